What follows belongs to an exercise in optimizing a design on an open flow for small area, a short achievable clock period and few clock cycles per item; a production flow would make more cautious choices.
RTL that was checked went through simulation tests only; none was proved equivalent to the original.
The runs stand in the order in which they began. Some may have run side by side, so a run need not build on the results above it, and the first need not be the original design.
Not every run is shown, and edits may drop behaviour that the tests do not exercise.
Only the layout flow was run in runs 2 and 3; the RTL was not checked for function there.
No driver is modelled on the clock port, so clock power and skew are understated where the tree is cut down; a real chip needs a root buffer or a tree.

<file path="flow/design.v">
package mul_pkg;
   localparam int OPERAND_W = 48;
   localparam int PRODUCT_W = 2 * OPERAND_W;
   localparam int WORD_W = 32;
   localparam int WORDS_PER_PRODUCT = 3;
   localparam int SPLIT_ROW = 24;
   localparam int FIFO_DEPTH = 4;
   localparam int CREDIT_W = 3;
   typedef logic [OPERAND_W-1:0] operand_t;
   typedef logic [PRODUCT_W-1:0] product_t;
   typedef logic [WORD_W-1:0] word_t;
   typedef logic [CREDIT_W-1:0] credit_t;
   typedef enum logic [1:0] {SER_IDLE, SER_WORD0, SER_WORD1, SER_WORD2} ser_state_t;
endpackage
`timescale 1ns/100ps
module operand_issue (
   input  logic     clk,
   input  logic     reset,
   input  logic     op_valid,
   input  mul_pkg::operand_t op_a,
   input  mul_pkg::operand_t op_b,
   input  logic     fifo_pop,
   output logic     busy,
   output logic     issue_valid,
   output mul_pkg::operand_t issue_a,
   output mul_pkg::operand_t issue_b
);
   mul_pkg::credit_t credit;
   logic    accept;
   assign busy = (credit == '0);
   assign accept = op_valid && !busy;
   always_ff @(posedge clk) begin
      if (reset) begin
         issue_valid <= 1'b0;
      end else begin
         issue_valid <= accept;
      end
   end
   always_ff @(posedge clk) begin
      if (accept) begin
         issue_a <= op_a;
         issue_b <= op_b;
      end
   end
   always_ff @(posedge clk) begin
      if (reset) begin
         credit <= mul_pkg::credit_t'(mul_pkg::FIFO_DEPTH);
      end else if (accept && !fifo_pop) begin
         credit <= credit - 1'b1;
      end else if (!accept && fifo_pop) begin
         credit <= credit + 1'b1;
      end
   end
endmodule
`timescale 1ns/100ps
module array_multiplier (
   input  logic     clk,
   input  logic     reset,
   input  logic     issue_valid,
   input  mul_pkg::operand_t issue_a,
   input  mul_pkg::operand_t issue_b,
   output logic     prod_valid,
   output mul_pkg::product_t prod_data
);
   mul_pkg::operand_t                          s1_sum_d;
   mul_pkg::operand_t                          s1_carry_d;
   logic [mul_pkg::SPLIT_ROW-1:0]              s1_low_d;
   logic                              s1_valid;
   mul_pkg::operand_t                          s1_sum;
   mul_pkg::operand_t                          s1_carry;
   logic [mul_pkg::SPLIT_ROW-1:0]              s1_low;
   logic [mul_pkg::OPERAND_W-mul_pkg::SPLIT_ROW-1:0]    s1_a_hi;
   mul_pkg::operand_t                          s1_b;
   mul_pkg::product_t prod_d;
   function automatic logic [2*mul_pkg::OPERAND_W-1:0] csa_row(
      input mul_pkg::operand_t sum_in,
      input mul_pkg::operand_t carry_in,
      input mul_pkg::operand_t pp
   );
      mul_pkg::operand_t shifted;
      mul_pkg::operand_t sum_out;
      mul_pkg::operand_t carry_out;
      shifted = sum_in >> 1;
      sum_out = shifted ^ pp ^ carry_in;
      carry_out = (shifted & pp) | (shifted & carry_in) | (pp & carry_in);
      csa_row = {carry_out, sum_out};
   endfunction
   always_comb begin
      mul_pkg::operand_t sum_v;
      mul_pkg::operand_t carry_v;
      mul_pkg::operand_t pp;
      sum_v = '0;
      carry_v = '0;
      s1_low_d = '0;
      for (int i = 0; i < mul_pkg::SPLIT_ROW; i++) begin
         pp = issue_a[i] ? issue_b : '0;
         {carry_v, sum_v} = csa_row(sum_v, carry_v, pp);
         s1_low_d[i] = sum_v[0];
      end
      s1_sum_d = sum_v;
      s1_carry_d = carry_v;
   end
   always_ff @(posedge clk) begin
      if (reset) begin
         s1_valid <= 1'b0;
      end else begin
         s1_valid <= issue_valid;
      end
   end
   always_ff @(posedge clk) begin
      if (issue_valid) begin
         s1_sum <= s1_sum_d;
         s1_carry <= s1_carry_d;
         s1_low <= s1_low_d;
         s1_a_hi <= issue_a[mul_pkg::OPERAND_W-1:mul_pkg::SPLIT_ROW];
         s1_b <= issue_b;
      end
   end
   always_comb begin
      mul_pkg::operand_t sum_v;
      mul_pkg::operand_t carry_v;
      mul_pkg::operand_t pp;
      logic     rc;
      prod_d = '0;
      prod_d[mul_pkg::SPLIT_ROW-1:0] = s1_low;
      sum_v = s1_sum;
      carry_v = s1_carry;
      for (int i = mul_pkg::SPLIT_ROW; i < mul_pkg::OPERAND_W; i++) begin
         pp = s1_a_hi[i-mul_pkg::SPLIT_ROW] ? s1_b : '0;
         {carry_v, sum_v} = csa_row(sum_v, carry_v, pp);
         prod_d[i] = sum_v[0];
      end
      rc = 1'b0;
      for (int j = 0; j < mul_pkg::OPERAND_W-1; j++) begin
         prod_d[mul_pkg::OPERAND_W+j] = carry_v[j] ^ sum_v[j+1] ^ rc;
         rc = (carry_v[j] & sum_v[j+1]) | (carry_v[j] & rc) | (sum_v[j+1] & rc);
      end
      prod_d[mul_pkg::PRODUCT_W-1] = carry_v[mul_pkg::OPERAND_W-1] ^ rc;
   end
   always_ff @(posedge clk) begin
      if (reset) begin
         prod_valid <= 1'b0;
      end else begin
         prod_valid <= s1_valid;
      end
   end
   always_ff @(posedge clk) begin
      if (s1_valid) begin
         prod_data <= prod_d;
      end
   end
endmodule
`timescale 1ns/100ps
module product_fifo (
   input  logic     clk,
   input  logic     reset,
   input  logic     prod_valid,
   input  mul_pkg::product_t prod_data,
   input  logic     fifo_pop,
   output logic     fifo_empty,
   output mul_pkg::product_t fifo_data
);
   mul_pkg::product_t                      mem [mul_pkg::FIFO_DEPTH];
   logic [$clog2(mul_pkg::FIFO_DEPTH)-1:0] wr_ptr;
   logic [$clog2(mul_pkg::FIFO_DEPTH)-1:0] rd_ptr;
   logic [mul_pkg::CREDIT_W-1:0]           count;
   assign fifo_empty = (count == '0);
   assign fifo_data = mem[rd_ptr];
   always_ff @(posedge clk) begin
      if (prod_valid) begin
         mem[wr_ptr] <= prod_data;
      end
   end
   always_ff @(posedge clk) begin
      if (reset) begin
         wr_ptr <= '0;
         rd_ptr <= '0;
      end else begin
         if (prod_valid) begin
            wr_ptr <= wr_ptr + 1'b1;
         end
         if (fifo_pop) begin
            rd_ptr <= rd_ptr + 1'b1;
         end
      end
   end
   always_ff @(posedge clk) begin
      if (reset) begin
         count <= '0;
      end else if (prod_valid && !fifo_pop) begin
         count <= count + 1'b1;
      end else if (!prod_valid && fifo_pop) begin
         count <= count - 1'b1;
      end
   end
endmodule
`timescale 1ns/100ps
module word_serializer (
   input  logic     clk,
   input  logic     reset,
   input  logic     fifo_empty,
   input  mul_pkg::product_t fifo_data,
   output logic     fifo_pop,
   output mul_pkg::word_t    res_word,
   output logic     res_valid,
   output logic     res_last
);
   mul_pkg::ser_state_t state;
   mul_pkg::ser_state_t state_next;
   mul_pkg::product_t   hold;
   always_comb begin
      fifo_pop = 1'b0;
      state_next = state;
      case (state)
         mul_pkg::SER_IDLE: begin
            if (!fifo_empty) begin
               fifo_pop = 1'b1;
               state_next = mul_pkg::SER_WORD0;
            end
         end
         mul_pkg::SER_WORD0: state_next = mul_pkg::SER_WORD1;
         mul_pkg::SER_WORD1: state_next = mul_pkg::SER_WORD2;
         mul_pkg::SER_WORD2: begin
            if (!fifo_empty) begin
               fifo_pop = 1'b1;
               state_next = mul_pkg::SER_WORD0;
            end else begin
               state_next = mul_pkg::SER_IDLE;
            end
         end
         default: state_next = mul_pkg::SER_IDLE;
      endcase
   end
   always_ff @(posedge clk) begin
      if (reset) begin
         state <= mul_pkg::SER_IDLE;
      end else begin
         state <= state_next;
      end
   end
   always_ff @(posedge clk) begin
      if (fifo_pop) begin
         hold <= fifo_data;
      end
   end
   always_comb begin
      case (state)
         mul_pkg::SER_WORD1: res_word = hold[mul_pkg::WORD_W +: mul_pkg::WORD_W];
         mul_pkg::SER_WORD2: res_word = hold[2*mul_pkg::WORD_W +: mul_pkg::WORD_W];
         default:   res_word = hold[0 +: mul_pkg::WORD_W];
      endcase
   end
   assign res_valid = (state != mul_pkg::SER_IDLE);
   assign res_last = (state == mul_pkg::SER_WORD2);
endmodule
`timescale 1ns/100ps
module mul_unit (
   input  logic     clk,
   input  logic     reset,
   input  logic     op_valid,
   input  mul_pkg::operand_t op_a,
   input  mul_pkg::operand_t op_b,
   output logic     busy,
   output mul_pkg::word_t    res_word,
   output logic     res_valid,
   output logic     res_last
);
   logic     issue_valid;
   mul_pkg::operand_t issue_a;
   mul_pkg::operand_t issue_b;
   logic     prod_valid;
   mul_pkg::product_t prod_data;
   logic     fifo_empty;
   mul_pkg::product_t fifo_data;
   logic     fifo_pop;
   operand_issue operand_issue_i (
      .clk         (clk),
      .reset       (reset),
      .op_valid    (op_valid),
      .op_a        (op_a),
      .op_b        (op_b),
      .fifo_pop    (fifo_pop),
      .busy        (busy),
      .issue_valid (issue_valid),
      .issue_a     (issue_a),
      .issue_b     (issue_b)
   );
   array_multiplier array_multiplier_i (
      .clk         (clk),
      .reset       (reset),
      .issue_valid (issue_valid),
      .issue_a     (issue_a),
      .issue_b     (issue_b),
      .prod_valid  (prod_valid),
      .prod_data   (prod_data)
   );
   product_fifo product_fifo_i (
      .clk        (clk),
      .reset      (reset),
      .prod_valid (prod_valid),
      .prod_data  (prod_data),
      .fifo_pop   (fifo_pop),
      .fifo_empty (fifo_empty),
      .fifo_data  (fifo_data)
   );
   word_serializer word_serializer_i (
      .clk        (clk),
      .reset      (reset),
      .fifo_empty (fifo_empty),
      .fifo_data  (fifo_data),
      .fifo_pop   (fifo_pop),
      .res_word   (res_word),
      .res_valid  (res_valid),
      .res_last   (res_last)
   );
endmodule
</file>
<file path="flow/run.sh">
#!/bin/bash
# synth_recipe.tcl (not shown) runs the flow's synth.tcl, then flattens the netlist and writes it again
# the make line also repeats each setting of config.mk as NAME=value (left out here)
make -C /OpenROAD-flow-scripts/flow DESIGN_CONFIG=/design/flow/config.mk WORK_HOME=/design/flow/orfs CLKGATE_MAP_FILE= SYNTH_SCRIPT=/design/flow/synth_recipe.tcl finish
</file>
<file path="flow/config.mk">
export PLATFORM = sky130hd
export DESIGN_NAME = mul_unit
export DESIGN_NICKNAME = mul_unit
export VERILOG_FILES = /design/flow/design.v
export SDC_FILE = /design/flow/constraint.sdc
export NUM_CORES = 4
export LEC_CHECK = 0
export CAP_MARGIN = 20
export CORE_MARGIN = 2
export CORE_UTILIZATION = 40
export SLEW_MARGIN = 20
</file>
<file path="flow/constraint.sdc">
create_clock -name core_clock -period 33.0 [get_ports {clk}]
set_input_delay 6.6000 -clock core_clock [delete_from_list [all_inputs] [get_ports {clk}]]
set_output_delay 6.6000 -clock core_clock [all_outputs]
set_load 0.01 [all_outputs]
</file>
==> results of run 1 <==
through the flow:
stage | cells | TNS, ns | utilization [%]
finish | 9627 | 0 | 43.6
global route | 9626 | 0 | 43.6
CTS | 9623 | 0 | 43.6
detailed placement | 9444 | -1.57 | 42.1
global placement | 9444 | -1.28 | 42.1
floorplan | 6664 | 0 | -
flip-flops by register name, summed over array words and instances, names as in the netlist, 47 cells and up:
| register | count |
|---|---|
| array_multiplier_i.s1_carry | 47 |
| array_multiplier_i.prod_data | 96 |
| word_serializer_i.hold | 96 |
| array_multiplier_i.s1_sum | 48 |
| array_multiplier_i.s1_b | 48 |
| product_fifo_i.mem | 384 |
| operand_issue_i.issue_b | 48 |
| operand_issue_i.issue_a | 48 |
worst paths after layout:
check / slack (ns) / startpoint / to
hold reg to reg: 0.39 / operand_issue_i.issue_a[38]$_DFFE_PP_ / array_multiplier_i.s1_a_hi[14]$_DFFE_PP_
setup reg to reg: 0.96 / array_multiplier_i.s1_a_hi[0]$_DFFE_PP_ / array_multiplier_i.prod_data[94]$_DFFE_PP_
hold / removal: 0.39 / operand_issue_i.issue_a[38]$_DFFE_PP_ / array_multiplier_i.s1_a_hi[14]$_DFFE_PP_
setup / recovery: 0.96 / array_multiplier_i.s1_a_hi[0]$_DFFE_PP_ / array_multiplier_i.prod_data[94]$_DFFE_PP_
cell families (layout without fill, tap and decap cells):
logic type | Yosys count | count (layout)
and+or+nand+nor | 2397 | 2397
adders and majority gates | 2268 | 2268
buffers and inverters | 975 | 926
DFF | 877 | 877
muxes | 100 | 100
AOI/OAI and AO/OA | 42 | 42
xor gates and xnor gates | 5 | 5
other | 0 | 3
cells in the final DEF (no fill, tap or decap), types with 5 or more instances in the layout:
cell and instances:
bufinv_16 11, nor2_1 9, ha_1 58, inv_6 9, inv_1 509, and2_1 2045, nor2b_1 5, clkbuf_1 14
clkdlybuf4s50_1 133, a22oi_1 32, clkbuf_16 98, edfxtp_1 862, clkinv_4 8, fa_2 69, buf_4 100, clkinv_1 16
fa_1 2141, clkinv_2 10, clkinvlp_4 5, mux4_2 96, dfxtp_1 11, clkinv_16 6, nand2_1 323
worst reg2reg max path: cells and delay by family, from the launching register on:
kind,cells,cell delay [ns]
AND/OR/NAND/NOR,1,0.15
buffers and inverters,7,0.46
adder cells (fa/ha/maj),71,30.81
flip-flops,1,0.41
layer usage:
metal / track usage (%) / wire [um] / vias up
met5: 0 / 0 / -
met4: 2.76 / 2710 / 0
met3: 1.80 / 4850 / 144
met2: 26.6 / 83000 / 478
met1: 21.4 / 77500 / 25908
li1: - / - / 20214
area by class of cell:
cell class	instances	area share [%]
Antenna cell	3	0.00756
Clock buffer	112	2.52
Clock inverter	67	0.849
Inverter	509	1.92
Multi-Input combinational cell	4812	62.3
Sequential cell	877	26.4
Tap cell	3009	3.79
Timing Repair Buffer	238	2.19
Yosys cell counts (all sizes together):
cell,number,share of area [%]
mux4,96,2.4
dfxtp,15,0.33
or3b,1,0.0096
nor2,11,0.045
or3,2,0.014
clkbuf,446,1.8
nand2,323,1.3
o21ai,4,0.022
edfxtp,862,28
a22oi,32,0.26
a21oi,4,0.022
xor2,4,0.038
o31a,1,0.0096
nor3b,1,0.0082
o21bai,1,0.0082
xnor2,1,0.0096
mux2,1,0.012
fa,2210,48
and2,2049,14
nor4b,1,0.0096
inv,509,2.1
buf,20,0.17
nor3,3,0.016
ha,58,0.79
mux2i,3,0.033
nor2b,6,0.041
timing repair:
action	in CTS	in global routing
endpoints found under the setup margin	3	4
resized for setup	20	26
pin swaps	0	1
==> results by group, run 1 <==
STA
  – Fin. Hold Viols: 0
  – RSZ-0062 raised after global routing: false
  – Fin crit share: around 97%
  – Slew of the pin with the lowest slew margin: 1.10 ns
  – Fin worst setup slack: 0.959 ns
  – Final Skew: 0.0590 ns
  – Fin crit period: 32.04 ns
  – Max-Slew Margin vs Limit: 26.9%
  – Final Hold Slack: 0.394 ns
  – Final-report setup violation count: 0
  – FMAX: 31.2 MHz
  – Max Slew Vio Count: 0

Synth
  – Sequential share of the synthesized area: 28.6%
  – Adder-cell share of the synthesized area: between 40 and 50%
  – Combinational family with the most area after synthesis: adder cells
  – Post-synthesis compound-gate area fraction: 0.324%
  – Post-synthesis cell area: between 90,000 and 100,000 um2
  – Cells after Synth: 6,664
  – Distinct cells, synth: 30
  – Ys Warns: 4
  – Post-synthesis xor/xnor area fraction: 0.0478%
  – Mux cell area share after synthesis: 2.41%
  – Simple logic cell fraction of the synthesized area: between 10% and 20%
  – Yosys reg bits: 877
  – Syn avg cell area: 13.7 um2

Routing
  – Via Count: 46,744
  – Number of nets still failing antenna checks after routing: 0
  – DR WL/cell: 17.5 um
  – Initial DRC count: 1,894
  – Vias per cell: around 4.9
  – DRC errors left: 0
  – Pre-antenna DRT Iters: 6
  – Drt total wl: 168,000 um

Setup path
  – CP top delay family: adder cells
  – Buf/Inv on CP: 7
  – Worst setup path category: register to register
  – CP Launch Type: register
  – Crit end category: register
  – Crit-path max FO: 12
  – Critical path's slowest cell: fa_2
  – Most used cell, CP: fa_2
  – Reg2reg path depth: between 70 and 80
  – Worst EP required: approximately 34 ns
  – Critical Path AT: between 30 and 40 ns
  – Crit path depth: 79
  – Slowest Stage Delay on Critical Path: approximately 0.57 ns

Layout
  – Reg area: 26,200 um2
  – # nets final: 8,903
  – Area delta synth->final: 8.39%
  – Multi-input logic area: around 62,000 um2
  – Filler instances: 20,674
  – Layout cell share with drive strength beyond 1: 6.53%
  – Final instance area: 99,300 um2

CTS
  – Worst skew pair latency: 0.76 ns
  – Bufs on Longest Clock Path: 3
  – H-tree Lvls: 3
  – Setup bufs post-CTS: 0
  – Cts hold-fix bufs: 0
  – CTS Buf Count: 98
  – CTS Root Buffer Type: clkbuf_16
  – CTS Sinks: 877
  – CTS tree: done
  – CTS clk-pin slew, worst paths: 0.07 ns

Placement
  – IO Port Bufs: 133
  – Area post-placement: 95,800 um2
  – Placer Congestion: 0.772
  – Pre-CTS worst setup slack: -0.729 ns
  – Detailed placer's ending HPWL: approximately 140,000 um

GRT
  – Largest net degree at the start of global routing: 78
  – GRT Total Usage: approximately 15%
  – Initial antenna violation count: 10
  – Vias in the first global route: 55,571
  – Grt ovf: 0
  – First-pass GRT wire length: between 200,000 and 300,000 um

Floorplanning
  – Initial Util: 40.3%
  – FP Rows: 175
  – Die Ht: between 400 and 500 um
  – Die width: 483 um
  – # IOs: 134
  – Core Box Area: ~230,000 um2
  – Die ar.: between 200,000 and 250,000 um2

Outcome
  – Outcome: timing/DRC/antenna clean

Hold path
  – Hold Path Class: register to register
  – Hold depth: 0

Run
  – Max cap viols: 0
Testbench counts, summed over its fixed seeds: cycles 4,840, items 1,600.
Power of run 1 is not shown: default switching activity piles up to over one toggle a cycle in this logic, so the estimate is an artifact.
## Run 2: large edit since run 1, in outline
flow/design.v: 316 -> 2843 lines; modules unchanged: 0
  operand_issue: edited, 39 -> 41 lines
  array_multiplier: edited, 97 -> 2659 lines, shown in part
  csa_fa: new, 10 lines
  csa_ha: new, 9 lines
  product_fifo: edited, 43 -> 14 lines
  word_serializer: edited, 58 -> 34 lines
  mul_unit: edited, 60 -> 58 lines
  code outside the modules changed too, not shown
==> module operand_issue as of run 2 <==
module operand_issue (
   input  logic     clk,
   input  logic     reset,
   input  logic     op_valid,
   input  mul_pkg::operand_t op_a,
   input  mul_pkg::operand_t op_b,
   output logic     busy,
   output logic     ph_k0,
   output logic     ph_k1,
   output logic     ph_k2,
   output mul_pkg::operand_t a_q,
   output mul_pkg::digit_t   b_digit
);
   mul_pkg::operand_t b_q;
   logic accept;
   logic load;
   assign accept = op_valid && !busy;
   always_ff @(posedge clk) begin
      if (reset) begin
         busy  <= 1'b0;
         ph_k0 <= 1'b0;
         ph_k1 <= 1'b0;
         ph_k2 <= 1'b0;
      end else begin
         busy  <= accept || ph_k0;
         ph_k0 <= accept;
         ph_k1 <= ph_k0;
         ph_k2 <= ph_k1;
      end
   end
   assign load = !(ph_k0 || ph_k1);
   always_ff @(posedge clk) begin
      if (load) begin
         a_q <= op_a;
         b_q <= op_b;
      end else begin
         b_q <= b_q >> mul_pkg::DIGIT_W;
      end
   end
   assign b_digit = b_q[mul_pkg::DIGIT_W-1:0];
endmodule
==> module array_multiplier, changes in run 2, first 46 of 2754 lines <==
@@ -1,97 +1,2659 @@
 module array_multiplier (
-   input  logic     clk,
-   input  logic     reset,
-   input  logic     issue_valid,
-   input  mul_pkg::operand_t issue_a,
-   input  mul_pkg::operand_t issue_b,
-   output logic     prod_valid,
-   output mul_pkg::product_t prod_data
+   input  mul_pkg::operand_t a,
+   input  mul_pkg::digit_t   digit,
+   input  mul_pkg::operand_t addend,
+   output mul_pkg::acc_t     sum
 );
-   mul_pkg::operand_t                          s1_sum_d;
-   mul_pkg::operand_t                          s1_carry_d;
-   logic [mul_pkg::SPLIT_ROW-1:0]              s1_low_d;
-   logic                              s1_valid;
-   mul_pkg::operand_t                          s1_sum;
-   mul_pkg::operand_t                          s1_carry;
-   logic [mul_pkg::SPLIT_ROW-1:0]              s1_low;
-   logic [mul_pkg::OPERAND_W-mul_pkg::SPLIT_ROW-1:0]    s1_a_hi;
-   mul_pkg::operand_t                          s1_b;
-   mul_pkg::product_t prod_d;
-   function automatic logic [2*mul_pkg::OPERAND_W-1:0] csa_row(
-      input mul_pkg::operand_t sum_in,
-      input mul_pkg::operand_t carry_in,
-      input mul_pkg::operand_t pp
-   );
-      mul_pkg::operand_t shifted;
-      mul_pkg::operand_t sum_out;
-      mul_pkg::operand_t carry_out;
-      shifted = sum_in >> 1;
-      sum_out = shifted ^ pp ^ carry_in;
-      carry_out = (shifted & pp) | (shifted & carry_in) | (pp & carry_in);
-      csa_row = {carry_out, sum_out};
-   endfunction
-   always_comb begin
-      mul_pkg::operand_t sum_v;
-      mul_pkg::operand_t carry_v;
-      mul_pkg::operand_t pp;
-      sum_v = '0;
-      carry_v = '0;
-      s1_low_d = '0;
-      for (int i = 0; i < mul_pkg::SPLIT_ROW; i++) begin
-         pp = issue_a[i] ? issue_b : '0;
==> module csa_fa as of run 2 <==
module csa_fa (
   input  logic a,
   input  logic b,
   input  logic c,
   output logic s,
   output logic co
);
   assign s = a ^ b ^ c;
   assign co = (a & b) | (a & c) | (b & c);
endmodule
==> module csa_ha as of run 2 <==
module csa_ha (
   input  logic a,
   input  logic b,
   output logic s,
   output logic co
);
   assign s = a ^ b;
   assign co = a & b;
endmodule
==> module product_fifo as of run 2 <==
module product_fifo (
   input  logic     clk,
   input  logic     ph_k0,
   input  mul_pkg::acc_t     step_sum,
   output mul_pkg::operand_t addend,
   output mul_pkg::acc_t     acc_q,
   output mul_pkg::digit_t   low_q
);
   always_ff @(posedge clk) begin
      acc_q <= step_sum;
      low_q <= step_sum[mul_pkg::DIGIT_W-1:0];
   end
   assign addend = ph_k0 ? '0 : acc_q[mul_pkg::ACC_W-1:mul_pkg::DIGIT_W];
endmodule
==> module word_serializer as of run 2 <==
module word_serializer (
   input  logic     clk,
   input  logic     reset,
   input  logic     ph_k1,
   input  logic     ph_k2,
   input  mul_pkg::acc_t     step_sum,
   input  mul_pkg::acc_t     acc_q,
   input  mul_pkg::digit_t   low_q,
   output mul_pkg::word_t    res_word,
   output logic     res_valid,
   output logic     res_last
);
   logic ph_w2;
   always_ff @(posedge clk) begin
      if (reset) begin
         ph_w2     <= 1'b0;
         res_valid <= 1'b0;
         res_last  <= 1'b0;
      end else begin
         ph_w2     <= ph_k2;
         res_valid <= ph_k1 || ph_k2 || ph_w2;
         res_last  <= ph_w2;
      end
   end
   always_ff @(posedge clk) begin
      if (ph_k1) begin
         res_word <= {step_sum[mul_pkg::DIGIT_W-1:0], low_q};
      end else if (ph_k2) begin
         res_word <= step_sum[mul_pkg::WORD_W-1:0];
      end else begin
         res_word <= acc_q[mul_pkg::ACC_W-1 -: mul_pkg::WORD_W];
      end
   end
endmodule
==> module mul_unit as of run 2 <==
module mul_unit (
   input  logic     clk,
   input  logic     reset,
   input  logic     op_valid,
   input  mul_pkg::operand_t op_a,
   input  mul_pkg::operand_t op_b,
   output logic     busy,
   output mul_pkg::word_t    res_word,
   output logic     res_valid,
   output logic     res_last
);
   logic ph_k0, ph_k1, ph_k2;
   mul_pkg::operand_t a_q;
   mul_pkg::digit_t   b_digit;
   mul_pkg::operand_t addend;
   mul_pkg::acc_t     step_sum;
   mul_pkg::acc_t     acc_q;
   mul_pkg::digit_t   low_q;
   operand_issue operand_issue_i (
      .clk     (clk),
      .reset   (reset),
      .op_valid(op_valid),
      .op_a    (op_a),
      .op_b    (op_b),
      .busy    (busy),
      .ph_k0   (ph_k0),
      .ph_k1   (ph_k1),
      .ph_k2   (ph_k2),
      .a_q     (a_q),
      .b_digit (b_digit)
   );
   array_multiplier array_multiplier_i (
      .a      (a_q),
      .digit  (b_digit),
      .addend (addend),
      .sum    (step_sum)
   );
   product_fifo product_fifo_i (
      .clk      (clk),
      .ph_k0    (ph_k0),
      .step_sum (step_sum),
      .addend   (addend),
      .acc_q    (acc_q),
      .low_q    (low_q)
   );
   word_serializer word_serializer_i (
      .clk      (clk),
      .reset    (reset),
      .ph_k1    (ph_k1),
      .ph_k2    (ph_k2),
      .step_sum (step_sum),
      .acc_q    (acc_q),
      .low_q    (low_q),
      .res_word (res_word),
      .res_valid(res_valid),
      .res_last (res_last)
   );
endmodule
--- a/flow/config.mk
+++ b/flow/config.mk
@@ -6,6 +6,8 @@
 export NUM_CORES = 4
 export LEC_CHECK = 0
+export ABC_AREA = 1
 export CAP_MARGIN = 20
 export CORE_MARGIN = 2
 export CORE_UTILIZATION = 40
 export SLEW_MARGIN = 20
+export SYNTH_HIERARCHICAL = 1
==> run 2 against run 1 <==
Compared with the run above: still clean on timing, DRC and antenna; clock skew down 0.035 ns; utilization up 0.22 points; worst hold slack better by 0.034 ns; synthesized area down 73%; wire length down 54%; maximum frequency rose to 4.0 times the previous value; sequential share of layout area down 9.8 points; setup slack better by 24 ns; critical path depth down 78; non-clock buffer count down 76; critical path type is now register to output port; largest cell class unchanged; highest routed layer unchanged.
==> results by group, run 2 <==
Placement
  – Area post-placement: around 26,000 um2
  – Placer Congestion: approximately 0.9
  – Detailed placer's ending HPWL: approximately 57,000 um
  – IO Port Bufs: between 100 and 150

Routing
  – DRC errors left: 0
  – DR WL/cell: 22.3 um
  – Drt total wl: 77,100 um
  – Initial DRC count: 1,981
  – Vias per cell: between 5 and 6
  – Via Count: 19,445
  – Pre-antenna DRT Iters: 9
  – Number of nets still failing antenna checks after routing: 0

Synth
  – Top-count cell post-synth: fa_1
  – Sequential share of the synthesized area: around 18%
  – Most frequent cells after synthesis: fa_1, xor2_1, o22ai_1, nand2_1, inv_1
  – Top cell type's share of synthesized area: 33.3%
  – Async SR Flop Fraction: 0%
  – Cells after Synth: 2,657
  – EDFF count, synth: 48
  – Synth top area cells: fa_1, xor2_1, dfxtp_1
  – Yosys reg bits: 199
  – Post-synthesis cell area: 24,900 um2
  – Distinct cells, synth: 42
  – Post-synth top area cell: fa_1
  – Syn avg cell area: around 9.4 um2
  – Ys Warns: 9
  – Ys flop type: dfxtp_1

Setup path
  – Critical path's slowest cell: clkdlybuf4s50_1
  – Crit-path max FO: 1
  – Worst EP required: between 20 and 30 ns
  – Buf/Inv on CP: 1
  – Worst setup path category: register to output port
  – Slowest Stage Delay on Critical Path: 0.56 ns
  – CP top delay family: buffers and inverters
  – Critical-path cell list: clkdlybuf4s50_1
  – Crit end category: output port
  – CP Launch Type: register
  – FF-to-FF setup slack: 25.35 ns
  – Critical Path AT: 1.45 ns

STA
  – Fin crit period: between 8 and 9 ns
  – Fin crit share: 24.4%
  – Setup TNS: 0 ns
  – FMAX: about 120 MHz
  – RSZ-0062 raised after global routing: false
  – Final Hold Slack: 0.428 ns
  – Max-Slew Margin vs Limit: 20.8%
  – Fin. Hold Viols: 0
  – Max Slew Vio Count: 0
  – Slew of the pin with the lowest slew margin: 1.19 ns
  – Final-report setup violation count: 0
  – Final Skew: 0.0241 ns

CTS
  – Setup bufs post-CTS: 0
  – CTS Buf Count: 17
  – CTS Root Buffer Type: clkbuf_16
  – CTS clk-pin slew, worst paths: 0.08 ns
  – CTS Sinks: 199
  – Worst skew pair latency: 0.51 ns
  – Cts hold-fix bufs: 0
  – CTS tree: done
  – H-tree Lvls: 4
  – # resized after CTS: 0
  – Bufs on Longest Clock Path: 2

Layout
  – Area delta synth->final: 8.46%
  – Final instance area: 27,000 um2
  – Diode count: 0
  – Most frequent cells in the layout: fa_1, xor2_1, o22ai_1
  – Biggest register: product_fifo_i.acc_q
  – Max reg flops: 49
  – Top flop regs: product_fifo_i.acc_q (49), operand_issue_i.a_q (48), operand_issue_i.b_q (48)
  – Commonest non-fill, non-tap cell in the layout: fa_1
  – Layout cell share with drive strength beyond 1: 4.82%
  – # nets final: 3,201
  – Filler instances: 5,978

Floorplanning
  – Initial Util: 40.4%
  – FP Rows: a little over 90
  – Die width: between 200 and 300 um
  – Core Box Area: about 62,000 um2
  – Die ar.: 64,300 um2
  – # IOs: 134
  – Die Ht: 254 um

GRT
  – Vias in the first global route: 20,411
  – GRT Total Usage: 24.6%
  – Largest net degree at the start of global routing: 68
  – Grt ovf: 0
  – Initial antenna violation count: 0
  – First-pass GRT wire length: 120,000 um

Hold path
  – Hold Path Class: register to register

Outcome
  – Outcome: timing/DRC/antenna clean

Run
  – Max cap viols: 0
run 2: cell count changes after synthesis, sizes merged, moves of 40 or more:
cell,delta
dfxtp,+136
o22ai,+376
inv,-189
buf,+114
fa,-1795
mux4,-96
xor2,+402
o21ai,+40
edfxtp,-814
nand3,+46
clkbuf,-337
and2,-2049
nor2,+93
run 2: final timing paths:
path	start	to	cells past startpoint
worst min-delay path	product_fifo_i.low_q[5]$_DFF_P_	word_serializer_i.res_word[5]$_DFF_P_	2
worst min register to register	product_fifo_i.low_q[5]$_DFF_P_	word_serializer_i.res_word[5]$_DFF_P_	2
worst max-delay path	word_serializer_i.res_word[31]$_DFF_P_	res_word[31]	1
worst max register to register	operand_issue_i.b_q[3]$_DFF_P_	product_fifo_i.acc_q[63]$_DFF_P_	28
run 2: layout make-up:
| cell class | instances | area (um2) | area share (%) |
|---|---|---|---|
| clock buffers | 18 | 439 | 1.63 |
| clock inverters | 13 | 181 | 0.671 |
| inverters | 321 | 1210 | 4.49 |
| multi-input cells | 1901 | 18100 | 67.0 |
| flip-flops and latches | 199 | 4480 | 16.6 |
| well taps | 837 | 1050 | 3.88 |
| repair buffers | 162 | 1550 | 5.73 |
run 2: per-module statistics from Yosys (local to each module, per instance), excerpt:
| module | cell area, um2 | times used | flip-flops and latches |
|---|---|---|---|
| operand_issue | 3230 | 1 | 100 |
| product_fifo | 1810 | 1 | 64 |
| csa_ha | 12.5 | 24 | 0 |
| array_multiplier | 10200 | 1 | 0 |
| word_serializer | 1750 | 1 | 35 |
| csa_fa | 20.0 | 383 | 0 |
run 2: kinds of logic after synthesis:
kind of cell,count (synthesis),synth area share (%)
other,1,0.0151
XOR/XNOR,416,14.6
flip-flops,199,17.9
AO/OA/AOI/OAI,468,11.6
AND/OR/NAND/NOR,509,8.44
buffers and inverters,564,9.80
adder cells (fa/ha/maj),500,37.6
run 2: metrics by stage:
| stage | worst slack [ns] | cells | util [%] |
|---|---|---|---|
| after floorplan | 26.06 | 2664 | - |
| after global placement | 25.45 | 3420 | 42.9 |
| after detailed placement | 25.47 | 3420 | 42.9 |
| after CTS | 24.90 | 3451 | 43.9 |
| after global routing | 24.93 | 3451 | 43.9 |
| final | 24.95 | 3451 | 43.9 |
run 2: routing by layer:
metal / vias up / wire [um] / track usage [%]
met3: 220 / 7520 / 6.41
met4: 0 / 2970 / 10.6
met5: - / 0 / 0
met2: 1092 / 35900 / 38.9
li1: 8408 / - / -
met1: 9725 / 30700 / 31.8
Power of run 2 is left out for the same reason.
==> inputs of run 3 (changes only) <==
==> flow/flow/run.sh (new file) <==
#!/bin/bash
# The standard layout, with buf_2 cells as the port buffers instead of the default
# clkdlybuf4s50_1 (smaller and faster). Each make step logs into orfs/logs as usual; the
# make output itself goes to standard.log.
set -euo pipefail
export BUFFER_PORTS_ARGS="-buffer_cell sky130_fd_sc_hd__buf_2"
bash standard.sh > standard.log 2>&1
==> flow/standard.sh (new file) <==
#!/bin/bash
# synth_recipe.tcl (not shown) runs the flow's synth.tcl, then flattens the netlist and writes it again
# the make line also repeats each setting of config.mk as NAME=value (left out here)
make -C /OpenROAD-flow-scripts/flow DESIGN_CONFIG=/design/flow/config.mk WORK_HOME=/design/flow/orfs CLKGATE_MAP_FILE= SYNTH_SCRIPT=/design/flow/synth_recipe.tcl "${@:-finish}"
removed: flow/run.sh
==> run 3 against run 2 <==
Compared with the run above: register-to-register slack better by 0.03 ns; count of clock-buffer cells in the layout is 1 lower; via count is 0.81% lower; highest routed layer unchanged.
==> results by group, run 3 <==
Outcome
  – Outcome: timing/DRC/antenna clean

Setup path
  – Buf/Inv on CP: 1
  – Worst EP required: approximately 26 ns
  – Critical path's slowest cell: dfxtp_1
  – Slowest Stage Delay on Critical Path: 0.43 ns
  – Critical Path AT: 1.10 ns
  – CP Launch Type: register
  – Critical-path cell list: buf_2
  – Crit-path max FO: 1
  – Crit end category: output port
  – CP top delay family: flip-flops
  – FF-to-FF setup slack: 25.38 ns
  – Worst setup path category: register to output port
  – Reg2reg path depth: 27
  – R2r endpoint: product_fifo_i.acc_q[63]$_DFF_P_
  – Worst R2R Start: operand_issue_i.b_q[3]$_DFF_P_

STA
  – Max Slew Vio Count: 0
  – RSZ-0062 raised after global routing: false
  – Slew of the pin with the lowest slew margin: about 1.1 ns
  – Fin. Hold Viols: 0
  – Fin crit period: about 7.7 ns
  – Fin crit share: between 20% and 30%
  – Final Skew: approximately 0.024 ns
  – Setup TNS: 0 ns
  – Max-Slew Margin vs Limit: 28.4%
  – FMAX: 130 MHz
  – Final-report setup violation count: 0

Synth
  – Synth top area cells: fa_1, xor2_1, dfxtp_1
  – EDFF count, synth: 48
  – Ys flop type: dfxtp_1
  – Post-synth top area cell: fa_1
  – Async SR Flop Fraction: 0%
  – Cells after Synth: 2,657
  – Top-count cell post-synth: fa_1
  – Distinct cells, synth: 42
  – Sequential share of the synthesized area: 17.9%
  – Syn avg cell area: 9.38 um2
  – Ys Warns: 9
  – Post-synthesis cell area: 24,900 um2
  – Yosys reg bits: 199
  – Most frequent cells after synthesis: fa_1, xor2_1, o22ai_1, nand2_1, inv_1
  – Top cell type's share of synthesized area: between 30% and 40%

CTS
  – CTS tree: done
  – CTS clk-pin slew, worst paths: 0.08 ns
  – CTS Sinks: 199
  – # resized after CTS: 0
  – CTS Buf Count: 17
  – CTS Root Buffer Type: clkbuf_16
  – Setup bufs post-CTS: 0
  – H-tree Lvls: 4
  – Bufs on Longest Clock Path: 2
  – Worst skew pair latency: approximately 0.5 ns
  – Cts hold-fix bufs: 0

Layout
  – Commonest non-fill, non-tap cell in the layout: fa_1
  – Filler instances: 6,002
  – Layout cell share with drive strength beyond 1: 9.94%
  – Fin cells: approximately 3,500
  – Biggest register: product_fifo_i.acc_q
  – # nets final: 3,202
  – Diode count: 0
  – Post-layout util: 42.8%
  – Final instance area: 26,400 um2
  – Area delta synth->final: 5.79%
  – Most frequent cells in the layout: fa_1, xor2_1, o22ai_1
  – Max reg flops: just under 50
  – Top flop regs: product_fifo_i.acc_q (49), operand_issue_i.a_q (48), operand_issue_i.b_q (48)

Placement
  – IO Port Bufs: 133
  – Area post-placement: 25,700 um2
  – Detailed placer's ending HPWL: 56,600 um
  – Inst Count DP: 3,421
  – Placer Congestion: 0.935

GRT
  – GRT Total Usage: about a quarter
  – Grt ovf: 0
  – Initial antenna violation count: 0
  – Largest net degree at the start of global routing: 72
  – First-pass GRT wire length: between 100,000 and 150,000 um
  – Vias in the first global route: 20,401

Run
  – Max cap viols: 0

Floorplanning
  – # IOs: 134
  – Initial Util: 40.4%
  – Die Ht: around 250 um
  – Die ar.: roughly 64,000 um2
  – Core Box Area: 61,600 um2
  – FP Rows: 91
  – Die width: ~250 um

Hold path
  – Endpoint, Worst Hold: operand_issue_i.b_q[13]$_DFF_P_
  – Hold depth: 2
  – Min-delay src: operand_issue_i.b_q[29]$_DFF_P_
  – Hold Path Class: register to register

Routing
  – Via Count: about 19,000
  – DRC errors left: 0
  – Vias per cell: 5.59
  – Number of nets still failing antenna checks after routing: 0
  – Initial DRC count: 2,037
  – Pre-antenna DRT Iters: 6
  – DR WL/cell: 22.1 um
  – Drt total wl: 76,200 um
[run 3: layout make-up]
cell class                 count  area (um2)  area share [%]
clock buffer                  17         425            1.61
clock inverter                14         185           0.703
inverter                     321        1210            4.60
multi-input combinational   1901       18100            68.7
sequential                   199        4480            17.0
tap                          837        1050            3.97
timing repair buffer         163         891            3.38
[run 3: routing by layer]
layer	global-route usage (%)	vias up	wire [um]
met5	0	-	0
met4	8.83	0	2570
met3	5.95	167	6840
met2	39.7	1010	36200
met1	31.5	9716	30600
li1	-	8395	-
[run 3: worst max-delay path by stage]
stage | end | startpoint | slack, ns | depth (start not counted)
floorplan | busy | operand_issue_i.busy$_SDFF_PP0_ | 26.06 | 0
global placement | product_fifo_i.acc_q[63]$_DFF_P_ | operand_issue_i.b_q[3]$_DFF_P_ | 25.67 | 27
detailed placement | product_fifo_i.acc_q[63]$_DFF_P_ | operand_issue_i.b_q[3]$_DFF_P_ | 25.54 | 27
CTS | res_word[31] | word_serializer_i.res_word[31]$_DFF_P_ | 25.25 | 1
global route | product_fifo_i.acc_q[63]$_DFF_P_ | operand_issue_i.b_q[3]$_DFF_P_ | 24.96 | 26
finish | res_word[31] | word_serializer_i.res_word[31]$_DFF_P_ | 25.30 | 1
[run 3: worst min-delay path: stages (launching register included)]
cell and delay [ns]:
dfxtp_1 0.30, o21ai_0 0.06, nand2_1 0.05
[run 3: through the flow]
step	hold WS (ns)	setup WS (ns)
finish	0.431	25.30
CTS	0.435	25.25
global route	0.450	24.96
floorplan	0.403	26.06
detailed placement	0.418	25.54
global placement	0.412	25.67
[run 3: Yosys stat by module (local to each module, per instance), a selection]
module	area, um2	flip-flops and latches	copies in the design
csa_fa	20.0	0	383
word_serializer	1750	35	1
csa_ha	12.5	0	24
operand_issue	3230	100	1
product_fifo	1810	64	1
array_multiplier	10200	0	1
[run 3: kinds of logic after synthesis]
group / after synthesis / share of synthesized area [%]
fa+ha+maj: 500 / 37.6
buf+inv: 564 / 9.80
compound gates: 468 / 11.6
flops: 199 / 17.9
xor+xnor: 416 / 14.6
simple gates: 509 / 8.44
other cells: 1 / 0.0151
Power of run 3 is left out for the same reason.
--- run 4: outline of the changes from run 3 ---
flow/design.v: 2843 -> 2821 lines; modules unchanged: 4
  operand_issue: edited, 41 -> 57 lines
  array_multiplier: edited, 2659 -> 2614 lines, shown in part
  mul_unit: edited, 58 -> 65 lines
==> module operand_issue as of run 4 <==
module operand_issue (
   input  logic     clk,
   input  logic     reset,
   input  logic     op_valid,
   input  mul_pkg::operand_t op_a,
   input  mul_pkg::operand_t op_b,
   output logic     busy,
   output logic     ph_k0,
   output logic     ph_k1,
   output logic     ph_k2,
   output mul_pkg::operand_t a_q,
   output logic [mul_pkg::DIGIT_W/2-1:0] sel_one,
   output logic [mul_pkg::DIGIT_W/2-1:0] sel_two,
   output logic [mul_pkg::DIGIT_W/2-1:0] sel_neg,
   output logic     sel_top
);
   logic [mul_pkg::OPERAND_W-mul_pkg::DIGIT_W-1:0] bh_q;
   mul_pkg::digit_t next_digit;
   logic accept;
   logic load;
   assign accept = op_valid && !busy;
   always_ff @(posedge clk) begin
      if (reset) begin
         busy  <= 1'b0;
         ph_k0 <= 1'b0;
         ph_k1 <= 1'b0;
         ph_k2 <= 1'b0;
      end else begin
         busy  <= accept || ph_k0;
         ph_k0 <= accept;
         ph_k1 <= ph_k0;
         ph_k2 <= ph_k1;
      end
   end
   assign load = !(ph_k0 || ph_k1);
   assign next_digit = load ? op_b[mul_pkg::DIGIT_W-1:0] : bh_q[mul_pkg::DIGIT_W-1:0];
   always_ff @(posedge clk) begin
      if (load) begin
         a_q  <= op_a;
         bh_q <= op_b[mul_pkg::OPERAND_W-1:mul_pkg::DIGIT_W];
      end else begin
         bh_q <= bh_q >> mul_pkg::DIGIT_W;
      end
   end
   always_ff @(posedge clk) begin
      for (int j = 0; j < mul_pkg::DIGIT_W/2; j++) begin
         logic b2, b1, b0;
         b2 = next_digit[2*j+1];
         b1 = next_digit[2*j];
         b0 = (j == 0) ? 1'b0 : next_digit[2*j-1];
         sel_one[j] <= b1 ^ b0;
         sel_two[j] <= (b2 && !b1 && !b0) || (!b2 && b1 && b0);
         sel_neg[j] <= b2;
      end
      sel_top <= next_digit[mul_pkg::DIGIT_W-1];
   end
endmodule
==> module array_multiplier, changes in run 4, first 96 of 2569 lines <==
@@ -1,11 +1,14 @@
 module array_multiplier (
    input  mul_pkg::operand_t a,
-   input  mul_pkg::digit_t   digit,
+   input  logic [7:0] sel_one,
+   input  logic [7:0] sel_two,
+   input  logic [7:0] sel_neg,
+   input  logic       sel_top,
    input  mul_pkg::operand_t addend,
    output mul_pkg::acc_t     sum
 );
-   logic one1;
-   logic two2;
-   logic neg3;
+   logic pp1;
+   logic pp2;
+   logic pp3;
    logic pp4;
    logic pp5;
@@ -54,11 +57,11 @@
    logic pp48;
    logic pp49;
-   logic pp50;
+   logic nneg50;
    logic pp51;
    logic pp52;
-   logic nneg53;
-   logic one54;
-   logic two55;
-   logic neg56;
+   logic pp53;
+   logic pp54;
+   logic pp55;
+   logic pp56;
    logic pp57;
    logic pp58;
@@ -104,5 +107,5 @@
    logic pp98;
    logic pp99;
-   logic pp100;
+   logic nneg100;
    logic pp101;
    logic pp102;
@@ -110,8 +113,8 @@
    logic pp104;
    logic pp105;
-   logic nneg106;
-   logic one107;
-   logic two108;
-   logic neg109;
+   logic pp106;
+   logic pp107;
+   logic pp108;
+   logic pp109;
    logic pp110;
    logic pp111;
@@ -154,5 +157,5 @@
    logic pp148;
    logic pp149;
-   logic pp150;
+   logic nneg150;
    logic pp151;
    logic pp152;
@@ -163,8 +166,8 @@
    logic pp157;
    logic pp158;
-   logic nneg159;
-   logic one160;
-   logic two161;
-   logic neg162;
+   logic pp159;
+   logic pp160;
+   logic pp161;
+   logic pp162;
    logic pp163;
    logic pp164;
@@ -204,5 +207,5 @@
    logic pp198;
    logic pp199;
-   logic pp200;
+   logic nneg200;
    logic pp201;
    logic pp202;
@@ -216,8 +219,8 @@
    logic pp210;
    logic pp211;
-   logic nneg212;
-   logic one213;
-   logic two214;
-   logic neg215;
+   logic pp212;
+   logic pp213;
+   logic pp214;
+   logic pp215;
    logic pp216;
    logic pp217;
==> module mul_unit, changes in run 4 <==
@@ -12,5 +12,6 @@
    logic ph_k0, ph_k1, ph_k2;
    mul_pkg::operand_t a_q;
-   mul_pkg::digit_t   b_digit;
+   logic [mul_pkg::DIGIT_W/2-1:0] sel_one, sel_two, sel_neg;
+   logic              sel_top;
    mul_pkg::operand_t addend;
    mul_pkg::acc_t     step_sum;
@@ -28,9 +29,15 @@
       .ph_k2   (ph_k2),
       .a_q     (a_q),
-      .b_digit (b_digit)
+      .sel_one (sel_one),
+      .sel_two (sel_two),
+      .sel_neg (sel_neg),
+      .sel_top (sel_top)
    );
    array_multiplier array_multiplier_i (
       .a      (a_q),
-      .digit  (b_digit),
+      .sel_one(sel_one),
+      .sel_two(sel_two),
+      .sel_neg(sel_neg),
+      .sel_top(sel_top),
       .addend (addend),
       .sum    (step_sum)
==> flow/flow/run.sh (replaced) <==
#!/bin/bash
# The standard layout, with buf_2 cells as the port buffers instead of the default
# clkdlybuf4s50_1 (smaller and faster), and timing repair aiming at a setup slack of
# SETUP_SLACK_MARGIN ns instead of 0. The make output goes to standard.log; each step
# logs into orfs/logs as usual.
set -euo pipefail
export BUFFER_PORTS_ARGS="-buffer_cell sky130_fd_sc_hd__buf_2"
export SETUP_SLACK_MARGIN=26
bash standard.sh > standard.log 2>&1
==> run 4 against run 3 <==
Compared with the run above: still clean; wire length rose by 1.8%; count of clock-buffer cells in the layout rose by 17; final cell count rose by 3.4%; clock skew fell by 0.0036 ns; register-to-register slack improved by 0.86 ns; sequential share of layout area rose by 0.11 points; global-route usage fell by 0.38 points; utilization rose by 0.57 points; worst hold slack got worse by 0.017 ns; first-iteration DRC count fell by 15%; via count rose by 1.6%; critical endpoint is now busy; highest routed layer unchanged.
==> results by group, run 4 <==
Outcome
  – Outcome: timing/DRC/antenna clean

Synth
  – Simple logic cell fraction of the synthesized area: 9.52%
  – Mux cell area share after synthesis: 0%
  – Post-synthesis xor/xnor area fraction: ~15%
  – Distinct cells, synth: 40
  – Top-count cell post-synth: fa_1
  – Synth top area cells: fa_1, xor2_1, dfxtp_1
  – Ys Warns: 9
  – Ys flop type: dfxtp_1
  – Cells after Synth: approximately 2,700
  – Post-synthesis compound-gate area fraction: 10.7%
  – Async SR Flop Fraction: 0%
  – Post-synthesis cell area: 25,200 um2
  – Combinational family with the most area after synthesis: adder cells
  – Most frequent cells after synthesis: fa_1, nand2_1, xor2_1, o22ai_1, inv_1
  – Top cell type's share of synthesized area: 33.0%
  – Adder-cell share of the synthesized area: 37.2%
  – Sequential share of the synthesized area: 18.3%
  – EDFF count, synth: 48
  – Syn avg cell area: 9.25 um2
  – Post-synth top area cell: fa_1
  – Yosys reg bits: between 200 and 250

STA
  – RSZ-0062 raised after global routing: true
  – Final-report setup violation count: 0
  – FMAX: 131 MHz
  – Fin crit share: 23.1%
  – Final Skew: 0.0204 ns
  – Fin. Hold Viols: 0
  – Max Slew Vio Count: 0
  – Setup TNS: 0 ns
  – Slew of the pin with the lowest slew margin: 1.09 ns
  – Fin crit period: 7.63 ns
  – Max-Slew Margin vs Limit: around 28%

Layout
  – Diode count: 0
  – Filler instances: 6,063
  – Commonest non-fill, non-tap cell in the layout: fa_1
  – Most frequent cells in the layout: fa_1, xor2_1, nand2_1
  – # nets final: 3,306
  – Max reg flops: between 40 and 50
  – Top flop regs: product_fifo_i.acc_q (49), operand_issue_i.a_q (48)
  – Layout cell share with drive strength beyond 1: 10.6%
  – Biggest register: product_fifo_i.acc_q
  – Post-layout util: 43.4%
  – Area delta synth->final: 7.88%

Setup path
  – CP top delay family: flip-flops
  – Reg2reg path depth: 25
  – Worst setup path category: register to output port
  – Critical Path AT: 1.03 ns
  – Crit end category: output port
  – Critical path's slowest cell: dfxtp_2
  – Critical-path cell list: buf_6
  – CP Launch Type: register
  – FF-to-FF setup slack: 26.24 ns
  – Slowest Stage Delay on Critical Path: 0.33 ns
  – Worst EP required: roughly 26 ns
  – Worst R2R Start: operand_issue_i.sel_one[0]$_DFF_P_
  – Buf/Inv on CP: 1
  – Crit path from: operand_issue_i.busy$_SDFF_PP0_
  – R2r endpoint: word_serializer_i.res_word[31]$_DFF_P_
  – Crit-path max FO: 2

Routing
  – DR WL/cell: 21.7 um
  – Drt total wl: 77,600 um
  – Vias per cell: 5.49
  – Pre-antenna DRT Iters: 6
  – DRC errors left: 0
  – Via Count: 19,589
  – Number of nets still failing antenna checks after routing: 0
  – Initial DRC count: between 1,500 and 2,000

CTS
  – CTS Buf Count: 27
  – CTS Sinks: ~210
  – CTS Root Buffer Type: clkbuf_16
  – Bufs on Longest Clock Path: 3
  – CTS tree: done
  – Worst skew pair latency: roughly 0.6 ns
  – Cts hold-fix bufs: 0
  – CTS clk-pin slew, worst paths: 0.06 ns
  – H-tree Lvls: 1

Hold path
  – Min-delay src: operand_issue_i.bh_q[30]$_SDFF_PN0_
  – Hold depth: 2
  – Endpoint, Worst Hold: operand_issue_i.bh_q[14]$_DFF_P_
  – Hold Path Class: register to register

Placement
  – Placer Congestion: 0.954
  – Detailed placer's ending HPWL: about 55,000 um
  – IO Port Bufs: 133

GRT
  – Grt ovf: 0
  – GRT Total Usage: approximately a quarter
  – Initial antenna violation count: 0
  – Vias in the first global route: 20,629
  – First-pass GRT wire length: approximately 120,000 um
  – Largest net degree at the start of global routing: 95

Floorplanning
  – Die width: 255 um
  – # IOs: 134
  – Die Ht: 255 um
  – Initial Util: 40.2%
  – FP Rows: 92
  – Core Box Area: 62,700 um2
  – Die ar.: ~65,000 um2

Run
  – Max cap viols: 0
==> run 4: cell types whose count changed after synthesis, sizes merged, moves of 2 or more <==
| cell | before | now |
|---|---|---|
| o21ai | 44 | 9 |
| a21oi | 30 | 21 |
| xor2 | 406 | 414 |
| inv | 320 | 350 |
| nor2 | 104 | 87 |
| clkbuf | 109 | 129 |
| a21o | 4 | 7 |
| a31oi | 0 | 2 |
| nand2 | 350 | 436 |
| nand3 | 46 | 56 |
| buf | 134 | 99 |
| dfxtp | 151 | 159 |
==> run 4: modules after synthesis, one instance, submodules excluded, excerpt <==
module | area [um2] | flops+latches | copies in the design
csa_ha | 12.5 | 0 | 24
csa_fa | 20.0 | 0 | 383
word_serializer | 1750 | 35 | 1
operand_issue | 3710 | 108 | 1
product_fifo | 1810 | 64 | 1
array_multiplier | 9980 | 0 | 1
==> run 4: cell families (layout without fill, tap and decap cells) <==
kind of cell               count (synthesis)  in the layout
and+or+nand+nor                          587            587
DFF                                      207            207
AOI/OAI and AO/OA                        430            430
adders and majority gates                500            500
xor gates and xnor gates                 424            424
buffers and inverters                    578            569
other                                      1              8
==> run 4: what timing repair did <==
item	CTS	global route
setup endpoints to repair	35	37
cloned	0	3
setup buffers	0	3
resized for setup	6	23
==> run 4: final cells by class <==
cell class | instances | area, um2 | share of cell area (%)
multi-input cells | 1949 | 18200 | 67.0
well taps | 846 | 1060 | 3.89
flip-flops and latches | 207 | 4650 | 17.1
repair inverters | 3 | 15.0 | 0.0552
clock inverters | 13 | 141 | 0.520
clock buffers | 34 | 743 | 2.73
inverters | 350 | 1340 | 4.91
repair buffers | 169 | 1010 | 3.73
==> run 4: metrics by stage <==
| stage | instances | cell area (um2) | hold slack (ns) | setup WS (ns) |
|---|---|---|---|---|
| 2_1_floorplan | 2734 | 25200 | 0.396 | 26.03 |
| 3_3_place_gp | 3518 | 26200 | 0.400 | 25.83 |
| 3_5_place_dp | 3518 | 26200 | 0.403 | 25.79 |
| 4_1_cts | 3565 | 27100 | 0.418 | 25.32 |
| 5_1_grt | 3571 | 27200 | 0.436 | 25.33 |
| 6_report | 3571 | 27200 | 0.414 | 25.37 |
==> run 4: how the worst max path moves through the flow <==
stage | endpoint | slack (ns) | depth (start not counted)
5_1_grt | busy | 25.33 | 1
4_1_cts | res_word[26] | 25.32 | 1
2_1_floorplan | operand_issue_i.sel_two[1]$_DFF_P_ | 26.03 | 5
6_report | busy | 25.37 | 1
3_3_place_gp | operand_issue_i.sel_two[3]$_DFF_P_ | 25.83 | 6
3_5_place_dp | operand_issue_i.sel_two[1]$_DFF_P_ | 25.79 | 6
==> run 4: routing by layer <==
layer	routed length (um)	vias to the layer above	global-route usage [%]
met1	30300	9668	30.6
met5	0	-	0
met4	3580	0	10.5
li1	-	8645	-
met3	7180	245	5.06
met2	36600	1031	39.5
Testbench counts for the RTL of run 4, summed over its fixed seeds: cycles 4,824, items 1,600.
Power of run 4 is left out for the same reason.
==> inputs of run 5 (changes only) <==
==> flow/flow/run.sh (replaced) <==
#!/bin/bash
# The standard layout, with buf_2 cells as the port buffers instead of the default
# clkdlybuf4s50_1 (smaller and faster). Each make step logs into orfs/logs as usual; the
# make output itself goes to standard.log.
set -euo pipefail
export BUFFER_PORTS_ARGS="-buffer_cell sky130_fd_sc_hd__buf_2"
bash standard.sh > standard.log 2>&1
==> run 5 against run 4 <==
Compared with the run above: still clean; first-iteration DRC count decreased by 5.9%; register-to-register slack got worse by 0.22 ns; via count increased by 0.22%; critical path type unchanged; highest routed layer unchanged.
==> results by group, run 5 <==
Outcome
  – Outcome: timing/DRC/antenna clean

Synth
  – Syn avg cell area: 9.25 um2
  – Post-synth top area cell: fa_1
  – Synth top area cells: fa_1, xor2_1, dfxtp_1
  – Ys flop type: dfxtp_1
  – Ys Warns: 9
  – Cells after Synth: 2,727
  – Top cell type's share of synthesized area: 33.0%
  – EDFF count, synth: 48
  – Post-synthesis cell area: approximately 25,000 um2
  – Sequential share of the synthesized area: roughly 18%
  – Async SR Flop Fraction: 0%
  – Top-count cell post-synth: fa_1
  – Yosys reg bits: 207
  – Distinct cells, synth: 40
  – Most frequent cells after synthesis: fa_1, nand2_1, xor2_1, o22ai_1, inv_1

Routing
  – WL met1: 30,400 um
  – Met3 WL: 6840 um
  – Met2 routed WL: 36,100 um
  – Initial DRC count: approximately 1,600
  – Number of nets still failing antenna checks after routing: 0
  – Pre-antenna DRT Iters: 5
  – Vias per cell: 5.51
  – Via Count: 19,632
  – Top sig layer: met4
  – DR WL/cell: 21.6 um
  – Drt total wl: 77,000 um
  – DRC errors left: 0

Floorplanning
  – FP Rows: 92
  – Die Ht: 255 um
  – # IOs: 134
  – Initial Util: 40.2%
  – Core Box Area: 62,700 um2
  – Die width: between 200 and 300 um
  – Die ar.: 65,100 um2

Setup path
  – Crit end category: output port
  – Critical path's slowest cell: dfxtp_1
  – Buf/Inv on CP: 1
  – Worst setup path category: register to output port
  – Critical-path cell list: buf_2
  – Slowest Stage Delay on Critical Path: roughly 0.33 ns
  – Worst R2R Start: operand_issue_i.sel_one[1]$_DFF_P_
  – Critical Path AT: 1.05 ns
  – CP top delay family: flip-flops
  – Crit path from: operand_issue_i.busy$_SDFF_PP0_
  – Crit-path max FO: 2
  – CP Launch Type: register
  – Worst EP required: around 26 ns

Layout
  – Diode count: 0
  – Fin cells: 3,565
  – Top flop regs: product_fifo_i.acc_q (49), operand_issue_i.a_q (48)
  – Biggest register: product_fifo_i.acc_q
  – Commonest non-fill, non-tap cell in the layout: fa_1
  – # nets final: around 3,300
  – Area delta synth->final: 7.31%
  – Layout cell share with drive strength beyond 1: 9.75%
  – Most frequent cells in the layout: fa_1, xor2_1, nand2_1
  – Max reg flops: 49

CTS
  – Setup bufs post-CTS: 0
  – CTS Root Buffer Type: clkbuf_16
  – # resized after CTS: 0
  – Cts hold-fix bufs: 0
  – CTS tree: done
  – CTS Buf Count: 27
  – Bufs on Longest Clock Path: 3
  – CTS Sinks: 207
  – CTS clk-pin slew, worst paths: approximately 0.060 ns
  – Worst skew pair latency: 0.60 ns
  – H-tree Lvls: 1

GRT
  – Largest net degree at the start of global routing: 95
  – Initial antenna violation count: 0
  – First-pass GRT wire length: ~120,000 um
  – GRT Total Usage: between 20% and 30%
  – Vias in the first global route: 20,624
  – Grt ovf: 0

STA
  – Fin. Hold Viols: 0
  – Setup TNS: 0 ns
  – Max Slew Vio Count: 0
  – Fin crit period: 7.65 ns
  – FMAX: 131 MHz
  – Final Skew: 0.0213 ns
  – Final-report setup violation count: 0
  – Max-Slew Margin vs Limit: between 20 and 30%
  – Fin crit share: 23.2%
  – RSZ-0062 raised after global routing: false
  – Final Hold Slack: 0.415 ns
  – Slew of the pin with the lowest slew margin: 1.08 ns

Hold path
  – Min-delay src: operand_issue_i.bh_q[30]$_SDFF_PN0_
  – Hold Path Class: register to register

Placement
  – Placer Congestion: 0.954
  – Detailed placer's ending HPWL: 55,100 um
  – IO Port Bufs: 133
  – Inst Count DP: 3,518

Run
  – Max cap viols: 0
run 5: cell counts after synthesis:
No cell type changed its count.
run 5: per-module statistics from Yosys (local to each module, per instance), a selection:
module,flops+latches,cell area [um2],cells,copies in the design
array_multiplier,0,9980,1483,1
word_serializer,35,1750,280,1
operand_issue,108,3710,376,1
product_fifo,64,1810,181,1
csa_ha,0,12.5,1,24
csa_fa,0,20.0,1,383
run 5: tightest hold or removal path: stages (launching register included):
cell and delay, ns:
dfxtp_1 0.30, nand2_1 0.05, nand2_1 0.05
run 5: metal layers:
layer	up-vias	global-route usage, %
li1	8630	-
met2	1042	39.4
met3	242	5.04
met5	-	0
met1	9718	30.6
met4	0	10.4
run 5: area by class of cell:
cell class	instances	area, um2
inverters	350	1320
repair buffers	166	917
flip-flops and latches	207	4640
well taps	846	1060
fillers	6084	35700
clock buffers	34	743
clock inverters	13	141
multi-input cells	1949	18200
run 5: cells by family after synthesis:
group	Yosys count	share of synthesized area, %
AO/OA/AOI/OAI	430	10.7
XOR/XNOR	424	14.7
adder cells (fa/ha/maj)	500	37.2
buffers and inverters	578	9.48
flip-flops	207	18.3
other	1	0.0149
AND/OR/NAND/NOR	587	9.52
run 5: path summary, 6_finish.rpt:
path / end / slack (ns) / depth (start not counted)
max: busy / 25.35 / 1
min: operand_issue_i.bh_q[14]$_DFF_P_ / 0.41 / 2
max reg2reg: word_serializer_i.res_word[31]$_DFF_P_ / 26.02 / 25
min reg2reg: operand_issue_i.bh_q[14]$_DFF_P_ / 0.41 / 2
run 5: metrics by stage:
| stage | setup slack [ns] | area, um2 | util (%) |
|---|---|---|---|
| final | 25.35 | 27100 | 43.1 |
| after global routing | 25.29 | 27100 | 43.1 |
| after CTS | 25.31 | 27000 | 43.1 |
| after detailed placement | 25.79 | 26200 | 41.7 |
| after global placement | 25.83 | 26200 | 41.7 |
| after floorplan | 26.03 | 25200 | - |
Power of run 5 is left out for the same reason.
==> inputs of run 6 (changes only) <==
--- a/flow/config.mk
+++ b/flow/config.mk
@@ -10,4 +10,6 @@
 export CORE_MARGIN = 2
 export CORE_UTILIZATION = 40
+export CTS_CLUSTER_DIAMETER = 150
+export CTS_CLUSTER_SIZE = 22
 export SLEW_MARGIN = 20
 export SYNTH_HIERARCHICAL = 1
==> run 6 against run 5 <==
Compared with the run above: clock skew shrank 0.0024 ns; non-clock buffer count did not move; still clean; global-route usage fell by 0.076 points; wire length fell by 0.41%; setup slack improved by 0.062 ns; sequential share of layout area grew 0.29 points; synthesized cell count unchanged; first-iteration DRC count up 6.5%; largest cell class unchanged; final cell count down 0.73%; critical path type unchanged; critical path depth stayed put; cell area down 1.7%; register-to-register slack got worse by 0.02 ns.
==> results by group, run 6 <==
Routing
  – Drt total wl: 76,600 um
  – Vias per cell: between 5 and 6
  – Number of nets still failing antenna checks after routing: 0
  – DR WL/cell: 21.7 um
  – Initial DRC count: 1,740
  – DRC errors left: 0
  – Pre-antenna DRT Iters: 6
  – Via Count: slightly below 20,000

Setup path
  – Critical Path End: busy
  – Critical Path AT: between 0.9 and 1 ns
  – Buf/Inv on CP: 1
  – Critical-path cell list: buf_2
  – Reg2reg path depth: 25
  – CP top delay family: flip-flops
  – Crit end category: output port
  – Crit path from: operand_issue_i.busy$_SDFF_PP0_
  – Crit path depth: 1
  – Worst R2R Start: operand_issue_i.sel_one[1]$_DFF_P_
  – Slowest Stage Delay on Critical Path: 0.34 ns
  – R2r endpoint: word_serializer_i.res_word[31]$_DFF_P_
  – Worst EP required: 26.40 ns
  – Crit-path max FO: 2
  – Critical path's slowest cell: dfxtp_1
  – CP Launch Type: register
  – FF-to-FF setup slack: between 20 and 30 ns
  – Worst setup path category: register to output port

CTS
  – Cts hold-fix bufs: 0
  – H-tree Lvls: 1
  – Worst skew pair latency: between 0.5 and 0.6 ns
  – # resized after CTS: 0
  – CTS Buf Count: 14
  – CTS Sinks: 207
  – CTS Root Buffer Type: clkbuf_16
  – Setup bufs post-CTS: 0
  – CTS clk-pin slew, worst paths: 0.09 ns
  – Bufs on Longest Clock Path: 3
  – CTS tree: done

Synth
  – Ys Warns: 9
  – Top cell type's share of synthesized area: 33.0%
  – Ys flop type: dfxtp_1
  – Post-synth top area cell: fa_1
  – Distinct cells, synth: 40
  – Cells after Synth: 2,727
  – Syn avg cell area: 9.25 um2
  – Most frequent cells after synthesis: fa_1, nand2_1, xor2_1, o22ai_1, inv_1
  – Top-count cell post-synth: fa_1
  – Synth top area cells: fa_1, xor2_1, dfxtp_1
  – Async SR Flop Fraction: 0%
  – Post-synthesis cell area: between 20,000 and 30,000 um2
  – EDFF count, synth: 48
  – Yosys reg bits: 207
  – Sequential share of the synthesized area: between 10% and 20%

GRT
  – Initial antenna violation count: 1
  – Grt met1 use: a little under a third
  – First-pass GRT wire length: 119,000 um
  – Most Crowded Layer GR: met2
  – Vias in the first global route: ~20,000
  – Largest net degree at the start of global routing: 95
  – M3 GR Usage: under 10%
  – GRT Total Usage: a little under a quarter
  – Met2 GRT Util: 39.4%
  – Grt ovf: 0

Outcome
  – Outcome: timing/DRC/antenna clean

Floorplanning
  – Die Ht: around 260 um
  – Die width: 255 um
  – FP Rows: 92
  – # IOs: 134
  – Core Box Area: 62,700 um2
  – Initial Util: 40.2%
  – Die ar.: 65,100 um2

STA
  – FMAX: between 100 and 150 MHz
  – Fin crit period: 7.59 ns
  – Fin crit share: 23.0%
  – Slew of the pin with the lowest slew margin: 1.06 ns
  – Setup TNS: 0 ns
  – Final Skew: between 0.015 and 0.02 ns
  – Max-Slew Margin vs Limit: 29.1%
  – RSZ-0062 raised after global routing: false
  – Final-report setup violation count: 0
  – Fin. Hold Viols: 0
  – Max Slew Vio Count: 0

Hold path
  – Min-delay src: operand_issue_i.bh_q[26]$_SDFF_PN0_
  – Hold Path Class: register to register
  – Hold depth: 2

Layout
  – Diode count: 0
  – # nets final: 3,287
  – Most frequent cells in the layout: fa_1, xor2_1, nand2_1
  – Area delta synth->final: 5.50%
  – Layout cell share with drive strength beyond 1: 8.99%
  – Max reg flops: roughly 50
  – Filler instances: slightly above 6,000
  – Commonest non-fill, non-tap cell in the layout: fa_1
  – Top flop regs: product_fifo_i.acc_q (49), operand_issue_i.a_q (48)
  – Biggest register: product_fifo_i.acc_q

Run
  – Max cap viols: 0

Placement
  – Detailed placer's ending HPWL: 55,100 um
  – IO Port Bufs: 133
  – Placer Congestion: 0.954
## run 6: cell counts after synthesis
Identical to the previous run, type by type.
## run 6: worst min path at each step
stage                                                  end  slack (ns)
after global placement     operand_issue_i.bh_q[0]$_DFF_P_        0.40
after detailed placement   operand_issue_i.bh_q[6]$_DFF_P_        0.40
after global routing      operand_issue_i.bh_q[10]$_DFF_P_        0.44
final                     operand_issue_i.bh_q[10]$_DFF_P_        0.41
after floorplan            operand_issue_i.bh_q[0]$_DFF_P_        0.40
after CTS                 operand_issue_i.bh_q[10]$_DFF_P_        0.42
## run 6: layer usage
metal,vias to the layer above,wire (um)
met3,224,6980
met2,1004,36000
met4,2,3210
met5,-,13
li1,8588,-
met1,9706,30500
## run 6: logic make-up after synthesis
logic type      Yosys count  synth area share, %
simple gates            587                 9.52
buf+inv                 578                 9.48
fa+ha+maj               500                 37.2
compound gates          430                 10.7
xor+xnor                424                 14.7
flops                   207                 18.3
other cells               1               0.0149
## run 6: area by class of cell
cell class	instances	area [um2]	area share, %
clock buffer	17	372	1.40
clock inverter	4	57.6	0.216
inverter	350	1320	4.97
sequential	207	4640	17.4
tap	846	1060	3.98
multi-input combinational	1949	18200	68.6
timing repair buffer	166	917	3.45
## run 6: worst reg2reg max path, stage by stage, from the launching register on
cell and delay [ns]:
dfxtp_1 0.36, inv_1 0.64, buf_4 0.50, o22ai_1 0.16
xor2_1 0.20, fa_1 0.59, fa_1 0.45, fa_1 0.41
fa_1 0.53, fa_1 0.42, ha_1 0.34, a21oi_1 0.24
nand2_1 0.09, nand2_1 0.06, nand2_1 0.08, o21bai_1 0.21
nand2_1 0.08, nand3_1 0.13, nand3_1 0.11, nand2_1 0.07
fa_1 0.37, xor2_1 0.45, inv_1 0.08, nand2_1 0.07
nand3_1 0.11, nand2_1 0.15
## run 6: per-stage QoR
step / worst slack, ns / instance area, um2 / hold WS [ns] / instances / utilization (%)
3_3_place_gp: 25.83 / 26200 / 0.400 / 3518 / 41.7
4_1_cts: 25.39 / 26600 / 0.418 / 3539 / 42.4
2_1_floorplan: 26.03 / 25200 / 0.396 / 2734 / -
5_1_grt: 25.35 / 26600 / 0.444 / 3539 / 42.4
6_report: 25.41 / 26600 / 0.414 / 3539 / 42.4
3_5_place_dp: 25.79 / 26200 / 0.403 / 3518 / 41.7
## run 6: Yosys stat by module, one instance, submodules excluded, excerpt
module / cells / times used / cell area (um2) / flops+latches
array_multiplier: 1483 / 1 / 9980 / 0
operand_issue: 376 / 1 / 3710 / 108
word_serializer: 280 / 1 / 1750 / 35
csa_fa: 1 / 383 / 20.0 / 0
product_fifo: 181 / 1 / 1810 / 64
csa_ha: 1 / 24 / 12.5 / 0
Power of run 6 is left out for the same reason.
==> inputs of run 7 (changes only) <==
--- a/flow/config.mk
+++ b/flow/config.mk
@@ -9,5 +9,5 @@
 export CAP_MARGIN = 20
 export CORE_MARGIN = 2
-export CORE_UTILIZATION = 40
+export CORE_UTILIZATION = 70
 export CTS_CLUSTER_DIAMETER = 150
 export CTS_CLUSTER_SIZE = 22
==> run 7 against run 6 <==
Compared with the run above: cell area down 1.9%; count of clock-buffer cells in the layout up 1; global-route usage up 16 points; setup slack better by 0.021 ns; sequential share of layout area up 0.34 points; sequential cell count unchanged; register-to-register slack better by 0.38 ns; synthesized cell count unchanged; die area down 42%; via count up 3.2%; non-clock buffer count unchanged.
==> results by group, run 7 <==
STA
  – FMAX: 132 MHz
  – Fin crit period: 7.57 ns
  – Max-Slew Margin vs Limit: 27.6%
  – Fin. Hold Viols: 0
  – Final-report setup violation count: 0
  – RSZ-0062 raised after global routing: false
  – Max Slew Vio Count: 0
  – Slew of the pin with the lowest slew margin: ~1.1 ns
  – Setup TNS: 0 ns
  – Final Skew: 0.0250 ns
  – Fin crit share: 22.9%

Setup path
  – Critical path's slowest cell: dfxtp_1
  – Critical-path cell list: buf_2
  – Buf/Inv on CP: 1
  – Slowest Stage Delay on Critical Path: 0.34 ns
  – CP top delay family: flip-flops
  – Crit end category: output port
  – FF-to-FF setup slack: ~26 ns
  – Crit-path max FO: 2
  – Critical Path AT: 0.97 ns
  – CP Launch Type: register
  – Worst EP required: 26.40 ns
  – Worst setup path category: register to output port

Floorplanning
  – Initial Util: 71.1%
  – Die width: 194 um
  – Core Box Area: 35,500 um2
  – Die Ht: 194 um
  – # IOs: approximately 130
  – Die ar.: around 38,000 um2
  – FP Rows: 69

GRT
  – Vias in the first global route: 21,104
  – GRT Total Usage: 40.1%
  – Initial antenna violation count: 0
  – First-pass GRT wire length: 117,000 um
  – Grt ovf: 0
  – Largest net degree at the start of global routing: around 80

Synth
  – Yosys reg bits: between 200 and 250
  – Post-synthesis cell area: 25,200 um2
  – Top cell type's share of synthesized area: 33.0%
  – Combinational family with the most area after synthesis: adder cells
  – Ys flop type: dfxtp_1
  – Syn avg cell area: 9.25 um2
  – Top-count cell post-synth: fa_1
  – Mux cell area share after synthesis: 0%
  – Simple logic cell fraction of the synthesized area: 9.52%
  – Synth top area cells: fa_1, xor2_1, dfxtp_1
  – Adder-cell share of the synthesized area: 37.2%
  – Post-synthesis xor/xnor area fraction: between 10% and 20%
  – Post-synth top area cell: fa_1
  – Ys Warns: 9
  – Async SR Flop Fraction: 0%
  – Cells after Synth: 2,727
  – Post-synthesis compound-gate area fraction: 10.7%
  – Most frequent cells after synthesis: fa_1, nand2_1, xor2_1, o22ai_1, inv_1
  – EDFF count, synth: between 40 and 50
  – Distinct cells, synth: 40
  – Sequential share of the synthesized area: between 10% and 20%

CTS
  – CTS Buf Count: 13
  – CTS clk-pin slew, worst paths: 0.08 ns
  – CTS Sinks: slightly above 200
  – Cts hold-fix bufs: 0
  – CTS tree: done
  – # resized after CTS: 0
  – Setup bufs post-CTS: 0
  – H-tree Lvls: 1
  – Bufs on Longest Clock Path: 3
  – Worst skew pair latency: approximately 0.52 ns
  – CTS Root Buffer Type: clkbuf_16

Layout
  – Commonest non-fill, non-tap cell in the layout: fa_1
  – Layout cell share with drive strength beyond 1: 8.91%
  – Biggest register: product_fifo_i.acc_q
  – # nets final: approximately 3,300
  – Top flop regs: product_fifo_i.acc_q (49), operand_issue_i.a_q (48)
  – Max reg flops: 49
  – Diode count: 0
  – Most frequent cells in the layout: fa_1, xor2_1, nand2_1
  – Area delta synth->final: 3.46%

Routing
  – DR WL/cell: 23.6 um
  – Pre-antenna DRT Iters: 8
  – Via Count: 20,153
  – Drt total wl: 74,500 um
  – Number of nets still failing antenna checks after routing: 0
  – Initial DRC count: about 2,100
  – DRC errors left: 0
  – Vias per cell: between 6 and 7

Placement
  – Detailed placer's ending HPWL: 52,300 um
  – Placer Congestion: 0.953
  – IO Port Bufs: 133

Run
  – Max cap viols: 0

Outcome
  – Outcome: timing/DRC/antenna clean

Hold path
  – Hold Path Class: register to register
==> run 7: cell counts after synthesis <==
Identical to the previous run, type by type.
==> run 7: kinds of logic (layout without fill, tap and decap cells) <==
kind of cell             after synthesis  in the layout
AO/OA/AOI/OAI                        430            430
XOR/XNOR                             424            424
adder cells (fa/ha/maj)              500            500
buffers and inverters                578            537
flip-flops                           207            207
other                                  1              8
AND/OR/NAND/NOR                      587            587
==> run 7: cell type report <==
type | instances | area (um2)
clock buffers | 18 | 365
clock inverters | 3 | 35.0
fillers | 2708 | 9400
inverters | 350 | 1320
multi-input cells | 1949 | 18200
flip-flops and latches | 207 | 4640
well taps | 461 | 577
repair buffers | 166 | 913
==> run 7: final timing paths <==
kind	start	end	cells after the start
max	operand_issue_i.busy$_SDFF_PP0_	busy	1
max reg2reg	operand_issue_i.sel_two[3]$_DFF_P_	word_serializer_i.res_word[25]$_DFF_P_	24
min reg2reg	operand_issue_i.bh_q[20]$_SDFF_PN0_	operand_issue_i.bh_q[4]$_DFF_P_	2
min	operand_issue_i.bh_q[20]$_SDFF_PN0_	operand_issue_i.bh_q[4]$_DFF_P_	2
==> run 7: metal layers <==
layer,track usage (%),vias to the layer above,routed length (um)
li1,-,8589,-
met1,52.7,9780,27000
met2,60.8,1453,33300
met3,8.61,331,8640
met4,25.5,0,5450
met5,0,-,0
==> run 7: per-module statistics from Yosys, one instance, submodules excluded, a selection <==
| module | cells inside | times used | area [um2] | flip-flops and latches |
|---|---|---|---|---|
| operand_issue | 376 | 1 | 3710 | 108 |
| csa_ha | 1 | 24 | 12.5 | 0 |
| product_fifo | 181 | 1 | 1810 | 64 |
| word_serializer | 280 | 1 | 1750 | 35 |
| array_multiplier | 1483 | 1 | 9980 | 0 |
| csa_fa | 1 | 383 | 20.0 | 0 |
==> run 7: metrics by stage <==
step | instances | area [um2] | hold WS, ns | worst slack, ns | util, %
floorplan | 2734 | 25200 | 0.396 | 26.03 | -
global placement | 3133 | 25700 | 0.401 | 25.84 | 72.4
detailed placement | 3133 | 25700 | 0.403 | 25.82 | 72.4
CTS | 3154 | 26100 | 0.422 | 25.41 | 73.5
global route | 3154 | 26100 | 0.444 | 25.39 | 73.5
finish | 3154 | 26100 | 0.417 | 25.43 | 73.5
Power of run 7 is left out for the same reason.
==> inputs of run 8 (changes only) <==
--- a/flow/config.mk
+++ b/flow/config.mk
@@ -9,5 +9,5 @@
 export CAP_MARGIN = 20
 export CORE_MARGIN = 2
-export CORE_UTILIZATION = 70
+export CORE_UTILIZATION = 55
 export CTS_CLUSTER_DIAMETER = 150
 export CTS_CLUSTER_SIZE = 22
==> run 8 against run 7 <==
Compared with the run above: still clean; wire length is 3.4% higher; critical path depth unchanged; cell area is 0.82% higher; worst hold slack improved by 0.0034 ns; maximum frequency decreased by 0.37%; first-iteration DRC count is 16% lower; setup slack worse by 0.028 ns; final cell count is 4.6% higher; non-clock buffer count increased by 3; die area up 27%; clock skew grew 0.015 ns; utilization shrank 15 points; critical path type unchanged.
==> results by group, run 8 <==
Routing
  – Top sig layer: met4
  – Via Count: 19,738
  – DR WL/cell: approximately 23 um
  – Met3 WL: roughly 6600 um
  – Pre-antenna DRT Iters: 5
  – Vias per cell: 5.98
  – Met2 routed WL: 35,800 um
  – Initial DRC count: 1,769
  – Drt total wl: 77,000 um
  – DRC errors left: 0
  – WL met1: 30,200 um
  – Number of nets still failing antenna checks after routing: 0

Synth
  – Syn avg cell area: 9.25 um2
  – Cells after Synth: 2,727
  – Top-count cell post-synth: fa_1
  – Post-synth top area cell: fa_1
  – Top cell type's share of synthesized area: about 33%
  – Ys Warns: 9
  – Yosys reg bits: 207
  – Sequential share of the synthesized area: between 10% and 20%
  – Post-synthesis compound-gate area fraction: 10.7%
  – Synth top area cells: fa_1, xor2_1, dfxtp_1
  – Post-synthesis cell area: 25,200 um2
  – Simple logic cell fraction of the synthesized area: 9.52%
  – EDFF count, synth: 48
  – Combinational family with the most area after synthesis: adder cells
  – Adder-cell share of the synthesized area: 37.2%
  – Async SR Flop Fraction: 0%
  – Post-synthesis xor/xnor area fraction: 14.7%
  – Ys flop type: dfxtp_1
  – Distinct cells, synth: 40
  – Most frequent cells after synthesis: fa_1, nand2_1, xor2_1, o22ai_1, inv_1
  – Mux cell area share after synthesis: 0%

Floorplanning
  – # IOs: 134
  – Die Ht: 218 um
  – FP Rows: 78
  – Die width: 218 um
  – Initial Util: 55.7%
  – Core Box Area: 45,300 um2
  – Die ar.: 47,600 um2

Layout
  – Area delta synth->final: 4.31%
  – Max reg flops: 49
  – Top flop regs: product_fifo_i.acc_q (49), operand_issue_i.a_q (48)
  – # nets final: 3,290
  – Final instance area: 26,300 um2
  – Biggest register: product_fifo_i.acc_q
  – Commonest non-fill, non-tap cell in the layout: fa_1
  – Post-layout util: 58.1%
  – Most frequent cells in the layout: fa_1, xor2_1, nand2_1
  – Layout cell share with drive strength beyond 1: just over 9%

GRT
  – First-pass GRT wire length: about 120,000 um
  – Vias in the first global route: roughly 21,000
  – Largest net degree at the start of global routing: 78
  – Grt ovf: 0
  – Initial antenna violation count: 1
  – GRT Total Usage: 33.3%

Setup path
  – Worst EP required: 26.40 ns
  – FF-to-FF setup slack: about 26 ns
  – Critical Path AT: 0.99 ns
  – CP Launch Type: register
  – Reg2reg path depth: 25
  – Worst R2R Start: operand_issue_i.sel_two[1]$_DFF_P_
  – R2r endpoint: word_serializer_i.res_word[31]$_DFF_P_
  – Slowest Stage Delay on Critical Path: 0.33 ns
  – Critical-path cell list: buf_2
  – Crit end category: output port
  – Critical path's slowest cell: dfxtp_1
  – Buf/Inv on CP: 1
  – CP top delay family: flip-flops
  – Crit-path max FO: 1
  – Worst setup path category: register to output port

STA
  – Setup TNS: 0 ns
  – Fin. Hold Viols: 0
  – Fin crit share: between 20% and 30%
  – Max-Slew Margin vs Limit: 24.9%
  – RSZ-0062 raised after global routing: false
  – FMAX: 132 MHz
  – Final-report setup violation count: 0
  – Final Skew: 0.0399 ns
  – Max Slew Vio Count: 0
  – Fin crit period: 7.59 ns
  – Slew of the pin with the lowest slew margin: 1.13 ns
  – Fin worst setup slack: 25.41 ns

CTS
  – H-tree Lvls: 1
  – CTS Root Buffer Type: clkbuf_16
  – Bufs on Longest Clock Path: 3
  – CTS tree: done
  – CTS Sinks: 207
  – CTS clk-pin slew, worst paths: roughly 0.1 ns
  – Setup bufs post-CTS: 0
  – # resized after CTS: 0
  – Cts hold-fix bufs: 0
  – Worst skew pair latency: 0.54 ns
  – CTS Buf Count: 14

Hold path
  – Hold depth: 2
  – Min-delay src: operand_issue_i.bh_q[16]$_SDFF_PN0_
  – Endpoint, Worst Hold: operand_issue_i.bh_q[0]$_DFF_P_
  – Hold Path Class: register to register

Placement
  – Pre-CTS worst setup slack: 25.82 ns
  – IO Port Bufs: 133
  – Area post-placement: 25,900 um2
  – Placer Congestion: 0.911
  – Detailed placer's ending HPWL: 54,200 um

Run
  – Max cap viols: 0

Outcome
  – Outcome: timing/DRC/antenna clean
==> run 8: cell counts after synthesis <==
No cell type changed its count.
==> run 8: logic make-up after synthesis <==
| kind of cell | count (synthesis) |
|---|---|
| other cells | 1 |
| compound gates | 430 |
| flops | 207 |
| buf+inv | 578 |
| fa+ha+maj | 500 |
| simple gates | 587 |
| xor+xnor | 424 |
==> run 8: modules after synthesis, one instance, submodules excluded, excerpt <==
module            area, um2  times used  flip-flops and latches
array_multiplier       9980           1                       0
csa_ha                 12.5          24                       0
operand_issue          3710           1                     108
product_fifo           1810           1                      64
word_serializer        1750           1                      35
csa_fa                 20.0         383                       0
==> run 8: cell type report <==
class                           instances  area, um2
Clock buffer                           17        362
Clock inverter                          5       53.8
Fill cell                            4098      19000
Inverter                              350       1320
Antenna cell                            1       2.50
Multi-Input combinational cell       1949      18200
Timing Repair Buffer                  169        936
Tap cell                              600        751
Sequential cell                       207       4640
==> run 8: worst max path at each step <==
stage / cells after the start / to / startpoint
after floorplan: 5 / operand_issue_i.sel_two[1]$_DFF_P_ / op_b[1]
after global placement: 6 / operand_issue_i.sel_two[3]$_DFF_P_ / op_b[5]
after detailed placement: 6 / operand_issue_i.sel_two[3]$_DFF_P_ / op_b[5]
after CTS: 1 / res_word[25] / word_serializer_i.res_word[25]$_DFF_P_
after global routing: 1 / busy / operand_issue_i.busy$_SDFF_PP0_
final: 1 / res_word[25] / word_serializer_i.res_word[25]$_DFF_P_
==> run 8: routing by layer <==
layer | global-route usage (%) | up-vias
li1 | - | 8603
met1 | 44.0 | 9866
met2 | 52.9 | 1030
met3 | 5.15 | 239
met4 | 17.7 | 0
met5 | 0 | -
==> run 8: metrics by stage <==
stage | hold slack (ns) | cells
CTS | 0.425 | 3297
floorplan | 0.396 | 2734
global placement | 0.404 | 3275
finish | 0.420 | 3298
global route | 0.452 | 3298
detailed placement | 0.405 | 3275
Power of run 8 is left out for the same reason.
==> inputs of run 9 (changes only) <==
==> flow/flow/run.sh (replaced) <==
#!/bin/bash
# The standard layout with smaller, faster port buffers: buffer_ports inserts buf_2 cells
# instead of the default clkdlybuf4s50_1, and after global placement the input ports'
# buffers become buf_1 cells (flow/small_inbuf.tcl). Every port keeps its buffer.
# The make output goes to standard.log; each step logs into orfs/logs as usual.
set -euo pipefail
export BUFFER_PORTS_ARGS="-buffer_cell sky130_fd_sc_hd__buf_2"
export POST_GLOBAL_PLACE_TCL="$(pwd)/flow/small_inbuf.tcl"
bash standard.sh > standard.log 2>&1
==> flow/flow/small_inbuf.tcl (new file) <==
# Sourced after global placement (POST_GLOBAL_PLACE_TCL). The port buffers are buf_2 cells;
# the input ports' buffers each drive a register input or a gate close by and have plenty of
# slack, so they become buf_1 cells. Output port buffers stay buf_2.
set block [ord::get_db_block]
set n 0
foreach bt [$block getBTerms] {
  if {[$bt getIoType] ne "INPUT" || [$bt getName] eq "clk"} { continue }
  set net [$bt getNet]
  foreach it [$net getITerms] {
    set inst [$it getInst]
    if {[[$inst getMaster] getName] eq "sky130_fd_sc_hd__buf_2"} {
      replace_cell [$inst getName] sky130_fd_sc_hd__buf_1
      incr n
    }
  }
}
puts "small_inbuf: $n input port buffers are now buf_1"
--- a/flow/config.mk
+++ b/flow/config.mk
@@ -9,5 +9,5 @@
 export CAP_MARGIN = 20
 export CORE_MARGIN = 2
-export CORE_UTILIZATION = 55
+export CORE_UTILIZATION = 40
 export CTS_CLUSTER_DIAMETER = 150
 export CTS_CLUSTER_SIZE = 22
==> run 9 against run 8 <==
Compared with the run above: still clean; clock skew shrank 0.017 ns; first-iteration DRC count up 4.2%; register-to-register slack got worse by 0.03 ns; maximum frequency rose by 0.13%; wire length is 0.92% lower; critical path type unchanged; largest cell class unchanged.
==> results by group, run 9 <==
Hold path
  – Hold Path Class: register to register

GRT
  – GRT Total Usage: a little under a quarter
  – Grt ovf: 0
  – Initial antenna violation count: 1
  – Largest net degree at the start of global routing: 95
  – Vias in the first global route: 20,571
  – First-pass GRT wire length: 120,000 um

Layout
  – Commonest non-fill, non-tap cell in the layout: fa_1
  – Top flop regs: product_fifo_i.acc_q (49), operand_issue_i.a_q (48)
  – # nets final: 3,287
  – Biggest register: product_fifo_i.acc_q
  – Area delta synth->final: 4.99%
  – Most frequent cells in the layout: fa_1, xor2_1, nand2_1
  – Final instance area: 26,500 um2
  – Max reg flops: 49
  – Layout cell share with drive strength beyond 1: between 5 and 6%

Routing
  – Number of nets still failing antenna checks after routing: 0
  – Drt total wl: 76,300 um
  – Initial DRC count: 1,844
  – DRC errors left: 0
  – Pre-antenna DRT Iters: 5
  – Via Count: 19,677
  – Vias per cell: approximately 5.6
  – DR WL/cell: 21.5 um

Setup path
  – Worst EP required: between 20 and 30 ns
  – Worst setup path category: register to output port
  – FF-to-FF setup slack: 26.01 ns
  – Buf/Inv on CP: 1
  – Crit end category: output port
  – CP Launch Type: register
  – Critical path's slowest cell: dfxtp_1
  – CP top delay family: flip-flops
  – Slowest Stage Delay on Critical Path: 0.34 ns
  – Crit-path max FO: 2
  – Critical Path AT: a little under 1 ns
  – Critical-path cell list: buf_2

CTS
  – H-tree Lvls: 1
  – Setup bufs post-CTS: 0
  – CTS Buf Count: 14
  – CTS clk-pin slew, worst paths: around 0.09 ns
  – CTS tree: done
  – Cts hold-fix bufs: 0
  – CTS Root Buffer Type: clkbuf_16
  – Bufs on Longest Clock Path: 3
  – CTS Sinks: 207
  – Worst skew pair latency: roughly 0.53 ns
  – # resized after CTS: 0

Synth
  – Sequential share of the synthesized area: a little under a fifth
  – Top-count cell post-synth: fa_1
  – Synth top area cells: fa_1, xor2_1, dfxtp_1
  – Syn avg cell area: 9.25 um2
  – Post-synthesis cell area: 25,200 um2
  – Top cell type's share of synthesized area: 33.0%
  – Most frequent cells after synthesis: fa_1, nand2_1, xor2_1, o22ai_1, inv_1
  – Yosys reg bits: 207
  – Cells after Synth: about 2,700
  – EDFF count, synth: 48
  – Post-synth top area cell: fa_1
  – Ys flop type: dfxtp_1
  – Distinct cells, synth: 40
  – Async SR Flop Fraction: 0%
  – Ys Warns: 9

STA
  – Final Skew: 0.0227 ns
  – Fin crit period: about 7.6 ns
  – Slew of the pin with the lowest slew margin: 1.09 ns
  – Fin. Hold Viols: 0
  – FMAX: 132 MHz
  – Final Hold Slack: 0.418 ns
  – Max Slew Vio Count: 0
  – Fin crit share: 23.0%
  – Setup TNS: 0 ns
  – RSZ-0062 raised after global routing: false
  – Final-report setup violation count: 0
  – Fin worst setup slack: roughly 25 ns
  – Max-Slew Margin vs Limit: 27.2%

Outcome
  – Outcome: timing/DRC/antenna clean

Run
  – Max cap viols: 0

Floorplanning
  – # IOs: approximately 130
  – Core Box Area: 62,700 um2
  – Die width: 255 um
  – Die ar.: 65,100 um2
  – Die Ht: 255 um
  – FP Rows: 92
  – Initial Util: 40.2%

Placement
  – Pre-CTS worst setup slack: 25.79 ns
  – Detailed placer's ending HPWL: 55,200 um
  – IO Port Bufs: ~130
  – Area post-placement: 26,000 um2
==> run 9: per-module statistics from Yosys, one instance, submodules excluded, excerpt <==
| module | times used | cells inside | flip-flops and latches |
|---|---|---|---|
| word_serializer | 1 | 280 | 35 |
| csa_ha | 24 | 1 | 0 |
| csa_fa | 383 | 1 | 0 |
| array_multiplier | 1 | 1483 | 0 |
| operand_issue | 1 | 376 | 108 |
| product_fifo | 1 | 181 | 64 |
==> run 9: per-layer routing <==
| metal | up-vias | global-route usage [%] | routed length, um |
|---|---|---|---|
| li1 | 8586 | - | - |
| met1 | 9833 | 31.1 | 30300 |
| met2 | 1011 | 39.4 | 35800 |
| met3 | 245 | 4.87 | 6740 |
| met4 | 2 | 9.29 | 3470 |
| met5 | - | 0 | 13 |
==> run 9: cells by family after synthesis <==
kind of cell	share of synthesized area, %
other	0.0149
buffers and inverters	9.48
and+or+nand+nor	9.52
adders and majority gates	37.2
xor gates and xnor gates	14.7
AOI/OAI and AO/OA	10.7
DFF	18.3
==> run 9: final timing paths <==
kind / start / endpoint / depth (start not counted)
setup / recovery: operand_issue_i.busy$_SDFF_PP0_ / busy / 1
hold / removal: operand_issue_i.bh_q[26]$_SDFF_PN0_ / operand_issue_i.bh_q[10]$_DFF_P_ / 2
setup reg to reg: operand_issue_i.sel_two[2]$_DFF_P_ / word_serializer_i.res_word[31]$_DFF_P_ / 25
hold reg to reg: operand_issue_i.bh_q[26]$_SDFF_PN0_ / operand_issue_i.bh_q[10]$_DFF_P_ / 2
==> run 9: per-stage QoR <==
step           cells  util (%)
6_report        3540      42.2
5_1_grt         3539      42.2
4_1_cts         3539      42.2
3_5_place_dp    3518      41.5
3_3_place_gp    3518      41.7
2_1_floorplan   2734         -
==> run 9: layout make-up <==
| type | instances | area, um2 |
|---|---|---|
| inverters | 350 | 1320 |
| diodes | 1 | 2.50 |
| clock buffers | 16 | 358 |
| repair buffers | 166 | 795 |
| fillers | 6129 | 36300 |
| flip-flops and latches | 207 | 4640 |
| multi-input cells | 1949 | 18200 |
| well taps | 846 | 1060 |
| clock inverters | 5 | 62.6 |
Power of run 9 is left out for the same reason.
==> run 10: too many edits to list; what changed since run 9 <==
flow/design.v: 2821 -> 2686 lines; modules unchanged: 2
  operand_issue: edited, 57 -> 57 lines
  array_multiplier: edited, 2614 -> 2478 lines, shown in part
  product_fifo: edited, 14 -> 17 lines
  word_serializer: edited, 34 -> 30 lines
  mul_unit: edited, 65 -> 66 lines
  code outside the modules changed too, not shown
==> module operand_issue as of run 10 <==
module operand_issue (
   input  logic     clk,
   input  logic     reset,
   input  logic     op_valid,
   input  mul_pkg::operand_t op_a,
   input  mul_pkg::operand_t op_b,
   output logic     busy,
   output logic     ph_k0,
   output logic     ph_k1,
   output logic     ph_k2,
   output mul_pkg::operand_t a_q,
   output logic [mul_pkg::DIGIT_W/2-1:0] sel_one,
   output logic [mul_pkg::DIGIT_W/2-1:0] sel_two,
   output logic [mul_pkg::DIGIT_W/2-1:0] sel_neg,
   output logic     b0_q
);
   logic [mul_pkg::OPERAND_W-mul_pkg::DIGIT_W-1:0] bh_q;
   logic [mul_pkg::DIGIT_W:0] window;
   logic accept;
   logic load;
   assign accept = op_valid && !busy;
   always_ff @(posedge clk) begin
      if (reset) begin
         busy  <= 1'b0;
         ph_k0 <= 1'b0;
         ph_k1 <= 1'b0;
         ph_k2 <= 1'b0;
      end else begin
         busy  <= accept || ph_k0;
         ph_k0 <= accept;
         ph_k1 <= ph_k0;
         ph_k2 <= ph_k1;
      end
   end
   assign load = !(ph_k0 || ph_k1);
   assign window = load ? {op_b[mul_pkg::DIGIT_W:1], 1'b0} : bh_q[mul_pkg::DIGIT_W:0];
   always_ff @(posedge clk) begin
      if (load) begin
         a_q  <= op_a;
         b0_q <= op_b[0];
         bh_q <= op_b[mul_pkg::OPERAND_W-1:mul_pkg::DIGIT_W];
      end else begin
         bh_q <= bh_q >> mul_pkg::DIGIT_W;
      end
   end
   always_ff @(posedge clk) begin
      for (int j = 0; j < mul_pkg::DIGIT_W/2; j++) begin
         logic b2, b1, b0;
         b2 = window[2*j+2];
         b1 = window[2*j+1];
         b0 = window[2*j];
         sel_one[j] <= b1 ^ b0;
         sel_two[j] <= (b2 && !b1 && !b0) || (!b2 && b1 && b0);
         sel_neg[j] <= b2;
      end
   end
endmodule
==> module array_multiplier as of run 10, first 113 of 2478 lines <==
module array_multiplier (
   input  mul_pkg::operand_t a,
   input  logic [7:0] sel_one,
   input  logic [7:0] sel_two,
   input  logic [7:0] sel_neg,
   input  logic [48:0] addend,
   output logic [64:0] sum
);
   logic pp1;
   logic pp2;
   logic pp3;
   logic pp4;
   logic pp5;
   logic pp6;
   logic pp7;
   logic pp8;
   logic pp9;
   logic pp10;
   logic pp11;
   logic pp12;
   logic pp13;
   logic pp14;
   logic pp15;
   logic pp16;
   logic pp17;
   logic pp18;
   logic pp19;
   logic pp20;
   logic pp21;
   logic pp22;
   logic pp23;
   logic pp24;
   logic pp25;
   logic pp26;
   logic pp27;
   logic pp28;
   logic pp29;
   logic pp30;
   logic pp31;
   logic pp32;
   logic pp33;
   logic pp34;
   logic pp35;
   logic pp36;
   logic pp37;
   logic pp38;
   logic pp39;
   logic pp40;
   logic pp41;
   logic pp42;
   logic pp43;
   logic pp44;
   logic pp45;
   logic pp46;
   logic pp47;
   logic pp48;
   logic pp49;
   logic nneg50;
   logic pp51;
   logic pp52;
   logic pp53;
   logic pp54;
   logic pp55;
   logic pp56;
   logic pp57;
   logic pp58;
   logic pp59;
   logic pp60;
   logic pp61;
   logic pp62;
   logic pp63;
   logic pp64;
   logic pp65;
   logic pp66;
   logic pp67;
   logic pp68;
   logic pp69;
   logic pp70;
   logic pp71;
   logic pp72;
   logic pp73;
   logic pp74;
   logic pp75;
   logic pp76;
   logic pp77;
   logic pp78;
   logic pp79;
   logic pp80;
   logic pp81;
   logic pp82;
   logic pp83;
   logic pp84;
   logic pp85;
   logic pp86;
   logic pp87;
   logic pp88;
   logic pp89;
   logic pp90;
   logic pp91;
   logic pp92;
   logic pp93;
   logic pp94;
   logic pp95;
   logic pp96;
   logic pp97;
   logic pp98;
   logic pp99;
   logic nneg100;
   logic pp101;
   logic pp102;
   logic pp103;
   logic pp104;
   logic pp105;
==> module product_fifo as of run 10 <==
module product_fifo (
   input  logic     clk,
   input  logic     ph_k0,
   input  mul_pkg::operand_t a_q,
   input  logic     b0_q,
   input  mul_pkg::acc_t     step_sum,
   output logic [mul_pkg::ADDEND_W-1:0] addend,
   output mul_pkg::acc_t     acc_q,
   output mul_pkg::digit_t   low_q
);
   always_ff @(posedge clk) begin
      acc_q <= step_sum;
      low_q <= step_sum[mul_pkg::DIGIT_W-1:0];
   end
   assign addend = ph_k0 ? {1'b0, a_q & {mul_pkg::OPERAND_W{b0_q}}}
                         : acc_q[mul_pkg::ACC_W-1:mul_pkg::DIGIT_W];
endmodule
==> module word_serializer, changes in run 10 <==
@@ -24,11 +24,7 @@
    end
    always_ff @(posedge clk) begin
-      if (ph_k1) begin
-         res_word <= {step_sum[mul_pkg::DIGIT_W-1:0], low_q};
-      end else if (ph_k2) begin
-         res_word <= step_sum[mul_pkg::WORD_W-1:0];
-      end else begin
-         res_word <= acc_q[mul_pkg::ACC_W-1 -: mul_pkg::WORD_W];
-      end
+      res_word <= ({mul_pkg::WORD_W{ph_k1}} & {step_sum[mul_pkg::DIGIT_W-1:0], low_q})
+                | ({mul_pkg::WORD_W{ph_k2}} & step_sum[mul_pkg::WORD_W-1:0])
+                | ({mul_pkg::WORD_W{ph_w2}} & acc_q[mul_pkg::WORD_W +: mul_pkg::WORD_W]);
    end
 endmodule
==> module mul_unit, changes in run 10 <==
@@ -13,6 +13,6 @@
    mul_pkg::operand_t a_q;
    logic [mul_pkg::DIGIT_W/2-1:0] sel_one, sel_two, sel_neg;
-   logic              sel_top;
-   mul_pkg::operand_t addend;
+   logic              b0_q;
+   logic [mul_pkg::ADDEND_W-1:0] addend;
    mul_pkg::acc_t     step_sum;
    mul_pkg::acc_t     acc_q;
@@ -32,5 +32,5 @@
       .sel_two (sel_two),
       .sel_neg (sel_neg),
-      .sel_top (sel_top)
+      .b0_q    (b0_q)
    );
    array_multiplier array_multiplier_i (
@@ -39,5 +39,4 @@
       .sel_two(sel_two),
       .sel_neg(sel_neg),
-      .sel_top(sel_top),
       .addend (addend),
       .sum    (step_sum)
@@ -46,4 +45,6 @@
       .clk      (clk),
       .ph_k0    (ph_k0),
+      .a_q      (a_q),
+      .b0_q     (b0_q),
       .step_sum (step_sum),
       .addend   (addend),
--- a/flow/config.mk
+++ b/flow/config.mk
@@ -9,5 +9,5 @@
 export CAP_MARGIN = 20
 export CORE_MARGIN = 2
-export CORE_UTILIZATION = 40
+export CORE_UTILIZATION = 70
 export CTS_CLUSTER_DIAMETER = 150
 export CTS_CLUSTER_SIZE = 22
==> run 10 against run 9 <==
Compared with the run above: critical path depth did not move; count of clock-buffer cells in the layout grew 4; sequential cell count grew 1; register-to-register slack better by 0.06 ns; first-iteration DRC count increased by 40%; synthesized area fell by 3.5%; clock skew is 0.0077 ns higher; utilization grew 30 points; still clean on timing, DRC and antenna; cell area decreased by 5.7%; worst hold slack better by 0.0059 ns; via count increased by 2.7%.
==> results by group, run 10 <==
STA
  – Max Slew Vio Count: 0
  – FMAX: 132 MHz
  – Final-report setup violation count: 0
  – Fin. Hold Viols: 0
  – RSZ-0062 raised after global routing: false
  – Fin crit share: 23.0%
  – Max-Slew Margin vs Limit: around 22%
  – Setup TNS: 0 ns
  – Final Skew: 0.0304 ns
  – Slew of the pin with the lowest slew margin: 1.16 ns
  – Fin crit period: 7.58 ns

Setup path
  – CP top delay family: flip-flops
  – R2r endpoint: product_fifo_i.acc_q[47]$_DFF_P_
  – Slowest Stage Delay on Critical Path: between 0.3 and 0.4 ns
  – Crit end category: output port
  – Worst setup path category: register to output port
  – Reg2reg path depth: 21
  – Critical-path cell list: buf_2
  – FF-to-FF setup slack: 26.07 ns
  – Crit-path max FO: 1
  – Critical path's slowest cell: dfxtp_1
  – CP Launch Type: register
  – Worst EP required: roughly 26 ns
  – Buf/Inv on CP: 1
  – Critical Path AT: just under 1 ns
  – Worst R2R Start: operand_issue_i.sel_two[0]$_DFF_P_

Layout
  – Area delta synth->final: 2.65%
  – Most frequent cells in the layout: nand2_1, xor2_1, o22ai_1
  – Commonest non-fill, non-tap cell in the layout: nand2_1
  – # nets final: around 3,100
  – Diode count: 0
  – Max reg flops: 50
  – Top flop regs: product_fifo_i.acc_q (50), operand_issue_i.a_q (48)
  – Layout cell share with drive strength beyond 1: under 10%
  – Biggest register: product_fifo_i.acc_q

Hold path
  – Hold Path Class: register to register
  – Min-delay src: operand_issue_i.bh_q[19]$_SDFF_PN0_
  – Hold depth: 2
  – Endpoint, Worst Hold: operand_issue_i.bh_q[3]$_DFF_P_

GRT
  – Vias in the first global route: 20,982
  – GRT Total Usage: 44.9%
  – Grt ovf: 0
  – Largest net degree at the start of global routing: 84
  – Initial antenna violation count: 0
  – First-pass GRT wire length: 122,000 um

CTS
  – Bufs on Longest Clock Path: 3
  – CTS Root Buffer Type: clkbuf_16
  – CTS Buf Count: 13
  – H-tree Lvls: 1
  – # resized after CTS: 0
  – CTS Sinks: 208
  – Worst skew pair latency: 0.52 ns
  – Setup bufs post-CTS: 0
  – CTS clk-pin slew, worst paths: about 0.10 ns
  – CTS tree: done
  – Cts hold-fix bufs: 0

Routing
  – Vias per cell: about 6.7
  – Via Count: roughly 20,000
  – Initial DRC count: 2,584
  – Pre-antenna DRT Iters: 7
  – Number of nets still failing antenna checks after routing: 0
  – WL met1: 28,100 um
  – DR WL/cell: between 20 and 30 um
  – Drt total wl: 79,600 um
  – DRC errors left: 0
  – Met3 WL: 11,500 um
  – Met2 routed WL: 34,200 um
  – Top sig layer: met4

Synth
  – Syn avg cell area: 9.41 um2
  – Most frequent cells after synthesis: nand2_1, xor2_1, o22ai_1, fa_1, inv_1
  – Synth top area cells: fa_1, xor2_1, dfxtp_1
  – EDFF count, synth: between 40 and 50
  – Yosys reg bits: 208
  – Post-synth top area cell: fa_1
  – Top-count cell post-synth: nand2_1
  – Distinct cells, synth: 34
  – Top cell type's share of synthesized area: 30.3%
  – Post-synthesis cell area: around 24,000 um2
  – Ys Warns: 9
  – Sequential share of the synthesized area: about a fifth
  – Cells after Synth: approximately 2,600
  – Ys flop type: dfxtp_1
  – Async SR Flop Fraction: 0%

Floorplanning
  – FP Rows: 68
  – Core Box Area: 34,400 um2
  – # IOs: 134
  – Die Ht: 190 um
  – Die width: about 190 um
  – Die ar.: ~36,000 um2
  – Initial Util: 70.8%

Outcome
  – Outcome: timing/DRC/antenna clean

Placement
  – Detailed placer's ending HPWL: ~54,000 um
  – IO Port Bufs: 133

Run
  – Max cap viols: 0
run 10: cell type report:
cell class / instances / area (um2)
clock buffer: 20 / 352
fill: 2684 / 9410
inverter: 185 / 694
sequential: 208 / 4670
tap: 455 / 569
clock inverter: 2 / 25.0
timing repair buffer: 165 / 783
multi-input combinational: 1966 / 17900
run 10: cell families after synthesis:
family                   count (synthesis)  synth area share [%]
AO/OA/AOI/OAI                          432                  11.2
XOR/XNOR                               424                  15.3
adder cells (fa/ha/maj)                486                  36.4
buffers and inverters                  418                  7.53
flip-flops                             208                  19.1
other                                    1                0.0154
AND/OR/NAND/NOR                        615                  10.5
run 10: stage by stage:
step / util, % / cells / setup WS (ns) / hold WS (ns) / instance area, um2
floorplan: - / 2592 / 26.03 / 0.396 / 24400
global placement: 71.9 / 2979 / 25.84 / 0.400 / 24700
detailed placement: 71.5 / 2979 / 25.79 / 0.405 / 24600
CTS: 72.6 / 3001 / 25.42 / 0.425 / 25000
global route: 72.6 / 3001 / 25.39 / 0.435 / 25000
finish: 72.6 / 3001 / 25.42 / 0.423 / 25000
run 10: per-layer routing:
metal | up-vias | track usage [%]
li1 | 8407 | -
met1 | 9600 | 58.6
met2 | 1756 | 67.4
met3 | 450 | 13.4
met4 | 0 | 25.0
met5 | - | 0
run 10: modules after synthesis, one instance, submodules excluded, a selection:
module	cells	copies in the design	area, um2	flip-flops and latches
array_multiplier	1385	1	9620	0
operand_issue	382	1	3740	108
product_fifo	244	1	2150	65
word_serializer	181	1	1380	35
csa_fa	1	337	20.0	0
csa_ha	1	55	12.5	0
run 10: worst max path at each step:
stage                                           startpoint                            endpoint  slack [ns]  cells past startpoint
floorplan                                          op_b[2]  operand_issue_i.sel_two[1]$_DFF_P_       26.03                      5
global placement                                   op_b[8]  operand_issue_i.sel_two[4]$_DFF_P_       25.84                      6
detailed placement                                 op_b[8]  operand_issue_i.sel_two[4]$_DFF_P_       25.79                      6
CTS                 word_serializer_i.res_word[21]$_DFF_P_                        res_word[21]       25.42                      1
global route        word_serializer_i.res_word[15]$_DFF_P_                        res_word[15]       25.39                      1
finish              word_serializer_i.res_word[21]$_DFF_P_                        res_word[21]       25.42                      1
Testbench counts for the RTL of run 10, summed over its fixed seeds: cycles 4,824, items 1,600.
Power of run 10 is left out for the same reason.
==> inputs of run 11 (changes only) <==
==> flow/flow/run.sh (replaced) <==
#!/bin/bash
# The standard layout with two changes:
#  - smaller, faster port buffers: buffer_ports inserts buf_2 cells instead of the default
#    clkdlybuf4s50_1, and after global placement the input ports' buffers become buf_1
#    cells (flow/small_inbuf.tcl). Every port keeps its buffer.
#  - after CTS, the clock tree's branching level and its dummy loads are removed, so the
#    leaf buffers hang off the root buffer (flow/flatten_clock.tcl). Every register's clock
#    arrives earlier by about the same amount.
# The make output goes to standard.log; each step logs into orfs/logs as usual.
set -euo pipefail
export BUFFER_PORTS_ARGS="-buffer_cell sky130_fd_sc_hd__buf_2"
export POST_GLOBAL_PLACE_TCL="$(pwd)/flow/small_inbuf.tcl"
export POST_CTS_TCL="$(pwd)/flow/flatten_clock.tcl"
bash standard.sh > standard.log 2>&1
==> flow/flow/flatten_clock.tcl (new file) <==
# Sourced at the end of the CTS step (POST_CTS_TCL). CTS builds the clock tree as a root
# buffer after the port, a level of branching buffers and the leaf buffers that drive the
# registers, and hangs dummy loads on some nets to balance them. On a design this small the
# branching level only adds delay: its buffers and the dummy loads are removed and the leaf
# buffers hang straight off the root buffer's net, so every register's clock arrives earlier
# by about the same amount.
proc fc_out_net {inst} {
  foreach it [$inst getITerms] {
    if {[$it isOutputSignal]} { return [$it getNet] }
  }
  return "NULL"
}
proc fc_is_buf {inst} {
  return [string match "sky130_fd_sc_hd__clkbuf_*" [[$inst getMaster] getName]]
}
set block [ord::get_db_block]
set port_net "NULL"
foreach bt [$block getBTerms] {
  if {[$bt getName] eq "clk"} { set port_net [$bt getNet] }
}
# clock nets: everything reachable from the port through clock buffers
set clock_nets [list $port_net]
set todo [list $port_net]
while {[llength $todo]} {
  set net [lindex $todo 0]
  set todo [lrange $todo 1 end]
  foreach it [$net getITerms] {
    if {![$it isInputSignal]} { continue }
    set inst [$it getInst]
    set out [fc_out_net $inst]
    if {[fc_is_buf $inst] && $out ne "NULL"} {
      lappend clock_nets $out
      lappend todo $out
    }
  }
}
# dummy loads: cells on a clock net whose output drives nothing
set dummies 0
foreach net $clock_nets {
  foreach it [$net getITerms] {
    if {![$it isInputSignal]} { continue }
    set inst [$it getInst]
    set out [fc_out_net $inst]
    if {[string match "*dfxtp*" [[$inst getMaster] getName]]} { continue }
    if {$out eq "NULL" || [llength [$out getITerms]] <= 1} {
      odb::dbInst_destroy $inst
      if {$out ne "NULL"} { odb::dbNet_destroy $out }
      incr dummies
    }
  }
}
set port_loads [$port_net getITerms]
set mids {}
if {[llength $port_loads] == 1 && [fc_is_buf [[lindex $port_loads 0] getInst]]} {
  set root [[lindex $port_loads 0] getInst]
  set root_net [fc_out_net $root]
  foreach it [$root_net getITerms] {
    if {![$it isInputSignal]} { continue }
    set inst [$it getInst]
    if {![fc_is_buf $inst]} { continue }
    set only_bufs 1
    foreach jt [[fc_out_net $inst] getITerms] {
      if {[$jt isInputSignal] && ![fc_is_buf [$jt getInst]]} { set only_bufs 0 }
    }
    if {$only_bufs} { lappend mids $inst }
  }
  foreach mid $mids {
    set mid_net [fc_out_net $mid]
    foreach jt [$mid_net getITerms] {
      if {[$jt isInputSignal]} {
        $jt disconnect
        $jt connect $root_net
      }
    }
    odb::dbInst_destroy $mid
    odb::dbNet_destroy $mid_net
  }
  puts "flatten_clock: removed $dummies dummy loads and [llength $mids] branching buffers; [expr {[llength [$root_net getITerms]] - 1}] buffers now on [$root_net getName]"
}
==> run 11 against run 10 <==
Compared with the run above: setup slack improved by 0.071 ns; non-clock buffer count did not move; critical endpoint is now res_word[1]; global-route usage rose by 0.44 points; sequential share of layout area rose by 0.076 points; sequential cell count did not move; synthesized cell count did not move; count of clock-buffer cells in the layout fell by 9; cell area fell by 0.41%; synthesized area did not move; still clean; utilization fell by 0.29 points.
==> results by group, run 11 <==
Setup path
  – Critical Path AT: 0.91 ns
  – Crit-path max FO: 1
  – Crit end category: output port
  – Critical path's slowest cell: dfxtp_1
  – Worst EP required: 26.40 ns
  – Buf/Inv on CP: 1
  – Slowest Stage Delay on Critical Path: about 0.33 ns
  – Worst setup path category: register to output port
  – Critical-path cell list: buf_2
  – CP top delay family: flip-flops
  – Crit path depth: 1
  – Reg2reg path depth: 21
  – CP Launch Type: register

Routing
  – DRC errors left: 0
  – Initial DRC count: 2,774
  – Pre-antenna DRT Iters: 8
  – DR WL/cell: between 20 and 30 um
  – Number of nets still failing antenna checks after routing: 0
  – Drt total wl: 79,600 um
  – Vias per cell: 6.72
  – Via Count: 20,103

Layout
  – Most frequent cells in the layout: nand2_1, xor2_1, o22ai_1
  – Max reg flops: 50
  – Layout cell share with drive strength beyond 1: 4.89%
  – Top flop regs: product_fifo_i.acc_q (50), operand_issue_i.a_q (48)
  – # nets final: between 3,000 and 4,000
  – Area delta synth->final: 2.23%
  – Diode count: 0
  – Biggest register: product_fifo_i.acc_q
  – Commonest non-fill, non-tap cell in the layout: nand2_1

STA
  – RSZ-0062 raised after global routing: false
  – Fin crit period: approximately 7.5 ns
  – FMAX: 133 MHz
  – Final Skew: between 0.05 and 0.06 ns
  – Max Slew Vio Count: 0
  – Fin crit share: 22.8%
  – Final-report setup violation count: 0
  – Slew of the pin with the lowest slew margin: 1.18 ns
  – Max-Slew Margin vs Limit: 21.5%
  – Fin. Hold Viols: 0
  – Setup TNS: 0 ns

Synth
  – Ys Warns: 9
  – Most frequent cells after synthesis: nand2_1, xor2_1, o22ai_1, fa_1, inv_1
  – Syn avg cell area: ~9.4 um2
  – Yosys reg bits: 208
  – Top-count cell post-synth: nand2_1
  – Distinct cells, synth: 34
  – Async SR Flop Fraction: 0%
  – Sequential share of the synthesized area: 19.1%
  – Post-synth top area cell: fa_1
  – Top cell type's share of synthesized area: between 30 and 40%
  – Cells after Synth: 2,584
  – Synth top area cells: fa_1, xor2_1, dfxtp_1
  – Ys flop type: dfxtp_1
  – Post-synthesis cell area: around 24,000 um2
  – EDFF count, synth: 49

GRT
  – Initial antenna violation count: 1
  – First-pass GRT wire length: ~120,000 um
  – GRT Total Usage: a little under half
  – Grt ovf: 0
  – Vias in the first global route: 20,968
  – Largest net degree at the start of global routing: 84

Floorplanning
  – # IOs: around 130
  – Core Box Area: 34,400 um2
  – Die ar.: 36,300 um2
  – FP Rows: 68
  – Die width: 190 um
  – Initial Util: between 70% and 80%
  – Die Ht: around 190 um

CTS
  – CTS Sinks: 208
  – CTS clk-pin slew, worst paths: ~0.12 ns
  – Worst skew pair latency: 0.46 ns

Placement
  – Detailed placer's ending HPWL: 54,100 um
  – IO Port Bufs: around 130

Hold path
  – Hold Path Class: register to register
  – Hold depth: 2

Outcome
  – Outcome: timing/DRC/antenna clean

Run
  – Max cap viols: 0
run 11: cell counts after synthesis:
No cell type changed its count.
run 11: path summary, 6_finish.rpt:
path	from	endpoint	slack (ns)
setup / recovery	word_serializer_i.res_word[1]$_DFF_P_	res_word[1]	25.49
hold / removal	operand_issue_i.bh_q[29]$_SDFF_PN0_	operand_issue_i.bh_q[13]$_DFF_P_	0.42
setup reg to reg	operand_issue_i.sel_two[0]$_DFF_P_	product_fifo_i.acc_q[47]$_DFF_P_	26.09
hold reg to reg	operand_issue_i.bh_q[29]$_SDFF_PN0_	operand_issue_i.bh_q[13]$_DFF_P_	0.42
run 11: stage by stage:
step                      instance area [um2]  hold slack, ns  setup slack, ns  utilization (%)  cells
after floorplan                         24400           0.396            26.03                -   2592
after detailed placement                24600           0.405            25.79             71.5   2979
after global routing                    24900           0.435            25.46             72.3   2990
final                                   24900           0.424            25.49             72.3   2990
after global placement                  24700           0.400            25.84             71.9   2979
run 11: metal layers:
layer | wire, um | global-route usage (%) | vias to the layer above
met5 | 0 | 0 | -
met4 | 5230 | 26.5 | 0
met3 | 11900 | 14.5 | 381
met2 | 34600 | 67.4 | 1753
met1 | 27900 | 58.6 | 9573
li1 | - | - | 8396
run 11: cell families (layout without fill, tap and decap cells):
family                     Yosys count  after routing  synth area share, %
and+or+nand+nor                    615            615                 10.5
adders and majority gates          486            486                 36.4
AOI/OAI and AO/OA                  432            432                 11.2
xor gates and xnor gates           424            424                 15.3
buffers and inverters              418            361                 7.53
DFF                                208            208                 19.1
other                                1              9               0.0154
run 11: final cells by class:
type | instances | area (um2)
multi-input cells | 1966 | 17900
flip-flops and latches | 208 | 4670
well taps | 455 | 569
fillers | 2688 | 9510
repair buffers | 165 | 783
clock buffers | 11 | 275
inverters | 185 | 694
run 11: Yosys stat by module, one instance, submodules excluded, a selection:
module | flops+latches | times used | cell area, um2 | cells
array_multiplier | 0 | 1 | 9620 | 1385
csa_fa | 0 | 337 | 20.0 | 1
csa_ha | 0 | 55 | 12.5 | 1
operand_issue | 108 | 1 | 3740 | 382
product_fifo | 65 | 1 | 2150 | 244
word_serializer | 35 | 1 | 1380 | 181
Power of run 11 is left out for the same reason.
==> inputs of run 12 (changes only) <==
--- a/flow/config.mk
+++ b/flow/config.mk
@@ -7,9 +7,9 @@
 export LEC_CHECK = 0
 export ABC_AREA = 1
-export CAP_MARGIN = 20
+export CAP_MARGIN = 0
 export CORE_MARGIN = 2
 export CORE_UTILIZATION = 70
 export CTS_CLUSTER_DIAMETER = 150
 export CTS_CLUSTER_SIZE = 22
-export SLEW_MARGIN = 20
+export SLEW_MARGIN = 0
 export SYNTH_HIERARCHICAL = 1
==> run 12 against run 11 <==
Compared with the run above: still clean on timing, DRC and antenna; sequential cell count unchanged; synthesized area unchanged; critical path depth unchanged; worst hold slack worse by 0.00050 ns; critical path type unchanged; critical endpoint is now res_word[15]; largest cell class unchanged; highest routed layer unchanged.
==> results by group, run 12 <==
Routing
  – DRC errors left: 0
  – DR WL/cell: 26.7 um
  – Via Count: 20,107
  – Number of nets still failing antenna checks after routing: 0
  – Pre-antenna DRT Iters: 8
  – Vias per cell: 6.72
  – Initial DRC count: 2,808
  – Drt total wl: 79,700 um

Synth
  – Top cell type's share of synthesized area: 30.3%
  – Top-count cell post-synth: nand2_1
  – Post-synthesis cell area: 24,300 um2
  – Yosys reg bits: ~210
  – Most frequent cells after synthesis: nand2_1, xor2_1, o22ai_1, fa_1, inv_1
  – Ys Warns: 9
  – Post-synth top area cell: fa_1
  – Distinct cells, synth: 34
  – Syn avg cell area: 9.41 um2
  – EDFF count, synth: 49
  – Ys flop type: dfxtp_1
  – Synth top area cells: fa_1, xor2_1, dfxtp_1
  – Async SR Flop Fraction: 0%
  – Cells after Synth: 2,584
  – Sequential share of the synthesized area: 19.1%

Floorplanning
  – Die ar.: 36,300 um2
  – # IOs: 134
  – Die Ht: about 190 um
  – FP Rows: 68
  – Die width: 190 um
  – Initial Util: 70.8%
  – Core Box Area: roughly 34,000 um2

Layout
  – Area delta synth->final: 2.23%
  – # nets final: 3,122
  – Most frequent cells in the layout: nand2_1, xor2_1, o22ai_1
  – Reg area: 4670 um2
  – Filler instances: 2,688
  – Multi-input logic area: about 18,000 um2
  – Biggest register: product_fifo_i.acc_q
  – Commonest non-fill, non-tap cell in the layout: nand2_1
  – Layout cell share with drive strength beyond 1: 4.85%
  – Top flop regs: product_fifo_i.acc_q (50), operand_issue_i.a_q (48)
  – Diode count: 0
  – Fin cells: 2,990
  – Max reg flops: 50

CTS
  – Worst skew pair latency: 0.45 ns
  – CTS clk-pin slew, worst paths: 0.11 ns
  – CTS Sinks: 208

Setup path
  – R2r endpoint: product_fifo_i.acc_q[47]$_DFF_P_
  – Critical-path cell list: buf_2
  – Crit end category: output port
  – Crit-path max FO: 1
  – CP Launch Type: register
  – Reg2reg path depth: 21
  – Critical path's slowest cell: dfxtp_1
  – FF-to-FF setup slack: 26.14 ns
  – CP top delay family: flip-flops
  – Slowest Stage Delay on Critical Path: roughly 0.33 ns
  – Worst setup path category: register to output port
  – Buf/Inv on CP: 1
  – Worst EP required: 26.40 ns
  – Worst R2R Start: operand_issue_i.sel_two[0]$_DFF_P_
  – Critical Path AT: 0.91 ns

GRT
  – Vias in the first global route: 20,968
  – Largest net degree at the start of global routing: 84
  – First-pass GRT wire length: 122,000 um
  – Initial antenna violation count: 1
  – Grt ovf: 0
  – GRT Total Usage: between 40% and 50%

STA
  – Fin. Hold Viols: 0
  – Max-Slew Margin vs Limit: 10.1%
  – Setup TNS: 0 ns
  – Slew of the pin with the lowest slew margin: 1.35 ns
  – Fin crit share: 22.8%
  – Final-report setup violation count: 0
  – Final Skew: 0.0524 ns
  – FMAX: ~130 MHz
  – Fin crit period: 7.51 ns
  – Max Slew Vio Count: 0
  – RSZ-0062 raised after global routing: false

Outcome
  – Outcome: timing/DRC/antenna clean

Hold path
  – Hold Path Class: register to register
  – Min-delay src: operand_issue_i.bh_q[19]$_SDFF_PN0_
  – Endpoint, Worst Hold: operand_issue_i.bh_q[3]$_DFF_P_
  – Hold depth: 2

Placement
  – Inst Count DP: 2,979
  – IO Port Bufs: between 100 and 150
  – Detailed placer's ending HPWL: roughly 54,000 um

Run
  – Max cap viols: 0
run 12: cell counts after synthesis:
No cell type changed its count.
run 12: worst max path at each step:
stage | from | endpoint | cells after the start
global placement | op_b[8] | operand_issue_i.sel_two[4]$_DFF_P_ | 6
finish | word_serializer_i.res_word[15]$_DFF_P_ | res_word[15] | 1
floorplan | op_b[2] | operand_issue_i.sel_two[1]$_DFF_P_ | 5
global route | word_serializer_i.res_word[15]$_DFF_P_ | res_word[15] | 1
detailed placement | op_b[8] | operand_issue_i.sel_two[4]$_DFF_P_ | 6
run 12: per-module statistics from Yosys, one instance, submodules excluded, excerpt:
module,cell area (um2),times used,cells
array_multiplier,9620,1,1385
csa_fa,20.0,337,1
csa_ha,12.5,55,1
operand_issue,3740,1,382
product_fifo,2150,1,244
word_serializer,1380,1,181
run 12: cell families after synthesis:
| logic type | count (synthesis) | share of synthesized area, % |
|---|---|---|
| and+or+nand+nor | 615 | 10.5 |
| adders and majority gates | 486 | 36.4 |
| AOI/OAI and AO/OA | 432 | 11.2 |
| xor gates and xnor gates | 424 | 15.3 |
| buffers and inverters | 418 | 7.53 |
| DFF | 208 | 19.1 |
| other | 1 | 0.0154 |
run 12: final cells by class:
type,count,area share [%]
timing repair buffer,165,3.15
inverter,185,2.79
clock buffer,11,1.11
multi-input combinational,1966,71.9
sequential,208,18.8
tap,455,2.29
run 12: stage by stage:
stage / area (um2) / util [%] / hold slack (ns) / worst slack, ns
after floorplan: 24400 / - / 0.396 / 26.03
after global routing: 24900 / 72.3 / 0.435 / 25.46
after detailed placement: 24600 / 71.5 / 0.405 / 25.79
after global placement: 24700 / 71.9 / 0.400 / 25.84
final: 24900 / 72.3 / 0.424 / 25.49
run 12: metal layers:
metal	up-vias	share of wire, %	track usage (%)
met5	-	0	0
met4	0	6.9	26.5
met1	9531	35	58.6
li1	8396	-	-
met2	1764	43	67.4
met3	416	15	14.5
Power of run 12 is left out for the same reason.
==> inputs of run 13 (changes only) <==
--- a/flow/design.v
+++ b/flow/design.v
@@ -50,14 +50,18 @@
    assign load = !(ph_k0 || ph_k1);
    assign window = load ? {op_b[mul_pkg::DIGIT_W:1], 1'b0} : bh_q[mul_pkg::DIGIT_W:0];
+   localparam int BH_W = mul_pkg::OPERAND_W - mul_pkg::DIGIT_W;
    always_ff @(posedge clk) begin
       if (load) begin
-         a_q  <= op_a;
-         b0_q <= op_b[0];
-         bh_q <= op_b[mul_pkg::OPERAND_W-1:mul_pkg::DIGIT_W];
-      end else begin
-         bh_q <= bh_q >> mul_pkg::DIGIT_W;
+         a_q <= op_a;
       end
    end
    always_ff @(posedge clk) begin
+      b0_q <= op_b[0];
+      bh_q[BH_W-1:mul_pkg::DIGIT_W+1] <= op_b[mul_pkg::OPERAND_W-1:mul_pkg::DIGIT_W+mul_pkg::DIGIT_W+1];
+      bh_q[mul_pkg::DIGIT_W] <= load && op_b[mul_pkg::DIGIT_W+mul_pkg::DIGIT_W];
+      bh_q[mul_pkg::DIGIT_W-1:0] <= load ? op_b[mul_pkg::DIGIT_W+mul_pkg::DIGIT_W-1:mul_pkg::DIGIT_W]
+                                         : bh_q[BH_W-1:mul_pkg::DIGIT_W];
+   end
+   always_ff @(posedge clk) begin
       for (int j = 0; j < mul_pkg::DIGIT_W/2; j++) begin
          logic b2, b1, b0;
--- a/flow/config.mk
+++ b/flow/config.mk
@@ -7,9 +7,9 @@
 export LEC_CHECK = 0
 export ABC_AREA = 1
-export CAP_MARGIN = 0
+export CAP_MARGIN = 20
 export CORE_MARGIN = 2
 export CORE_UTILIZATION = 70
 export CTS_CLUSTER_DIAMETER = 150
 export CTS_CLUSTER_SIZE = 22
-export SLEW_MARGIN = 0
+export SLEW_MARGIN = 20
 export SYNTH_HIERARCHICAL = 1
==> run 13 against run 12 <==
Compared with the run above: synthesized cell count is 1.1% lower; die area is 0.39% lower; critical path depth stayed put; wire length is 0.77% lower; via count is 0.32% higher; clock skew is 0.0098 ns lower; cell area is 0.46% lower; first-iteration DRC count is 10% lower; critical endpoint is now res_word[13]; setup slack worse by 0.0076 ns.
==> results by group, run 13 <==
Outcome
  – Outcome: timing/DRC/antenna clean

Setup path
  – Critical-path cell list: buf_2
  – Slowest Stage Delay on Critical Path: 0.34 ns
  – Crit end category: output port
  – Worst EP required: approximately 26 ns
  – Worst setup path category: register to output port
  – Critical Path AT: 0.92 ns
  – Buf/Inv on CP: 1
  – Crit-path max FO: 1
  – CP Launch Type: register
  – CP top delay family: flip-flops
  – Critical path's slowest cell: dfxtp_1

Routing
  – Pre-antenna DRT Iters: 9
  – Vias per cell: 6.81
  – DR WL/cell: around 27 um
  – Initial DRC count: 2,519
  – Number of nets still failing antenna checks after routing: 0
  – Drt total wl: 79,100 um
  – Via Count: 20,171
  – DRC errors left: 0

CTS
  – Worst skew pair latency: 0.45 ns
  – CTS clk-pin slew, worst paths: 0.10 ns
  – CTS Sinks: 208

Placement
  – Detailed placer's ending HPWL: 53,300 um
  – IO Port Bufs: ~130

Layout
  – Commonest non-fill, non-tap cell in the layout: nand2_1
  – Top flop regs: product_fifo_i.acc_q (50), operand_issue_i.a_q (48)
  – Filler instances: 2,643
  – Layout cell share with drive strength beyond 1: ~5.2%
  – # nets final: between 3,000 and 4,000
  – Area delta synth->final: 2.17%
  – Most frequent cells in the layout: nand2_1, xor2_1, o22ai_1
  – Diode count: 0
  – Biggest register: product_fifo_i.acc_q
  – Max reg flops: 50

STA
  – FMAX: 133 MHz
  – Slew of the pin with the lowest slew margin: 1.14 ns
  – Fin crit period: 7.52 ns
  – RSZ-0062 raised after global routing: false
  – Final Skew: 0.0425 ns
  – Max-Slew Margin vs Limit: 24.0%
  – Final-report setup violation count: 0
  – Max Slew Vio Count: 0
  – Setup TNS: 0 ns
  – Fin. Hold Viols: 0
  – Fin crit share: approximately 23%
  – Final Hold Slack: between 0.3 and 0.4 ns

GRT
  – GRT Total Usage: 44.8%
  – First-pass GRT wire length: 120,000 um
  – Initial antenna violation count: 2
  – Grt ovf: 0
  – Vias in the first global route: around 21,000
  – Largest net degree at the start of global routing: 61

Synth
  – Synth top area cells: fa_1, xor2_1, dfxtp_1
  – Post-synth top area cell: fa_1
  – Post-synthesis cell area: 24,200 um2
  – Cells after Synth: ~2,600
  – Ys flop type: dfxtp_1
  – Top-count cell post-synth: nand2_1
  – Ys Warns: 9
  – EDFF count, synth: between 40 and 50
  – Syn avg cell area: roughly 9.5 um2
  – Async SR Flop Fraction: 0%
  – Yosys reg bits: 208
  – Top cell type's share of synthesized area: 30.4%
  – Most frequent cells after synthesis: nand2_1, xor2_1, o22ai_1, fa_1, inv_1
  – Sequential share of the synthesized area: 19.2%
  – Distinct cells, synth: 38

Floorplanning
  – Die Ht: 190 um
  – Core Box Area: roughly 34,000 um2
  – Die width: 190 um
  – Initial Util: a little over two thirds
  – Die ar.: approximately 36,000 um2
  – FP Rows: a little under 70
  – # IOs: 134

Hold path
  – Hold Path Class: register to register

Run
  – Max cap viols: 0
==> run 13: Yosys stat by module (local to each module, per instance), a selection <==
module / area [um2] / flops+latches
word_serializer: 1380 / 35
operand_issue: 3640 / 108
array_multiplier: 9630 / 0
csa_ha: 12.5 / 0
csa_fa: 20.0 / 0
product_fifo: 2150 / 65
==> run 13: stage by stage <==
| stage | utilization [%] | cell area, um2 | cells | setup slack (ns) |
|---|---|---|---|---|
| 2_1_floorplan | - | 24300 | 2564 | 26.03 |
| 3_3_place_gp | 71.7 | 24600 | 2951 | 25.86 |
| 3_5_place_dp | 71.4 | 24500 | 2951 | 25.82 |
| 5_1_grt | 72.2 | 24800 | 2962 | 25.45 |
| 6_report | 72.2 | 24800 | 2962 | 25.48 |
==> run 13: cells by family (layout without fill, tap and decap cells) <==
| logic type | Yosys count | in the layout | synth area share [%] |
|---|---|---|---|
| AO/OA/AOI/OAI | 433 | 433 | 11.3 |
| XOR/XNOR | 425 | 425 | 15.4 |
| AND/OR/NAND/NOR | 597 | 597 | 10.3 |
| flip-flops | 208 | 208 | 19.2 |
| buffers and inverters | 406 | 349 | 7.40 |
| adder cells (fa/ha/maj) | 486 | 486 | 36.5 |
| other | 1 | 9 | 0.0155 |
==> run 13: final timing paths <==
check / start / to / slack, ns / cells past startpoint
max: word_serializer_i.res_word[13]$_DFF_P_ / res_word[13] / 25.48 / 1
min: operand_issue_i.bh_q[24]$_DFF_P_ / operand_issue_i.bh_q[8]$_DFF_P_ / 0.38 / 2
max reg2reg: operand_issue_i.bh_q[0]$_DFF_P_ / product_fifo_i.acc_q[47]$_DFF_P_ / 26.13 / 22
min reg2reg: operand_issue_i.bh_q[24]$_DFF_P_ / operand_issue_i.bh_q[8]$_DFF_P_ / 0.38 / 2
==> run 13: final cells by class <==
class | count | area, um2 | area share (%)
multi-input cells | 1950 | 17800 | 72.0
flip-flops and latches | 208 | 4660 | 18.8
repair buffers | 163 | 768 | 3.10
inverters | 175 | 657 | 2.65
well taps | 455 | 569 | 2.30
clock buffers | 11 | 275 | 1.11
==> run 13: tightest hold or removal path: cells and delay by family (launching register included) <==
| kind | cells | cell delay (ns) |
|---|---|---|
| DFF | 1 | 0.30 |
| and+or+nand+nor | 2 | 0.09 |
==> run 13: metal layers <==
metal | GRT usage, % | vias to the layer above | wire (um)
met5 | 0 | - | 11
met4 | 27.7 | 2 | 5940
met3 | 14.2 | 456 | 11300
met2 | 66.3 | 1727 | 34100
met1 | 57.4 | 9656 | 27800
li1 | - | 8330 | -
Testbench counts for the RTL of run 13, summed over its fixed seeds: cycles 4,824, items 1,600.
Power of run 13 is left out for the same reason.
==> inputs of run 14 (changes only) <==
--- a/flow/design.v
+++ b/flow/design.v
@@ -25,6 +25,6 @@
    output logic     ph_k2,
    output mul_pkg::operand_t a_q,
-   output logic [mul_pkg::DIGIT_W/2-1:0] sel_one,
-   output logic [mul_pkg::DIGIT_W/2-1:0] sel_two,
+   output logic [mul_pkg::DIGIT_W/2-1:0] sel_none,
+   output logic [mul_pkg::DIGIT_W/2-1:0] sel_ntwo,
    output logic [mul_pkg::DIGIT_W/2-1:0] sel_neg,
    output logic     b0_q
@@ -69,6 +69,6 @@
          b1 = window[2*j+1];
          b0 = window[2*j];
-         sel_one[j] <= b1 ^ b0;
-         sel_two[j] <= (b2 && !b1 && !b0) || (!b2 && b1 && b0);
+         sel_none[j] <= !(b1 ^ b0);
+         sel_ntwo[j] <= !((b2 && !b1 && !b0) || (!b2 && b1 && b0));
          sel_neg[j] <= b2;
       end
@@ -78,6 +78,6 @@
 module array_multiplier (
    input  mul_pkg::operand_t a,
-   input  logic [7:0] sel_one,
-   input  logic [7:0] sel_two,
+   input  logic [7:0] sel_none,
+   input  logic [7:0] sel_ntwo,
    input  logic [7:0] sel_neg,
    input  logic [48:0] addend,
@@ -1511,403 +1511,403 @@
    logic gg1426;
    logic pg1427;
-   assign pp1 = ((sel_one[0] & a[0])) ^ sel_neg[0];
-   assign pp2 = ((sel_one[0] & a[1]) | (sel_two[0] & a[0])) ^ sel_neg[0];
-   assign pp3 = ((sel_one[0] & a[2]) | (sel_two[0] & a[1])) ^ sel_neg[0];
-   assign pp4 = ((sel_one[0] & a[3]) | (sel_two[0] & a[2])) ^ sel_neg[0];
-   assign pp5 = ((sel_one[0] & a[4]) | (sel_two[0] & a[3])) ^ sel_neg[0];
-   assign pp6 = ((sel_one[0] & a[5]) | (sel_two[0] & a[4])) ^ sel_neg[0];
-   assign pp7 = ((sel_one[0] & a[6]) | (sel_two[0] & a[5])) ^ sel_neg[0];
-   assign pp8 = ((sel_one[0] & a[7]) | (sel_two[0] & a[6])) ^ sel_neg[0];
-   assign pp9 = ((sel_one[0] & a[8]) | (sel_two[0] & a[7])) ^ sel_neg[0];
-   assign pp10 = ((sel_one[0] & a[9]) | (sel_two[0] & a[8])) ^ sel_neg[0];
-   assign pp11 = ((sel_one[0] & a[10]) | (sel_two[0] & a[9])) ^ sel_neg[0];
-   assign pp12 = ((sel_one[0] & a[11]) | (sel_two[0] & a[10])) ^ sel_neg[0];
-   assign pp13 = ((sel_one[0] & a[12]) | (sel_two[0] & a[11])) ^ sel_neg[0];
-   assign pp14 = ((sel_one[0] & a[13]) | (sel_two[0] & a[12])) ^ sel_neg[0];
-   assign pp15 = ((sel_one[0] & a[14]) | (sel_two[0] & a[13])) ^ sel_neg[0];
-   assign pp16 = ((sel_one[0] & a[15]) | (sel_two[0] & a[14])) ^ sel_neg[0];
-   assign pp17 = ((sel_one[0] & a[16]) | (sel_two[0] & a[15])) ^ sel_neg[0];
-   assign pp18 = ((sel_one[0] & a[17]) | (sel_two[0] & a[16])) ^ sel_neg[0];
-   assign pp19 = ((sel_one[0] & a[18]) | (sel_two[0] & a[17])) ^ sel_neg[0];
-   assign pp20 = ((sel_one[0] & a[19]) | (sel_two[0] & a[18])) ^ sel_neg[0];
-   assign pp21 = ((sel_one[0] & a[20]) | (sel_two[0] & a[19])) ^ sel_neg[0];
-   assign pp22 = ((sel_one[0] & a[21]) | (sel_two[0] & a[20])) ^ sel_neg[0];
-   assign pp23 = ((sel_one[0] & a[22]) | (sel_two[0] & a[21])) ^ sel_neg[0];
-   assign pp24 = ((sel_one[0] & a[23]) | (sel_two[0] & a[22])) ^ sel_neg[0];
-   assign pp25 = ((sel_one[0] & a[24]) | (sel_two[0] & a[23])) ^ sel_neg[0];
-   assign pp26 = ((sel_one[0] & a[25]) | (sel_two[0] & a[24])) ^ sel_neg[0];
-   assign pp27 = ((sel_one[0] & a[26]) | (sel_two[0] & a[25])) ^ sel_neg[0];
-   assign pp28 = ((sel_one[0] & a[27]) | (sel_two[0] & a[26])) ^ sel_neg[0];
-   assign pp29 = ((sel_one[0] & a[28]) | (sel_two[0] & a[27])) ^ sel_neg[0];
-   assign pp30 = ((sel_one[0] & a[29]) | (sel_two[0] & a[28])) ^ sel_neg[0];
-   assign pp31 = ((sel_one[0] & a[30]) | (sel_two[0] & a[29])) ^ sel_neg[0];
-   assign pp32 = ((sel_one[0] & a[31]) | (sel_two[0] & a[30])) ^ sel_neg[0];
-   assign pp33 = ((sel_one[0] & a[32]) | (sel_two[0] & a[31])) ^ sel_neg[0];
-   assign pp34 = ((sel_one[0] & a[33]) | (sel_two[0] & a[32])) ^ sel_neg[0];
-   assign pp35 = ((sel_one[0] & a[34]) | (sel_two[0] & a[33])) ^ sel_neg[0];
-   assign pp36 = ((sel_one[0] & a[35]) | (sel_two[0] & a[34])) ^ sel_neg[0];
-   assign pp37 = ((sel_one[0] & a[36]) | (sel_two[0] & a[35])) ^ sel_neg[0];
-   assign pp38 = ((sel_one[0] & a[37]) | (sel_two[0] & a[36])) ^ sel_neg[0];
-   assign pp39 = ((sel_one[0] & a[38]) | (sel_two[0] & a[37])) ^ sel_neg[0];
-   assign pp40 = ((sel_one[0] & a[39]) | (sel_two[0] & a[38])) ^ sel_neg[0];
-   assign pp41 = ((sel_one[0] & a[40]) | (sel_two[0] & a[39])) ^ sel_neg[0];
-   assign pp42 = ((sel_one[0] & a[41]) | (sel_two[0] & a[40])) ^ sel_neg[0];
-   assign pp43 = ((sel_one[0] & a[42]) | (sel_two[0] & a[41])) ^ sel_neg[0];
-   assign pp44 = ((sel_one[0] & a[43]) | (sel_two[0] & a[42])) ^ sel_neg[0];
-   assign pp45 = ((sel_one[0] & a[44]) | (sel_two[0] & a[43])) ^ sel_neg[0];
-   assign pp46 = ((sel_one[0] & a[45]) | (sel_two[0] & a[44])) ^ sel_neg[0];
-   assign pp47 = ((sel_one[0] & a[46]) | (sel_two[0] & a[45])) ^ sel_neg[0];
-   assign pp48 = ((sel_one[0] & a[47]) | (sel_two[0] & a[46])) ^ sel_neg[0];
-   assign pp49 = ((sel_two[0] & a[47])) ^ sel_neg[0];
+   assign pp1 = ((~sel_none[0] & a[0])) ^ sel_neg[0];
+   assign pp2 = ((~sel_none[0] & a[1]) | (~sel_ntwo[0] & a[0])) ^ sel_neg[0];
+   assign pp3 = ((~sel_none[0] & a[2]) | (~sel_ntwo[0] & a[1])) ^ sel_neg[0];
+   assign pp4 = ((~sel_none[0] & a[3]) | (~sel_ntwo[0] & a[2])) ^ sel_neg[0];
+   assign pp5 = ((~sel_none[0] & a[4]) | (~sel_ntwo[0] & a[3])) ^ sel_neg[0];
+   assign pp6 = ((~sel_none[0] & a[5]) | (~sel_ntwo[0] & a[4])) ^ sel_neg[0];
+   assign pp7 = ((~sel_none[0] & a[6]) | (~sel_ntwo[0] & a[5])) ^ sel_neg[0];
+   assign pp8 = ((~sel_none[0] & a[7]) | (~sel_ntwo[0] & a[6])) ^ sel_neg[0];
+   assign pp9 = ((~sel_none[0] & a[8]) | (~sel_ntwo[0] & a[7])) ^ sel_neg[0];
+   assign pp10 = ((~sel_none[0] & a[9]) | (~sel_ntwo[0] & a[8])) ^ sel_neg[0];
+   assign pp11 = ((~sel_none[0] & a[10]) | (~sel_ntwo[0] & a[9])) ^ sel_neg[0];
+   assign pp12 = ((~sel_none[0] & a[11]) | (~sel_ntwo[0] & a[10])) ^ sel_neg[0];
+   assign pp13 = ((~sel_none[0] & a[12]) | (~sel_ntwo[0] & a[11])) ^ sel_neg[0];
+   assign pp14 = ((~sel_none[0] & a[13]) | (~sel_ntwo[0] & a[12])) ^ sel_neg[0];
+   assign pp15 = ((~sel_none[0] & a[14]) | (~sel_ntwo[0] & a[13])) ^ sel_neg[0];
+   assign pp16 = ((~sel_none[0] & a[15]) | (~sel_ntwo[0] & a[14])) ^ sel_neg[0];
+   assign pp17 = ((~sel_none[0] & a[16]) | (~sel_ntwo[0] & a[15])) ^ sel_neg[0];
+   assign pp18 = ((~sel_none[0] & a[17]) | (~sel_ntwo[0] & a[16])) ^ sel_neg[0];
+   assign pp19 = ((~sel_none[0] & a[18]) | (~sel_ntwo[0] & a[17])) ^ sel_neg[0];
+   assign pp20 = ((~sel_none[0] & a[19]) | (~sel_ntwo[0] & a[18])) ^ sel_neg[0];
+   assign pp21 = ((~sel_none[0] & a[20]) | (~sel_ntwo[0] & a[19])) ^ sel_neg[0];
+   assign pp22 = ((~sel_none[0] & a[21]) | (~sel_ntwo[0] & a[20])) ^ sel_neg[0];
+   assign pp23 = ((~sel_none[0] & a[22]) | (~sel_ntwo[0] & a[21])) ^ sel_neg[0];
+   assign pp24 = ((~sel_none[0] & a[23]) | (~sel_ntwo[0] & a[22])) ^ sel_neg[0];
+   assign pp25 = ((~sel_none[0] & a[24]) | (~sel_ntwo[0] & a[23])) ^ sel_neg[0];
+   assign pp26 = ((~sel_none[0] & a[25]) | (~sel_ntwo[0] & a[24])) ^ sel_neg[0];
+   assign pp27 = ((~sel_none[0] & a[26]) | (~sel_ntwo[0] & a[25])) ^ sel_neg[0];
+   assign pp28 = ((~sel_none[0] & a[27]) | (~sel_ntwo[0] & a[26])) ^ sel_neg[0];
+   assign pp29 = ((~sel_none[0] & a[28]) | (~sel_ntwo[0] & a[27])) ^ sel_neg[0];
+   assign pp30 = ((~sel_none[0] & a[29]) | (~sel_ntwo[0] & a[28])) ^ sel_neg[0];
+   assign pp31 = ((~sel_none[0] & a[30]) | (~sel_ntwo[0] & a[29])) ^ sel_neg[0];
+   assign pp32 = ((~sel_none[0] & a[31]) | (~sel_ntwo[0] & a[30])) ^ sel_neg[0];
+   assign pp33 = ((~sel_none[0] & a[32]) | (~sel_ntwo[0] & a[31])) ^ sel_neg[0];
+   assign pp34 = ((~sel_none[0] & a[33]) | (~sel_ntwo[0] & a[32])) ^ sel_neg[0];
+   assign pp35 = ((~sel_none[0] & a[34]) | (~sel_ntwo[0] & a[33])) ^ sel_neg[0];
+   assign pp36 = ((~sel_none[0] & a[35]) | (~sel_ntwo[0] & a[34])) ^ sel_neg[0];
+   assign pp37 = ((~sel_none[0] & a[36]) | (~sel_ntwo[0] & a[35])) ^ sel_neg[0];
+   assign pp38 = ((~sel_none[0] & a[37]) | (~sel_ntwo[0] & a[36])) ^ sel_neg[0];
+   assign pp39 = ((~sel_none[0] & a[38]) | (~sel_ntwo[0] & a[37])) ^ sel_neg[0];
+   assign pp40 = ((~sel_none[0] & a[39]) | (~sel_ntwo[0] & a[38])) ^ sel_neg[0];
+   assign pp41 = ((~sel_none[0] & a[40]) | (~sel_ntwo[0] & a[39])) ^ sel_neg[0];
+   assign pp42 = ((~sel_none[0] & a[41]) | (~sel_ntwo[0] & a[40])) ^ sel_neg[0];
+   assign pp43 = ((~sel_none[0] & a[42]) | (~sel_ntwo[0] & a[41])) ^ sel_neg[0];
+   assign pp44 = ((~sel_none[0] & a[43]) | (~sel_ntwo[0] & a[42])) ^ sel_neg[0];
+   assign pp45 = ((~sel_none[0] & a[44]) | (~sel_ntwo[0] & a[43])) ^ sel_neg[0];
+   assign pp46 = ((~sel_none[0] & a[45]) | (~sel_ntwo[0] & a[44])) ^ sel_neg[0];
+   assign pp47 = ((~sel_none[0] & a[46]) | (~sel_ntwo[0] & a[45])) ^ sel_neg[0];
+   assign pp48 = ((~sel_none[0] & a[47]) | (~sel_ntwo[0] & a[46])) ^ sel_neg[0];
+   assign pp49 = ((~sel_ntwo[0] & a[47])) ^ sel_neg[0];
    assign nneg50 = ~sel_neg[0];
-   assign pp51 = ((sel_one[1] & a[0])) ^ sel_neg[1];
-   assign pp52 = ((sel_one[1] & a[1]) | (sel_two[1] & a[0])) ^ sel_neg[1];
-   assign pp53 = ((sel_one[1] & a[2]) | (sel_two[1] & a[1])) ^ sel_neg[1];
-   assign pp54 = ((sel_one[1] & a[3]) | (sel_two[1] & a[2])) ^ sel_neg[1];
-   assign pp55 = ((sel_one[1] & a[4]) | (sel_two[1] & a[3])) ^ sel_neg[1];
-   assign pp56 = ((sel_one[1] & a[5]) | (sel_two[1] & a[4])) ^ sel_neg[1];
-   assign pp57 = ((sel_one[1] & a[6]) | (sel_two[1] & a[5])) ^ sel_neg[1];
-   assign pp58 = ((sel_one[1] & a[7]) | (sel_two[1] & a[6])) ^ sel_neg[1];
-   assign pp59 = ((sel_one[1] & a[8]) | (sel_two[1] & a[7])) ^ sel_neg[1];
-   assign pp60 = ((sel_one[1] & a[9]) | (sel_two[1] & a[8])) ^ sel_neg[1];
-   assign pp61 = ((sel_one[1] & a[10]) | (sel_two[1] & a[9])) ^ sel_neg[1];
-   assign pp62 = ((sel_one[1] & a[11]) | (sel_two[1] & a[10])) ^ sel_neg[1];
-   assign pp63 = ((sel_one[1] & a[12]) | (sel_two[1] & a[11])) ^ sel_neg[1];
-   assign pp64 = ((sel_one[1] & a[13]) | (sel_two[1] & a[12])) ^ sel_neg[1];
-   assign pp65 = ((sel_one[1] & a[14]) | (sel_two[1] & a[13])) ^ sel_neg[1];
-   assign pp66 = ((sel_one[1] & a[15]) | (sel_two[1] & a[14])) ^ sel_neg[1];
-   assign pp67 = ((sel_one[1] & a[16]) | (sel_two[1] & a[15])) ^ sel_neg[1];
-   assign pp68 = ((sel_one[1] & a[17]) | (sel_two[1] & a[16])) ^ sel_neg[1];
-   assign pp69 = ((sel_one[1] & a[18]) | (sel_two[1] & a[17])) ^ sel_neg[1];
-   assign pp70 = ((sel_one[1] & a[19]) | (sel_two[1] & a[18])) ^ sel_neg[1];
-   assign pp71 = ((sel_one[1] & a[20]) | (sel_two[1] & a[19])) ^ sel_neg[1];
-   assign pp72 = ((sel_one[1] & a[21]) | (sel_two[1] & a[20])) ^ sel_neg[1];
-   assign pp73 = ((sel_one[1] & a[22]) | (sel_two[1] & a[21])) ^ sel_neg[1];
-   assign pp74 = ((sel_one[1] & a[23]) | (sel_two[1] & a[22])) ^ sel_neg[1];
-   assign pp75 = ((sel_one[1] & a[24]) | (sel_two[1] & a[23])) ^ sel_neg[1];
-   assign pp76 = ((sel_one[1] & a[25]) | (sel_two[1] & a[24])) ^ sel_neg[1];
-   assign pp77 = ((sel_one[1] & a[26]) | (sel_two[1] & a[25])) ^ sel_neg[1];
-   assign pp78 = ((sel_one[1] & a[27]) | (sel_two[1] & a[26])) ^ sel_neg[1];
-   assign pp79 = ((sel_one[1] & a[28]) | (sel_two[1] & a[27])) ^ sel_neg[1];
-   assign pp80 = ((sel_one[1] & a[29]) | (sel_two[1] & a[28])) ^ sel_neg[1];
-   assign pp81 = ((sel_one[1] & a[30]) | (sel_two[1] & a[29])) ^ sel_neg[1];
-   assign pp82 = ((sel_one[1] & a[31]) | (sel_two[1] & a[30])) ^ sel_neg[1];
-   assign pp83 = ((sel_one[1] & a[32]) | (sel_two[1] & a[31])) ^ sel_neg[1];
-   assign pp84 = ((sel_one[1] & a[33]) | (sel_two[1] & a[32])) ^ sel_neg[1];
-   assign pp85 = ((sel_one[1] & a[34]) | (sel_two[1] & a[33])) ^ sel_neg[1];
-   assign pp86 = ((sel_one[1] & a[35]) | (sel_two[1] & a[34])) ^ sel_neg[1];
-   assign pp87 = ((sel_one[1] & a[36]) | (sel_two[1] & a[35])) ^ sel_neg[1];
-   assign pp88 = ((sel_one[1] & a[37]) | (sel_two[1] & a[36])) ^ sel_neg[1];
-   assign pp89 = ((sel_one[1] & a[38]) | (sel_two[1] & a[37])) ^ sel_neg[1];
-   assign pp90 = ((sel_one[1] & a[39]) | (sel_two[1] & a[38])) ^ sel_neg[1];
-   assign pp91 = ((sel_one[1] & a[40]) | (sel_two[1] & a[39])) ^ sel_neg[1];
-   assign pp92 = ((sel_one[1] & a[41]) | (sel_two[1] & a[40])) ^ sel_neg[1];
-   assign pp93 = ((sel_one[1] & a[42]) | (sel_two[1] & a[41])) ^ sel_neg[1];
-   assign pp94 = ((sel_one[1] & a[43]) | (sel_two[1] & a[42])) ^ sel_neg[1];
-   assign pp95 = ((sel_one[1] & a[44]) | (sel_two[1] & a[43])) ^ sel_neg[1];
-   assign pp96 = ((sel_one[1] & a[45]) | (sel_two[1] & a[44])) ^ sel_neg[1];
-   assign pp97 = ((sel_one[1] & a[46]) | (sel_two[1] & a[45])) ^ sel_neg[1];
-   assign pp98 = ((sel_one[1] & a[47]) | (sel_two[1] & a[46])) ^ sel_neg[1];
-   assign pp99 = ((sel_two[1] & a[47])) ^ sel_neg[1];
+   assign pp51 = ((~sel_none[1] & a[0])) ^ sel_neg[1];
+   assign pp52 = ((~sel_none[1] & a[1]) | (~sel_ntwo[1] & a[0])) ^ sel_neg[1];
+   assign pp53 = ((~sel_none[1] & a[2]) | (~sel_ntwo[1] & a[1])) ^ sel_neg[1];
+   assign pp54 = ((~sel_none[1] & a[3]) | (~sel_ntwo[1] & a[2])) ^ sel_neg[1];
+   assign pp55 = ((~sel_none[1] & a[4]) | (~sel_ntwo[1] & a[3])) ^ sel_neg[1];
+   assign pp56 = ((~sel_none[1] & a[5]) | (~sel_ntwo[1] & a[4])) ^ sel_neg[1];
+   assign pp57 = ((~sel_none[1] & a[6]) | (~sel_ntwo[1] & a[5])) ^ sel_neg[1];
+   assign pp58 = ((~sel_none[1] & a[7]) | (~sel_ntwo[1] & a[6])) ^ sel_neg[1];
+   assign pp59 = ((~sel_none[1] & a[8]) | (~sel_ntwo[1] & a[7])) ^ sel_neg[1];
+   assign pp60 = ((~sel_none[1] & a[9]) | (~sel_ntwo[1] & a[8])) ^ sel_neg[1];
+   assign pp61 = ((~sel_none[1] & a[10]) | (~sel_ntwo[1] & a[9])) ^ sel_neg[1];
+   assign pp62 = ((~sel_none[1] & a[11]) | (~sel_ntwo[1] & a[10])) ^ sel_neg[1];
+   assign pp63 = ((~sel_none[1] & a[12]) | (~sel_ntwo[1] & a[11])) ^ sel_neg[1];
+   assign pp64 = ((~sel_none[1] & a[13]) | (~sel_ntwo[1] & a[12])) ^ sel_neg[1];
+   assign pp65 = ((~sel_none[1] & a[14]) | (~sel_ntwo[1] & a[13])) ^ sel_neg[1];
+   assign pp66 = ((~sel_none[1] & a[15]) | (~sel_ntwo[1] & a[14])) ^ sel_neg[1];
+   assign pp67 = ((~sel_none[1] & a[16]) | (~sel_ntwo[1] & a[15])) ^ sel_neg[1];
+   assign pp68 = ((~sel_none[1] & a[17]) | (~sel_ntwo[1] & a[16])) ^ sel_neg[1];
+   assign pp69 = ((~sel_none[1] & a[18]) | (~sel_ntwo[1] & a[17])) ^ sel_neg[1];
+   assign pp70 = ((~sel_none[1] & a[19]) | (~sel_ntwo[1] & a[18])) ^ sel_neg[1];
+   assign pp71 = ((~sel_none[1] & a[20]) | (~sel_ntwo[1] & a[19])) ^ sel_neg[1];
+   assign pp72 = ((~sel_none[1] & a[21]) | (~sel_ntwo[1] & a[20])) ^ sel_neg[1];
+   assign pp73 = ((~sel_none[1] & a[22]) | (~sel_ntwo[1] & a[21])) ^ sel_neg[1];
+   assign pp74 = ((~sel_none[1] & a[23]) | (~sel_ntwo[1] & a[22])) ^ sel_neg[1];
+   assign pp75 = ((~sel_none[1] & a[24]) | (~sel_ntwo[1] & a[23])) ^ sel_neg[1];
+   assign pp76 = ((~sel_none[1] & a[25]) | (~sel_ntwo[1] & a[24])) ^ sel_neg[1];
+   assign pp77 = ((~sel_none[1] & a[26]) | (~sel_ntwo[1] & a[25])) ^ sel_neg[1];
+   assign pp78 = ((~sel_none[1] & a[27]) | (~sel_ntwo[1] & a[26])) ^ sel_neg[1];
+   assign pp79 = ((~sel_none[1] & a[28]) | (~sel_ntwo[1] & a[27])) ^ sel_neg[1];
+   assign pp80 = ((~sel_none[1] & a[29]) | (~sel_ntwo[1] & a[28])) ^ sel_neg[1];
+   assign pp81 = ((~sel_none[1] & a[30]) | (~sel_ntwo[1] & a[29])) ^ sel_neg[1];
+   assign pp82 = ((~sel_none[1] & a[31]) | (~sel_ntwo[1] & a[30])) ^ sel_neg[1];
+   assign pp83 = ((~sel_none[1] & a[32]) | (~sel_ntwo[1] & a[31])) ^ sel_neg[1];
+   assign pp84 = ((~sel_none[1] & a[33]) | (~sel_ntwo[1] & a[32])) ^ sel_neg[1];
+   assign pp85 = ((~sel_none[1] & a[34]) | (~sel_ntwo[1] & a[33])) ^ sel_neg[1];
+   assign pp86 = ((~sel_none[1] & a[35]) | (~sel_ntwo[1] & a[34])) ^ sel_neg[1];
+   assign pp87 = ((~sel_none[1] & a[36]) | (~sel_ntwo[1] & a[35])) ^ sel_neg[1];
+   assign pp88 = ((~sel_none[1] & a[37]) | (~sel_ntwo[1] & a[36])) ^ sel_neg[1];
+   assign pp89 = ((~sel_none[1] & a[38]) | (~sel_ntwo[1] & a[37])) ^ sel_neg[1];
+   assign pp90 = ((~sel_none[1] & a[39]) | (~sel_ntwo[1] & a[38])) ^ sel_neg[1];
+   assign pp91 = ((~sel_none[1] & a[40]) | (~sel_ntwo[1] & a[39])) ^ sel_neg[1];
+   assign pp92 = ((~sel_none[1] & a[41]) | (~sel_ntwo[1] & a[40])) ^ sel_neg[1];
+   assign pp93 = ((~sel_none[1] & a[42]) | (~sel_ntwo[1] & a[41])) ^ sel_neg[1];
+   assign pp94 = ((~sel_none[1] & a[43]) | (~sel_ntwo[1] & a[42])) ^ sel_neg[1];
+   assign pp95 = ((~sel_none[1] & a[44]) | (~sel_ntwo[1] & a[43])) ^ sel_neg[1];
+   assign pp96 = ((~sel_none[1] & a[45]) | (~sel_ntwo[1] & a[44])) ^ sel_neg[1];
+   assign pp97 = ((~sel_none[1] & a[46]) | (~sel_ntwo[1] & a[45])) ^ sel_neg[1];
+   assign pp98 = ((~sel_none[1] & a[47]) | (~sel_ntwo[1] & a[46])) ^ sel_neg[1];
+   assign pp99 = ((~sel_ntwo[1] & a[47])) ^ sel_neg[1];
    assign nneg100 = ~sel_neg[1];
-   assign pp101 = ((sel_one[2] & a[0])) ^ sel_neg[2];
-   assign pp102 = ((sel_one[2] & a[1]) | (sel_two[2] & a[0])) ^ sel_neg[2];
-   assign pp103 = ((sel_one[2] & a[2]) | (sel_two[2] & a[1])) ^ sel_neg[2];
-   assign pp104 = ((sel_one[2] & a[3]) | (sel_two[2] & a[2])) ^ sel_neg[2];
-   assign pp105 = ((sel_one[2] & a[4]) | (sel_two[2] & a[3])) ^ sel_neg[2];
-   assign pp106 = ((sel_one[2] & a[5]) | (sel_two[2] & a[4])) ^ sel_neg[2];
-   assign pp107 = ((sel_one[2] & a[6]) | (sel_two[2] & a[5])) ^ sel_neg[2];
-   assign pp108 = ((sel_one[2] & a[7]) | (sel_two[2] & a[6])) ^ sel_neg[2];
-   assign pp109 = ((sel_one[2] & a[8]) | (sel_two[2] & a[7])) ^ sel_neg[2];
-   assign pp110 = ((sel_one[2] & a[9]) | (sel_two[2] & a[8])) ^ sel_neg[2];
-   assign pp111 = ((sel_one[2] & a[10]) | (sel_two[2] & a[9])) ^ sel_neg[2];
-   assign pp112 = ((sel_one[2] & a[11]) | (sel_two[2] & a[10])) ^ sel_neg[2];
-   assign pp113 = ((sel_one[2] & a[12]) | (sel_two[2] & a[11])) ^ sel_neg[2];
-   assign pp114 = ((sel_one[2] & a[13]) | (sel_two[2] & a[12])) ^ sel_neg[2];
-   assign pp115 = ((sel_one[2] & a[14]) | (sel_two[2] & a[13])) ^ sel_neg[2];
-   assign pp116 = ((sel_one[2] & a[15]) | (sel_two[2] & a[14])) ^ sel_neg[2];
-   assign pp117 = ((sel_one[2] & a[16]) | (sel_two[2] & a[15])) ^ sel_neg[2];
-   assign pp118 = ((sel_one[2] & a[17]) | (sel_two[2] & a[16])) ^ sel_neg[2];
-   assign pp119 = ((sel_one[2] & a[18]) | (sel_two[2] & a[17])) ^ sel_neg[2];
-   assign pp120 = ((sel_one[2] & a[19]) | (sel_two[2] & a[18])) ^ sel_neg[2];
-   assign pp121 = ((sel_one[2] & a[20]) | (sel_two[2] & a[19])) ^ sel_neg[2];
-   assign pp122 = ((sel_one[2] & a[21]) | (sel_two[2] & a[20])) ^ sel_neg[2];
-   assign pp123 = ((sel_one[2] & a[22]) | (sel_two[2] & a[21])) ^ sel_neg[2];
-   assign pp124 = ((sel_one[2] & a[23]) | (sel_two[2] & a[22])) ^ sel_neg[2];
-   assign pp125 = ((sel_one[2] & a[24]) | (sel_two[2] & a[23])) ^ sel_neg[2];
-   assign pp126 = ((sel_one[2] & a[25]) | (sel_two[2] & a[24])) ^ sel_neg[2];
-   assign pp127 = ((sel_one[2] & a[26]) | (sel_two[2] & a[25])) ^ sel_neg[2];
-   assign pp128 = ((sel_one[2] & a[27]) | (sel_two[2] & a[26])) ^ sel_neg[2];
-   assign pp129 = ((sel_one[2] & a[28]) | (sel_two[2] & a[27])) ^ sel_neg[2];
-   assign pp130 = ((sel_one[2] & a[29]) | (sel_two[2] & a[28])) ^ sel_neg[2];
-   assign pp131 = ((sel_one[2] & a[30]) | (sel_two[2] & a[29])) ^ sel_neg[2];
-   assign pp132 = ((sel_one[2] & a[31]) | (sel_two[2] & a[30])) ^ sel_neg[2];
-   assign pp133 = ((sel_one[2] & a[32]) | (sel_two[2] & a[31])) ^ sel_neg[2];
-   assign pp134 = ((sel_one[2] & a[33]) | (sel_two[2] & a[32])) ^ sel_neg[2];
-   assign pp135 = ((sel_one[2] & a[34]) | (sel_two[2] & a[33])) ^ sel_neg[2];
-   assign pp136 = ((sel_one[2] & a[35]) | (sel_two[2] & a[34])) ^ sel_neg[2];
-   assign pp137 = ((sel_one[2] & a[36]) | (sel_two[2] & a[35])) ^ sel_neg[2];
-   assign pp138 = ((sel_one[2] & a[37]) | (sel_two[2] & a[36])) ^ sel_neg[2];
-   assign pp139 = ((sel_one[2] & a[38]) | (sel_two[2] & a[37])) ^ sel_neg[2];
-   assign pp140 = ((sel_one[2] & a[39]) | (sel_two[2] & a[38])) ^ sel_neg[2];
-   assign pp141 = ((sel_one[2] & a[40]) | (sel_two[2] & a[39])) ^ sel_neg[2];
-   assign pp142 = ((sel_one[2] & a[41]) | (sel_two[2] & a[40])) ^ sel_neg[2];
-   assign pp143 = ((sel_one[2] & a[42]) | (sel_two[2] & a[41])) ^ sel_neg[2];
-   assign pp144 = ((sel_one[2] & a[43]) | (sel_two[2] & a[42])) ^ sel_neg[2];
-   assign pp145 = ((sel_one[2] & a[44]) | (sel_two[2] & a[43])) ^ sel_neg[2];
-   assign pp146 = ((sel_one[2] & a[45]) | (sel_two[2] & a[44])) ^ sel_neg[2];
-   assign pp147 = ((sel_one[2] & a[46]) | (sel_two[2] & a[45])) ^ sel_neg[2];
-   assign pp148 = ((sel_one[2] & a[47]) | (sel_two[2] & a[46])) ^ sel_neg[2];
-   assign pp149 = ((sel_two[2] & a[47])) ^ sel_neg[2];
+   assign pp101 = ((~sel_none[2] & a[0])) ^ sel_neg[2];
+   assign pp102 = ((~sel_none[2] & a[1]) | (~sel_ntwo[2] & a[0])) ^ sel_neg[2];
+   assign pp103 = ((~sel_none[2] & a[2]) | (~sel_ntwo[2] & a[1])) ^ sel_neg[2];
+   assign pp104 = ((~sel_none[2] & a[3]) | (~sel_ntwo[2] & a[2])) ^ sel_neg[2];
+   assign pp105 = ((~sel_none[2] & a[4]) | (~sel_ntwo[2] & a[3])) ^ sel_neg[2];
+   assign pp106 = ((~sel_none[2] & a[5]) | (~sel_ntwo[2] & a[4])) ^ sel_neg[2];
+   assign pp107 = ((~sel_none[2] & a[6]) | (~sel_ntwo[2] & a[5])) ^ sel_neg[2];
+   assign pp108 = ((~sel_none[2] & a[7]) | (~sel_ntwo[2] & a[6])) ^ sel_neg[2];
+   assign pp109 = ((~sel_none[2] & a[8]) | (~sel_ntwo[2] & a[7])) ^ sel_neg[2];
+   assign pp110 = ((~sel_none[2] & a[9]) | (~sel_ntwo[2] & a[8])) ^ sel_neg[2];
+   assign pp111 = ((~sel_none[2] & a[10]) | (~sel_ntwo[2] & a[9])) ^ sel_neg[2];
+   assign pp112 = ((~sel_none[2] & a[11]) | (~sel_ntwo[2] & a[10])) ^ sel_neg[2];
+   assign pp113 = ((~sel_none[2] & a[12]) | (~sel_ntwo[2] & a[11])) ^ sel_neg[2];
+   assign pp114 = ((~sel_none[2] & a[13]) | (~sel_ntwo[2] & a[12])) ^ sel_neg[2];
+   assign pp115 = ((~sel_none[2] & a[14]) | (~sel_ntwo[2] & a[13])) ^ sel_neg[2];
+   assign pp116 = ((~sel_none[2] & a[15]) | (~sel_ntwo[2] & a[14])) ^ sel_neg[2];
+   assign pp117 = ((~sel_none[2] & a[16]) | (~sel_ntwo[2] & a[15])) ^ sel_neg[2];
+   assign pp118 = ((~sel_none[2] & a[17]) | (~sel_ntwo[2] & a[16])) ^ sel_neg[2];
+   assign pp119 = ((~sel_none[2] & a[18]) | (~sel_ntwo[2] & a[17])) ^ sel_neg[2];
+   assign pp120 = ((~sel_none[2] & a[19]) | (~sel_ntwo[2] & a[18])) ^ sel_neg[2];
+   assign pp121 = ((~sel_none[2] & a[20]) | (~sel_ntwo[2] & a[19])) ^ sel_neg[2];
+   assign pp122 = ((~sel_none[2] & a[21]) | (~sel_ntwo[2] & a[20])) ^ sel_neg[2];
+   assign pp123 = ((~sel_none[2] & a[22]) | (~sel_ntwo[2] & a[21])) ^ sel_neg[2];
+   assign pp124 = ((~sel_none[2] & a[23]) | (~sel_ntwo[2] & a[22])) ^ sel_neg[2];
+   assign pp125 = ((~sel_none[2] & a[24]) | (~sel_ntwo[2] & a[23])) ^ sel_neg[2];
+   assign pp126 = ((~sel_none[2] & a[25]) | (~sel_ntwo[2] & a[24])) ^ sel_neg[2];
+   assign pp127 = ((~sel_none[2] & a[26]) | (~sel_ntwo[2] & a[25])) ^ sel_neg[2];
+   assign pp128 = ((~sel_none[2] & a[27]) | (~sel_ntwo[2] & a[26])) ^ sel_neg[2];
+   assign pp129 = ((~sel_none[2] & a[28]) | (~sel_ntwo[2] & a[27])) ^ sel_neg[2];
+   assign pp130 = ((~sel_none[2] & a[29]) | (~sel_ntwo[2] & a[28])) ^ sel_neg[2];
+   assign pp131 = ((~sel_none[2] & a[30]) | (~sel_ntwo[2] & a[29])) ^ sel_neg[2];
+   assign pp132 = ((~sel_none[2] & a[31]) | (~sel_ntwo[2] & a[30])) ^ sel_neg[2];
+   assign pp133 = ((~sel_none[2] & a[32]) | (~sel_ntwo[2] & a[31])) ^ sel_neg[2];
+   assign pp134 = ((~sel_none[2] & a[33]) | (~sel_ntwo[2] & a[32])) ^ sel_neg[2];
+   assign pp135 = ((~sel_none[2] & a[34]) | (~sel_ntwo[2] & a[33])) ^ sel_neg[2];
+   assign pp136 = ((~sel_none[2] & a[35]) | (~sel_ntwo[2] & a[34])) ^ sel_neg[2];
+   assign pp137 = ((~sel_none[2] & a[36]) | (~sel_ntwo[2] & a[35])) ^ sel_neg[2];
+   assign pp138 = ((~sel_none[2] & a[37]) | (~sel_ntwo[2] & a[36])) ^ sel_neg[2];
+   assign pp139 = ((~sel_none[2] & a[38]) | (~sel_ntwo[2] & a[37])) ^ sel_neg[2];
+   assign pp140 = ((~sel_none[2] & a[39]) | (~sel_ntwo[2] & a[38])) ^ sel_neg[2];
+   assign pp141 = ((~sel_none[2] & a[40]) | (~sel_ntwo[2] & a[39])) ^ sel_neg[2];
+   assign pp142 = ((~sel_none[2] & a[41]) | (~sel_ntwo[2] & a[40])) ^ sel_neg[2];
+   assign pp143 = ((~sel_none[2] & a[42]) | (~sel_ntwo[2] & a[41])) ^ sel_neg[2];
+   assign pp144 = ((~sel_none[2] & a[43]) | (~sel_ntwo[2] & a[42])) ^ sel_neg[2];
+   assign pp145 = ((~sel_none[2] & a[44]) | (~sel_ntwo[2] & a[43])) ^ sel_neg[2];
+   assign pp146 = ((~sel_none[2] & a[45]) | (~sel_ntwo[2] & a[44])) ^ sel_neg[2];
+   assign pp147 = ((~sel_none[2] & a[46]) | (~sel_ntwo[2] & a[45])) ^ sel_neg[2];
+   assign pp148 = ((~sel_none[2] & a[47]) | (~sel_ntwo[2] & a[46])) ^ sel_neg[2];
+   assign pp149 = ((~sel_ntwo[2] & a[47])) ^ sel_neg[2];
    assign nneg150 = ~sel_neg[2];
-   assign pp151 = ((sel_one[3] & a[0])) ^ sel_neg[3];
-   assign pp152 = ((sel_one[3] & a[1]) | (sel_two[3] & a[0])) ^ sel_neg[3];
-   assign pp153 = ((sel_one[3] & a[2]) | (sel_two[3] & a[1])) ^ sel_neg[3];
-   assign pp154 = ((sel_one[3] & a[3]) | (sel_two[3] & a[2])) ^ sel_neg[3];
-   assign pp155 = ((sel_one[3] & a[4]) | (sel_two[3] & a[3])) ^ sel_neg[3];
-   assign pp156 = ((sel_one[3] & a[5]) | (sel_two[3] & a[4])) ^ sel_neg[3];
-   assign pp157 = ((sel_one[3] & a[6]) | (sel_two[3] & a[5])) ^ sel_neg[3];
-   assign pp158 = ((sel_one[3] & a[7]) | (sel_two[3] & a[6])) ^ sel_neg[3];
-   assign pp159 = ((sel_one[3] & a[8]) | (sel_two[3] & a[7])) ^ sel_neg[3];
-   assign pp160 = ((sel_one[3] & a[9]) | (sel_two[3] & a[8])) ^ sel_neg[3];
-   assign pp161 = ((sel_one[3] & a[10]) | (sel_two[3] & a[9])) ^ sel_neg[3];
-   assign pp162 = ((sel_one[3] & a[11]) | (sel_two[3] & a[10])) ^ sel_neg[3];
-   assign pp163 = ((sel_one[3] & a[12]) | (sel_two[3] & a[11])) ^ sel_neg[3];
-   assign pp164 = ((sel_one[3] & a[13]) | (sel_two[3] & a[12])) ^ sel_neg[3];
-   assign pp165 = ((sel_one[3] & a[14]) | (sel_two[3] & a[13])) ^ sel_neg[3];
-   assign pp166 = ((sel_one[3] & a[15]) | (sel_two[3] & a[14])) ^ sel_neg[3];
-   assign pp167 = ((sel_one[3] & a[16]) | (sel_two[3] & a[15])) ^ sel_neg[3];
-   assign pp168 = ((sel_one[3] & a[17]) | (sel_two[3] & a[16])) ^ sel_neg[3];
-   assign pp169 = ((sel_one[3] & a[18]) | (sel_two[3] & a[17])) ^ sel_neg[3];
-   assign pp170 = ((sel_one[3] & a[19]) | (sel_two[3] & a[18])) ^ sel_neg[3];
-   assign pp171 = ((sel_one[3] & a[20]) | (sel_two[3] & a[19])) ^ sel_neg[3];
-   assign pp172 = ((sel_one[3] & a[21]) | (sel_two[3] & a[20])) ^ sel_neg[3];
-   assign pp173 = ((sel_one[3] & a[22]) | (sel_two[3] & a[21])) ^ sel_neg[3];
-   assign pp174 = ((sel_one[3] & a[23]) | (sel_two[3] & a[22])) ^ sel_neg[3];
-   assign pp175 = ((sel_one[3] & a[24]) | (sel_two[3] & a[23])) ^ sel_neg[3];
-   assign pp176 = ((sel_one[3] & a[25]) | (sel_two[3] & a[24])) ^ sel_neg[3];
-   assign pp177 = ((sel_one[3] & a[26]) | (sel_two[3] & a[25])) ^ sel_neg[3];
-   assign pp178 = ((sel_one[3] & a[27]) | (sel_two[3] & a[26])) ^ sel_neg[3];
-   assign pp179 = ((sel_one[3] & a[28]) | (sel_two[3] & a[27])) ^ sel_neg[3];
-   assign pp180 = ((sel_one[3] & a[29]) | (sel_two[3] & a[28])) ^ sel_neg[3];
-   assign pp181 = ((sel_one[3] & a[30]) | (sel_two[3] & a[29])) ^ sel_neg[3];
-   assign pp182 = ((sel_one[3] & a[31]) | (sel_two[3] & a[30])) ^ sel_neg[3];
-   assign pp183 = ((sel_one[3] & a[32]) | (sel_two[3] & a[31])) ^ sel_neg[3];
-   assign pp184 = ((sel_one[3] & a[33]) | (sel_two[3] & a[32])) ^ sel_neg[3];
-   assign pp185 = ((sel_one[3] & a[34]) | (sel_two[3] & a[33])) ^ sel_neg[3];
-   assign pp186 = ((sel_one[3] & a[35]) | (sel_two[3] & a[34])) ^ sel_neg[3];
-   assign pp187 = ((sel_one[3] & a[36]) | (sel_two[3] & a[35])) ^ sel_neg[3];
-   assign pp188 = ((sel_one[3] & a[37]) | (sel_two[3] & a[36])) ^ sel_neg[3];
-   assign pp189 = ((sel_one[3] & a[38]) | (sel_two[3] & a[37])) ^ sel_neg[3];
-   assign pp190 = ((sel_one[3] & a[39]) | (sel_two[3] & a[38])) ^ sel_neg[3];
-   assign pp191 = ((sel_one[3] & a[40]) | (sel_two[3] & a[39])) ^ sel_neg[3];
-   assign pp192 = ((sel_one[3] & a[41]) | (sel_two[3] & a[40])) ^ sel_neg[3];
-   assign pp193 = ((sel_one[3] & a[42]) | (sel_two[3] & a[41])) ^ sel_neg[3];
-   assign pp194 = ((sel_one[3] & a[43]) | (sel_two[3] & a[42])) ^ sel_neg[3];
-   assign pp195 = ((sel_one[3] & a[44]) | (sel_two[3] & a[43])) ^ sel_neg[3];
-   assign pp196 = ((sel_one[3] & a[45]) | (sel_two[3] & a[44])) ^ sel_neg[3];
-   assign pp197 = ((sel_one[3] & a[46]) | (sel_two[3] & a[45])) ^ sel_neg[3];
-   assign pp198 = ((sel_one[3] & a[47]) | (sel_two[3] & a[46])) ^ sel_neg[3];
-   assign pp199 = ((sel_two[3] & a[47])) ^ sel_neg[3];
+   assign pp151 = ((~sel_none[3] & a[0])) ^ sel_neg[3];
+   assign pp152 = ((~sel_none[3] & a[1]) | (~sel_ntwo[3] & a[0])) ^ sel_neg[3];
+   assign pp153 = ((~sel_none[3] & a[2]) | (~sel_ntwo[3] & a[1])) ^ sel_neg[3];
+   assign pp154 = ((~sel_none[3] & a[3]) | (~sel_ntwo[3] & a[2])) ^ sel_neg[3];
+   assign pp155 = ((~sel_none[3] & a[4]) | (~sel_ntwo[3] & a[3])) ^ sel_neg[3];
+   assign pp156 = ((~sel_none[3] & a[5]) | (~sel_ntwo[3] & a[4])) ^ sel_neg[3];
+   assign pp157 = ((~sel_none[3] & a[6]) | (~sel_ntwo[3] & a[5])) ^ sel_neg[3];
+   assign pp158 = ((~sel_none[3] & a[7]) | (~sel_ntwo[3] & a[6])) ^ sel_neg[3];
+   assign pp159 = ((~sel_none[3] & a[8]) | (~sel_ntwo[3] & a[7])) ^ sel_neg[3];
+   assign pp160 = ((~sel_none[3] & a[9]) | (~sel_ntwo[3] & a[8])) ^ sel_neg[3];
+   assign pp161 = ((~sel_none[3] & a[10]) | (~sel_ntwo[3] & a[9])) ^ sel_neg[3];
+   assign pp162 = ((~sel_none[3] & a[11]) | (~sel_ntwo[3] & a[10])) ^ sel_neg[3];
+   assign pp163 = ((~sel_none[3] & a[12]) | (~sel_ntwo[3] & a[11])) ^ sel_neg[3];
+   assign pp164 = ((~sel_none[3] & a[13]) | (~sel_ntwo[3] & a[12])) ^ sel_neg[3];
+   assign pp165 = ((~sel_none[3] & a[14]) | (~sel_ntwo[3] & a[13])) ^ sel_neg[3];
+   assign pp166 = ((~sel_none[3] & a[15]) | (~sel_ntwo[3] & a[14])) ^ sel_neg[3];
+   assign pp167 = ((~sel_none[3] & a[16]) | (~sel_ntwo[3] & a[15])) ^ sel_neg[3];
+   assign pp168 = ((~sel_none[3] & a[17]) | (~sel_ntwo[3] & a[16])) ^ sel_neg[3];
+   assign pp169 = ((~sel_none[3] & a[18]) | (~sel_ntwo[3] & a[17])) ^ sel_neg[3];
+   assign pp170 = ((~sel_none[3] & a[19]) | (~sel_ntwo[3] & a[18])) ^ sel_neg[3];
+   assign pp171 = ((~sel_none[3] & a[20]) | (~sel_ntwo[3] & a[19])) ^ sel_neg[3];
+   assign pp172 = ((~sel_none[3] & a[21]) | (~sel_ntwo[3] & a[20])) ^ sel_neg[3];
+   assign pp173 = ((~sel_none[3] & a[22]) | (~sel_ntwo[3] & a[21])) ^ sel_neg[3];
+   assign pp174 = ((~sel_none[3] & a[23]) | (~sel_ntwo[3] & a[22])) ^ sel_neg[3];
+   assign pp175 = ((~sel_none[3] & a[24]) | (~sel_ntwo[3] & a[23])) ^ sel_neg[3];
+   assign pp176 = ((~sel_none[3] & a[25]) | (~sel_ntwo[3] & a[24])) ^ sel_neg[3];
+   assign pp177 = ((~sel_none[3] & a[26]) | (~sel_ntwo[3] & a[25])) ^ sel_neg[3];
+   assign pp178 = ((~sel_none[3] & a[27]) | (~sel_ntwo[3] & a[26])) ^ sel_neg[3];
+   assign pp179 = ((~sel_none[3] & a[28]) | (~sel_ntwo[3] & a[27])) ^ sel_neg[3];
+   assign pp180 = ((~sel_none[3] & a[29]) | (~sel_ntwo[3] & a[28])) ^ sel_neg[3];
+   assign pp181 = ((~sel_none[3] & a[30]) | (~sel_ntwo[3] & a[29])) ^ sel_neg[3];
+   assign pp182 = ((~sel_none[3] & a[31]) | (~sel_ntwo[3] & a[30])) ^ sel_neg[3];
+   assign pp183 = ((~sel_none[3] & a[32]) | (~sel_ntwo[3] & a[31])) ^ sel_neg[3];
+   assign pp184 = ((~sel_none[3] & a[33]) | (~sel_ntwo[3] & a[32])) ^ sel_neg[3];
+   assign pp185 = ((~sel_none[3] & a[34]) | (~sel_ntwo[3] & a[33])) ^ sel_neg[3];
+   assign pp186 = ((~sel_none[3] & a[35]) | (~sel_ntwo[3] & a[34])) ^ sel_neg[3];
+   assign pp187 = ((~sel_none[3] & a[36]) | (~sel_ntwo[3] & a[35])) ^ sel_neg[3];
+   assign pp188 = ((~sel_none[3] & a[37]) | (~sel_ntwo[3] & a[36])) ^ sel_neg[3];
+   assign pp189 = ((~sel_none[3] & a[38]) | (~sel_ntwo[3] & a[37])) ^ sel_neg[3];
+   assign pp190 = ((~sel_none[3] & a[39]) | (~sel_ntwo[3] & a[38])) ^ sel_neg[3];
+   assign pp191 = ((~sel_none[3] & a[40]) | (~sel_ntwo[3] & a[39])) ^ sel_neg[3];
+   assign pp192 = ((~sel_none[3] & a[41]) | (~sel_ntwo[3] & a[40])) ^ sel_neg[3];
+   assign pp193 = ((~sel_none[3] & a[42]) | (~sel_ntwo[3] & a[41])) ^ sel_neg[3];
+   assign pp194 = ((~sel_none[3] & a[43]) | (~sel_ntwo[3] & a[42])) ^ sel_neg[3];
+   assign pp195 = ((~sel_none[3] & a[44]) | (~sel_ntwo[3] & a[43])) ^ sel_neg[3];
+   assign pp196 = ((~sel_none[3] & a[45]) | (~sel_ntwo[3] & a[44])) ^ sel_neg[3];
+   assign pp197 = ((~sel_none[3] & a[46]) | (~sel_ntwo[3] & a[45])) ^ sel_neg[3];
+   assign pp198 = ((~sel_none[3] & a[47]) | (~sel_ntwo[3] & a[46])) ^ sel_neg[3];
+   assign pp199 = ((~sel_ntwo[3] & a[47])) ^ sel_neg[3];
    assign nneg200 = ~sel_neg[3];
-   assign pp201 = ((sel_one[4] & a[0])) ^ sel_neg[4];
-   assign pp202 = ((sel_one[4] & a[1]) | (sel_two[4] & a[0])) ^ sel_neg[4];
-   assign pp203 = ((sel_one[4] & a[2]) | (sel_two[4] & a[1])) ^ sel_neg[4];
-   assign pp204 = ((sel_one[4] & a[3]) | (sel_two[4] & a[2])) ^ sel_neg[4];
-   assign pp205 = ((sel_one[4] & a[4]) | (sel_two[4] & a[3])) ^ sel_neg[4];
-   assign pp206 = ((sel_one[4] & a[5]) | (sel_two[4] & a[4])) ^ sel_neg[4];
-   assign pp207 = ((sel_one[4] & a[6]) | (sel_two[4] & a[5])) ^ sel_neg[4];
-   assign pp208 = ((sel_one[4] & a[7]) | (sel_two[4] & a[6])) ^ sel_neg[4];
-   assign pp209 = ((sel_one[4] & a[8]) | (sel_two[4] & a[7])) ^ sel_neg[4];
-   assign pp210 = ((sel_one[4] & a[9]) | (sel_two[4] & a[8])) ^ sel_neg[4];
-   assign pp211 = ((sel_one[4] & a[10]) | (sel_two[4] & a[9])) ^ sel_neg[4];
-   assign pp212 = ((sel_one[4] & a[11]) | (sel_two[4] & a[10])) ^ sel_neg[4];
-   assign pp213 = ((sel_one[4] & a[12]) | (sel_two[4] & a[11])) ^ sel_neg[4];
-   assign pp214 = ((sel_one[4] & a[13]) | (sel_two[4] & a[12])) ^ sel_neg[4];
-   assign pp215 = ((sel_one[4] & a[14]) | (sel_two[4] & a[13])) ^ sel_neg[4];
-   assign pp216 = ((sel_one[4] & a[15]) | (sel_two[4] & a[14])) ^ sel_neg[4];
-   assign pp217 = ((sel_one[4] & a[16]) | (sel_two[4] & a[15])) ^ sel_neg[4];
-   assign pp218 = ((sel_one[4] & a[17]) | (sel_two[4] & a[16])) ^ sel_neg[4];
-   assign pp219 = ((sel_one[4] & a[18]) | (sel_two[4] & a[17])) ^ sel_neg[4];
-   assign pp220 = ((sel_one[4] & a[19]) | (sel_two[4] & a[18])) ^ sel_neg[4];
-   assign pp221 = ((sel_one[4] & a[20]) | (sel_two[4] & a[19])) ^ sel_neg[4];
-   assign pp222 = ((sel_one[4] & a[21]) | (sel_two[4] & a[20])) ^ sel_neg[4];
-   assign pp223 = ((sel_one[4] & a[22]) | (sel_two[4] & a[21])) ^ sel_neg[4];
-   assign pp224 = ((sel_one[4] & a[23]) | (sel_two[4] & a[22])) ^ sel_neg[4];
-   assign pp225 = ((sel_one[4] & a[24]) | (sel_two[4] & a[23])) ^ sel_neg[4];
-   assign pp226 = ((sel_one[4] & a[25]) | (sel_two[4] & a[24])) ^ sel_neg[4];
-   assign pp227 = ((sel_one[4] & a[26]) | (sel_two[4] & a[25])) ^ sel_neg[4];
-   assign pp228 = ((sel_one[4] & a[27]) | (sel_two[4] & a[26])) ^ sel_neg[4];
-   assign pp229 = ((sel_one[4] & a[28]) | (sel_two[4] & a[27])) ^ sel_neg[4];
-   assign pp230 = ((sel_one[4] & a[29]) | (sel_two[4] & a[28])) ^ sel_neg[4];
-   assign pp231 = ((sel_one[4] & a[30]) | (sel_two[4] & a[29])) ^ sel_neg[4];
-   assign pp232 = ((sel_one[4] & a[31]) | (sel_two[4] & a[30])) ^ sel_neg[4];
-   assign pp233 = ((sel_one[4] & a[32]) | (sel_two[4] & a[31])) ^ sel_neg[4];
-   assign pp234 = ((sel_one[4] & a[33]) | (sel_two[4] & a[32])) ^ sel_neg[4];
-   assign pp235 = ((sel_one[4] & a[34]) | (sel_two[4] & a[33])) ^ sel_neg[4];
-   assign pp236 = ((sel_one[4] & a[35]) | (sel_two[4] & a[34])) ^ sel_neg[4];
-   assign pp237 = ((sel_one[4] & a[36]) | (sel_two[4] & a[35])) ^ sel_neg[4];
-   assign pp238 = ((sel_one[4] & a[37]) | (sel_two[4] & a[36])) ^ sel_neg[4];
-   assign pp239 = ((sel_one[4] & a[38]) | (sel_two[4] & a[37])) ^ sel_neg[4];
-   assign pp240 = ((sel_one[4] & a[39]) | (sel_two[4] & a[38])) ^ sel_neg[4];
-   assign pp241 = ((sel_one[4] & a[40]) | (sel_two[4] & a[39])) ^ sel_neg[4];
-   assign pp242 = ((sel_one[4] & a[41]) | (sel_two[4] & a[40])) ^ sel_neg[4];
-   assign pp243 = ((sel_one[4] & a[42]) | (sel_two[4] & a[41])) ^ sel_neg[4];
-   assign pp244 = ((sel_one[4] & a[43]) | (sel_two[4] & a[42])) ^ sel_neg[4];
-   assign pp245 = ((sel_one[4] & a[44]) | (sel_two[4] & a[43])) ^ sel_neg[4];
-   assign pp246 = ((sel_one[4] & a[45]) | (sel_two[4] & a[44])) ^ sel_neg[4];
-   assign pp247 = ((sel_one[4] & a[46]) | (sel_two[4] & a[45])) ^ sel_neg[4];
-   assign pp248 = ((sel_one[4] & a[47]) | (sel_two[4] & a[46])) ^ sel_neg[4];
-   assign pp249 = ((sel_two[4] & a[47])) ^ sel_neg[4];
+   assign pp201 = ((~sel_none[4] & a[0])) ^ sel_neg[4];
+   assign pp202 = ((~sel_none[4] & a[1]) | (~sel_ntwo[4] & a[0])) ^ sel_neg[4];
+   assign pp203 = ((~sel_none[4] & a[2]) | (~sel_ntwo[4] & a[1])) ^ sel_neg[4];
+   assign pp204 = ((~sel_none[4] & a[3]) | (~sel_ntwo[4] & a[2])) ^ sel_neg[4];
+   assign pp205 = ((~sel_none[4] & a[4]) | (~sel_ntwo[4] & a[3])) ^ sel_neg[4];
+   assign pp206 = ((~sel_none[4] & a[5]) | (~sel_ntwo[4] & a[4])) ^ sel_neg[4];
+   assign pp207 = ((~sel_none[4] & a[6]) | (~sel_ntwo[4] & a[5])) ^ sel_neg[4];
+   assign pp208 = ((~sel_none[4] & a[7]) | (~sel_ntwo[4] & a[6])) ^ sel_neg[4];
+   assign pp209 = ((~sel_none[4] & a[8]) | (~sel_ntwo[4] & a[7])) ^ sel_neg[4];
+   assign pp210 = ((~sel_none[4] & a[9]) | (~sel_ntwo[4] & a[8])) ^ sel_neg[4];
+   assign pp211 = ((~sel_none[4] & a[10]) | (~sel_ntwo[4] & a[9])) ^ sel_neg[4];
+   assign pp212 = ((~sel_none[4] & a[11]) | (~sel_ntwo[4] & a[10])) ^ sel_neg[4];
+   assign pp213 = ((~sel_none[4] & a[12]) | (~sel_ntwo[4] & a[11])) ^ sel_neg[4];
+   assign pp214 = ((~sel_none[4] & a[13]) | (~sel_ntwo[4] & a[12])) ^ sel_neg[4];
+   assign pp215 = ((~sel_none[4] & a[14]) | (~sel_ntwo[4] & a[13])) ^ sel_neg[4];
+   assign pp216 = ((~sel_none[4] & a[15]) | (~sel_ntwo[4] & a[14])) ^ sel_neg[4];
+   assign pp217 = ((~sel_none[4] & a[16]) | (~sel_ntwo[4] & a[15])) ^ sel_neg[4];
+   assign pp218 = ((~sel_none[4] & a[17]) | (~sel_ntwo[4] & a[16])) ^ sel_neg[4];
+   assign pp219 = ((~sel_none[4] & a[18]) | (~sel_ntwo[4] & a[17])) ^ sel_neg[4];
+   assign pp220 = ((~sel_none[4] & a[19]) | (~sel_ntwo[4] & a[18])) ^ sel_neg[4];
+   assign pp221 = ((~sel_none[4] & a[20]) | (~sel_ntwo[4] & a[19])) ^ sel_neg[4];
+   assign pp222 = ((~sel_none[4] & a[21]) | (~sel_ntwo[4] & a[20])) ^ sel_neg[4];
+   assign pp223 = ((~sel_none[4] & a[22]) | (~sel_ntwo[4] & a[21])) ^ sel_neg[4];
+   assign pp224 = ((~sel_none[4] & a[23]) | (~sel_ntwo[4] & a[22])) ^ sel_neg[4];
+   assign pp225 = ((~sel_none[4] & a[24]) | (~sel_ntwo[4] & a[23])) ^ sel_neg[4];
+   assign pp226 = ((~sel_none[4] & a[25]) | (~sel_ntwo[4] & a[24])) ^ sel_neg[4];
+   assign pp227 = ((~sel_none[4] & a[26]) | (~sel_ntwo[4] & a[25])) ^ sel_neg[4];
+   assign pp228 = ((~sel_none[4] & a[27]) | (~sel_ntwo[4] & a[26])) ^ sel_neg[4];
+   assign pp229 = ((~sel_none[4] & a[28]) | (~sel_ntwo[4] & a[27])) ^ sel_neg[4];
+   assign pp230 = ((~sel_none[4] & a[29]) | (~sel_ntwo[4] & a[28])) ^ sel_neg[4];
+   assign pp231 = ((~sel_none[4] & a[30]) | (~sel_ntwo[4] & a[29])) ^ sel_neg[4];
+   assign pp232 = ((~sel_none[4] & a[31]) | (~sel_ntwo[4] & a[30])) ^ sel_neg[4];
+   assign pp233 = ((~sel_none[4] & a[32]) | (~sel_ntwo[4] & a[31])) ^ sel_neg[4];
+   assign pp234 = ((~sel_none[4] & a[33]) | (~sel_ntwo[4] & a[32])) ^ sel_neg[4];
+   assign pp235 = ((~sel_none[4] & a[34]) | (~sel_ntwo[4] & a[33])) ^ sel_neg[4];
+   assign pp236 = ((~sel_none[4] & a[35]) | (~sel_ntwo[4] & a[34])) ^ sel_neg[4];
+   assign pp237 = ((~sel_none[4] & a[36]) | (~sel_ntwo[4] & a[35])) ^ sel_neg[4];
+   assign pp238 = ((~sel_none[4] & a[37]) | (~sel_ntwo[4] & a[36])) ^ sel_neg[4];
+   assign pp239 = ((~sel_none[4] & a[38]) | (~sel_ntwo[4] & a[37])) ^ sel_neg[4];
+   assign pp240 = ((~sel_none[4] & a[39]) | (~sel_ntwo[4] & a[38])) ^ sel_neg[4];
+   assign pp241 = ((~sel_none[4] & a[40]) | (~sel_ntwo[4] & a[39])) ^ sel_neg[4];
+   assign pp242 = ((~sel_none[4] & a[41]) | (~sel_ntwo[4] & a[40])) ^ sel_neg[4];
+   assign pp243 = ((~sel_none[4] & a[42]) | (~sel_ntwo[4] & a[41])) ^ sel_neg[4];
+   assign pp244 = ((~sel_none[4] & a[43]) | (~sel_ntwo[4] & a[42])) ^ sel_neg[4];
+   assign pp245 = ((~sel_none[4] & a[44]) | (~sel_ntwo[4] & a[43])) ^ sel_neg[4];
+   assign pp246 = ((~sel_none[4] & a[45]) | (~sel_ntwo[4] & a[44])) ^ sel_neg[4];
+   assign pp247 = ((~sel_none[4] & a[46]) | (~sel_ntwo[4] & a[45])) ^ sel_neg[4];
+   assign pp248 = ((~sel_none[4] & a[47]) | (~sel_ntwo[4] & a[46])) ^ sel_neg[4];
+   assign pp249 = ((~sel_ntwo[4] & a[47])) ^ sel_neg[4];
    assign nneg250 = ~sel_neg[4];
-   assign pp251 = ((sel_one[5] & a[0])) ^ sel_neg[5];
-   assign pp252 = ((sel_one[5] & a[1]) | (sel_two[5] & a[0])) ^ sel_neg[5];
-   assign pp253 = ((sel_one[5] & a[2]) | (sel_two[5] & a[1])) ^ sel_neg[5];
-   assign pp254 = ((sel_one[5] & a[3]) | (sel_two[5] & a[2])) ^ sel_neg[5];
-   assign pp255 = ((sel_one[5] & a[4]) | (sel_two[5] & a[3])) ^ sel_neg[5];
-   assign pp256 = ((sel_one[5] & a[5]) | (sel_two[5] & a[4])) ^ sel_neg[5];
-   assign pp257 = ((sel_one[5] & a[6]) | (sel_two[5] & a[5])) ^ sel_neg[5];
-   assign pp258 = ((sel_one[5] & a[7]) | (sel_two[5] & a[6])) ^ sel_neg[5];
-   assign pp259 = ((sel_one[5] & a[8]) | (sel_two[5] & a[7])) ^ sel_neg[5];
-   assign pp260 = ((sel_one[5] & a[9]) | (sel_two[5] & a[8])) ^ sel_neg[5];
-   assign pp261 = ((sel_one[5] & a[10]) | (sel_two[5] & a[9])) ^ sel_neg[5];
-   assign pp262 = ((sel_one[5] & a[11]) | (sel_two[5] & a[10])) ^ sel_neg[5];
-   assign pp263 = ((sel_one[5] & a[12]) | (sel_two[5] & a[11])) ^ sel_neg[5];
-   assign pp264 = ((sel_one[5] & a[13]) | (sel_two[5] & a[12])) ^ sel_neg[5];
-   assign pp265 = ((sel_one[5] & a[14]) | (sel_two[5] & a[13])) ^ sel_neg[5];
-   assign pp266 = ((sel_one[5] & a[15]) | (sel_two[5] & a[14])) ^ sel_neg[5];
-   assign pp267 = ((sel_one[5] & a[16]) | (sel_two[5] & a[15])) ^ sel_neg[5];
-   assign pp268 = ((sel_one[5] & a[17]) | (sel_two[5] & a[16])) ^ sel_neg[5];
-   assign pp269 = ((sel_one[5] & a[18]) | (sel_two[5] & a[17])) ^ sel_neg[5];
-   assign pp270 = ((sel_one[5] & a[19]) | (sel_two[5] & a[18])) ^ sel_neg[5];
-   assign pp271 = ((sel_one[5] & a[20]) | (sel_two[5] & a[19])) ^ sel_neg[5];
-   assign pp272 = ((sel_one[5] & a[21]) | (sel_two[5] & a[20])) ^ sel_neg[5];
-   assign pp273 = ((sel_one[5] & a[22]) | (sel_two[5] & a[21])) ^ sel_neg[5];
-   assign pp274 = ((sel_one[5] & a[23]) | (sel_two[5] & a[22])) ^ sel_neg[5];
-   assign pp275 = ((sel_one[5] & a[24]) | (sel_two[5] & a[23])) ^ sel_neg[5];
-   assign pp276 = ((sel_one[5] & a[25]) | (sel_two[5] & a[24])) ^ sel_neg[5];
-   assign pp277 = ((sel_one[5] & a[26]) | (sel_two[5] & a[25])) ^ sel_neg[5];
-   assign pp278 = ((sel_one[5] & a[27]) | (sel_two[5] & a[26])) ^ sel_neg[5];
-   assign pp279 = ((sel_one[5] & a[28]) | (sel_two[5] & a[27])) ^ sel_neg[5];
-   assign pp280 = ((sel_one[5] & a[29]) | (sel_two[5] & a[28])) ^ sel_neg[5];
-   assign pp281 = ((sel_one[5] & a[30]) | (sel_two[5] & a[29])) ^ sel_neg[5];
-   assign pp282 = ((sel_one[5] & a[31]) | (sel_two[5] & a[30])) ^ sel_neg[5];
-   assign pp283 = ((sel_one[5] & a[32]) | (sel_two[5] & a[31])) ^ sel_neg[5];
-   assign pp284 = ((sel_one[5] & a[33]) | (sel_two[5] & a[32])) ^ sel_neg[5];
-   assign pp285 = ((sel_one[5] & a[34]) | (sel_two[5] & a[33])) ^ sel_neg[5];
-   assign pp286 = ((sel_one[5] & a[35]) | (sel_two[5] & a[34])) ^ sel_neg[5];
-   assign pp287 = ((sel_one[5] & a[36]) | (sel_two[5] & a[35])) ^ sel_neg[5];
-   assign pp288 = ((sel_one[5] & a[37]) | (sel_two[5] & a[36])) ^ sel_neg[5];
-   assign pp289 = ((sel_one[5] & a[38]) | (sel_two[5] & a[37])) ^ sel_neg[5];
-   assign pp290 = ((sel_one[5] & a[39]) | (sel_two[5] & a[38])) ^ sel_neg[5];
-   assign pp291 = ((sel_one[5] & a[40]) | (sel_two[5] & a[39])) ^ sel_neg[5];
-   assign pp292 = ((sel_one[5] & a[41]) | (sel_two[5] & a[40])) ^ sel_neg[5];
-   assign pp293 = ((sel_one[5] & a[42]) | (sel_two[5] & a[41])) ^ sel_neg[5];
-   assign pp294 = ((sel_one[5] & a[43]) | (sel_two[5] & a[42])) ^ sel_neg[5];
-   assign pp295 = ((sel_one[5] & a[44]) | (sel_two[5] & a[43])) ^ sel_neg[5];
-   assign pp296 = ((sel_one[5] & a[45]) | (sel_two[5] & a[44])) ^ sel_neg[5];
-   assign pp297 = ((sel_one[5] & a[46]) | (sel_two[5] & a[45])) ^ sel_neg[5];
-   assign pp298 = ((sel_one[5] & a[47]) | (sel_two[5] & a[46])) ^ sel_neg[5];
-   assign pp299 = ((sel_two[5] & a[47])) ^ sel_neg[5];
+   assign pp251 = ((~sel_none[5] & a[0])) ^ sel_neg[5];
+   assign pp252 = ((~sel_none[5] & a[1]) | (~sel_ntwo[5] & a[0])) ^ sel_neg[5];
+   assign pp253 = ((~sel_none[5] & a[2]) | (~sel_ntwo[5] & a[1])) ^ sel_neg[5];
+   assign pp254 = ((~sel_none[5] & a[3]) | (~sel_ntwo[5] & a[2])) ^ sel_neg[5];
+   assign pp255 = ((~sel_none[5] & a[4]) | (~sel_ntwo[5] & a[3])) ^ sel_neg[5];
+   assign pp256 = ((~sel_none[5] & a[5]) | (~sel_ntwo[5] & a[4])) ^ sel_neg[5];
+   assign pp257 = ((~sel_none[5] & a[6]) | (~sel_ntwo[5] & a[5])) ^ sel_neg[5];
+   assign pp258 = ((~sel_none[5] & a[7]) | (~sel_ntwo[5] & a[6])) ^ sel_neg[5];
+   assign pp259 = ((~sel_none[5] & a[8]) | (~sel_ntwo[5] & a[7])) ^ sel_neg[5];
+   assign pp260 = ((~sel_none[5] & a[9]) | (~sel_ntwo[5] & a[8])) ^ sel_neg[5];
+   assign pp261 = ((~sel_none[5] & a[10]) | (~sel_ntwo[5] & a[9])) ^ sel_neg[5];
+   assign pp262 = ((~sel_none[5] & a[11]) | (~sel_ntwo[5] & a[10])) ^ sel_neg[5];
+   assign pp263 = ((~sel_none[5] & a[12]) | (~sel_ntwo[5] & a[11])) ^ sel_neg[5];
+   assign pp264 = ((~sel_none[5] & a[13]) | (~sel_ntwo[5] & a[12])) ^ sel_neg[5];
+   assign pp265 = ((~sel_none[5] & a[14]) | (~sel_ntwo[5] & a[13])) ^ sel_neg[5];
+   assign pp266 = ((~sel_none[5] & a[15]) | (~sel_ntwo[5] & a[14])) ^ sel_neg[5];
+   assign pp267 = ((~sel_none[5] & a[16]) | (~sel_ntwo[5] & a[15])) ^ sel_neg[5];
+   assign pp268 = ((~sel_none[5] & a[17]) | (~sel_ntwo[5] & a[16])) ^ sel_neg[5];
+   assign pp269 = ((~sel_none[5] & a[18]) | (~sel_ntwo[5] & a[17])) ^ sel_neg[5];
+   assign pp270 = ((~sel_none[5] & a[19]) | (~sel_ntwo[5] & a[18])) ^ sel_neg[5];
+   assign pp271 = ((~sel_none[5] & a[20]) | (~sel_ntwo[5] & a[19])) ^ sel_neg[5];
+   assign pp272 = ((~sel_none[5] & a[21]) | (~sel_ntwo[5] & a[20])) ^ sel_neg[5];
+   assign pp273 = ((~sel_none[5] & a[22]) | (~sel_ntwo[5] & a[21])) ^ sel_neg[5];
+   assign pp274 = ((~sel_none[5] & a[23]) | (~sel_ntwo[5] & a[22])) ^ sel_neg[5];
+   assign pp275 = ((~sel_none[5] & a[24]) | (~sel_ntwo[5] & a[23])) ^ sel_neg[5];
+   assign pp276 = ((~sel_none[5] & a[25]) | (~sel_ntwo[5] & a[24])) ^ sel_neg[5];
+   assign pp277 = ((~sel_none[5] & a[26]) | (~sel_ntwo[5] & a[25])) ^ sel_neg[5];
+   assign pp278 = ((~sel_none[5] & a[27]) | (~sel_ntwo[5] & a[26])) ^ sel_neg[5];
+   assign pp279 = ((~sel_none[5] & a[28]) | (~sel_ntwo[5] & a[27])) ^ sel_neg[5];
+   assign pp280 = ((~sel_none[5] & a[29]) | (~sel_ntwo[5] & a[28])) ^ sel_neg[5];
+   assign pp281 = ((~sel_none[5] & a[30]) | (~sel_ntwo[5] & a[29])) ^ sel_neg[5];
+   assign pp282 = ((~sel_none[5] & a[31]) | (~sel_ntwo[5] & a[30])) ^ sel_neg[5];
+   assign pp283 = ((~sel_none[5] & a[32]) | (~sel_ntwo[5] & a[31])) ^ sel_neg[5];
+   assign pp284 = ((~sel_none[5] & a[33]) | (~sel_ntwo[5] & a[32])) ^ sel_neg[5];
+   assign pp285 = ((~sel_none[5] & a[34]) | (~sel_ntwo[5] & a[33])) ^ sel_neg[5];
+   assign pp286 = ((~sel_none[5] & a[35]) | (~sel_ntwo[5] & a[34])) ^ sel_neg[5];
+   assign pp287 = ((~sel_none[5] & a[36]) | (~sel_ntwo[5] & a[35])) ^ sel_neg[5];
+   assign pp288 = ((~sel_none[5] & a[37]) | (~sel_ntwo[5] & a[36])) ^ sel_neg[5];
+   assign pp289 = ((~sel_none[5] & a[38]) | (~sel_ntwo[5] & a[37])) ^ sel_neg[5];
+   assign pp290 = ((~sel_none[5] & a[39]) | (~sel_ntwo[5] & a[38])) ^ sel_neg[5];
+   assign pp291 = ((~sel_none[5] & a[40]) | (~sel_ntwo[5] & a[39])) ^ sel_neg[5];
+   assign pp292 = ((~sel_none[5] & a[41]) | (~sel_ntwo[5] & a[40])) ^ sel_neg[5];
+   assign pp293 = ((~sel_none[5] & a[42]) | (~sel_ntwo[5] & a[41])) ^ sel_neg[5];
+   assign pp294 = ((~sel_none[5] & a[43]) | (~sel_ntwo[5] & a[42])) ^ sel_neg[5];
+   assign pp295 = ((~sel_none[5] & a[44]) | (~sel_ntwo[5] & a[43])) ^ sel_neg[5];
+   assign pp296 = ((~sel_none[5] & a[45]) | (~sel_ntwo[5] & a[44])) ^ sel_neg[5];
+   assign pp297 = ((~sel_none[5] & a[46]) | (~sel_ntwo[5] & a[45])) ^ sel_neg[5];
+   assign pp298 = ((~sel_none[5] & a[47]) | (~sel_ntwo[5] & a[46])) ^ sel_neg[5];
+   assign pp299 = ((~sel_ntwo[5] & a[47])) ^ sel_neg[5];
    assign nneg300 = ~sel_neg[5];
-   assign pp301 = ((sel_one[6] & a[0])) ^ sel_neg[6];
-   assign pp302 = ((sel_one[6] & a[1]) | (sel_two[6] & a[0])) ^ sel_neg[6];
-   assign pp303 = ((sel_one[6] & a[2]) | (sel_two[6] & a[1])) ^ sel_neg[6];
-   assign pp304 = ((sel_one[6] & a[3]) | (sel_two[6] & a[2])) ^ sel_neg[6];
-   assign pp305 = ((sel_one[6] & a[4]) | (sel_two[6] & a[3])) ^ sel_neg[6];
-   assign pp306 = ((sel_one[6] & a[5]) | (sel_two[6] & a[4])) ^ sel_neg[6];
-   assign pp307 = ((sel_one[6] & a[6]) | (sel_two[6] & a[5])) ^ sel_neg[6];
-   assign pp308 = ((sel_one[6] & a[7]) | (sel_two[6] & a[6])) ^ sel_neg[6];
-   assign pp309 = ((sel_one[6] & a[8]) | (sel_two[6] & a[7])) ^ sel_neg[6];
-   assign pp310 = ((sel_one[6] & a[9]) | (sel_two[6] & a[8])) ^ sel_neg[6];
-   assign pp311 = ((sel_one[6] & a[10]) | (sel_two[6] & a[9])) ^ sel_neg[6];
-   assign pp312 = ((sel_one[6] & a[11]) | (sel_two[6] & a[10])) ^ sel_neg[6];
-   assign pp313 = ((sel_one[6] & a[12]) | (sel_two[6] & a[11])) ^ sel_neg[6];
-   assign pp314 = ((sel_one[6] & a[13]) | (sel_two[6] & a[12])) ^ sel_neg[6];
-   assign pp315 = ((sel_one[6] & a[14]) | (sel_two[6] & a[13])) ^ sel_neg[6];
-   assign pp316 = ((sel_one[6] & a[15]) | (sel_two[6] & a[14])) ^ sel_neg[6];
-   assign pp317 = ((sel_one[6] & a[16]) | (sel_two[6] & a[15])) ^ sel_neg[6];
-   assign pp318 = ((sel_one[6] & a[17]) | (sel_two[6] & a[16])) ^ sel_neg[6];
-   assign pp319 = ((sel_one[6] & a[18]) | (sel_two[6] & a[17])) ^ sel_neg[6];
-   assign pp320 = ((sel_one[6] & a[19]) | (sel_two[6] & a[18])) ^ sel_neg[6];
-   assign pp321 = ((sel_one[6] & a[20]) | (sel_two[6] & a[19])) ^ sel_neg[6];
-   assign pp322 = ((sel_one[6] & a[21]) | (sel_two[6] & a[20])) ^ sel_neg[6];
-   assign pp323 = ((sel_one[6] & a[22]) | (sel_two[6] & a[21])) ^ sel_neg[6];
-   assign pp324 = ((sel_one[6] & a[23]) | (sel_two[6] & a[22])) ^ sel_neg[6];
-   assign pp325 = ((sel_one[6] & a[24]) | (sel_two[6] & a[23])) ^ sel_neg[6];
-   assign pp326 = ((sel_one[6] & a[25]) | (sel_two[6] & a[24])) ^ sel_neg[6];
-   assign pp327 = ((sel_one[6] & a[26]) | (sel_two[6] & a[25])) ^ sel_neg[6];
-   assign pp328 = ((sel_one[6] & a[27]) | (sel_two[6] & a[26])) ^ sel_neg[6];
-   assign pp329 = ((sel_one[6] & a[28]) | (sel_two[6] & a[27])) ^ sel_neg[6];
-   assign pp330 = ((sel_one[6] & a[29]) | (sel_two[6] & a[28])) ^ sel_neg[6];
-   assign pp331 = ((sel_one[6] & a[30]) | (sel_two[6] & a[29])) ^ sel_neg[6];
-   assign pp332 = ((sel_one[6] & a[31]) | (sel_two[6] & a[30])) ^ sel_neg[6];
-   assign pp333 = ((sel_one[6] & a[32]) | (sel_two[6] & a[31])) ^ sel_neg[6];
-   assign pp334 = ((sel_one[6] & a[33]) | (sel_two[6] & a[32])) ^ sel_neg[6];
-   assign pp335 = ((sel_one[6] & a[34]) | (sel_two[6] & a[33])) ^ sel_neg[6];
-   assign pp336 = ((sel_one[6] & a[35]) | (sel_two[6] & a[34])) ^ sel_neg[6];
-   assign pp337 = ((sel_one[6] & a[36]) | (sel_two[6] & a[35])) ^ sel_neg[6];
-   assign pp338 = ((sel_one[6] & a[37]) | (sel_two[6] & a[36])) ^ sel_neg[6];
-   assign pp339 = ((sel_one[6] & a[38]) | (sel_two[6] & a[37])) ^ sel_neg[6];
-   assign pp340 = ((sel_one[6] & a[39]) | (sel_two[6] & a[38])) ^ sel_neg[6];
-   assign pp341 = ((sel_one[6] & a[40]) | (sel_two[6] & a[39])) ^ sel_neg[6];
-   assign pp342 = ((sel_one[6] & a[41]) | (sel_two[6] & a[40])) ^ sel_neg[6];
-   assign pp343 = ((sel_one[6] & a[42]) | (sel_two[6] & a[41])) ^ sel_neg[6];
-   assign pp344 = ((sel_one[6] & a[43]) | (sel_two[6] & a[42])) ^ sel_neg[6];
-   assign pp345 = ((sel_one[6] & a[44]) | (sel_two[6] & a[43])) ^ sel_neg[6];
-   assign pp346 = ((sel_one[6] & a[45]) | (sel_two[6] & a[44])) ^ sel_neg[6];
-   assign pp347 = ((sel_one[6] & a[46]) | (sel_two[6] & a[45])) ^ sel_neg[6];
-   assign pp348 = ((sel_one[6] & a[47]) | (sel_two[6] & a[46])) ^ sel_neg[6];
-   assign pp349 = ((sel_two[6] & a[47])) ^ sel_neg[6];
+   assign pp301 = ((~sel_none[6] & a[0])) ^ sel_neg[6];
+   assign pp302 = ((~sel_none[6] & a[1]) | (~sel_ntwo[6] & a[0])) ^ sel_neg[6];
+   assign pp303 = ((~sel_none[6] & a[2]) | (~sel_ntwo[6] & a[1])) ^ sel_neg[6];
+   assign pp304 = ((~sel_none[6] & a[3]) | (~sel_ntwo[6] & a[2])) ^ sel_neg[6];
+   assign pp305 = ((~sel_none[6] & a[4]) | (~sel_ntwo[6] & a[3])) ^ sel_neg[6];
+   assign pp306 = ((~sel_none[6] & a[5]) | (~sel_ntwo[6] & a[4])) ^ sel_neg[6];
+   assign pp307 = ((~sel_none[6] & a[6]) | (~sel_ntwo[6] & a[5])) ^ sel_neg[6];
+   assign pp308 = ((~sel_none[6] & a[7]) | (~sel_ntwo[6] & a[6])) ^ sel_neg[6];
+   assign pp309 = ((~sel_none[6] & a[8]) | (~sel_ntwo[6] & a[7])) ^ sel_neg[6];
+   assign pp310 = ((~sel_none[6] & a[9]) | (~sel_ntwo[6] & a[8])) ^ sel_neg[6];
+   assign pp311 = ((~sel_none[6] & a[10]) | (~sel_ntwo[6] & a[9])) ^ sel_neg[6];
+   assign pp312 = ((~sel_none[6] & a[11]) | (~sel_ntwo[6] & a[10])) ^ sel_neg[6];
+   assign pp313 = ((~sel_none[6] & a[12]) | (~sel_ntwo[6] & a[11])) ^ sel_neg[6];
+   assign pp314 = ((~sel_none[6] & a[13]) | (~sel_ntwo[6] & a[12])) ^ sel_neg[6];
+   assign pp315 = ((~sel_none[6] & a[14]) | (~sel_ntwo[6] & a[13])) ^ sel_neg[6];
+   assign pp316 = ((~sel_none[6] & a[15]) | (~sel_ntwo[6] & a[14])) ^ sel_neg[6];
+   assign pp317 = ((~sel_none[6] & a[16]) | (~sel_ntwo[6] & a[15])) ^ sel_neg[6];
+   assign pp318 = ((~sel_none[6] & a[17]) | (~sel_ntwo[6] & a[16])) ^ sel_neg[6];
+   assign pp319 = ((~sel_none[6] & a[18]) | (~sel_ntwo[6] & a[17])) ^ sel_neg[6];
+   assign pp320 = ((~sel_none[6] & a[19]) | (~sel_ntwo[6] & a[18])) ^ sel_neg[6];
+   assign pp321 = ((~sel_none[6] & a[20]) | (~sel_ntwo[6] & a[19])) ^ sel_neg[6];
+   assign pp322 = ((~sel_none[6] & a[21]) | (~sel_ntwo[6] & a[20])) ^ sel_neg[6];
+   assign pp323 = ((~sel_none[6] & a[22]) | (~sel_ntwo[6] & a[21])) ^ sel_neg[6];
+   assign pp324 = ((~sel_none[6] & a[23]) | (~sel_ntwo[6] & a[22])) ^ sel_neg[6];
+   assign pp325 = ((~sel_none[6] & a[24]) | (~sel_ntwo[6] & a[23])) ^ sel_neg[6];
+   assign pp326 = ((~sel_none[6] & a[25]) | (~sel_ntwo[6] & a[24])) ^ sel_neg[6];
+   assign pp327 = ((~sel_none[6] & a[26]) | (~sel_ntwo[6] & a[25])) ^ sel_neg[6];
+   assign pp328 = ((~sel_none[6] & a[27]) | (~sel_ntwo[6] & a[26])) ^ sel_neg[6];
+   assign pp329 = ((~sel_none[6] & a[28]) | (~sel_ntwo[6] & a[27])) ^ sel_neg[6];
+   assign pp330 = ((~sel_none[6] & a[29]) | (~sel_ntwo[6] & a[28])) ^ sel_neg[6];
+   assign pp331 = ((~sel_none[6] & a[30]) | (~sel_ntwo[6] & a[29])) ^ sel_neg[6];
+   assign pp332 = ((~sel_none[6] & a[31]) | (~sel_ntwo[6] & a[30])) ^ sel_neg[6];
+   assign pp333 = ((~sel_none[6] & a[32]) | (~sel_ntwo[6] & a[31])) ^ sel_neg[6];
+   assign pp334 = ((~sel_none[6] & a[33]) | (~sel_ntwo[6] & a[32])) ^ sel_neg[6];
+   assign pp335 = ((~sel_none[6] & a[34]) | (~sel_ntwo[6] & a[33])) ^ sel_neg[6];
+   assign pp336 = ((~sel_none[6] & a[35]) | (~sel_ntwo[6] & a[34])) ^ sel_neg[6];
+   assign pp337 = ((~sel_none[6] & a[36]) | (~sel_ntwo[6] & a[35])) ^ sel_neg[6];
+   assign pp338 = ((~sel_none[6] & a[37]) | (~sel_ntwo[6] & a[36])) ^ sel_neg[6];
+   assign pp339 = ((~sel_none[6] & a[38]) | (~sel_ntwo[6] & a[37])) ^ sel_neg[6];
+   assign pp340 = ((~sel_none[6] & a[39]) | (~sel_ntwo[6] & a[38])) ^ sel_neg[6];
+   assign pp341 = ((~sel_none[6] & a[40]) | (~sel_ntwo[6] & a[39])) ^ sel_neg[6];
+   assign pp342 = ((~sel_none[6] & a[41]) | (~sel_ntwo[6] & a[40])) ^ sel_neg[6];
+   assign pp343 = ((~sel_none[6] & a[42]) | (~sel_ntwo[6] & a[41])) ^ sel_neg[6];
+   assign pp344 = ((~sel_none[6] & a[43]) | (~sel_ntwo[6] & a[42])) ^ sel_neg[6];
+   assign pp345 = ((~sel_none[6] & a[44]) | (~sel_ntwo[6] & a[43])) ^ sel_neg[6];
+   assign pp346 = ((~sel_none[6] & a[45]) | (~sel_ntwo[6] & a[44])) ^ sel_neg[6];
+   assign pp347 = ((~sel_none[6] & a[46]) | (~sel_ntwo[6] & a[45])) ^ sel_neg[6];
+   assign pp348 = ((~sel_none[6] & a[47]) | (~sel_ntwo[6] & a[46])) ^ sel_neg[6];
+   assign pp349 = ((~sel_ntwo[6] & a[47])) ^ sel_neg[6];
    assign nneg350 = ~sel_neg[6];
-   assign pp351 = ((sel_one[7] & a[0])) ^ sel_neg[7];
-   assign pp352 = ((sel_one[7] & a[1]) | (sel_two[7] & a[0])) ^ sel_neg[7];
-   assign pp353 = ((sel_one[7] & a[2]) | (sel_two[7] & a[1])) ^ sel_neg[7];
-   assign pp354 = ((sel_one[7] & a[3]) | (sel_two[7] & a[2])) ^ sel_neg[7];
-   assign pp355 = ((sel_one[7] & a[4]) | (sel_two[7] & a[3])) ^ sel_neg[7];
-   assign pp356 = ((sel_one[7] & a[5]) | (sel_two[7] & a[4])) ^ sel_neg[7];
-   assign pp357 = ((sel_one[7] & a[6]) | (sel_two[7] & a[5])) ^ sel_neg[7];
-   assign pp358 = ((sel_one[7] & a[7]) | (sel_two[7] & a[6])) ^ sel_neg[7];
-   assign pp359 = ((sel_one[7] & a[8]) | (sel_two[7] & a[7])) ^ sel_neg[7];
-   assign pp360 = ((sel_one[7] & a[9]) | (sel_two[7] & a[8])) ^ sel_neg[7];
-   assign pp361 = ((sel_one[7] & a[10]) | (sel_two[7] & a[9])) ^ sel_neg[7];
-   assign pp362 = ((sel_one[7] & a[11]) | (sel_two[7] & a[10])) ^ sel_neg[7];
-   assign pp363 = ((sel_one[7] & a[12]) | (sel_two[7] & a[11])) ^ sel_neg[7];
-   assign pp364 = ((sel_one[7] & a[13]) | (sel_two[7] & a[12])) ^ sel_neg[7];
-   assign pp365 = ((sel_one[7] & a[14]) | (sel_two[7] & a[13])) ^ sel_neg[7];
-   assign pp366 = ((sel_one[7] & a[15]) | (sel_two[7] & a[14])) ^ sel_neg[7];
-   assign pp367 = ((sel_one[7] & a[16]) | (sel_two[7] & a[15])) ^ sel_neg[7];
-   assign pp368 = ((sel_one[7] & a[17]) | (sel_two[7] & a[16])) ^ sel_neg[7];
-   assign pp369 = ((sel_one[7] & a[18]) | (sel_two[7] & a[17])) ^ sel_neg[7];
-   assign pp370 = ((sel_one[7] & a[19]) | (sel_two[7] & a[18])) ^ sel_neg[7];
-   assign pp371 = ((sel_one[7] & a[20]) | (sel_two[7] & a[19])) ^ sel_neg[7];
-   assign pp372 = ((sel_one[7] & a[21]) | (sel_two[7] & a[20])) ^ sel_neg[7];
-   assign pp373 = ((sel_one[7] & a[22]) | (sel_two[7] & a[21])) ^ sel_neg[7];
-   assign pp374 = ((sel_one[7] & a[23]) | (sel_two[7] & a[22])) ^ sel_neg[7];
-   assign pp375 = ((sel_one[7] & a[24]) | (sel_two[7] & a[23])) ^ sel_neg[7];
-   assign pp376 = ((sel_one[7] & a[25]) | (sel_two[7] & a[24])) ^ sel_neg[7];
-   assign pp377 = ((sel_one[7] & a[26]) | (sel_two[7] & a[25])) ^ sel_neg[7];
-   assign pp378 = ((sel_one[7] & a[27]) | (sel_two[7] & a[26])) ^ sel_neg[7];
-   assign pp379 = ((sel_one[7] & a[28]) | (sel_two[7] & a[27])) ^ sel_neg[7];
-   assign pp380 = ((sel_one[7] & a[29]) | (sel_two[7] & a[28])) ^ sel_neg[7];
-   assign pp381 = ((sel_one[7] & a[30]) | (sel_two[7] & a[29])) ^ sel_neg[7];
-   assign pp382 = ((sel_one[7] & a[31]) | (sel_two[7] & a[30])) ^ sel_neg[7];
-   assign pp383 = ((sel_one[7] & a[32]) | (sel_two[7] & a[31])) ^ sel_neg[7];
-   assign pp384 = ((sel_one[7] & a[33]) | (sel_two[7] & a[32])) ^ sel_neg[7];
-   assign pp385 = ((sel_one[7] & a[34]) | (sel_two[7] & a[33])) ^ sel_neg[7];
-   assign pp386 = ((sel_one[7] & a[35]) | (sel_two[7] & a[34])) ^ sel_neg[7];
-   assign pp387 = ((sel_one[7] & a[36]) | (sel_two[7] & a[35])) ^ sel_neg[7];
-   assign pp388 = ((sel_one[7] & a[37]) | (sel_two[7] & a[36])) ^ sel_neg[7];
-   assign pp389 = ((sel_one[7] & a[38]) | (sel_two[7] & a[37])) ^ sel_neg[7];
-   assign pp390 = ((sel_one[7] & a[39]) | (sel_two[7] & a[38])) ^ sel_neg[7];
-   assign pp391 = ((sel_one[7] & a[40]) | (sel_two[7] & a[39])) ^ sel_neg[7];
-   assign pp392 = ((sel_one[7] & a[41]) | (sel_two[7] & a[40])) ^ sel_neg[7];
-   assign pp393 = ((sel_one[7] & a[42]) | (sel_two[7] & a[41])) ^ sel_neg[7];
-   assign pp394 = ((sel_one[7] & a[43]) | (sel_two[7] & a[42])) ^ sel_neg[7];
-   assign pp395 = ((sel_one[7] & a[44]) | (sel_two[7] & a[43])) ^ sel_neg[7];
-   assign pp396 = ((sel_one[7] & a[45]) | (sel_two[7] & a[44])) ^ sel_neg[7];
-   assign pp397 = ((sel_one[7] & a[46]) | (sel_two[7] & a[45])) ^ sel_neg[7];
-   assign pp398 = ((sel_one[7] & a[47]) | (sel_two[7] & a[46])) ^ sel_neg[7];
-   assign pp399 = ((sel_two[7] & a[47])) ^ sel_neg[7];
+   assign pp351 = ((~sel_none[7] & a[0])) ^ sel_neg[7];
+   assign pp352 = ((~sel_none[7] & a[1]) | (~sel_ntwo[7] & a[0])) ^ sel_neg[7];
+   assign pp353 = ((~sel_none[7] & a[2]) | (~sel_ntwo[7] & a[1])) ^ sel_neg[7];
+   assign pp354 = ((~sel_none[7] & a[3]) | (~sel_ntwo[7] & a[2])) ^ sel_neg[7];
+   assign pp355 = ((~sel_none[7] & a[4]) | (~sel_ntwo[7] & a[3])) ^ sel_neg[7];
+   assign pp356 = ((~sel_none[7] & a[5]) | (~sel_ntwo[7] & a[4])) ^ sel_neg[7];
+   assign pp357 = ((~sel_none[7] & a[6]) | (~sel_ntwo[7] & a[5])) ^ sel_neg[7];
+   assign pp358 = ((~sel_none[7] & a[7]) | (~sel_ntwo[7] & a[6])) ^ sel_neg[7];
+   assign pp359 = ((~sel_none[7] & a[8]) | (~sel_ntwo[7] & a[7])) ^ sel_neg[7];
+   assign pp360 = ((~sel_none[7] & a[9]) | (~sel_ntwo[7] & a[8])) ^ sel_neg[7];
+   assign pp361 = ((~sel_none[7] & a[10]) | (~sel_ntwo[7] & a[9])) ^ sel_neg[7];
+   assign pp362 = ((~sel_none[7] & a[11]) | (~sel_ntwo[7] & a[10])) ^ sel_neg[7];
+   assign pp363 = ((~sel_none[7] & a[12]) | (~sel_ntwo[7] & a[11])) ^ sel_neg[7];
+   assign pp364 = ((~sel_none[7] & a[13]) | (~sel_ntwo[7] & a[12])) ^ sel_neg[7];
+   assign pp365 = ((~sel_none[7] & a[14]) | (~sel_ntwo[7] & a[13])) ^ sel_neg[7];
+   assign pp366 = ((~sel_none[7] & a[15]) | (~sel_ntwo[7] & a[14])) ^ sel_neg[7];
+   assign pp367 = ((~sel_none[7] & a[16]) | (~sel_ntwo[7] & a[15])) ^ sel_neg[7];
+   assign pp368 = ((~sel_none[7] & a[17]) | (~sel_ntwo[7] & a[16])) ^ sel_neg[7];
+   assign pp369 = ((~sel_none[7] & a[18]) | (~sel_ntwo[7] & a[17])) ^ sel_neg[7];
+   assign pp370 = ((~sel_none[7] & a[19]) | (~sel_ntwo[7] & a[18])) ^ sel_neg[7];
+   assign pp371 = ((~sel_none[7] & a[20]) | (~sel_ntwo[7] & a[19])) ^ sel_neg[7];
+   assign pp372 = ((~sel_none[7] & a[21]) | (~sel_ntwo[7] & a[20])) ^ sel_neg[7];
+   assign pp373 = ((~sel_none[7] & a[22]) | (~sel_ntwo[7] & a[21])) ^ sel_neg[7];
+   assign pp374 = ((~sel_none[7] & a[23]) | (~sel_ntwo[7] & a[22])) ^ sel_neg[7];
+   assign pp375 = ((~sel_none[7] & a[24]) | (~sel_ntwo[7] & a[23])) ^ sel_neg[7];
+   assign pp376 = ((~sel_none[7] & a[25]) | (~sel_ntwo[7] & a[24])) ^ sel_neg[7];
+   assign pp377 = ((~sel_none[7] & a[26]) | (~sel_ntwo[7] & a[25])) ^ sel_neg[7];
+   assign pp378 = ((~sel_none[7] & a[27]) | (~sel_ntwo[7] & a[26])) ^ sel_neg[7];
+   assign pp379 = ((~sel_none[7] & a[28]) | (~sel_ntwo[7] & a[27])) ^ sel_neg[7];
+   assign pp380 = ((~sel_none[7] & a[29]) | (~sel_ntwo[7] & a[28])) ^ sel_neg[7];
+   assign pp381 = ((~sel_none[7] & a[30]) | (~sel_ntwo[7] & a[29])) ^ sel_neg[7];
+   assign pp382 = ((~sel_none[7] & a[31]) | (~sel_ntwo[7] & a[30])) ^ sel_neg[7];
+   assign pp383 = ((~sel_none[7] & a[32]) | (~sel_ntwo[7] & a[31])) ^ sel_neg[7];
+   assign pp384 = ((~sel_none[7] & a[33]) | (~sel_ntwo[7] & a[32])) ^ sel_neg[7];
+   assign pp385 = ((~sel_none[7] & a[34]) | (~sel_ntwo[7] & a[33])) ^ sel_neg[7];
+   assign pp386 = ((~sel_none[7] & a[35]) | (~sel_ntwo[7] & a[34])) ^ sel_neg[7];
+   assign pp387 = ((~sel_none[7] & a[36]) | (~sel_ntwo[7] & a[35])) ^ sel_neg[7];
+   assign pp388 = ((~sel_none[7] & a[37]) | (~sel_ntwo[7] & a[36])) ^ sel_neg[7];
+   assign pp389 = ((~sel_none[7] & a[38]) | (~sel_ntwo[7] & a[37])) ^ sel_neg[7];
+   assign pp390 = ((~sel_none[7] & a[39]) | (~sel_ntwo[7] & a[38])) ^ sel_neg[7];
+   assign pp391 = ((~sel_none[7] & a[40]) | (~sel_ntwo[7] & a[39])) ^ sel_neg[7];
+   assign pp392 = ((~sel_none[7] & a[41]) | (~sel_ntwo[7] & a[40])) ^ sel_neg[7];
+   assign pp393 = ((~sel_none[7] & a[42]) | (~sel_ntwo[7] & a[41])) ^ sel_neg[7];
+   assign pp394 = ((~sel_none[7] & a[43]) | (~sel_ntwo[7] & a[42])) ^ sel_neg[7];
+   assign pp395 = ((~sel_none[7] & a[44]) | (~sel_ntwo[7] & a[43])) ^ sel_neg[7];
+   assign pp396 = ((~sel_none[7] & a[45]) | (~sel_ntwo[7] & a[44])) ^ sel_neg[7];
+   assign pp397 = ((~sel_none[7] & a[46]) | (~sel_ntwo[7] & a[45])) ^ sel_neg[7];
+   assign pp398 = ((~sel_none[7] & a[47]) | (~sel_ntwo[7] & a[46])) ^ sel_neg[7];
+   assign pp399 = ((~sel_ntwo[7] & a[47])) ^ sel_neg[7];
    assign nneg400 = ~sel_neg[7];
    assign nsgn401 = ~addend[48];
@@ -2636,5 +2636,5 @@
    logic ph_k0, ph_k1, ph_k2;
    mul_pkg::operand_t a_q;
-   logic [mul_pkg::DIGIT_W/2-1:0] sel_one, sel_two, sel_neg;
+   logic [mul_pkg::DIGIT_W/2-1:0] sel_none, sel_ntwo, sel_neg;
    logic              b0_q;
    logic [mul_pkg::ADDEND_W-1:0] addend;
@@ -2653,6 +2653,6 @@
       .ph_k2   (ph_k2),
       .a_q     (a_q),
-      .sel_one (sel_one),
-      .sel_two (sel_two),
+      .sel_none(sel_none),
+      .sel_ntwo(sel_ntwo),
       .sel_neg (sel_neg),
       .b0_q    (b0_q)
@@ -2660,6 +2660,6 @@
    array_multiplier array_multiplier_i (
       .a      (a_q),
-      .sel_one(sel_one),
-      .sel_two(sel_two),
+      .sel_none(sel_none),
+      .sel_ntwo(sel_ntwo),
       .sel_neg(sel_neg),
       .addend (addend),
==> run 14 against run 13 <==
Compared with the run above: highest routed layer unchanged; synthesized cell count fell by 0.98%; global-route usage fell by 0.28 points; setup slack improved by 0.0027 ns; synthesized area fell by 0.21%; wire length fell by 1.8%; non-clock buffer count rose by 1; utilization fell by 0.28 points; critical path depth did not move; register-to-register slack improved by 0.55 ns.
==> results by group, run 14 <==
Outcome
  – Outcome: timing/DRC/antenna clean

STA
  – Fin crit share: 22.8%
  – Final-report setup violation count: 0
  – Setup TNS: 0 ns
  – Final Skew: 0.0332 ns
  – Final Hold Slack: approximately 0.42 ns
  – Max Slew Vio Count: 0
  – RSZ-0062 raised after global routing: false
  – FMAX: roughly 130 MHz
  – Fin crit period: between 7 and 8 ns
  – Fin. Hold Viols: 0
  – Max-Slew Margin vs Limit: 20.2%
  – Slew of the pin with the lowest slew margin: 1.20 ns

Synth
  – Distinct cells, synth: 38
  – Ys flop type: dfxtp_1
  – Combinational family with the most area after synthesis: adder cells
  – Sequential share of the synthesized area: 19.2%
  – Top cell type's share of synthesized area: between 30% and 40%
  – Cells after Synth: 2,531
  – Syn avg cell area: 9.55 um2
  – Post-synthesis cell area: 24,200 um2
  – Async SR Flop Fraction: 0%
  – Yosys reg bits: roughly 210
  – Simple logic cell fraction of the synthesized area: 10.4%
  – Post-synth top area cell: fa_1
  – EDFF count, synth: 48
  – Post-synthesis xor/xnor area fraction: 15.4%
  – Ys Warns: 9
  – Post-synthesis compound-gate area fraction: between 10% and 20%
  – Most frequent cells after synthesis: nand2_1, xor2_1, o22ai_1, fa_1, dfxtp_1
  – Top-count cell post-synth: nand2_1
  – Adder-cell share of the synthesized area: 36.6%
  – Synth top area cells: fa_1, xor2_1, dfxtp_1
  – Mux cell area share after synthesis: 0%

Hold path
  – Hold Path Class: register to register

Layout
  – Area delta synth->final: 1.98%
  – Final instance area: 24,700 um2
  – Post-layout util: 71.9%
  – Layout cell share with drive strength beyond 1: under 10%
  – # nets final: a little over 3,000
  – Commonest non-fill, non-tap cell in the layout: nand2_1
  – Biggest register: product_fifo_i.acc_q
  – Top flop regs: product_fifo_i.acc_q (50), operand_issue_i.a_q (48)
  – Diode count: 0
  – Max reg flops: 50
  – Most frequent cells in the layout: nand2_1, xor2_1, o22ai_1

Floorplanning
  – # IOs: 134
  – Die Ht: 190 um
  – Core Box Area: 34,300 um2
  – Die ar.: approximately 36,000 um2
  – Initial Util: ~71%
  – FP Rows: 68
  – Die width: 190 um

Setup path
  – Critical Path AT: 0.91 ns
  – Worst EP required: 26.40 ns
  – Buf/Inv on CP: 1
  – Crit-path max FO: 1
  – CP top delay family: flip-flops
  – CP Launch Type: register
  – Crit end category: output port
  – Critical path's slowest cell: dfxtp_1
  – Slowest Stage Delay on Critical Path: ~0.34 ns
  – Critical-path cell list: buf_2
  – Worst setup path category: register to output port

Routing
  – Drt total wl: 77,700 um
  – DR WL/cell: 26.4 um
  – Pre-antenna DRT Iters: 10
  – DRC errors left: 0
  – Vias per cell: 6.76
  – Number of nets still failing antenna checks after routing: 0
  – Initial DRC count: between 2,000 and 2,500
  – Via Count: 19,863

GRT
  – Vias in the first global route: 21,129
  – Most Crowded Layer GR: met2
  – GRT Total Usage: 44.5%
  – Largest net degree at the start of global routing: 78
  – Grt met1 use: 55.6%
  – First-pass GRT wire length: 120,000 um
  – Met2 GRT Util: 66.0%
  – M3 GR Usage: roughly 16%
  – Initial antenna violation count: 2
  – Grt ovf: 0

CTS
  – Worst skew pair latency: 0.46 ns
  – CTS clk-pin slew, worst paths: approximately 0.080 ns
  – CTS Sinks: 208

Run
  – Max cap viols: 0

Placement
  – Detailed placer's ending HPWL: 51,600 um
  – Area post-placement: 24,400 um2
  – IO Port Bufs: around 130
-- run 14: layout make-up --
cell class | count | area (um2)
clock buffers | 11 | 275
fillers | 2606 | 9630
inverters | 152 | 571
multi-input cells | 1947 | 17800
flip-flops and latches | 208 | 4660
well taps | 455 | 569
repair buffers | 164 | 776
-- run 14: kinds of logic (layout without fill, tap and decap cells) --
logic type | Yosys count | count (layout)
AND/OR/NAND/NOR | 597 | 597
adder cells (fa/ha/maj) | 486 | 486
AO/OA/AOI/OAI | 431 | 431
XOR/XNOR | 424 | 424
buffers and inverters | 384 | 327
flip-flops | 208 | 208
other | 1 | 9
-- run 14: worst paths after layout --
check | startpoint | endpoint | slack [ns] | cells after the start
hold / removal | operand_issue_i.bh_q[26]$_DFF_P_ | operand_issue_i.bh_q[10]$_DFF_P_ | 0.42 | 2
setup / recovery | word_serializer_i.res_word[8]$_DFF_P_ | res_word[8] | 25.49 | 1
hold reg to reg | operand_issue_i.bh_q[26]$_DFF_P_ | operand_issue_i.bh_q[10]$_DFF_P_ | 0.42 | 2
setup reg to reg | operand_issue_i.sel_neg[3]$_DFF_P_ | word_serializer_i.res_word[27]$_DFF_P_ | 26.68 | 19
-- run 14: per-layer routing --
layer,up-vias,routed length (um)
met5,-,22
met2,1621,33600
li1,8248,-
met4,4,5630
met1,9541,27600
met3,449,10900
-- run 14: through the flow --
step | instances | setup slack, ns
6_report | 2937 | 25.49
3_5_place_dp | 2926 | 25.77
2_1_floorplan | 2539 | 25.96
3_3_place_gp | 2926 | 25.79
5_1_grt | 2937 | 25.45
-- run 14: worst reg2reg max path: stages (launching register included) --
cell and delay [ns]:
dfxtp_2 0.56, buf_4 0.79, xor2_1 0.28, fa_1 0.56, fa_1 0.45, fa_1 0.54, fa_1 0.47, ha_1 0.36
a21oi_1 0.19, nand2_1 0.08, a21oi_1 0.15, nand2_2 0.14, inv_1 0.20, o21bai_1 0.13, inv_1 0.11, o21bai_1 0.08
fa_1 0.39, xor2_1 0.46, nand2_1 0.10, nand3_1 0.20
-- run 14: per-module statistics from Yosys, one instance, submodules excluded, a selection --
module / cells / area (um2) / flops+latches / copies in the design
array_multiplier: 1372 / 9550 / 0 / 1
csa_ha: 1 / 12.5 / 0 / 55
word_serializer: 181 / 1380 / 35 / 1
operand_issue: 342 / 3660 / 108 / 1
product_fifo: 244 / 2150 / 65 / 1
csa_fa: 1 / 20.0 / 0 / 337
Testbench counts for the RTL of run 14, summed over its fixed seeds: cycles 4,824, items 1,600.
Power of run 14 is left out for the same reason.
==> inputs of run 15 (changes only) <==
--- a/flow/design.v
+++ b/flow/design.v
@@ -1270,245 +1270,222 @@
    logic c1185;
    logic gg1186;
-   logic pg1187;
+   logic gg1187;
    logic gg1188;
-   logic pg1189;
+   logic gg1189;
    logic gg1190;
-   logic pg1191;
+   logic gg1191;
    logic gg1192;
-   logic pg1193;
-   logic gg1194;
-   logic pg1195;
-   logic gg1196;
-   logic pg1197;
-   logic gg1198;
-   logic pg1199;
-   logic gg1200;
-   logic pg1201;
-   logic gg1202;
-   logic pg1203;
-   logic gg1204;
-   logic pg1205;
-   logic gg1206;
-   logic pg1207;
-   logic gg1208;
-   logic pg1209;
-   logic gg1210;
-   logic pg1211;
-   logic gg1212;
-   logic pg1213;
-   logic gg1214;
-   logic pg1215;
-   logic gg1216;
-   logic pg1217;
-   logic gg1218;
-   logic pg1219;
-   logic gg1220;
-   logic pg1221;
-   logic gg1222;
-   logic pg1223;
-   logic gg1224;
-   logic pg1225;
-   logic gg1226;
-   logic pg1227;
-   logic gg1228;
-   logic pg1229;
-   logic gg1230;
-   logic pg1231;
-   logic gg1232;
-   logic pg1233;
-   logic gg1234;
-   logic pg1235;
-   logic gg1236;
-   logic pg1237;
-   logic gg1238;
-   logic pg1239;
-   logic gg1240;
-   logic pg1241;
-   logic gg1242;
-   logic pg1243;
-   logic gg1244;
-   logic pg1245;
-   logic gg1246;
-   logic pg1247;
-   logic gg1248;
-   logic pg1249;
-   logic gg1250;
-   logic pg1251;
-   logic gg1252;
-   logic pg1253;
-   logic gg1254;
-   logic pg1255;
-   logic gg1256;
-   logic pg1257;
-   logic gg1258;
-   logic pg1259;
-   logic gg1260;
-   logic pg1261;
-   logic gg1262;
-   logic pg1263;
-   logic gg1264;
-   logic pg1265;
-   logic gg1266;
-   logic pg1267;
-   logic gg1268;
-   logic pg1269;
-   logic gg1270;
-   logic pg1271;
-   logic gg1272;
-   logic pg1273;
-   logic gg1274;
-   logic pg1275;
-   logic gg1276;
-   logic pg1277;
-   logic gg1278;
-   logic pg1279;
-   logic gg1280;
-   logic pg1281;
-   logic gg1282;
-   logic pg1283;
-   logic gg1284;
-   logic pg1285;
-   logic gg1286;
-   logic pg1287;
-   logic gg1288;
-   logic pg1289;
-   logic gg1290;
-   logic pg1291;
-   logic gg1292;
-   logic pg1293;
-   logic gg1294;
-   logic pg1295;
-   logic gg1296;
-   logic pg1297;
-   logic gg1298;
-   logic pg1299;
-   logic gg1300;
-   logic pg1301;
-   logic gg1302;
-   logic pg1303;
-   logic gg1304;
-   logic pg1305;
-   logic gg1306;
-   logic pg1307;
-   logic gg1308;
-   logic pg1309;
-   logic gg1310;
-   logic pg1311;
-   logic gg1312;
-   logic pg1313;
-   logic gg1314;
-   logic pg1315;
-   logic gg1316;
-   logic pg1317;
-   logic gg1318;
-   logic pg1319;
-   logic gg1320;
-   logic pg1321;
-   logic gg1322;
-   logic pg1323;
-   logic gg1324;
-   logic pg1325;
-   logic gg1326;
-   logic pg1327;
-   logic gg1328;
-   logic pg1329;
-   logic gg1330;
-   logic pg1331;
-   logic gg1332;
-   logic pg1333;
-   logic gg1334;
-   logic pg1335;
-   logic gg1336;
-   logic pg1337;
-   logic gg1338;
-   logic pg1339;
-   logic gg1340;
-   logic pg1341;
-   logic gg1342;
-   logic pg1343;
-   logic gg1344;
-   logic pg1345;
-   logic gg1346;
-   logic pg1347;
-   logic gg1348;
-   logic pg1349;
-   logic gg1350;
-   logic pg1351;
-   logic gg1352;
-   logic pg1353;
-   logic gg1354;
-   logic pg1355;
-   logic gg1356;
-   logic pg1357;
-   logic gg1358;
-   logic pg1359;
-   logic gg1360;
-   logic pg1361;
-   logic gg1362;
-   logic pg1363;
-   logic gg1364;
-   logic pg1365;
-   logic gg1366;
-   logic pg1367;
-   logic gg1368;
-   logic pg1369;
-   logic gg1370;
-   logic pg1371;
-   logic gg1372;
-   logic pg1373;
-   logic gg1374;
-   logic pg1375;
-   logic gg1376;
-   logic pg1377;
-   logic gg1378;
-   logic pg1379;
-   logic gg1380;
-   logic pg1381;
-   logic gg1382;
-   logic pg1383;
-   logic gg1384;
-   logic pg1385;
-   logic gg1386;
-   logic pg1387;
-   logic gg1388;
-   logic pg1389;
-   logic gg1390;
-   logic pg1391;
-   logic gg1392;
-   logic pg1393;
-   logic gg1394;
-   logic pg1395;
-   logic gg1396;
-   logic pg1397;
-   logic gg1398;
-   logic pg1399;
-   logic gg1400;
-   logic pg1401;
-   logic gg1402;
-   logic pg1403;
-   logic gg1404;
-   logic pg1405;
-   logic gg1406;
-   logic pg1407;
-   logic gg1408;
-   logic pg1409;
-   logic gg1410;
-   logic pg1411;
-   logic gg1412;
-   logic pg1413;
-   logic gg1414;
-   logic pg1415;
-   logic gg1416;
-   logic pg1417;
-   logic gg1418;
-   logic pg1419;
-   logic gg1420;
-   logic pg1421;
-   logic gg1422;
-   logic pg1423;
-   logic gg1424;
-   logic pg1425;
-   logic gg1426;
-   logic pg1427;
+   logic gg1193;
+   logic pg1194;
+   logic gg1195;
+   logic pg1196;
+   logic gg1197;
+   logic pg1198;
+   logic gg1199;
+   logic pg1200;
+   logic gg1201;
+   logic pg1202;
+   logic gg1203;
+   logic pg1204;
+   logic gg1205;
+   logic pg1206;
+   logic gg1207;
+   logic pg1208;
+   logic gg1209;
+   logic pg1210;
+   logic gg1211;
+   logic pg1212;
+   logic gg1213;
+   logic pg1214;
+   logic gg1215;
+   logic pg1216;
+   logic gg1217;
+   logic pg1218;
+   logic gg1219;
+   logic pg1220;
+   logic gg1221;
+   logic pg1222;
+   logic gg1223;
+   logic pg1224;
+   logic gg1225;
+   logic pg1226;
+   logic gg1227;
+   logic pg1228;
+   logic gg1229;
+   logic pg1230;
+   logic gg1231;
+   logic pg1232;
+   logic gg1233;
+   logic pg1234;
+   logic gg1235;
+   logic pg1236;
+   logic gg1237;
+   logic pg1238;
+   logic gg1239;
+   logic pg1240;
+   logic gg1241;
+   logic pg1242;
+   logic gg1243;
+   logic pg1244;
+   logic gg1245;
+   logic pg1246;
+   logic gg1247;
+   logic pg1248;
+   logic gg1249;
+   logic pg1250;
+   logic gg1251;
+   logic pg1252;
+   logic gg1253;
+   logic pg1254;
+   logic gg1255;
+   logic pg1256;
+   logic gg1257;
+   logic pg1258;
+   logic gg1259;
+   logic pg1260;
+   logic gg1261;
+   logic pg1262;
+   logic gg1263;
+   logic pg1264;
+   logic gg1265;
+   logic pg1266;
+   logic gg1267;
+   logic pg1268;
+   logic gg1269;
+   logic pg1270;
+   logic gg1271;
+   logic pg1272;
+   logic gg1273;
+   logic pg1274;
+   logic gg1275;
+   logic pg1276;
+   logic gg1277;
+   logic pg1278;
+   logic gg1279;
+   logic pg1280;
+   logic gg1281;
+   logic pg1282;
+   logic gg1283;
+   logic pg1284;
+   logic gg1285;
+   logic pg1286;
+   logic gg1287;
+   logic pg1288;
+   logic gg1289;
+   logic pg1290;
+   logic gg1291;
+   logic pg1292;
+   logic gg1293;
+   logic pg1294;
+   logic gg1295;
+   logic pg1296;
+   logic gg1297;
+   logic pg1298;
+   logic gg1299;
+   logic pg1300;
+   logic gg1301;
+   logic pg1302;
+   logic gg1303;
+   logic pg1304;
+   logic gg1305;
+   logic pg1306;
+   logic gg1307;
+   logic pg1308;
+   logic gg1309;
+   logic pg1310;
+   logic gg1311;
+   logic pg1312;
+   logic gg1313;
+   logic pg1314;
+   logic gg1315;
+   logic pg1316;
+   logic gg1317;
+   logic pg1318;
+   logic gg1319;
+   logic pg1320;
+   logic gg1321;
+   logic pg1322;
+   logic gg1323;
+   logic pg1324;
+   logic gg1325;
+   logic pg1326;
+   logic gg1327;
+   logic pg1328;
+   logic gg1329;
+   logic pg1330;
+   logic gg1331;
+   logic pg1332;
+   logic gg1333;
+   logic pg1334;
+   logic gg1335;
+   logic pg1336;
+   logic gg1337;
+   logic pg1338;
+   logic gg1339;
+   logic pg1340;
+   logic gg1341;
+   logic pg1342;
+   logic gg1343;
+   logic pg1344;
+   logic gg1345;
+   logic pg1346;
+   logic gg1347;
+   logic pg1348;
+   logic gg1349;
+   logic pg1350;
+   logic gg1351;
+   logic pg1352;
+   logic gg1353;
+   logic pg1354;
+   logic gg1355;
+   logic pg1356;
+   logic gg1357;
+   logic pg1358;
+   logic gg1359;
+   logic pg1360;
+   logic gg1361;
+   logic pg1362;
+   logic gg1363;
+   logic pg1364;
+   logic gg1365;
+   logic pg1366;
+   logic gg1367;
+   logic pg1368;
+   logic gg1369;
+   logic pg1370;
+   logic gg1371;
+   logic pg1372;
+   logic gg1373;
+   logic pg1374;
+   logic gg1375;
+   logic pg1376;
+   logic gg1377;
+   logic pg1378;
+   logic gg1379;
+   logic pg1380;
+   logic gg1381;
+   logic pg1382;
+   logic gg1383;
+   logic pg1384;
+   logic gg1385;
+   logic pg1386;
+   logic gg1387;
+   logic pg1388;
+   logic gg1389;
+   logic pg1390;
+   logic gg1391;
+   logic pg1392;
+   logic gg1393;
+   logic pg1394;
+   logic gg1395;
+   logic pg1396;
+   logic gg1397;
+   logic pg1398;
+   logic gg1399;
+   logic pg1400;
+   logic gg1401;
+   logic pg1402;
+   logic gg1403;
+   logic pg1404;
    assign pp1 = ((~sel_none[0] & a[0])) ^ sel_neg[0];
    assign pp2 = ((~sel_none[0] & a[1]) | (~sel_ntwo[0] & a[0])) ^ sel_neg[0];
@@ -2311,246 +2288,223 @@
    assign p0 = row_a ^ row_b;
    assign gg1186 = g0[1] | (p0[1] & g0[0]);
-   assign pg1187 = p0[1] & p0[0];
-   assign gg1188 = g0[3] | (p0[3] & g0[2]);
-   assign pg1189 = p0[3] & p0[2];
-   assign gg1190 = g0[5] | (p0[5] & g0[4]);
-   assign pg1191 = p0[5] & p0[4];
-   assign gg1192 = g0[7] | (p0[7] & g0[6]);
-   assign pg1193 = p0[7] & p0[6];
-   assign gg1194 = g0[9] | (p0[9] & g0[8]);
-   assign pg1195 = p0[9] & p0[8];
-   assign gg1196 = g0[11] | (p0[11] & g0[10]);
-   assign pg1197 = p0[11] & p0[10];
-   assign gg1198 = g0[13] | (p0[13] & g0[12]);
-   assign pg1199 = p0[13] & p0[12];
-   assign gg1200 = g0[15] | (p0[15] & g0[14]);
-   assign pg1201 = p0[15] & p0[14];
-   assign gg1202 = g0[17] | (p0[17] & g0[16]);
-   assign pg1203 = p0[17] & p0[16];
-   assign gg1204 = g0[19] | (p0[19] & g0[18]);
-   assign pg1205 = p0[19] & p0[18];
-   assign gg1206 = g0[21] | (p0[21] & g0[20]);
-   assign pg1207 = p0[21] & p0[20];
-   assign gg1208 = g0[23] | (p0[23] & g0[22]);
-   assign pg1209 = p0[23] & p0[22];
-   assign gg1210 = g0[25] | (p0[25] & g0[24]);
-   assign pg1211 = p0[25] & p0[24];
-   assign gg1212 = g0[27] | (p0[27] & g0[26]);
-   assign pg1213 = p0[27] & p0[26];
-   assign gg1214 = g0[29] | (p0[29] & g0[28]);
-   assign pg1215 = p0[29] & p0[28];
-   assign gg1216 = g0[31] | (p0[31] & g0[30]);
-   assign pg1217 = p0[31] & p0[30];
-   assign gg1218 = g0[33] | (p0[33] & g0[32]);
-   assign pg1219 = p0[33] & p0[32];
-   assign gg1220 = g0[35] | (p0[35] & g0[34]);
-   assign pg1221 = p0[35] & p0[34];
-   assign gg1222 = g0[37] | (p0[37] & g0[36]);
-   assign pg1223 = p0[37] & p0[36];
-   assign gg1224 = g0[39] | (p0[39] & g0[38]);
-   assign pg1225 = p0[39] & p0[38];
-   assign gg1226 = g0[41] | (p0[41] & g0[40]);
-   assign pg1227 = p0[41] & p0[40];
-   assign gg1228 = g0[43] | (p0[43] & g0[42]);
-   assign pg1229 = p0[43] & p0[42];
-   assign gg1230 = g0[45] | (p0[45] & g0[44]);
-   assign pg1231 = p0[45] & p0[44];
-   assign gg1232 = g0[47] | (p0[47] & g0[46]);
-   assign pg1233 = p0[47] & p0[46];
-   assign gg1234 = g0[49] | (p0[49] & g0[48]);
-   assign pg1235 = p0[49] & p0[48];
-   assign gg1236 = g0[51] | (p0[51] & g0[50]);
-   assign pg1237 = p0[51] & p0[50];
-   assign gg1238 = g0[53] | (p0[53] & g0[52]);
-   assign pg1239 = p0[53] & p0[52];
-   assign gg1240 = g0[55] | (p0[55] & g0[54]);
-   assign pg1241 = p0[55] & p0[54];
-   assign gg1242 = g0[57] | (p0[57] & g0[56]);
-   assign pg1243 = p0[57] & p0[56];
-   assign gg1244 = g0[59] | (p0[59] & g0[58]);
-   assign pg1245 = p0[59] & p0[58];
-   assign gg1246 = g0[61] | (p0[61] & g0[60]);
-   assign pg1247 = p0[61] & p0[60];
-   assign gg1248 = g0[63] | (p0[63] & g0[62]);
-   assign pg1249 = p0[63] & p0[62];
-   assign gg1250 = gg1188 | (pg1189 & gg1186);
-   assign pg1251 = pg1189 & pg1187;
-   assign gg1252 = gg1192 | (pg1193 & gg1190);
-   assign pg1253 = pg1193 & pg1191;
-   assign gg1254 = gg1196 | (pg1197 & gg1194);
-   assign pg1255 = pg1197 & pg1195;
-   assign gg1256 = gg1200 | (pg1201 & gg1198);
-   assign pg1257 = pg1201 & pg1199;
-   assign gg1258 = gg1204 | (pg1205 & gg1202);
-   assign pg1259 = pg1205 & pg1203;
-   assign gg1260 = gg1208 | (pg1209 & gg1206);
-   assign pg1261 = pg1209 & pg1207;
-   assign gg1262 = gg1212 | (pg1213 & gg1210);
-   assign pg1263 = pg1213 & pg1211;
-   assign gg1264 = gg1216 | (pg1217 & gg1214);
-   assign pg1265 = pg1217 & pg1215;
-   assign gg1266 = gg1220 | (pg1221 & gg1218);
-   assign pg1267 = pg1221 & pg1219;
-   assign gg1268 = gg1224 | (pg1225 & gg1222);
-   assign pg1269 = pg1225 & pg1223;
-   assign gg1270 = gg1228 | (pg1229 & gg1226);
-   assign pg1271 = pg1229 & pg1227;
-   assign gg1272 = gg1232 | (pg1233 & gg1230);
-   assign pg1273 = pg1233 & pg1231;
-   assign gg1274 = gg1236 | (pg1237 & gg1234);
-   assign pg1275 = pg1237 & pg1235;
-   assign gg1276 = gg1240 | (pg1241 & gg1238);
-   assign pg1277 = pg1241 & pg1239;
-   assign gg1278 = gg1244 | (pg1245 & gg1242);
-   assign pg1279 = pg1245 & pg1243;
-   assign gg1280 = gg1248 | (pg1249 & gg1246);
-   assign pg1281 = pg1249 & pg1247;
-   assign gg1282 = gg1252 | (pg1253 & gg1250);
-   assign pg1283 = pg1253 & pg1251;
-   assign gg1284 = gg1256 | (pg1257 & gg1254);
-   assign pg1285 = pg1257 & pg1255;
-   assign gg1286 = gg1260 | (pg1261 & gg1258);
-   assign pg1287 = pg1261 & pg1259;
-   assign gg1288 = gg1264 | (pg1265 & gg1262);
-   assign pg1289 = pg1265 & pg1263;
-   assign gg1290 = gg1268 | (pg1269 & gg1266);
-   assign pg1291 = pg1269 & pg1267;
-   assign gg1292 = gg1272 | (pg1273 & gg1270);
-   assign pg1293 = pg1273 & pg1271;
-   assign gg1294 = gg1276 | (pg1277 & gg1274);
-   assign pg1295 = pg1277 & pg1275;
-   assign gg1296 = gg1280 | (pg1281 & gg1278);
-   assign pg1297 = pg1281 & pg1279;
-   assign gg1298 = gg1284 | (pg1285 & gg1282);
-   assign pg1299 = pg1285 & pg1283;
-   assign gg1300 = gg1288 | (pg1289 & gg1286);
-   assign pg1301 = pg1289 & pg1287;
-   assign gg1302 = gg1292 | (pg1293 & gg1290);
-   assign pg1303 = pg1293 & pg1291;
-   assign gg1304 = gg1296 | (pg1297 & gg1294);
-   assign pg1305 = pg1297 & pg1295;
-   assign gg1306 = gg1300 | (pg1301 & gg1298);
-   assign pg1307 = pg1301 & pg1299;
-   assign gg1308 = gg1304 | (pg1305 & gg1302);
-   assign pg1309 = pg1305 & pg1303;
-   assign gg1310 = gg1308 | (pg1309 & gg1306);
-   assign pg1311 = pg1309 & pg1307;
-   assign gg1312 = gg1302 | (pg1303 & gg1306);
-   assign pg1313 = pg1303 & pg1307;
-   assign gg1314 = gg1286 | (pg1287 & gg1298);
-   assign pg1315 = pg1287 & pg1299;
-   assign gg1316 = gg1290 | (pg1291 & gg1306);
-   assign pg1317 = pg1291 & pg1307;
-   assign gg1318 = gg1294 | (pg1295 & gg1312);
-   assign pg1319 = pg1295 & pg1313;
-   assign gg1320 = gg1254 | (pg1255 & gg1282);
-   assign pg1321 = pg1255 & pg1283;
-   assign gg1322 = gg1258 | (pg1259 & gg1298);
-   assign pg1323 = pg1259 & pg1299;
-   assign gg1324 = gg1262 | (pg1263 & gg1314);
-   assign pg1325 = pg1263 & pg1315;
-   assign gg1326 = gg1266 | (pg1267 & gg1306);
-   assign pg1327 = pg1267 & pg1307;
-   assign gg1328 = gg1270 | (pg1271 & gg1316);
-   assign pg1329 = pg1271 & pg1317;
-   assign gg1330 = gg1274 | (pg1275 & gg1312);
-   assign pg1331 = pg1275 & pg1313;
-   assign gg1332 = gg1278 | (pg1279 & gg1318);
-   assign pg1333 = pg1279 & pg1319;
-   assign gg1334 = gg1190 | (pg1191 & gg1250);
-   assign pg1335 = pg1191 & pg1251;
-   assign gg1336 = gg1194 | (pg1195 & gg1282);
-   assign pg1337 = pg1195 & pg1283;
-   assign gg1338 = gg1198 | (pg1199 & gg1320);
-   assign pg1339 = pg1199 & pg1321;
-   assign gg1340 = gg1202 | (pg1203 & gg1298);
-   assign pg1341 = pg1203 & pg1299;
-   assign gg1342 = gg1206 | (pg1207 & gg1322);
-   assign pg1343 = pg1207 & pg1323;
-   assign gg1344 = gg1210 | (pg1211 & gg1314);
-   assign pg1345 = pg1211 & pg1315;
-   assign gg1346 = gg1214 | (pg1215 & gg1324);
-   assign pg1347 = pg1215 & pg1325;
-   assign gg1348 = gg1218 | (pg1219 & gg1306);
-   assign pg1349 = pg1219 & pg1307;
-   assign gg1350 = gg1222 | (pg1223 & gg1326);
-   assign pg1351 = pg1223 & pg1327;
-   assign gg1352 = gg1226 | (pg1227 & gg1316);
-   assign pg1353 = pg1227 & pg1317;
-   assign gg1354 = gg1230 | (pg1231 & gg1328);
-   assign pg1355 = pg1231 & pg1329;
-   assign gg1356 = gg1234 | (pg1235 & gg1312);
-   assign pg1357 = pg1235 & pg1313;
-   assign gg1358 = gg1238 | (pg1239 & gg1330);
-   assign pg1359 = pg1239 & pg1331;
-   assign gg1360 = gg1242 | (pg1243 & gg1318);
-   assign pg1361 = pg1243 & pg1319;
-   assign gg1362 = gg1246 | (pg1247 & gg1332);
-   assign pg1363 = pg1247 & pg1333;
-   assign gg1364 = g0[2] | (p0[2] & gg1186);
-   assign pg1365 = p0[2] & pg1187;
-   assign gg1366 = g0[4] | (p0[4] & gg1250);
-   assign pg1367 = p0[4] & pg1251;
-   assign gg1368 = g0[6] | (p0[6] & gg1334);
-   assign pg1369 = p0[6] & pg1335;
-   assign gg1370 = g0[8] | (p0[8] & gg1282);
-   assign pg1371 = p0[8] & pg1283;
-   assign gg1372 = g0[10] | (p0[10] & gg1336);
-   assign pg1373 = p0[10] & pg1337;
-   assign gg1374 = g0[12] | (p0[12] & gg1320);
-   assign pg1375 = p0[12] & pg1321;
-   assign gg1376 = g0[14] | (p0[14] & gg1338);
-   assign pg1377 = p0[14] & pg1339;
-   assign gg1378 = g0[16] | (p0[16] & gg1298);
-   assign pg1379 = p0[16] & pg1299;
-   assign gg1380 = g0[18] | (p0[18] & gg1340);
-   assign pg1381 = p0[18] & pg1341;
-   assign gg1382 = g0[20] | (p0[20] & gg1322);
-   assign pg1383 = p0[20] & pg1323;
-   assign gg1384 = g0[22] | (p0[22] & gg1342);
-   assign pg1385 = p0[22] & pg1343;
-   assign gg1386 = g0[24] | (p0[24] & gg1314);
-   assign pg1387 = p0[24] & pg1315;
-   assign gg1388 = g0[26] | (p0[26] & gg1344);
-   assign pg1389 = p0[26] & pg1345;
-   assign gg1390 = g0[28] | (p0[28] & gg1324);
-   assign pg1391 = p0[28] & pg1325;
-   assign gg1392 = g0[30] | (p0[30] & gg1346);
-   assign pg1393 = p0[30] & pg1347;
-   assign gg1394 = g0[32] | (p0[32] & gg1306);
-   assign pg1395 = p0[32] & pg1307;
-   assign gg1396 = g0[34] | (p0[34] & gg1348);
-   assign pg1397 = p0[34] & pg1349;
-   assign gg1398 = g0[36] | (p0[36] & gg1326);
-   assign pg1399 = p0[36] & pg1327;
-   assign gg1400 = g0[38] | (p0[38] & gg1350);
-   assign pg1401 = p0[38] & pg1351;
-   assign gg1402 = g0[40] | (p0[40] & gg1316);
-   assign pg1403 = p0[40] & pg1317;
-   assign gg1404 = g0[42] | (p0[42] & gg1352);
-   assign pg1405 = p0[42] & pg1353;
-   assign gg1406 = g0[44] | (p0[44] & gg1328);
-   assign pg1407 = p0[44] & pg1329;
-   assign gg1408 = g0[46] | (p0[46] & gg1354);
-   assign pg1409 = p0[46] & pg1355;
-   assign gg1410 = g0[48] | (p0[48] & gg1312);
-   assign pg1411 = p0[48] & pg1313;
-   assign gg1412 = g0[50] | (p0[50] & gg1356);
-   assign pg1413 = p0[50] & pg1357;
-   assign gg1414 = g0[52] | (p0[52] & gg1330);
-   assign pg1415 = p0[52] & pg1331;
-   assign gg1416 = g0[54] | (p0[54] & gg1358);
-   assign pg1417 = p0[54] & pg1359;
-   assign gg1418 = g0[56] | (p0[56] & gg1318);
-   assign pg1419 = p0[56] & pg1319;
-   assign gg1420 = g0[58] | (p0[58] & gg1360);
-   assign pg1421 = p0[58] & pg1361;
-   assign gg1422 = g0[60] | (p0[60] & gg1332);
-   assign pg1423 = p0[60] & pg1333;
-   assign gg1424 = g0[62] | (p0[62] & gg1362);
-   assign pg1425 = p0[62] & pg1363;
-   assign gg1426 = g0[64] | (p0[64] & gg1310);
-   assign pg1427 = p0[64] & pg1311;
-   assign sum = {p0[64] ^ gg1310, p0[63] ^ gg1424, p0[62] ^ gg1362, p0[61] ^ gg1422, p0[60] ^ gg1332, p0[59] ^ gg1420, p0[58] ^ gg1360, p0[57] ^ gg1418, p0[56] ^ gg1318, p0[55] ^ gg1416, p0[54] ^ gg1358, p0[53] ^ gg1414, p0[52] ^ gg1330, p0[51] ^ gg1412, p0[50] ^ gg1356, p0[49] ^ gg1410, p0[48] ^ gg1312, p0[47] ^ gg1408, p0[46] ^ gg1354, p0[45] ^ gg1406, p0[44] ^ gg1328, p0[43] ^ gg1404, p0[42] ^ gg1352, p0[41] ^ gg1402, p0[40] ^ gg1316, p0[39] ^ gg1400, p0[38] ^ gg1350, p0[37] ^ gg1398, p0[36] ^ gg1326, p0[35] ^ gg1396, p0[34] ^ gg1348, p0[33] ^ gg1394, p0[32] ^ gg1306, p0[31] ^ gg1392, p0[30] ^ gg1346, p0[29] ^ gg1390, p0[28] ^ gg1324, p0[27] ^ gg1388, p0[26] ^ gg1344, p0[25] ^ gg1386, p0[24] ^ gg1314, p0[23] ^ gg1384, p0[22] ^ gg1342, p0[21] ^ gg1382, p0[20] ^ gg1322, p0[19] ^ gg1380, p0[18] ^ gg1340, p0[17] ^ gg1378, p0[16] ^ gg1298, p0[15] ^ gg1376, p0[14] ^ gg1338, p0[13] ^ gg1374, p0[12] ^ gg1320, p0[11] ^ gg1372, p0[10] ^ gg1336, p0[9] ^ gg1370, p0[8] ^ gg1282, p0[7] ^ gg1368, p0[6] ^ gg1334, p0[5] ^ gg1366, p0[4] ^ gg1250, p0[3] ^ gg1364, p0[2] ^ gg1186, p0[1] ^ g0[0], p0[0]};
+   assign gg1187 = g0[2] | (p0[2] & gg1186);
+   assign gg1188 = g0[3] | (p0[3] & gg1187);
+   assign gg1189 = g0[4] | (p0[4] & gg1188);
+   assign gg1190 = g0[5] | (p0[5] & gg1189);
+   assign gg1191 = g0[6] | (p0[6] & gg1190);
+   assign gg1192 = g0[7] | (p0[7] & gg1191);
+   assign gg1193 = g0[8] | (p0[8] & gg1192);
+   assign pg1194 = p0[8] & p0[7];
+   assign gg1195 = g0[10] | (p0[10] & g0[9]);
+   assign pg1196 = p0[10] & p0[9];
+   assign gg1197 = g0[12] | (p0[12] & g0[11]);
+   assign pg1198 = p0[12] & p0[11];
+   assign gg1199 = g0[14] | (p0[14] & g0[13]);
+   assign pg1200 = p0[14] & p0[13];
+   assign gg1201 = g0[16] | (p0[16] & g0[15]);
+   assign pg1202 = p0[16] & p0[15];
+   assign gg1203 = g0[18] | (p0[18] & g0[17]);
+   assign pg1204 = p0[18] & p0[17];
+   assign gg1205 = g0[20] | (p0[20] & g0[19]);
+   assign pg1206 = p0[20] & p0[19];
+   assign gg1207 = g0[22] | (p0[22] & g0[21]);
+   assign pg1208 = p0[22] & p0[21];
+   assign gg1209 = g0[24] | (p0[24] & g0[23]);
+   assign pg1210 = p0[24] & p0[23];
+   assign gg1211 = g0[26] | (p0[26] & g0[25]);
+   assign pg1212 = p0[26] & p0[25];
+   assign gg1213 = g0[28] | (p0[28] & g0[27]);
+   assign pg1214 = p0[28] & p0[27];
+   assign gg1215 = g0[30] | (p0[30] & g0[29]);
+   assign pg1216 = p0[30] & p0[29];
+   assign gg1217 = g0[32] | (p0[32] & g0[31]);
+   assign pg1218 = p0[32] & p0[31];
+   assign gg1219 = g0[34] | (p0[34] & g0[33]);
+   assign pg1220 = p0[34] & p0[33];
+   assign gg1221 = g0[36] | (p0[36] & g0[35]);
+   assign pg1222 = p0[36] & p0[35];
+   assign gg1223 = g0[38] | (p0[38] & g0[37]);
+   assign pg1224 = p0[38] & p0[37];
+   assign gg1225 = g0[40] | (p0[40] & g0[39]);
+   assign pg1226 = p0[40] & p0[39];
+   assign gg1227 = g0[42] | (p0[42] & g0[41]);
+   assign pg1228 = p0[42] & p0[41];
+   assign gg1229 = g0[44] | (p0[44] & g0[43]);
+   assign pg1230 = p0[44] & p0[43];
+   assign gg1231 = g0[46] | (p0[46] & g0[45]);
+   assign pg1232 = p0[46] & p0[45];
+   assign gg1233 = g0[48] | (p0[48] & g0[47]);
+   assign pg1234 = p0[48] & p0[47];
+   assign gg1235 = g0[50] | (p0[50] & g0[49]);
+   assign pg1236 = p0[50] & p0[49];
+   assign gg1237 = g0[52] | (p0[52] & g0[51]);
+   assign pg1238 = p0[52] & p0[51];
+   assign gg1239 = g0[54] | (p0[54] & g0[53]);
+   assign pg1240 = p0[54] & p0[53];
+   assign gg1241 = g0[56] | (p0[56] & g0[55]);
+   assign pg1242 = p0[56] & p0[55];
+   assign gg1243 = g0[58] | (p0[58] & g0[57]);
+   assign pg1244 = p0[58] & p0[57];
+   assign gg1245 = g0[60] | (p0[60] & g0[59]);
+   assign pg1246 = p0[60] & p0[59];
+   assign gg1247 = g0[62] | (p0[62] & g0[61]);
+   assign pg1248 = p0[62] & p0[61];
+   assign gg1249 = g0[64] | (p0[64] & g0[63]);
+   assign pg1250 = p0[64] & p0[63];
+   assign gg1251 = gg1195 | (pg1196 & gg1193);
+   assign pg1252 = pg1196 & pg1194;
+   assign gg1253 = gg1199 | (pg1200 & gg1197);
+   assign pg1254 = pg1200 & pg1198;
+   assign gg1255 = gg1203 | (pg1204 & gg1201);
+   assign pg1256 = pg1204 & pg1202;
+   assign gg1257 = gg1207 | (pg1208 & gg1205);
+   assign pg1258 = pg1208 & pg1206;
+   assign gg1259 = gg1211 | (pg1212 & gg1209);
+   assign pg1260 = pg1212 & pg1210;
+   assign gg1261 = gg1215 | (pg1216 & gg1213);
+   assign pg1262 = pg1216 & pg1214;
+   assign gg1263 = gg1219 | (pg1220 & gg1217);
+   assign pg1264 = pg1220 & pg1218;
+   assign gg1265 = gg1223 | (pg1224 & gg1221);
+   assign pg1266 = pg1224 & pg1222;
+   assign gg1267 = gg1227 | (pg1228 & gg1225);
+   assign pg1268 = pg1228 & pg1226;
+   assign gg1269 = gg1231 | (pg1232 & gg1229);
+   assign pg1270 = pg1232 & pg1230;
+   assign gg1271 = gg1235 | (pg1236 & gg1233);
+   assign pg1272 = pg1236 & pg1234;
+   assign gg1273 = gg1239 | (pg1240 & gg1237);
+   assign pg1274 = pg1240 & pg1238;
+   assign gg1275 = gg1243 | (pg1244 & gg1241);
+   assign pg1276 = pg1244 & pg1242;
+   assign gg1277 = gg1247 | (pg1248 & gg1245);
+   assign pg1278 = pg1248 & pg1246;
+   assign gg1279 = gg1253 | (pg1254 & gg1251);
+   assign pg1280 = pg1254 & pg1252;
+   assign gg1281 = gg1257 | (pg1258 & gg1255);
+   assign pg1282 = pg1258 & pg1256;
+   assign gg1283 = gg1261 | (pg1262 & gg1259);
+   assign pg1284 = pg1262 & pg1260;
+   assign gg1285 = gg1265 | (pg1266 & gg1263);
+   assign pg1286 = pg1266 & pg1264;
+   assign gg1287 = gg1269 | (pg1270 & gg1267);
+   assign pg1288 = pg1270 & pg1268;
+   assign gg1289 = gg1273 | (pg1274 & gg1271);
+   assign pg1290 = pg1274 & pg1272;
+   assign gg1291 = gg1277 | (pg1278 & gg1275);
+   assign pg1292 = pg1278 & pg1276;
+   assign gg1293 = gg1281 | (pg1282 & gg1279);
+   assign pg1294 = pg1282 & pg1280;
+   assign gg1295 = gg1285 | (pg1286 & gg1283);
+   assign pg1296 = pg1286 & pg1284;
+   assign gg1297 = gg1289 | (pg1290 & gg1287);
+   assign pg1298 = pg1290 & pg1288;
+   assign gg1299 = gg1295 | (pg1296 & gg1293);
+   assign pg1300 = pg1296 & pg1294;
+   assign gg1301 = gg1297 | (pg1298 & gg1299);
+   assign pg1302 = pg1298 & pg1300;
+   assign gg1303 = gg1283 | (pg1284 & gg1293);
+   assign pg1304 = pg1284 & pg1294;
+   assign gg1305 = gg1287 | (pg1288 & gg1299);
+   assign pg1306 = pg1288 & pg1300;
+   assign gg1307 = gg1291 | (pg1292 & gg1301);
+   assign pg1308 = pg1292 & pg1302;
+   assign gg1309 = gg1255 | (pg1256 & gg1279);
+   assign pg1310 = pg1256 & pg1280;
+   assign gg1311 = gg1259 | (pg1260 & gg1293);
+   assign pg1312 = pg1260 & pg1294;
+   assign gg1313 = gg1263 | (pg1264 & gg1303);
+   assign pg1314 = pg1264 & pg1304;
+   assign gg1315 = gg1267 | (pg1268 & gg1299);
+   assign pg1316 = pg1268 & pg1300;
+   assign gg1317 = gg1271 | (pg1272 & gg1305);
+   assign pg1318 = pg1272 & pg1306;
+   assign gg1319 = gg1275 | (pg1276 & gg1301);
+   assign pg1320 = pg1276 & pg1302;
+   assign gg1321 = gg1197 | (pg1198 & gg1251);
+   assign pg1322 = pg1198 & pg1252;
+   assign gg1323 = gg1201 | (pg1202 & gg1279);
+   assign pg1324 = pg1202 & pg1280;
+   assign gg1325 = gg1205 | (pg1206 & gg1309);
+   assign pg1326 = pg1206 & pg1310;
+   assign gg1327 = gg1209 | (pg1210 & gg1293);
+   assign pg1328 = pg1210 & pg1294;
+   assign gg1329 = gg1213 | (pg1214 & gg1311);
+   assign pg1330 = pg1214 & pg1312;
+   assign gg1331 = gg1217 | (pg1218 & gg1303);
+   assign pg1332 = pg1218 & pg1304;
+   assign gg1333 = gg1221 | (pg1222 & gg1313);
+   assign pg1334 = pg1222 & pg1314;
+   assign gg1335 = gg1225 | (pg1226 & gg1299);
+   assign pg1336 = pg1226 & pg1300;
+   assign gg1337 = gg1229 | (pg1230 & gg1315);
+   assign pg1338 = pg1230 & pg1316;
+   assign gg1339 = gg1233 | (pg1234 & gg1305);
+   assign pg1340 = pg1234 & pg1306;
+   assign gg1341 = gg1237 | (pg1238 & gg1317);
+   assign pg1342 = pg1238 & pg1318;
+   assign gg1343 = gg1241 | (pg1242 & gg1301);
+   assign pg1344 = pg1242 & pg1302;
+   assign gg1345 = gg1245 | (pg1246 & gg1319);
+   assign pg1346 = pg1246 & pg1320;
+   assign gg1347 = gg1249 | (pg1250 & gg1307);
+   assign pg1348 = pg1250 & pg1308;
+   assign gg1349 = g0[9] | (p0[9] & gg1193);
+   assign pg1350 = p0[9] & pg1194;
+   assign gg1351 = g0[11] | (p0[11] & gg1251);
+   assign pg1352 = p0[11] & pg1252;
+   assign gg1353 = g0[13] | (p0[13] & gg1321);
+   assign pg1354 = p0[13] & pg1322;
+   assign gg1355 = g0[15] | (p0[15] & gg1279);
+   assign pg1356 = p0[15] & pg1280;
+   assign gg1357 = g0[17] | (p0[17] & gg1323);
+   assign pg1358 = p0[17] & pg1324;
+   assign gg1359 = g0[19] | (p0[19] & gg1309);
+   assign pg1360 = p0[19] & pg1310;
+   assign gg1361 = g0[21] | (p0[21] & gg1325);
+   assign pg1362 = p0[21] & pg1326;
+   assign gg1363 = g0[23] | (p0[23] & gg1293);
+   assign pg1364 = p0[23] & pg1294;
+   assign gg1365 = g0[25] | (p0[25] & gg1327);
+   assign pg1366 = p0[25] & pg1328;
+   assign gg1367 = g0[27] | (p0[27] & gg1311);
+   assign pg1368 = p0[27] & pg1312;
+   assign gg1369 = g0[29] | (p0[29] & gg1329);
+   assign pg1370 = p0[29] & pg1330;
+   assign gg1371 = g0[31] | (p0[31] & gg1303);
+   assign pg1372 = p0[31] & pg1304;
+   assign gg1373 = g0[33] | (p0[33] & gg1331);
+   assign pg1374 = p0[33] & pg1332;
+   assign gg1375 = g0[35] | (p0[35] & gg1313);
+   assign pg1376 = p0[35] & pg1314;
+   assign gg1377 = g0[37] | (p0[37] & gg1333);
+   assign pg1378 = p0[37] & pg1334;
+   assign gg1379 = g0[39] | (p0[39] & gg1299);
+   assign pg1380 = p0[39] & pg1300;
+   assign gg1381 = g0[41] | (p0[41] & gg1335);
+   assign pg1382 = p0[41] & pg1336;
+   assign gg1383 = g0[43] | (p0[43] & gg1315);
+   assign pg1384 = p0[43] & pg1316;
+   assign gg1385 = g0[45] | (p0[45] & gg1337);
+   assign pg1386 = p0[45] & pg1338;
+   assign gg1387 = g0[47] | (p0[47] & gg1305);
+   assign pg1388 = p0[47] & pg1306;
+   assign gg1389 = g0[49] | (p0[49] & gg1339);
+   assign pg1390 = p0[49] & pg1340;
+   assign gg1391 = g0[51] | (p0[51] & gg1317);
+   assign pg1392 = p0[51] & pg1318;
+   assign gg1393 = g0[53] | (p0[53] & gg1341);
+   assign pg1394 = p0[53] & pg1342;
+   assign gg1395 = g0[55] | (p0[55] & gg1301);
+   assign pg1396 = p0[55] & pg1302;
+   assign gg1397 = g0[57] | (p0[57] & gg1343);
+   assign pg1398 = p0[57] & pg1344;
+   assign gg1399 = g0[59] | (p0[59] & gg1319);
+   assign pg1400 = p0[59] & pg1320;
+   assign gg1401 = g0[61] | (p0[61] & gg1345);
+   assign pg1402 = p0[61] & pg1346;
+   assign gg1403 = g0[63] | (p0[63] & gg1307);
+   assign pg1404 = p0[63] & pg1308;
+   assign sum = {p0[64] ^ gg1403, p0[63] ^ gg1307, p0[62] ^ gg1401, p0[61] ^ gg1345, p0[60] ^ gg1399, p0[59] ^ gg1319, p0[58] ^ gg1397, p0[57] ^ gg1343, p0[56] ^ gg1395, p0[55] ^ gg1301, p0[54] ^ gg1393, p0[53] ^ gg1341, p0[52] ^ gg1391, p0[51] ^ gg1317, p0[50] ^ gg1389, p0[49] ^ gg1339, p0[48] ^ gg1387, p0[47] ^ gg1305, p0[46] ^ gg1385, p0[45] ^ gg1337, p0[44] ^ gg1383, p0[43] ^ gg1315, p0[42] ^ gg1381, p0[41] ^ gg1335, p0[40] ^ gg1379, p0[39] ^ gg1299, p0[38] ^ gg1377, p0[37] ^ gg1333, p0[36] ^ gg1375, p0[35] ^ gg1313, p0[34] ^ gg1373, p0[33] ^ gg1331, p0[32] ^ gg1371, p0[31] ^ gg1303, p0[30] ^ gg1369, p0[29] ^ gg1329, p0[28] ^ gg1367, p0[27] ^ gg1311, p0[26] ^ gg1365, p0[25] ^ gg1327, p0[24] ^ gg1363, p0[23] ^ gg1293, p0[22] ^ gg1361, p0[21] ^ gg1325, p0[20] ^ gg1359, p0[19] ^ gg1309, p0[18] ^ gg1357, p0[17] ^ gg1323, p0[16] ^ gg1355, p0[15] ^ gg1279, p0[14] ^ gg1353, p0[13] ^ gg1321, p0[12] ^ gg1351, p0[11] ^ gg1251, p0[10] ^ gg1349, p0[9] ^ gg1193, p0[8] ^ gg1192, p0[7] ^ gg1191, p0[6] ^ gg1190, p0[5] ^ gg1189, p0[4] ^ gg1188, p0[3] ^ gg1187, p0[2] ^ gg1186, p0[1] ^ g0[0], p0[0]};
 endmodule
 module csa_fa (
==> run 15 against run 14 <==
Compared with the run above: utilization grew 0.87 points; setup slack lost 0.014 ns; critical path type unchanged; non-clock buffer count grew 2.
==> results by group, run 15 <==
Routing
  – Drt total wl: 75,300 um
  – Number of nets still failing antenna checks after routing: 0
  – Pre-antenna DRT Iters: 6
  – Via Count: 19,523
  – Initial DRC count: about 2,200
  – DRC errors left: 0
  – Vias per cell: around 6.7
  – DR WL/cell: 25.9 um

Layout
  – Layout cell share with drive strength beyond 1: 4.96%
  – Max reg flops: 50
  – Area delta synth->final: 2.00%
  – Top flop regs: product_fifo_i.acc_q (50), operand_issue_i.a_q (48)
  – Biggest register: product_fifo_i.acc_q
  – # nets final: 3,044
  – Fin cells: 2,910
  – Most frequent cells in the layout: nand2_1, xor2_1, o22ai_1
  – Commonest non-fill, non-tap cell in the layout: nand2_1
  – Filler instances: roughly 2,600

GRT
  – Largest net degree at the start of global routing: 78
  – Grt ovf: 0
  – Initial antenna violation count: 4
  – First-pass GRT wire length: 116,000 um
  – Vias in the first global route: ~20,000
  – GRT Total Usage: between 40% and 50%

Setup path
  – Crit-path max FO: 2
  – Crit end category: output port
  – FF-to-FF setup slack: 26.15 ns
  – Buf/Inv on CP: 1
  – Worst R2R Start: operand_issue_i.a_q[2]$_DFFE_PN_
  – Crit path from: operand_issue_i.busy$_SDFF_PP0_
  – Worst EP required: 26.40 ns
  – Critical-path cell list: buf_2
  – Critical path's slowest cell: dfxtp_1
  – CP Launch Type: register
  – CP top delay family: flip-flops
  – Worst setup path category: register to output port
  – R2r endpoint: word_serializer_i.res_word[30]$_DFF_P_
  – Reg2reg path depth: 26
  – Critical Path AT: 0.93 ns
  – Slowest Stage Delay on Critical Path: 0.34 ns

STA
  – Slew of the pin with the lowest slew margin: 1.17 ns
  – Fin crit period: 7.53 ns
  – FMAX: 133 MHz
  – Fin worst setup slack: 25.47 ns
  – Fin crit share: 22.8%
  – Final Hold Slack: 0.414 ns
  – RSZ-0062 raised after global routing: false
  – Max Slew Vio Count: 0
  – Setup TNS: 0 ns
  – Final-report setup violation count: 0
  – Max-Slew Margin vs Limit: 21.9%
  – Final Skew: between 0.02 and 0.03 ns
  – Fin. Hold Viols: 0

Floorplanning
  – Initial Util: between 70% and 80%
  – # IOs: 134
  – Die ar.: 35,800 um2
  – Core Box Area: between 30,000 and 40,000 um2
  – Die width: 189 um
  – FP Rows: 67
  – Die Ht: 189 um

Synth
  – Top-count cell post-synth: nand2_1
  – Simple logic cell fraction of the synthesized area: 9.94%
  – Top cell type's share of synthesized area: a little under a third
  – Combinational family with the most area after synthesis: adder cells
  – Async SR Flop Fraction: 0%
  – Yosys reg bits: 208
  – Mux cell area share after synthesis: 0%
  – Post-synth top area cell: fa_1
  – Synth top area cells: fa_1, xor2_1, dfxtp_1
  – Distinct cells, synth: 36
  – Cells after Synth: 2,508
  – Adder-cell share of the synthesized area: 36.8%
  – Sequential share of the synthesized area: between 10% and 20%
  – Post-synthesis compound-gate area fraction: 11.1%
  – Ys flop type: dfxtp_1
  – Syn avg cell area: 9.56 um2
  – Ys Warns: 9
  – Post-synthesis xor/xnor area fraction: 15.4%
  – Most frequent cells after synthesis: nand2_1, xor2_1, o22ai_1, fa_1, dfxtp_1
  – EDFF count, synth: 48
  – Post-synthesis cell area: 24,000 um2

Hold path
  – Endpoint, Worst Hold: operand_issue_i.bh_q[5]$_DFF_P_
  – Hold Path Class: register to register
  – Hold depth: 2
  – Min-delay src: operand_issue_i.bh_q[21]$_DFF_P_

Placement
  – IO Port Bufs: 133
  – Inst Count DP: 2,898
  – Pre-CTS worst setup slack: 25.76 ns
  – Detailed placer's ending HPWL: approximately 51,000 um

Run
  – Max cap viols: 0

CTS
  – Worst skew pair latency: 0.47 ns
  – CTS Sinks: about 210
  – CTS clk-pin slew, worst paths: 0.09 ns

Outcome
  – Outcome: timing/DRC/antenna clean
-- run 15: cell types whose count changed after synthesis, sizes merged, moves of 8 or more --
cell	change
clkbuf	-17
buf	+17
nand3	-8
ha	-8
a21oi	-9
-- run 15: how the worst max path moves through the flow --
stage / to / slack, ns / cells past startpoint
floorplan: operand_issue_i.sel_ntwo[0]$_DFF_P_ / 25.96 / 3
global placement: operand_issue_i.sel_ntwo[3]$_DFF_P_ / 25.79 / 7
detailed placement: operand_issue_i.sel_ntwo[3]$_DFF_P_ / 25.76 / 6
global route: busy / 25.44 / 1
finish: busy / 25.47 / 1
-- run 15: area by class of cell --
| class | count | area (um2) | share of cell area [%] |
|---|---|---|---|
| diodes | 1 | 2.50 | 0.0102 |
| flip-flops and latches | 208 | 4670 | 19.1 |
| inverters | 156 | 586 | 2.39 |
| repair buffers | 166 | 791 | 3.23 |
| clock buffers | 11 | 275 | 1.13 |
| well taps | 448 | 561 | 2.29 |
| multi-input cells | 1920 | 17600 | 71.9 |
-- run 15: modules after synthesis, one instance, submodules excluded, excerpt --
module            cells inside  area [um2]  flip-flops and latches
array_multiplier          1349        9360                       0
csa_fa                       1        20.0                       0
csa_ha                       1        12.5                       0
operand_issue              342        3660                     108
product_fifo               244        2150                      65
word_serializer            181        1380                      35
-- run 15: per-stage QoR --
step	area [um2]	util, %
6_report	24500	72.8
3_5_place_dp	24200	71.9
5_1_grt	24500	72.8
3_3_place_gp	24300	72.3
2_1_floorplan	24000	-
-- run 15: metal layers --
metal / vias to the layer above / global-route usage (%) / wire length (um)
met3: 421 / 13.9 / 10200
li1: 8140 / - / -
met5: - / 0 / 84
met4: 6 / 27.6 / 5450
met2: 1597 / 65.0 / 32600
met1: 9359 / 54.5 / 26900
-- run 15: cell families (layout without fill, tap and decap cells) --
family,count (synthesis),after routing
AOI/OAI and AO/OA,423,423
DFF,208,208
adders and majority gates,482,482
and+or+nand+nor,585,585
other,1,10
buffers and inverters,388,333
xor gates and xnor gates,421,421
Testbench counts for the RTL of run 15, summed over its fixed seeds: cycles 4,824, items 1,600.
Power of run 15 is left out for the same reason.
==> inputs of run 16 (changes only) <==
==> flow/flow/run.sh (replaced) <==
#!/bin/bash
set -euo pipefail
export BUFFER_PORTS_ARGS="-buffer_cell sky130_fd_sc_hd__buf_2"
export POST_GLOBAL_PLACE_TCL="$(pwd)/flow/small_inbuf.tcl"
export POST_CTS_TCL="$(pwd)/flow/drop_clock_root.tcl"
bash standard.sh > standard.log 2>&1
==> flow/flow/drop_clock_root.tcl (new file) <==
proc dcr_out_net {inst} {
  foreach it [$inst getITerms] {
    if {[$it isOutputSignal]} { return [$it getNet] }
  }
  return "NULL"
}
proc dcr_is_buf {inst} {
  return [string match "sky130_fd_sc_hd__clkbuf_*" [[$inst getMaster] getName]]
}
set block [ord::get_db_block]
set port_net "NULL"
foreach bt [$block getBTerms] {
  if {[$bt getName] eq "clk"} { set port_net [$bt getNet] }
}
# clock nets: everything reachable from the port through clock buffers
set clock_nets [list $port_net]
set todo [list $port_net]
while {[llength $todo]} {
  set net [lindex $todo 0]
  set todo [lrange $todo 1 end]
  foreach it [$net getITerms] {
    if {![$it isInputSignal]} { continue }
    set inst [$it getInst]
    set out [dcr_out_net $inst]
    if {[dcr_is_buf $inst] && $out ne "NULL"} {
      lappend clock_nets $out
      lappend todo $out
    }
  }
}
# dummy loads: cells on a clock net whose output drives nothing
set dummies 0
foreach net $clock_nets {
  foreach it [$net getITerms] {
    if {![$it isInputSignal]} { continue }
    set inst [$it getInst]
    if {[string match "*dfxtp*" [[$inst getMaster] getName]]} { continue }
    set out [dcr_out_net $inst]
    if {$out eq "NULL" || [llength [$out getITerms]] <= 1} {
      odb::dbInst_destroy $inst
      if {$out ne "NULL"} { odb::dbNet_destroy $out }
      incr dummies
    }
  }
}
set port_loads [$port_net getITerms]
set dropped 0
if {[llength $port_loads] == 1 && [dcr_is_buf [[lindex $port_loads 0] getInst]]} {
  set root [[lindex $port_loads 0] getInst]
  set root_net [dcr_out_net $root]
  set loads {}
  set all_bufs 1
  foreach it [$root_net getITerms] {
    if {![$it isInputSignal]} { continue }
    lappend loads $it
    if {![dcr_is_buf [$it getInst]]} { set all_bufs 0 }
  }
  if {$all_bufs && [llength $loads] <= 4} {
    foreach it $loads {
      $it disconnect
      $it connect $port_net
    }
    odb::dbInst_destroy $root
    odb::dbNet_destroy $root_net
    set dropped 1
  }
}
puts "drop_clock_root: removed $dummies dummy loads; root buffer removed: $dropped; the clock port drives [llength [$port_net getITerms]] pins"
removed: flow/flow/flatten_clock.tcl
==> run 16 against run 15 <==
Compared with the run above: utilization rose by 0.074 points; highest routed layer unchanged; global-route usage fell by 0.62 points; count of clock-buffer cells in the layout rose by 1; sequential share of layout area barely moved; final cell count barely moved; synthesized cell count did not move; worst hold slack got worse by 0.00083 ns.
==> results by group, run 16 <==
Outcome
  – Outcome: timing/DRC/antenna clean

Synth
  – Async SR Flop Fraction: 0%
  – Sequential share of the synthesized area: 19.4%
  – EDFF count, synth: 48
  – Post-synthesis cell area: 24,000 um2
  – Ys flop type: dfxtp_1
  – Top-count cell post-synth: nand2_1
  – Most frequent cells after synthesis: nand2_1, xor2_1, o22ai_1, fa_1, dfxtp_1
  – Syn avg cell area: 9.56 um2
  – Post-synth top area cell: fa_1
  – Synth top area cells: fa_1, xor2_1, dfxtp_1
  – Cells after Synth: roughly 2,500
  – Ys Warns: 9
  – Distinct cells, synth: 36
  – Yosys reg bits: 208
  – Top cell type's share of synthesized area: 31.1%

Hold path
  – Hold depth: 2
  – Hold Path Class: register to register
  – Min-delay src: operand_issue_i.bh_q[19]$_DFF_P_
  – Endpoint, Worst Hold: operand_issue_i.bh_q[3]$_DFF_P_

Layout
  – # nets final: 3,045
  – Fin cells: 2,911
  – Most frequent cells in the layout: nand2_1, xor2_1, o22ai_1
  – Commonest non-fill, non-tap cell in the layout: nand2_1
  – Area delta synth->final: 2.10%
  – Max reg flops: 50
  – Layout cell share with drive strength beyond 1: under 10%
  – Biggest register: product_fifo_i.acc_q
  – Top flop regs: product_fifo_i.acc_q (50), operand_issue_i.a_q (48)

GRT
  – Grt ovf: 0
  – Largest net degree at the start of global routing: 78
  – Vias in the first global route: a little over 20,000
  – Initial antenna violation count: 4
  – First-pass GRT wire length: roughly 120,000 um
  – GRT Total Usage: 42.7%

Setup path
  – Crit-path max FO: 1
  – Critical path's slowest cell: dfxtp_1
  – CP top delay family: flip-flops
  – Worst R2R Start: operand_issue_i.a_q[2]$_DFFE_PN_
  – Critical-path cell list: buf_2
  – CP Launch Type: register
  – Buf/Inv on CP: 1
  – Critical Path AT: 0.83 ns
  – Worst setup path category: register to output port
  – Crit end category: output port
  – Slowest Stage Delay on Critical Path: 0.33 ns
  – FF-to-FF setup slack: between 20 and 30 ns
  – Reg2reg path depth: 26
  – R2r endpoint: word_serializer_i.res_word[30]$_DFF_P_
  – Worst EP required: 26.40 ns

Floorplanning
  – Die width: roughly 190 um
  – Die Ht: 189 um
  – Die ar.: 35,800 um2
  – FP Rows: 67
  – Initial Util: between 70 and 80%
  – # IOs: 134
  – Core Box Area: 33,600 um2

Routing
  – DR WL/cell: 25.9 um
  – Initial DRC count: 2,216
  – DRC errors left: 0
  – Drt total wl: 75,400 um
  – Pre-antenna DRT Iters: 6
  – Vias per cell: ~6.7
  – Via Count: 19,518
  – Number of nets still failing antenna checks after routing: 0

STA
  – Fin crit share: approximately 23%
  – Setup TNS: 0 ns
  – Fin worst setup slack: 25.57 ns
  – RSZ-0062 raised after global routing: false
  – Max-Slew Margin vs Limit: 20.9%
  – Final-report setup violation count: 0
  – Fin crit period: 7.43 ns
  – Fin. Hold Viols: 0
  – Final Skew: a little under 0.05 ns
  – Slew of the pin with the lowest slew margin: 1.19 ns
  – Max Slew Vio Count: 0
  – FMAX: 135 MHz

Placement
  – Inst Count DP: 2,898
  – IO Port Bufs: 133
  – Pre-CTS worst setup slack: 25.76 ns
  – Detailed placer's ending HPWL: 50,700 um

CTS
  – CTS Sinks: 208
  – CTS clk-pin slew, worst paths: around 0.10 ns
  – Worst skew pair latency: 0.39 ns

Run
  – Max cap viols: 0
-- run 16: changes by cell type in the layout (fill, tap and decap cells not counted) --
| cell | previous run | this run |
|---|---|---|
| clkbuf_16 | 11 | 12 |
-- run 16: cell families (layout without fill, tap and decap cells) --
group	after synthesis	in the layout	synth area share [%]
and+or+nand+nor	585	585	9.94
adders and majority gates	482	482	36.8
AOI/OAI and AO/OA	423	423	11.1
xor gates and xnor gates	421	421	15.4
buffers and inverters	388	334	7.46
DFF	208	208	19.4
other	1	10	0.0156
-- run 16: cell type report --
cell class              count  area, um2
fillers                  2625       9130
inverters                 156        586
flip-flops and latches    208       4670
multi-input cells        1920      17600
diodes                      1       2.50
repair buffers            166        791
well taps                 448        561
clock buffers              12        300
-- run 16: through the flow --
stage / hold WS (ns) / util [%] / cell area, um2
floorplan: 0.396 / - / 24000
global placement: 0.401 / 72.3 / 24300
detailed placement: 0.404 / 71.9 / 24200
global route: 0.434 / 72.8 / 24500
finish: 0.413 / 72.8 / 24500
-- run 16: worst max path at each step --
stage                                                start                                  end  slack, ns  cells after the start
floorplan                                          op_b[1]  operand_issue_i.sel_ntwo[0]$_DFF_P_      25.96                      3
global placement                                   op_b[6]  operand_issue_i.sel_ntwo[3]$_DFF_P_      25.79                      7
detailed placement                                 op_b[6]  operand_issue_i.sel_ntwo[3]$_DFF_P_      25.76                      6
global route               operand_issue_i.busy$_SDFF_PP0_                                 busy      25.55                      1
finish              word_serializer_i.res_word[18]$_DFF_P_                         res_word[18]      25.57                      1
-- run 16: per-module statistics from Yosys, one instance, submodules excluded, excerpt --
module / cells / cell area [um2]
operand_issue: 342 / 3660
csa_ha: 1 / 12.5
word_serializer: 181 / 1380
array_multiplier: 1349 / 9360
csa_fa: 1 / 20.0
product_fifo: 244 / 2150
-- run 16: layer usage --
layer / track usage, % / up-vias / part of all wire [%]
met2: 64.8 / 1584 / 43
met1: 54.7 / 9370 / 35
li1: - / 8147 / -
met4: 26.2 / 6 / 7.4
met3: 11.8 / 411 / 14
met5: 0 / - / 0.11
Power of run 16 is left out for the same reason.
==> inputs of run 17 (changes only) <==
--- a/flow/config.mk
+++ b/flow/config.mk
@@ -9,5 +9,5 @@
 export CAP_MARGIN = 20
 export CORE_MARGIN = 2
-export CORE_UTILIZATION = 70
+export CORE_UTILIZATION = 60
 export CTS_CLUSTER_DIAMETER = 150
 export CTS_CLUSTER_SIZE = 22
==> run 17 against run 16 <==
Compared with the run above: still clean on timing, DRC and antenna; via count decreased by 0.77%; count of clock-buffer cells in the layout unchanged; utilization decreased by 11 points; non-clock buffer count decreased by 2; setup slack got worse by 0.016 ns; cell area increased by 0.36%; critical path type unchanged; largest cell class unchanged.
==> results by group, run 17 <==
Setup path
  – CP Launch Type: register
  – Slowest Stage Delay on Critical Path: 0.32 ns
  – Crit-path max FO: 1
  – Critical path's slowest cell: dfxtp_1
  – Critical-path cell list: buf_2
  – Critical Path AT: around 0.84 ns
  – CP top delay family: flip-flops
  – Worst setup path category: register to output port
  – Reg2reg path depth: 30
  – Worst R2R Start: operand_issue_i.sel_neg[0]$_DFF_P_
  – Buf/Inv on CP: 1
  – Worst EP required: roughly 26 ns
  – Crit end category: output port
  – FF-to-FF setup slack: 26.18 ns
  – R2r endpoint: product_fifo_i.acc_q[64]$_DFF_P_

Hold path
  – Hold depth: 2
  – Min-delay src: operand_issue_i.bh_q[17]$_DFF_P_
  – Endpoint, Worst Hold: operand_issue_i.bh_q[1]$_DFF_P_
  – Hold Path Class: register to register

Placement
  – IO Port Bufs: 133
  – Detailed placer's ending HPWL: 52,000 um

Layout
  – Biggest register: product_fifo_i.acc_q
  – Area delta synth->final: 2.47%
  – Top flop regs: product_fifo_i.acc_q (50), operand_issue_i.a_q (48)
  – Diode count: 0
  – Most frequent cells in the layout: nand2_1, xor2_1, o22ai_1
  – Max reg flops: 50
  – Filler instances: 3,428
  – # nets final: 3,043
  – Layout cell share with drive strength beyond 1: 5.33%
  – Commonest non-fill, non-tap cell in the layout: nand2_1

STA
  – Fin. Hold Viols: 0
  – Final Skew: 0.0247 ns
  – Final-report setup violation count: 0
  – FMAX: 134 MHz
  – Max-Slew Margin vs Limit: 23.3%
  – Slew of the pin with the lowest slew margin: 1.15 ns
  – RSZ-0062 raised after global routing: false
  – Max Slew Vio Count: 0
  – Fin crit period: 7.44 ns
  – Fin crit share: 22.6%
  – Setup TNS: 0 ns

Routing
  – Initial DRC count: 2,082
  – Pre-antenna DRT Iters: 5
  – DR WL/cell: 26.3 um
  – Via Count: between 15,000 and 20,000
  – DRC errors left: 0
  – Vias per cell: 6.49
  – Number of nets still failing antenna checks after routing: 0
  – Drt total wl: 78,600 um

Synth
  – Distinct cells, synth: 36
  – Synth top area cells: fa_1, xor2_1, dfxtp_1
  – Cells after Synth: around 2,500
  – Ys Warns: 9
  – Sequential share of the synthesized area: between 10% and 20%
  – Ys flop type: dfxtp_1
  – Most frequent cells after synthesis: nand2_1, xor2_1, o22ai_1, fa_1, dfxtp_1
  – Top-count cell post-synth: nand2_1
  – Async SR Flop Fraction: 0%
  – Syn avg cell area: ~9.6 um2
  – Post-synth top area cell: fa_1
  – Yosys reg bits: around 210
  – Post-synthesis cell area: around 24,000 um2
  – EDFF count, synth: 48
  – Top cell type's share of synthesized area: 31.1%

Floorplanning
  – Core Box Area: 39,500 um2
  – Initial Util: 60.6%
  – # IOs: 134
  – Die ar.: 41,600 um2
  – FP Rows: 73
  – Die Ht: 204 um
  – Die width: 204 um

GRT
  – Vias in the first global route: between 20,000 and 25,000
  – Largest net degree at the start of global routing: 70
  – Grt ovf: 0
  – Initial antenna violation count: 3
  – First-pass GRT wire length: 120,000 um
  – GRT Total Usage: 38.4%

CTS
  – CTS clk-pin slew, worst paths: 0.10 ns
  – Worst skew pair latency: 0.38 ns
  – CTS Sinks: 208

Outcome
  – Outcome: timing/DRC/antenna clean

Run
  – Max cap viols: 0
## run 17: through the flow
step	area (um2)	setup WS, ns	hold WS (ns)	instances	utilization (%)
final	24600	25.56	0.422	2985	62.1
after global routing	24600	25.50	0.441	2985	62.1
after detailed placement	24300	25.78	0.402	2973	61.4
after global placement	24400	25.79	0.401	2973	61.7
after floorplan	24000	25.96	0.396	2516	-
## run 17: cells by family after synthesis
group / synth area share [%]
other: 0.0156
AO/OA/AOI/OAI: 11.1
flip-flops: 19.4
AND/OR/NAND/NOR: 9.94
adder cells (fa/ha/maj): 36.8
buffers and inverters: 7.46
XOR/XNOR: 15.4
## run 17: Yosys stat by module (local to each module, per instance), excerpt
module	cells inside	flops+latches	copies in the design
csa_fa	1	0	337
word_serializer	181	35	1
csa_ha	1	0	55
operand_issue	342	108	1
product_fifo	244	65	1
array_multiplier	1349	0	1
## run 17: routing by layer
metal	share of wire, %	vias up	track usage, %
li1	-	8149	-
met1	38	9520	50.0
met4	7.0	2	21.9
met3	12	316	9.57
met5	0.0089	-	0
met2	44	1381	58.8
## run 17: layout make-up
class | count | area (um2) | area share [%]
timing repair buffer | 164 | 776 | 3.16
clock buffer | 12 | 300 | 1.22
multi-input combinational | 1920 | 17600 | 71.5
sequential | 208 | 4680 | 19.0
tap | 525 | 657 | 2.67
inverter | 156 | 586 | 2.38
## run 17: worst max path at each step
stage                                     endpoint                                  start  slack [ns]  depth (start not counted)
3_3_place_gp   operand_issue_i.sel_ntwo[4]$_DFF_P_                                op_b[8]       25.79                          7
5_1_grt                                       busy        operand_issue_i.busy$_SDFF_PP0_       25.50                          1
2_1_floorplan  operand_issue_i.sel_ntwo[0]$_DFF_P_                                op_b[1]       25.96                          3
3_5_place_dp   operand_issue_i.sel_ntwo[1]$_DFF_P_                                op_b[2]       25.78                          6
6_report                                  res_last  word_serializer_i.res_last$_SDFF_PP0_       25.56                          1
Power of run 17 is left out for the same reason.
==> inputs of run 18 (changes only) <==
--- a/flow/config.mk
+++ b/flow/config.mk
@@ -9,5 +9,5 @@
 export CAP_MARGIN = 20
 export CORE_MARGIN = 2
-export CORE_UTILIZATION = 60
+export CORE_UTILIZATION = 80
 export CTS_CLUSTER_DIAMETER = 150
 export CTS_CLUSTER_SIZE = 22
==> run 18 against run 17 <==
Compared with the run above: worst hold slack got worse by 0.017 ns; sequential cell count unchanged; sequential share of layout area increased by 0.068 points; final cell count decreased by 4.4%; critical path type unchanged.
==> results by group, run 18 <==
Outcome
  – Outcome: timing/DRC/antenna clean

Floorplanning
  – Die Ht: 177 um
  – Core Box Area: 29,600 um2
  – FP Rows: 63
  – Initial Util: 81.1%
  – Die ar.: 31,400 um2
  – # IOs: 134
  – Die width: 177 um

Run
  – Max cap viols: 0

STA
  – Slew of the pin with the lowest slew margin: approximately 1.2 ns
  – FMAX: ~130 MHz
  – Final Skew: 0.0427 ns
  – Fin. Hold Viols: 0
  – RSZ-0062 raised after global routing: false
  – Fin crit period: 7.44 ns
  – Final-report setup violation count: 0
  – Fin crit share: 22.5%
  – Max-Slew Margin vs Limit: 22.6%
  – Max Slew Vio Count: 0
  – Setup TNS: 0 ns

Routing
  – Pre-antenna DRT Iters: 7
  – Drt total wl: approximately 75,000 um
  – Vias per cell: 7.09
  – DRC errors left: 0
  – DR WL/cell: 26.3 um
  – Initial DRC count: 2,722
  – Number of nets still failing antenna checks after routing: 0
  – Via Count: between 20,000 and 25,000

Synth
  – Sequential share of the synthesized area: approximately 19%
  – Async SR Flop Fraction: 0%
  – Distinct cells, synth: 36
  – Syn avg cell area: 9.56 um2
  – Ys Warns: 9
  – Synth top area cells: fa_1, xor2_1, dfxtp_1
  – EDFF count, synth: 48
  – Cells after Synth: 2,508
  – Post-synth top area cell: fa_1
  – Top-count cell post-synth: nand2_1
  – Ys flop type: dfxtp_1
  – Most frequent cells after synthesis: nand2_1, xor2_1, o22ai_1, fa_1, dfxtp_1
  – Top cell type's share of synthesized area: a little over 30%
  – Yosys reg bits: about 210
  – Post-synthesis cell area: ~24,000 um2

GRT
  – Largest net degree at the start of global routing: 74
  – Grt ovf: 0
  – Initial antenna violation count: 6
  – GRT Total Usage: 48.7%
  – Vias in the first global route: 21,424
  – First-pass GRT wire length: 115,000 um

Layout
  – Area delta synth->final: 1.70%
  – Filler instances: 1,851
  – Top flop regs: product_fifo_i.acc_q (50), operand_issue_i.a_q (48)
  – Max reg flops: 50
  – # nets final: 3,042
  – Multi-input logic area: 17,600 um2
  – Commonest non-fill, non-tap cell in the layout: nand2_1
  – Most frequent cells in the layout: nand2_1, xor2_1, o22ai_1
  – Post-layout util: 82.5%
  – Biggest register: product_fifo_i.acc_q
  – Layout cell share with drive strength beyond 1: 4.68%
  – Reg area: 4660 um2

CTS
  – CTS Sinks: between 200 and 250
  – Worst skew pair latency: 0.39 ns
  – CTS clk-pin slew, worst paths: approximately 0.090 ns

Setup path
  – Critical Path AT: 0.84 ns
  – Critical path's slowest cell: dfxtp_1
  – Crit end category: output port
  – CP Launch Type: register
  – Worst setup path category: register to output port
  – Worst EP required: 26.40 ns
  – Crit-path max FO: 2
  – Buf/Inv on CP: 1
  – CP top delay family: flip-flops
  – Slowest Stage Delay on Critical Path: 0.34 ns
  – Critical-path cell list: buf_2

Placement
  – IO Port Bufs: 133
  – Detailed placer's ending HPWL: 49,700 um

Hold path
  – Hold Path Class: register to register
-- run 18: layout make-up --
cell class / instances / share of cell area [%]
Tap cell: 390 / 2.00
Multi-Input combinational cell: 1920 / 72.1
Timing Repair Buffer: 163 / 3.15
Antenna cell: 4 / 0.0410
Clock buffer: 12 / 1.23
Inverter: 156 / 2.40
Sequential cell: 208 / 19.1
-- run 18: cell families (layout without fill, tap and decap cells) --
group,after synthesis,count (layout),share of synthesized area [%]
buffers and inverters,388,331,7.46
flip-flops,208,208,19.4
AND/OR/NAND/NOR,585,585,9.94
other,1,13,0.0156
XOR/XNOR,421,421,15.4
adder cells (fa/ha/maj),482,482,36.8
AO/OA/AOI/OAI,423,423,11.1
-- run 18: path summary, 6_finish.rpt --
check	cells after the start	slack [ns]	to	startpoint
worst max-delay path	1	25.56	busy	operand_issue_i.busy$_SDFF_PP0_
worst min-delay path	2	0.41	operand_issue_i.bh_q[6]$_DFF_P_	operand_issue_i.bh_q[22]$_DFF_P_
worst max register to register	25	26.26	word_serializer_i.res_word[26]$_DFF_P_	operand_issue_i.sel_neg[0]$_DFF_P_
worst min register to register	2	0.41	operand_issue_i.bh_q[6]$_DFF_P_	operand_issue_i.bh_q[22]$_DFF_P_
-- run 18: worst register-to-register path, stage by stage (launching register included) --
cell and delay [ns]:
dfxtp_2 0.31, buf_4 0.79, xor2_1 0.18, ha_1 0.33, ha_1 0.19, fa_1 0.38
fa_1 0.39, fa_1 0.39, fa_1 0.39, fa_1 0.39, fa_1 0.38, inv_1 0.08
fa_1 0.21, inv_1 0.05, nand2_1 0.05, nand2_1 0.06, nand3_1 0.07, nand2_1 0.14
nand2_1 0.12, nand2_2 0.14, inv_1 0.14, o21bai_1 0.08, fa_1 0.38, xor2_1 0.65
nand2_1 0.12, nand3_1 0.25
-- run 18: Yosys stat by module, one instance, submodules excluded, a selection --
module | times used | cells | area (um2) | flip-flops and latches
product_fifo | 1 | 244 | 2150 | 65
csa_ha | 55 | 1 | 12.5 | 0
operand_issue | 1 | 342 | 3660 | 108
csa_fa | 337 | 1 | 20.0 | 0
word_serializer | 1 | 181 | 1380 | 35
array_multiplier | 1 | 1349 | 9360 | 0
-- run 18: through the flow --
step	hold slack (ns)	instance area, um2	worst slack, ns	instances
2_1_floorplan	0.396	24000	25.96	2516
3_3_place_gp	0.401	24200	25.80	2837
3_5_place_dp	0.405	24100	25.79	2837
5_1_grt	0.439	24400	25.51	2850
6_report	0.405	24400	25.56	2853
-- run 18: routing by layer --
layer	wire (um)	global-route usage, %	vias to the layer above
met5	27	0	-
met4	7070	37.6	4
met3	11900	19.1	635
met2	31700	70.3	1918
met1	24400	58.7	9505
li1	-	-	8157
Power of run 18 is left out for the same reason.

==> what the ideal ports hide <==
In the flow no input, the clock included, has a driving cell. The finished layouts below were timed again as built, in two steps.
Step 1: set_driving_cell puts a clkbuf_16 on clk and a buf_2 on each other input, an assumption about the parent block.
Step 2 times the ports against the registers' clock, not the clock port: input delays grow and output delays shrink by t, the midpoint of the rising clock arrivals with the driver on.
a / b / c = ideal ports / drivers / drivers and shift; a / b = the first two.
run | t, ns | setup slack, ns | worst hold slack (ns)
run 1 | 0.818 | 0.959 / 0.959 / 0.959 | 0.394 / 0.394 / 0.394
run 2 | 0.560 | 24.952 / 24.891 / 25.349 | 0.428 / 0.428 / 0.428
run 3 | 0.550 | 25.303 / 25.246 / 25.379 | 0.431 / 0.431 / 0.431
run 4 | 0.649 | 25.369 / 25.306 / 25.794 | 0.414 / 0.414 / 0.414
run 5 | 0.649 | 25.350 / 25.287 / 25.790 | 0.415 / 0.415 / 0.415
run 6 | 0.577 | 25.412 / 25.350 / 25.808 | 0.414 / 0.414 / 0.414
run 7 | 0.567 | 25.433 / 25.374 / 25.797 | 0.417 / 0.417 / 0.417
run 8 | 0.575 | 25.405 / 25.347 / 25.810 | 0.420 / 0.420 / 0.420
run 9 | 0.577 | 25.415 / 25.356 / 25.794 | 0.418 / 0.418 / 0.418
run 10 | 0.569 | 25.420 / 25.360 / 25.784 | 0.423 / 0.423 / 0.423
run 11 | 0.490 | 25.491 / 25.431 / 25.760 | 0.424 / 0.424 / 0.424
run 12 | 0.488 | 25.492 / 25.433 / 25.751 | 0.424 / 0.424 / 0.424
run 13 | 0.483 | 25.484 / 25.428 / 25.797 | 0.384 / 0.384 / 0.384
run 14 | 0.508 | 25.487 / 25.426 / 25.768 | 0.419 / 0.419 / 0.419
run 15 | 0.509 | 25.473 / 25.413 / 25.725 | 0.414 / 0.414 / 0.414
run 16 | 0.436 | 25.572 / 25.497 / 25.726 | 0.413 / 0.413 / 0.413
run 17 | 0.447 | 25.557 / 25.474 / 25.773 | 0.422 / 0.422 / 0.422
run 18 | 0.443 | 25.562 / 25.486 / 25.768 | 0.405 / 0.405 / 0.405
After both steps setup and hold are still met in every run listed.
